This design comes from an exercise in tuning for small area, a short achievable clock period and few clock cycles on the open sky130 flow, not from production work.
Where RTL was checked, it was by simulation tests only, not by an equivalence proof against the original.
Order is by start time. A run may have started before the one above it ended, and the first run may already hold edits.
The series may have gaps, and a smaller design here may also do less where the tests do not look.
The RTL of runs 21, 35 and 36 was laid out without a check of its function.
The clock cells of runs 31 to 45 come from the design's own scripts or RTL, not from TritonCTS.
The clock port is modelled as an ideal driver, which makes a skipped or thinned clock tree look cheaper than it is; a real chip needs a root buffer or a tree.
Power and IR drop assume default switching activity.

==> design/flow/design.v <==
`default_nettype none
package conv_window_pkg;
    localparam int img_size    = 32;   
    localparam int kernel_size = 5;
    localparam int out_size    = img_size - kernel_size + 1;   
    localparam int num_lines   = 6;    
    localparam int pixel_w    = 8;
    localparam int col_w      = 5;
    localparam int fill_row_w = 6;     
    localparam int line_w     = 3;
    typedef logic [pixel_w-1:0] pixel_t;
    typedef logic signed [pixel_w-1:0] spixel_t;
    typedef spixel_t [kernel_size-1:0][kernel_size-1:0] window_t;
    typedef pixel_t [num_lines-1:0][kernel_size-1:0] block_t;
endpackage
`default_nettype wire
`timescale 1ns/1ns
`default_nettype none
module conv_window_top (
    input  wire                         clk,
    input  wire                         reset_n,
    input  wire                         i_start,
    input  wire                         i_pixel_valid,
    input  wire  [7:0]                  i_pixel,
    input  wire                         i_conv_ready,
    output logic                        o_fill_active,
    output logic [199:0]                o_window,   
    output logic                        o_conv_valid,
    output logic                        o_conv_row_start,
    output logic                        o_conv_row_end,
    output logic                        o_done
);
    localparam int img   = 32;
    localparam int ks    = 5;
    localparam int depth = (ks - 1) * img + ks;   
    logic [depth*8-1:0] chain;   
    logic       active;      
    logic       fill;        
    logic       pending;     
    logic [4:0] row;         
    logic [4:0] col;
    logic       p_start;     
    logic       p_end;
    logic       p_last;
    logic pix_we;
    logic win_pix;
    logic want;
    logic show;
    logic last_pix;
    logic c_start;
    logic c_end;
    assign pix_we   = i_pixel_valid && fill;
    assign win_pix  = pix_we && (row >= 5'd4) && (col >= 5'd4);
    assign last_pix = (row == 5'd31) && (col == 5'd31);
    assign c_start  = (col == 5'd4);
    assign c_end    = (col == 5'd31);
    assign want     = win_pix || pending;
    assign show     = want && i_conv_ready;
    always_ff @(posedge clk) begin
        if (pix_we) chain <= {chain[(depth-1)*8-1:0], i_pixel};
    end
    always_comb begin
        for (int i = 0; i < ks; i++)
            for (int j = 0; j < ks; j++)
                o_window[(i*ks+j)*8 +: 8] = chain[((ks-1-i)*img + (ks-1-j))*8 +: 8];
    end
    assign o_fill_active = fill;
    always_ff @(posedge clk) begin
        if (!reset_n) begin
            active           <= 1'b0;
            fill             <= 1'b0;
            pending          <= 1'b0;
            row              <= '0;
            col              <= '0;
            p_start          <= 1'b0;
            p_end            <= 1'b0;
            p_last           <= 1'b0;
            o_conv_valid     <= 1'b0;
            o_conv_row_start <= 1'b0;
            o_conv_row_end   <= 1'b0;
            o_done           <= 1'b0;
        end else if (!active) begin
            o_conv_valid     <= 1'b0;
            o_conv_row_start <= 1'b0;
            o_conv_row_end   <= 1'b0;
            o_done           <= 1'b0;
            pending          <= 1'b0;
            row              <= '0;
            col              <= '0;
            if (i_start) begin
                active <= 1'b1;
                fill   <= 1'b1;
            end
        end else begin
            if (pix_we) begin
                col <= col + 1'b1;
                if (c_end) row <= row + 1'b1;
                p_start <= c_start;
                p_end   <= c_end;
                p_last  <= last_pix;
            end
            pending          <= want && !i_conv_ready;
            fill             <= !(want && !i_conv_ready) && !(pix_we && last_pix);
            o_conv_valid     <= show;
            o_conv_row_start <= show && (pix_we ? c_start : p_start);
            o_conv_row_end   <= show && (pix_we ? c_end : p_end);
            o_done           <= show && (pix_we ? last_pix : p_last);
            if (show && (pix_we ? last_pix : p_last)) begin
                active <= 1'b0;
                fill   <= 1'b0;
            end
        end
    end
endmodule
`default_nettype wire
==> design/flow/run.sh <==
#!/bin/bash
# synth_recipe.tcl (not shown) runs the flow's synth.tcl, then flattens the netlist and writes it again
# the make line also repeats each setting of config.mk as NAME=value (left out here)
make -C /OpenROAD-flow-scripts/flow DESIGN_CONFIG=/design/flow/config.mk WORK_HOME=/design/flow/orfs CLKGATE_MAP_FILE= SYNTH_SCRIPT=/design/flow/synth_recipe.tcl finish
==> design/flow/config.mk <==
export PLATFORM = sky130hd
export DESIGN_NAME = conv_window_top
export DESIGN_NICKNAME = conv_window_top
export VERILOG_FILES = /design/flow/design.v
export SDC_FILE = /design/flow/constraint.sdc
export NUM_CORES = 4
export LEC_CHECK = 0
export CAP_MARGIN = 20
export CELL_PAD_IN_SITES_DETAIL_PLACEMENT = 2
export CELL_PAD_IN_SITES_GLOBAL_PLACEMENT = 3
export CORE_MARGIN = 2
export CORE_UTILIZATION = 20
export GPL_ROUTABILITY_DRIVEN = 1
export PLACE_DENSITY = 0.3
export SLEW_MARGIN = 20
==> design/flow/constraint.sdc <==
create_clock -name core_clock -period 9.0 [get_ports {clk}]
set_input_delay 1.8000 -clock core_clock [delete_from_list [all_inputs] [get_ports {clk}]]
set_output_delay 1.8000 -clock core_clock [all_outputs]
set_load 0.01 [all_outputs]
==> results of run 1 <==
-- cell usage in the layout (no fill, tap or decap), types with 8 or more instances in the layout --
cell type and n:
inv_1 8, nand2_1 8, bufinv_16 10, clkbuf_1 28, nor2_1 11, dfxtp_1 20
clkbuf_16 142, clkdlybuf4s50_1 217, clkinv_2 20, edfxtp_1 1064, clkinv_1 35
-- kinds of logic after synthesis --
family	count (synthesis)	share of synthesized area, %
simple gates	39	0.582
flops	1084	94.1
mux	1	0.0291
buf+inv	213	4.57
fa+ha+maj	6	0.218
xor+xnor	4	0.102
compound gates	20	0.422
-- layer usage --
metal / routed length, um / vias up / GRT usage (%)
met5: 0 / - / 0
met4: 2600 / 0 / 3.82
met3: 3320 / 170 / 2.45
met2: 23800 / 279 / 8.83
met1: 23600 / 6417 / 7.82
li1: - / 5497 / -
-- cell type report --
class,count,share of cell area (%)
timing repair buffer,225,5.40
antenna,1,0.00592
sequential,1084,76.6
tap,2233,6.61
inverter,9,0.142
multi-input combinational,70,1.10
clock inverter,74,1.50
clock buffer,170,8.66
-- flip-flops by register name (all words and copies together), names as in the netlist --
name,count
active,1
chain,1064
col,5
fill,1
o_conv_row_end,1
o_conv_row_start,1
o_conv_valid,1
o_done,1
p_end,1
p_last,1
p_start,1
pending,1
row,5
-- power groups by stage --
stage | combinational (mW) | clock, mW | sequential (mW)
floorplan | 0.106 | 0 | 5.78
global route | 0.177 | 5.76 | 5.65
detailed placement | 0.169 | 0 | 5.75
CTS | 0.167 | 5.59 | 5.65
finish | 0.158 | 5.29 | 5.65
global placement | 0.161 | 0 | 5.75
-- worst max-delay path: stages --
cell,delay (ns)
clkdlybuf4s50_1,0.70
nand2_2,0.34
clkinv_16,0.50
buf_12,0.67
-- path summary, 6_finish.rpt --
check	slack, ns	end	startpoint
worst max-delay path	4.70	chain[294]	i_pixel_valid
worst min-delay path	0.40	chain[640]	chain[632]
worst max register to register	5.91	chain[294]	fill
worst min register to register	0.40	chain[640]	chain[632]
==> run_results.csv, run 1 <==
group,metric,value,unit
detailed_routing,viasPerCell,3.20,
logic_synthesis,ys_ff_latch,1084,
critical_path,critPathMaxFanout,246,
clock_network,numCtsBuffers,138,
logic_synthesis,yosysSeqAreaShare,94.1,%
sta,fin_ws,4.70,ns
sta,finalCritPeriodShare,47.8,%
logic_synthesis,yosys_warnings,1,
logic_synthesis,synth_common_cells,"edfxtp_1, buf_4, dfxtp_1",
logic_synthesis,yosys.area.top_type_share,92.9,%
final_layout,final_nets,1547,
sta,slew_violations,0,
detailed_routing,first_pass_iters,4,
power,power_density,263,mW/mm^2
sta,rsz0062_at_grt,"no",
final_layout,syn2layout_area_growth,22.8,%
final_layout,fin_util,24.7,%
detailed_routing,drtIter0Drc,1035,
sta,tightest_slew,1.13,ns
sta,max_freq,233,MHz
logic_synthesis,synthCells,1367,
place,post-dp-hpwl,23600,um
clock_network,h-tree-depth,4,
run,drv_cap,0,
final_layout,drive_gt1_share,12.1,%
clock_network,tritoncts,"done",
logic_synthesis,ys.flop_type,"edfxtp_1",
floorplanning,die_area,0.175,mm^2
logic_synthesis,synth_edf_count,1064,
sta,hold_viol,0,
place,dp_cells,3621,
clock_network,post-cts-setup-buffers,0,
logic_synthesis,synth_area_leaders,"edfxtp_1, buf_4, dfxtp_1",
place,dp_slack,3.95,ns
critical_path,cp.arrival,4.65,ns
sta,hold_ws,0.402,ns
critical_path,critPathLaunchType,"input pin",
global_route,grt-ovfl-total,0,
sta,clock_skew,0.0191,ns
power,internal_power,8.82,mW
power,power.leakage,11.1,nW
logic_synthesis,synth.distinct_cells,37,
critical_path,reg2regPathDepth,3,
sta,maxSlewHeadroom,24.5,%
global_route,grt_usage,6.19,%
power,ir_drop,163,uV
critical_path,critical_path_class,"in2reg",
sta,fin_setup_tns,0,ns
power,swShare,20.5,%
final_layout,finalInstanceArea,0.0422,mm^2
global_route,grt_first_pass_wirelength,84700,um
clock_network,path_clk_slew,0.05,ns
detailed_routing,totalWireLength,53300,um
global_route,antenna_found_initial,0,
sta,period_needed,4.30,ns
logic_synthesis,syn_nets,1386,
place,gp_congestion,0.632,
floorplanning,die_x,419,um
worst_hold_path,min_path_cells,0,
detailed_routing,dr_total_vias,12363,
status,status,"timing/DRC/antenna clean",
logic_synthesis,synth_area_leader_cell,"edfxtp_1",
power,sequentialPowerShare,50.9,%
power,power,11.1,mW
global_route,grt_max_degree,247,
critical_path,required,9.35,ns
worst_hold_path,min_path_type,"reg2reg",
clock_network,cts.sinks,1084,
power,combPwrFrac,1.4,%
power,pwr-share-clk,47.7,%
floorplanning,start_util,20.1,%
detailed_routing,ant_nets,0,
logic_synthesis,netlist_area,0.0344,mm^2
place,io_buffers,217,
floorplanning,top_level_ports,218,
final_layout,multi_input_area,465,um^2
clock_network,clock_latency,0.74,ns
final_layout,regArea,0.0324,mm^2
floorplanning,rows,152,
floorplanning,coreArea,0.171,mm^2
global_route,grt_pass1_vias,13650,
clock_network,cts_buffer_depth,3,
detailed_routing,wl_per_cell,13.8,um
logic_synthesis,synth_most_common_cell,"edfxtp_1",
clock_network,cts_resized,0,
place,placed_area,0.0380,mm^2
power,p_sw,2.28,mW
floorplanning,die_h,419,um
final_layout,fill_cells,17675,
logic_synthesis,synth_area_per_cell,25.2,um^2
clock_network,hold_buffers,0,
final_layout,final_cells,3866,
logic_synthesis,async_reset_ff_share,0,%
detailed_routing,route.detailed.drc,0,
sta,finalSetupViolations,0,
critical_path,worst_setup_path_end_kind,"flop",
clock_network,cts_root_buf,"clkbuf_16",
Testbench counts, summed over its fixed seeds: cycles 24,624.
==> run 2: changes to the inputs <==
--- a/design/flow/design.v
+++ b/design/flow/design.v
@@ -38,25 +38,38 @@
     logic       fill;        
-    logic       pending;     
+    logic       got_all;     
     logic [4:0] row;         
     logic [4:0] col;
-    logic       p_start;     
+    logic       in_v;
+    logic [7:0] in_px;
+    logic       in_win;      
+    logic       in_start;    
+    logic       in_end;      
+    logic       in_last;     
+    logic       pend;
+    logic       p_start;
     logic       p_end;
     logic       p_last;
-    logic pix_we;
-    logic win_pix;
+    logic take;
+    logic shift;
+    logic new_win;
     logic want;
     logic show;
-    logic last_pix;
-    logic c_start;
-    logic c_end;
-    assign pix_we   = i_pixel_valid && fill;
-    assign win_pix  = pix_we && (row >= 5'd4) && (col >= 5'd4);
-    assign last_pix = (row == 5'd31) && (col == 5'd31);
-    assign c_start  = (col == 5'd4);
-    assign c_end    = (col == 5'd31);
-    assign want     = win_pix || pending;
-    assign show     = want && i_conv_ready;
-    always_ff @(posedge clk) begin
-        if (pix_we) chain <= {chain[(depth-1)*8-1:0], i_pixel};
-    end
+    logic show_start;
+    logic show_end;
+    logic show_last;
+    logic pend_nxt;
+    logic in_v_nxt;
+    logic got_all_nxt;
+    assign take        = i_pixel_valid && fill;
+    assign shift       = in_v && !pend;
+    assign new_win     = shift && in_win;
+    assign want        = new_win || pend;
+    assign show        = want && i_conv_ready;
+    assign show_start  = new_win ? in_start : p_start;
+    assign show_end    = new_win ? in_end   : p_end;
+    assign show_last   = new_win ? in_last  : p_last;
+    assign pend_nxt    = want && !i_conv_ready;
+    assign in_v_nxt    = take || (in_v && !shift);
+    assign got_all_nxt = got_all || (take && row == 5'd31 && col == 5'd31);
+    assign o_fill_active = fill;
     always_comb begin
@@ -66,3 +79,17 @@
     end
-    assign o_fill_active = fill;
+    always_ff @(posedge clk) begin
+        if (take) begin
+            in_px    <= i_pixel;
+            in_win   <= (row >= 5'd4) && (col >= 5'd4);
+            in_start <= (col == 5'd4);
+            in_end   <= (col == 5'd31);
+            in_last  <= (row == 5'd31) && (col == 5'd31);
+        end
+        if (shift) begin
+            chain   <= {chain[(depth-1)*8-1:0], in_px};
+            p_start <= in_start;
+            p_end   <= in_end;
+            p_last  <= in_last;
+        end
+    end
     always_ff @(posedge clk) begin
@@ -71,8 +98,7 @@
             fill             <= 1'b0;
-            pending          <= 1'b0;
+            got_all          <= 1'b0;
             row              <= '0;
             col              <= '0;
-            p_start          <= 1'b0;
-            p_end            <= 1'b0;
-            p_last           <= 1'b0;
+            in_v             <= 1'b0;
+            pend             <= 1'b0;
             o_conv_valid     <= 1'b0;
@@ -82,2 +108,7 @@
         end else if (!active) begin
+            got_all          <= 1'b0;
+            row              <= '0;
+            col              <= '0;
+            in_v             <= 1'b0;
+            pend             <= 1'b0;
             o_conv_valid     <= 1'b0;
@@ -86,5 +117,2 @@
             o_done           <= 1'b0;
-            pending          <= 1'b0;
-            row              <= '0;
-            col              <= '0;
             if (i_start) begin
@@ -94,16 +122,15 @@
         end else begin
-            if (pix_we) begin
+            if (take) begin
                 col <= col + 1'b1;
-                if (c_end) row <= row + 1'b1;
-                p_start <= c_start;
-                p_end   <= c_end;
-                p_last  <= last_pix;
+                if (col == 5'd31) row <= row + 1'b1;
             end
-            pending          <= want && !i_conv_ready;
-            fill             <= !(want && !i_conv_ready) && !(pix_we && last_pix);
+            got_all          <= got_all_nxt;
+            in_v             <= in_v_nxt;
+            pend             <= pend_nxt;
+            fill             <= !got_all_nxt && !(in_v_nxt && pend_nxt);
             o_conv_valid     <= show;
-            o_conv_row_start <= show && (pix_we ? c_start : p_start);
-            o_conv_row_end   <= show && (pix_we ? c_end : p_end);
-            o_done           <= show && (pix_we ? last_pix : p_last);
-            if (show && (pix_we ? last_pix : p_last)) begin
+            o_conv_row_start <= show && show_start;
+            o_conv_row_end   <= show && show_end;
+            o_done           <= show && show_last;
+            if (show && show_last) begin
                 active <= 1'b0;
==> run 2 against run 1 <==
  * Still clean
  * Global-route usage barely moved
  * Critical path depth fell by 3
  * Cell count rose by 2.8%
  * Cell area rose by 1.3%
  * Flip-flop and latch count rose by 14
  * Critical path type is now reg2out
==> run_results.csv, run 2 <==
group,metric,value,unit
clock_network,tritoncts,"done",
worst_hold_path,min_path_type,"reg2reg",
sta,slew_violations,0,
global_route,grt_pass1_vias,13889,
clock_network,h-tree-depth,4,
logic_synthesis,synth_area_leader_cell,"edfxtp_1",
clock_network,cts.sinks,1098,
logic_synthesis,synthXorXnorAreaFrac,0.101,%
power,power.leakage,10.9,nW
critical_path,crit_buf_inv,1,
clock_network,post-cts-setup-buffers,0,
sta,tightest_slew,1.14,ns
final_layout,largest-register,"chain",
place,io_buffers,217,
final_layout,final_nets,1563,
floorplanning,die_x,421,um
power,swShare,20.0,%
floorplanning,rows,153,
critical_path,cp.arrival,1.99,ns
power,combPwrFrac,0.6,%
sta,max_freq,264,MHz
critical_path,reg2regPathDepth,3,
sta,hold_viol,0,
logic_synthesis,yosys.area_share.adder,0.216,%
logic_synthesis,synth_area_leaders,"edfxtp_1, buf_4, dfxtp_1",
sta,finalSetupViolations,0,
place,post-dp-hpwl,24200,um
sta,clock_skew,0.0180,ns
power,ir_drop,172,uV
global_route,antenna_found_initial,1,
power,sequentialPowerShare,51.4,%
clock_network,clock_latency,0.73,ns
clock_network,cts_root_buf,"clkbuf_16",
detailed_routing,totalWireLength,53400,um
clock_network,numCtsBuffers,138,
logic_synthesis,netlist_area,0.0348,mm^2
final_layout,largest_registers,"chain x1064, in_px x8",
detailed_routing,dr_total_vias,12530,
logic_synthesis,syn_nets,1400,
sta,finalCritPeriodShare,42.1,%
logic_synthesis,synth_most_common_cell,"edfxtp_1",
detailed_routing,route.detailed.drc,0,
floorplanning,start_util,20.1,%
logic_synthesis,yosysSeqAreaShare,94.2,%
final_layout,num_antenna_cells,0,
logic_synthesis,synth_common_cells,"edfxtp_1, buf_4, dfxtp_1",
global_route,grt_max_degree,171,
detailed_routing,first_pass_iters,4,
logic_synthesis,synth.distinct_cells,32,
global_route,grt_usage,6.19,%
detailed_routing,wl_per_cell,13.4,um
logic_synthesis,synthCells,1381,
critical_path,crit_slowest_cell,"clkdlybuf4s50_1",
global_route,grt-ovfl-total,0,
critical_path,cp_top_family,"buffers and inverters",
power,pwr-share-clk,48.0,%
critical_path,critical_path_class,"reg2out",
worst_hold_path,min_path_cells,0,
power,power_density,255,mW/mm^2
critical_path,r2r_slack,6.10,ns
logic_synthesis,synth_comb_area_leader,"buffers and inverters",
worst_hold_path,holdPathEnd,"chain[922]",
critical_path,critPathMaxFanout,2,
status,status,"timing/DRC/antenna clean",
worst_hold_path,hold_start,"chain[914]",
final_layout,drive_gt1_share,11.8,%
global_route,grt_first_pass_wirelength,86400,um
sta,rsz0062_at_grt,"no",
logic_synthesis,yosys.area.top_type_share,93.1,%
run,drv_cap,0,
floorplanning,coreArea,0.173,mm^2
power,p_sw,2.18,mW
logic_synthesis,synthMuxAreaShare,0.144,%
final_layout,largest_reg_flops,1064,
place,gp_congestion,0.621,
detailed_routing,viasPerCell,3.15,
clock_network,cts_buffer_depth,3,
logic_synthesis,ys.flop_type,"edfxtp_1",
floorplanning,top_level_ports,218,
logic_synthesis,synth_edf_count,1079,
detailed_routing,ant_nets,0,
final_layout,syn2layout_area_growth,22.9,%
critical_path,crit_path_max_incr_delay,0.67,ns
critical_path,r2r_end,"chain[628]",
sta,period_needed,3.79,ns
floorplanning,die_h,421,um
clock_network,cts_resized,0,
power,internal_power,8.72,mW
critical_path,required,7.20,ns
power,power,10.9,mW
critical_path,worst_setup_path_end_kind,"output port",
logic_synthesis,async_reset_ff_share,0,%
logic_synthesis,ys_ff_latch,1098,
clock_network,hold_buffers,0,
logic_synthesis,yosys_warnings,1,
final_layout,final_common_cell,"edfxtp_1",
critical_path,rr_startpoint,"in_v",
clock_network,path_clk_slew,0.05,ns
final_layout,final_cell_mix,"edfxtp_1, clkdlybuf4s50_1, clkbuf_16, clkinv_1, clkbuf_1",
floorplanning,die_area,0.177,mm^2
critical_path,critPathLaunchType,"flop",
detailed_routing,drtIter0Drc,997,
final_layout,fin_util,24.7,%
critical_path,critical_path.cell_chain,"clkdlybuf4s50_1",
logic_synthesis,synth-compound-area-share,0.226,%
sta,maxSlewHeadroom,24.0,%
logic_synthesis,synth_area_per_cell,25.2,um^2
logic_synthesis,synth-simple-area-share,0.672,%
[run 2: cell types whose count changed after synthesis, sizes merged, moves of 2 or more]
cell / change
inv: -2
nand2: -3
nand3b: +2
nor3: +4
mux2i: +4
and4: -2
edfxtp: +15
nor4: -2
a211oi: -2
a21oi: -2
[run 2: logic make-up (layout without fill, tap and decap cells)]
kind of cell,after synthesis,count (layout)
DFF,1098,1098
buffers and inverters,211,481
and+or+nand+nor,44,44
AOI/OAI and AO/OA,13,13
adders and majority gates,6,6
muxes,5,5
xor gates and xnor gates,4,4
[run 2: area by class of cell]
| type | count | area [um^2] |
|---|---|---|
| multi-input combinational | 72 | 480 |
| tap | 2325 | 2910 |
| timing repair buffer | 227 | 2310 |
| sequential | 1098 | 32800 |
| clock inverter | 67 | 459 |
| fill | 18002 | 131000 |
| clock buffer | 180 | 3810 |
| inverter | 7 | 26.3 |
[run 2: worst max path at each step]
stage / from / end / slack (ns) / cells after the start
final: chain[264] / o_window[144] / 5.21 / 1
after global routing: fill / o_fill_active / 5.03 / 1
after global placement: i_pixel_valid / in_px[3] / 5.30 / 3
after detailed placement: i_pixel_valid / in_px[3] / 5.21 / 3
after floorplan: in_v / chain[0] / -7.76 / 1
after CTS: chain[264] / o_window[144] / 5.00 / 1
[run 2: through the flow]
| step | hold slack (ns) | instances | worst slack (ns) | instance area [um^2] | TNS [ns] |
|---|---|---|---|---|---|
| finish | 0.406 | 3976 | 5.21 | 42800 | 0 |
| global route | 0.407 | 3976 | 5.03 | 42800 | 0 |
| CTS | 0.407 | 3976 | 5.00 | 42800 | 0 |
| detailed placement | 0.405 | 3729 | 5.21 | 38500 | 0 |
| global placement | 0.400 | 3729 | 5.30 | 38500 | 0 |
| floorplan | 0.400 | 1381 | -7.76 | 34800 | -8285.04 |
[run 2: power groups by stage]
stage | Sequential [mW] | Combinational (mW) | Clock (mW)
floorplan | 5.74 | 0.0406 | 0
global placement | 5.70 | 0.0645 | 0
detailed placement | 5.70 | 0.0672 | 0
CTS | 5.59 | 0.0667 | 5.55
global route | 5.59 | 0.0709 | 5.73
finish | 5.60 | 0.0629 | 5.23
[run 2: per-layer routing]
layer / wire [um] / part of all wire [%] / up-vias / global-route usage, %
met5: 0 / 0 / - / 0
met4: 2210 / 4.1 / 0 / 3.52
met3: 3950 / 7.4 / 139 / 2.73
met2: 23700 / 44 / 305 / 8.89
met1: 23600 / 44 / 6538 / 7.70
li1: - / - / 5548 / -
Testbench counts for the RTL of run 2, summed over its fixed seeds: cycles 24,648.
==> run 3: changes to the inputs <==
--- a/design/flow/config.mk
+++ b/design/flow/config.mk
@@ -8,8 +8,9 @@
 export CAP_MARGIN = 20
-export CELL_PAD_IN_SITES_DETAIL_PLACEMENT = 2
-export CELL_PAD_IN_SITES_GLOBAL_PLACEMENT = 3
+export CELL_PAD_IN_SITES_DETAIL_PLACEMENT = 0
+export CELL_PAD_IN_SITES_GLOBAL_PLACEMENT = 1
 export CORE_MARGIN = 2
-export CORE_UTILIZATION = 20
+export CORE_UTILIZATION = 55
 export GPL_ROUTABILITY_DRIVEN = 1
-export PLACE_DENSITY = 0.3
+export PLACE_DENSITY = 0.65
+export SETUP_SLACK_MARGIN = 5
 export SLEW_MARGIN = 20
==> run 3 against run 2 <==
  * Maximum frequency increased by 4.1%
  * Non-clock buffer count unchanged
  * Via count decreased by 5.7%
  * Largest cell class unchanged
==> run_results.csv, run 3 <==
group,metric,value,unit
status,status,"timing/DRC/antenna clean",
critical_path,critical_path_class,"reg2out",
logic_synthesis,synth_area_leaders,"edfxtp_1, buf_4, dfxtp_1",
clock_network,cts_buffer_depth,3,
detailed_routing,ant_nets,0,
critical_path,critPathLaunchType,"flop",
critical_path,crit_buf_inv,1,
clock_network,h-tree-depth,3,
final_layout,largest_registers,"chain x1064, in_px x8",
power,power.leakage,10.6,nW
power,power_density,253,mW/mm^2
logic_synthesis,yosysSeqAreaShare,94.2,%
clock_network,cts.sinks,1098,
clock_network,post-cts-setup-buffers,0,
worst_hold_path,hold_start,"chain[154]",
sta,finalSetupViolations,0,
critical_path,critPathMaxFanout,10,
floorplanning,die_area,0.0653,mm^2
detailed_routing,dr_total_vias,11821,
final_layout,finalInstanceArea,0.0403,mm^2
logic_synthesis,ys.flop_type,"edfxtp_1",
logic_synthesis,async_reset_ff_share,0,%
floorplanning,top_level_ports,218,
floorplanning,die_x,256,um
worst_hold_path,min_path_type,"reg2reg",
critical_path,reg2regPathDepth,3,
power,ir_drop,163,uV
run,drv_cap,0,
place,dp_cells,2250,
floorplanning,rows,92,
floorplanning,start_util,55.4,%
critical_path,rr_startpoint,"in_v",
sta,maxSlewHeadroom,22.8,%
critical_path,cp_top_family,"buffers and inverters",
sta,tightest_slew,1.16,ns
logic_synthesis,synth_most_common_cell,"edfxtp_1",
detailed_routing,first_pass_iters,4,
critical_path,worst_setup_path_end_kind,"output port",
logic_synthesis,yosys.area.top_type_share,93.1,%
detailed_routing,route.detailed.drc,0,
global_route,antenna_found_initial,0,
worst_hold_path,min_path_cells,0,
critical_path,r2r_slack,5.68,ns
global_route,grt_pass1_vias,11627,
sta,finalCritPeriodShare,40.4,%
clock_network,cts_resized,0,
floorplanning,coreArea,0.0629,mm^2
final_layout,final_cell_mix,"edfxtp_1, clkdlybuf4s50_1, clkbuf_16, clkbuf_1, bufinv_16",
logic_synthesis,yosys_warnings,1,
logic_synthesis,synth_area_leader_cell,"edfxtp_1",
sta,clock_skew,0.0171,ns
critical_path,r2r_end,"chain[1015]",
clock_network,hold_buffers,0,
place,gp_congestion,0.712,
logic_synthesis,synth_edf_count,1079,
detailed_routing,viasPerCell,4.84,
critical_path,crit_slowest_cell,"clkdlybuf4s50_1",
critical_path,cp.arrival,1.84,ns
clock_network,clock_latency,0.63,ns
final_layout,drive_gt1_share,10.4,%
final_layout,multi_input_area,480,um^2
place,placed_area,0.0366,mm^2
detailed_routing,drtIter0Drc,973,
logic_synthesis,synthCells,1381,
clock_network,numCtsBuffers,105,
detailed_routing,totalWireLength,40100,um
final_layout,fill_cells,4170,
global_route,grt-ovfl-total,0,
global_route,grt_first_pass_wirelength,64200,um
sta,period_needed,3.64,ns
clock_network,cts_root_buf,"clkbuf_16",
final_layout,regArea,0.0328,mm^2
critical_path,required,7.20,ns
critical_path,critical_path.cell_chain,"clkdlybuf4s50_1",
sta,slew_violations,0,
sta,fin_setup_tns,0,ns
place,dp_slack,5.49,ns
global_route,grt_max_degree,190,
final_layout,final_common_cell,"edfxtp_1",
logic_synthesis,synth_area_per_cell,25.2,um^2
logic_synthesis,ys_ff_latch,1098,
worst_hold_path,holdPathEnd,"chain[162]",
final_layout,largest-register,"chain",
critical_path,crit_path_max_incr_delay,0.63,ns
global_route,grt_usage,12.2,%
final_layout,final_cells,2443,
logic_synthesis,synth_common_cells,"edfxtp_1, buf_4, dfxtp_1",
place,io_buffers,217,
power,power,10.2,mW
final_layout,largest_reg_flops,1064,
clock_network,tritoncts,"done",
final_layout,syn2layout_area_growth,15.8,%
sta,rsz0062_at_grt,"no",
detailed_routing,wl_per_cell,16.4,um
final_layout,final_nets,1530,
logic_synthesis,netlist_area,0.0348,mm^2
clock_network,path_clk_slew,0.06,ns
critical_path,cp.depth,1,
sta,fin_ws,5.36,ns
floorplanning,die_h,256,um
logic_synthesis,syn_nets,1400,
logic_synthesis,synth.distinct_cells,32,
sta,hold_viol,0,
sta,max_freq,275,MHz
place,post-dp-hpwl,18500,um
final_layout,num_antenna_cells,0,
==> run 3: cell types whose count changed in the layout (fill, tap and decap cells not counted), sizes merged <==
cell	change
clkbuf	-43
clkinv	-26
bufinv	+14
clkinvlp	+5
inv	-4
==> run 3: worst max path at each step <==
stage	from	endpoint	slack (ns)
2_1_floorplan	in_v	chain[0]	-7.76
3_3_place_gp	i_pixel_valid	in_px[6]	5.52
4_1_cts	fill	o_fill_active	5.32
6_report	fill	o_fill_active	5.36
5_1_grt	fill	o_fill_active	5.26
3_5_place_dp	i_pixel_valid	in_px[7]	5.49
==> run 3: where the power goes <==
part	switching, mW	leakage, nW	internal, mW	total (mW)
Combinational	0.0433	1.19	0.0153	0.0586
Sequential	0.00965	7.63	5.58	5.59
Clock	1.76	1.77	2.81	4.57
Total	1.81	10.6	8.40	10.2
==> run 3: stage by stage <==
step | util [%] | hold slack, ns
final | 64.1 | 0.405
after global routing | 64.1 | 0.408
after CTS | 64.1 | 0.401
after detailed placement | 58.3 | 0.405
after global placement | 58.3 | 0.401
after floorplan | - | 0.400
==> run 3: cells by family after synthesis <==
group           synth area share, %
flops                          94.2
buf+inv                        4.48
simple gates                  0.672
compound gates                0.226
fa+ha+maj                     0.216
mux                           0.144
xor+xnor                      0.101
==> run 3: final cells by class <==
class / instances / share of cell area (%)
clock buffer: 137 / 7.18
clock inverter: 56 / 1.89
inverter: 7 / 0.0652
multi-input combinational: 72 / 1.19
sequential: 1098 / 81.3
tap: 846 / 2.63
timing repair buffer: 227 / 5.70
==> run 3: routing by layer <==
layer  GRT usage (%)  vias up  wire length, um  part of all wire (%)
met3            3.86       87             2240                   5.6
met4            4.69        0             1070                   2.7
met1            19.2     6012            19900                    50
li1                -     5458                -                     -
met5               0        -                0                     0
met2            15.9      264            16900                    42
==> run 4: changes to the inputs <==
==> design/flow/flow/run.sh (new file) <==
#!/bin/bash
# Standard ORFS layout with plain buffers on the ports (buffer_ports otherwise
# picks a delay cell) and a setup repair target below the clock period.
set -euo pipefail
export BUFFER_PORTS_ARGS="-buffer_cell sky130_fd_sc_hd__buf_2"
export SETUP_SLACK_MARGIN=5
bash standard.sh > flow_make.log 2>&1
==> design/flow/standard.sh (new file) <==
#!/bin/bash
# synth_recipe.tcl (not shown) runs the flow's synth.tcl, then flattens the netlist and writes it again
# the make line also repeats each setting of config.mk as NAME=value (left out here)
make -C /OpenROAD-flow-scripts/flow DESIGN_CONFIG=/design/flow/config.mk WORK_HOME=/design/flow/orfs CLKGATE_MAP_FILE= SYNTH_SCRIPT=/design/flow/synth_recipe.tcl "${@:-finish}"
--- a/design/flow/config.mk
+++ b/design/flow/config.mk
@@ -14,3 +14,2 @@
 export PLACE_DENSITY = 0.65
-export SETUP_SLACK_MARGIN = 5
 export SLEW_MARGIN = 20
removed: design/flow/run.sh
==> run 4 against run 3 <==
  * Still clean
  * Maximum frequency up 11%
  * Global-route usage barely moved
  * Worst setup slack better by 0.36 ns
==> run_results.csv, run 4 <==
group,metric,value,unit
critical_path,critPathMaxFanout,178,
critical_path,critical_path_class,"reg2reg",
final_layout,final_cell_mix,"edfxtp_1, buf_2, clkbuf_16, clkinv_1, clkbuf_1",
critical_path,worst_setup_path_end_kind,"flop",
critical_path,r2r_slack,5.72,ns
critical_path,r2r_end,"chain[972]",
detailed_routing,first_pass_iters,5,
critical_path,crit_buf_inv,2,
critical_path,crit_path_max_incr_delay,0.80,ns
floorplanning,die_h,256,um
detailed_routing,wl_per_cell,16.4,um
detailed_routing,viasPerCell,4.84,
place,dp_cells,2248,
sta,tightest_slew,1.03,ns
logic_synthesis,yosys.area.top_type_share,93.1,%
final_layout,num_antenna_cells,0,
final_layout,final_nets,1528,
sta,slew_violations,0,
clock_network,clock_latency,0.64,ns
final_layout,syn2layout_area_growth,11.8,%
final_layout,final_common_cell,"edfxtp_1",
clock_network,cts_buffer_depth,3,
sta,period_needed,3.28,ns
detailed_routing,totalWireLength,40000,um
critical_path,crit_slowest_cell,"nor2b_4",
place,io_buffers,217,
detailed_routing,drtIter0Drc,1107,
sta,clock_skew,0.0241,ns
power,power.leakage,10.2,nW
sta,fin_ws,5.72,ns
logic_synthesis,synth.distinct_cells,32,
final_layout,final_cells,2437,
final_layout,largest-register,"chain",
detailed_routing,ant_nets,0,
logic_synthesis,synth_common_cells,"edfxtp_1, buf_4, dfxtp_1",
sta,max_freq,305,MHz
final_layout,largest_registers,"chain x1064, in_px x8",
clock_network,post-cts-setup-buffers,0,
clock_network,cts_root_buf,"clkbuf_16",
critical_path,critPathLaunchType,"flop",
sta,fin_setup_tns,0,ns
logic_synthesis,synth_most_common_cell,"edfxtp_1",
detailed_routing,route.detailed.drc,0,
logic_synthesis,ys.flop_type,"edfxtp_1",
worst_hold_path,holdPathEnd,"chain[899]",
status,status,"timing/DRC/antenna clean",
floorplanning,top_level_ports,218,
critical_path,critical_path.cell_chain,"nor2b_4 -> buf_12 -> buf_12",
logic_synthesis,yosys_warnings,1,
place,gp_congestion,0.742,
final_layout,drive_gt1_share,23.6,%
floorplanning,rows,92,
place,dp_slack,5.50,ns
global_route,antenna_found_initial,0,
logic_synthesis,synth_area_leaders,"edfxtp_1, buf_4, dfxtp_1",
critical_path,rr_startpoint,"in_v",
clock_network,cts.sinks,1098,
clock_network,numCtsBuffers,105,
final_layout,fin_util,61.9,%
sta,finalCritPeriodShare,36.4,%
sta,finalSetupViolations,0,
power,ir_drop,151,uV
floorplanning,die_area,0.0653,mm^2
worst_hold_path,hold_start,"chain[891]",
logic_synthesis,synth_area_per_cell,25.2,um^2
critical_path,required,9.24,ns
floorplanning,die_x,256,um
place,placed_area,0.0355,mm^2
sta,rsz0062_at_grt,"no",
logic_synthesis,synthCells,1381,
logic_synthesis,synth_area_leader_cell,"edfxtp_1",
run,drv_cap,0,
global_route,grt-ovfl-total,0,
logic_synthesis,netlist_area,0.0348,mm^2
sta,hold_viol,0,
clock_network,cts_resized,0,
clock_network,tritoncts,"done",
sta,maxSlewHeadroom,31.4,%
logic_synthesis,ys_ff_latch,1098,
global_route,grt_first_pass_wirelength,63500,um
logic_synthesis,syn_nets,1400,
clock_network,h-tree-depth,3,
critical_path,cp.arrival,3.52,ns
global_route,grt_usage,12.2,%
critical_path,cp_top_family,"buffers and inverters",
logic_synthesis,synth_edf_count,1079,
place,post-dp-hpwl,18500,um
logic_synthesis,yosysSeqAreaShare,94.2,%
power,power_density,255,mW/mm^2
worst_hold_path,min_path_cells,0,
final_layout,largest_reg_flops,1064,
worst_hold_path,min_path_type,"reg2reg",
floorplanning,start_util,55.4,%
clock_network,path_clk_slew,0.06,ns
critical_path,reg2regPathDepth,3,
floorplanning,coreArea,0.0629,mm^2
global_route,grt_pass1_vias,11387,
logic_synthesis,async_reset_ff_share,0,%
global_route,grt_max_degree,183,
critical_path,cpMostUsedCell,"buf_12",
final_layout,finalInstanceArea,0.0389,mm^2
detailed_routing,dr_total_vias,11793,
clock_network,hold_buffers,0,
## run 4: cells by family after synthesis
family / share of synthesized area [%]
AO/OA/AOI/OAI: 0.226
XOR/XNOR: 0.101
adder cells (fa/ha/maj): 0.216
buffers and inverters: 4.48
flip-flops: 94.2
multiplexers: 0.144
AND/OR/NAND/NOR: 0.672
## run 4: layout make-up
class                           instances  area (um^2)
Clock buffer                          127         2740
Clock inverter                         62          617
Fill cell                            4321        23900
Inverter                                7         26.3
Multi-Input combinational cell         72          480
Sequential cell                      1098        32800
Tap cell                              846         1060
Timing Repair Buffer                  225         1200
## run 4: per-layer routing
layer	share of wire (%)	GRT usage [%]
met5	0	0
met2	42	15.6
met1	50	19.6
met4	2.8	5.00
met3	4.8	3.41
## run 4: how the worst max path moves through the flow
stage                     from           to  cells past startpoint  slack [ns]
after floorplan           in_v     chain[0]                      1       -7.76
after global placement    in_v  chain[1057]                      3        5.63
after detailed placement  in_v   chain[677]                      3        5.50
after CTS                 in_v   chain[537]                      3        5.52
after global routing      in_v   chain[290]                      3        5.47
final                     in_v   chain[972]                      3        5.72
## run 4: report_power, final
| group | leakage, nW | switching (mW) | internal (mW) |
|---|---|---|---|
| combinational | 0.934 | 0.0430 | 0.00845 |
| clock | 1.63 | 1.76 | 2.50 |
| sequential | 7.63 | 0.00944 | 5.58 |
## run 4: metrics by stage
stage	power, mW	hold WS [ns]
2_1_floorplan	5.78	0.400
3_3_place_gp	5.75	0.400
3_5_place_dp	5.75	0.405
4_1_cts	10.0	0.395
5_1_grt	10.2	0.409
6_report	9.91	0.394
==> run 5: changes to the inputs <==
==> design/flow/flow/run.sh (replaced) <==
#!/bin/bash
# Standard ORFS layout with plain buffers on the ports (buffer_ports otherwise
# picks a delay cell) and a setup repair target below the clock period.
set -euo pipefail
export BUFFER_PORTS_ARGS="-buffer_cell sky130_fd_sc_hd__buf_1"
export SETUP_SLACK_MARGIN=6.5
bash standard.sh > flow_make.log 2>&1
==> run 5 against run 4 <==
  * Clock-buffer cell count increased by 6
  * Critical path depth decreased by 2
  * Flip-flop and latch count unchanged
  * Register-to-register slack improved by 0.92 ns
  * Cell area increased by 3.5%
  * Via count increased by 5.8%
  * Clock skew decreased by 0.0014 ns
  * Critical path type is now reg2out
  * Largest cell class unchanged
  * Highest routed layer unchanged
==> run_results.csv, run 5 <==
group,metric,value,unit
power,power_density,246,mW/mm^2
detailed_routing,drtIter0Drc,1116,
critical_path,r2r_slack,6.64,ns
detailed_routing,totalWireLength,41900,um
logic_synthesis,synth_area_per_cell,25.2,um^2
final_layout,syn2layout_area_growth,15.6,%
status,status,"timing/DRC/antenna clean",
sta,rsz0062_at_grt,"yes",
clock_network,numCtsBuffers,105,
place,io_buffers,217,
clock_network,tritoncts,"done",
run,drv_cap,0,
floorplanning,die_h,256,um
clock_network,h-tree-depth,3,
final_layout,final_cells,2613,
logic_synthesis,synth_area_leader_cell,"edfxtp_1",
sta,hold_viol,0,
final_layout,final_common_cell,"edfxtp_1",
logic_synthesis,async_reset_ff_share,0,%
floorplanning,top_level_ports,218,
logic_synthesis,synth_common_cells,"edfxtp_1, buf_4, dfxtp_1",
clock_network,clock_latency,0.64,ns
worst_hold_path,hold_start,"chain[144]",
global_route,grt-ovfl-total,0,
logic_synthesis,yosys_warnings,1,
floorplanning,rows,92,
floorplanning,coreArea,0.0629,mm^2
sta,fin_ws,5.95,ns
logic_synthesis,synth_edf_count,1079,
worst_hold_path,min_path_type,"reg2reg",
detailed_routing,ant_nets,0,
critical_path,crit_buf_inv,1,
logic_synthesis,synth.distinct_cells,32,
final_layout,num_antenna_cells,0,
clock_network,cts_buffer_depth,3,
power,power,9.91,mW
logic_synthesis,synth_most_common_cell,"edfxtp_1",
floorplanning,start_util,55.4,%
logic_synthesis,yosys.area.top_type_share,93.1,%
sta,maxSlewHeadroom,27.9,%
detailed_routing,viasPerCell,4.77,
final_layout,largest_registers,"chain x1064, in_px x8",
power,ir_drop,191,uV
detailed_routing,dr_total_vias,12477,
sta,slew_violations,0,
final_layout,largest-register,"chain",
sta,period_needed,3.05,ns
global_route,antenna_found_initial,1,
worst_hold_path,holdPathEnd,"chain[152]",
logic_synthesis,ys_ff_latch,1098,
sta,max_freq,327,MHz
sta,clock_skew,0.0227,ns
sta,hold_ws,0.405,ns
power,power.leakage,11.0,nW
detailed_routing,route.detailed.drc,0,
floorplanning,die_x,256,um
critical_path,cp_top_family,"flip-flops",
critical_path,worst_setup_path_end_kind,"output port",
logic_synthesis,syn_nets,1400,
critical_path,crit_slowest_cell,"edfxtp_1",
worst_hold_path,min_path_cells,0,
place,post-dp-hpwl,17700,um
final_layout,final_cell_mix,"edfxtp_1, buf_4, clkbuf_2, clkbuf_16, buf_1",
final_layout,final_nets,1695,
clock_network,cts_root_buf,"clkbuf_16",
logic_synthesis,synthCells,1381,
logic_synthesis,synth_area_leaders,"edfxtp_1, buf_4, dfxtp_1",
critical_path,critPathLaunchType,"flop",
critical_path,rr_startpoint,"in_v",
critical_path,r2r_end,"chain[911]",
clock_network,path_clk_slew,0.06,ns
critical_path,critPathMaxFanout,2,
final_layout,drive_gt1_share,28.6,%
critical_path,cp.arrival,1.25,ns
detailed_routing,first_pass_iters,4,
global_route,grt_first_pass_wirelength,64800,um
place,dp_slack,5.96,ns
logic_synthesis,netlist_area,0.0348,mm^2
place,dp_cells,2246,
logic_synthesis,ys.flop_type,"edfxtp_1",
floorplanning,die_area,0.0653,mm^2
critical_path,reg2regPathDepth,3,
global_route,grt_usage,12.4,%
critical_path,crit_path_max_incr_delay,0.47,ns
sta,finalSetupViolations,0,
place,gp_congestion,0.738,
critical_path,required,7.20,ns
critical_path,critical_path_class,"reg2out",
clock_network,cts.sinks,1098,
sta,finalCritPeriodShare,33.9,%
logic_synthesis,yosysSeqAreaShare,94.2,%
critical_path,critical_path.cell_chain,"buf_1",
detailed_routing,wl_per_cell,16.0,um
global_route,grt_max_degree,211,
sta,tightest_slew,1.08,ns
global_route,grt_pass1_vias,11935,
final_layout,largest_reg_flops,1064,
## run 5: cell counts after synthesis
No cell type changed its count.
## run 5: area by class of cell
class / count / area, um^2
clock buffer: 133 / 2790
sequential: 1098 / 32800
timing repair buffer: 392 / 2490
fill: 4178 / 22600
multi-input combinational: 72 / 494
tap: 846 / 1060
inverter: 7 / 30.0
clock inverter: 65 / 604
## run 5: worst max-delay path by stage
| stage | start | end | slack (ns) | cells past startpoint |
|---|---|---|---|---|
| floorplan | in_v | chain[0] | -7.76 | 1 |
| global placement | i_pixel_valid | row[3] | 5.99 | 4 |
| detailed placement | i_pixel_valid | row[3] | 5.96 | 4 |
| CTS | chain[531] | o_window[99] | 5.85 | 1 |
| global route | chain[531] | o_window[99] | 5.88 | 1 |
| finish | chain[277] | o_window[141] | 5.95 | 1 |
## run 5: repair_timing
| item | CTS | global route |
|---|---|---|
| setup endpoints to repair | 1068 | 337 |
| setup buffers | 99 | 69 |
| gates cloned | 1 | 0 |
| gates resized for setup | 47 | 146 |
| hold buffers | 0 | 0 |
## run 5: logic make-up after synthesis
| group | count (synthesis) | share of synthesized area (%) |
|---|---|---|
| compound gates | 13 | 0.226 |
| xor+xnor | 4 | 0.101 |
| fa+ha+maj | 6 | 0.216 |
| buf+inv | 211 | 4.48 |
| flops | 1098 | 94.2 |
| mux | 5 | 0.144 |
| simple gates | 44 | 0.672 |
## run 5: power breakdown
part	switching, mW	internal (mW)
sequential	0.00975	5.58
combinational	0.0446	0.0116
clock	1.78	2.48
## run 5: per-layer routing
metal / GRT usage [%] / wire [um]
met5: 0 / 0
met3: 3.12 / 2030
met1: 19.4 / 20400
met4: 5.18 / 1030
met2: 16.7 / 18500
## run 5: stage by stage
step / TNS [ns] / instance area (um^2) / utilization (%)
finish: 0 / 40300 / 64.1
global route: 0 / 40300 / 64.1
CTS: 0 / 39500 / 62.9
detailed placement: 0 / 35300 / 56.1
global placement: 0 / 35300 / 56.1
floorplan: -8285.04 / 34800 / -
==> run 6: changes to the inputs <==
==> design/flow/flow/run.sh (replaced) <==
#!/bin/bash
set -euo pipefail
export BUFFER_PORTS_ARGS="-buffer_cell sky130_fd_sc_hd__buf_1"
export SETUP_SLACK_MARGIN=6.5
export CTS_ARGS="-sink_clustering_enable -repair_clock_nets -dont_use_dummy_load"
bash standard.sh > flow_make.log 2>&1
--- a/design/flow/config.mk
+++ b/design/flow/config.mk
@@ -11,5 +11,5 @@
 export CORE_MARGIN = 2
-export CORE_UTILIZATION = 55
+export CORE_UTILIZATION = 70
 export GPL_ROUTABILITY_DRIVEN = 1
-export PLACE_DENSITY = 0.65
+export PLACE_DENSITY = 0.8
 export SLEW_MARGIN = 20
==> run 6 against run 5 <==
  * Cell area down 2.6%
  * Clock power down 17%
  * Still clean on timing, DRC and antenna
  * Sequential power about the same
  * Utilization up 16 points
  * Maximum frequency up 0.60%
  * Non-clock buffer count unchanged
==> run_results.csv, run 6 <==
group,metric,value,unit
sta,period_needed,3.04,ns
detailed_routing,route.detailed.drc,0,
global_route,grt-ovfl-total,0,
final_layout,fin_util,80.0,%
final_layout,largest-register,"chain",
logic_synthesis,synthCells,1381,
global_route,antenna_found_initial,2,
detailed_routing,routed.top_layer,"met4",
floorplanning,die_x,227,um
sta,maxSlewHeadroom,36.0,%
logic_synthesis,synth_area_leaders,"edfxtp_1, buf_4, dfxtp_1",
critical_path,critical_path_class,"reg2out",
logic_synthesis,netlist_area,0.0348,mm^2
detailed_routing,viasPerCell,5.34,
clock_network,clock_latency,0.62,ns
final_layout,finalInstanceArea,0.0392,mm^2
detailed_routing,drtIter0Drc,1048,
critical_path,r2r_slack,6.61,ns
critical_path,crit_path_max_incr_delay,0.45,ns
final_layout,largest_reg_flops,1064,
final_layout,largest_registers,"chain x1064, in_px x8",
place,dp_slack,5.99,ns
logic_synthesis,synth-simple-area-share,0.672,%
final_layout,syn2layout_area_growth,12.7,%
global_route,grt_max_degree,187,
sta,tightest_slew,0.960,ns
place,dp_cells,2066,
sta,slew_violations,0,
place,io_buffers,217,
logic_synthesis,synth_area_per_cell,25.2,um^2
sta,hold_viol,0,
critical_path,critPathLaunch,"chain[289]",
sta,finalSetupViolations,0,
logic_synthesis,synth_area_leader_cell,"edfxtp_1",
final_layout,final_nets,1689,
sta,finalCritPeriodShare,33.7,%
logic_synthesis,synth_comb_area_leader,"buffers and inverters",
clock_network,tritoncts,"done",
power,ir_drop,160,uV
floorplanning,start_util,71.0,%
detailed_routing,wl_per_cell,21.0,um
critical_path,crit_slowest_cell,"edfxtp_1",
final_layout,final_common_cell,"edfxtp_1",
clock_network,path_clk_slew,0.07,ns
critical_path,critPathLaunchType,"flop",
sta,hold_ws,0.401,ns
logic_synthesis,synthXorXnorAreaFrac,0.101,%
critical_path,cp_top_family,"flip-flops",
logic_synthesis,synth.distinct_cells,32,
global_route,grt_usage,17.7,%
worst_hold_path,hold_start,"chain[308]",
global_route,grt_pass1_vias,12178,
power,power_density,235,mW/mm^2
logic_synthesis,yosys.area.top_type_share,93.1,%
clock_network,hold_buffers,0,
floorplanning,top_level_ports,218,
logic_synthesis,synth-compound-area-share,0.226,%
logic_synthesis,yosysSeqAreaShare,94.2,%
global_route,grt_first_pass_wirelength,68100,um
critical_path,cp.arrival,1.24,ns
logic_synthesis,synth_common_cells,"edfxtp_1, buf_4, dfxtp_1",
worst_hold_path,holdPathEnd,"chain[316]",
detailed_routing,dr_total_vias,12449,
clock_network,cts_root_buf,"clkbuf_16",
worst_hold_path,min_path_type,"reg2reg",
detailed_routing,met3_length,2270,um
power,power,9.20,mW
floorplanning,coreArea,0.0491,mm^2
critical_path,crit_buf_inv,1,
sta,max_freq,329,MHz
final_layout,fill_cells,2325,
detailed_routing,ant_nets,0,
critical_path,reg2regPathDepth,3,
clock_network,cts_buffer_depth,3,
sta,fin_ws,5.96,ns
detailed_routing,wl_met1,21200,um
clock_network,h-tree-depth,3,
logic_synthesis,yosys.area_share.adder,0.216,%
sta,clock_skew,0.0354,ns
place,placed_area,0.0351,mm^2
final_layout,drive_gt1_share,28.4,%
sta,rsz0062_at_grt,"yes",
logic_synthesis,ys_ff_latch,1098,
floorplanning,die_area,0.0515,mm^2
final_layout,num_antenna_cells,0,
critical_path,rr_startpoint,"in_v",
logic_synthesis,yosys_warnings,1,
logic_synthesis,synth_edf_count,1079,
logic_synthesis,synthMuxAreaShare,0.144,%
critical_path,required,7.20,ns
clock_network,cts.sinks,1098,
run,drv_cap,0,
floorplanning,rows,81,
logic_synthesis,syn_nets,1400,
final_layout,final_cells,2332,
logic_synthesis,synth_most_common_cell,"edfxtp_1",
logic_synthesis,async_reset_ff_share,0,%
detailed_routing,first_pass_iters,5,
critical_path,worst_setup_path_end_kind,"output port",
final_layout,final_cell_mix,"edfxtp_1, buf_4, clkbuf_2, clkbuf_16, buf_2",
clock_network,numCtsBuffers,99,
floorplanning,die_h,227,um
critical_path,r2r_end,"chain[1057]",
status,status,"timing/DRC/antenna clean",
place,gp_congestion,0.730,
detailed_routing,met2WireLength,24600,um
logic_synthesis,ys.flop_type,"edfxtp_1",
sta,fin_setup_tns,0,ns
worst_hold_path,min_path_cells,0,
detailed_routing,totalWireLength,49000,um
power,power.leakage,10.6,nW
critical_path,critical_path.cell_chain,"buf_6",
place,post-dp-hpwl,18100,um
critical_path,critPathMaxFanout,2,
run 6: cell counts after synthesis:
Identical to the previous run, type by type.
run 6: worst reg2reg max path, stage by stage, from the launching register on:
cell and delay, ns:
dfxtp_2 0.38, nor2b_4 0.30, buf_16 0.49, buf_6 0.84
run 6: kinds of logic (layout without fill, tap and decap cells):
kind of cell,Yosys count,count (layout)
flops,1098,1098
xor+xnor,4,4
simple gates,44,44
compound gates,13,13
mux,5,5
fa+ha+maj,6,6
buf+inv,211,498
run 6: area by class of cell:
class	instances	area [um^2]	area share, %
clock buffer	99	2480	6.32
inverter	7	30.0	0.0766
multi-input combinational	72	494	1.26
sequential	1098	32800	83.6
tap	664	831	2.12
timing repair buffer	392	2610	6.64
run 6: repair_timing:
item                       4_1_cts  5_1_grt
setup endpoints to repair      765      508
setup buffers                   98       67
cloned                           2        0
gates resized for setup         60      164
run 6: worst max path at each step:
stage | cells past startpoint | end | slack [ns]
6_report | 1 | o_window[121] | 5.96
5_1_grt | 1 | o_window[121] | 5.91
4_1_cts | 1 | o_window[121] | 5.90
3_5_place_dp | 4 | row[3] | 5.99
3_3_place_gp | 4 | row[3] | 5.99
2_1_floorplan | 1 | chain[0] | -7.76
run 6: per-layer routing:
metal / global-route usage (%) / vias up
met5: 0 / -
met4: 6.41 / 0
met3: 3.76 / 80
met2: 26.7 / 328
met1: 26.7 / 6360
li1: - / 5681
run 6: power by group:
group	internal (mW)	switching [mW]	total [mW]
registers	5.58	0.00949	5.59
logic	0.0150	0.0472	0.0622
clock network	1.93	1.62	3.55
total	7.52	1.68	9.20
==> run 7: changes to the inputs <==
==> design/flow/flow/run.sh (replaced) <==
#!/bin/bash
set -euo pipefail
export BUFFER_PORTS_ARGS="-buffer_cell sky130_fd_sc_hd__buf_1"
export SETUP_SLACK_MARGIN=6.5
export CTS_ARGS="-sink_clustering_enable -repair_clock_nets -sink_clustering_size 30 -sink_clustering_max_diameter 100 -dont_use_dummy_load"
bash standard.sh > flow_make.log 2>&1
--- a/design/flow/config.mk
+++ b/design/flow/config.mk
@@ -11,5 +11,5 @@
 export CORE_MARGIN = 2
-export CORE_UTILIZATION = 70
+export CORE_UTILIZATION = 55
 export GPL_ROUTABILITY_DRIVEN = 1
-export PLACE_DENSITY = 0.8
+export PLACE_DENSITY = 0.65
 export SLEW_MARGIN = 20
==> run 7 against run 6 <==
  * Maximum frequency fell by 0.43%
  * Worst hold slack got worse by 0.0034 ns
  * Die area increased by 27%
  * Global-route usage is 6.0 points lower
  * Clock power decreased by 39%
  * Clock-buffer cell count fell by 57
  * Clock skew decreased by 0.011 ns
  * Cell count grew 5.8%
  * Non-clock buffer count up 10
  * Critical path type unchanged
  * Sequential power about the same
  * Critical endpoint is now o_window[141]
  * Sequential share of layout area rose by 2.7 points
  * Flip-flop and latch count is the same
==> run_results.csv, run 7 <==
group,metric,value,unit
status,status,"timing/DRC/antenna clean",
critical_path,critPathMaxFanout,2,
logic_synthesis,yosys_warnings,1,
sta,tightest_slew,1.09,ns
floorplanning,rows,92,
critical_path,worst_setup_path_end_kind,"output port",
power,power.leakage,9.95,nW
critical_path,crit_path_max_incr_delay,0.49,ns
logic_synthesis,synth_edf_count,1079,
logic_synthesis,ys_ff_latch,1098,
final_layout,finalInstanceArea,0.0380,mm^2
sta,finalCritPeriodShare,33.9,%
detailed_routing,route.detailed.drc,0,
critical_path,crit_slowest_cell,"edfxtp_1",
run,drv_cap,0,
detailed_routing,wl_per_cell,16.3,um
place,dp_cells,2246,
final_layout,fill_cells,4378,
clock_network,cts_root_buf,"clkbuf_16",
critical_path,critical_path_class,"reg2out",
global_route,grt-ovfl-total,0,
logic_synthesis,synth_area_per_cell,25.2,um^2
detailed_routing,viasPerCell,4.84,
global_route,grt_usage,11.7,%
floorplanning,die_h,256,um
floorplanning,start_util,55.4,%
final_layout,largest_reg_flops,1064,
critical_path,critPathLaunchType,"flop",
detailed_routing,first_pass_iters,4,
critical_path,critical_path.cell_chain,"buf_1",
critical_path,critPathLaunch,"chain[277]",
detailed_routing,ant_nets,0,
logic_synthesis,netlist_area,0.0348,mm^2
sta,max_freq,328,MHz
final_layout,final_common_cell,"edfxtp_1",
floorplanning,top_level_ports,218,
floorplanning,die_x,256,um
logic_synthesis,syn_nets,1400,
logic_synthesis,synthCells,1381,
logic_synthesis,yosysSeqAreaShare,94.2,%
logic_synthesis,yosys.area.top_type_share,93.1,%
clock_network,hold_buffers,0,
sta,period_needed,3.05,ns
final_layout,final_nets,1642,
final_layout,largest_registers,"chain x1064, in_px x8",
clock_network,clock_latency,0.58,ns
clock_network,cts.sinks,1098,
worst_hold_path,hold_start,"chain[85]",
place,io_buffers,217,
critical_path,rr_startpoint,"in_v",
global_route,grt_pass1_vias,11246,
global_route,grt_max_degree,211,
critical_path,required,7.20,ns
critical_path,cp_top_family,"flip-flops",
sta,rsz0062_at_grt,"yes",
sta,slew_violations,0,
sta,clock_skew,0.0244,ns
global_route,antenna_found_initial,1,
logic_synthesis,async_reset_ff_share,0,%
critical_path,cp.arrival,1.25,ns
clock_network,numCtsBuffers,42,
clock_network,h-tree-depth,2,
sta,maxSlewHeadroom,27.3,%
logic_synthesis,ys.flop_type,"edfxtp_1",
clock_network,tritoncts,"done",
place,gp_congestion,0.738,
sta,finalSetupViolations,0,
floorplanning,coreArea,0.0629,mm^2
global_route,grt_first_pass_wirelength,62100,um
clock_network,path_clk_slew,0.11,ns
detailed_routing,drtIter0Drc,1137,
power,ir_drop,156,uV
final_layout,largest-register,"chain",
final_layout,num_antenna_cells,0,
detailed_routing,totalWireLength,40200,um
place,post-dp-hpwl,17700,um
final_layout,final_cells,2467,
critical_path,r2r_slack,6.63,ns
place,placed_area,0.0353,mm^2
sta,hold_viol,0,
final_layout,drive_gt1_share,25.3,%
final_layout,final_cell_mix,"edfxtp_1, buf_4, clkbuf_2, buf_1, clkbuf_16",
logic_synthesis,synth.distinct_cells,32,
final_layout,syn2layout_area_growth,9.22,%
logic_synthesis,synth_area_leaders,"edfxtp_1, buf_4, dfxtp_1",
power,power_density,206,mW/mm^2
logic_synthesis,synth_common_cells,"edfxtp_1, buf_4, dfxtp_1",
logic_synthesis,synth_most_common_cell,"edfxtp_1",
floorplanning,die_area,0.0653,mm^2
critical_path,crit_buf_inv,1,
worst_hold_path,min_path_type,"reg2reg",
logic_synthesis,synth_area_leader_cell,"edfxtp_1",
clock_network,cts_buffer_depth,3,
detailed_routing,dr_total_vias,11950,
run 7: cell types whose count changed in the layout (fill, tap and decap cells not counted), sizes merged:
cell	change
buf	-16
bufbuf	-1
clkbuf	-30
run 7: cell families (layout without fill, tap and decap cells):
logic type	after synthesis	in the layout	synth area share (%)
flip-flops	1098	1098	94.2
buffers and inverters	211	451	4.48
AND/OR/NAND/NOR	44	44	0.672
AO/OA/AOI/OAI	13	13	0.226
adder cells (fa/ha/maj)	6	6	0.216
multiplexers	5	5	0.144
XOR/XNOR	4	4	0.101
run 7: per-stage QoR:
| stage | total power [mW] | TNS [ns] | util, % | hold WS [ns] | worst slack, ns |
|---|---|---|---|---|---|
| floorplan | 5.78 | -8285.04 | - | 0.400 | -7.76 |
| global placement | 5.75 | 0 | 56.1 | 0.401 | 5.99 |
| detailed placement | 5.75 | 0 | 56.1 | 0.405 | 5.96 |
| CTS | 7.94 | 0 | 59.2 | 0.404 | 5.89 |
| global route | 8.11 | 0 | 60.5 | 0.413 | 5.89 |
| finish | 7.82 | 0 | 60.5 | 0.398 | 5.95 |
run 7: per-layer routing:
layer  global-route usage, %  share of wire [%]
met1                    19.0                 50
met3                    2.26                3.9
met4                    3.56                2.0
met2                    16.4                 44
met5                       0                  0
run 7: repair_timing:
action	CTS	global route
gates resized for setup	19	170
gates cloned	1	1
setup endpoints to repair	1068	534
setup buffers	104	72
run 7: final timing paths:
kind / end / cells past startpoint
worst max-delay path: o_window[141] / 1
worst min-delay path: chain[93] / 0
worst max register to register: chain[1046] / 3
worst min register to register: chain[93] / 0
run 7: where the power goes:
group | internal [mW] | switching [mW]
clock network | 0.846 | 1.33
logic | 0.0136 | 0.0462
registers | 5.57 | 0.00883
run 7: cell type report:
cell class              instances  area, um^2  share of cell area [%]
flip-flops and latches       1098       32800                    86.2
repair buffers                402        2590                    6.82
clock buffers                  42        1050                    2.76
inverters                       7        30.0                  0.0790
multi-input cells              72         494                    1.30
well taps                     846        1060                    2.78
==> run 8: changes to the inputs <==
==> design/flow/flow/run.sh (replaced) <==
#!/bin/bash
set -euo pipefail
export BUFFER_PORTS_ARGS="-buffer_cell sky130_fd_sc_hd__buf_1"
export SETUP_SLACK_MARGIN=0
export CTS_ARGS="-sink_clustering_enable -repair_clock_nets -sink_clustering_size 30 -sink_clustering_max_diameter 100 -dont_use_dummy_load"
bash standard.sh > flow_make.log 2>&1
==> run 8 against run 7 <==
  * Clock power hardly changed
  * Non-clock buffer count fell by 178
  * Cell area is 4.5% lower
  * Utilization down 2.7 points
  * Die area unchanged
  * Wire length down 6.1%
  * Clock-buffer cell count did not move
==> run_results.csv, run 8 <==
group,metric,value,unit
sta,period_needed,3.20,ns
critical_path,required,7.20,ns
worst_hold_path,hold_start,"chain[192]",
logic_synthesis,netlist_area,0.0348,mm^2
logic_synthesis,yosys.area_share.adder,0.216,%
logic_synthesis,synth-compound-area-share,0.226,%
logic_synthesis,synth_common_cells,"edfxtp_1, buf_4, dfxtp_1",
critical_path,worst_setup_path_end_kind,"output port",
final_layout,fin_util,57.8,%
clock_network,h-tree-depth,2,
critical_path,critical_path_class,"reg2out",
floorplanning,rows,92,
critical_path,crit_buf_inv,1,
critical_path,crit_slowest_cell,"dfxtp_1",
worst_hold_path,min_path_type,"reg2reg",
run,drv_cap,0,
critical_path,critPathLaunchType,"flop",
floorplanning,top_level_ports,218,
logic_synthesis,yosys.area.top_type_share,93.1,%
final_layout,largest-register,"chain",
final_layout,fill_cells,4576,
detailed_routing,ant_nets,0,
status,status,"timing/DRC/antenna clean",
clock_network,path_clk_slew,0.11,ns
logic_synthesis,synth_edf_count,1079,
logic_synthesis,async_reset_ff_share,0,%
detailed_routing,drtIter0Drc,1103,
clock_network,hold_buffers,0,
critical_path,rr_startpoint,"in_v",
global_route,grt_first_pass_wirelength,60400,um
detailed_routing,first_pass_iters,4,
sta,finalCritPeriodShare,35.5,%
critical_path,reg2regPathDepth,3,
sta,maxSlewHeadroom,30.4,%
place,io_buffers,217,
final_layout,largest_reg_flops,1064,
clock_network,clock_latency,0.58,ns
logic_synthesis,synth_area_per_cell,25.2,um^2
logic_synthesis,yosysSeqAreaShare,94.2,%
clock_network,cts_root_buf,"clkbuf_16",
clock_network,cts.sinks,1098,
critical_path,critical_path.cell_chain,"buf_1",
clock_network,cts_buffer_depth,3,
clock_network,post-cts-setup-buffers,0,
final_layout,num_antenna_cells,0,
logic_synthesis,yosys_warnings,1,
sta,fin_ws,5.80,ns
global_route,grt_pass1_vias,10892,
critical_path,cp.arrival,1.40,ns
logic_synthesis,ys.flop_type,"edfxtp_1",
critical_path,r2r_end,"chain[367]",
power,power_density,215,mW/mm^2
power,power.leakage,8.67,nW
sta,hold_viol,0,
final_layout,final_common_cell,"edfxtp_1",
clock_network,tritoncts,"done",
sta,rsz0062_at_grt,"no",
logic_synthesis,synth_area_leaders,"edfxtp_1, buf_4, dfxtp_1",
sta,fin_setup_tns,0,ns
final_layout,final_nets,1464,
detailed_routing,totalWireLength,37800,um
global_route,grt_usage,11.4,%
sta,clock_skew,0.0205,ns
sta,hold_ws,0.408,ns
logic_synthesis,synth_area_leader_cell,"edfxtp_1",
detailed_routing,dr_total_vias,11265,
place,dp_slack,5.82,ns
place,post-dp-hpwl,18200,um
floorplanning,coreArea,0.0629,mm^2
power,power,7.81,mW
logic_synthesis,synth-simple-area-share,0.672,%
critical_path,critPathMaxFanout,10,
power,ir_drop,159,uV
global_route,grt_max_degree,191,
logic_synthesis,synth_most_common_cell,"edfxtp_1",
detailed_routing,viasPerCell,4.92,
logic_synthesis,synthCells,1381,
sta,finalSetupViolations,0,
critical_path,crit_path_max_incr_delay,0.61,ns
logic_synthesis,synth.distinct_cells,32,
floorplanning,die_area,0.0653,mm^2
clock_network,cts_resized,0,
global_route,grt-ovfl-total,0,
detailed_routing,wl_per_cell,16.5,um
floorplanning,start_util,55.4,%
final_layout,largest_registers,"chain x1064, in_px x8",
worst_hold_path,holdPathEnd,"chain[200]",
final_layout,syn2layout_area_growth,4.35,%
critical_path,r2r_slack,6.21,ns
final_layout,drive_gt1_share,3.67,%
logic_synthesis,ys_ff_latch,1098,
final_layout,final_cell_mix,"edfxtp_1, buf_1, clkbuf_16, dfxtp_1, nor2_1",
detailed_routing,route.detailed.drc,0,
logic_synthesis,synthXorXnorAreaFrac,0.101,%
critical_path,cp_top_family,"flip-flops",
floorplanning,die_x,256,um
sta,max_freq,313,MHz
clock_network,numCtsBuffers,42,
floorplanning,die_h,256,um
global_route,antenna_found_initial,0,
sta,slew_violations,0,
logic_synthesis,synthMuxAreaShare,0.144,%
logic_synthesis,synth_comb_area_leader,"buffers and inverters",
place,gp_congestion,0.735,
logic_synthesis,syn_nets,1400,
worst_hold_path,min_path_cells,0,
sta,tightest_slew,1.04,ns
-- run 8: cell count changes in the layout (fill, tap and decap cells not counted), sizes merged --
cell,previous run,this run
bufbuf,1,0
clkbuf,210,42
clkinvlp,1,0
inv,6,7
buf,233,224
-- run 8: cell type report --
type / count / area [um^2] / area share (%)
Sequential cell: 1098 / 32800 / 90.2
Clock buffer: 42 / 1050 / 2.89
Multi-Input combinational cell: 72 / 480 / 1.32
Timing Repair Buffer: 224 / 930 / 2.56
Inverter: 7 / 26.3 / 0.0723
Tap cell: 846 / 1060 / 2.91
-- run 8: layer usage --
metal | track usage (%) | part of all wire (%)
met5 | 0 | 0
met4 | 3.49 | 2.3
met3 | 2.17 | 4.0
met2 | 15.8 | 43
met1 | 18.4 | 50
-- run 8: power breakdown --
group          leakage, nW  switching [mW]  internal, mW
Combinational        0.526          0.0428       0.00672
Clock                0.518            1.33         0.846
Sequential            7.63         0.00962          5.57
-- run 8: metrics by stage --
step	instances	instance area, um^2
2_1_floorplan	1381	34800
3_3_place_gp	2247	35300
3_5_place_dp	2247	35300
4_1_cts	2289	36300
5_1_grt	2289	36300
6_report	2289	36300
-- run 8: worst max path at each step --
stage / startpoint / endpoint / slack [ns] / cells past startpoint
after floorplan: in_v / chain[0] / -7.76 / 1
after global placement: i_pixel_valid / in_px[6] / 5.86 / 3
after detailed placement: i_pixel_valid / in_px[7] / 5.82 / 3
after CTS: fill / o_fill_active / 5.77 / 1
after global routing: fill / o_fill_active / 5.71 / 1
final: fill / o_fill_active / 5.80 / 1
-- run 8: cell families (layout without fill, tap and decap cells) --
group	Yosys count	after routing
DFF	1098	1098
buffers and inverters	211	273
and+or+nand+nor	44	44
AOI/OAI and AO/OA	13	13
adders and majority gates	6	6
muxes	5	5
xor gates and xnor gates	4	4
==> run 9: changes to the inputs <==
==> design/flow/flow/run.sh (replaced) <==
#!/bin/bash
set -euo pipefail
export BUFFER_PORTS_ARGS="-buffer_cell sky130_fd_sc_hd__buf_1"
export SETUP_SLACK_MARGIN=5.8
export CTS_ARGS="-sink_clustering_enable -repair_clock_nets -dont_use_dummy_load -sink_clustering_size 20 -sink_clustering_max_diameter 60"
bash standard.sh > flow_make.log 2>&1
==> run 9 against run 8 <==
  * Die area unchanged
  * Maximum frequency grew 4.5%
  * Critical endpoint is now o_window[153]
  * Flip-flop and latch count unchanged
  * Non-clock buffer count stayed put
  * Global-route usage up 0.39 points
==> run_results.csv, run 9 <==
group,metric,value,unit
floorplanning,rows,92,
logic_synthesis,yosys_warnings,1,
final_layout,final_nets,1490,
final_layout,final_common_cell,"edfxtp_1",
logic_synthesis,synth_area_per_cell,25.2,um^2
logic_synthesis,yosys.area_share.adder,0.216,%
logic_synthesis,synth_comb_area_leader,"buffers and inverters",
floorplanning,die_area,0.0653,mm^2
final_layout,final_cell_mix,"edfxtp_1, buf_1, clkbuf_16, dfxtp_1, nor2_1",
floorplanning,start_util,55.4,%
sta,period_needed,3.06,ns
global_route,met1_usage,18.5,%
logic_synthesis,synth_common_cells,"edfxtp_1, buf_4, dfxtp_1",
detailed_routing,totalWireLength,38500,um
logic_synthesis,netlist_area,0.0348,mm^2
detailed_routing,ant_nets,0,
sta,maxSlewHeadroom,29.4,%
global_route,grt_first_pass_wirelength,61800,um
critical_path,critical_path_class,"reg2out",
detailed_routing,first_pass_iters,5,
critical_path,rr_startpoint,"in_v",
logic_synthesis,synthXorXnorAreaFrac,0.101,%
clock_network,clock_latency,0.59,ns
global_route,grt_max_degree,191,
final_layout,syn2layout_area_growth,6.22,%
floorplanning,die_x,256,um
critical_path,r2r_slack,6.24,ns
final_layout,largest_reg_flops,1064,
sta,finalSetupViolations,0,
clock_network,numCtsBuffers,68,
critical_path,worst_setup_path_end_kind,"output port",
logic_synthesis,synth_edf_count,1079,
clock_network,path_clk_slew,0.08,ns
clock_network,cts.sinks,1098,
sta,rsz0062_at_grt,"no",
worst_hold_path,hold_start,"chain[875]",
place,io_buffers,217,
place,gp_congestion,0.735,
final_layout,num_antenna_cells,0,
final_layout,largest_registers,"chain x1064, in_px x8",
clock_network,h-tree-depth,3,
final_layout,largest-register,"chain",
run,drv_cap,0,
logic_synthesis,synth-compound-area-share,0.226,%
logic_synthesis,synth.distinct_cells,32,
floorplanning,die_h,256,um
critical_path,critPathMaxFanout,2,
global_route,grtUsageMet2,16.1,%
critical_path,cp.depth,1,
critical_path,critPathLaunch,"chain[257]",
sta,clock_skew,0.0348,ns
final_layout,drive_gt1_share,5.45,%
detailed_routing,viasPerCell,4.94,
logic_synthesis,synthCells,1381,
status,status,"timing/DRC/antenna clean",
critical_path,reg2regPathDepth,3,
logic_synthesis,synthMuxAreaShare,0.144,%
global_route,antenna_found_initial,0,
global_route,grt.busiest_layer,"met1",
sta,finalCritPeriodShare,34.0,%
clock_network,cts_root_buf,"clkbuf_16",
logic_synthesis,yosysSeqAreaShare,94.2,%
sta,hold_viol,0,
power,power.leakage,8.99,nW
critical_path,crit_path_max_incr_delay,0.50,ns
place,dp_slack,5.82,ns
worst_hold_path,min_path_type,"reg2reg",
logic_synthesis,synth_area_leader_cell,"edfxtp_1",
clock_network,tritoncts,"done",
detailed_routing,route.detailed.drc,0,
power,power_density,228,mW/mm^2
clock_network,cts_buffer_depth,3,
critical_path,r2r_end,"chain[653]",
critical_path,cp_top_family,"flip-flops",
place,dp_cells,2247,
place,post-dp-hpwl,18200,um
logic_synthesis,yosys.area.top_type_share,93.1,%
logic_synthesis,ys.flop_type,"edfxtp_1",
global_route,grt_pass1_vias,11175,
global_route,grt-ovfl-total,0,
detailed_routing,wl_per_cell,16.6,um
logic_synthesis,async_reset_ff_share,0,%
global_route,grt_usage,11.8,%
power,ir_drop,155,uV
critical_path,cp.arrival,1.26,ns
critical_path,critPathLaunchType,"flop",
sta,tightest_slew,1.06,ns
sta,fin_ws,5.94,ns
critical_path,required,7.20,ns
detailed_routing,dr_total_vias,11427,
global_route,use_met3,3.18,%
floorplanning,coreArea,0.0629,mm^2
logic_synthesis,synth_most_common_cell,"edfxtp_1",
logic_synthesis,syn_nets,1400,
logic_synthesis,synth_area_leaders,"edfxtp_1, buf_4, dfxtp_1",
sta,max_freq,327,MHz
logic_synthesis,ys_ff_latch,1098,
final_layout,fin_util,58.8,%
critical_path,critical_path.cell_chain,"buf_1",
final_layout,final_cells,2315,
floorplanning,top_level_ports,218,
critical_path,crit_buf_inv,1,
logic_synthesis,synth-simple-area-share,0.672,%
clock_network,post-cts-setup-buffers,0,
sta,slew_violations,0,
critical_path,crit_end,"o_window[153]",
critical_path,crit_slowest_cell,"edfxtp_1",
sta,hold_ws,0.375,ns
detailed_routing,drtIter0Drc,1096,
sta,fin_setup_tns,0,ns
-- run 9: cell counts after synthesis --
Identical to the previous run, type by type.
-- run 9: metrics by stage --
stage,total power [mW],area [um^2]
after global routing,8.73,37000
final,8.42,37000
after detailed placement,5.75,35300
after CTS,8.56,37000
after floorplan,5.78,34800
after global placement,5.75,35300
-- run 9: layer usage --
metal  vias to the layer above  wire length, um
li1                       5278                -
met1                      5862            19000
met2                       211            16600
met3                        76             1820
met4                         0             1040
met5                         -                0
-- run 9: cell families after synthesis --
group	Yosys count
multiplexers	5
XOR/XNOR	4
adder cells (fa/ha/maj)	6
buffers and inverters	211
AO/OA/AOI/OAI	13
AND/OR/NAND/NOR	44
flip-flops	1098
-- run 9: power by group --
part / switching [mW] / internal (mW)
Clock: 1.44 / 1.34
Combinational: 0.0430 / 0.00672
Sequential: 0.00967 / 5.57
-- run 9: worst min path at each step --
| stage | cells past startpoint | endpoint | slack [ns] |
|---|---|---|---|
| after floorplan | 0 | chain[0] | 0.40 |
| after global placement | 0 | chain[726] | 0.40 |
| after detailed placement | 0 | chain[1011] | 0.40 |
| after CTS | 0 | chain[883] | 0.37 |
| after global routing | 0 | chain[883] | 0.39 |
| final | 0 | chain[883] | 0.37 |
-- run 9: area by class of cell --
class | count | area (um^2)
sequential | 1098 | 32800
fill | 4520 | 25900
clock buffer | 68 | 1700
tap | 846 | 1060
timing repair buffer | 224 | 930
multi-input combinational | 72 | 480
inverter | 7 | 26.3
-- run 9: repair_timing --
item | in CTS | in global routing
hold buffers | 0 | 0
setup endpoints to repair | 1 | 0
resized for setup | 1 | 0
==> run 10: changes to the inputs <==
==> design/flow/flow/run.sh (replaced) <==
#!/bin/bash
set -euo pipefail
export BUFFER_PORTS_ARGS="-buffer_cell sky130_fd_sc_hd__buf_1"
export SETUP_SLACK_MARGIN=5.8
export CTS_ARGS="-sink_clustering_enable -repair_clock_nets -dont_use_dummy_load"
bash standard.sh > flow_make.log 2>&1
==> run 10 against run 9 <==
  * Sequential share of layout area down 2.1 points
  * Maximum frequency decreased by 0.26%
  * Clock skew decreased by 0.0029 ns
  * Via count is 1.8% higher
  * Synthesized cell count did not move
  * Utilization up 1.4 points
  * Cell count increased by 1.6%
  * Total power rose by 9.9%
  * Clock-buffer cell count rose by 36
  * Critical endpoint unchanged
  * Critical path depth unchanged
  * Global-route usage rose by 0.26 points
  * Wire length up 2.2%
  * Still clean on timing, DRC and antenna
==> run_results.csv, run 10 <==
group,metric,value,unit
logic_synthesis,synthCells,1381,
power,power.leakage,9.43,nW
final_layout,largest_registers,"chain x1064, in_px x8",
final_layout,drive_gt1_share,7.71,%
global_route,grt-ovfl-total,0,
critical_path,r2r_end,"chain[401]",
sta,fin_setup_tns,0,ns
place,io_buffers,217,
logic_synthesis,syn_nets,1400,
critical_path,critical_path.cell_chain,"buf_1",
final_layout,largest-register,"chain",
logic_synthesis,yosys.area.top_type_share,93.1,%
critical_path,critical_path_class,"reg2out",
power,ir_drop,174,uV
critical_path,crit_slowest_cell,"edfxtp_1",
clock_network,path_clk_slew,0.06,ns
floorplanning,die_area,0.0653,mm^2
critical_path,critPathMaxFanout,2,
critical_path,cp_top_family,"flip-flops",
final_layout,fill_cells,4425,
detailed_routing,totalWireLength,39400,um
clock_network,tritoncts,"done",
worst_hold_path,hold_start,"chain[199]",
logic_synthesis,ys.flop_type,"edfxtp_1",
critical_path,crit_end,"o_window[153]",
detailed_routing,dr_total_vias,11634,
sta,finalCritPeriodShare,34.1,%
floorplanning,top_level_ports,218,
critical_path,worst_setup_path_end_kind,"output port",
power,internal_power,7.61,mW
critical_path,r2r_slack,6.16,ns
logic_synthesis,synth_edf_count,1079,
global_route,grtUsageMet2,16.0,%
sta,tightest_slew,1.07,ns
clock_network,cts.sinks,1098,
detailed_routing,first_pass_iters,4,
logic_synthesis,async_reset_ff_share,0,%
power,pwr-share-clk,39.0,%
global_route,grt_first_pass_wirelength,63100,um
logic_synthesis,synth_most_common_cell,"edfxtp_1",
detailed_routing,route.detailed.drc,0,
clock_network,numCtsBuffers,104,
power,p_sw,1.64,mW
logic_synthesis,synth_area_leader_cell,"edfxtp_1",
sta,max_freq,326,MHz
place,gp_congestion,0.735,
critical_path,rr_startpoint,"in_v",
critical_path,cp.depth,1,
logic_synthesis,netlist_area,0.0348,mm^2
final_layout,regArea,0.0328,mm^2
floorplanning,start_util,55.4,%
global_route,met1_usage,18.9,%
floorplanning,die_x,256,um
final_layout,largest_reg_flops,1064,
logic_synthesis,synth_common_cells,"edfxtp_1, buf_4, dfxtp_1",
status,status,"timing/DRC/antenna clean",
detailed_routing,drtIter0Drc,1033,
logic_synthesis,synth.distinct_cells,32,
final_layout,syn2layout_area_growth,8.81,%
global_route,antenna_found_initial,0,
critical_path,critPathLaunch,"chain[257]",
run,drv_cap,0,
final_layout,multi_input_area,480,um^2
sta,slew_violations,0,
detailed_routing,ant_nets,0,
global_route,grt_usage,12.0,%
sta,hold_viol,0,
critical_path,crit_buf_inv,1,
clock_network,h-tree-depth,3,
floorplanning,die_h,256,um
power,power_density,244,mW/mm^2
global_route,grt_max_degree,191,
detailed_routing,viasPerCell,4.95,
final_layout,final_common_cell,"edfxtp_1",
critical_path,required,7.20,ns
critical_path,crit_path_max_incr_delay,0.49,ns
sta,maxSlewHeadroom,28.4,%
clock_network,cts_buffer_depth,3,
logic_synthesis,yosys_warnings,1,
critical_path,reg2regPathDepth,3,
final_layout,fin_util,60.3,%
clock_network,cts_root_buf,"clkbuf_16",
power,combPwrFrac,0.5,%
clock_network,cts_resized,1,
global_route,use_met3,3.45,%
final_layout,final_nets,1526,
final_layout,num_antenna_cells,0,
final_layout,final_cell_mix,"edfxtp_1, buf_1, clkbuf_16, dfxtp_1, nor2_1",
critical_path,cp.arrival,1.27,ns
logic_synthesis,yosysSeqAreaShare,94.2,%
sta,clock_skew,0.0319,ns
sta,finalSetupViolations,0,
power,swShare,17.8,%
worst_hold_path,min_path_type,"reg2reg",
power,sequentialPowerShare,60.5,%
clock_network,clock_latency,0.63,ns
floorplanning,coreArea,0.0629,mm^2
global_route,grt_pass1_vias,11563,
logic_synthesis,ys_ff_latch,1098,
global_route,grt.busiest_layer,"met1",
clock_network,post-cts-setup-buffers,0,
logic_synthesis,synth_area_per_cell,25.2,um^2
logic_synthesis,synth_area_leaders,"edfxtp_1, buf_4, dfxtp_1",
detailed_routing,wl_per_cell,16.7,um
floorplanning,rows,92,
sta,rsz0062_at_grt,"no",
sta,period_needed,3.07,ns
place,post-dp-hpwl,18200,um
clock_network,hold_buffers,0,
critical_path,critPathLaunchType,"flop",
[run 10: cell counts after synthesis]
Identical to the previous run, type by type.
[run 10: cells by family after synthesis]
logic type	Yosys count	synth area share [%]
AOI/OAI and AO/OA	13	0.226
xor gates and xnor gates	4	0.101
adders and majority gates	6	0.216
buffers and inverters	211	4.48
DFF	1098	94.2
muxes	5	0.144
and+or+nand+nor	44	0.672
[run 10: worst min path at each step]
| stage | depth (start not counted) | slack (ns) | to |
|---|---|---|---|
| floorplan | 0 | 0.40 | chain[0] |
| global placement | 0 | 0.40 | chain[726] |
| detailed placement | 0 | 0.40 | chain[1011] |
| CTS | 0 | 0.39 | chain[207] |
| global route | 0 | 0.40 | chain[207] |
| finish | 0 | 0.39 | chain[207] |
[run 10: metal layers]
layer | part of all wire [%] | wire length, um
met4 | 3.1 | 1200
met5 | 0 | 0
met2 | 42 | 16700
met3 | 5.6 | 2190
met1 | 49 | 19300
[run 10: through the flow]
step	area [um^2]	setup WS [ns]	total power, mW	hold slack [ns]	instances
5_1_grt	37900	5.84	9.57	0.399	2351
2_1_floorplan	34800	-7.76	5.78	0.400	1381
3_3_place_gp	35300	5.86	5.75	0.401	2247
4_1_cts	37900	5.88	9.40	0.393	2351
6_report	37900	5.93	9.25	0.393	2351
3_5_place_dp	35300	5.82	5.75	0.405	2247
[run 10: cell type report]
cell class | count | area share, %
Tap cell | 846 | 2.79
Sequential cell | 1098 | 86.5
Clock buffer | 104 | 6.87
Timing Repair Buffer | 224 | 2.45
Inverter | 7 | 0.0694
Multi-Input combinational cell | 72 | 1.27
[run 10: power groups by stage]
stage          Clock [mW]  Sequential [mW]  Combinational [mW]
6_report             3.61             5.59              0.0496
5_1_grt              3.93             5.59              0.0556
4_1_cts              3.75             5.59              0.0510
3_5_place_dp            0             5.70              0.0513
3_3_place_gp            0             5.70              0.0493
2_1_floorplan           0             5.74              0.0406
==> run 11: changes to the inputs <==
==> design/flow/flow/run.sh (replaced) <==
#!/bin/bash
set -euo pipefail
export BUFFER_PORTS_ARGS="-buffer_cell sky130_fd_sc_hd__buf_1"
export SETUP_SLACK_MARGIN=5.8
export CTS_ARGS="-sink_clustering_enable -repair_clock_nets -sink_clustering_size 30 -sink_clustering_max_diameter 100 -dont_use_dummy_load"
bash standard.sh > flow_make.log 2>&1
==> run 11 against run 10 <==
  * Clock-buffer cell count fell by 62
  * Synthesized area did not move
  * Total power fell by 16%
  * Flip-flop and latch count did not move
  * Largest power group unchanged
  * Cell count fell by 2.6%
  * Wire length fell by 4.0%
  * Largest cell class unchanged
  * Sequential power barely moved
  * Cell area fell by 4.1%
  * Highest routed layer unchanged
  * Clock skew fell by 0.011 ns
  * Global-route usage fell by 0.65 points
  * Worst hold slack improved by 0.016 ns
==> run_results.csv, run 11 <==
group,metric,value,unit
global_route,grt_max_degree,191,
power,internal_power,6.43,mW
logic_synthesis,yosysSeqAreaShare,94.2,%
detailed_routing,viasPerCell,4.92,
floorplanning,die_h,256,um
critical_path,critical_path_class,"reg2out",
critical_path,required,7.20,ns
sta,fin_ws,5.92,ns
global_route,grt_first_pass_wirelength,60400,um
critical_path,crit_path_max_incr_delay,0.51,ns
logic_synthesis,synth_common_cells,"edfxtp_1, buf_4, dfxtp_1",
power,combPwrFrac,0.6,%
place,gp_congestion,0.735,
sta,fin_setup_tns,0,ns
logic_synthesis,syn_nets,1400,
place,post-dp-hpwl,18200,um
floorplanning,start_util,55.4,%
logic_synthesis,synth-compound-area-share,0.226,%
sta,tightest_slew,1.04,ns
detailed_routing,route.detailed.drc,0,
logic_synthesis,synthXorXnorAreaFrac,0.101,%
logic_synthesis,synth_area_per_cell,25.2,um^2
critical_path,worst_setup_path_end_kind,"output port",
final_layout,fill_cells,4575,
sta,hold_viol,0,
final_layout,final_common_cell,"edfxtp_1",
critical_path,critical_path.cell_chain,"buf_1",
logic_synthesis,synth_area_leaders,"edfxtp_1, buf_4, dfxtp_1",
logic_synthesis,synth_comb_area_leader,"buffers and inverters",
floorplanning,coreArea,0.0629,mm^2
power,power_density,215,mW/mm^2
sta,finalSetupViolations,0,
floorplanning,rows,92,
final_layout,largest_reg_flops,1064,
power,pwr-share-clk,27.9,%
power,swShare,17.7,%
logic_synthesis,synth_edf_count,1079,
worst_hold_path,hold_start,"chain[192]",
logic_synthesis,synthMuxAreaShare,0.144,%
critical_path,crit_slowest_cell,"edfxtp_1",
clock_network,clock_latency,0.58,ns
power,p_sw,1.39,mW
logic_synthesis,ys_ff_latch,1098,
critical_path,crit_buf_inv,1,
detailed_routing,drtIter0Drc,1103,
logic_synthesis,yosys_warnings,1,
sta,maxSlewHeadroom,30.4,%
logic_synthesis,yosys.area.top_type_share,93.1,%
floorplanning,top_level_ports,218,
critical_path,cp_top_family,"flip-flops",
final_layout,final_cell_mix,"edfxtp_1, buf_1, clkbuf_16, dfxtp_1, nor2_1",
clock_network,path_clk_slew,0.11,ns
critical_path,cp.arrival,1.28,ns
global_route,antenna_found_initial,0,
logic_synthesis,synth.distinct_cells,32,
sta,clock_skew,0.0205,ns
critical_path,critPathLaunchType,"flop",
status,status,"timing/DRC/antenna clean",
critical_path,rr_startpoint,"in_v",
power,sequentialPowerShare,71.5,%
sta,period_needed,3.08,ns
detailed_routing,dr_total_vias,11265,
critical_path,critPathLaunch,"chain[257]",
place,dp_slack,5.82,ns
clock_network,post-cts-setup-buffers,0,
final_layout,fin_util,57.8,%
logic_synthesis,yosys.area_share.adder,0.216,%
final_layout,drive_gt1_share,3.74,%
global_route,grt_usage,11.4,%
final_layout,largest-register,"chain",
clock_network,numCtsBuffers,42,
critical_path,r2r_slack,6.21,ns
power,ir_drop,159,uV
critical_path,critPathMaxFanout,2,
clock_network,cts_buffer_depth,3,
sta,slew_violations,0,
run,drv_cap,0,
clock_network,cts_root_buf,"clkbuf_16",
power,power.leakage,8.67,nW
detailed_routing,first_pass_iters,4,
clock_network,h-tree-depth,2,
detailed_routing,ant_nets,0,
clock_network,cts.sinks,1098,
sta,finalCritPeriodShare,34.2,%
global_route,grt_pass1_vias,10892,
detailed_routing,totalWireLength,37800,um
logic_synthesis,async_reset_ff_share,0,%
global_route,grt-ovfl-total,0,
logic_synthesis,synth_most_common_cell,"edfxtp_1",
logic_synthesis,netlist_area,0.0348,mm^2
logic_synthesis,ys.flop_type,"edfxtp_1",
detailed_routing,wl_per_cell,16.5,um
final_layout,final_nets,1464,
logic_synthesis,synth-simple-area-share,0.672,%
floorplanning,die_area,0.0653,mm^2
sta,max_freq,325,MHz
logic_synthesis,synthCells,1381,
final_layout,syn2layout_area_growth,4.36,%
final_layout,largest_registers,"chain x1064, in_px x8",
logic_synthesis,synth_area_leader_cell,"edfxtp_1",
final_layout,num_antenna_cells,0,
place,io_buffers,217,
floorplanning,die_x,256,um
sta,rsz0062_at_grt,"no",
sta,hold_ws,0.408,ns
worst_hold_path,min_path_type,"reg2reg",
clock_network,tritoncts,"done",
## run 11: cell counts after synthesis
No cell type changed its count.
## run 11: layout make-up
| cell class | count | area (um^2) | share of cell area, % |
|---|---|---|---|
| flip-flops and latches | 1098 | 32800 | 90.2 |
| repair buffers | 224 | 930 | 2.56 |
| well taps | 846 | 1060 | 2.91 |
| multi-input cells | 72 | 480 | 1.32 |
| clock buffers | 42 | 1050 | 2.89 |
| inverters | 7 | 26.3 | 0.0723 |
## run 11: path summary, 6_finish.rpt
path              cells past startpoint       endpoint
hold reg to reg                       0     chain[200]
hold / removal                        0     chain[200]
setup / recovery                      1  o_window[153]
setup reg to reg                      3     chain[367]
## run 11: kinds of logic (layout without fill, tap and decap cells)
logic type | after synthesis | after routing
buf+inv | 211 | 273
compound gates | 13 | 13
flops | 1098 | 1098
xor+xnor | 4 | 4
mux | 5 | 5
simple gates | 44 | 44
fa+ha+maj | 6 | 6
## run 11: through the flow
stage / total power [mW] / instances / instance area, um^2
after floorplan: 5.78 / 1381 / 34800
after global placement: 5.75 / 2247 / 35300
after detailed placement: 5.75 / 2247 / 35300
after CTS: 7.93 / 2289 / 36300
after global routing: 8.09 / 2289 / 36300
final: 7.81 / 2289 / 36300
## run 11: repair_timing
action,4_1_cts,5_1_grt
endpoints found under the setup margin,1,0
resized for setup,1,0
hold buffers,0,0
## run 11: power by group through the flow
| stage | clock network [mW] | registers (mW) | logic (mW) |
|---|---|---|---|
| floorplan | 0 | 5.74 | 0.0406 |
| global placement | 0 | 5.70 | 0.0493 |
| detailed placement | 0 | 5.70 | 0.0513 |
| CTS | 2.30 | 5.58 | 0.0510 |
| global route | 2.45 | 5.59 | 0.0556 |
| finish | 2.18 | 5.58 | 0.0496 |
## run 11: per-layer routing
layer  global-route usage [%]  vias to the layer above  wire [um]
met5                        0                        -          0
met4                     3.49                        0        883
met3                     2.17                       56       1500
met2                     15.8                      189      16400
met1                     18.4                     5798      19000
li1                         -                     5222          -
==> run 12: changes to the inputs <==
--- a/design/flow/flow/run.sh
+++ b/design/flow/flow/run.sh
@@ -5,2 +5,3 @@
 export CTS_ARGS="-sink_clustering_enable -repair_clock_nets -sink_clustering_size 30 -sink_clustering_max_diameter 100 -dont_use_dummy_load"
+export POST_CTS_TCL="$(pwd)/flow/post_cts.tcl"
 bash standard.sh > flow_make.log 2>&1
==> design/flow/flow/post_cts.tcl (new file) <==
set block [ord::get_db_block]
set clk_net [$block findNet clk]
set roots {}
foreach it [$clk_net getITerms] { lappend roots [$it getInst] }
puts "post_cts: clock port drives [llength $roots] cell(s)"
if {[llength $roots] == 1} {
  set root [lindex $roots 0]
  set out_net [[$root findITerm X] getNet]
  set loads {}
  foreach it [$out_net getITerms] {
    if {[$it isInputSignal] || [[$it getMTerm] getIoType] eq "INPUT"} { lappend loads $it }
  }
  puts "post_cts: root [$root getName] drives [llength $loads] pin(s)"
  if {[llength $loads] <= 4} {
    foreach it $loads {
      $it disconnect
      $it connect $clk_net
    }
    [$root findITerm A] disconnect
    odb::dbInst_destroy $root
    odb::dbNet_destroy $out_net
    puts "post_cts: removed root buffer"
  }
}
estimate_parasitics -placement
report_clock_latency
==> run 12 against run 11 <==
  * First-iteration DRC count shrank 0.45%
  * Critical path depth is the same
  * Cell count is essentially flat
  * Wire length is essentially flat
  * Clock-buffer cell count shrank 1
  * Worst hold slack gained 0.0018 ns
  * Largest power group unchanged
  * Utilization is essentially flat
  * Still clean on timing, DRC and antenna
==> run_results.csv, run 12 <==
group,metric,value,unit
logic_synthesis,yosysSeqAreaShare,94.2,%
global_route,grt_max_degree,191,
floorplanning,die_area,0.0653,mm^2
critical_path,r2r_end,"chain[806]",
detailed_routing,dr_total_vias,11278,
logic_synthesis,synth.distinct_cells,32,
logic_synthesis,synth_area_per_cell,25.2,um^2
sta,period_needed,2.90,ns
detailed_routing,route.detailed.drc,0,
critical_path,critPathMaxFanout,2,
critical_path,worst_setup_path_end_kind,"output port",
place,dp_cells,2247,
sta,maxSlewHeadroom,27.6,%
logic_synthesis,async_reset_ff_share,0,%
logic_synthesis,synth_most_common_cell,"edfxtp_1",
sta,hold_viol,0,
critical_path,crit_path_max_incr_delay,0.51,ns
detailed_routing,drtIter0Drc,1098,
clock_network,path_clk_slew,0.11,ns
final_layout,regArea,0.0328,mm^2
critical_path,critPathLaunchType,"flop",
logic_synthesis,synthCells,1381,
critical_path,required,7.20,ns
critical_path,critical_path.cell_chain,"buf_1",
critical_path,cp_top_family,"flip-flops",
critical_path,critical_path_class,"reg2out",
logic_synthesis,ys_ff_latch,1098,
critical_path,crit_buf_inv,1,
sta,slew_violations,0,
logic_synthesis,synth_area_leaders,"edfxtp_1, buf_4, dfxtp_1",
final_layout,final_cell_mix,"edfxtp_1, buf_1, clkbuf_16, dfxtp_1, nor2_1",
logic_synthesis,synth_edf_count,1079,
logic_synthesis,synth_area_leader_cell,"edfxtp_1",
sta,clock_skew,0.0236,ns
global_route,grt_usage,11.3,%
power,p_sw,1.36,mW
logic_synthesis,yosys.area.top_type_share,93.1,%
worst_hold_path,min_path_cells,0,
power,combPwrFrac,0.6,%
final_layout,multi_input_area,480,um^2
detailed_routing,ant_nets,0,
global_route,grt_pass1_vias,10869,
critical_path,reg2regPathDepth,3,
final_layout,largest_registers,"chain x1064, in_px x8",
final_layout,largest_reg_flops,1064,
floorplanning,die_h,256,um
sta,finalCritPeriodShare,32.2,%
final_layout,syn2layout_area_growth,4.28,%
sta,finalSetupViolations,0,
logic_synthesis,synth_common_cells,"edfxtp_1, buf_4, dfxtp_1",
final_layout,drive_gt1_share,3.68,%
power,internal_power,6.41,mW
final_layout,final_nets,1463,
critical_path,cp.arrival,1.10,ns
detailed_routing,first_pass_iters,4,
sta,max_freq,345,MHz
worst_hold_path,min_path_type,"reg2reg",
global_route,antenna_found_initial,0,
logic_synthesis,yosys_warnings,1,
floorplanning,rows,92,
logic_synthesis,ys.flop_type,"edfxtp_1",
power,swShare,17.5,%
final_layout,final_cells,2288,
clock_network,clock_latency,0.41,ns
status,status,"timing/DRC/antenna clean",
run,drv_cap,0,
floorplanning,top_level_ports,218,
global_route,grt-ovfl-total,0,
worst_hold_path,hold_start,"chain[192]",
place,io_buffers,217,
place,post-dp-hpwl,18200,um
clock_network,cts.sinks,1098,
power,pwr-share-clk,27.5,%
power,power,7.77,mW
final_layout,num_antenna_cells,0,
power,ir_drop,158,uV
global_route,grt_first_pass_wirelength,60300,um
worst_hold_path,holdPathEnd,"chain[200]",
final_layout,largest-register,"chain",
power,power.leakage,8.66,nW
logic_synthesis,netlist_area,0.0348,mm^2
place,gp_congestion,0.735,
sta,tightest_slew,1.09,ns
power,power_density,214,mW/mm^2
floorplanning,start_util,55.4,%
detailed_routing,viasPerCell,4.93,
final_layout,fill_cells,4577,
logic_synthesis,syn_nets,1400,
power,sequentialPowerShare,71.8,%
critical_path,crit_slowest_cell,"edfxtp_1",
detailed_routing,totalWireLength,37800,um
floorplanning,coreArea,0.0629,mm^2
sta,rsz0062_at_grt,"no",
critical_path,rr_startpoint,"in_v",
final_layout,final_common_cell,"edfxtp_1",
floorplanning,die_x,256,um
detailed_routing,wl_per_cell,16.5,um
critical_path,r2r_slack,6.17,ns
==> run 12: cell counts after synthesis <==
No cell type changed its count.
==> run 12: worst register-to-register path, delay by kind of cell (launching register included) <==
family | cells | cell delay [ns]
buffers and inverters | 2 | 1.74
flip-flops | 1 | 0.40
AND/OR/NAND/NOR | 1 | 0.22
==> run 12: power by group through the flow <==
stage | clock network, mW | registers, mW | logic (mW)
floorplan | 0 | 5.74 | 0.0406
detailed placement | 0 | 5.70 | 0.0513
global placement | 0 | 5.70 | 0.0493
finish | 2.14 | 5.58 | 0.0496
global route | 2.40 | 5.59 | 0.0556
==> run 12: kinds of logic (layout without fill, tap and decap cells) <==
family          Yosys count  in the layout  share of synthesized area (%)
flops                  1098           1098                           94.2
buf+inv                 211            272                           4.48
simple gates             44             44                          0.672
compound gates           13             13                          0.226
fa+ha+maj                 6              6                          0.216
mux                       5              5                          0.144
xor+xnor                  4              4                          0.101
==> run 12: layout make-up <==
class / count / area share [%]
Tap cell: 846 / 2.92
Sequential cell: 1098 / 90.3
Inverter: 7 / 0.0724
Timing Repair Buffer: 224 / 2.56
Multi-Input combinational cell: 72 / 1.32
Clock buffer: 41 / 2.83
==> run 12: worst max-delay path by stage <==
| stage | depth (start not counted) | startpoint | end | slack (ns) |
|---|---|---|---|---|
| floorplan | 1 | in_v | chain[0] | -7.76 |
| detailed placement | 3 | i_pixel_valid | in_px[7] | 5.82 |
| finish | 1 | chain[257] | o_window[153] | 6.10 |
| global route | 3 | in_v | chain[589] | 5.99 |
| global placement | 3 | i_pixel_valid | in_px[6] | 5.86 |
==> run 12: layer usage <==
metal / share of wire [%] / vias up / global-route usage, %
li1: - / 5219 / -
met1: 51 / 5821 / 18.4
met2: 43 / 183 / 15.8
met3: 3.7 / 55 / 1.93
met4: 2.3 / 0 / 3.25
met5: 0 / - / 0
==> run 12: metrics by stage <==
step / hold slack [ns] / instance area (um^2) / util [%] / setup TNS, ns / setup slack (ns)
final: 0.410 / 36300 / 57.8 / 0 / 6.10
after global routing: 0.403 / 36300 / 57.8 / 0 / 5.99
after detailed placement: 0.405 / 35300 / 56.1 / 0 / 5.82
after global placement: 0.401 / 35300 / 56.1 / 0 / 5.86
after floorplan: 0.400 / 34800 / - / -8285.04 / -7.76
==> run 13: changes to the inputs <==
--- a/design/flow/design.v
+++ b/design/flow/design.v
@@ -39,16 +39,9 @@
     logic       got_all;     
+    logic       in_v;        
+    logic [7:0] in_px;
+    logic       pend;        
+    logic       sh;          
     logic [4:0] row;         
     logic [4:0] col;
-    logic       in_v;
-    logic [7:0] in_px;
-    logic       in_win;      
-    logic       in_start;    
-    logic       in_end;      
-    logic       in_last;     
-    logic       pend;
-    logic       p_start;
-    logic       p_end;
-    logic       p_last;
-    logic take;
-    logic shift;
+    logic       all_in;      
     logic new_win;
@@ -59,2 +52,4 @@
     logic show_last;
+    logic take;
+    logic last_take;
     logic pend_nxt;
@@ -63,12 +58,12 @@
     assign take        = i_pixel_valid && fill;
-    assign shift       = in_v && !pend;
-    assign new_win     = shift && in_win;
+    assign new_win     = sh && (row >= 5'd4) && (col >= 5'd4);
     assign want        = new_win || pend;
     assign show        = want && i_conv_ready;
-    assign show_start  = new_win ? in_start : p_start;
-    assign show_end    = new_win ? in_end   : p_end;
-    assign show_last   = new_win ? in_last  : p_last;
+    assign show_start  = pend ? (col == 5'd5) : (col == 5'd4);
+    assign show_end    = pend ? (col == 5'd0) : (col == 5'd31);
+    assign show_last   = pend ? all_in : (row == 5'd31 && col == 5'd31);
     assign pend_nxt    = want && !i_conv_ready;
-    assign in_v_nxt    = take || (in_v && !shift);
-    assign got_all_nxt = got_all || (take && row == 5'd31 && col == 5'd31);
+    assign in_v_nxt    = take || (in_v && !sh);
+    assign last_take   = take && row == 5'd31 && (in_v ? col == 5'd30 : col == 5'd31);
+    assign got_all_nxt = got_all || last_take;
     assign o_fill_active = fill;
@@ -80,15 +75,4 @@
     always_ff @(posedge clk) begin
-        if (take) begin
-            in_px    <= i_pixel;
-            in_win   <= (row >= 5'd4) && (col >= 5'd4);
-            in_start <= (col == 5'd4);
-            in_end   <= (col == 5'd31);
-            in_last  <= (row == 5'd31) && (col == 5'd31);
-        end
-        if (shift) begin
-            chain   <= {chain[(depth-1)*8-1:0], in_px};
-            p_start <= in_start;
-            p_end   <= in_end;
-            p_last  <= in_last;
-        end
+        if (take) in_px <= i_pixel;
+        if (sh) chain <= {chain[(depth-1)*8-1:0], in_px};
     end
@@ -99,6 +83,8 @@
             got_all          <= 1'b0;
+            in_v             <= 1'b0;
+            pend             <= 1'b0;
+            sh               <= 1'b0;
             row              <= '0;
             col              <= '0;
-            in_v             <= 1'b0;
-            pend             <= 1'b0;
+            all_in           <= 1'b0;
             o_conv_valid     <= 1'b0;
@@ -109,6 +95,8 @@
             got_all          <= 1'b0;
+            in_v             <= 1'b0;
+            pend             <= 1'b0;
+            sh               <= 1'b0;
             row              <= '0;
             col              <= '0;
-            in_v             <= 1'b0;
-            pend             <= 1'b0;
+            all_in           <= 1'b0;
             o_conv_valid     <= 1'b0;
@@ -122,5 +110,8 @@
         end else begin
-            if (take) begin
+            if (sh) begin
                 col <= col + 1'b1;
-                if (col == 5'd31) row <= row + 1'b1;
+                if (col == 5'd31) begin
+                    row <= row + 1'b1;
+                    if (row == 5'd31) all_in <= 1'b1;
+                end
             end
@@ -129,2 +120,3 @@
             pend             <= pend_nxt;
+            sh               <= in_v_nxt && !pend_nxt;
             fill             <= !got_all_nxt && !(in_v_nxt && pend_nxt);
==> run 13 against run 12 <==
  * Cell count is essentially flat
  * Worst setup slack lost 0.011 ns
  * Die area shrank 0.41%
  * Critical endpoint is now o_window[134]
  * Clock skew grew 0.020 ns
  * Clock-buffer cell count is the same
  * Clock power is essentially flat
  * Highest routed layer unchanged
  * Largest power group unchanged
  * Critical path depth is the same
  * Sequential power is essentially flat
  * Global-route usage is essentially flat
  * Flip-flop and latch count shrank 5
==> run_results.csv, run 13 <==
group,metric,value,unit
status,status,"timing/DRC/antenna clean",
detailed_routing,dr_total_vias,11233,
place,io_buffers,217,
logic_synthesis,ys_ff_latch,1093,
sta,hold_ws,0.371,ns
sta,max_freq,344,MHz
sta,rsz0062_at_grt,"no",
sta,maxSlewHeadroom,33.1,%
global_route,grt_max_degree,217,
place,placed_area,0.0351,mm^2
sta,fin_setup_tns,0,ns
logic_synthesis,yosys_warnings,1,
logic_synthesis,ys.flop_type,"edfxtp_1",
critical_path,worst_setup_path_end_kind,"output port",
logic_synthesis,syn_nets,1399,
worst_hold_path,min_path_type,"reg2reg",
logic_synthesis,synth-compound-area-share,0.292,%
clock_network,clock_latency,0.41,ns
critical_path,cp_top_family,"flip-flops",
clock_network,cts.sinks,1093,
floorplanning,rows,92,
detailed_routing,drtIter0Drc,1068,
worst_hold_path,holdPathEnd,"chain[73]",
critical_path,rr_startpoint,"sh",
critical_path,r2r_slack,6.32,ns
logic_synthesis,synth_area_leaders,"edfxtp_1, buf_4, dfxtp_1",
final_layout,largest_reg_flops,1064,
detailed_routing,wl_per_cell,16.7,um
critical_path,reg2regPathDepth,3,
final_layout,final_cell_mix,"edfxtp_1, buf_1, clkbuf_16, dfxtp_1, nor2_1",
final_layout,finalInstanceArea,0.0363,mm^2
logic_synthesis,yosys.area_share.adder,0.289,%
clock_network,path_clk_slew,0.11,ns
logic_synthesis,synth_comb_area_leader,"buffers and inverters",
final_layout,syn2layout_area_growth,4.57,%
critical_path,cp.depth,1,
logic_synthesis,netlist_area,0.0347,mm^2
sta,clock_skew,0.0437,ns
logic_synthesis,yosys.area.top_type_share,92.9,%
logic_synthesis,synthCells,1378,
critical_path,cp.arrival,1.11,ns
final_layout,final_nets,1466,
logic_synthesis,synthMuxAreaShare,0.115,%
floorplanning,die_h,255,um
detailed_routing,first_pass_iters,4,
power,power.leakage,8.63,nW
worst_hold_path,hold_start,"chain[65]",
floorplanning,top_level_ports,218,
final_layout,fin_util,57.8,%
logic_synthesis,synth_edf_count,1072,
critical_path,critical_path_class,"reg2out",
logic_synthesis,synth_area_leader_cell,"edfxtp_1",
power,power_density,214,mW/mm^2
critical_path,critical_path.cell_chain,"buf_1",
power,ir_drop,132,uV
worst_hold_path,min_path_cells,0,
logic_synthesis,synth_most_common_cell,"edfxtp_1",
final_layout,num_antenna_cells,0,
sta,slew_violations,0,
logic_synthesis,synth_common_cells,"edfxtp_1, buf_4, dfxtp_1",
detailed_routing,viasPerCell,4.91,
critical_path,crit_path_max_incr_delay,0.52,ns
logic_synthesis,synth.distinct_cells,33,
place,post-dp-hpwl,18400,um
floorplanning,start_util,55.3,%
critical_path,r2r_end,"chain[1041]",
final_layout,final_common_cell,"edfxtp_1",
logic_synthesis,async_reset_ff_share,0,%
global_route,grt_first_pass_wirelength,58300,um
run,drv_cap,0,
critical_path,crit_slowest_cell,"edfxtp_1",
detailed_routing,route.detailed.drc,0,
place,gp_congestion,0.696,
critical_path,crit_buf_inv,1,
critical_path,critPathLaunchType,"flop",
floorplanning,die_area,0.0651,mm^2
floorplanning,coreArea,0.0627,mm^2
sta,finalCritPeriodShare,32.3,%
final_layout,largest-register,"chain",
final_layout,drive_gt1_share,4.37,%
global_route,grt_usage,11.3,%
critical_path,critPathMaxFanout,2,
detailed_routing,totalWireLength,38200,um
critical_path,required,7.20,ns
sta,period_needed,2.91,ns
sta,finalSetupViolations,0,
logic_synthesis,synth-simple-area-share,0.599,%
logic_synthesis,synthXorXnorAreaFrac,0.152,%
floorplanning,die_x,255,um
detailed_routing,ant_nets,0,
logic_synthesis,synth_area_per_cell,25.2,um^2
global_route,grt_pass1_vias,10378,
global_route,antenna_found_initial,1,
logic_synthesis,yosysSeqAreaShare,94.1,%
global_route,grt-ovfl-total,0,
sta,hold_viol,0,
final_layout,largest_registers,"chain x1064, in_px x8",
sta,tightest_slew,1.00,ns
run 13: changes by cell type after synthesis, moves of 2 or more:
cell      change
nor3_1        -2
nand2_1       +6
nand3b_1      -2
ha_1          +2
dfxtp_1       +2
xor2_1        +2
edfxtp_1      -7
nand3_1       -7
run 13: power breakdown:
part	internal [mW]	leakage [nW]	switching, mW	total (mW)
sequential	5.56	7.59	0.0104	5.57
clock	0.827	0.505	1.31	2.14
combinational	0.00813	0.537	0.0475	0.0557
run 13: routing by layer:
metal | track usage (%) | wire length, um
met1 | 18.6 | 19500
met2 | 15.5 | 16300
met3 | 2.06 | 1540
met4 | 3.56 | 895
met5 | 0 | 0
run 13: cell families after synthesis:
group | after synthesis
AO/OA/AOI/OAI | 14
XOR/XNOR | 6
adder cells (fa/ha/maj) | 8
buffers and inverters | 212
flip-flops | 1093
multiplexers | 4
AND/OR/NAND/NOR | 41
run 13: through the flow:
stage               setup WS [ns]  total power, mW  cells
floorplan                   0.276             5.75   1378
detailed placement           5.73             5.74   2245
finish                       6.09             7.76   2289
global placement             5.87             5.74   2245
global route                 6.01             8.03   2289
run 13: area by class of cell:
cell class / count / area (um^2)
Fill cell: 4507 / 26500
Timing Repair Buffer: 228 / 1010
Inverter: 8 / 30.0
Tap cell: 846 / 1060
Multi-Input combinational cell: 73 / 515
Sequential cell: 1093 / 32600
Clock buffer: 41 / 1030
run 13: worst max-delay path by stage:
stage / from / end / slack (ns)
after detailed placement: sh / chain[1056] / 5.73
after global placement: sh / chain[807] / 5.87
after floorplan: sh / o_conv_row_start / 0.28
after global routing: chain[286] / o_window[134] / 6.01
final: chain[286] / o_window[134] / 6.09
Testbench counts for the RTL of run 13, summed over its fixed seeds: cycles 24,648.
==> run 14: changes to the inputs <==
--- a/design/flow/config.mk
+++ b/design/flow/config.mk
@@ -13,2 +13,3 @@
 export GPL_ROUTABILITY_DRIVEN = 1
+export GPL_TIMING_DRIVEN = 1
 export PLACE_DENSITY = 0.65
==> run 14 against run 13 <==
  * Still clean on timing, DRC and antenna
  * Clock skew did not move
  * Synthesized cell count did not move
  * Die area did not move
  * Sequential power barely moved
  * Clock-buffer cell count stayed put
  * Critical path depth unchanged
==> run_results.csv, run 14 <==
group,metric,value,unit
status,status,"timing/DRC/antenna clean",
power,pwr-share-clk,27.6,%
floorplanning,start_util,55.3,%
logic_synthesis,ys_ff_latch,1093,
floorplanning,top_level_ports,218,
clock_network,clock_latency,0.41,ns
power,swShare,17.7,%
clock_network,path_clk_slew,0.11,ns
final_layout,largest_registers,"chain x1064, in_px x8",
power,power,7.76,mW
sta,maxSlewHeadroom,33.1,%
critical_path,critPathLaunchType,"flop",
sta,tightest_slew,1.00,ns
place,gp_congestion,0.696,
detailed_routing,first_pass_iters,4,
logic_synthesis,synth_area_per_cell,25.2,um^2
global_route,grt_max_degree,217,
worst_hold_path,min_path_cells,0,
run,drv_cap,0,
floorplanning,die_area,0.0651,mm^2
final_layout,final_cell_mix,"edfxtp_1, buf_1, clkbuf_16, dfxtp_1, nor2_1",
sta,slew_violations,0,
final_layout,final_common_cell,"edfxtp_1",
floorplanning,die_x,255,um
logic_synthesis,synthXorXnorAreaFrac,0.152,%
power,power.leakage,8.63,nW
critical_path,cp.arrival,1.11,ns
power,p_sw,1.37,mW
logic_synthesis,syn_nets,1399,
critical_path,critical_path.cell_chain,"buf_1",
sta,finalSetupViolations,0,
detailed_routing,wl_per_cell,16.7,um
detailed_routing,drtIter0Drc,1068,
global_route,grt_usage,11.3,%
detailed_routing,totalWireLength,38200,um
floorplanning,rows,92,
critical_path,critPathMaxFanout,2,
critical_path,reg2regPathDepth,3,
logic_synthesis,async_reset_ff_share,0,%
logic_synthesis,yosys.area.top_type_share,92.9,%
logic_synthesis,synthMuxAreaShare,0.115,%
critical_path,crit_slowest_cell,"edfxtp_1",
place,post-dp-hpwl,18400,um
critical_path,cp_top_family,"flip-flops",
logic_synthesis,synth_common_cells,"edfxtp_1, buf_4, dfxtp_1",
power,power_density,214,mW/mm^2
global_route,grt-ovfl-total,0,
logic_synthesis,synth-compound-area-share,0.292,%
logic_synthesis,synth_area_leader_cell,"edfxtp_1",
worst_hold_path,min_path_type,"reg2reg",
final_layout,drive_gt1_share,4.37,%
critical_path,r2r_slack,6.32,ns
critical_path,crit_buf_inv,1,
critical_path,crit_path_max_incr_delay,0.52,ns
logic_synthesis,synth-simple-area-share,0.599,%
sta,fin_setup_tns,0,ns
global_route,grt_first_pass_wirelength,58300,um
final_layout,final_nets,1466,
logic_synthesis,synth_most_common_cell,"edfxtp_1",
final_layout,largest_reg_flops,1064,
detailed_routing,viasPerCell,4.91,
floorplanning,coreArea,0.0627,mm^2
logic_synthesis,synthCells,1378,
sta,rsz0062_at_grt,"no",
sta,max_freq,344,MHz
critical_path,cp.depth,1,
detailed_routing,route.detailed.drc,0,
global_route,antenna_found_initial,1,
final_layout,num_antenna_cells,0,
power,internal_power,6.39,mW
floorplanning,die_h,255,um
clock_network,cts.sinks,1093,
detailed_routing,dr_total_vias,11233,
sta,clock_skew,0.0437,ns
logic_synthesis,synth_edf_count,1072,
power,ir_drop,132,uV
critical_path,required,7.20,ns
logic_synthesis,synth_area_leaders,"edfxtp_1, buf_4, dfxtp_1",
detailed_routing,ant_nets,0,
sta,hold_viol,0,
sta,finalCritPeriodShare,32.3,%
logic_synthesis,netlist_area,0.0347,mm^2
logic_synthesis,synth_comb_area_leader,"buffers and inverters",
final_layout,syn2layout_area_growth,4.57,%
power,sequentialPowerShare,71.7,%
logic_synthesis,yosysSeqAreaShare,94.1,%
power,combPwrFrac,0.7,%
logic_synthesis,yosys.area_share.adder,0.289,%
final_layout,largest-register,"chain",
sta,period_needed,2.91,ns
global_route,grt_pass1_vias,10378,
critical_path,critical_path_class,"reg2out",
logic_synthesis,yosys_warnings,1,
logic_synthesis,synth.distinct_cells,33,
logic_synthesis,ys.flop_type,"edfxtp_1",
place,io_buffers,217,
critical_path,worst_setup_path_end_kind,"output port",
==> run 14: cell counts after synthesis <==
No cell type changed its count.
==> run 14: routing by layer <==
| layer | vias to the layer above | wire length [um] | part of all wire, % | global-route usage, % |
|---|---|---|---|---|
| met5 | - | 0 | 0 | 0 |
| met4 | 0 | 895 | 2.3 | 3.56 |
| met3 | 59 | 1540 | 4.0 | 2.06 |
| met2 | 175 | 16300 | 43 | 15.5 |
| met1 | 5806 | 19500 | 51 | 18.6 |
| li1 | 5193 | - | - | - |
==> run 14: final cells by class <==
cell class	instances	area, um^2
Tap cell	846	1060
Multi-Input combinational cell	73	515
Inverter	8	30.0
Sequential cell	1093	32600
Timing Repair Buffer	228	1010
Fill cell	4507	26500
Clock buffer	41	1030
==> run 14: power groups by stage <==
stage               Sequential (mW)  Clock, mW  Combinational, mW
floorplan                      5.74          0             0.0130
global placement               5.68          0             0.0521
detailed placement             5.68          0             0.0541
global route                   5.57       2.40             0.0624
finish                         5.57       2.14             0.0557
==> run 14: cells by family after synthesis <==
family,after synthesis
XOR/XNOR,6
AND/OR/NAND/NOR,41
AO/OA/AOI/OAI,14
buffers and inverters,212
adder cells (fa/ha/maj),8
multiplexers,4
flip-flops,1093
==> run 14: path summary, 6_finish.rpt <==
| check | from | endpoint |
|---|---|---|
| min | chain[65] | chain[73] |
| max | chain[286] | o_window[134] |
| min reg2reg | chain[65] | chain[73] |
| max reg2reg | sh | chain[1041] |
==> run 14: through the flow <==
step | std cells | hold slack (ns) | util, % | cell area, um^2 | setup slack [ns]
2_1_floorplan | 1378 | 0.400 | - | 34700 | 0.276
3_3_place_gp | 2245 | 0.401 | 56.0 | 35100 | 5.87
3_5_place_dp | 2245 | 0.405 | 56.0 | 35100 | 5.73
5_1_grt | 2289 | 0.385 | 57.8 | 36300 | 6.01
6_report | 2289 | 0.371 | 57.8 | 36300 | 6.09
==> run 15: changes to the inputs <==
==> design/flow/flow/run.sh (replaced) <==
#!/bin/bash
set -euo pipefail
export BUFFER_PORTS_ARGS="-buffer_cell sky130_fd_sc_hd__buf_1"
export SETUP_SLACK_MARGIN=5.8
export CTS_ARGS="-sink_clustering_enable -repair_clock_nets -sink_clustering_size 25 -sink_clustering_max_diameter 80 -dont_use_dummy_load"
export POST_CTS_TCL="$(pwd)/flow/post_cts.tcl"
bash standard.sh > flow_make.log 2>&1
--- a/design/flow/config.mk
+++ b/design/flow/config.mk
@@ -11,6 +11,5 @@
 export CORE_MARGIN = 2
-export CORE_UTILIZATION = 55
+export CORE_UTILIZATION = 70
 export GPL_ROUTABILITY_DRIVEN = 1
-export GPL_TIMING_DRIVEN = 1
-export PLACE_DENSITY = 0.65
+export PLACE_DENSITY = 0.8
 export SLEW_MARGIN = 20
==> run 15 against run 14 <==
  * Critical path type unchanged
  * Maximum frequency grew 0.74%
  * Synthesized cell count is the same
  * Wire length shrank 5.0%
  * Clock skew shrank 0.0083 ns
  * Utilization grew 16 points
  * Clock-buffer cell count grew 7
  * Cell count shrank 7.8%
  * Clock power grew 5%
  * Sequential share of layout area grew 0.34 points
  * Highest routed layer unchanged
  * Critical endpoint is now o_window[146]
  * Flip-flop and latch count is the same
==> run_results.csv, run 15 <==
group,metric,value,unit
sta,rsz0062_at_grt,"no",
logic_synthesis,async_reset_ff_share,0,%
power,combPwrFrac,0.7,%
final_layout,largest-register,"chain",
worst_hold_path,holdPathEnd,"chain[178]",
critical_path,critPathLaunch,"chain[266]",
logic_synthesis,synth_most_common_cell,"edfxtp_1",
detailed_routing,wl_per_cell,17.2,um
critical_path,crit_slowest_cell,"edfxtp_1",
logic_synthesis,synth_area_leaders,"edfxtp_1, buf_4, dfxtp_1",
detailed_routing,viasPerCell,5.28,
floorplanning,rows,81,
status,status,"timing/DRC/antenna clean",
sta,max_freq,346,MHz
sta,hold_viol,0,
place,dp_slack,5.87,ns
detailed_routing,dr_total_vias,11137,
critical_path,r2r_end,"chain[626]",
logic_synthesis,synth_area_leader_cell,"edfxtp_1",
sta,slew_violations,0,
final_layout,syn2layout_area_growth,4.18,%
global_route,grt_first_pass_wirelength,55300,um
worst_hold_path,hold_start,"chain[170]",
critical_path,critical_path.cell_chain,"buf_1",
detailed_routing,met3_length,1950,um
final_layout,final_cell_mix,"edfxtp_1, buf_1, clkbuf_16, dfxtp_1, nor2_1",
power,sequentialPowerShare,70.8,%
detailed_routing,met2WireLength,15400,um
clock_network,path_clk_slew,0.09,ns
final_layout,final_common_cell,"edfxtp_1",
sta,finalCritPeriodShare,32.1,%
critical_path,critical_path_class,"reg2out",
logic_synthesis,synth.distinct_cells,33,
detailed_routing,ant_nets,0,
global_route,antenna_found_initial,0,
final_layout,drive_gt1_share,4.63,%
run,drv_cap,0,
place,post-dp-hpwl,17900,um
final_layout,finalInstanceArea,0.0361,mm^2
logic_synthesis,yosys.area.top_type_share,92.9,%
logic_synthesis,yosysSeqAreaShare,94.1,%
sta,period_needed,2.89,ns
sta,fin_ws,6.11,ns
final_layout,largest_reg_flops,1064,
floorplanning,die_h,227,um
global_route,grt_pass1_vias,10276,
sta,clock_skew,0.0353,ns
floorplanning,die_area,0.0513,mm^2
sta,maxSlewHeadroom,27.3,%
detailed_routing,route.detailed.drc,0,
worst_hold_path,min_path_type,"reg2reg",
power,swShare,17.1,%
critical_path,r2r_slack,6.14,ns
place,placed_area,0.0349,mm^2
floorplanning,die_x,227,um
power,internal_power,6.52,mW
critical_path,crit_buf_inv,1,
floorplanning,start_util,70.8,%
detailed_routing,wl_met1,18200,um
detailed_routing,totalWireLength,36300,um
critical_path,critPathLaunchType,"flop",
critical_path,reg2regPathDepth,2,
critical_path,rr_startpoint,"sh",
logic_synthesis,syn_nets,1399,
power,ir_drop,170,uV
detailed_routing,drtIter0Drc,902,
power,pwr-share-clk,28.5,%
clock_network,cts.sinks,1093,
critical_path,worst_setup_path_end_kind,"output port",
detailed_routing,first_pass_iters,4,
critical_path,critPathMaxFanout,2,
logic_synthesis,yosys_warnings,1,
place,dp_cells,2063,
sta,fin_setup_tns,0,ns
detailed_routing,routed.top_layer,"met4",
sta,hold_ws,0.395,ns
logic_synthesis,synthCells,1378,
logic_synthesis,netlist_area,0.0347,mm^2
final_layout,largest_registers,"chain x1064, in_px x8",
sta,tightest_slew,1.09,ns
global_route,grt_max_degree,212,
logic_synthesis,ys_ff_latch,1093,
final_layout,num_antenna_cells,0,
critical_path,cp_top_family,"flip-flops",
floorplanning,coreArea,0.0490,mm^2
power,power.leakage,8.69,nW
power,p_sw,1.35,mW
place,gp_congestion,0.729,
sta,finalSetupViolations,0,
clock_network,clock_latency,0.42,ns
critical_path,required,7.20,ns
power,power_density,218,mW/mm^2
final_layout,fill_cells,2686,
global_route,grt_usage,13.9,%
final_layout,final_cells,2111,
logic_synthesis,synth_area_per_cell,25.2,um^2
worst_hold_path,min_path_cells,0,
logic_synthesis,synth_edf_count,1072,
global_route,grt-ovfl-total,0,
critical_path,crit_path_max_incr_delay,0.49,ns
final_layout,final_nets,1470,
place,io_buffers,217,
logic_synthesis,synth_common_cells,"edfxtp_1, buf_4, dfxtp_1",
logic_synthesis,ys.flop_type,"edfxtp_1",
floorplanning,top_level_ports,218,
critical_path,cp.arrival,1.09,ns
==> run 15: power by group through the flow <==
stage	sequential [mW]	clock [mW]	combinational (mW)
global placement	5.68	0	0.0511
global route	5.57	2.48	0.0581
detailed placement	5.68	0	0.0533
finish	5.57	2.24	0.0515
floorplan	5.74	0	0.0130
==> run 15: worst max path at each step <==
stage | end | slack [ns] | depth (start not counted)
floorplan | o_conv_row_start | 0.28 | 5
global placement | chain[1055] | 5.99 | 2
detailed placement | chain[1050] | 5.87 | 2
global route | chain[1037] | 5.93 | 2
finish | o_window[146] | 6.11 | 1
==> run 15: per-stage QoR <==
| step | util [%] | power [mW] |
|---|---|---|
| after floorplan | - | 5.75 |
| after global placement | 71.3 | 5.73 |
| after detailed placement | 71.3 | 5.74 |
| after global routing | 73.8 | 8.11 |
| final | 73.8 | 7.86 |
==> run 15: routing by layer <==
metal  vias up  track usage (%)
met1      5659             23.6
met2       223             18.8
li1       5207                -
met5         -                0
met3        48             2.64
met4         0             4.46
==> run 15: layout make-up <==
class                           instances  area, um^2  share of cell area [%]
Inverter                                8        30.0                  0.0831
Multi-Input combinational cell         73         515                    1.43
Tap cell                              664         831                    2.30
Clock buffer                           48        1200                    3.33
Sequential cell                      1093       32600                    90.3
Timing Repair Buffer                  225         923                    2.56
==> run 15: cells by family (layout without fill, tap and decap cells) <==
family	after synthesis	in the layout	synth area share, %
simple gates	41	41	0.599
buf+inv	212	281	4.49
xor+xnor	6	6	0.152
fa+ha+maj	8	8	0.289
compound gates	14	14	0.292
mux	4	4	0.115
flops	1093	1093	94.1
==> run 16: changes to the inputs <==
==> design/flow/flow/run.sh (replaced) <==
#!/bin/bash
set -euo pipefail
export BUFFER_PORTS_ARGS="-buffer_cell sky130_fd_sc_hd__buf_1"
export SETUP_SLACK_MARGIN=5.8
export CTS_ARGS="-sink_clustering_enable -repair_clock_nets -sink_clustering_size 30 -sink_clustering_max_diameter 100 -dont_use_dummy_load"
export POST_CTS_TCL="$(pwd)/flow/post_cts.tcl"
export PRE_DETAIL_PLACE_TCL="$(pwd)/flow/pre_dpl.tcl"
bash standard.sh > flow_make.log 2>&1
==> design/flow/flow/pre_dpl.tcl (new file) <==
# Pull each register that drives an output port next to that port's buffer
# (and the register it feeds, unless that one drives a port itself), so the
# register's output sees a short wire. Detailed placement legalises after.
set block [ord::get_db_block]
set moved 0
set port_ff [dict create]
foreach bt [$block getBTerms] {
  if {[$bt getIoType] ne "OUTPUT"} continue
  set net [$bt getNet]
  set buf ""
  foreach it [$net getITerms] { if {[$it isOutputSignal]} { set buf [$it getInst] } }
  if {$buf eq ""} continue
  set bnet [[$buf findITerm A] getNet]
  set ff ""
  foreach it [$bnet getITerms] { if {[$it isOutputSignal]} { set ff [$it getInst] } }
  if {$ff eq "" || ![[$ff getMaster] isSequential]} continue
  dict set port_ff [$ff getName] [list $ff $buf $bnet]
}
dict for {name v} $port_ff {
  lassign $v ff buf bnet
  set loc [$buf getLocation]
  $ff setLocation [lindex $loc 0] [lindex $loc 1]
  incr moved
  foreach it [$bnet getITerms] {
    set inst [$it getInst]
    if {$inst eq $ff || $inst eq $buf} continue
    if {[[$inst getMaster] isSequential] && ![dict exists $port_ff [$inst getName]]} {
      $inst setLocation [lindex $loc 0] [lindex $loc 1]
      incr moved
    }
  }
}
puts "pre_dpl: moved $moved register(s)"
--- a/design/flow/config.mk
+++ b/design/flow/config.mk
@@ -11,5 +11,5 @@
 export CORE_MARGIN = 2
-export CORE_UTILIZATION = 70
+export CORE_UTILIZATION = 55
 export GPL_ROUTABILITY_DRIVEN = 1
-export PLACE_DENSITY = 0.8
+export PLACE_DENSITY = 0.65
 export SLEW_MARGIN = 20
==> run 16 against run 15 <==
  * Maximum frequency decreased by 0.78%
  * Sequential share of layout area decreased by 0.36 points
  * Still clean on timing, DRC and antenna
  * Wire length increased by 8.9%
  * Synthesized area unchanged
  * Utilization decreased by 16 points
  * Synthesized cell count unchanged
  * Clock skew increased by 0.0053 ns
  * First-iteration DRC count increased by 22%
  * Via count increased by 0.92%
  * Die area increased by 27%
==> run_results.csv, run 16 <==
group,metric,value,unit
logic_synthesis,yosysSeqAreaShare,94.1,%
place,dp_slack,5.61,ns
logic_synthesis,synth_common_cells,"edfxtp_1, buf_4, dfxtp_1",
clock_network,path_clk_slew,0.11,ns
final_layout,drive_gt1_share,4.43,%
power,power.leakage,8.64,nW
critical_path,critical_path_class,"reg2out",
detailed_routing,drtIter0Drc,1101,
floorplanning,start_util,55.3,%
status,status,"timing/DRC/antenna clean",
logic_synthesis,synthMuxAreaShare,0.115,%
logic_synthesis,synth_edf_count,1072,
logic_synthesis,syn_nets,1399,
detailed_routing,met2WireLength,17700,um
logic_synthesis,synth_area_leader_cell,"edfxtp_1",
final_layout,largest-register,"chain",
power,p_sw,1.37,mW
sta,maxSlewHeadroom,28.8,%
detailed_routing,first_pass_iters,4,
detailed_routing,met3_length,1700,um
sta,rsz0062_at_grt,"no",
logic_synthesis,ys_ff_latch,1093,
final_layout,final_common_cell,"edfxtp_1",
logic_synthesis,synth_area_per_cell,25.2,um^2
final_layout,syn2layout_area_growth,4.59,%
logic_synthesis,async_reset_ff_share,0,%
critical_path,worst_setup_path_end_kind,"output port",
logic_synthesis,synth-simple-area-share,0.599,%
floorplanning,die_x,255,um
floorplanning,coreArea,0.0627,mm^2
global_route,grt_first_pass_wirelength,60400,um
place,io_buffers,217,
logic_synthesis,ys.flop_type,"edfxtp_1",
logic_synthesis,netlist_area,0.0347,mm^2
power,pwr-share-clk,27.5,%
sta,fin_setup_tns,0,ns
critical_path,crit_path_max_incr_delay,0.47,ns
final_layout,final_nets,1467,
global_route,grt_pass1_vias,10693,
detailed_routing,routed.top_layer,"met4",
detailed_routing,viasPerCell,4.91,
global_route,grt_max_degree,217,
sta,max_freq,343,MHz
final_layout,fill_cells,4471,
final_layout,largest_reg_flops,1064,
power,internal_power,6.39,mW
critical_path,cp.arrival,1.11,ns
place,placed_area,0.0351,mm^2
final_layout,finalInstanceArea,0.0363,mm^2
run,drv_cap,0,
logic_synthesis,synth_most_common_cell,"edfxtp_1",
floorplanning,die_h,255,um
sta,period_needed,2.91,ns
logic_synthesis,yosys.area_share.adder,0.289,%
sta,clock_skew,0.0406,ns
sta,finalCritPeriodShare,32.4,%
logic_synthesis,yosys.area.top_type_share,92.9,%
power,combPwrFrac,0.7,%
logic_synthesis,synthCells,1378,
critical_path,critPathMaxFanout,2,
critical_path,critPathLaunchType,"flop",
power,power,7.76,mW
place,post-dp-hpwl,19500,um
detailed_routing,ant_nets,0,
logic_synthesis,yosys_warnings,1,
detailed_routing,totalWireLength,39500,um
detailed_routing,wl_met1,19300,um
power,power_density,214,mW/mm^2
sta,hold_viol,0,
critical_path,required,7.20,ns
final_layout,final_cell_mix,"edfxtp_1, buf_1, clkbuf_16, dfxtp_1, nor2_1",
detailed_routing,route.detailed.drc,0,
floorplanning,rows,92,
sta,tightest_slew,1.07,ns
detailed_routing,dr_total_vias,11239,
logic_synthesis,synthXorXnorAreaFrac,0.152,%
critical_path,cp_top_family,"flip-flops",
clock_network,cts.sinks,1093,
logic_synthesis,synth_area_leaders,"edfxtp_1, buf_4, dfxtp_1",
power,swShare,17.7,%
sta,finalSetupViolations,0,
logic_synthesis,synth-compound-area-share,0.292,%
clock_network,clock_latency,0.40,ns
global_route,grt-ovfl-total,0,
power,sequentialPowerShare,71.7,%
floorplanning,top_level_ports,218,
worst_hold_path,min_path_type,"reg2reg",
detailed_routing,wl_per_cell,17.3,um
final_layout,num_antenna_cells,0,
global_route,antenna_found_initial,1,
sta,hold_ws,0.376,ns
logic_synthesis,synth_comb_area_leader,"buffers and inverters",
logic_synthesis,synth.distinct_cells,33,
final_layout,largest_registers,"chain x1064, in_px x8",
global_route,grt_usage,11.8,%
critical_path,critical_path.cell_chain,"buf_1",
sta,slew_violations,0,
sta,fin_ws,6.09,ns
power,ir_drop,123,uV
critical_path,crit_slowest_cell,"edfxtp_1",
critical_path,crit_buf_inv,1,
floorplanning,die_area,0.0651,mm^2
place,gp_congestion,0.696,
run 16: cell count changes in the layout (fill, tap and decap cells not counted):
cell / delta
clkbuf_16: -7
buf_16: +3
buf_4: +1
run 16: layout make-up:
type / instances / area, um^2 / share of cell area [%]
sequential: 1093 / 32600 / 90.0
tap: 846 / 1060 / 2.92
clock buffer: 41 / 1030 / 2.83
timing repair buffer: 229 / 1010 / 2.80
multi-input combinational: 73 / 515 / 1.42
inverter: 8 / 30.0 / 0.0828
run 16: final timing paths:
kind / start / end / slack, ns / cells after the start
setup reg to reg: sh / chain[565] / 6.15 / 2
hold reg to reg: chain[145] / chain[153] / 0.38 / 0
setup / recovery: chain[267] / o_window[147] / 6.09 / 1
hold / removal: chain[145] / chain[153] / 0.38 / 0
run 16: metal layers:
metal | vias up | GRT usage [%]
li1 | 5197 | -
met3 | 52 | 2.26
met1 | 5806 | 18.7
met5 | - | 0
met2 | 184 | 16.8
met4 | 0 | 3.46
run 16: through the flow:
stage,instances,utilization (%)
finish,2290,57.8
global route,2290,57.8
detailed placement,2245,56.0
global placement,2245,56.0
floorplan,1378,-
run 16: kinds of logic (layout without fill, tap and decap cells):
logic type,count (synthesis),in the layout
xor gates and xnor gates,6,6
muxes,4,4
AOI/OAI and AO/OA,14,14
adders and majority gates,8,8
buffers and inverters,212,278
and+or+nand+nor,41,41
DFF,1093,1093
run 16: power by group through the flow:
stage          combinational [mW]  clock (mW)  sequential [mW]
2_1_floorplan              0.0130           0             5.74
3_3_place_gp               0.0521           0             5.68
3_5_place_dp               0.0547           0             5.68
5_1_grt                    0.0630        2.41             5.57
6_report                   0.0563        2.14             5.57
==> run 17: changes to the inputs <==
==> design/flow/flow/run.sh (replaced) <==
#!/bin/bash
set -euo pipefail
export BUFFER_PORTS_ARGS="-buffer_cell sky130_fd_sc_hd__buf_1"
export SETUP_SLACK_MARGIN=6.2
export CTS_ARGS="-sink_clustering_enable -repair_clock_nets -sink_clustering_size 30 -sink_clustering_max_diameter 100 -dont_use_dummy_load"
export POST_CTS_TCL="$(pwd)/flow/post_cts.tcl"
bash standard.sh > flow_make.log 2>&1
removed: design/flow/flow/pre_dpl.tcl
==> run 17 against run 16 <==
  * Still clean
  * Synthesized cell count did not move
  * Maximum frequency rose by 0.11%
  * Synthesized area did not move
  * Cell area rose by 4.1%
  * Total power rose by 0.12%
  * Largest cell class unchanged
  * Largest power group unchanged
==> run_results.csv, run 17 <==
group,metric,value,unit
run,drv_cap,0,
global_route,grt_first_pass_wirelength,60100,um
final_layout,final_cell_mix,"edfxtp_1, buf_4, clkbuf_2, buf_1, clkbuf_16",
logic_synthesis,synth_common_cells,"edfxtp_1, buf_4, dfxtp_1",
logic_synthesis,synth_comb_area_leader,"buffers and inverters",
sta,maxSlewHeadroom,34.2,%
floorplanning,start_util,55.3,%
sta,finalSetupViolations,0,
clock_network,cts.sinks,1093,
power,power,7.77,mW
logic_synthesis,synth_edf_count,1072,
sta,hold_ws,0.372,ns
logic_synthesis,yosys_warnings,1,
final_layout,largest_reg_flops,1064,
floorplanning,coreArea,0.0627,mm^2
floorplanning,die_x,255,um
place,post-dp-hpwl,18400,um
logic_synthesis,yosys.area_share.adder,0.289,%
critical_path,cp_top_family,"flip-flops",
final_layout,final_cells,2449,
final_layout,syn2layout_area_growth,8.86,%
logic_synthesis,synth-compound-area-share,0.292,%
power,ir_drop,132,uV
place,gp_congestion,0.696,
global_route,grt_usage,11.7,%
critical_path,critPathLaunchType,"flop",
detailed_routing,dr_total_vias,11797,
logic_synthesis,ys.flop_type,"edfxtp_1",
critical_path,critical_path.cell_chain,"clkbuf_2",
logic_synthesis,synth_area_leader_cell,"edfxtp_1",
final_layout,largest_registers,"chain x1064, in_px x8",
detailed_routing,drtIter0Drc,1132,
logic_synthesis,synthCells,1378,
sta,tightest_slew,0.987,ns
sta,hold_viol,0,
sta,period_needed,2.91,ns
final_layout,final_nets,1626,
floorplanning,die_area,0.0651,mm^2
critical_path,critPathMaxFanout,2,
status,status,"timing/DRC/antenna clean",
sta,clock_skew,0.0428,ns
critical_path,crit_slowest_cell,"edfxtp_1",
power,power_density,206,mW/mm^2
critical_path,worst_setup_path_end_kind,"output port",
final_layout,num_antenna_cells,0,
final_layout,multi_input_area,515,um^2
critical_path,critical_path_class,"reg2out",
logic_synthesis,synth-simple-area-share,0.599,%
detailed_routing,ant_nets,0,
logic_synthesis,ys_ff_latch,1093,
floorplanning,die_h,255,um
logic_synthesis,netlist_area,0.0347,mm^2
global_route,grt_pass1_vias,10819,
worst_hold_path,min_path_type,"reg2reg",
sta,finalCritPeriodShare,32.3,%
logic_synthesis,async_reset_ff_share,0,%
sta,max_freq,344,MHz
detailed_routing,first_pass_iters,4,
place,io_buffers,217,
logic_synthesis,synthMuxAreaShare,0.115,%
clock_network,path_clk_slew,0.11,ns
sta,slew_violations,0,
global_route,grt_max_degree,208,
global_route,antenna_found_initial,1,
global_route,grt-ovfl-total,0,
logic_synthesis,yosysSeqAreaShare,94.1,%
logic_synthesis,synth_area_per_cell,25.2,um^2
final_layout,drive_gt1_share,22.6,%
final_layout,fin_util,60.2,%
logic_synthesis,synth_area_leaders,"edfxtp_1, buf_4, dfxtp_1",
final_layout,final_common_cell,"edfxtp_1",
critical_path,crit_buf_inv,1,
detailed_routing,wl_per_cell,16.4,um
logic_synthesis,yosys.area.top_type_share,92.9,%
sta,rsz0062_at_grt,"yes",
floorplanning,top_level_ports,218,
final_layout,largest-register,"chain",
critical_path,cp.arrival,1.11,ns
logic_synthesis,synthXorXnorAreaFrac,0.152,%
detailed_routing,totalWireLength,40100,um
logic_synthesis,syn_nets,1399,
place,dp_cells,2245,
detailed_routing,viasPerCell,4.82,
logic_synthesis,synth.distinct_cells,33,
floorplanning,rows,92,
sta,fin_setup_tns,0,ns
power,power.leakage,9.73,nW
detailed_routing,route.detailed.drc,0,
final_layout,fill_cells,4369,
final_layout,regArea,0.0326,mm^2
logic_synthesis,synth_most_common_cell,"edfxtp_1",
clock_network,clock_latency,0.40,ns
critical_path,crit_path_max_incr_delay,0.52,ns
critical_path,required,7.20,ns
==> run 17: cell counts after synthesis <==
No cell type changed its count.
==> run 17: routing by layer <==
layer	up-vias	track usage, %	part of all wire (%)
li1	5516	-	-
met1	6056	19.0	50
met2	168	16.3	44
met3	57	2.08	3.7
met4	0	3.56	2.2
met5	-	0	0
==> run 17: report_power, final <==
| part | internal (mW) | leakage [nW] | switching, mW | total [mW] |
|---|---|---|---|---|
| clock network | 0.827 | 0.505 | 1.31 | 2.14 |
| registers | 5.55 | 7.59 | 0.0105 | 5.57 |
| logic | 0.0133 | 1.63 | 0.0486 | 0.0619 |
==> run 17: metrics by stage <==
step / area [um^2] / worst slack, ns
2_1_floorplan: 34700 / 0.276
3_3_place_gp: 35100 / 5.87
3_5_place_dp: 35100 / 5.73
5_1_grt: 37700 / 6.01
6_report: 37700 / 6.09
==> run 17: kinds of logic (layout without fill, tap and decap cells) <==
logic type,Yosys count,in the layout
buffers and inverters,212,437
xor gates and xnor gates,6,6
muxes,4,4
AOI/OAI and AO/OA,14,14
adders and majority gates,8,8
DFF,1093,1093
and+or+nand+nor,41,41
==> run 17: layout make-up <==
cell class / instances / area share [%]
Sequential cell: 1093 / 86.4
Timing Repair Buffer: 388 / 6.60
Multi-Input combinational cell: 73 / 1.37
Tap cell: 846 / 2.80
Inverter: 8 / 0.0796
Clock buffer: 41 / 2.72
==> run 17: worst paths after layout <==
kind,cells after the start,start,slack [ns],endpoint
min reg2reg,0,chain[65],0.37,chain[73]
max,1,chain[793],6.09,o_window[49]
min,0,chain[65],0.37,chain[73]
max reg2reg,2,sh,6.52,chain[767]
==> run 18: changes to the inputs <==
--- a/design/flow/flow/run.sh
+++ b/design/flow/flow/run.sh
@@ -3,3 +3,3 @@
 export BUFFER_PORTS_ARGS="-buffer_cell sky130_fd_sc_hd__buf_1"
-export SETUP_SLACK_MARGIN=6.2
+export SETUP_SLACK_MARGIN=6.35
 export CTS_ARGS="-sink_clustering_enable -repair_clock_nets -sink_clustering_size 30 -sink_clustering_max_diameter 100 -dont_use_dummy_load"
==> run 18 against run 17 <==
  * Register-to-register slack improved by 0.08 ns
  * Clock-buffer cell count is the same
  * Synthesized cell count stayed put
  * Maximum frequency is essentially flat
  * Clock skew is essentially flat
  * Worst hold slack gained 0.00052 ns
  * Critical path depth did not move
  * Sequential share of layout area fell by 0.25 points
  * Clock power about the same
  * Total power about the same
  * Critical endpoint unchanged
  * Largest cell class unchanged
==> run_results.csv, run 18 <==
group,metric,value,unit
global_route,grt.busiest_layer,"met1",
power,swShare,17.7,%
power,combPwrFrac,0.8,%
sta,rsz0062_at_grt,"yes",
power,ir_drop,132,uV
critical_path,critPathMaxFanout,2,
final_layout,fin_util,60.3,%
critical_path,crit_path_max_incr_delay,0.52,ns
power,pwr-share-clk,27.6,%
final_layout,finalInstanceArea,0.0379,mm^2
logic_synthesis,synth.distinct_cells,33,
logic_synthesis,synth_most_common_cell,"edfxtp_1",
sta,finalSetupViolations,0,
critical_path,crit_slowest_cell,"edfxtp_1",
floorplanning,rows,92,
detailed_routing,viasPerCell,4.82,
run,drv_cap,0,
logic_synthesis,synth_area_per_cell,25.2,um^2
power,power_density,205,mW/mm^2
place,dp_slack,5.73,ns
global_route,use_met3,2.08,%
logic_synthesis,yosysSeqAreaShare,94.1,%
logic_synthesis,yosys.area.top_type_share,92.9,%
clock_network,clock_latency,0.40,ns
detailed_routing,dr_total_vias,11832,
global_route,grt_first_pass_wirelength,60200,um
final_layout,drive_gt1_share,25.9,%
sta,period_needed,2.91,ns
detailed_routing,drtIter0Drc,1120,
final_layout,syn2layout_area_growth,9.18,%
final_layout,final_common_cell,"edfxtp_1",
floorplanning,die_x,255,um
sta,max_freq,344,MHz
place,io_buffers,217,
worst_hold_path,min_path_type,"reg2reg",
final_layout,largest-register,"chain",
global_route,grtUsageMet2,16.5,%
logic_synthesis,syn_nets,1399,
critical_path,cp_top_family,"flip-flops",
sta,fin_setup_tns,0,ns
critical_path,critical_path_class,"reg2out",
place,placed_area,0.0351,mm^2
sta,hold_viol,0,
sta,tightest_slew,0.993,ns
floorplanning,coreArea,0.0627,mm^2
final_layout,largest_registers,"chain x1064, in_px x8",
floorplanning,die_area,0.0651,mm^2
power,p_sw,1.37,mW
detailed_routing,route.detailed.drc,0,
sta,fin_ws,6.09,ns
final_layout,final_nets,1630,
logic_synthesis,synthCells,1378,
sta,slew_violations,0,
final_layout,fill_cells,4359,
clock_network,path_clk_slew,0.11,ns
floorplanning,top_level_ports,218,
global_route,grt_usage,11.7,%
clock_network,cts.sinks,1093,
logic_synthesis,synth_area_leaders,"edfxtp_1, buf_4, dfxtp_1",
logic_synthesis,netlist_area,0.0347,mm^2
final_layout,num_antenna_cells,0,
critical_path,critPathLaunchType,"flop",
final_layout,final_cell_mix,"edfxtp_1, clkbuf_2, buf_4, clkbuf_16, buf_1",
logic_synthesis,async_reset_ff_share,0,%
critical_path,critical_path.cell_chain,"clkbuf_2",
sta,maxSlewHeadroom,33.8,%
sta,clock_skew,0.0423,ns
global_route,grt_max_degree,208,
critical_path,crit_buf_inv,1,
global_route,grt_pass1_vias,10856,
detailed_routing,ant_nets,0,
power,power.leakage,9.88,nW
critical_path,required,7.20,ns
power,internal_power,6.40,mW
global_route,antenna_found_initial,1,
status,status,"timing/DRC/antenna clean",
final_layout,largest_reg_flops,1064,
logic_synthesis,yosys_warnings,1,
detailed_routing,wl_per_cell,16.4,um
logic_synthesis,synth_area_leader_cell,"edfxtp_1",
floorplanning,die_h,255,um
logic_synthesis,synth_common_cells,"edfxtp_1, buf_4, dfxtp_1",
global_route,met1_usage,18.9,%
power,sequentialPowerShare,71.6,%
critical_path,worst_setup_path_end_kind,"output port",
sta,finalCritPeriodShare,32.3,%
floorplanning,start_util,55.3,%
global_route,grt-ovfl-total,0,
logic_synthesis,ys.flop_type,"edfxtp_1",
logic_synthesis,ys_ff_latch,1093,
place,gp_congestion,0.696,
critical_path,cp.arrival,1.11,ns
detailed_routing,first_pass_iters,6,
logic_synthesis,synth_edf_count,1072,
place,post-dp-hpwl,18400,um
sta,hold_ws,0.372,ns
detailed_routing,totalWireLength,40300,um
==> run 18: cell types whose count changed in the layout (fill, tap and decap cells not counted) <==
cell / change
nand2_1: -1
dfxtp_2: +2
dfxtp_1: -2
clkbuf_2: +48
buf_1: -48
buf_4: +4
nand2_2: +1
buf_2: -2
buf_6: +1
buf_8: +1
==> run 18: power by group through the flow <==
stage	registers, mW	clock network [mW]	logic, mW
2_1_floorplan	5.74	0	0.0130
5_1_grt	5.57	2.40	0.0696
3_5_place_dp	5.68	0	0.0541
6_report	5.57	2.14	0.0625
3_3_place_gp	5.68	0	0.0521
==> run 18: path summary, 6_finish.rpt <==
kind         startpoint           end  slack (ns)  cells after the start
max          chain[793]  o_window[49]        6.09                      1
min           chain[65]     chain[73]        0.37                      0
max reg2reg          sh    chain[474]        6.60                      2
min reg2reg   chain[65]     chain[73]        0.37                      0
==> run 18: cells by family (layout without fill, tap and decap cells) <==
group	after synthesis	after routing	share of synthesized area (%)
compound gates	14	14	0.292
buf+inv	212	441	4.49
xor+xnor	6	6	0.152
mux	4	4	0.115
flops	1093	1093	94.1
fa+ha+maj	8	8	0.289
simple gates	41	41	0.599
==> run 18: layer usage <==
layer | wire, um | vias up
met2 | 17800 | 173
met4 | 895 | 0
met5 | 0 | -
li1 | - | 5523
met1 | 20100 | 6082
met3 | 1480 | 54
==> run 18: final cells by class <==
class | instances | area, um^2 | share of cell area [%]
clock buffer | 41 | 1030 | 2.71
inverter | 8 | 30.0 | 0.0793
multi-input combinational | 73 | 518 | 1.37
sequential | 1093 | 32600 | 86.2
tap | 846 | 1060 | 2.80
timing repair buffer | 392 | 2600 | 6.86
==> run 18: through the flow <==
step | instances | power (mW)
global placement | 2245 | 5.74
global route | 2453 | 8.04
detailed placement | 2245 | 5.74
finish | 2453 | 7.77
floorplan | 1378 | 5.75
==> run 18: worst register-to-register path, delay by kind of cell, from the launching register on <==
| kind | cells | cell delay (ns) |
|---|---|---|
| flip-flops | 1 | 0.73 |
| buffers and inverters | 2 | 1.31 |
==> run 19: changes to the inputs <==
==> design/flow/flow/run.sh (replaced) <==
#!/bin/bash
set -euo pipefail
export BUFFER_PORTS_ARGS="-buffer_cell sky130_fd_sc_hd__buf_2"
export SETUP_SLACK_MARGIN=5.8
export CTS_ARGS="-sink_clustering_enable -repair_clock_nets -sink_clustering_size 30 -sink_clustering_max_diameter 100 -dont_use_dummy_load"
export POST_CTS_TCL="$(pwd)/flow/post_cts.tcl"
bash standard.sh > flow_make.log 2>&1
==> run 19 against run 18 <==
  * Sequential share of layout area grew 3.2 points
  * Largest cell class unchanged
  * Non-clock buffer count shrank 164
  * Wire length shrank 3.4%
  * Register-to-register slack lost 0.37 ns
  * Still clean
==> run_results.csv, run 19 <==
group,metric,value,unit
logic_synthesis,ys.flop_type,"edfxtp_1",
place,post-dp-hpwl,18800,um
critical_path,crit_path_max_incr_delay,0.53,ns
critical_path,critical_path_class,"reg2out",
detailed_routing,ant_nets,0,
floorplanning,top_level_ports,218,
logic_synthesis,yosysSeqAreaShare,94.1,%
final_layout,largest_reg_flops,1064,
final_layout,drive_gt1_share,19.4,%
detailed_routing,drtIter0Drc,1030,
place,placed_area,0.0354,mm^2
status,status,"timing/DRC/antenna clean",
logic_synthesis,synthCells,1378,
detailed_routing,totalWireLength,38900,um
logic_synthesis,synth_area_per_cell,25.2,um^2
logic_synthesis,synth_area_leaders,"edfxtp_1, buf_4, dfxtp_1",
sta,finalCritPeriodShare,32.6,%
logic_synthesis,netlist_area,0.0347,mm^2
final_layout,largest_registers,"chain x1064, in_px x8",
final_layout,final_cells,2289,
logic_synthesis,yosys_warnings,1,
detailed_routing,first_pass_iters,4,
critical_path,cp_top_family,"flip-flops",
critical_path,rr_startpoint,"sh",
logic_synthesis,synth.distinct_cells,33,
detailed_routing,route.detailed.drc,0,
clock_network,path_clk_slew,0.11,ns
power,power.leakage,9.03,nW
power,power,7.76,mW
floorplanning,coreArea,0.0627,mm^2
final_layout,final_common_cell,"edfxtp_1",
sta,period_needed,2.94,ns
sta,finalSetupViolations,0,
critical_path,critPathMaxFanout,2,
logic_synthesis,async_reset_ff_share,0,%
sta,rsz0062_at_grt,"no",
sta,maxSlewHeadroom,33.4,%
sta,clock_skew,0.0239,ns
logic_synthesis,yosys.area.top_type_share,92.9,%
power,power_density,213,mW/mm^2
sta,slew_violations,0,
logic_synthesis,ys_ff_latch,1093,
final_layout,final_nets,1466,
critical_path,cp.arrival,1.14,ns
logic_synthesis,synth_edf_count,1072,
place,dp_cells,2245,
critical_path,r2r_end,"chain[1004]",
worst_hold_path,min_path_type,"reg2reg",
floorplanning,rows,92,
final_layout,largest-register,"chain",
place,io_buffers,217,
final_layout,num_antenna_cells,0,
detailed_routing,viasPerCell,4.94,
place,dp_slack,5.72,ns
logic_synthesis,synth_area_leader_cell,"edfxtp_1",
global_route,grt_pass1_vias,10527,
worst_hold_path,min_path_cells,0,
logic_synthesis,synth_most_common_cell,"edfxtp_1",
critical_path,worst_setup_path_end_kind,"output port",
place,gp_congestion,0.679,
floorplanning,die_h,255,um
critical_path,required,7.20,ns
final_layout,finalInstanceArea,0.0365,mm^2
final_layout,fill_cells,4484,
sta,fin_ws,6.06,ns
global_route,grt_max_degree,183,
critical_path,crit_slowest_cell,"edfxtp_1",
floorplanning,die_x,255,um
final_layout,final_cell_mix,"edfxtp_1, buf_2, clkbuf_16, dfxtp_1, nor2_1",
clock_network,clock_latency,0.41,ns
worst_hold_path,hold_start,"chain[329]",
run,drv_cap,0,
critical_path,critPathLaunchType,"flop",
final_layout,syn2layout_area_growth,5.25,%
critical_path,critical_path.cell_chain,"buf_6",
sta,max_freq,341,MHz
detailed_routing,wl_per_cell,17.0,um
floorplanning,start_util,55.3,%
critical_path,reg2regPathDepth,2,
detailed_routing,dr_total_vias,11299,
floorplanning,die_area,0.0651,mm^2
global_route,grt_usage,11.5,%
sta,fin_setup_tns,0,ns
sta,hold_viol,0,
clock_network,cts.sinks,1093,
global_route,antenna_found_initial,0,
global_route,grt-ovfl-total,0,
logic_synthesis,synth_common_cells,"edfxtp_1, buf_4, dfxtp_1",
critical_path,crit_buf_inv,1,
critical_path,r2r_slack,6.23,ns
logic_synthesis,syn_nets,1399,
worst_hold_path,holdPathEnd,"chain[337]",
global_route,grt_first_pass_wirelength,59100,um
sta,tightest_slew,1.00,ns
power,ir_drop,154,uV
run 19: cell type report:
cell class | count | area [um^2] | share of cell area (%)
Inverter | 8 | 30.0 | 0.0823
Sequential cell | 1093 | 32600 | 89.4
Multi-Input combinational cell | 73 | 515 | 1.41
Timing Repair Buffer | 228 | 1240 | 3.41
Clock buffer | 41 | 1030 | 2.81
Tap cell | 846 | 1060 | 2.90
run 19: worst max path at each step:
stage | start | endpoint | slack, ns | cells after the start
2_1_floorplan | sh | o_conv_row_start | 0.28 | 5
3_3_place_gp | sh | chain[1056] | 5.86 | 2
3_5_place_dp | sh | chain[1040] | 5.72 | 2
5_1_grt | chain[536] | o_window[88] | 6.01 | 1
6_report | chain[536] | o_window[88] | 6.06 | 1
run 19: metrics by stage:
stage | utilization, % | hold slack (ns)
6_report | 58.2 | 0.402
2_1_floorplan | - | 0.400
3_3_place_gp | 56.5 | 0.401
5_1_grt | 58.2 | 0.408
3_5_place_dp | 56.5 | 0.405
run 19: report_power, final:
group | internal, mW | total, mW | switching [mW] | leakage, nW
registers | 5.56 | 5.57 | 0.0105 | 7.59
clock network | 0.826 | 2.14 | 1.31 | 0.505
logic | 0.00903 | 0.0568 | 0.0477 | 0.930
total | 6.39 | 7.76 | 1.37 | 9.03
run 19: logic make-up after synthesis:
logic type,synth area share (%)
buf+inv,4.49
xor+xnor,0.152
compound gates,0.292
mux,0.115
fa+ha+maj,0.289
simple gates,0.599
flops,94.1
run 19: per-layer routing:
layer	routed length, um	share of wire [%]	track usage (%)	up-vias
met3	1500	3.9	2.17	55
met5	0	0	0	-
li1	-	-	-	5201
met4	914	2.4	3.56	0
met2	16600	43	15.8	170
met1	19900	51	18.9	5873
==> run 20: changes to the inputs <==
--- a/design/flow/flow/run.sh
+++ b/design/flow/flow/run.sh
@@ -6,2 +6,3 @@
 export POST_CTS_TCL="$(pwd)/flow/post_cts.tcl"
+export PRE_DETAIL_PLACE_TCL="$(pwd)/flow/pre_dpl.tcl"
 bash standard.sh > flow_make.log 2>&1
==> design/flow/flow/pre_dpl.tcl (new file) <==
# Pull each register that drives an output port next to that port's buffer
# (and the register it feeds, unless that one drives a port itself), so the
# register's output sees a short wire. Detailed placement legalises after.
set block [ord::get_db_block]
set moved 0
set port_ff [dict create]
foreach bt [$block getBTerms] {
  if {[$bt getIoType] ne "OUTPUT"} continue
  set net [$bt getNet]
  set buf ""
  foreach it [$net getITerms] { if {[$it isOutputSignal]} { set buf [$it getInst] } }
  if {$buf eq ""} continue
  set bnet [[$buf findITerm A] getNet]
  set ff ""
  foreach it [$bnet getITerms] { if {[$it isOutputSignal]} { set ff [$it getInst] } }
  if {$ff eq "" || ![[$ff getMaster] isSequential]} continue
  dict set port_ff [$ff getName] [list $ff $buf $bnet]
}
dict for {name v} $port_ff {
  lassign $v ff buf bnet
  set loc [$buf getLocation]
  $ff setLocation [lindex $loc 0] [lindex $loc 1]
  incr moved
  foreach it [$bnet getITerms] {
    set inst [$it getInst]
    if {$inst eq $ff || $inst eq $buf} continue
    if {[[$inst getMaster] isSequential] && ![dict exists $port_ff [$inst getName]]} {
      $inst setLocation [lindex $loc 0] [lindex $loc 1]
      incr moved
    }
  }
}
puts "pre_dpl: moved $moved register(s)"
==> run 20 against run 19 <==
  * Still clean on timing, DRC and antenna
  * Global-route usage is 0.19 points higher
  * First-iteration DRC count grew 9.9%
  * Sequential power is essentially flat
  * Utilization barely moved
  * Cell area hardly changed
  * Maximum frequency is 0.55% higher
  * Largest power group unchanged
==> run_results.csv, run 20 <==
group,metric,value,unit
status,status,"timing/DRC/antenna clean",
floorplanning,die_h,255,um
detailed_routing,first_pass_iters,4,
power,internal_power,6.39,mW
place,io_buffers,217,
logic_synthesis,synth_edf_count,1072,
critical_path,r2r_slack,6.21,ns
final_layout,finalInstanceArea,0.0365,mm^2
power,power.leakage,9.02,nW
worst_hold_path,min_path_type,"reg2reg",
logic_synthesis,synth_area_leaders,"edfxtp_1, buf_4, dfxtp_1",
detailed_routing,ant_nets,0,
critical_path,crit_buf_inv,1,
floorplanning,rows,92,
floorplanning,die_area,0.0651,mm^2
critical_path,required,7.20,ns
final_layout,final_nets,1465,
logic_synthesis,synth_area_per_cell,25.2,um^2
logic_synthesis,syn_nets,1399,
global_route,grt_pass1_vias,10537,
floorplanning,start_util,55.3,%
detailed_routing,wl_per_cell,17.2,um
final_layout,largest_registers,"chain x1064, in_px x8",
final_layout,num_antenna_cells,0,
sta,tightest_slew,1.00,ns
power,power_density,213,mW/mm^2
critical_path,critPathMaxFanout,2,
critical_path,r2r_end,"chain[1047]",
floorplanning,coreArea,0.0627,mm^2
critical_path,crit_slowest_cell,"edfxtp_1",
final_layout,largest-register,"chain",
power,sequentialPowerShare,71.7,%
critical_path,critPathLaunchType,"flop",
sta,period_needed,2.92,ns
critical_path,crit_end,"o_window[147]",
sta,finalCritPeriodShare,32.4,%
logic_synthesis,synth.distinct_cells,33,
logic_synthesis,ys.flop_type,"edfxtp_1",
detailed_routing,dr_total_vias,11245,
power,pwr-share-clk,27.5,%
global_route,grt_usage,11.7,%
logic_synthesis,synth_most_common_cell,"edfxtp_1",
place,post-dp-hpwl,19500,um
final_layout,fin_util,58.1,%
logic_synthesis,synth_common_cells,"edfxtp_1, buf_4, dfxtp_1",
final_layout,drive_gt1_share,19.3,%
sta,rsz0062_at_grt,"no",
power,swShare,17.6,%
global_route,grt-ovfl-total,0,
logic_synthesis,yosys.area.top_type_share,92.9,%
logic_synthesis,async_reset_ff_share,0,%
sta,finalSetupViolations,0,
place,gp_congestion,0.679,
critical_path,critical_path.cell_chain,"buf_2",
detailed_routing,route.detailed.drc,0,
critical_path,cp.arrival,1.12,ns
floorplanning,die_x,255,um
global_route,antenna_found_initial,2,
place,placed_area,0.0354,mm^2
final_layout,syn2layout_area_growth,5.22,%
power,ir_drop,152,uV
logic_synthesis,synthCells,1378,
logic_synthesis,netlist_area,0.0347,mm^2
clock_network,path_clk_slew,0.11,ns
final_layout,final_cell_mix,"edfxtp_1, buf_2, clkbuf_16, dfxtp_1, nor2_1",
sta,hold_ws,0.383,ns
detailed_routing,viasPerCell,4.91,
floorplanning,top_level_ports,218,
sta,maxSlewHeadroom,33.2,%
logic_synthesis,ys_ff_latch,1093,
clock_network,cts.sinks,1093,
logic_synthesis,yosysSeqAreaShare,94.1,%
critical_path,cp.depth,1,
critical_path,rr_startpoint,"sh",
critical_path,critPathLaunch,"chain[267]",
power,combPwrFrac,0.7,%
final_layout,largest_reg_flops,1064,
critical_path,cp_top_family,"flip-flops",
power,p_sw,1.37,mW
critical_path,worst_setup_path_end_kind,"output port",
sta,hold_viol,0,
critical_path,crit_path_max_incr_delay,0.52,ns
sta,max_freq,342,MHz
sta,fin_setup_tns,0,ns
sta,slew_violations,0,
sta,clock_skew,0.0340,ns
clock_network,clock_latency,0.40,ns
global_route,grt_first_pass_wirelength,60100,um
critical_path,critical_path_class,"reg2out",
run,drv_cap,0,
final_layout,final_common_cell,"edfxtp_1",
detailed_routing,drtIter0Drc,1132,
critical_path,reg2regPathDepth,2,
global_route,grt_max_degree,183,
logic_synthesis,synth_area_leader_cell,"edfxtp_1",
detailed_routing,totalWireLength,39300,um
logic_synthesis,yosys_warnings,1,
==> run 20: layout make-up <==
class / count / area, um^2
Sequential cell: 1093 / 32600
Fill cell: 4429 / 26300
Multi-Input combinational cell: 73 / 515
Tap cell: 846 / 1060
Clock buffer: 41 / 1030
Inverter: 8 / 30.0
Timing Repair Buffer: 227 / 1230
==> run 20: logic make-up after synthesis <==
group / share of synthesized area, %
AOI/OAI and AO/OA: 0.292
xor gates and xnor gates: 0.152
adders and majority gates: 0.289
buffers and inverters: 4.49
DFF: 94.1
muxes: 0.115
and+or+nand+nor: 0.599
==> run 20: through the flow <==
stage	power [mW]	cells	worst slack [ns]
floorplan	5.75	1378	0.276
global placement	5.74	2245	5.86
detailed placement	5.74	2245	5.68
global route	8.04	2288	5.99
finish	7.76	2288	6.08
==> run 20: metal layers <==
layer  up-vias  wire, um  global-route usage, %
li1       5203         -                      -
met4         0       844                   3.09
met5         -         0                      0
met1      5795     19500                   18.9
met2       195     17200                   16.4
met3        52      1800                   2.45
==> run 20: power by group through the flow <==
| stage | clock network [mW] | registers, mW | logic (mW) |
|---|---|---|---|
| 6_report | 2.14 | 5.57 | 0.0567 |
| 5_1_grt | 2.41 | 5.57 | 0.0638 |
| 3_5_place_dp | 0 | 5.68 | 0.0568 |
| 3_3_place_gp | 0 | 5.68 | 0.0544 |
| 2_1_floorplan | 0 | 5.74 | 0.0130 |
==> run 20: worst min path at each step <==
stage / from / endpoint / slack (ns) / depth (start not counted)
after global routing: chain[365] / chain[373] / 0.39 / 0
after detailed placement: chain[994] / chain[1002] / 0.40 / 0
after global placement: in_px[5] / chain[5] / 0.40 / 0
final: chain[121] / chain[129] / 0.38 / 0
after floorplan: in_px[0] / chain[0] / 0.40 / 0
==> run 21: changes to the inputs <==
--- a/design/flow/design.v
+++ b/design/flow/design.v
@@ -38,7 +38,3 @@
     logic       fill;        
-    logic       got_all;     
-    logic       in_v;        
-    logic [7:0] in_px;
     logic       pend;        
-    logic       sh;          
     logic [4:0] row;         
@@ -46,2 +42,3 @@
     logic       all_in;      
+    logic take;
     logic new_win;
@@ -52,9 +49,6 @@
     logic show_last;
-    logic take;
-    logic last_take;
     logic pend_nxt;
-    logic in_v_nxt;
-    logic got_all_nxt;
+    logic all_in_nxt;
     assign take        = i_pixel_valid && fill;
-    assign new_win     = sh && (row >= 5'd4) && (col >= 5'd4);
+    assign new_win     = take && (row >= 5'd4) && (col >= 5'd4);
     assign want        = new_win || pend;
@@ -65,5 +59,3 @@
     assign pend_nxt    = want && !i_conv_ready;
-    assign in_v_nxt    = take || (in_v && !sh);
-    assign last_take   = take && row == 5'd31 && (in_v ? col == 5'd30 : col == 5'd31);
-    assign got_all_nxt = got_all || last_take;
+    assign all_in_nxt  = all_in || (take && row == 5'd31 && col == 5'd31);
     assign o_fill_active = fill;
@@ -75,4 +67,3 @@
     always_ff @(posedge clk) begin
-        if (take) in_px <= i_pixel;
-        if (sh) chain <= {chain[(depth-1)*8-1:0], in_px};
+        if (take) chain <= {chain[(depth-1)*8-1:0], i_pixel};
     end
@@ -82,6 +73,3 @@
             fill             <= 1'b0;
-            got_all          <= 1'b0;
-            in_v             <= 1'b0;
             pend             <= 1'b0;
-            sh               <= 1'b0;
             row              <= '0;
@@ -94,6 +82,3 @@
         end else if (!active) begin
-            got_all          <= 1'b0;
-            in_v             <= 1'b0;
             pend             <= 1'b0;
-            sh               <= 1'b0;
             row              <= '0;
@@ -110,14 +95,9 @@
         end else begin
-            if (sh) begin
+            if (take) begin
                 col <= col + 1'b1;
-                if (col == 5'd31) begin
-                    row <= row + 1'b1;
-                    if (row == 5'd31) all_in <= 1'b1;
-                end
+                if (col == 5'd31) row <= row + 1'b1;
             end
-            got_all          <= got_all_nxt;
-            in_v             <= in_v_nxt;
+            all_in           <= all_in_nxt;
             pend             <= pend_nxt;
-            sh               <= in_v_nxt && !pend_nxt;
-            fill             <= !got_all_nxt && !(in_v_nxt && pend_nxt);
+            fill             <= !all_in_nxt && !pend_nxt;
             o_conv_valid     <= show;
==> design/flow/flow/run.sh (replaced) <==
#!/bin/bash
set -euo pipefail
export BUFFER_PORTS_ARGS="-buffer_cell sky130_fd_sc_hd__buf_1"
export SETUP_SLACK_MARGIN=5.8
export CTS_ARGS="-sink_clustering_enable -repair_clock_nets -sink_clustering_size 30 -sink_clustering_max_diameter 100 -dont_use_dummy_load"
export POST_CTS_TCL="$(pwd)/flow/post_cts.tcl"
bash standard.sh > flow_make.log 2>&1
removed: design/flow/flow/pre_dpl.tcl
==> run 21 against run 20 <==
  * Non-clock buffer count rose by 3
  * Synthesized area is 1.0% lower
  * Clock skew up 0.038 ns
  * Clock-buffer cell count did not move
  * Flip-flop and latch count decreased by 11
  * First-iteration DRC count fell by 21%
  * Clock power about the same
  * Worst setup slack got worse by 0.29 ns
  * Utilization grew 0.26 points
  * Via count fell by 1.5%
  * Critical path type is now in2reg
  * Critical endpoint is now chain[528]
  * Largest power group unchanged
  * Highest routed layer unchanged
==> run_results.csv, run 21 <==
group,metric,value,unit
worst_hold_path,hold_start,"chain[303]",
global_route,antenna_found_initial,0,
logic_synthesis,synth_edf_count,1064,
worst_hold_path,min_path_cells,0,
global_route,grt_pass1_vias,10486,
final_layout,largest_registers,"chain x1064, col x5, row x5",
detailed_routing,viasPerCell,4.89,
critical_path,required,9.04,ns
detailed_routing,totalWireLength,38600,um
detailed_routing,wl_per_cell,17.1,um
critical_path,rr_startpoint,"fill",
critical_path,worst_setup_path_end_kind,"flop",
critical_path,critical_path.cell_chain,"buf_1 -> nand2_8 -> clkinv_16 -> bufbuf_16",
power,power_density,219,mW/mm^2
logic_synthesis,yosysSeqAreaShare,94.2,%
final_layout,final_nets,1450,
clock_network,cts.sinks,1082,
logic_synthesis,syn_nets,1376,
status,status,"timing/DRC/antenna clean",
critical_path,cp.arrival,3.25,ns
sta,hold_viol,0,
critical_path,crit_path_max_incr_delay,0.60,ns
critical_path,cp.depth,4,
logic_synthesis,yosys.area.top_type_share,93.1,%
floorplanning,top_level_ports,218,
global_route,grt-ovfl-total,0,
logic_synthesis,ys_ff_latch,1082,
sta,clock_skew,0.0719,ns
critical_path,r2r_slack,6.88,ns
logic_synthesis,synth_most_common_cell,"edfxtp_1",
run,drv_cap,0,
logic_synthesis,async_reset_ff_share,0,%
sta,slew_violations,0,
detailed_routing,ant_nets,0,
power,power.leakage,8.97,nW
detailed_routing,drtIter0Drc,893,
power,power,7.89,mW
place,post-dp-hpwl,18400,um
final_layout,largest_reg_flops,1064,
detailed_routing,first_pass_iters,5,
clock_network,clock_latency,0.41,ns
floorplanning,die_x,254,um
sta,finalCritPeriodShare,35.6,%
logic_synthesis,synth_area_leaders,"edfxtp_1, buf_4, dfxtp_1",
global_route,grt_usage,11.5,%
final_layout,final_common_cell,"edfxtp_1",
worst_hold_path,min_path_type,"reg2reg",
sta,maxSlewHeadroom,49.3,%
sta,tightest_slew,0.761,ns
global_route,grt_max_degree,155,
floorplanning,die_area,0.0644,mm^2
critical_path,critPathMaxFanout,108,
critical_path,reg2regPathDepth,3,
critical_path,critPathLaunchType,"input pin",
place,gp_congestion,0.678,
logic_synthesis,synth.distinct_cells,33,
sta,fin_setup_tns,0,ns
clock_network,path_clk_slew,0.11,ns
final_layout,num_antenna_cells,0,
detailed_routing,dr_total_vias,11071,
critical_path,crit_slowest_cell,"bufbuf_16",
final_layout,largest-register,"chain",
power,ir_drop,166,uV
logic_synthesis,synth_area_per_cell,25.3,um^2
logic_synthesis,ys.flop_type,"edfxtp_1",
floorplanning,coreArea,0.0617,mm^2
place,io_buffers,217,
logic_synthesis,yosys_warnings,1,
place,dp_cells,2218,
final_layout,drive_gt1_share,4.48,%
logic_synthesis,netlist_area,0.0343,mm^2
sta,period_needed,3.21,ns
worst_hold_path,holdPathEnd,"chain[311]",
floorplanning,die_h,254,um
detailed_routing,route.detailed.drc,0,
sta,max_freq,312,MHz
final_layout,final_cells,2265,
logic_synthesis,synthCells,1356,
final_layout,syn2layout_area_growth,5.05,%
logic_synthesis,synth_common_cells,"edfxtp_1, buf_4, dfxtp_1",
critical_path,r2r_end,"chain[528]",
global_route,grt_first_pass_wirelength,58400,um
sta,finalSetupViolations,0,
critical_path,crit_buf_inv,3,
floorplanning,start_util,55.6,%
floorplanning,rows,91,
logic_synthesis,synth_area_leader_cell,"edfxtp_1",
critical_path,critical_path_class,"in2reg",
final_layout,final_cell_mix,"edfxtp_1, buf_1, clkbuf_16, dfxtp_1, nand2_1",
sta,rsz0062_at_grt,"yes",
critical_path,cp_top_family,"buffers and inverters",
[run 21: changes by cell type after synthesis, moves of 2 or more]
cell,change
edfxtp_1,-8
nor2_1,-6
a21oi_1,-2
nand3_1,+5
and2_1,-2
or3_4,+2
dfxtp_1,-3
xor2_1,-2
[run 21: report_power, final]
part	switching, mW	total, mW	internal [mW]
combinational	0.117	0.140	0.0225
sequential	0.0241	5.62	5.60
clock	1.30	2.13	0.826
total	1.44	7.89	6.44
[run 21: area by class of cell]
| cell class | count | area [um^2] |
|---|---|---|
| Multi-Input combinational cell | 65 | 477 |
| Clock buffer | 41 | 1030 |
| Inverter | 8 | 56.3 |
| Timing Repair Buffer | 230 | 1100 |
| Timing Repair inverter | 2 | 27.5 |
| Tap cell | 837 | 1050 |
| Fill cell | 4393 | 25700 |
| Sequential cell | 1082 | 32300 |
[run 21: logic make-up (layout without fill, tap and decap cells)]
family / count (synthesis) / after routing / share of synthesized area [%]
adders and majority gates: 7 / 7 / 0.255
DFF: 1082 / 1082 / 94.2
xor gates and xnor gates: 4 / 4 / 0.102
and+or+nand+nor: 36 / 36 / 0.533
muxes: 3 / 3 / 0.0875
AOI/OAI and AO/OA: 15 / 15 / 0.365
buffers and inverters: 209 / 281 / 4.47
[run 21: worst max path at each step]
stage	start	to
2_1_floorplan	i_pixel_valid	active
3_3_place_gp	i_pixel_valid	chain[456]
3_5_place_dp	i_pixel_valid	chain[592]
5_1_grt	i_pixel_valid	chain[592]
6_report	i_pixel_valid	chain[528]
[run 21: through the flow]
stage / cell area (um^2) / hold WS [ns] / worst slack, ns / utilization (%)
finish: 36000 / 0.343 / 5.79 / 58.4
detailed placement: 34800 / 0.405 / 4.31 / 56.4
floorplan: 34300 / 0.400 / 4.17 / -
global placement: 34800 / 0.401 / 4.42 / 56.4
global route: 36000 / 0.334 / 5.69 / 58.4
[run 21: per-layer routing]
| metal | track usage (%) | wire [um] | share of wire [%] | vias to the layer above |
|---|---|---|---|---|
| met5 | 0 | 0 | 0 | - |
| met4 | 3.46 | 765 | 2.0 | 0 |
| met3 | 2.17 | 1850 | 4.8 | 43 |
| met2 | 15.9 | 16400 | 43 | 193 |
| met1 | 18.7 | 19600 | 51 | 5682 |
| li1 | - | - | - | 5153 |
==> run 22: changes to the inputs <==
==> design/flow/design.v: back to that of run 13 <==
--- a/design/flow/flow/run.sh
+++ b/design/flow/flow/run.sh
@@ -6,2 +6,3 @@
 export POST_CTS_TCL="$(pwd)/flow/post_cts.tcl"
+export PLACE_PINS_ARGS='-group_pins {o_window[0] o_window[8] o_window[16] o_window[24] o_window[32] o_window[1] o_window[9] o_window[17] o_window[25] o_window[33] o_window[2] o_window[10] o_window[18] o_window[26] o_window[34] o_window[3] o_window[11] o_window[19] o_window[27] o_window[35] o_window[4] o_window[12] o_window[20] o_window[28] o_window[36] o_window[5] o_window[13] o_window[21] o_window[29] o_window[37] o_window[6] o_window[14] o_window[22] o_window[30] o_window[38] o_window[7] o_window[15] o_window[23] o_window[31] o_window[39]} -group_pins {o_window[40] o_window[48] o_window[56] o_window[64] o_window[72] o_window[41] o_window[49] o_window[57] o_window[65] o_window[73] o_window[42] o_window[50] o_window[58] o_window[66] o_window[74] o_window[43] o_window[51] o_window[59] o_window[67] o_window[75] o_window[44] o_window[52] o_window[60] o_window[68] o_window[76] o_window[45] o_window[53] o_window[61] o_window[69] o_window[77] o_window[46] o_window[54] o_window[62] o_window[70] o_window[78] o_window[47] o_window[55] o_window[63] o_window[71] o_window[79]} -group_pins {o_window[80] o_window[88] o_window[96] o_window[104] o_window[112] o_window[81] o_window[89] o_window[97] o_window[105] o_window[113] o_window[82] o_window[90] o_window[98] o_window[106] o_window[114] o_window[83] o_window[91] o_window[99] o_window[107] o_window[115] o_window[84] o_window[92] o_window[100] o_window[108] o_window[116] o_window[85] o_window[93] o_window[101] o_window[109] o_window[117] o_window[86] o_window[94] o_window[102] o_window[110] o_window[118] o_window[87] o_window[95] o_window[103] o_window[111] o_window[119]} -group_pins {o_window[120] o_window[128] o_window[136] o_window[144] o_window[152] o_window[121] o_window[129] o_window[137] o_window[145] o_window[153] o_window[122] o_window[130] o_window[138] o_window[146] o_window[154] o_window[123] o_window[131] o_window[139] o_window[147] o_window[155] o_window[124] o_window[132] o_window[140] o_window[148] o_window[156] o_window[125] o_window[133] o_window[141] o_window[149] o_window[157] o_window[126] o_window[134] o_window[142] o_window[150] o_window[158] o_window[127] o_window[135] o_window[143] o_window[151] o_window[159]} -group_pins {o_window[160] o_window[168] o_window[176] o_window[184] o_window[192] o_window[161] o_window[169] o_window[177] o_window[185] o_window[193] o_window[162] o_window[170] o_window[178] o_window[186] o_window[194] o_window[163] o_window[171] o_window[179] o_window[187] o_window[195] o_window[164] o_window[172] o_window[180] o_window[188] o_window[196] o_window[165] o_window[173] o_window[181] o_window[189] o_window[197] o_window[166] o_window[174] o_window[182] o_window[190] o_window[198] o_window[167] o_window[175] o_window[183] o_window[191] o_window[199]}'
 bash standard.sh > flow_make.log 2>&1
==> run 22 against run 21 <==
  * First-iteration DRC count rose by 18%
  * Flip-flop and latch count increased by 11
  * Utilization shrank 0.63 points
  * Die area grew 1.0%
  * Largest cell class unchanged
==> run_results.csv, run 22 <==
group,metric,value,unit
final_layout,drive_gt1_share,4.37,%
final_layout,multi_input_area,515,um^2
detailed_routing,wl_per_cell,17.6,um
logic_synthesis,yosys.area_share.adder,0.289,%
critical_path,crit_buf_inv,3,
logic_synthesis,async_reset_ff_share,0,%
clock_network,clock_latency,0.43,ns
critical_path,worst_setup_path_end_kind,"flop",
logic_synthesis,synth_area_per_cell,25.2,um^2
critical_path,r2r_slack,6.12,ns
final_layout,regArea,0.0326,mm^2
worst_hold_path,min_path_cells,0,
floorplanning,die_x,255,um
logic_synthesis,synth-simple-area-share,0.599,%
sta,max_freq,347,MHz
status,status,"timing/DRC/antenna clean",
logic_synthesis,yosys_warnings,1,
sta,fin_ws,6.12,ns
critical_path,critical_path.cell_chain,"buf_16 -> buf_12 -> buf_16",
detailed_routing,totalWireLength,40200,um
global_route,grt_pass1_vias,10482,
logic_synthesis,ys_ff_latch,1093,
sta,finalSetupViolations,0,
detailed_routing,met2WireLength,17100,um
power,ir_drop,171,uV
sta,rsz0062_at_grt,"no",
floorplanning,rows,92,
power,power.leakage,8.63,nW
floorplanning,top_level_ports,218,
logic_synthesis,synthMuxAreaShare,0.115,%
floorplanning,start_util,55.3,%
global_route,grt_first_pass_wirelength,60100,um
detailed_routing,route.detailed.drc,0,
critical_path,cp.arrival,2.95,ns
final_layout,num_antenna_cells,0,
detailed_routing,wl_met1,20100,um
detailed_routing,met3_length,2280,um
floorplanning,coreArea,0.0627,mm^2
critical_path,crit_path_max_incr_delay,0.69,ns
logic_synthesis,yosys.area.top_type_share,92.9,%
worst_hold_path,holdPathEnd,"chain[739]",
sta,tightest_slew,1.03,ns
logic_synthesis,synth.distinct_cells,33,
detailed_routing,first_pass_iters,4,
place,io_buffers,217,
critical_path,reg2regPathDepth,3,
detailed_routing,ant_nets,0,
worst_hold_path,min_path_type,"reg2reg",
critical_path,critPathLaunchType,"flop",
power,swShare,17.6,%
detailed_routing,dr_total_vias,11266,
global_route,grt-ovfl-total,0,
final_layout,syn2layout_area_growth,4.54,%
power,sequentialPowerShare,71.8,%
sta,hold_viol,0,
detailed_routing,routed.top_layer,"met4",
clock_network,cts.sinks,1093,
logic_synthesis,synth_edf_count,1072,
sta,maxSlewHeadroom,31.7,%
logic_synthesis,syn_nets,1399,
power,power_density,214,mW/mm^2
floorplanning,die_area,0.0651,mm^2
critical_path,r2r_end,"chain[831]",
logic_synthesis,synth_comb_area_leader,"buffers and inverters",
final_layout,largest_reg_flops,1064,
logic_synthesis,synth_most_common_cell,"edfxtp_1",
sta,slew_violations,0,
power,combPwrFrac,0.7,%
power,p_sw,1.37,mW
final_layout,final_cell_mix,"edfxtp_1, buf_1, clkbuf_16, dfxtp_1, nor2_1",
sta,finalCritPeriodShare,32.0,%
critical_path,critical_path_class,"reg2reg",
sta,fin_setup_tns,0,ns
global_route,grt_max_degree,227,
logic_synthesis,yosysSeqAreaShare,94.1,%
logic_synthesis,synth_common_cells,"edfxtp_1, buf_4, dfxtp_1",
logic_synthesis,ys.flop_type,"edfxtp_1",
detailed_routing,viasPerCell,4.92,
logic_synthesis,synthCells,1378,
critical_path,cpMostUsedCell,"buf_16",
sta,clock_skew,0.0482,ns
logic_synthesis,netlist_area,0.0347,mm^2
logic_synthesis,synth_area_leader_cell,"edfxtp_1",
critical_path,rr_startpoint,"sh",
critical_path,critPathMaxFanout,182,
logic_synthesis,synth_area_leaders,"edfxtp_1, buf_4, dfxtp_1",
detailed_routing,drtIter0Drc,1058,
place,dp_slack,5.83,ns
run,drv_cap,0,
sta,period_needed,2.88,ns
final_layout,largest-register,"chain",
final_layout,final_common_cell,"edfxtp_1",
critical_path,crit_slowest_cell,"dfxtp_4",
power,pwr-share-clk,27.5,%
global_route,antenna_found_initial,0,
global_route,grt_usage,11.9,%
place,gp_congestion,0.727,
final_layout,largest_registers,"chain x1064, in_px x8",
worst_hold_path,hold_start,"chain[731]",
floorplanning,die_h,255,um
logic_synthesis,synthXorXnorAreaFrac,0.152,%
critical_path,required,9.06,ns
final_layout,final_nets,1466,
clock_network,path_clk_slew,0.11,ns
critical_path,cp_top_family,"buffers and inverters",
power,internal_power,6.39,mW
place,post-dp-hpwl,21100,um
final_layout,fill_cells,4465,
logic_synthesis,synth-compound-area-share,0.292,%
-- run 22: how the worst max path moves through the flow --
stage	start	endpoint	slack [ns]	cells after the start
after floorplan	sh	o_conv_row_start	0.28	5
after global placement	sh	chain[518]	5.88	2
after detailed placement	sh	chain[478]	5.83	2
after global routing	sh	chain[1041]	5.87	3
final	sh	chain[831]	6.12	3
-- run 22: cells by family after synthesis --
| logic type | Yosys count |
|---|---|
| DFF | 1093 |
| buffers and inverters | 212 |
| and+or+nand+nor | 41 |
| AOI/OAI and AO/OA | 14 |
| adders and majority gates | 8 |
| xor gates and xnor gates | 6 |
| muxes | 4 |
-- run 22: per-stage QoR --
| step | total power [mW] | util [%] | area [um^2] | std cells | hold slack (ns) |
|---|---|---|---|---|---|
| finish | 7.76 | 57.8 | 36200 | 2289 | 0.395 |
| global placement | 5.74 | 56.0 | 35100 | 2245 | 0.401 |
| detailed placement | 5.74 | 56.0 | 35100 | 2245 | 0.405 |
| floorplan | 5.75 | - | 34700 | 1378 | 0.400 |
| global route | 8.01 | 57.8 | 36200 | 2289 | 0.394 |
-- run 22: power by group through the flow --
stage	Clock [mW]	Combinational (mW)	Sequential, mW
global placement	0	0.0534	5.68
global route	2.38	0.0627	5.57
floorplan	0	0.0130	5.74
detailed placement	0	0.0547	5.68
finish	2.13	0.0563	5.57
-- run 22: area by class of cell --
type / instances / area share [%]
clock buffers: 41 / 2.83
inverters: 8 / 0.0829
multi-input cells: 73 / 1.42
flip-flops and latches: 1093 / 90.0
well taps: 846 / 2.92
repair buffers: 228 / 2.75
-- run 22: worst reg2reg max path: stages (launching register included) --
cell     delay [ns]
dfxtp_4        0.69
buf_16         0.67
buf_12         0.65
buf_16         0.48
-- run 22: metal layers --
layer | vias up | GRT usage (%)
met5 | - | 0
met4 | 0 | 3.26
met3 | 52 | 2.64
met2 | 246 | 16.6
met1 | 5766 | 19.3
li1 | 5202 | -
Testbench counts for the RTL of run 22, summed over its fixed seeds: cycles 24,648.
==> run 23: changes to the inputs <==
==> design/flow/flow/run.sh (replaced) <==
#!/bin/bash
set -euo pipefail
export BUFFER_PORTS_ARGS="-buffer_cell sky130_fd_sc_hd__buf_1"
export SETUP_SLACK_MARGIN=5.8
export CTS_ARGS="-sink_clustering_enable -repair_clock_nets -sink_clustering_size 30 -sink_clustering_max_diameter 100 -dont_use_dummy_load"
export POST_CTS_TCL="$(pwd)/flow/post_cts.tcl"
export PLACE_PINS_ARGS='-group_pins {o_window[0] o_window[8] o_window[16] o_window[24] o_window[32]} -group_pins {o_window[1] o_window[9] o_window[17] o_window[25] o_window[33]} -group_pins {o_window[2] o_window[10] o_window[18] o_window[26] o_window[34]} -group_pins {o_window[3] o_window[11] o_window[19] o_window[27] o_window[35]} -group_pins {o_window[4] o_window[12] o_window[20] o_window[28] o_window[36]} -group_pins {o_window[5] o_window[13] o_window[21] o_window[29] o_window[37]} -group_pins {o_window[6] o_window[14] o_window[22] o_window[30] o_window[38]} -group_pins {o_window[7] o_window[15] o_window[23] o_window[31] o_window[39]} -group_pins {o_window[40] o_window[48] o_window[56] o_window[64] o_window[72]} -group_pins {o_window[41] o_window[49] o_window[57] o_window[65] o_window[73]} -group_pins {o_window[42] o_window[50] o_window[58] o_window[66] o_window[74]} -group_pins {o_window[43] o_window[51] o_window[59] o_window[67] o_window[75]} -group_pins {o_window[44] o_window[52] o_window[60] o_window[68] o_window[76]} -group_pins {o_window[45] o_window[53] o_window[61] o_window[69] o_window[77]} -group_pins {o_window[46] o_window[54] o_window[62] o_window[70] o_window[78]} -group_pins {o_window[47] o_window[55] o_window[63] o_window[71] o_window[79]} -group_pins {o_window[80] o_window[88] o_window[96] o_window[104] o_window[112]} -group_pins {o_window[81] o_window[89] o_window[97] o_window[105] o_window[113]} -group_pins {o_window[82] o_window[90] o_window[98] o_window[106] o_window[114]} -group_pins {o_window[83] o_window[91] o_window[99] o_window[107] o_window[115]} -group_pins {o_window[84] o_window[92] o_window[100] o_window[108] o_window[116]} -group_pins {o_window[85] o_window[93] o_window[101] o_window[109] o_window[117]} -group_pins {o_window[86] o_window[94] o_window[102] o_window[110] o_window[118]} -group_pins {o_window[87] o_window[95] o_window[103] o_window[111] o_window[119]} -group_pins {o_window[120] o_window[128] o_window[136] o_window[144] o_window[152]} -group_pins {o_window[121] o_window[129] o_window[137] o_window[145] o_window[153]} -group_pins {o_window[122] o_window[130] o_window[138] o_window[146] o_window[154]} -group_pins {o_window[123] o_window[131] o_window[139] o_window[147] o_window[155]} -group_pins {o_window[124] o_window[132] o_window[140] o_window[148] o_window[156]} -group_pins {o_window[125] o_window[133] o_window[141] o_window[149] o_window[157]} -group_pins {o_window[126] o_window[134] o_window[142] o_window[150] o_window[158]} -group_pins {o_window[127] o_window[135] o_window[143] o_window[151] o_window[159]} -group_pins {o_window[160] o_window[168] o_window[176] o_window[184] o_window[192]} -group_pins {o_window[161] o_window[169] o_window[177] o_window[185] o_window[193]} -group_pins {o_window[162] o_window[170] o_window[178] o_window[186] o_window[194]} -group_pins {o_window[163] o_window[171] o_window[179] o_window[187] o_window[195]} -group_pins {o_window[164] o_window[172] o_window[180] o_window[188] o_window[196]} -group_pins {o_window[165] o_window[173] o_window[181] o_window[189] o_window[197]} -group_pins {o_window[166] o_window[174] o_window[182] o_window[190] o_window[198]} -group_pins {o_window[167] o_window[175] o_window[183] o_window[191] o_window[199]}'
bash standard.sh > flow_make.log 2>&1
==> run 23 against run 22 <==
  * Still clean
  * Sequential share of layout area rose by 0.13 points
  * Synthesized cell count did not move
  * Critical path depth fell by 2
  * Clock power barely moved
  * Cell area fell by 0.14%
  * Flip-flop and latch count did not move
  * Maximum frequency rose by 1.7%
  * Via count fell by 0.20%
  * Total power fell by 0.11%
  * Largest power group unchanged
  * Highest routed layer unchanged
==> run_results.csv, run 23 <==
group,metric,value,unit
status,status,"timing/DRC/antenna clean",
power,internal_power,6.39,mW
critical_path,cp.arrival,1.03,ns
power,swShare,17.5,%
detailed_routing,route.detailed.drc,0,
floorplanning,coreArea,0.0627,mm^2
sta,hold_viol,0,
critical_path,cp_top_family,"flip-flops",
final_layout,drive_gt1_share,4.10,%
sta,max_freq,353,MHz
critical_path,worst_setup_path_end_kind,"output port",
power,pwr-share-clk,27.5,%
detailed_routing,dr_total_vias,11244,
final_layout,final_common_cell,"edfxtp_1",
sta,finalCritPeriodShare,31.5,%
floorplanning,rows,92,
detailed_routing,wl_per_cell,16.2,um
critical_path,r2r_slack,6.28,ns
floorplanning,die_area,0.0651,mm^2
detailed_routing,first_pass_iters,4,
logic_synthesis,synth_most_common_cell,"edfxtp_1",
sta,fin_setup_tns,0,ns
logic_synthesis,ys_ff_latch,1093,
logic_synthesis,yosysSeqAreaShare,94.1,%
place,gp_congestion,0.688,
worst_hold_path,min_path_type,"reg2reg",
logic_synthesis,synth_area_leader_cell,"edfxtp_1",
logic_synthesis,syn_nets,1399,
clock_network,path_clk_slew,0.11,ns
worst_hold_path,min_path_cells,0,
worst_hold_path,hold_start,"chain[345]",
power,power_density,214,mW/mm^2
critical_path,required,7.20,ns
sta,clock_skew,0.0364,ns
detailed_routing,totalWireLength,37000,um
logic_synthesis,synth_common_cells,"edfxtp_1, buf_4, dfxtp_1",
worst_hold_path,holdPathEnd,"chain[353]",
critical_path,critPathMaxFanout,2,
power,power.leakage,8.60,nW
detailed_routing,ant_nets,0,
global_route,grt_first_pass_wirelength,57500,um
sta,finalSetupViolations,0,
logic_synthesis,netlist_area,0.0347,mm^2
global_route,grt_pass1_vias,10453,
global_route,grt_usage,11.0,%
critical_path,reg2regPathDepth,2,
final_layout,fill_cells,4470,
floorplanning,top_level_ports,218,
floorplanning,die_x,255,um
critical_path,crit_slowest_cell,"edfxtp_1",
sta,period_needed,2.83,ns
critical_path,critical_path.cell_chain,"buf_1",
place,placed_area,0.0351,mm^2
clock_network,clock_latency,0.40,ns
final_layout,syn2layout_area_growth,4.39,%
floorplanning,start_util,55.3,%
power,combPwrFrac,0.7,%
power,p_sw,1.36,mW
sta,maxSlewHeadroom,19.6,%
logic_synthesis,ys.flop_type,"edfxtp_1",
logic_synthesis,synthCells,1378,
final_layout,finalInstanceArea,0.0362,mm^2
run,drv_cap,0,
final_layout,largest-register,"chain",
final_layout,largest_registers,"chain x1064, in_px x8",
final_layout,final_nets,1462,
critical_path,crit_buf_inv,1,
logic_synthesis,synth.distinct_cells,33,
sta,slew_violations,0,
final_layout,final_cell_mix,"edfxtp_1, buf_1, clkbuf_16, dfxtp_1, nor2_1",
logic_synthesis,yosys_warnings,1,
power,sequentialPowerShare,71.8,%
global_route,grt-ovfl-total,0,
floorplanning,die_h,255,um
clock_network,cts.sinks,1093,
critical_path,crit_path_max_incr_delay,0.46,ns
critical_path,rr_startpoint,"sh",
global_route,antenna_found_initial,0,
logic_synthesis,synth_edf_count,1072,
critical_path,critPathLaunch,"chain[256]",
global_route,grt_max_degree,203,
logic_synthesis,yosys.area.top_type_share,92.9,%
power,ir_drop,158,uV
detailed_routing,viasPerCell,4.92,
place,io_buffers,217,
sta,tightest_slew,1.21,ns
final_layout,largest_reg_flops,1064,
logic_synthesis,synth_area_per_cell,25.2,um^2
detailed_routing,drtIter0Drc,1098,
critical_path,critical_path_class,"reg2out",
critical_path,r2r_end,"chain[1052]",
final_layout,num_antenna_cells,0,
logic_synthesis,synth_area_leaders,"edfxtp_1, buf_4, dfxtp_1",
sta,rsz0062_at_grt,"no",
place,post-dp-hpwl,17100,um
critical_path,critPathLaunchType,"flop",
logic_synthesis,async_reset_ff_share,0,%
[run 23: cell types whose count changed in the layout (fill, tap and decap cells not counted)]
cell / delta
buf_4: -4
buf_12: +3
buf_16: -3
[run 23: worst max-delay path by stage]
stage	end	cells after the start
5_1_grt	chain[225]	2
3_5_place_dp	chain[801]	2
3_3_place_gp	chain[785]	2
6_report	o_window[152]	1
2_1_floorplan	o_conv_row_start	5
[run 23: logic make-up after synthesis]
kind of cell | after synthesis | share of synthesized area [%]
AO/OA/AOI/OAI | 14 | 0.292
XOR/XNOR | 6 | 0.152
adder cells (fa/ha/maj) | 8 | 0.289
buffers and inverters | 212 | 4.49
flip-flops | 1093 | 94.1
multiplexers | 4 | 0.115
AND/OR/NAND/NOR | 41 | 0.599
[run 23: area by class of cell]
type / instances / area (um^2) / share of cell area (%)
Sequential cell: 1093 / 32600 / 90.1
Tap cell: 846 / 1060 / 2.92
Clock buffer: 41 / 1030 / 2.83
Timing Repair Buffer: 224 / 946 / 2.61
Multi-Input combinational cell: 73 / 515 / 1.42
Inverter: 8 / 30.0 / 0.0830
[run 23: per-layer routing]
metal  wire length [um]  up-vias  share of wire (%)  track usage (%)
li1                   -     5196                  -                -
met1              18700     5823                 50             18.2
met2              16000      170                 43             14.8
met3               1480       55                4.0             2.34
met4                817        0                2.2             3.11
met5                  0        -                  0                0
[run 23: metrics by stage]
| stage | hold WS, ns | instances | total power, mW | setup slack [ns] | util, % |
|---|---|---|---|---|---|
| 5_1_grt | 0.381 | 2285 | 8.03 | 6.02 | 57.7 |
| 2_1_floorplan | 0.400 | 1378 | 5.75 | 0.276 | - |
| 6_report | 0.377 | 2285 | 7.75 | 6.17 | 57.7 |
| 3_5_place_dp | 0.405 | 2243 | 5.74 | 5.77 | 56.0 |
| 3_3_place_gp | 0.401 | 2243 | 5.73 | 5.92 | 56.0 |
[run 23: power by group through the flow]
stage | Clock [mW] | Sequential [mW] | Combinational [mW]
after global placement | 0 | 5.68 | 0.0514
final | 2.13 | 5.57 | 0.0538
after detailed placement | 0 | 5.68 | 0.0538
after floorplan | 0 | 5.74 | 0.0130
after global routing | 2.40 | 5.57 | 0.0605
==> run 24: changes to the inputs <==
--- a/design/flow/flow/run.sh
+++ b/design/flow/flow/run.sh
@@ -4,3 +4,3 @@
 export SETUP_SLACK_MARGIN=5.8
-export CTS_ARGS="-sink_clustering_enable -repair_clock_nets -sink_clustering_size 30 -sink_clustering_max_diameter 100 -dont_use_dummy_load"
+export CTS_ARGS="-sink_clustering_enable -repair_clock_nets -sink_clustering_size 25 -sink_clustering_max_diameter 80 -dont_use_dummy_load"
 export POST_CTS_TCL="$(pwd)/flow/post_cts.tcl"
--- a/design/flow/config.mk
+++ b/design/flow/config.mk
@@ -11,5 +11,5 @@
 export CORE_MARGIN = 2
-export CORE_UTILIZATION = 55
+export CORE_UTILIZATION = 70
 export GPL_ROUTABILITY_DRIVEN = 1
-export PLACE_DENSITY = 0.65
+export PLACE_DENSITY = 0.8
 export SLEW_MARGIN = 20
==> run 24 against run 23 <==
  * Still clean on timing, DRC and antenna
  * Clock-buffer cell count rose by 7
  * Cell area barely moved
  * Global-route usage rose by 2.6 points
  * Sequential power barely moved
  * Clock power rose by 5%
  * Critical path type is now reg2reg
  * Critical endpoint is now chain[520]
  * Largest power group unchanged
==> run_results.csv, run 24 <==
group,metric,value,unit
critical_path,required,9.03,ns
logic_synthesis,yosysSeqAreaShare,94.1,%
final_layout,syn2layout_area_growth,4.32,%
final_layout,final_common_cell,"edfxtp_1",
power,p_sw,1.34,mW
worst_hold_path,min_path_type,"reg2reg",
logic_synthesis,async_reset_ff_share,0,%
critical_path,crit_buf_inv,2,
logic_synthesis,synth_area_leader_cell,"edfxtp_1",
sta,max_freq,341,MHz
sta,fin_setup_tns,0,ns
floorplanning,die_x,227,um
sta,hold_viol,0,
floorplanning,start_util,70.8,%
power,sequentialPowerShare,70.9,%
worst_hold_path,min_path_cells,0,
sta,slew_violations,0,
logic_synthesis,yosys_warnings,1,
sta,tightest_slew,1.12,ns
worst_hold_path,holdPathEnd,"chain[628]",
run,drv_cap,0,
global_route,grt-ovfl-total,0,
logic_synthesis,ys_ff_latch,1093,
final_layout,largest-register,"chain",
logic_synthesis,yosys.area.top_type_share,92.9,%
final_layout,final_nets,1470,
logic_synthesis,synth_area_leaders,"edfxtp_1, buf_4, dfxtp_1",
sta,rsz0062_at_grt,"no",
detailed_routing,ant_nets,0,
place,dp_cells,2061,
critical_path,reg2regPathDepth,2,
global_route,grt_first_pass_wirelength,54400,um
critical_path,rr_startpoint,"sh",
final_layout,final_cells,2111,
critical_path,critPathLaunchType,"flop",
detailed_routing,wl_met1,18000,um
status,status,"timing/DRC/antenna clean",
power,swShare,17.0,%
final_layout,fill_cells,2672,
power,combPwrFrac,0.7,%
sta,period_needed,2.93,ns
detailed_routing,wl_per_cell,16.9,um
critical_path,critical_path.cell_chain,"buf_16 -> buf_12",
detailed_routing,met3_length,1510,um
final_layout,final_cell_mix,"edfxtp_1, buf_1, clkbuf_16, dfxtp_1, nor2_1",
logic_synthesis,syn_nets,1399,
final_layout,drive_gt1_share,4.63,%
detailed_routing,met2WireLength,15400,um
detailed_routing,routed.top_layer,"met4",
critical_path,r2r_end,"chain[520]",
logic_synthesis,netlist_area,0.0347,mm^2
critical_path,critPathMaxFanout,217,
global_route,grt_usage,13.6,%
global_route,grt_max_degree,221,
power,power.leakage,8.70,nW
detailed_routing,viasPerCell,5.27,
final_layout,largest_reg_flops,1064,
place,gp_congestion,0.731,
critical_path,crit_path_max_incr_delay,0.99,ns
global_route,grt_pass1_vias,10072,
logic_synthesis,synth_area_per_cell,25.2,um^2
critical_path,critical_path_class,"reg2reg",
critical_path,cp.arrival,2.96,ns
floorplanning,die_h,227,um
power,power_density,217,mW/mm^2
logic_synthesis,ys.flop_type,"edfxtp_1",
clock_network,cts.sinks,1093,
detailed_routing,dr_total_vias,11123,
floorplanning,top_level_ports,218,
clock_network,path_clk_slew,0.09,ns
floorplanning,coreArea,0.0490,mm^2
critical_path,worst_setup_path_end_kind,"flop",
logic_synthesis,synth_edf_count,1072,
detailed_routing,totalWireLength,35700,um
power,internal_power,6.52,mW
critical_path,r2r_slack,6.07,ns
worst_hold_path,hold_start,"chain[620]",
sta,finalSetupViolations,0,
logic_synthesis,synth.distinct_cells,33,
clock_network,clock_latency,0.42,ns
global_route,antenna_found_initial,0,
critical_path,cp_top_family,"buffers and inverters",
floorplanning,die_area,0.0513,mm^2
critical_path,crit_slowest_cell,"dfxtp_4",
sta,finalCritPeriodShare,32.6,%
sta,clock_skew,0.0377,ns
power,ir_drop,195,uV
final_layout,num_antenna_cells,0,
floorplanning,rows,81,
power,pwr-share-clk,28.4,%
place,post-dp-hpwl,17100,um
logic_synthesis,synth_common_cells,"edfxtp_1, buf_4, dfxtp_1",
detailed_routing,first_pass_iters,7,
detailed_routing,drtIter0Drc,920,
detailed_routing,route.detailed.drc,0,
final_layout,largest_registers,"chain x1064, in_px x8",
logic_synthesis,synth_most_common_cell,"edfxtp_1",
sta,maxSlewHeadroom,25.1,%
place,io_buffers,217,
logic_synthesis,synthCells,1378,
-- run 24: metrics by stage --
| step | hold WS, ns | area, um^2 | utilization, % | total power, mW | setup slack [ns] |
|---|---|---|---|---|---|
| 2_1_floorplan | 0.400 | 34700 | - | 5.75 | 0.276 |
| 3_3_place_gp | 0.402 | 34900 | 71.3 | 5.73 | 5.76 |
| 3_5_place_dp | 0.405 | 34900 | 71.3 | 5.74 | 5.65 |
| 5_1_grt | 0.404 | 36200 | 73.9 | 8.10 | 5.82 |
| 6_report | 0.387 | 36200 | 73.9 | 7.85 | 6.07 |
-- run 24: routing by layer --
layer	track usage [%]	vias up
li1	-	5211
met1	23.1	5642
met2	18.3	212
met3	2.68	58
met4	4.27	0
met5	0	-
-- run 24: power by group through the flow --
| stage | sequential [mW] | clock, mW | combinational [mW] |
|---|---|---|---|
| after floorplan | 5.74 | 0 | 0.0130 |
| after global placement | 5.68 | 0 | 0.0506 |
| after detailed placement | 5.68 | 0 | 0.0527 |
| after global routing | 5.57 | 2.47 | 0.0587 |
| final | 5.57 | 2.23 | 0.0525 |
-- run 24: kinds of logic (layout without fill, tap and decap cells) --
kind of cell | count (synthesis) | count (layout) | synth area share [%]
AO/OA/AOI/OAI | 14 | 14 | 0.292
XOR/XNOR | 6 | 6 | 0.152
adder cells (fa/ha/maj) | 8 | 8 | 0.289
buffers and inverters | 212 | 281 | 4.49
flip-flops | 1093 | 1093 | 94.1
multiplexers | 4 | 4 | 0.115
AND/OR/NAND/NOR | 41 | 41 | 0.599
-- run 24: how the worst max path moves through the flow --
stage,from,to,slack (ns),cells past startpoint
6_report,sh,chain[520],6.07,2
5_1_grt,sh,chain[1058],5.82,3
3_5_place_dp,sh,chain[540],5.65,2
3_3_place_gp,sh,chain[532],5.76,2
2_1_floorplan,sh,o_conv_row_start,0.28,5
-- run 24: worst reg2reg max path: stages (launching register included) --
cell and delay (ns):
dfxtp_4 0.99, buf_16 0.50, buf_12 0.83
-- run 24: cell type report --
| type | instances | area (um^2) | area share (%) |
|---|---|---|---|
| multi-input combinational | 73 | 515 | 1.43 |
| sequential | 1093 | 32600 | 90.2 |
| tap | 664 | 831 | 2.30 |
| timing repair buffer | 225 | 973 | 2.69 |
| clock buffer | 48 | 1200 | 3.32 |
| inverter | 8 | 30.0 | 0.0830 |
==> run 25: changes to the inputs <==
==> design/flow/flow/run.sh (replaced) <==
#!/bin/bash
set -euo pipefail
export BUFFER_PORTS_ARGS="-buffer_cell sky130_fd_sc_hd__buf_1"
export SETUP_SLACK_MARGIN=5.8
export CTS_ARGS="-sink_clustering_enable -repair_clock_nets -sink_clustering_size 30 -sink_clustering_max_diameter 100 -dont_use_dummy_load"
export POST_CTS_TCL="$(pwd)/flow/post_cts.tcl"
export PRE_DETAIL_PLACE_TCL="$(pwd)/flow/pre_dpl.tcl"
export PLACE_PINS_ARGS='-group_pins {o_window[0] o_window[8] o_window[16] o_window[24] o_window[32]} -group_pins {o_window[1] o_window[9] o_window[17] o_window[25] o_window[33]} -group_pins {o_window[2] o_window[10] o_window[18] o_window[26] o_window[34]} -group_pins {o_window[3] o_window[11] o_window[19] o_window[27] o_window[35]} -group_pins {o_window[4] o_window[12] o_window[20] o_window[28] o_window[36]} -group_pins {o_window[5] o_window[13] o_window[21] o_window[29] o_window[37]} -group_pins {o_window[6] o_window[14] o_window[22] o_window[30] o_window[38]} -group_pins {o_window[7] o_window[15] o_window[23] o_window[31] o_window[39]} -group_pins {o_window[40] o_window[48] o_window[56] o_window[64] o_window[72]} -group_pins {o_window[41] o_window[49] o_window[57] o_window[65] o_window[73]} -group_pins {o_window[42] o_window[50] o_window[58] o_window[66] o_window[74]} -group_pins {o_window[43] o_window[51] o_window[59] o_window[67] o_window[75]} -group_pins {o_window[44] o_window[52] o_window[60] o_window[68] o_window[76]} -group_pins {o_window[45] o_window[53] o_window[61] o_window[69] o_window[77]} -group_pins {o_window[46] o_window[54] o_window[62] o_window[70] o_window[78]} -group_pins {o_window[47] o_window[55] o_window[63] o_window[71] o_window[79]} -group_pins {o_window[80] o_window[88] o_window[96] o_window[104] o_window[112]} -group_pins {o_window[81] o_window[89] o_window[97] o_window[105] o_window[113]} -group_pins {o_window[82] o_window[90] o_window[98] o_window[106] o_window[114]} -group_pins {o_window[83] o_window[91] o_window[99] o_window[107] o_window[115]} -group_pins {o_window[84] o_window[92] o_window[100] o_window[108] o_window[116]} -group_pins {o_window[85] o_window[93] o_window[101] o_window[109] o_window[117]} -group_pins {o_window[86] o_window[94] o_window[102] o_window[110] o_window[118]} -group_pins {o_window[87] o_window[95] o_window[103] o_window[111] o_window[119]} -group_pins {o_window[120] o_window[128] o_window[136] o_window[144] o_window[152]} -group_pins {o_window[121] o_window[129] o_window[137] o_window[145] o_window[153]} -group_pins {o_window[122] o_window[130] o_window[138] o_window[146] o_window[154]} -group_pins {o_window[123] o_window[131] o_window[139] o_window[147] o_window[155]} -group_pins {o_window[124] o_window[132] o_window[140] o_window[148] o_window[156]} -group_pins {o_window[125] o_window[133] o_window[141] o_window[149] o_window[157]} -group_pins {o_window[126] o_window[134] o_window[142] o_window[150] o_window[158]} -group_pins {o_window[127] o_window[135] o_window[143] o_window[151] o_window[159]} -group_pins {o_window[160] o_window[168] o_window[176] o_window[184] o_window[192]} -group_pins {o_window[161] o_window[169] o_window[177] o_window[185] o_window[193]} -group_pins {o_window[162] o_window[170] o_window[178] o_window[186] o_window[194]} -group_pins {o_window[163] o_window[171] o_window[179] o_window[187] o_window[195]} -group_pins {o_window[164] o_window[172] o_window[180] o_window[188] o_window[196]} -group_pins {o_window[165] o_window[173] o_window[181] o_window[189] o_window[197]} -group_pins {o_window[166] o_window[174] o_window[182] o_window[190] o_window[198]} -group_pins {o_window[167] o_window[175] o_window[183] o_window[191] o_window[199]}'
bash standard.sh > flow_make.log 2>&1
==> design/flow/flow/pre_dpl.tcl (new file) <==
# Pull each register that drives an output port next to that port's buffer
# (and the register it feeds, unless that one drives a port itself), so the
# register's output sees a short wire. Detailed placement legalises after.
set block [ord::get_db_block]
set moved 0
set port_ff [dict create]
foreach bt [$block getBTerms] {
  if {[$bt getIoType] ne "OUTPUT"} continue
  set net [$bt getNet]
  set buf ""
  foreach it [$net getITerms] { if {[$it isOutputSignal]} { set buf [$it getInst] } }
  if {$buf eq ""} continue
  set bnet [[$buf findITerm A] getNet]
  set ff ""
  foreach it [$bnet getITerms] { if {[$it isOutputSignal]} { set ff [$it getInst] } }
  if {$ff eq "" || ![[$ff getMaster] isSequential]} continue
  dict set port_ff [$ff getName] [list $ff $buf $bnet]
}
dict for {name v} $port_ff {
  lassign $v ff buf bnet
  set loc [$buf getLocation]
  $ff setLocation [lindex $loc 0] [lindex $loc 1]
  incr moved
  foreach it [$bnet getITerms] {
    set inst [$it getInst]
    if {$inst eq $ff || $inst eq $buf} continue
    if {[[$inst getMaster] isSequential] && ![dict exists $port_ff [$inst getName]]} {
      $inst setLocation [lindex $loc 0] [lindex $loc 1]
      incr moved
    }
  }
}
puts "pre_dpl: moved $moved register(s)"
--- a/design/flow/config.mk
+++ b/design/flow/config.mk
@@ -11,5 +11,5 @@
 export CORE_MARGIN = 2
-export CORE_UTILIZATION = 70
+export CORE_UTILIZATION = 55
 export GPL_ROUTABILITY_DRIVEN = 1
-export PLACE_DENSITY = 0.8
+export PLACE_DENSITY = 0.65
 export SLEW_MARGIN = 20
==> run 25 against run 24 <==
  * First-iteration DRC count up 19%
  * Register-to-register slack improved by 0.27 ns
  * Non-clock buffer count decreased by 1
  * Worst hold slack improved by 0.00065 ns
  * Maximum frequency is 4.7% higher
  * Flip-flop and latch count stayed put
  * Clock skew rose by 0.0041 ns
  * Synthesized area stayed put
  * Die area grew 27%
  * Synthesized cell count unchanged
  * Largest cell class unchanged
==> run_results.csv, run 25 <==
group,metric,value,unit
status,status,"timing/DRC/antenna clean",
sta,rsz0062_at_grt,"no",
detailed_routing,first_pass_iters,4,
critical_path,critical_path_class,"reg2out",
final_layout,final_common_cell,"edfxtp_1",
logic_synthesis,synth_most_common_cell,"edfxtp_1",
critical_path,critical_path.cell_chain,"buf_1",
logic_synthesis,synth_area_per_cell,25.2,um^2
final_layout,fill_cells,4450,
critical_path,critPathMaxFanout,2,
worst_hold_path,min_path_type,"reg2reg",
detailed_routing,totalWireLength,37800,um
final_layout,num_antenna_cells,0,
final_layout,largest_reg_flops,1064,
logic_synthesis,yosysSeqAreaShare,94.1,%
global_route,grt_pass1_vias,10516,
final_layout,drive_gt1_share,4.10,%
detailed_routing,ant_nets,0,
logic_synthesis,synth_edf_count,1072,
logic_synthesis,synthMuxAreaShare,0.115,%
sta,finalCritPeriodShare,31.1,%
detailed_routing,wl_per_cell,16.5,um
run,drv_cap,0,
floorplanning,rows,92,
logic_synthesis,yosys.area_share.adder,0.289,%
clock_network,path_clk_slew,0.11,ns
critical_path,cp.arrival,1.00,ns
sta,fin_setup_tns,0,ns
logic_synthesis,async_reset_ff_share,0,%
power,ir_drop,132,uV
logic_synthesis,synth_common_cells,"edfxtp_1, buf_4, dfxtp_1",
detailed_routing,drtIter0Drc,1099,
critical_path,crit_path_max_incr_delay,0.43,ns
sta,max_freq,357,MHz
power,power.leakage,8.60,nW
logic_synthesis,netlist_area,0.0347,mm^2
clock_network,clock_latency,0.42,ns
logic_synthesis,synth-compound-area-share,0.292,%
global_route,grt_usage,11.1,%
global_route,grt-ovfl-total,0,
critical_path,worst_setup_path_end_kind,"output port",
logic_synthesis,yosys_warnings,1,
final_layout,largest-register,"chain",
place,io_buffers,217,
logic_synthesis,synth_comb_area_leader,"buffers and inverters",
place,post-dp-hpwl,17800,um
global_route,antenna_found_initial,0,
critical_path,critPathLaunchType,"flop",
floorplanning,coreArea,0.0627,mm^2
sta,slew_violations,0,
logic_synthesis,synthCells,1378,
final_layout,final_cells,2285,
floorplanning,die_h,255,um
global_route,grt_max_degree,203,
final_layout,final_nets,1462,
floorplanning,die_area,0.0651,mm^2
logic_synthesis,syn_nets,1399,
clock_network,cts.sinks,1093,
floorplanning,top_level_ports,218,
place,dp_cells,2243,
detailed_routing,dr_total_vias,11209,
sta,maxSlewHeadroom,27.6,%
logic_synthesis,synth.distinct_cells,33,
sta,hold_viol,0,
place,dp_slack,5.75,ns
power,power,7.75,mW
critical_path,crit_slowest_cell,"edfxtp_1",
logic_synthesis,synth_area_leader_cell,"edfxtp_1",
place,gp_congestion,0.688,
critical_path,required,7.20,ns
power,power_density,214,mW/mm^2
sta,period_needed,2.80,ns
final_layout,syn2layout_area_growth,4.41,%
final_layout,fin_util,57.7,%
floorplanning,die_x,255,um
logic_synthesis,ys_ff_latch,1093,
global_route,grt_first_pass_wirelength,58100,um
sta,tightest_slew,1.09,ns
critical_path,cp_top_family,"flip-flops",
final_layout,largest_registers,"chain x1064, in_px x8",
detailed_routing,viasPerCell,4.91,
sta,clock_skew,0.0418,ns
sta,finalSetupViolations,0,
logic_synthesis,synth_area_leaders,"edfxtp_1, buf_4, dfxtp_1",
floorplanning,start_util,55.3,%
detailed_routing,route.detailed.drc,0,
logic_synthesis,synthXorXnorAreaFrac,0.152,%
sta,fin_ws,6.20,ns
critical_path,crit_buf_inv,1,
logic_synthesis,ys.flop_type,"edfxtp_1",
logic_synthesis,synth-simple-area-share,0.599,%
logic_synthesis,yosys.area.top_type_share,92.9,%
final_layout,final_cell_mix,"edfxtp_1, buf_1, clkbuf_16, dfxtp_1, nor2_1",
## run 25: cell types whose count changed in the layout (fill, tap and decap cells not counted), sizes merged
cell	change
clkbuf	-8
## run 25: cell type report
type	instances	area (um^2)	share of cell area, %
sequential	1093	32600	90.1
tap	846	1060	2.92
inverter	8	30.0	0.0830
timing repair buffer	224	953	2.63
multi-input combinational	73	515	1.42
clock buffer	41	1030	2.83
## run 25: kinds of logic after synthesis
kind of cell,count (synthesis)
AND/OR/NAND/NOR,41
flip-flops,1093
multiplexers,4
buffers and inverters,212
XOR/XNOR,6
adder cells (fa/ha/maj),8
AO/OA/AOI/OAI,14
## run 25: worst reg2reg max path, cell delays in order (launching register included)
cell and delay [ns]:
dfxtp_4 0.57, buf_12 0.65, buf_12 0.84
## run 25: final timing paths
kind	startpoint	to	slack, ns	depth (start not counted)
max	chain[273]	o_window[137]	6.20	1
min	chain[297]	chain[305]	0.39	0
max reg2reg	sh	chain[161]	6.34	2
min reg2reg	chain[297]	chain[305]	0.39	0
## run 25: metal layers
metal | part of all wire (%) | global-route usage (%) | vias to the layer above
met1 | 51 | 18.0 | 5796
met5 | 0 | 0 | -
met4 | 1.8 | 2.71 | 0
met3 | 4.3 | 2.53 | 42
met2 | 43 | 15.5 | 181
li1 | - | - | 5190
## run 25: report_power, final
part	switching, mW	internal [mW]
sequential	0.0100	5.56
combinational	0.0478	0.00716
clock	1.30	0.826
## run 25: per-stage QoR
stage | hold slack (ns) | instance area, um^2
finish | 0.388 | 36200
global route | 0.404 | 36200
detailed placement | 0.405 | 35100
global placement | 0.401 | 35100
floorplan | 0.400 | 34700
==> run 26: changes to the inputs <==
--- a/design/flow/flow/run.sh
+++ b/design/flow/flow/run.sh
@@ -4,3 +4,3 @@
 export SETUP_SLACK_MARGIN=5.8
-export CTS_ARGS="-sink_clustering_enable -repair_clock_nets -sink_clustering_size 30 -sink_clustering_max_diameter 100 -dont_use_dummy_load"
+export CTS_ARGS="-sink_clustering_enable -repair_clock_nets -sink_clustering_size 22 -sink_clustering_max_diameter 80 -dont_use_dummy_load"
 export POST_CTS_TCL="$(pwd)/flow/post_cts.tcl"
==> run 26 against run 25 <==
  * Maximum frequency is 0.31% lower
  * Global-route usage is 0.17 points higher
  * Synthesized cell count is the same
  * Synthesized area stayed put
  * Still clean on timing, DRC and antenna
==> run_results.csv, run 26 <==
group,metric,value,unit
global_route,grt_usage,11.3,%
detailed_routing,wl_per_cell,16.6,um
critical_path,worst_setup_path_end_kind,"output port",
critical_path,critical_path_class,"reg2out",
floorplanning,rows,92,
logic_synthesis,async_reset_ff_share,0,%
critical_path,crit_end,"o_window[75]",
run,drv_cap,0,
logic_synthesis,synth_area_leader_cell,"edfxtp_1",
detailed_routing,dr_total_vias,11349,
logic_synthesis,netlist_area,0.0347,mm^2
floorplanning,die_x,255,um
global_route,grt.busiest_layer,"met1",
logic_synthesis,ys.flop_type,"edfxtp_1",
power,power.leakage,8.78,nW
floorplanning,start_util,55.3,%
floorplanning,die_h,255,um
critical_path,cp_top_family,"flip-flops",
floorplanning,top_level_ports,218,
floorplanning,die_area,0.0651,mm^2
final_layout,drive_gt1_share,5.02,%
logic_synthesis,ys_ff_latch,1093,
final_layout,final_nets,1476,
place,io_buffers,217,
logic_synthesis,synth_edf_count,1072,
global_route,grt_first_pass_wirelength,59000,um
final_layout,finalInstanceArea,0.0365,mm^2
final_layout,largest_registers,"chain x1064, in_px x8",
critical_path,required,7.20,ns
floorplanning,coreArea,0.0627,mm^2
critical_path,rr_startpoint,"sh",
global_route,use_met3,2.27,%
logic_synthesis,yosys_warnings,1,
global_route,grt_pass1_vias,10739,
detailed_routing,ant_nets,0,
critical_path,critPathLaunchType,"flop",
critical_path,crit_path_max_incr_delay,0.42,ns
critical_path,reg2regPathDepth,2,
final_layout,final_cell_mix,"edfxtp_1, buf_1, clkbuf_16, dfxtp_1, nor2_1",
logic_synthesis,syn_nets,1399,
global_route,met1_usage,18.1,%
sta,tightest_slew,1.08,ns
clock_network,clock_latency,0.44,ns
sta,max_freq,356,MHz
critical_path,r2r_slack,6.36,ns
logic_synthesis,synth_common_cells,"edfxtp_1, buf_4, dfxtp_1",
critical_path,critPathMaxFanout,2,
detailed_routing,route.detailed.drc,0,
clock_network,path_clk_slew,0.08,ns
final_layout,final_common_cell,"edfxtp_1",
final_layout,largest-register,"chain",
logic_synthesis,yosys.area.top_type_share,92.9,%
status,status,"timing/DRC/antenna clean",
sta,maxSlewHeadroom,27.8,%
sta,finalSetupViolations,0,
final_layout,syn2layout_area_growth,5.42,%
place,post-dp-hpwl,17800,um
logic_synthesis,synth_area_per_cell,25.2,um^2
detailed_routing,drtIter0Drc,1125,
global_route,grt-ovfl-total,0,
critical_path,cp.arrival,1.01,ns
detailed_routing,viasPerCell,4.94,
logic_synthesis,synth_most_common_cell,"edfxtp_1",
power,ir_drop,144,uV
critical_path,critical_path.cell_chain,"buf_1",
place,gp_congestion,0.688,
power,power_density,221,mW/mm^2
place,placed_area,0.0351,mm^2
global_route,grtUsageMet2,15.7,%
logic_synthesis,synth.distinct_cells,33,
critical_path,r2r_end,"chain[41]",
sta,slew_violations,0,
sta,rsz0062_at_grt,"no",
sta,hold_viol,0,
critical_path,crit_slowest_cell,"edfxtp_1",
logic_synthesis,yosysSeqAreaShare,94.1,%
sta,period_needed,2.81,ns
global_route,antenna_found_initial,0,
sta,fin_setup_tns,0,ns
final_layout,num_antenna_cells,0,
critical_path,crit_buf_inv,1,
detailed_routing,first_pass_iters,6,
final_layout,largest_reg_flops,1064,
critical_path,cp.depth,1,
clock_network,cts.sinks,1093,
detailed_routing,totalWireLength,38100,um
logic_synthesis,synthCells,1378,
global_route,grt_max_degree,203,
worst_hold_path,min_path_type,"reg2reg",
sta,finalCritPeriodShare,31.2,%
logic_synthesis,synth_area_leaders,"edfxtp_1, buf_4, dfxtp_1",
sta,clock_skew,0.0421,ns
critical_path,critPathLaunch,"chain[771]",
==> run 26: how the worst min path moves through the flow <==
stage	start	end	cells after the start
final	chain[49]	chain[57]	0
after global routing	chain[209]	chain[217]	0
after detailed placement	chain[1021]	chain[1029]	0
after global placement	chain[328]	chain[336]	0
after floorplan	in_px[0]	chain[0]	0
==> run 26: layout make-up <==
class                           count  area [um^2]
Sequential cell                  1093        32600
Timing Repair Buffer              224          953
Clock buffer                       55         1380
Multi-Input combinational cell     73          515
Inverter                            8         30.0
Fill cell                        4405        26200
Tap cell                          846         1060
==> run 26: power breakdown <==
part	leakage, nW	internal, mW	switching, mW
sequential	7.59	5.55	0.00992
combinational	0.507	0.00716	0.0478
clock	0.678	1.09	1.36
==> run 26: cells by family after synthesis <==
| family | count (synthesis) | synth area share, % |
|---|---|---|
| AND/OR/NAND/NOR | 41 | 0.599 |
| AO/OA/AOI/OAI | 14 | 0.292 |
| multiplexers | 4 | 0.115 |
| adder cells (fa/ha/maj) | 8 | 0.289 |
| flip-flops | 1093 | 94.1 |
| buffers and inverters | 212 | 4.49 |
| XOR/XNOR | 6 | 0.152 |
==> run 26: metrics by stage <==
step	util [%]	std cells	power [mW]	setup WS [ns]	hold slack (ns)
finish	58.3	2299	8.06	6.19	0.389
global route	58.3	2299	8.37	6.13	0.395
detailed placement	56.0	2243	5.74	5.75	0.405
global placement	56.0	2243	5.73	5.92	0.401
floorplan	-	1378	5.75	0.276	0.400
==> run 26: per-layer routing <==
metal	up-vias	part of all wire (%)
met5	-	0
met4	0	2.3
met3	61	4.2
met2	208	44
met1	5864	50
li1	5216	-
==> run 27: changes to the inputs <==
--- a/design/flow/flow/run.sh
+++ b/design/flow/flow/run.sh
@@ -4,3 +4,3 @@
 export SETUP_SLACK_MARGIN=5.8
-export CTS_ARGS="-sink_clustering_enable -repair_clock_nets -sink_clustering_size 22 -sink_clustering_max_diameter 80 -dont_use_dummy_load"
+export CTS_ARGS="-sink_clustering_enable -repair_clock_nets -sink_clustering_size 36 -sink_clustering_max_diameter 90 -dont_use_dummy_load"
 export POST_CTS_TCL="$(pwd)/flow/post_cts.tcl"
==> run 27 against run 26 <==
  * Maximum frequency increased by 0.43%
  * Utilization is 0.76 points lower
  * Clock power decreased by 18%
  * Cell area decreased by 1.3%
  * Worst setup slack gained 0.012 ns
==> run_results.csv, run 27 <==
group,metric,value,unit
status,status,"timing/DRC/antenna clean",
sta,finalCritPeriodShare,31.1,%
logic_synthesis,async_reset_ff_share,0,%
logic_synthesis,synth_area_leader_cell,"edfxtp_1",
floorplanning,die_x,255,um
final_layout,drive_gt1_share,3.77,%
logic_synthesis,ys_ff_latch,1093,
logic_synthesis,synth_edf_count,1072,
critical_path,crit_path_max_incr_delay,0.43,ns
place,placed_area,0.0351,mm^2
clock_network,clock_latency,0.41,ns
floorplanning,die_area,0.0651,mm^2
floorplanning,start_util,55.3,%
logic_synthesis,yosysSeqAreaShare,94.1,%
critical_path,required,7.20,ns
logic_synthesis,synth_most_common_cell,"edfxtp_1",
power,combPwrFrac,0.7,%
sta,rsz0062_at_grt,"no",
power,power.leakage,8.54,nW
logic_synthesis,synth_area_leaders,"edfxtp_1, buf_4, dfxtp_1",
critical_path,crit_end,"o_window[163]",
sta,period_needed,2.80,ns
sta,clock_skew,0.0347,ns
critical_path,rr_startpoint,"sh",
logic_synthesis,synth_common_cells,"edfxtp_1, buf_4, dfxtp_1",
power,sequentialPowerShare,72.9,%
final_layout,largest_registers,"chain x1064, in_px x8",
logic_synthesis,syn_nets,1399,
sta,maxSlewHeadroom,28.9,%
clock_network,cts.sinks,1093,
critical_path,crit_slowest_cell,"edfxtp_1",
power,p_sw,1.34,mW
critical_path,cp.depth,1,
power,internal_power,6.30,mW
sta,tightest_slew,1.07,ns
final_layout,final_nets,1457,
detailed_routing,dr_total_vias,11198,
worst_hold_path,min_path_type,"reg2reg",
detailed_routing,totalWireLength,37500,um
critical_path,cp.arrival,1.00,ns
sta,max_freq,357,MHz
critical_path,cp_top_family,"flip-flops",
critical_path,critical_path.cell_chain,"buf_1",
final_layout,num_antenna_cells,0,
critical_path,worst_setup_path_end_kind,"output port",
critical_path,crit_buf_inv,1,
detailed_routing,ant_nets,0,
logic_synthesis,yosys_warnings,1,
logic_synthesis,ys.flop_type,"edfxtp_1",
logic_synthesis,synth_area_per_cell,25.2,um^2
final_layout,largest_reg_flops,1064,
final_layout,final_common_cell,"edfxtp_1",
sta,hold_viol,0,
detailed_routing,drtIter0Drc,1096,
final_layout,largest-register,"chain",
place,post-dp-hpwl,17800,um
place,io_buffers,217,
power,pwr-share-clk,26.4,%
global_route,antenna_found_initial,0,
logic_synthesis,yosys.area.top_type_share,92.9,%
floorplanning,top_level_ports,218,
floorplanning,die_h,255,um
critical_path,critical_path_class,"reg2out",
final_layout,finalInstanceArea,0.0361,mm^2
floorplanning,coreArea,0.0627,mm^2
floorplanning,rows,92,
detailed_routing,viasPerCell,4.91,
critical_path,critPathLaunch,"chain[35]",
logic_synthesis,synthCells,1378,
final_layout,fill_cells,4453,
power,swShare,17.5,%
global_route,grt_max_degree,203,
final_layout,syn2layout_area_growth,4.05,%
critical_path,critPathMaxFanout,2,
global_route,grt-ovfl-total,0,
power,ir_drop,160,uV
sta,finalSetupViolations,0,
critical_path,critPathLaunchType,"flop",
power,power_density,212,mW/mm^2
detailed_routing,wl_per_cell,16.5,um
critical_path,reg2regPathDepth,2,
critical_path,r2r_slack,6.39,ns
detailed_routing,first_pass_iters,4,
global_route,grt_first_pass_wirelength,57900,um
global_route,grt_pass1_vias,10480,
sta,slew_violations,0,
sta,fin_setup_tns,0,ns
clock_network,path_clk_slew,0.12,ns
logic_synthesis,synth.distinct_cells,33,
final_layout,final_cell_mix,"edfxtp_1, buf_1, clkbuf_16, dfxtp_1, nor2_1",
critical_path,r2r_end,"chain[434]",
place,gp_congestion,0.688,
global_route,grt_usage,11.1,%
logic_synthesis,netlist_area,0.0347,mm^2
run,drv_cap,0,
detailed_routing,route.detailed.drc,0,
run 27: power by group through the flow:
stage | sequential (mW) | combinational [mW] | clock, mW
floorplan | 5.74 | 0.0130 | 0
global placement | 5.68 | 0.0514 | 0
detailed placement | 5.68 | 0.0538 | 0
global route | 5.57 | 0.0616 | 2.28
finish | 5.57 | 0.0548 | 2.01
run 27: cells by family after synthesis:
logic type	after synthesis	synth area share [%]
DFF	1093	94.1
buffers and inverters	212	4.49
and+or+nand+nor	41	0.599
AOI/OAI and AO/OA	14	0.292
adders and majority gates	8	0.289
xor gates and xnor gates	6	0.152
muxes	4	0.115
run 27: final cells by class:
class / instances / area (um^2) / share of cell area (%)
tap: 846 / 1060 / 2.93
inverter: 8 / 30.0 / 0.0832
multi-input combinational: 73 / 515 / 1.43
clock buffer: 36 / 901 / 2.50
timing repair buffer: 224 / 953 / 2.64
sequential: 1093 / 32600 / 90.4
run 27: per-layer routing:
metal / GRT usage, % / routed length, um / vias to the layer above
li1: - / - / 5179
met1: 18.1 / 19000 / 5803
met2: 15.5 / 16400 / 163
met3: 1.91 / 1320 / 53
met4: 3.34 / 853 / 0
met5: 0 / 0 / -
run 27: stage by stage:
step | setup slack [ns] | total power, mW | util (%) | hold slack [ns] | std cells
floorplan | 0.276 | 5.75 | - | 0.400 | 1378
global placement | 5.92 | 5.73 | 56.0 | 0.401 | 2243
detailed placement | 5.75 | 5.74 | 56.0 | 0.405 | 2243
global route | 6.14 | 7.91 | 57.5 | 0.390 | 2280
finish | 6.20 | 7.63 | 57.5 | 0.384 | 2280
run 27: how the worst min path moves through the flow:
| stage | to | start | cells past startpoint | slack (ns) |
|---|---|---|---|---|
| after global placement | chain[336] | chain[328] | 0 | 0.40 |
| after floorplan | chain[0] | in_px[0] | 0 | 0.40 |
| final | chain[349] | chain[341] | 0 | 0.38 |
| after global routing | chain[349] | chain[341] | 0 | 0.39 |
| after detailed placement | chain[1029] | chain[1021] | 0 | 0.40 |
==> run 28: changes to the inputs <==
--- a/design/flow/design.v
+++ b/design/flow/design.v
@@ -34,3 +34,4 @@
     localparam int ks    = 5;
-    localparam int depth = (ks - 1) * img + ks;   
+    localparam int depth = (ks - 1) * img + ks - 1;   
+    logic [7:0]         in_px;   
     logic [depth*8-1:0] chain;   
@@ -38,5 +39,2 @@
     logic       fill;        
-    logic       got_all;     
-    logic       in_v;        
-    logic [7:0] in_px;
     logic       pend;        
@@ -46,2 +44,3 @@
     logic       all_in;      
+    logic take;
     logic new_win;
@@ -52,9 +51,6 @@
     logic show_last;
-    logic take;
-    logic last_take;
     logic pend_nxt;
-    logic in_v_nxt;
-    logic got_all_nxt;
+    logic all_in_nxt;
     assign take        = i_pixel_valid && fill;
-    assign new_win     = sh && (row >= 5'd4) && (col >= 5'd4);
+    assign new_win     = take && (row >= 5'd4) && (col >= 5'd4);
     assign want        = new_win || pend;
@@ -65,5 +61,3 @@
     assign pend_nxt    = want && !i_conv_ready;
-    assign in_v_nxt    = take || (in_v && !sh);
-    assign last_take   = take && row == 5'd31 && (in_v ? col == 5'd30 : col == 5'd31);
-    assign got_all_nxt = got_all || last_take;
+    assign all_in_nxt  = all_in || (take && row == 5'd31 && col == 5'd31);
     assign o_fill_active = fill;
@@ -72,3 +66,6 @@
             for (int j = 0; j < ks; j++)
-                o_window[(i*ks+j)*8 +: 8] = chain[((ks-1-i)*img + (ks-1-j))*8 +: 8];
+                if (i == ks - 1 && j == ks - 1)
+                    o_window[(i*ks+j)*8 +: 8] = in_px;
+                else
+                    o_window[(i*ks+j)*8 +: 8] = chain[((ks-1-i)*img + (ks-1-j) - 1)*8 +: 8];
     end
@@ -82,4 +79,2 @@
             fill             <= 1'b0;
-            got_all          <= 1'b0;
-            in_v             <= 1'b0;
             pend             <= 1'b0;
@@ -94,4 +89,2 @@
         end else if (!active) begin
-            got_all          <= 1'b0;
-            in_v             <= 1'b0;
             pend             <= 1'b0;
@@ -110,14 +103,10 @@
         end else begin
-            if (sh) begin
+            if (take) begin
                 col <= col + 1'b1;
-                if (col == 5'd31) begin
-                    row <= row + 1'b1;
-                    if (row == 5'd31) all_in <= 1'b1;
-                end
+                if (col == 5'd31) row <= row + 1'b1;
             end
-            got_all          <= got_all_nxt;
-            in_v             <= in_v_nxt;
+            all_in           <= all_in_nxt;
             pend             <= pend_nxt;
-            sh               <= in_v_nxt && !pend_nxt;
-            fill             <= !got_all_nxt && !(in_v_nxt && pend_nxt);
+            sh               <= (take || pend) && !pend_nxt;
+            fill             <= !all_in_nxt && !pend_nxt;
             o_conv_valid     <= show;
--- a/design/flow/flow/run.sh
+++ b/design/flow/flow/run.sh
@@ -4,3 +4,3 @@
 export SETUP_SLACK_MARGIN=5.8
-export CTS_ARGS="-sink_clustering_enable -repair_clock_nets -sink_clustering_size 36 -sink_clustering_max_diameter 90 -dont_use_dummy_load"
+export CTS_ARGS="-sink_clustering_enable -repair_clock_nets -sink_clustering_size 30 -sink_clustering_max_diameter 100 -dont_use_dummy_load"
 export POST_CTS_TCL="$(pwd)/flow/post_cts.tcl"
==> run 28 against run 27 <==
  * Clock skew down 0.0044 ns
  * Worst setup slack worse by 0.080 ns
  * Sequential share of layout area down 0.21 points
  * Flip-flop and latch count down 10
  * Worst hold slack better by 0.015 ns
  * Total power up 0.52%
  * Wire length down 1.6%
  * Cell area down 0.63%
  * Critical path type unchanged
  * Sequential power down 1%
  * Register-to-register slack worse by 0.15 ns
==> run_results.csv, run 28 <==
group,metric,value,unit
critical_path,rr_startpoint,"sh",
logic_synthesis,synth_area_leaders,"edfxtp_1, buf_4, dfxtp_1",
sta,fin_setup_tns,0,ns
logic_synthesis,ys_ff_latch,1083,
critical_path,critPathMaxFanout,8,
sta,finalSetupViolations,0,
worst_hold_path,min_path_cells,0,
critical_path,cp.depth,1,
logic_synthesis,synthCells,1351,
detailed_routing,drtIter0Drc,1190,
clock_network,clock_latency,0.42,ns
global_route,grt-ovfl-total,0,
critical_path,required,7.20,ns
logic_synthesis,async_reset_ff_share,0,%
clock_network,cts.sinks,1083,
critical_path,critPathLaunchType,"flop",
floorplanning,coreArea,0.0616,mm^2
logic_synthesis,yosysSeqAreaShare,94.3,%
power,power.leakage,8.54,nW
place,dp_cells,2220,
critical_path,crit_buf_inv,1,
place,dp_slack,5.98,ns
logic_synthesis,ys.flop_type,"edfxtp_1",
place,io_buffers,217,
detailed_routing,ant_nets,0,
sta,hold_viol,0,
global_route,use_met3,2.08,%
detailed_routing,route.detailed.drc,0,
sta,clock_skew,0.0303,ns
final_layout,num_antenna_cells,0,
run,drv_cap,0,
logic_synthesis,synth_area_leader_cell,"edfxtp_1",
power,power_density,214,mW/mm^2
critical_path,crit_slowest_cell,"dfxtp_1",
power,ir_drop,149,uV
floorplanning,die_x,254,um
critical_path,r2r_slack,6.24,ns
final_layout,final_cell_mix,"edfxtp_1, buf_1, clkbuf_16, dfxtp_1, nand2_1",
global_route,grtUsageMet2,15.3,%
detailed_routing,wl_per_cell,16.3,um
logic_synthesis,synth_common_cells,"edfxtp_1, buf_4, dfxtp_1",
sta,fin_ws,6.12,ns
global_route,grt_first_pass_wirelength,57700,um
detailed_routing,totalWireLength,36900,um
critical_path,r2r_end,"chain[996]",
final_layout,drive_gt1_share,4.00,%
logic_synthesis,yosys.area.top_type_share,93.2,%
detailed_routing,viasPerCell,4.90,
critical_path,worst_setup_path_end_kind,"output port",
status,status,"timing/DRC/antenna clean",
worst_hold_path,holdPathEnd,"chain[121]",
power,power,7.67,mW
detailed_routing,first_pass_iters,4,
final_layout,regArea,0.0323,mm^2
final_layout,multi_input_area,465,um^2
critical_path,crit_path_max_incr_delay,0.49,ns
sta,tightest_slew,1.07,ns
floorplanning,die_h,254,um
critical_path,reg2regPathDepth,2,
final_layout,largest_registers,"chain x1056, in_px x8",
logic_synthesis,yosys_warnings,1,
final_layout,final_common_cell,"edfxtp_1",
global_route,grt_usage,11.2,%
floorplanning,start_util,55.6,%
place,gp_congestion,0.696,
critical_path,cp_top_family,"flip-flops",
worst_hold_path,hold_start,"chain[113]",
floorplanning,rows,91,
logic_synthesis,synth_edf_count,1064,
final_layout,final_nets,1447,
floorplanning,top_level_ports,218,
worst_hold_path,min_path_type,"reg2reg",
sta,max_freq,347,MHz
global_route,grt_max_degree,222,
critical_path,critical_path_class,"reg2out",
logic_synthesis,synth_area_per_cell,25.4,um^2
place,post-dp-hpwl,17700,um
critical_path,cp.arrival,1.08,ns
critical_path,critical_path.cell_chain,"buf_1",
sta,rsz0062_at_grt,"no",
detailed_routing,dr_total_vias,11082,
global_route,met1_usage,18.4,%
logic_synthesis,synth.distinct_cells,36,
clock_network,path_clk_slew,0.10,ns
global_route,grt_pass1_vias,10496,
global_route,antenna_found_initial,0,
logic_synthesis,synth_most_common_cell,"edfxtp_1",
sta,maxSlewHeadroom,28.4,%
logic_synthesis,syn_nets,1371,
sta,period_needed,2.88,ns
sta,slew_violations,0,
final_layout,syn2layout_area_growth,4.60,%
logic_synthesis,netlist_area,0.0343,mm^2
floorplanning,die_area,0.0643,mm^2
final_layout,largest_reg_flops,1056,
global_route,grt.busiest_layer,"met1",
final_layout,largest-register,"chain",
final_layout,final_cells,2262,
sta,finalCritPeriodShare,32.0,%
final_layout,fill_cells,4302,
run 28: cell types whose count changed after synthesis, sizes merged, moves of 4 or more:
cell    before   now
nor2        14     8
nand3        0     4
buf        201   193
edfxtp    1072  1064
run 28: kinds of logic after synthesis:
logic type | synth area share, %
buffers and inverters | 4.30
AND/OR/NAND/NOR | 0.522
AO/OA/AOI/OAI | 0.391
multiplexers | 0.0876
flip-flops | 94.3
adder cells (fa/ha/maj) | 0.256
XOR/XNOR | 0.102
run 28: area by class of cell:
class / count / area share, %
flip-flops and latches: 1083 / 90.2
well taps: 837 / 2.92
clock buffers: 41 / 2.86
repair buffers: 227 / 2.65
multi-input cells: 68 / 1.30
inverters: 6 / 0.0628
run 28: per-layer routing:
| metal | up-vias | routed length, um |
|---|---|---|
| li1 | 5151 | - |
| met1 | 5682 | 18700 |
| met2 | 193 | 15900 |
| met3 | 56 | 1540 |
| met4 | 0 | 872 |
| met5 | - | 0 |
run 28: power by group:
part | switching, mW | internal (mW) | leakage (nW)
Combinational | 0.0435 | 0.00749 | 0.522
Clock | 1.29 | 0.826 | 0.505
Sequential | 0.00989 | 5.50 | 7.51
Total | 1.34 | 6.33 | 8.54
run 28: stage by stage:
step,cell area [um^2],util (%),hold WS [ns]
finish,35800,58.2,0.400
floorplan,34300,-,0.400
global route,35800,58.2,0.400
global placement,34800,56.5,0.402
detailed placement,34800,56.5,0.405
run 28: worst max-delay path by stage:
| stage | from | end | slack [ns] |
|---|---|---|---|
| 2_1_floorplan | sh | chain[0] | 1.04 |
| 3_5_place_dp | i_pixel_valid | in_px[2] | 5.98 |
| 3_3_place_gp | i_pixel_valid | col[0] | 6.04 |
| 6_report | fill | o_fill_active | 6.12 |
| 5_1_grt | sh | chain[1036] | 6.03 |
run 28: worst reg2reg max path, cell delays in order (launching register included):
cell and delay [ns]:
dfxtp_4 0.64, buf_12 0.66, buf_4 1.06
Testbench counts for the RTL of run 28, summed over its fixed seeds: cycles 24,624.
==> run 29: changes to the inputs <==
--- a/design/flow/flow/pre_dpl.tcl
+++ b/design/flow/flow/pre_dpl.tcl
@@ -2,3 +2,4 @@
 # (and the register it feeds, unless that one drives a port itself), so the
-# register's output sees a short wire. Detailed placement legalises after.
+# register's output sees a short wire. Registers that also feed logic stay
+# where global placement put them. Detailed placement legalises after.
 set block [ord::get_db_block]
@@ -16,2 +17,8 @@
   if {$ff eq "" || ![[$ff getMaster] isSequential]} continue
+  set only_regs 1
+  foreach it [$bnet getITerms] {
+    set inst [$it getInst]
+    if {$inst ne $ff && $inst ne $buf && ![[$inst getMaster] isSequential]} { set only_regs 0 }
+  }
+  if {!$only_regs} continue
   dict set port_ff [$ff getName] [list $ff $buf $bnet]
==> run 29 against run 28 <==
  * Cell area is the same
  * Via count grew 0.58%
  * Cell count unchanged
  * Critical path type unchanged
  * Critical endpoint unchanged
  * Largest cell class unchanged
==> run_results.csv, run 29 <==
group,metric,value,unit
critical_path,critical_path.cell_chain,"buf_1",
floorplanning,die_h,254,um
sta,slew_violations,0,
final_layout,largest_reg_flops,1056,
logic_synthesis,synthCells,1351,
logic_synthesis,yosysSeqAreaShare,94.3,%
critical_path,cp.arrival,1.07,ns
logic_synthesis,netlist_area,0.0343,mm^2
critical_path,rr_startpoint,"sh",
detailed_routing,dr_total_vias,11146,
critical_path,crit_path_max_incr_delay,0.48,ns
detailed_routing,totalWireLength,37000,um
worst_hold_path,min_path_type,"reg2reg",
power,power,7.67,mW
place,io_buffers,217,
global_route,grt_first_pass_wirelength,57800,um
power,p_sw,1.34,mW
critical_path,critPathMaxFanout,8,
critical_path,reg2regPathDepth,2,
worst_hold_path,holdPathEnd,"chain[97]",
run,drv_cap,0,
critical_path,critPathLaunchType,"flop",
final_layout,final_common_cell,"edfxtp_1",
sta,hold_viol,0,
final_layout,largest_registers,"chain x1056, in_px x8",
global_route,antenna_found_initial,0,
global_route,grt_usage,11.1,%
logic_synthesis,synth_area_leader_cell,"edfxtp_1",
floorplanning,die_area,0.0643,mm^2
status,status,"timing/DRC/antenna clean",
global_route,grt_pass1_vias,10573,
logic_synthesis,ys_ff_latch,1083,
sta,tightest_slew,1.17,ns
place,post-dp-hpwl,17500,um
final_layout,final_cell_mix,"edfxtp_1, buf_1, clkbuf_16, dfxtp_1, nand2_1",
logic_synthesis,async_reset_ff_share,0,%
final_layout,drive_gt1_share,4.00,%
final_layout,num_antenna_cells,0,
logic_synthesis,yosys.area.top_type_share,93.2,%
clock_network,path_clk_slew,0.10,ns
critical_path,worst_setup_path_end_kind,"output port",
critical_path,crit_buf_inv,1,
global_route,grt-ovfl-total,0,
detailed_routing,wl_per_cell,16.4,um
floorplanning,top_level_ports,218,
critical_path,required,7.20,ns
logic_synthesis,synth_edf_count,1064,
logic_synthesis,synth_most_common_cell,"edfxtp_1",
logic_synthesis,synth_area_per_cell,25.4,um^2
critical_path,crit_slowest_cell,"dfxtp_1",
critical_path,r2r_slack,6.22,ns
detailed_routing,viasPerCell,4.93,
floorplanning,start_util,55.6,%
logic_synthesis,ys.flop_type,"edfxtp_1",
sta,finalCritPeriodShare,31.9,%
final_layout,fill_cells,4281,
floorplanning,rows,91,
detailed_routing,route.detailed.drc,0,
critical_path,cp_top_family,"flip-flops",
logic_synthesis,synth.distinct_cells,36,
sta,period_needed,2.87,ns
detailed_routing,drtIter0Drc,1109,
sta,fin_setup_tns,0,ns
sta,finalSetupViolations,0,
final_layout,largest-register,"chain",
sta,clock_skew,0.0337,ns
power,swShare,17.5,%
power,combPwrFrac,0.7,%
clock_network,cts.sinks,1083,
detailed_routing,first_pass_iters,4,
power,power.leakage,8.54,nW
sta,rsz0062_at_grt,"no",
power,internal_power,6.33,mW
sta,max_freq,348,MHz
sta,maxSlewHeadroom,22.2,%
power,power_density,214,mW/mm^2
detailed_routing,ant_nets,0,
critical_path,r2r_end,"chain[1036]",
power,pwr-share-clk,27.6,%
logic_synthesis,synth_common_cells,"edfxtp_1, buf_4, dfxtp_1",
critical_path,critical_path_class,"reg2out",
logic_synthesis,yosys_warnings,1,
floorplanning,die_x,254,um
worst_hold_path,min_path_cells,0,
floorplanning,coreArea,0.0616,mm^2
final_layout,final_nets,1447,
final_layout,syn2layout_area_growth,4.60,%
global_route,grt_max_degree,222,
logic_synthesis,syn_nets,1371,
power,ir_drop,144,uV
worst_hold_path,hold_start,"chain[89]",
clock_network,clock_latency,0.41,ns
logic_synthesis,synth_area_leaders,"edfxtp_1, buf_4, dfxtp_1",
place,gp_congestion,0.696,
power,sequentialPowerShare,71.8,%
## run 29: cell counts after synthesis
No cell type changed its count.
## run 29: per-layer routing
| layer | wire, um | share of wire, % | up-vias | track usage (%) |
|---|---|---|---|---|
| met4 | 846 | 2.3 | 0 | 3.46 |
| met3 | 1390 | 3.8 | 52 | 2.06 |
| met1 | 19100 | 51 | 5766 | 18.3 |
| met5 | 0 | 0 | - | 0 |
| met2 | 15700 | 42 | 175 | 15.2 |
| li1 | - | - | 5153 | - |
## run 29: kinds of logic (layout without fill, tap and decap cells)
family	after synthesis	after routing	synth area share, %
AOI/OAI and AO/OA	19	19	0.391
and+or+nand+nor	35	35	0.522
adders and majority gates	7	7	0.256
DFF	1083	1083	94.3
xor gates and xnor gates	4	4	0.102
muxes	3	3	0.0876
buffers and inverters	200	274	4.30
## run 29: how the worst max path moves through the flow
stage	cells past startpoint	startpoint	to
finish	1	fill	o_fill_active
floorplan	0	sh	chain[0]
detailed placement	3	i_pixel_valid	in_px[2]
global route	3	sh	chain[1021]
global placement	5	i_pixel_valid	col[0]
## run 29: power by group through the flow
stage / Sequential, mW / Clock, mW / Combinational (mW)
floorplan: 5.67 / 0 / 0.0116
global placement: 5.62 / 0 / 0.0496
detailed placement: 5.62 / 0 / 0.0523
global route: 5.51 / 2.38 / 0.0574
finish: 5.51 / 2.12 / 0.0511
## run 29: area by class of cell
type / instances / area (um^2) / share of cell area, %
Inverter: 6 / 22.5 / 0.0628
Sequential cell: 1083 / 32300 / 90.2
Timing Repair Buffer: 227 / 951 / 2.65
Clock buffer: 41 / 1030 / 2.86
Multi-Input combinational cell: 68 / 465 / 1.30
Tap cell: 837 / 1050 / 2.92
## run 29: metrics by stage
step           worst slack, ns  hold slack [ns]  util, %  cells  instance area (um^2)
2_1_floorplan             1.04            0.400        -   1351                 34300
3_3_place_gp              6.04            0.402     56.5   2220                 34800
3_5_place_dp              5.99            0.405     56.5   2220                 34800
5_1_grt                   6.03            0.396     58.2   2262                 35800
6_report                  6.13            0.388     58.2   2262                 35800
==> run 30: changes to the inputs <==
--- a/design/flow/flow/pre_dpl.tcl
+++ b/design/flow/flow/pre_dpl.tcl
@@ -40 +40,22 @@
 puts "pre_dpl: moved $moved register(s)"
+
+# A register that drives an output port and logic besides gets the strongest
+# drive of its cell type.
+set upsized 0
+foreach bt [$block getBTerms] {
+  if {[$bt getIoType] ne "OUTPUT"} continue
+  set buf ""
+  foreach it [[$bt getNet] getITerms] { if {[$it isOutputSignal]} { set buf [$it getInst] } }
+  if {$buf eq ""} continue
+  set bnet [[$buf findITerm A] getNet]
+  foreach it [$bnet getITerms] {
+    if {![$it isOutputSignal]} continue
+    set ff [$it getInst]
+    set m [[$ff getMaster] getName]
+    if {[llength [$bnet getITerms]] > 3 && [regsub {_[12]$} $m {_4} m4] && [llength [get_lib_cells -quiet */$m4]]} {
+      replace_cell [$ff getName] $m4
+      incr upsized
+    }
+  }
+}
+puts "pre_dpl: upsized $upsized register(s)"
==> run 30 against run 29 <==
  * Still clean on timing, DRC and antenna
  * Clock skew shrank 0.0024 ns
  * Non-clock buffer count is the same
  * Flip-flop and latch count is the same
  * Critical path depth is the same
  * Worst setup slack gained 0.062 ns
  * Synthesized area is the same
  * Sequential share of layout area is essentially flat
  * Clock power is essentially flat
  * Largest cell class unchanged
  * Largest power group unchanged
==> run_results.csv, run 30 <==
group,metric,value,unit
status,status,"timing/DRC/antenna clean",
floorplanning,die_area,0.0643,mm^2
clock_network,clock_latency,0.41,ns
final_layout,largest-register,"chain",
final_layout,largest_registers,"chain x1056, in_px x8",
floorplanning,start_util,55.6,%
critical_path,rr_startpoint,"sh",
logic_synthesis,async_reset_ff_share,0,%
clock_network,cts.sinks,1083,
logic_synthesis,synth_area_per_cell,25.4,um^2
floorplanning,top_level_ports,218,
sta,slew_violations,0,
critical_path,required,7.20,ns
place,post-dp-hpwl,17500,um
detailed_routing,dr_total_vias,11129,
final_layout,final_nets,1447,
detailed_routing,first_pass_iters,4,
global_route,antenna_found_initial,0,
logic_synthesis,yosys.area.top_type_share,93.2,%
worst_hold_path,min_path_type,"reg2reg",
logic_synthesis,syn_nets,1371,
critical_path,critical_path_class,"reg2out",
critical_path,critPathMaxFanout,2,
final_layout,fin_util,58.2,%
sta,finalSetupViolations,0,
global_route,grt_usage,11.2,%
final_layout,multi_input_area,465,um^2
logic_synthesis,synth_area_leader_cell,"edfxtp_1",
sta,max_freq,356,MHz
place,gp_congestion,0.696,
sta,hold_viol,0,
logic_synthesis,ys.flop_type,"edfxtp_1",
detailed_routing,wl_per_cell,16.4,um
final_layout,fill_cells,4290,
floorplanning,coreArea,0.0616,mm^2
critical_path,crit_buf_inv,1,
final_layout,syn2layout_area_growth,4.61,%
run,drv_cap,0,
power,ir_drop,149,uV
critical_path,critical_path.cell_chain,"buf_1",
logic_synthesis,yosysSeqAreaShare,94.3,%
final_layout,drive_gt1_share,4.07,%
logic_synthesis,ys_ff_latch,1083,
logic_synthesis,synth.distinct_cells,36,
final_layout,regArea,0.0323,mm^2
final_layout,final_common_cell,"edfxtp_1",
clock_network,path_clk_slew,0.11,ns
logic_synthesis,synth_edf_count,1064,
logic_synthesis,synthCells,1351,
global_route,grt-ovfl-total,0,
detailed_routing,ant_nets,0,
critical_path,crit_path_max_incr_delay,0.44,ns
final_layout,largest_reg_flops,1056,
final_layout,final_cell_mix,"edfxtp_1, buf_1, clkbuf_16, dfxtp_1, nand2_1",
logic_synthesis,synth_area_leaders,"edfxtp_1, buf_4, dfxtp_1",
sta,fin_setup_tns,0,ns
place,io_buffers,217,
power,power_density,214,mW/mm^2
detailed_routing,viasPerCell,4.92,
critical_path,crit_slowest_cell,"edfxtp_1",
sta,rsz0062_at_grt,"no",
final_layout,num_antenna_cells,0,
logic_synthesis,netlist_area,0.0343,mm^2
sta,maxSlewHeadroom,24.0,%
sta,clock_skew,0.0313,ns
floorplanning,die_x,254,um
worst_hold_path,hold_start,"chain[89]",
power,power.leakage,8.54,nW
detailed_routing,drtIter0Drc,1157,
global_route,grt_first_pass_wirelength,57700,um
critical_path,cp_top_family,"flip-flops",
sta,tightest_slew,1.14,ns
sta,period_needed,2.81,ns
critical_path,cp.arrival,1.01,ns
critical_path,worst_setup_path_end_kind,"output port",
global_route,grt_max_degree,222,
floorplanning,die_h,254,um
critical_path,critPathLaunch,"chain[268]",
detailed_routing,totalWireLength,37000,um
sta,finalCritPeriodShare,31.2,%
floorplanning,rows,91,
critical_path,critPathLaunchType,"flop",
logic_synthesis,synth_common_cells,"edfxtp_1, buf_4, dfxtp_1",
logic_synthesis,synth_most_common_cell,"edfxtp_1",
global_route,grt_pass1_vias,10541,
logic_synthesis,yosys_warnings,1,
detailed_routing,route.detailed.drc,0,
==> run 30: cell families (layout without fill, tap and decap cells) <==
kind of cell,after synthesis,after routing,synth area share [%]
multiplexers,3,3,0.0876
flip-flops,1083,1083,94.3
adder cells (fa/ha/maj),7,7,0.256
buffers and inverters,200,274,4.30
XOR/XNOR,4,4,0.102
AO/OA/AOI/OAI,19,19,0.391
AND/OR/NAND/NOR,35,35,0.522
==> run 30: power breakdown <==
group / switching, mW / internal, mW
combinational: 0.0434 / 0.00750
sequential: 0.00985 / 5.50
clock: 1.29 / 0.826
==> run 30: through the flow <==
step | setup WS [ns] | cell area [um^2] | instances | hold slack (ns) | total power, mW
detailed placement | 5.98 | 34800 | 2220 | 0.405 | 5.68
floorplan | 1.04 | 34300 | 1351 | 0.400 | 5.68
global route | 6.02 | 35900 | 2262 | 0.398 | 7.95
finish | 6.19 | 35900 | 2262 | 0.389 | 7.67
global placement | 6.04 | 34800 | 2220 | 0.402 | 5.67
==> run 30: worst paths after layout <==
check / end / slack [ns] / cells after the start
min reg2reg: chain[97] / 0.39 / 0
max reg2reg: chain[1036] / 6.22 / 2
min: chain[97] / 0.39 / 0
max: o_window[140] / 6.19 / 1
==> run 30: area by class of cell <==
class,count,share of cell area (%)
Clock buffer,41,2.86
Inverter,6,0.0628
Multi-Input combinational cell,68,1.30
Sequential cell,1083,90.2
Tap cell,837,2.92
Timing Repair Buffer,227,2.65
==> run 30: per-layer routing <==
layer  track usage (%)  wire (um)
met5                 0          0
met3              2.08       1500
met2              15.3      15900
met1              18.3      18800
met4              3.48        857
==> run 31: changes to the inputs <==
--- a/design/flow/flow/run.sh
+++ b/design/flow/flow/run.sh
@@ -3,5 +3,8 @@
 export BUFFER_PORTS_ARGS="-buffer_cell sky130_fd_sc_hd__buf_1"
-export SETUP_SLACK_MARGIN=5.8
+export SETUP_SLACK_MARGIN=6.4
+export SKIP_CTS_REPAIR_TIMING=1
 export CTS_ARGS="-sink_clustering_enable -repair_clock_nets -sink_clustering_size 30 -sink_clustering_max_diameter 100 -dont_use_dummy_load"
 export POST_CTS_TCL="$(pwd)/flow/post_cts.tcl"
+export CLK_INV_L1=sky130_fd_sc_hd__inv_16
+export CLK_INV_L2=sky130_fd_sc_hd__inv_12
 export PRE_DETAIL_PLACE_TCL="$(pwd)/flow/pre_dpl.tcl"
--- a/design/flow/flow/post_cts.tcl
+++ b/design/flow/flow/post_cts.tcl
@@ -1,3 +1,13 @@
 set block [ord::get_db_block]
+set db [ord::get_db]
 set clk_net [$block findNet clk]
+
+proc loads_of {net} {
+  set l {}
+  foreach it [$net getITerms] {
+    if {[$it isInputSignal] || [[$it getMTerm] getIoType] eq "INPUT"} { lappend l $it }
+  }
+  return $l
+}
+
 set roots {}
@@ -8,6 +18,3 @@
   set out_net [[$root findITerm X] getNet]
-  set loads {}
-  foreach it [$out_net getITerms] {
-    if {[$it isInputSignal] || [[$it getMTerm] getIoType] eq "INPUT"} { lappend loads $it }
-  }
+  set loads [loads_of $out_net]
   puts "post_cts: root [$root getName] drives [llength $loads] pin(s)"
@@ -24,3 +31,52 @@
 }
+
+# Check the tree: port -> level 1 buffers -> level 2 buffers -> registers only
+set level1 {}
+set level2 {}
+set ok 1
+foreach it [loads_of $clk_net] {
+  set inst [$it getInst]
+  if {![string match *clkbuf* [[$inst getMaster] getName]]} { set ok 0; continue }
+  lappend level1 $inst
+  foreach it2 [loads_of [[$inst findITerm X] getNet]] {
+    set i2 [$it2 getInst]
+    if {![string match *clkbuf* [[$i2 getMaster] getName]]} { set ok 0; continue }
+    lappend level2 $i2
+    foreach it3 [loads_of [[$i2 findITerm X] getNet]] {
+      if {![[[$it3 getInst] getMaster] isSequential]} { set ok 0 }
+    }
+  }
+}
+set nregs 0
+foreach inst [$block getInsts] {
+  if {[[$inst getMaster] isSequential]} { incr nregs }
+}
+set reached 0
+foreach i2 $level2 { incr reached [llength [loads_of [[$i2 findITerm X] getNet]]] }
+puts "post_cts: level 1 [llength $level1], level 2 [llength $level2], registers $reached of $nregs, ok $ok"
+
+proc swap_to_inv {inst master_name} {
+  set block [ord::get_db_block]
+  set m [[ord::get_db] findMaster $master_name]
+  set name [$inst getName]
+  set loc [$inst getLocation]
+  set in_net [[$inst findITerm A] getNet]
+  set out_net [[$inst findITerm X] getNet]
+  odb::dbInst_destroy $inst
+  set new [odb::dbInst_create $block $m $name]
+  $new setLocation [lindex $loc 0] [lindex $loc 1]
+  $new setPlacementStatus PLACED
+  [$new findITerm A] connect $in_net
+  [$new findITerm Y] connect $out_net
+}
+
+if {$ok && $reached == $nregs && [llength $level1] <= 4} {
+  foreach inst $level1 { swap_to_inv $inst $::env(CLK_INV_L1) }
+  foreach inst $level2 { swap_to_inv $inst $::env(CLK_INV_L2) }
+  puts "post_cts: clock tree levels now inverters"
+  detailed_placement
+  check_placement -verbose
+}
 estimate_parasitics -placement
 report_clock_latency
+report_clock_min_period
==> run 31 against run 30 <==
  * Clock skew rose by 0.0025 ns
  * Sequential share of layout area fell by 1.0 points
  * Synthesized cell count unchanged
  * Total power is 4.3% lower
==> run_results.csv, run 31 <==
group,metric,value,unit
floorplanning,top_level_ports,218,
status,status,"timing/DRC/antenna clean",
critical_path,critPathLaunchType,"flop",
floorplanning,coreArea,0.0616,mm^2
critical_path,required,7.20,ns
logic_synthesis,synth_area_per_cell,25.4,um^2
final_layout,largest_registers,"chain x1056, in_px x8",
floorplanning,start_util,55.6,%
worst_hold_path,min_path_type,"reg2reg",
clock_network,path_clk_slew,0.10,ns
final_layout,drive_gt1_share,19.6,%
final_layout,syn2layout_area_growth,5.83,%
logic_synthesis,yosys_warnings,1,
detailed_routing,first_pass_iters,6,
global_route,antenna_found_initial,0,
logic_synthesis,synth_area_leader_cell,"edfxtp_1",
sta,period_needed,2.63,ns
clock_network,clock_latency,0.24,ns
power,power_density,203,mW/mm^2
global_route,grt_pass1_vias,10567,
logic_synthesis,synth_common_cells,"edfxtp_1, buf_4, dfxtp_1",
sta,clock_skew,0.0338,ns
logic_synthesis,synth.distinct_cells,36,
sta,tightest_slew,1.01,ns
floorplanning,die_area,0.0643,mm^2
logic_synthesis,yosys.area.top_type_share,93.2,%
logic_synthesis,yosysSeqAreaShare,94.3,%
sta,maxSlewHeadroom,32.5,%
final_layout,final_common_cell,"edfxtp_1",
final_layout,largest_reg_flops,1056,
global_route,grt_first_pass_wirelength,57700,um
logic_synthesis,syn_nets,1371,
detailed_routing,route.detailed.drc,0,
critical_path,cp.arrival,0.83,ns
critical_path,critPathMaxFanout,2,
sta,max_freq,381,MHz
logic_synthesis,ys_ff_latch,1083,
logic_synthesis,synth_most_common_cell,"edfxtp_1",
sta,slew_violations,0,
critical_path,crit_buf_inv,1,
global_route,grt-ovfl-total,0,
detailed_routing,totalWireLength,38000,um
logic_synthesis,ys.flop_type,"edfxtp_1",
detailed_routing,dr_total_vias,11402,
sta,hold_ws,0.391,ns
critical_path,critical_path.cell_chain,"clkbuf_2",
floorplanning,die_x,254,um
place,dp_cells,2220,
clock_network,cts.sinks,1083,
final_layout,num_antenna_cells,0,
critical_path,worst_setup_path_end_kind,"output port",
sta,finalCritPeriodShare,29.2,%
final_layout,largest-register,"chain",
place,dp_slack,5.98,ns
power,ir_drop,212,uV
critical_path,crit_path_max_incr_delay,0.43,ns
detailed_routing,ant_nets,0,
sta,rsz0062_at_grt,"yes",
sta,hold_viol,0,
global_route,grt_usage,11.1,%
logic_synthesis,synth_edf_count,1064,
run,drv_cap,0,
power,power.leakage,9.08,nW
sta,finalSetupViolations,0,
place,gp_congestion,0.696,
global_route,grt_max_degree,222,
final_layout,final_nets,1510,
detailed_routing,viasPerCell,4.90,
detailed_routing,drtIter0Drc,1141,
critical_path,critical_path_class,"reg2out",
logic_synthesis,synth_area_leaders,"edfxtp_1, buf_4, dfxtp_1",
sta,fin_setup_tns,0,ns
logic_synthesis,synthCells,1351,
sta,fin_ws,6.37,ns
logic_synthesis,netlist_area,0.0343,mm^2
final_layout,final_cell_mix,"edfxtp_1, clkbuf_2, buf_4, buf_1, inv_12",
logic_synthesis,async_reset_ff_share,0,%
critical_path,crit_slowest_cell,"edfxtp_1",
critical_path,cp_top_family,"flip-flops",
place,post-dp-hpwl,17500,um
detailed_routing,wl_per_cell,16.4,um
place,io_buffers,217,
floorplanning,die_h,254,um
floorplanning,rows,91,
final_layout,final_cells,2325,
==> run 31: cell counts after synthesis <==
Identical to the previous run, type by type.
==> run 31: worst paths after layout <==
check	endpoint	slack, ns	cells after the start	from
max	o_window[105]	6.37	1	chain[513]
max reg2reg	chain[686]	6.50	3	sh
min	chain[97]	0.39	0	chain[89]
min reg2reg	chain[97]	0.39	0	chain[89]
==> run 31: per-stage QoR <==
stage                     area (um^2)  util [%]  power [mW]
after floorplan                 34300         -        5.68
after global placement          34800      56.5        5.67
final                           36300      58.9        7.35
after global routing            36300      58.9        7.62
after detailed placement        34800      56.5        5.68
==> run 31: cell families after synthesis <==
| family | Yosys count | synth area share [%] |
|---|---|---|
| flip-flops | 1083 | 94.3 |
| buffers and inverters | 200 | 4.30 |
| AND/OR/NAND/NOR | 35 | 0.522 |
| AO/OA/AOI/OAI | 19 | 0.391 |
| adder cells (fa/ha/maj) | 7 | 0.256 |
| XOR/XNOR | 4 | 0.102 |
| multiplexers | 3 | 0.0876 |
==> run 31: report_power, final <==
group | internal (mW) | leakage (nW) | switching (mW)
clock network | 0.244 | 0.309 | 1.54
logic | 0.0124 | 1.26 | 0.0453
registers | 5.50 | 7.51 | 0.00958
==> run 31: final cells by class <==
class                      count  area [um^2]
inverter                      47          708
fill                        4329        25300
multi-input combinational     68          478
timing repair buffer         290         1700
sequential                  1083        32300
tap                          837         1050
==> run 31: per-layer routing <==
layer | track usage, % | wire length, um
met5 | 0 | 0
met4 | 3.66 | 974
met3 | 1.94 | 1440
met2 | 15.4 | 16800
met1 | 18.2 | 18900
==> run 32: changes to the inputs <==
--- a/design/flow/flow/run.sh
+++ b/design/flow/flow/run.sh
@@ -5,6 +5,6 @@
 export SKIP_CTS_REPAIR_TIMING=1
-export CTS_ARGS="-sink_clustering_enable -repair_clock_nets -sink_clustering_size 30 -sink_clustering_max_diameter 100 -dont_use_dummy_load"
+export CTS_ARGS="-sink_clustering_enable -repair_clock_nets -sink_clustering_size 20 -sink_clustering_max_diameter 80 -dont_use_dummy_load"
 export POST_CTS_TCL="$(pwd)/flow/post_cts.tcl"
 export CLK_INV_L1=sky130_fd_sc_hd__inv_16
-export CLK_INV_L2=sky130_fd_sc_hd__inv_12
+export CLK_INV_L2=sky130_fd_sc_hd__inv_8
 export PRE_DETAIL_PLACE_TCL="$(pwd)/flow/pre_dpl.tcl"
==> run 32 against run 31 <==
  * Still clean on timing, DRC and antenna
  * Wire length rose by 1.9%
  * Die area did not move
  * Sequential share of layout area fell by 0.13 points
  * Synthesized cell count did not move
  * Clock skew fell by 0.0063 ns
  * Critical endpoint unchanged
==> run_results.csv, run 32 <==
group,metric,value,unit
status,status,"timing/DRC/antenna clean",
logic_synthesis,synth_edf_count,1064,
final_layout,finalInstanceArea,0.0363,mm^2
sta,finalCritPeriodShare,29.2,%
clock_network,clock_latency,0.23,ns
global_route,grt-ovfl-total,0,
logic_synthesis,synth_most_common_cell,"edfxtp_1",
sta,max_freq,381,MHz
logic_synthesis,syn_nets,1371,
global_route,grt_first_pass_wirelength,58700,um
place,post-dp-hpwl,17500,um
detailed_routing,first_pass_iters,4,
logic_synthesis,synth_area_leaders,"edfxtp_1, buf_4, dfxtp_1",
sta,clock_skew,0.0275,ns
power,power_density,203,mW/mm^2
critical_path,r2r_end,"chain[567]",
critical_path,critPathLaunchType,"flop",
sta,rsz0062_at_grt,"yes",
final_layout,drive_gt1_share,20.4,%
final_layout,largest_reg_flops,1056,
sta,tightest_slew,1.02,ns
critical_path,r2r_slack,6.55,ns
sta,slew_violations,0,
final_layout,final_cell_mix,"edfxtp_1, clkbuf_2, buf_4, inv_8, buf_1",
clock_network,path_clk_slew,0.09,ns
logic_synthesis,synth_common_cells,"edfxtp_1, buf_4, dfxtp_1",
critical_path,required,7.20,ns
critical_path,critPathMaxFanout,2,
final_layout,fin_util,59.0,%
floorplanning,die_area,0.0643,mm^2
sta,finalSetupViolations,0,
critical_path,critPathLaunch,"chain[513]",
logic_synthesis,netlist_area,0.0343,mm^2
global_route,grt_usage,11.3,%
detailed_routing,drtIter0Drc,1074,
detailed_routing,viasPerCell,4.91,
final_layout,largest-register,"chain",
power,ir_drop,218,uV
sta,fin_setup_tns,0,ns
final_layout,final_cells,2345,
place,io_buffers,217,
logic_synthesis,yosys_warnings,1,
detailed_routing,wl_per_cell,16.5,um
place,placed_area,0.0348,mm^2
final_layout,largest_registers,"chain x1056, in_px x8",
critical_path,crit_buf_inv,1,
clock_network,cts.sinks,1083,
sta,hold_viol,0,
critical_path,rr_startpoint,"sh",
floorplanning,coreArea,0.0616,mm^2
critical_path,worst_setup_path_end_kind,"output port",
place,dp_cells,2220,
place,gp_congestion,0.696,
run,drv_cap,0,
logic_synthesis,synthCells,1351,
critical_path,cp_top_family,"flip-flops",
floorplanning,die_x,254,um
sta,maxSlewHeadroom,32.0,%
critical_path,critical_path.cell_chain,"clkbuf_2",
global_route,grt_max_degree,222,
final_layout,num_antenna_cells,0,
logic_synthesis,ys_ff_latch,1083,
critical_path,crit_end,"o_window[105]",
logic_synthesis,synth.distinct_cells,36,
logic_synthesis,async_reset_ff_share,0,%
critical_path,crit_slowest_cell,"edfxtp_1",
detailed_routing,dr_total_vias,11521,
global_route,grt_pass1_vias,10786,
floorplanning,start_util,55.6,%
critical_path,crit_path_max_incr_delay,0.43,ns
logic_synthesis,yosys.area.top_type_share,93.2,%
final_layout,syn2layout_area_growth,5.99,%
floorplanning,rows,91,
detailed_routing,ant_nets,0,
worst_hold_path,min_path_type,"reg2reg",
logic_synthesis,synth_area_leader_cell,"edfxtp_1",
critical_path,cp.arrival,0.83,ns
logic_synthesis,yosysSeqAreaShare,94.3,%
power,power.leakage,9.15,nW
critical_path,cp.depth,1,
logic_synthesis,synth_area_per_cell,25.4,um^2
detailed_routing,route.detailed.drc,0,
detailed_routing,totalWireLength,38700,um
global_route,antenna_found_initial,0,
final_layout,final_nets,1530,
sta,period_needed,2.63,ns
final_layout,final_common_cell,"edfxtp_1",
logic_synthesis,ys.flop_type,"edfxtp_1",
critical_path,critical_path_class,"reg2out",
floorplanning,die_h,254,um
power,power,7.38,mW
floorplanning,top_level_ports,218,
critical_path,reg2regPathDepth,3,
==> run 32: routing by layer <==
layer | vias up | track usage (%) | wire, um
met1 | 5903 | 18.3 | 19200
met4 | 0 | 3.95 | 953
li1 | 5335 | - | -
met5 | - | 0 | 0
met3 | 65 | 2.25 | 1620
met2 | 218 | 15.5 | 17000
==> run 32: stage by stage <==
step           worst slack (ns)  hold WS, ns
2_1_floorplan              1.04        0.400
3_3_place_gp               6.04        0.402
3_5_place_dp               5.98        0.405
5_1_grt                    6.33        0.402
6_report                   6.37        0.396
==> run 32: kinds of logic (layout without fill, tap and decap cells) <==
logic type               Yosys count  count (layout)  share of synthesized area [%]
AO/OA/AOI/OAI                     19              19                          0.391
AND/OR/NAND/NOR                   35              35                          0.522
adder cells (fa/ha/maj)            7               7                          0.256
flip-flops                      1083            1083                           94.3
multiplexers                       3               3                         0.0876
buffers and inverters            200             357                           4.30
XOR/XNOR                           4               4                          0.102
==> run 32: layout make-up <==
type,count,area (um^2)
Tap cell,837,1050
Multi-Input combinational cell,68,478
Timing Repair Buffer,292,1730
Sequential cell,1083,32300
Fill cell,4336,25300
Inverter,65,726
==> run 32: how the worst min path moves through the flow <==
stage,start,end,cells after the start
global placement,chain[491],chain[499],0
finish,chain[177],chain[185],0
global route,chain[177],chain[185],0
floorplan,chain[992],chain[1000],0
detailed placement,chain[1006],chain[1014],0
==> run 32: report_power, final <==
group | internal (mW) | switching [mW] | leakage, nW
logic | 0.0135 | 0.0458 | 1.27
clock network | 0.244 | 1.57 | 0.372
registers | 5.50 | 0.00958 | 7.51
total | 5.76 | 1.62 | 9.15
==> run 33: changes to the inputs <==
--- a/design/flow/flow/run.sh
+++ b/design/flow/flow/run.sh
@@ -3,8 +3,8 @@
 export BUFFER_PORTS_ARGS="-buffer_cell sky130_fd_sc_hd__buf_1"
-export SETUP_SLACK_MARGIN=6.4
+export SETUP_SLACK_MARGIN=6.36
 export SKIP_CTS_REPAIR_TIMING=1
-export CTS_ARGS="-sink_clustering_enable -repair_clock_nets -sink_clustering_size 20 -sink_clustering_max_diameter 80 -dont_use_dummy_load"
+export CTS_ARGS="-sink_clustering_enable -repair_clock_nets -sink_clustering_size 30 -sink_clustering_max_diameter 100 -dont_use_dummy_load"
 export POST_CTS_TCL="$(pwd)/flow/post_cts.tcl"
 export CLK_INV_L1=sky130_fd_sc_hd__inv_16
-export CLK_INV_L2=sky130_fd_sc_hd__inv_8
+export CLK_INV_L2=sky130_fd_sc_hd__inv_12
 export PRE_DETAIL_PLACE_TCL="$(pwd)/flow/pre_dpl.tcl"
==> run 33 against run 32 <==
  * Sequential share of layout area up 1.2 points
  * Critical path type unchanged
  * Clock skew rose by 0.0066 ns
  * Critical endpoint unchanged
  * Cell area decreased by 1.3%
  * Total power decreased by 0.46%
==> run_results.csv, run 33 <==
group,metric,value,unit
run,drv_cap,0,
logic_synthesis,synth_common_cells,"edfxtp_1, buf_4, dfxtp_1",
power,pwr-share-clk,24.3,%
clock_network,cts.sinks,1083,
floorplanning,start_util,55.6,%
critical_path,critical_path_class,"reg2out",
final_layout,fin_util,58.2,%
final_layout,largest_reg_flops,1056,
worst_hold_path,min_path_type,"reg2reg",
sta,period_needed,2.63,ns
critical_path,critPathMaxFanout,2,
critical_path,required,7.20,ns
logic_synthesis,synthCells,1351,
floorplanning,die_h,254,um
sta,finalSetupViolations,0,
logic_synthesis,synth_edf_count,1064,
sta,fin_setup_tns,0,ns
power,swShare,21.7,%
critical_path,cp_top_family,"flip-flops",
clock_network,path_clk_slew,0.10,ns
final_layout,final_common_cell,"edfxtp_1",
critical_path,crit_slowest_cell,"edfxtp_1",
sta,tightest_slew,1.00,ns
global_route,grt_max_degree,222,
critical_path,cp.arrival,0.83,ns
logic_synthesis,async_reset_ff_share,0,%
sta,clock_skew,0.0341,ns
critical_path,critical_path.cell_chain,"clkbuf_2",
power,sequentialPowerShare,75.0,%
final_layout,largest-register,"chain",
logic_synthesis,ys.flop_type,"edfxtp_1",
floorplanning,die_area,0.0643,mm^2
logic_synthesis,ys_ff_latch,1083,
critical_path,r2r_slack,6.50,ns
place,dp_cells,2220,
final_layout,drive_gt1_share,8.16,%
detailed_routing,totalWireLength,37500,um
final_layout,final_cells,2295,
critical_path,crit_buf_inv,1,
critical_path,critPathLaunchType,"flop",
power,p_sw,1.59,mW
detailed_routing,drtIter0Drc,1132,
global_route,antenna_found_initial,0,
logic_synthesis,synth_area_per_cell,25.4,um^2
place,post-dp-hpwl,17500,um
final_layout,syn2layout_area_growth,4.63,%
logic_synthesis,netlist_area,0.0343,mm^2
clock_network,clock_latency,0.24,ns
detailed_routing,route.detailed.drc,0,
logic_synthesis,yosysSeqAreaShare,94.3,%
logic_synthesis,syn_nets,1371,
detailed_routing,ant_nets,0,
sta,rsz0062_at_grt,"yes",
logic_synthesis,synth_most_common_cell,"edfxtp_1",
detailed_routing,viasPerCell,4.91,
final_layout,final_cell_mix,"edfxtp_1, buf_1, inv_12, buf_4, clkbuf_2",
sta,max_freq,381,MHz
detailed_routing,wl_per_cell,16.4,um
global_route,grt_usage,11.1,%
logic_synthesis,yosys_warnings,1,
place,io_buffers,217,
logic_synthesis,synth_area_leaders,"edfxtp_1, buf_4, dfxtp_1",
logic_synthesis,yosys.area.top_type_share,93.2,%
final_layout,largest_registers,"chain x1056, in_px x8",
critical_path,crit_path_max_incr_delay,0.43,ns
floorplanning,die_x,254,um
sta,hold_viol,0,
power,power_density,205,mW/mm^2
global_route,grt-ovfl-total,0,
sta,maxSlewHeadroom,33.0,%
critical_path,worst_setup_path_end_kind,"output port",
floorplanning,rows,91,
global_route,grt_first_pass_wirelength,57700,um
power,combPwrFrac,0.7,%
global_route,grt_pass1_vias,10567,
logic_synthesis,synth_area_leader_cell,"edfxtp_1",
final_layout,final_nets,1480,
logic_synthesis,synth.distinct_cells,36,
detailed_routing,first_pass_iters,4,
power,internal_power,5.75,mW
place,gp_congestion,0.696,
sta,finalCritPeriodShare,29.2,%
sta,slew_violations,0,
final_layout,num_antenna_cells,0,
floorplanning,coreArea,0.0616,mm^2
detailed_routing,dr_total_vias,11276,
power,power.leakage,8.57,nW
floorplanning,top_level_ports,218,
power,ir_drop,212,uV
status,status,"timing/DRC/antenna clean",
[run 33: cell counts after synthesis]
Identical to the previous run, type by type.
[run 33: logic make-up (layout without fill, tap and decap cells)]
logic type,after synthesis,in the layout,share of synthesized area [%]
xor gates and xnor gates,4,4,0.102
adders and majority gates,7,7,0.256
AOI/OAI and AO/OA,19,19,0.391
muxes,3,3,0.0876
DFF,1083,1083,94.3
buffers and inverters,200,307,4.30
and+or+nand+nor,35,35,0.522
[run 33: cell type report]
class / instances / area [um^2]
sequential: 1083 / 32300
fill: 4324 / 25700
timing repair buffer: 260 / 1290
tap: 837 / 1050
inverter: 47 / 708
multi-input combinational: 68 / 470
[run 33: routing by layer]
layer  up-vias  routed length (um)  share of wire [%]  GRT usage (%)
met5         -                   0                  0              0
met4         0                 974                2.6           3.66
met3        55                1420                3.8           1.94
met2       189               16200                 43           15.4
met1      5809               18900                 50           18.2
li1       5223                   -                  -              -
[run 33: power groups by stage]
| stage | sequential, mW | combinational, mW | clock (mW) |
|---|---|---|---|
| 6_report | 5.51 | 0.0547 | 1.78 |
| 5_1_grt | 5.51 | 0.0611 | 2.05 |
| 3_5_place_dp | 5.62 | 0.0523 | 0 |
| 3_3_place_gp | 5.62 | 0.0496 | 0 |
| 2_1_floorplan | 5.67 | 0.0116 | 0 |
[run 33: path summary, 6_finish.rpt]
check | end | cells past startpoint | from
min reg2reg | chain[97] | 0 | chain[89]
min | chain[97] | 0 | chain[89]
max reg2reg | chain[686] | 3 | sh
max | o_window[105] | 1 | chain[513]
[run 33: stage by stage]
step           setup slack (ns)  instance area [um^2]  power (mW)  hold slack [ns]
6_report                   6.37                 35900        7.35            0.390
3_5_place_dp               5.98                 34800        5.68            0.405
2_1_floorplan              1.04                 34300        5.68            0.400
3_3_place_gp               6.04                 34800        5.67            0.402
5_1_grt                    6.30                 35900        7.62            0.399
==> run 34: changes to the inputs <==
--- a/design/flow/flow/run.sh
+++ b/design/flow/flow/run.sh
@@ -3,3 +3,3 @@
 export BUFFER_PORTS_ARGS="-buffer_cell sky130_fd_sc_hd__buf_1"
-export SETUP_SLACK_MARGIN=6.36
+export SETUP_SLACK_MARGIN=6.3
 export SKIP_CTS_REPAIR_TIMING=1
==> run 34 against run 33 <==
  * Still clean on timing, DRC and antenna
  * Highest routed layer unchanged
  * Register-to-register slack worse by 0.03 ns
  * Largest cell class unchanged
  * Largest power group unchanged
  * Critical path type unchanged
  * Clock skew hardly changed
  * Die area stayed put
==> run_results.csv, run 34 <==
group,metric,value,unit
logic_synthesis,synth_common_cells,"edfxtp_1, buf_4, dfxtp_1",
final_layout,fill_cells,4331,
clock_network,cts.sinks,1083,
critical_path,cp_top_family,"flip-flops",
logic_synthesis,ys_ff_latch,1083,
place,gp_congestion,0.696,
logic_synthesis,ys.flop_type,"edfxtp_1",
final_layout,drive_gt1_share,4.48,%
final_layout,final_common_cell,"edfxtp_1",
floorplanning,coreArea,0.0616,mm^2
logic_synthesis,yosysSeqAreaShare,94.3,%
floorplanning,die_h,254,um
place,io_buffers,217,
logic_synthesis,synthCells,1351,
sta,hold_viol,0,
logic_synthesis,synth_area_leaders,"edfxtp_1, buf_4, dfxtp_1",
critical_path,crit_path_max_incr_delay,0.43,ns
critical_path,crit_slowest_cell,"edfxtp_1",
detailed_routing,viasPerCell,4.94,
logic_synthesis,synth_most_common_cell,"edfxtp_1",
floorplanning,rows,91,
logic_synthesis,async_reset_ff_share,0,%
logic_synthesis,synth.distinct_cells,36,
run,drv_cap,0,
critical_path,critPathLaunchType,"flop",
detailed_routing,dr_total_vias,11183,
critical_path,crit_buf_inv,1,
sta,period_needed,2.63,ns
power,ir_drop,212,uV
sta,max_freq,380,MHz
floorplanning,top_level_ports,218,
sta,tightest_slew,1.01,ns
detailed_routing,ant_nets,0,
floorplanning,die_x,254,um
critical_path,cp.arrival,0.83,ns
final_layout,largest-register,"chain",
logic_synthesis,yosys_warnings,1,
clock_network,path_clk_slew,0.10,ns
critical_path,critical_path.cell_chain,"buf_1",
global_route,antenna_found_initial,0,
detailed_routing,wl_per_cell,16.5,um
detailed_routing,first_pass_iters,4,
critical_path,worst_setup_path_end_kind,"output port",
final_layout,final_nets,1451,
detailed_routing,drtIter0Drc,1030,
logic_synthesis,synth_edf_count,1064,
detailed_routing,totalWireLength,37300,um
floorplanning,die_area,0.0643,mm^2
detailed_routing,route.detailed.drc,0,
global_route,grt_pass1_vias,10567,
logic_synthesis,synth_area_per_cell,25.4,um^2
critical_path,critical_path_class,"reg2out",
place,dp_cells,2220,
sta,fin_ws,6.37,ns
sta,finalCritPeriodShare,29.3,%
final_layout,num_antenna_cells,0,
sta,finalSetupViolations,0,
power,power_density,206,mW/mm^2
final_layout,final_cell_mix,"edfxtp_1, buf_1, inv_12, dfxtp_1, nand2_1",
global_route,grt_first_pass_wirelength,57700,um
global_route,grt-ovfl-total,0,
global_route,grt_max_degree,222,
logic_synthesis,synth_area_leader_cell,"edfxtp_1",
sta,clock_skew,0.0346,ns
worst_hold_path,min_path_type,"reg2reg",
place,post-dp-hpwl,17500,um
final_layout,fin_util,57.8,%
final_layout,final_cells,2266,
sta,rsz0062_at_grt,"yes",
power,power.leakage,8.38,nW
logic_synthesis,netlist_area,0.0343,mm^2
place,dp_slack,5.98,ns
critical_path,critPathMaxFanout,2,
sta,slew_violations,0,
logic_synthesis,syn_nets,1371,
critical_path,required,7.20,ns
final_layout,syn2layout_area_growth,3.91,%
final_layout,largest_reg_flops,1056,
global_route,grt_usage,11.1,%
floorplanning,start_util,55.6,%
logic_synthesis,yosys.area.top_type_share,93.2,%
sta,fin_setup_tns,0,ns
final_layout,largest_registers,"chain x1056, in_px x8",
status,status,"timing/DRC/antenna clean",
clock_network,clock_latency,0.24,ns
sta,maxSlewHeadroom,32.6,%
run 34: changes by cell type in the layout (fill, tap and decap cells not counted), sizes merged:
| cell | change |
|---|---|
| buf | -3 |
| clkbuf | -26 |
run 34: worst paths after layout:
check,start,end,slack [ns],cells after the start
max,chain[268],o_window[140],6.37,1
min,chain[89],chain[97],0.39,0
max reg2reg,sh,chain[856],6.47,3
min reg2reg,chain[89],chain[97],0.39,0
run 34: layout make-up:
type	instances	area [um^2]	area share (%)
Timing Repair Buffer	231	1050	2.94
Inverter	47	708	1.99
Sequential cell	1083	32300	90.8
Multi-Input combinational cell	68	470	1.32
Tap cell	837	1050	2.94
run 34: logic make-up (layout without fill, tap and decap cells):
kind of cell,count (synthesis),in the layout,share of synthesized area (%)
compound gates,19,19,0.391
xor+xnor,4,4,0.102
mux,3,3,0.0876
flops,1083,1083,94.3
simple gates,35,35,0.522
buf+inv,200,278,4.30
fa+ha+maj,7,7,0.256
run 34: report_power, final:
group / internal (mW) / leakage (nW) / switching (mW)
Combinational: 0.00967 / 0.555 / 0.0442
Clock: 0.244 / 0.309 / 1.54
Sequential: 5.50 / 7.51 / 0.0101
run 34: metrics by stage:
step / total power, mW / instance area (um^2) / hold slack (ns)
final: 7.35 / 35600 / 0.390
after global placement: 5.67 / 34800 / 0.402
after detailed placement: 5.68 / 34800 / 0.405
after floorplan: 5.68 / 34300 / 0.400
after global routing: 7.62 / 35600 / 0.399
run 34: layer usage:
layer / global-route usage (%) / vias up / wire length [um]
li1: - / 5172 / -
met1: 18.2 / 5753 / 18900
met2: 15.4 / 203 / 16000
met3: 1.94 / 55 / 1450
met4: 3.66 / 0 / 966
met5: 0 / - / 0
==> run 35: changes to the inputs <==
--- a/design/flow/design.v
+++ b/design/flow/design.v
@@ -71,5 +71,18 @@
     end
+    logic [depth*8-1:0] chain_in;
+    assign chain_in = {chain[(depth-1)*8-1:0], in_px};
     always_ff @(posedge clk) begin
-        if (take) in_px <= i_pixel;
-        if (sh) chain <= {chain[(depth-1)*8-1:0], in_px};
+        in_px <= ({8{take}} & i_pixel) | ({8{!take}} & in_px);
+    end
+    for (genvar k = 0; k < depth; k++) begin : g_chain
+        localparam bit is_tap = ((k + 1) % img) < ks;
+        if (is_tap) begin : g_tap
+            always_ff @(posedge clk) begin
+                chain[k*8 +: 8] <= ({8{sh}} & chain_in[k*8 +: 8]) | ({8{!sh}} & chain[k*8 +: 8]);
+            end
+        end else begin : g_line
+            always_ff @(posedge clk) begin
+                if (sh) chain[k*8 +: 8] <= chain_in[k*8 +: 8];
+            end
+        end
     end
==> run 35 against run 34 <==
  * Still clean
  * Register-to-register slack got worse by 0.02 ns
  * Clock skew rose by 0.036 ns
  * Clock power barely moved
  * Sequential share of layout area fell by 0.054 points
  * Via count fell by 0.48%
  * Worst setup slack improved by 0.0062 ns
  * Global-route usage rose by 0.18 points
  * Cell area barely moved
  * Synthesized area barely moved
  * Critical endpoint is now o_window[111]
  * Highest routed layer unchanged
==> run_results.csv, run 35 <==
group,metric,value,unit
critical_path,cp.depth,1,
floorplanning,top_level_ports,218,
floorplanning,start_util,55.6,%
place,post-dp-hpwl,17900,um
power,power.leakage,8.39,nW
sta,period_needed,2.63,ns
logic_synthesis,synth_area_leaders,"edfxtp_1, buf_4, dfxtp_1",
sta,finalCritPeriodShare,29.2,%
critical_path,reg2regPathDepth,2,
sta,slew_violations,0,
logic_synthesis,synth_area_leader_cell,"edfxtp_1",
critical_path,critPathLaunchType,"flop",
clock_network,path_clk_slew,0.10,ns
worst_hold_path,min_path_cells,0,
final_layout,final_common_cell,"edfxtp_1",
global_route,grt-ovfl-total,0,
detailed_routing,first_pass_iters,4,
critical_path,cp.arrival,0.83,ns
detailed_routing,drtIter0Drc,980,
global_route,grt_usage,11.3,%
global_route,grt_first_pass_wirelength,58400,um
sta,maxSlewHeadroom,38.8,%
floorplanning,die_area,0.0644,mm^2
final_layout,fin_util,57.7,%
logic_synthesis,yosysSeqAreaShare,94.3,%
place,io_buffers,217,
power,power,7.34,mW
detailed_routing,dr_total_vias,11129,
status,status,"timing/DRC/antenna clean",
final_layout,finalInstanceArea,0.0356,mm^2
detailed_routing,totalWireLength,37400,um
place,placed_area,0.0348,mm^2
place,dp_cells,2218,
logic_synthesis,syn_nets,1370,
sta,rsz0062_at_grt,"no",
power,power_density,206,mW/mm^2
final_layout,final_nets,1451,
critical_path,critical_path_class,"reg2out",
logic_synthesis,synth_common_cells,"edfxtp_1, buf_4, dfxtp_1",
detailed_routing,viasPerCell,4.91,
place,gp_congestion,0.692,
final_layout,final_cells,2267,
global_route,antenna_found_initial,0,
detailed_routing,route.detailed.drc,0,
global_route,grt_max_degree,227,
clock_network,clock_latency,0.23,ns
critical_path,cp_top_family,"flip-flops",
clock_network,cts.sinks,1083,
floorplanning,die_x,254,um
floorplanning,rows,91,
worst_hold_path,min_path_type,"reg2reg",
sta,tightest_slew,0.919,ns
sta,clock_skew,0.0702,ns
run,drv_cap,0,
critical_path,required,7.20,ns
sta,finalSetupViolations,0,
logic_synthesis,synth.distinct_cells,33,
final_layout,final_cell_mix,"edfxtp_1, buf_1, inv_12, dfxtp_1, nor2_1",
critical_path,crit_slowest_cell,"edfxtp_1",
sta,hold_ws,0.344,ns
critical_path,worst_setup_path_end_kind,"output port",
critical_path,crit_buf_inv,1,
floorplanning,die_h,254,um
logic_synthesis,synth_most_common_cell,"edfxtp_1",
logic_synthesis,yosys_warnings,1,
final_layout,drive_gt1_share,4.48,%
detailed_routing,ant_nets,0,
floorplanning,coreArea,0.0617,mm^2
global_route,grt_pass1_vias,10558,
critical_path,critical_path.cell_chain,"buf_1",
logic_synthesis,synth_area_per_cell,25.4,um^2
sta,fin_ws,6.37,ns
logic_synthesis,synthCells,1350,
critical_path,crit_path_max_incr_delay,0.42,ns
critical_path,critPathMaxFanout,2,
logic_synthesis,ys_ff_latch,1083,
detailed_routing,wl_per_cell,16.5,um
sta,hold_viol,0,
logic_synthesis,yosys.area.top_type_share,93.2,%
place,dp_slack,5.88,ns
logic_synthesis,synth_edf_count,1064,
sta,fin_setup_tns,0,ns
logic_synthesis,async_reset_ff_share,0,%
logic_synthesis,ys.flop_type,"edfxtp_1",
sta,max_freq,381,MHz
power,ir_drop,181,uV
logic_synthesis,netlist_area,0.0343,mm^2
final_layout,syn2layout_area_growth,3.92,%
-- run 35: cell types whose count changed in the layout (fill, tap and decap cells not counted), moves of 2 or more --
cell	before	now
nor2_1	8	12
o21ai_0	3	1
nand2_1	9	6
buf_12	1	3
nor3_1	2	4
buf_4	4	6
-- run 35: metal layers --
metal / GRT usage (%) / part of all wire, %
met1: 18.2 / 50
met2: 15.8 / 44
met3: 2.06 / 3.7
met4: 3.78 / 2.6
met5: 0 / 0
-- run 35: path summary, 6_finish.rpt --
kind | from | end | slack, ns
worst min register to register | chain[379] | chain[387] | 0.34
worst max-delay path | flop | o_window[111] | 6.37
worst max register to register | sh | flop | 6.45
worst min-delay path | chain[379] | chain[387] | 0.34
-- run 35: cell type report --
cell class,count,area [um^2]
diodes,1,2.50
repair buffers,233,1070
multi-input cells,67,468
inverters,46,701
well taps,837,1050
flip-flops and latches,1083,32300
fillers,4402,26100
-- run 35: power breakdown --
| group | internal, mW | total (mW) | switching (mW) |
|---|---|---|---|
| combinational | 0.00976 | 0.0515 | 0.0417 |
| sequential | 5.49 | 5.50 | 0.00924 |
| clock | 0.243 | 1.79 | 1.54 |
| total | 5.75 | 7.34 | 1.59 |
-- run 35: cell families (layout without fill, tap and decap cells) --
group | count (synthesis) | count (layout) | synth area share [%]
DFF | 1083 | 1083 | 94.3
AOI/OAI and AO/OA | 10 | 10 | 0.190
xor gates and xnor gates | 5 | 5 | 0.128
adders and majority gates | 7 | 7 | 0.255
and+or+nand+nor | 42 | 42 | 0.704
other | 0 | 1 | 0
muxes | 3 | 3 | 0.0876
buffers and inverters | 200 | 279 | 4.35
-- run 35: worst register-to-register path, stage by stage (launching register included) --
cell	delay, ns
dfxtp_4	0.76
buf_16	0.55
buf_6	0.82
==> run 36: changes to the inputs <==
--- a/design/flow/design.v
+++ b/design/flow/design.v
@@ -74,3 +74,3 @@
     always_ff @(posedge clk) begin
-        in_px <= ({8{take}} & i_pixel) | ({8{!take}} & in_px);
+        in_px <= in_px ^ ({8{take}} & (i_pixel ^ in_px));
     end
@@ -80,3 +80,3 @@
             always_ff @(posedge clk) begin
-                chain[k*8 +: 8] <= ({8{sh}} & chain_in[k*8 +: 8]) | ({8{!sh}} & chain[k*8 +: 8]);
+                chain[k*8 +: 8] <= chain[k*8 +: 8] ^ ({8{sh}} & (chain_in[k*8 +: 8] ^ chain[k*8 +: 8]));
             end
==> run 36 against run 35 <==
  * Global-route usage is 0.10 points higher
  * Utilization hardly changed
  * Clock skew is 0.0099 ns higher
  * Sequential power barely moved
  * Sequential share of layout area hardly changed
  * Synthesized area stayed put
  * Synthesized cell count is the same
  * Register-to-register slack improved by 0.15 ns
  * Critical path depth grew 4
  * Clock power barely moved
  * Total power about the same
==> run_results.csv, run 36 <==
group,metric,value,unit
status,status,"timing/DRC/antenna clean",
critical_path,reg2regPathDepth,3,
critical_path,worst_setup_path_end_kind,"flop",
detailed_routing,dr_total_vias,11121,
clock_network,path_clk_slew,0.11,ns
sta,rsz0062_at_grt,"no",
logic_synthesis,synth_area_leaders,"edfxtp_1, buf_4, dfxtp_1",
floorplanning,die_x,254,um
final_layout,final_nets,1453,
final_layout,finalInstanceArea,0.0356,mm^2
floorplanning,rows,91,
logic_synthesis,yosys.area.top_type_share,93.2,%
logic_synthesis,ys.flop_type,"edfxtp_1",
place,post-dp-hpwl,18100,um
detailed_routing,route.detailed.drc,0,
critical_path,crit_end,"fill",
logic_synthesis,yosys_warnings,1,
sta,hold_ws,0.356,ns
global_route,grt_usage,11.4,%
power,swShare,21.8,%
place,placed_area,0.0348,mm^2
power,internal_power,5.75,mW
place,dp_slack,5.69,ns
place,dp_cells,2217,
logic_synthesis,synthXorXnorAreaFrac,0.128,%
critical_path,r2r_end,"chain[1011]",
global_route,grt_first_pass_wirelength,58800,um
worst_hold_path,min_path_type,"reg2reg",
floorplanning,die_h,254,um
floorplanning,die_area,0.0644,mm^2
floorplanning,top_level_ports,218,
critical_path,critPathMaxFanout,4,
power,power,7.35,mW
final_layout,drive_gt1_share,4.68,%
power,power_density,206,mW/mm^2
logic_synthesis,synthCells,1350,
floorplanning,start_util,55.6,%
final_layout,final_cell_mix,"edfxtp_1, buf_1, inv_12, dfxtp_1, nor2_1",
sta,clock_skew,0.0801,ns
logic_synthesis,synth_common_cells,"edfxtp_1, buf_4, dfxtp_1",
critical_path,crit_path_max_incr_delay,0.40,ns
critical_path,critical_path_class,"in2reg",
sta,fin_setup_tns,0,ns
global_route,grt_max_degree,224,
power,combPwrFrac,0.7,%
critical_path,critPathLaunch,"i_pixel_valid",
critical_path,critical_path.cell_chain,"buf_1 -> a21oi_1 -> or2_1 -> o41ai_2 -> a211oi_1",
floorplanning,coreArea,0.0617,mm^2
final_layout,fin_util,57.8,%
sta,finalSetupViolations,0,
sta,fin_ws,6.35,ns
sta,slew_violations,0,
logic_synthesis,synth_area_leader_cell,"edfxtp_1",
detailed_routing,ant_nets,0,
logic_synthesis,synth_most_common_cell,"edfxtp_1",
final_layout,syn2layout_area_growth,3.96,%
sta,period_needed,2.65,ns
place,io_buffers,217,
global_route,grt-ovfl-total,0,
sta,maxSlewHeadroom,38.3,%
detailed_routing,wl_per_cell,16.8,um
clock_network,cts.sinks,1083,
critical_path,crit_slowest_cell,"o41ai_2",
final_layout,multi_input_area,463,um^2
critical_path,critPathLaunchType,"input pin",
power,power.leakage,8.40,nW
sta,max_freq,377,MHz
logic_synthesis,netlist_area,0.0343,mm^2
logic_synthesis,synth-compound-area-share,0.190,%
sta,hold_viol,0,
sta,finalCritPeriodShare,29.5,%
clock_network,clock_latency,0.23,ns
detailed_routing,viasPerCell,4.90,
power,pwr-share-clk,24.4,%
critical_path,r2r_slack,6.60,ns
logic_synthesis,synth_comb_area_leader,"buffers and inverters",
critical_path,rr_startpoint,"sh",
detailed_routing,first_pass_iters,4,
sta,tightest_slew,0.925,ns
logic_synthesis,synth_area_per_cell,25.4,um^2
logic_synthesis,yosys.area_share.adder,0.255,%
place,gp_congestion,0.698,
worst_hold_path,min_path_cells,0,
power,sequentialPowerShare,74.9,%
critical_path,cp.arrival,2.77,ns
detailed_routing,totalWireLength,38200,um
final_layout,final_common_cell,"edfxtp_1",
global_route,grt_pass1_vias,10491,
critical_path,required,9.12,ns
final_layout,final_cells,2268,
final_layout,regArea,0.0323,mm^2
logic_synthesis,synthMuxAreaShare,0.0876,%
logic_synthesis,async_reset_ff_share,0,%
final_layout,num_antenna_cells,0,
power,p_sw,1.60,mW
logic_synthesis,yosysSeqAreaShare,94.3,%
logic_synthesis,ys_ff_latch,1083,
run,drv_cap,0,
logic_synthesis,synth-simple-area-share,0.690,%
detailed_routing,drtIter0Drc,830,
logic_synthesis,syn_nets,1370,
global_route,antenna_found_initial,0,
logic_synthesis,synth.distinct_cells,33,
power,ir_drop,187,uV
logic_synthesis,synth_edf_count,1064,
final_layout,fill_cells,4431,
[run 36: changes by cell type after synthesis]
cell / change
nand2_4: -1
buf_8: -1
nand2_2: +1
buf_12: +1
[run 36: critical path, delay by kind of cell]
kind,cells,cell delay (ns)
AO/OA/AOI/OAI,3,0.61
buffers and inverters,1,0.09
AND/OR/NAND/NOR,1,0.28
[run 36: metal layers]
layer | share of wire (%) | global-route usage [%]
met3 | 4.0 | 2.11
met4 | 2.1 | 3.26
met2 | 43 | 15.7
met1 | 51 | 18.8
met5 | 0 | 0
[run 36: cell type report]
type	count	share of cell area, %
Tap cell	837	2.94
Multi-Input combinational cell	67	1.30
Timing Repair Buffer	235	3.08
Sequential cell	1083	90.7
Inverter	46	1.97
[run 36: worst min-delay path by stage]
| stage | startpoint | endpoint |
|---|---|---|
| 2_1_floorplan | chain[240] | flop |
| 3_3_place_gp | chain[490] | chain[498] |
| 3_5_place_dp | chain[1013] | flop |
| 5_1_grt | chain[44] | chain[52] |
| 6_report | chain[44] | chain[52] |
[run 36: kinds of logic (layout without fill, tap and decap cells)]
group,Yosys count,after routing
adder cells (fa/ha/maj),7,7
AO/OA/AOI/OAI,10,10
XOR/XNOR,5,5
multiplexers,3,3
flip-flops,1083,1083
buffers and inverters,200,281
AND/OR/NAND/NOR,42,42
[run 36: power by group through the flow]
| stage | logic, mW | registers [mW] | clock network (mW) |
|---|---|---|---|
| 6_report | 0.0530 | 5.50 | 1.79 |
| 5_1_grt | 0.0586 | 5.51 | 2.06 |
| 3_5_place_dp | 0.0482 | 5.62 | 0 |
| 3_3_place_gp | 0.0454 | 5.62 | 0 |
| 2_1_floorplan | 0.0121 | 5.66 | 0 |
==> run 37: changes to the inputs <==
--- a/design/flow/design.v
+++ b/design/flow/design.v
@@ -71,18 +71,5 @@
     end
-    logic [depth*8-1:0] chain_in;
-    assign chain_in = {chain[(depth-1)*8-1:0], in_px};
     always_ff @(posedge clk) begin
-        in_px <= in_px ^ ({8{take}} & (i_pixel ^ in_px));
-    end
-    for (genvar k = 0; k < depth; k++) begin : g_chain
-        localparam bit is_tap = ((k + 1) % img) < ks;
-        if (is_tap) begin : g_tap
-            always_ff @(posedge clk) begin
-                chain[k*8 +: 8] <= chain[k*8 +: 8] ^ ({8{sh}} & (chain_in[k*8 +: 8] ^ chain[k*8 +: 8]));
-            end
-        end else begin : g_line
-            always_ff @(posedge clk) begin
-                if (sh) chain[k*8 +: 8] <= chain_in[k*8 +: 8];
-            end
-        end
+        if (take) in_px <= i_pixel;
+        if (sh) chain <= {chain[(depth-1)*8-1:0], in_px};
     end
--- a/design/flow/flow/run.sh
+++ b/design/flow/flow/run.sh
@@ -5,6 +5,6 @@
 export SKIP_CTS_REPAIR_TIMING=1
-export CTS_ARGS="-sink_clustering_enable -repair_clock_nets -sink_clustering_size 30 -sink_clustering_max_diameter 100 -dont_use_dummy_load"
+export CTS_ARGS="-sink_clustering_enable -repair_clock_nets -sink_clustering_size 22 -sink_clustering_max_diameter 80 -dont_use_dummy_load"
 export POST_CTS_TCL="$(pwd)/flow/post_cts.tcl"
 export CLK_INV_L1=sky130_fd_sc_hd__inv_16
-export CLK_INV_L2=sky130_fd_sc_hd__inv_12
+export CLK_INV_L2=sky130_fd_sc_hd__inv_8
 export PRE_DETAIL_PLACE_TCL="$(pwd)/flow/pre_dpl.tcl"
==> run 37 against run 36 <==
  * Synthesized cell count hardly changed
  * Largest cell class unchanged
  * Cell count is 0.49% higher
  * Total power is 0.36% lower
  * First-iteration DRC count is 31% higher
==> run_results.csv, run 37 <==
group,metric,value,unit
critical_path,critical_path.cell_chain,"buf_1",
logic_synthesis,ys_ff_latch,1083,
final_layout,largest-register,"chain",
power,combPwrFrac,0.7,%
critical_path,required,7.20,ns
power,power,7.32,mW
power,sequentialPowerShare,75.2,%
floorplanning,rows,91,
floorplanning,die_h,254,um
logic_synthesis,synth_common_cells,"edfxtp_1, buf_4, dfxtp_1",
floorplanning,top_level_ports,218,
place,gp_congestion,0.696,
global_route,grt_first_pass_wirelength,58700,um
final_layout,drive_gt1_share,5.34,%
detailed_routing,first_pass_iters,4,
floorplanning,coreArea,0.0616,mm^2
logic_synthesis,synth_most_common_cell,"edfxtp_1",
power,pwr-share-clk,24.0,%
floorplanning,die_area,0.0643,mm^2
logic_synthesis,ys.flop_type,"edfxtp_1",
detailed_routing,wl_per_cell,16.6,um
sta,rsz0062_at_grt,"yes",
logic_synthesis,synth.distinct_cells,36,
final_layout,syn2layout_area_growth,3.80,%
logic_synthesis,async_reset_ff_share,0,%
power,power.leakage,8.41,nW
floorplanning,start_util,55.6,%
sta,hold_viol,0,
sta,finalSetupViolations,0,
sta,maxSlewHeadroom,33.1,%
final_layout,final_nets,1464,
logic_synthesis,yosys_warnings,1,
status,status,"timing/DRC/antenna clean",
clock_network,path_clk_slew,0.10,ns
critical_path,cp.arrival,0.83,ns
detailed_routing,viasPerCell,4.94,
critical_path,critPathMaxFanout,2,
detailed_routing,route.detailed.drc,0,
detailed_routing,totalWireLength,37900,um
power,power_density,206,mW/mm^2
critical_path,crit_buf_inv,1,
sta,max_freq,380,MHz
critical_path,cp_top_family,"flip-flops",
logic_synthesis,synthCells,1351,
global_route,grt-ovfl-total,0,
logic_synthesis,yosys.area.top_type_share,93.2,%
detailed_routing,dr_total_vias,11247,
critical_path,critical_path_class,"reg2out",
final_layout,num_antenna_cells,0,
final_layout,fin_util,57.7,%
critical_path,worst_setup_path_end_kind,"output port",
logic_synthesis,syn_nets,1371,
place,io_buffers,217,
final_layout,largest_registers,"chain x1056, in_px x8",
place,post-dp-hpwl,17500,um
power,ir_drop,178,uV
sta,finalCritPeriodShare,29.2,%
floorplanning,die_x,254,um
worst_hold_path,min_path_type,"reg2reg",
global_route,grt_usage,11.4,%
sta,fin_setup_tns,0,ns
detailed_routing,drtIter0Drc,1087,
critical_path,crit_path_max_incr_delay,0.43,ns
sta,tightest_slew,1.00,ns
power,internal_power,5.74,mW
detailed_routing,ant_nets,0,
sta,period_needed,2.63,ns
logic_synthesis,synth_area_leader_cell,"edfxtp_1",
critical_path,critPathLaunchType,"flop",
global_route,grt_max_degree,222,
final_layout,final_cell_mix,"edfxtp_1, buf_1, inv_8, dfxtp_1, nand2_1",
clock_network,clock_latency,0.24,ns
global_route,antenna_found_initial,0,
critical_path,crit_slowest_cell,"edfxtp_1",
final_layout,final_common_cell,"edfxtp_1",
clock_network,cts.sinks,1083,
logic_synthesis,yosysSeqAreaShare,94.3,%
logic_synthesis,synth_area_leaders,"edfxtp_1, buf_4, dfxtp_1",
power,p_sw,1.59,mW
sta,clock_skew,0.0253,ns
logic_synthesis,synth_edf_count,1064,
global_route,grt_pass1_vias,10726,
power,swShare,21.7,%
logic_synthesis,netlist_area,0.0343,mm^2
run,drv_cap,0,
sta,slew_violations,0,
final_layout,largest_reg_flops,1056,
logic_synthesis,synth_area_per_cell,25.4,um^2
## run 37: changes by cell type after synthesis, moves of 2 or more
cell,change
nor3_1,-2
o21ai_0,+2
nor2_1,-4
nand2_1,+3
## run 37: path summary, 6_finish.rpt
path / start / endpoint / slack [ns] / cells past startpoint
worst min register to register: chain[51] / chain[59] / 0.40 / 0
worst max register to register: sh / chain[586] / 6.46 / 3
worst max-delay path: chain[513] / o_window[105] / 6.37 / 1
worst min-delay path: chain[51] / chain[59] / 0.40 / 0
## run 37: layout make-up
class,instances,area (um^2)
multi-input combinational,68,470
inverter,60,669
tap,837,1050
timing repair buffer,231,1050
fill,4323,26000
sequential,1083,32300
## run 37: power by group through the flow
stage / Clock [mW] / Combinational [mW] / Sequential, mW
global route: 2.04 / 0.0602 / 5.51
global placement: 0 / 0.0496 / 5.62
detailed placement: 0 / 0.0523 / 5.62
floorplan: 0 / 0.0116 / 5.67
finish: 1.76 / 0.0539 / 5.51
## run 37: stage by stage
step                      hold slack, ns  area (um^2)  instances  setup WS [ns]
after global routing               0.396        35600       2279           6.29
final                              0.404        35600       2279           6.37
after global placement             0.402        34800       2220           6.04
after floorplan                    0.400        34300       1351           1.04
after detailed placement           0.405        34800       2220           5.98
## run 37: logic make-up after synthesis
logic type | count (synthesis) | synth area share, %
flops | 1083 | 94.3
simple gates | 35 | 0.522
buf+inv | 200 | 4.30
mux | 3 | 0.0876
fa+ha+maj | 7 | 0.256
xor+xnor | 4 | 0.102
compound gates | 19 | 0.391
## run 37: routing by layer
metal	vias to the layer above	track usage [%]	wire length, um	part of all wire (%)
met5	-	0	0	0
met4	0	3.97	982	2.6
met3	65	2.18	1630	4.3
met2	216	15.5	16300	43
met1	5767	18.4	19000	50
li1	5199	-	-	-
Testbench counts for the RTL of run 37, summed over its fixed seeds: cycles 24,624.
==> run 38: changes to the inputs <==
--- a/design/flow/design.v
+++ b/design/flow/design.v
@@ -79,7 +79,2 @@
             fill             <= 1'b0;
-            pend             <= 1'b0;
-            sh               <= 1'b0;
-            row              <= '0;
-            col              <= '0;
-            all_in           <= 1'b0;
             o_conv_valid     <= 1'b0;
@@ -89,7 +84,2 @@
         end else if (!active) begin
-            pend             <= 1'b0;
-            sh               <= 1'b0;
-            row              <= '0;
-            col              <= '0;
-            all_in           <= 1'b0;
             o_conv_valid     <= 1'b0;
@@ -103,9 +93,2 @@
         end else begin
-            if (take) begin
-                col <= col + 1'b1;
-                if (col == 5'd31) row <= row + 1'b1;
-            end
-            all_in           <= all_in_nxt;
-            pend             <= pend_nxt;
-            sh               <= (take || pend) && !pend_nxt;
             fill             <= !all_in_nxt && !pend_nxt;
@@ -121,2 +104,19 @@
     end
+    always_ff @(posedge clk) begin
+        if (!active) begin
+            pend   <= 1'b0;
+            sh     <= 1'b0;
+            row    <= '0;
+            col    <= '0;
+            all_in <= 1'b0;
+        end else begin
+            if (take) begin
+                col <= col + 1'b1;
+                if (col == 5'd31) row <= row + 1'b1;
+            end
+            all_in <= all_in_nxt;
+            pend   <= pend_nxt;
+            sh     <= (take || pend) && !pend_nxt;
+        end
+    end
 endmodule
--- a/design/flow/flow/run.sh
+++ b/design/flow/flow/run.sh
@@ -5,6 +5,6 @@
 export SKIP_CTS_REPAIR_TIMING=1
-export CTS_ARGS="-sink_clustering_enable -repair_clock_nets -sink_clustering_size 22 -sink_clustering_max_diameter 80 -dont_use_dummy_load"
+export CTS_ARGS="-sink_clustering_enable -repair_clock_nets -sink_clustering_size 30 -sink_clustering_max_diameter 100 -dont_use_dummy_load"
 export POST_CTS_TCL="$(pwd)/flow/post_cts.tcl"
 export CLK_INV_L1=sky130_fd_sc_hd__inv_16
-export CLK_INV_L2=sky130_fd_sc_hd__inv_8
+export CLK_INV_L2=sky130_fd_sc_hd__inv_12
 export PRE_DETAIL_PLACE_TCL="$(pwd)/flow/pre_dpl.tcl"
==> run 38 against run 37 <==
  * Still clean on timing, DRC and antenna
  * Synthesized area is essentially flat
  * Clock power is essentially flat
  * Synthesized cell count is essentially flat
  * Wire length shrank 1.4%
  * Via count shrank 1.0%
  * Flip-flop and latch count is the same
  * Total power grew 1.1%
  * Utilization shrank 0.15 points
  * Worst hold slack lost 0.015 ns
  * Cell area is essentially flat
==> run_results.csv, run 38 <==
group,metric,value,unit
critical_path,critPathLaunchType,"flop",
floorplanning,die_x,254,um
detailed_routing,route.detailed.drc,0,
critical_path,crit_slowest_cell,"edfxtp_1",
final_layout,fin_util,57.6,%
global_route,grt-ovfl-total,0,
global_route,grt_first_pass_wirelength,57300,um
global_route,grt_pass1_vias,10384,
logic_synthesis,synth_area_per_cell,25.4,um^2
global_route,grt_usage,11.2,%
global_route,grtUsageMet2,15.4,%
critical_path,crit_buf_inv,1,
detailed_routing,first_pass_iters,4,
floorplanning,start_util,55.6,%
floorplanning,die_h,254,um
global_route,met1_usage,18.3,%
critical_path,crit_path_max_incr_delay,0.42,ns
logic_synthesis,synth.distinct_cells,35,
logic_synthesis,syn_nets,1372,
detailed_routing,wl_per_cell,16.5,um
detailed_routing,ant_nets,0,
logic_synthesis,yosysSeqAreaShare,94.3,%
logic_synthesis,synth_edf_count,1064,
logic_synthesis,ys.flop_type,"edfxtp_1",
critical_path,critPathMaxFanout,2,
floorplanning,die_area,0.0643,mm^2
global_route,grt_max_degree,203,
global_route,grt.busiest_layer,"met1",
place,gp_congestion,0.711,
sta,period_needed,2.66,ns
critical_path,critical_path.cell_chain,"buf_1",
logic_synthesis,synth_most_common_cell,"edfxtp_1",
status,status,"timing/DRC/antenna clean",
global_route,antenna_found_initial,0,
logic_synthesis,synthCells,1352,
logic_synthesis,netlist_area,0.0343,mm^2
floorplanning,coreArea,0.0617,mm^2
detailed_routing,viasPerCell,4.92,
sta,slew_violations,0,
sta,tightest_slew,0.941,ns
power,power.leakage,8.43,nW
sta,finalSetupViolations,0,
place,post-dp-hpwl,18100,um
place,io_buffers,217,
sta,rsz0062_at_grt,"yes",
final_layout,syn2layout_area_growth,3.67,%
sta,maxSlewHeadroom,37.3,%
global_route,use_met3,2.44,%
critical_path,critical_path_class,"reg2out",
sta,fin_setup_tns,0,ns
sta,hold_viol,0,
power,power_density,208,mW/mm^2
detailed_routing,totalWireLength,37300,um
power,ir_drop,222,uV
sta,clock_skew,0.0582,ns
final_layout,multi_input_area,459,um^2
final_layout,num_antenna_cells,0,
clock_network,clock_latency,0.24,ns
worst_hold_path,min_path_type,"reg2reg",
final_layout,largest-register,"chain",
detailed_routing,dr_total_vias,11130,
detailed_routing,drtIter0Drc,1066,
floorplanning,top_level_ports,218,
final_layout,final_cell_mix,"edfxtp_1, buf_1, inv_12, dfxtp_1, nor2_1",
logic_synthesis,synth_area_leader_cell,"edfxtp_1",
clock_network,path_clk_slew,0.10,ns
logic_synthesis,async_reset_ff_share,0,%
critical_path,required,7.20,ns
final_layout,final_nets,1445,
logic_synthesis,yosys.area.top_type_share,93.2,%
logic_synthesis,ys_ff_latch,1083,
critical_path,worst_setup_path_end_kind,"output port",
final_layout,largest_registers,"chain x1056, in_px x8",
critical_path,cp.arrival,0.86,ns
run,drv_cap,0,
final_layout,final_common_cell,"edfxtp_1",
final_layout,regArea,0.0323,mm^2
final_layout,drive_gt1_share,4.15,%
floorplanning,rows,91,
logic_synthesis,synth_area_leaders,"edfxtp_1, buf_4, dfxtp_1",
logic_synthesis,yosys_warnings,1,
final_layout,fill_cells,4465,
clock_network,cts.sinks,1083,
sta,max_freq,376,MHz
sta,finalCritPeriodShare,29.6,%
critical_path,cp_top_family,"flip-flops",
logic_synthesis,synth_common_cells,"edfxtp_1, buf_4, dfxtp_1",
final_layout,largest_reg_flops,1056,
==> run 38: layout make-up <==
class / instances / share of cell area [%]
Sequential cell: 1083 / 91.0
Tap cell: 837 / 2.95
Timing Repair Buffer: 226 / 2.77
Inverter: 48 / 2.00
Multi-Input combinational cell: 66 / 1.29
==> run 38: cell families after synthesis <==
| logic type | Yosys count | share of synthesized area, % |
|---|---|---|
| flops | 1083 | 94.3 |
| buf+inv | 203 | 4.36 |
| simple gates | 34 | 0.518 |
| compound gates | 18 | 0.376 |
| fa+ha+maj | 7 | 0.255 |
| xor+xnor | 4 | 0.102 |
| mux | 3 | 0.0876 |
==> run 38: per-stage QoR <==
stage          hold slack (ns)  power [mW]  setup slack, ns  std cells  area, um^2
2_1_floorplan            0.400        5.75             1.04       1352       34300
3_3_place_gp             0.401        5.73             6.02       2218       34800
3_5_place_dp             0.405        5.73             5.88       2218       34800
5_1_grt                  0.391        7.68             6.29       2260       35500
6_report                 0.388        7.40             6.34       2260       35500
==> run 38: per-layer routing <==
metal / routed length (um) / vias up
met5: 0 / -
met4: 783 / 0
met3: 1630 / 51
met2: 15900 / 202
met1: 19000 / 5717
li1: - / 5160
==> run 38: worst paths after layout <==
path / startpoint / endpoint / slack, ns / depth (start not counted)
setup / recovery: chain[251] / o_window[155] / 6.34 / 1
hold / removal: chain[571] / chain[579] / 0.39 / 0
setup reg to reg: sh / chain[1055] / 6.40 / 2
hold reg to reg: chain[571] / chain[579] / 0.39 / 0
==> run 38: power by group <==
| part | switching (mW) | leakage (nW) | internal [mW] |
|---|---|---|---|
| registers | 0.0149 | 7.59 | 5.53 |
| logic | 0.0642 | 0.532 | 0.0105 |
| clock network | 1.54 | 0.309 | 0.244 |
Testbench counts for the RTL of run 38, summed over its fixed seeds: cycles 24,624.
==> run 39: changes to the inputs <==
--- a/design/flow/flow/run.sh
+++ b/design/flow/flow/run.sh
@@ -2,3 +2,3 @@
 set -euo pipefail
-export BUFFER_PORTS_ARGS="-buffer_cell sky130_fd_sc_hd__buf_1"
+export BUFFER_PORTS_ARGS="-buffer_cell sky130_fd_sc_hd__buf_2"
 export SETUP_SLACK_MARGIN=6.3
==> run 39 against run 38 <==
  * Via count about the same
  * Global-route usage decreased by 0.15 points
  * Critical path depth unchanged
  * Clock power about the same
  * Wire length fell by 1.4%
  * Cell area grew 0.75%
  * Sequential share of layout area decreased by 0.68 points
  * Critical path type unchanged
  * Highest routed layer unchanged
==> run_results.csv, run 39 <==
group,metric,value,unit
status,status,"timing/DRC/antenna clean",
final_layout,largest_reg_flops,1056,
power,power_density,207,mW/mm^2
floorplanning,die_h,254,um
sta,finalSetupViolations,0,
power,ir_drop,190,uV
logic_synthesis,yosys_warnings,1,
power,pwr-share-clk,24.1,%
power,swShare,21.8,%
critical_path,crit_path_max_incr_delay,0.42,ns
final_layout,final_nets,1446,
logic_synthesis,synthCells,1352,
detailed_routing,viasPerCell,4.92,
global_route,grt_usage,11.0,%
floorplanning,start_util,55.6,%
floorplanning,die_x,254,um
clock_network,path_clk_slew,0.10,ns
logic_synthesis,synth_most_common_cell,"edfxtp_1",
logic_synthesis,synth_common_cells,"edfxtp_1, buf_4, dfxtp_1",
worst_hold_path,min_path_type,"reg2reg",
final_layout,largest-register,"chain",
global_route,grt-ovfl-total,0,
sta,period_needed,2.62,ns
critical_path,cp_top_family,"flip-flops",
logic_synthesis,synth_area_leaders,"edfxtp_1, buf_4, dfxtp_1",
logic_synthesis,ys_ff_latch,1083,
critical_path,crit_buf_inv,1,
logic_synthesis,synth_edf_count,1064,
sta,clock_skew,0.0587,ns
logic_synthesis,yosys.area.top_type_share,93.2,%
sta,finalCritPeriodShare,29.1,%
detailed_routing,wl_per_cell,16.3,um
sta,tightest_slew,1.09,ns
power,power.leakage,8.85,nW
detailed_routing,route.detailed.drc,0,
worst_hold_path,min_path_cells,0,
place,post-dp-hpwl,17400,um
critical_path,crit_slowest_cell,"edfxtp_1",
critical_path,r2r_slack,6.46,ns
final_layout,num_antenna_cells,0,
sta,slew_violations,0,
final_layout,final_common_cell,"edfxtp_1",
critical_path,critical_path_class,"reg2out",
sta,hold_viol,0,
critical_path,required,7.20,ns
critical_path,cp.depth,1,
final_layout,final_cell_mix,"edfxtp_1, buf_2, inv_12, dfxtp_1, nor2_1",
critical_path,critPathLaunchType,"flop",
final_layout,largest_registers,"chain x1056, in_px x8",
final_layout,syn2layout_area_growth,4.45,%
global_route,grt_pass1_vias,10539,
run,drv_cap,0,
logic_synthesis,synth.distinct_cells,35,
floorplanning,die_area,0.0643,mm^2
critical_path,critical_path.cell_chain,"buf_2",
detailed_routing,drtIter0Drc,900,
place,gp_congestion,0.696,
final_layout,drive_gt1_share,19.3,%
floorplanning,coreArea,0.0617,mm^2
floorplanning,top_level_ports,218,
floorplanning,rows,91,
detailed_routing,ant_nets,0,
power,p_sw,1.62,mW
global_route,grt_first_pass_wirelength,57500,um
logic_synthesis,ys.flop_type,"edfxtp_1",
critical_path,critPathMaxFanout,2,
sta,max_freq,382,MHz
sta,rsz0062_at_grt,"no",
place,io_buffers,217,
logic_synthesis,yosysSeqAreaShare,94.3,%
sta,maxSlewHeadroom,27.6,%
sta,fin_setup_tns,0,ns
logic_synthesis,async_reset_ff_share,0,%
critical_path,cp.arrival,0.82,ns
logic_synthesis,synth_area_leader_cell,"edfxtp_1",
logic_synthesis,synth_area_per_cell,25.4,um^2
clock_network,clock_latency,0.23,ns
place,dp_cells,2218,
power,combPwrFrac,1.0,%
final_layout,fill_cells,4384,
clock_network,cts.sinks,1083,
power,sequentialPowerShare,74.9,%
global_route,grt_max_degree,223,
detailed_routing,dr_total_vias,11119,
critical_path,worst_setup_path_end_kind,"output port",
global_route,antenna_found_initial,0,
logic_synthesis,netlist_area,0.0343,mm^2
final_layout,final_cells,2261,
sta,hold_ws,0.408,ns
power,internal_power,5.79,mW
detailed_routing,first_pass_iters,4,
detailed_routing,totalWireLength,36800,um
logic_synthesis,syn_nets,1372,
critical_path,reg2regPathDepth,2,
final_layout,fin_util,58.0,%
## run 39: through the flow
stage	setup WS (ns)	instance area (um^2)	power, mW
floorplan	1.04	34300	5.75
global placement	6.21	35100	5.73
detailed placement	6.18	35100	5.74
global route	6.30	35800	7.68
finish	6.38	35800	7.40
## run 39: worst paths after layout
path                            startpoint            to
worst max-delay path            chain[791]  o_window[55]
worst min-delay path            chain[406]    chain[414]
worst max register to register          sh    chain[551]
worst min register to register  chain[406]    chain[414]
## run 39: cells by family after synthesis
kind of cell / share of synthesized area (%)
XOR/XNOR: 0.102
multiplexers: 0.0876
flip-flops: 94.3
adder cells (fa/ha/maj): 0.255
AND/OR/NAND/NOR: 0.518
AO/OA/AOI/OAI: 0.376
buffers and inverters: 4.36
## run 39: cell type report
cell class / count / area (um^2) / area share, %
Sequential cell: 1083 / 32300 / 90.3
Inverter: 48 / 708 / 1.98
Multi-Input combinational cell: 66 / 459 / 1.28
Tap cell: 837 / 1050 / 2.92
Timing Repair Buffer: 227 / 1260 / 3.51
## run 39: layer usage
metal  track usage (%)  vias up  share of wire, %  wire (um)
met5                 0        -                 0          0
met4              3.28        0               2.1        783
met3              2.23       47               4.1       1520
met2              14.9      191                43      15700
met1              18.2     5716                51      18800
li1                  -     5165                 -          -
## run 39: power by group through the flow
stage	Clock [mW]	Combinational (mW)	Sequential (mW)
2_1_floorplan	0	0.0173	5.73
3_3_place_gp	0	0.0753	5.66
3_5_place_dp	0	0.0783	5.66
5_1_grt	2.04	0.0864	5.55
6_report	1.78	0.0773	5.54
==> run 40: changes to the inputs <==
--- a/design/flow/flow/run.sh
+++ b/design/flow/flow/run.sh
@@ -2,3 +2,3 @@
 set -euo pipefail
-export BUFFER_PORTS_ARGS="-buffer_cell sky130_fd_sc_hd__buf_2"
+export BUFFER_PORTS_ARGS="-buffer_cell sky130_fd_sc_hd__buf_1"
 export SETUP_SLACK_MARGIN=6.3
--- a/design/flow/config.mk
+++ b/design/flow/config.mk
@@ -11,5 +11,5 @@
 export CORE_MARGIN = 2
-export CORE_UTILIZATION = 55
+export CORE_UTILIZATION = 45
 export GPL_ROUTABILITY_DRIVEN = 1
-export PLACE_DENSITY = 0.65
+export PLACE_DENSITY = 0.55
 export SLEW_MARGIN = 20
==> run 40 against run 39 <==
  * Critical path depth is the same
  * Worst setup slack lost 0.012 ns
  * Worst hold slack lost 0.0086 ns
  * Sequential share of layout area grew 0.072 points
  * Global-route usage shrank 1.8 points
  * First-iteration DRC count grew 15%
  * Cell area is essentially flat
  * Die area grew 22%
==> run_results.csv, run 40 <==
group,metric,value,unit
global_route,antenna_found_initial,0,
final_layout,final_cells,2402,
critical_path,cp_top_family,"flip-flops",
detailed_routing,viasPerCell,4.64,
critical_path,crit_slowest_cell,"edfxtp_1",
logic_synthesis,yosys.area.top_type_share,93.2,%
critical_path,worst_setup_path_end_kind,"output port",
place,dp_cells,2357,
critical_path,critical_path_class,"reg2out",
critical_path,rr_startpoint,"sh",
critical_path,critPathLaunch,"chain[529]",
logic_synthesis,synth_area_leader_cell,"edfxtp_1",
place,io_buffers,217,
sta,period_needed,2.63,ns
sta,finalSetupViolations,0,
logic_synthesis,synth_common_cells,"edfxtp_1, buf_4, dfxtp_1",
critical_path,required,7.20,ns
final_layout,largest-register,"chain",
detailed_routing,wl_per_cell,15.9,um
logic_synthesis,yosys.area_share.adder,0.255,%
worst_hold_path,hold_start,"chain[695]",
logic_synthesis,netlist_area,0.0343,mm^2
sta,rsz0062_at_grt,"no",
sta,clock_skew,0.0527,ns
critical_path,critical_path.cell_chain,"buf_1",
floorplanning,die_x,280,um
final_layout,num_antenna_cells,0,
floorplanning,rows,101,
logic_synthesis,synth_comb_area_leader,"buffers and inverters",
final_layout,syn2layout_area_growth,4.36,%
logic_synthesis,synth-compound-area-share,0.376,%
final_layout,final_cell_mix,"edfxtp_1, buf_1, inv_12, dfxtp_1, nor2_1",
place,post-dp-hpwl,17600,um
sta,slew_violations,0,
power,power_density,208,mW/mm^2
status,status,"timing/DRC/antenna clean",
place,gp_congestion,0.689,
logic_synthesis,yosys_warnings,1,
critical_path,crit_path_max_incr_delay,0.42,ns
logic_synthesis,synth_area_per_cell,25.4,um^2
detailed_routing,first_pass_iters,4,
global_route,grt_usage,9.25,%
floorplanning,die_area,0.0784,mm^2
clock_network,path_clk_slew,0.11,ns
logic_synthesis,synth-simple-area-share,0.518,%
logic_synthesis,synth_edf_count,1064,
floorplanning,top_level_ports,218,
logic_synthesis,syn_nets,1372,
clock_network,cts.sinks,1083,
sta,finalCritPeriodShare,29.2,%
logic_synthesis,synthXorXnorAreaFrac,0.102,%
detailed_routing,drtIter0Drc,1033,
logic_synthesis,yosysSeqAreaShare,94.3,%
sta,hold_viol,0,
global_route,grt.busiest_layer,"met1",
final_layout,largest_reg_flops,1056,
power,power,7.43,mW
floorplanning,coreArea,0.0757,mm^2
floorplanning,die_h,280,um
critical_path,r2r_end,"chain[1028]",
logic_synthesis,ys_ff_latch,1083,
run,drv_cap,0,
sta,max_freq,380,MHz
logic_synthesis,async_reset_ff_share,0,%
final_layout,final_nets,1446,
critical_path,reg2regPathDepth,2,
worst_hold_path,min_path_type,"reg2reg",
global_route,grt_pass1_vias,10673,
detailed_routing,ant_nets,0,
logic_synthesis,synthMuxAreaShare,0.0876,%
sta,fin_setup_tns,0,ns
clock_network,clock_latency,0.24,ns
detailed_routing,route.detailed.drc,0,
critical_path,crit_end,"o_window[89]",
global_route,grt_max_degree,220,
global_route,grt_first_pass_wirelength,59500,um
logic_synthesis,synth_area_leaders,"edfxtp_1, buf_4, dfxtp_1",
critical_path,critPathMaxFanout,2,
final_layout,drive_gt1_share,4.28,%
detailed_routing,totalWireLength,38100,um
final_layout,fill_cells,6066,
critical_path,r2r_slack,6.48,ns
logic_synthesis,synth.distinct_cells,35,
floorplanning,start_util,45.3,%
power,power.leakage,8.46,nW
final_layout,fin_util,47.3,%
global_route,grtUsageMet2,12.7,%
critical_path,critPathLaunchType,"flop",
sta,maxSlewHeadroom,33.8,%
critical_path,cp.depth,1,
global_route,grt-ovfl-total,0,
final_layout,largest_registers,"chain x1056, in_px x8",
critical_path,cp.arrival,0.83,ns
global_route,met1_usage,14.7,%
global_route,use_met3,2.11,%
logic_synthesis,ys.flop_type,"edfxtp_1",
power,ir_drop,218,uV
logic_synthesis,synth_most_common_cell,"edfxtp_1",
detailed_routing,dr_total_vias,11154,
logic_synthesis,synthCells,1352,
final_layout,final_common_cell,"edfxtp_1",
critical_path,crit_buf_inv,1,
sta,tightest_slew,0.994,ns
-- run 40: cell count changes in the layout (fill, tap and decap cells not counted) --
cell,change
buf_2,-217
inv_1,-1
buf_16,+3
buf_1,+215
clkbuf_2,+2
clkinvlp_4,+1
buf_4,-3
-- run 40: final cells by class --
cell class	count	area [um^2]	area share [%]
inverter	48	712	1.99
multi-input combinational	66	459	1.28
sequential	1083	32300	90.4
tap	978	1220	3.42
timing repair buffer	227	1050	2.93
-- run 40: how the worst min path moves through the flow --
stage               slack, ns  depth (start not counted)          end
finish                   0.40                          0   chain[703]
global route             0.41                          0   chain[390]
detailed placement       0.40                          0  chain[1021]
global placement         0.40                          0   chain[104]
floorplan                0.40                          0  chain[1000]
-- run 40: report_power, final --
group	switching, mW	total [mW]	internal [mW]
Sequential	0.0144	5.54	5.53
Combinational	0.0660	0.0782	0.0122
Clock	1.56	1.81	0.243
-- run 40: cell families (layout without fill, tap and decap cells) --
kind of cell | count (synthesis) | after routing
DFF | 1083 | 1083
buffers and inverters | 203 | 275
and+or+nand+nor | 34 | 34
AOI/OAI and AO/OA | 18 | 18
adders and majority gates | 7 | 7
xor gates and xnor gates | 4 | 4
muxes | 3 | 3
-- run 40: stage by stage --
stage	worst slack, ns	hold WS, ns	area (um^2)
floorplan	1.04	0.400	34300
global route	6.30	0.411	35800
finish	6.37	0.399	35800
detailed placement	5.71	0.405	35000
global placement	5.85	0.401	35000
-- run 40: layer usage --
| layer | routed length, um | vias to the layer above |
|---|---|---|
| met3 | 1630 | 57 |
| met1 | 19500 | 5762 |
| met4 | 910 | 0 |
| met2 | 16100 | 181 |
| li1 | - | 5154 |
| met5 | 0 | - |
==> run 41: changes to the inputs <==
--- a/design/flow/config.mk
+++ b/design/flow/config.mk
@@ -11,5 +11,5 @@
 export CORE_MARGIN = 2
-export CORE_UTILIZATION = 45
+export CORE_UTILIZATION = 65
 export GPL_ROUTABILITY_DRIVEN = 1
-export PLACE_DENSITY = 0.55
+export PLACE_DENSITY = 0.75
 export SLEW_MARGIN = 20
==> run 41 against run 40 <==
  * Largest power group unchanged
  * Highest routed layer unchanged
  * Still clean on timing, DRC and antenna
  * Register-to-register slack hardly changed
  * First-iteration DRC count down 10%
  * Global-route usage rose by 3.7 points
  * Die area is 30% lower
  * Worst setup slack worse by 0.018 ns
  * Maximum frequency is 0.66% lower
==> run_results.csv, run 41 <==
group,metric,value,unit
worst_hold_path,min_path_cells,0,
worst_hold_path,hold_start,"chain[56]",
critical_path,cp_top_family,"flip-flops",
floorplanning,die_x,234,um
global_route,grt_first_pass_wirelength,55500,um
run,drv_cap,0,
critical_path,r2r_end,"chain[930]",
final_layout,syn2layout_area_growth,3.13,%
final_layout,final_common_cell,"edfxtp_1",
floorplanning,rows,84,
status,status,"timing/DRC/antenna clean",
final_layout,largest_reg_flops,1056,
critical_path,reg2regPathDepth,2,
sta,tightest_slew,1.03,ns
critical_path,critPathLaunchType,"flop",
detailed_routing,wl_per_cell,17.4,um
critical_path,required,7.20,ns
logic_synthesis,yosysSeqAreaShare,94.3,%
sta,fin_setup_tns,0,ns
final_layout,largest-register,"chain",
clock_network,path_clk_slew,0.11,ns
sta,hold_ws,0.354,ns
global_route,grt_pass1_vias,10181,
logic_synthesis,async_reset_ff_share,0,%
global_route,antenna_found_initial,0,
detailed_routing,first_pass_iters,6,
sta,maxSlewHeadroom,31.2,%
logic_synthesis,synthCells,1352,
place,post-dp-hpwl,18100,um
floorplanning,top_level_ports,218,
logic_synthesis,syn_nets,1372,
detailed_routing,totalWireLength,36700,um
detailed_routing,drtIter0Drc,930,
sta,finalCritPeriodShare,29.4,%
clock_network,clock_latency,0.23,ns
final_layout,final_nets,1444,
logic_synthesis,yosys.area.top_type_share,93.2,%
power,power_density,209,mW/mm^2
logic_synthesis,synth_area_leader_cell,"edfxtp_1",
logic_synthesis,synth_area_leaders,"edfxtp_1, buf_4, dfxtp_1",
sta,period_needed,2.65,ns
global_route,grt_usage,12.9,%
critical_path,rr_startpoint,"sh",
critical_path,r2r_slack,6.48,ns
logic_synthesis,ys.flop_type,"edfxtp_1",
logic_synthesis,yosys_warnings,1,
critical_path,critical_path_class,"reg2out",
logic_synthesis,synth.distinct_cells,35,
logic_synthesis,synth_edf_count,1064,
floorplanning,start_util,65.5,%
final_layout,final_cell_mix,"edfxtp_1, buf_1, inv_12, dfxtp_1, nor2_1",
critical_path,critPathMaxFanout,2,
worst_hold_path,holdPathEnd,"chain[64]",
place,io_buffers,217,
critical_path,crit_slowest_cell,"edfxtp_1",
final_layout,largest_registers,"chain x1056, in_px x8",
logic_synthesis,synth_common_cells,"edfxtp_1, buf_4, dfxtp_1",
sta,clock_skew,0.0683,ns
logic_synthesis,netlist_area,0.0343,mm^2
sta,finalSetupViolations,0,
detailed_routing,viasPerCell,5.24,
sta,max_freq,377,MHz
floorplanning,coreArea,0.0523,mm^2
logic_synthesis,ys_ff_latch,1083,
global_route,grt-ovfl-total,0,
global_route,grt_max_degree,232,
critical_path,crit_path_max_incr_delay,0.44,ns
floorplanning,die_h,234,um
logic_synthesis,synth_area_per_cell,25.4,um^2
sta,hold_viol,0,
critical_path,critical_path.cell_chain,"buf_1",
sta,rsz0062_at_grt,"no",
floorplanning,die_area,0.0546,mm^2
logic_synthesis,synth_most_common_cell,"edfxtp_1",
power,ir_drop,200,uV
critical_path,crit_buf_inv,1,
sta,slew_violations,0,
critical_path,worst_setup_path_end_kind,"output port",
power,power.leakage,8.43,nW
final_layout,num_antenna_cells,0,
detailed_routing,dr_total_vias,11062,
critical_path,cp.arrival,0.85,ns
final_layout,drive_gt1_share,4.08,%
place,gp_congestion,0.697,
detailed_routing,ant_nets,0,
worst_hold_path,min_path_type,"reg2reg",
detailed_routing,route.detailed.drc,0,
clock_network,cts.sinks,1083,
## run 41: cell count changes in the layout (fill, tap and decap cells not counted)
cell and change:
clkbuf_16 -1, buf_12 +1, buf_1 +1, buf_16 -2
clkbuf_2 -1
## run 41: final cells by class
type / instances / area (um^2)
inverters: 48 / 712
multi-input cells: 66 / 459
flip-flops and latches: 1083 / 32300
fillers: 3226 / 17000
well taps: 688 / 861
repair buffers: 225 / 986
## run 41: power by group
group          total [mW]  leakage [nW]  internal, mW  switching, mW
Combinational      0.0740         0.529        0.0106         0.0634
Sequential           5.54          7.59          5.53         0.0148
Clock                1.76         0.309         0.244           1.51
## run 41: worst max-delay path by stage
stage                              from           end  slack (ns)  cells after the start
after floorplan                      sh      chain[0]        1.04                      0
after detailed placement  i_pixel_valid      in_px[1]        5.99                      3
final                        chain[522]  o_window[98]        6.35                      1
after global placement    i_pixel_valid      in_px[1]        6.02                      3
after global routing                 sh   chain[1001]        6.29                      2
## run 41: stage by stage
| step | total power, mW | worst slack (ns) | instances | util (%) | instance area, um^2 |
|---|---|---|---|---|---|
| after floorplan | 5.75 | 1.04 | 1352 | - | 34300 |
| after global placement | 5.73 | 6.02 | 2067 | 66.1 | 34600 |
| after detailed placement | 5.73 | 5.99 | 2067 | 66.1 | 34600 |
| after global routing | 7.64 | 6.29 | 2110 | 67.6 | 35400 |
| final | 7.37 | 6.35 | 2110 | 67.6 | 35400 |
## run 41: per-layer routing
metal / routed length (um) / global-route usage, %
met5: 0 / 0
met4: 645 / 3.56
met3: 1590 / 2.34
met2: 16000 / 17.8
met1: 18400 / 21.7
## run 41: logic make-up (layout without fill, tap and decap cells)
family / count (synthesis) / in the layout / share of synthesized area (%)
compound gates: 18 / 18 / 0.376
fa+ha+maj: 7 / 7 / 0.255
mux: 3 / 3 / 0.0876
xor+xnor: 4 / 4 / 0.102
buf+inv: 203 / 273 / 4.36
simple gates: 34 / 34 / 0.518
flops: 1083 / 1083 / 94.3
## run 41: worst register-to-register path, delay by kind of cell (launching register included)
| kind | cells | cell delay, ns |
|---|---|---|
| buf+inv | 2 | 1.31 |
| flops | 1 | 0.66 |
==> run 42: changes to the inputs <==
==> design/flow/flow/run.sh (replaced) <==
#!/bin/bash
# Layout flow: the standard ORFS flow (standard.sh), steered through ORFS's
# own variables and step hooks. The design, clock period and constraints are
# the standard flow's; only how the layout is made changes:
#  - ports get plain buf_1 buffers (buffer_ports otherwise picks a delay cell);
#  - the pins of each o_window bit lane (the five window columns of one window
#    row and bit, which are five consecutive shift-register stages) are kept
#    together on the die edge;
#  - pre_dpl.tcl pulls each register that only feeds an output buffer and the
#    next shift stage next to its output buffer before detailed placement;
#  - CTS builds fewer, larger sink clusters, and post_cts.tcl removes the root
#    buffer (the clock port drives the four first-level buffers) and turns the
#    two remaining levels into inverters, giving a faster balanced tree;
#  - repair_timing aims below the clock period; its CTS-step run is skipped,
#    because the tree it would see there is the one post_cts.tcl replaces.
# Each ORFS step writes its full log under orfs/logs/; make's output goes to
# flow_make.log.
set -euo pipefail
here="$(pwd)"

export BUFFER_PORTS_ARGS="-buffer_cell sky130_fd_sc_hd__buf_1"
export SETUP_SLACK_MARGIN=6.3
export SKIP_CTS_REPAIR_TIMING=1
export CTS_ARGS="-sink_clustering_enable -repair_clock_nets -sink_clustering_size 30 -sink_clustering_max_diameter 100 -dont_use_dummy_load"
export POST_CTS_TCL="$here/flow/post_cts.tcl"
export CLK_INV_L1=sky130_fd_sc_hd__inv_16
export CLK_INV_L2=sky130_fd_sc_hd__inv_12
export PRE_DETAIL_PLACE_TCL="$here/flow/pre_dpl.tcl"

pins=""
for i in 0 1 2 3 4; do
  for b in 0 1 2 3 4 5 6 7; do
    g=""
    for j in 0 1 2 3 4; do g="$g o_window[$(( (i*5+j)*8+b ))]"; done
    pins="$pins -group_pins {${g# }}"
  done
done
export PLACE_PINS_ARGS="${pins# }"

bash standard.sh > flow_make.log 2>&1
--- a/design/flow/config.mk
+++ b/design/flow/config.mk
@@ -11,5 +11,5 @@
 export CORE_MARGIN = 2
-export CORE_UTILIZATION = 65
+export CORE_UTILIZATION = 55
 export GPL_ROUTABILITY_DRIVEN = 1
-export PLACE_DENSITY = 0.75
+export PLACE_DENSITY = 0.65
 export SLEW_MARGIN = 20
==> run 42 against run 41 <==
  * Clock power barely moved
  * Global-route usage shrank 1.7 points
  * First-iteration DRC count increased by 15%
  * Synthesized cell count unchanged
  * Utilization down 10 points
==> run_results.csv, run 42 <==
group,metric,value,unit
final_layout,final_cell_mix,"edfxtp_1, buf_1, inv_12, dfxtp_1, nor2_1",
final_layout,num_antenna_cells,0,
power,p_sw,1.62,mW
critical_path,cp_top_family,"flip-flops",
critical_path,r2r_slack,6.40,ns
final_layout,largest-register,"chain",
power,combPwrFrac,1.0,%
worst_hold_path,holdPathEnd,"chain[579]",
critical_path,critPathLaunch,"chain[251]",
final_layout,largest_reg_flops,1056,
logic_synthesis,synthCells,1352,
run,drv_cap,0,
power,power_density,208,mW/mm^2
floorplanning,die_h,254,um
sta,finalCritPeriodShare,29.6,%
logic_synthesis,synth_comb_area_leader,"buffers and inverters",
global_route,met1_usage,18.3,%
place,io_buffers,217,
critical_path,crit_buf_inv,1,
power,internal_power,5.78,mW
status,status,"timing/DRC/antenna clean",
logic_synthesis,synth_common_cells,"edfxtp_1, buf_4, dfxtp_1",
logic_synthesis,synth_edf_count,1064,
logic_synthesis,synth.distinct_cells,35,
power,pwr-share-clk,24.1,%
power,swShare,21.9,%
critical_path,critical_path_class,"reg2out",
critical_path,cp.arrival,0.86,ns
floorplanning,top_level_ports,218,
detailed_routing,wl_per_cell,16.5,um
detailed_routing,drtIter0Drc,1066,
worst_hold_path,hold_start,"chain[571]",
logic_synthesis,yosys.area_share.adder,0.255,%
logic_synthesis,ys_ff_latch,1083,
logic_synthesis,ys.flop_type,"edfxtp_1",
sta,clock_skew,0.0582,ns
logic_synthesis,synth_area_leader_cell,"edfxtp_1",
sta,max_freq,376,MHz
place,post-dp-hpwl,18100,um
sta,hold_viol,0,
final_layout,finalInstanceArea,0.0355,mm^2
critical_path,r2r_end,"chain[1055]",
clock_network,path_clk_slew,0.10,ns
place,dp_cells,2218,
logic_synthesis,synth_area_leaders,"edfxtp_1, buf_4, dfxtp_1",
logic_synthesis,synthXorXnorAreaFrac,0.102,%
final_layout,fin_util,57.6,%
logic_synthesis,synth_most_common_cell,"edfxtp_1",
global_route,grt.busiest_layer,"met1",
floorplanning,rows,91,
logic_synthesis,synth-compound-area-share,0.376,%
logic_synthesis,synth_area_per_cell,25.4,um^2
critical_path,crit_path_max_incr_delay,0.42,ns
logic_synthesis,yosysSeqAreaShare,94.3,%
critical_path,required,7.20,ns
sta,tightest_slew,0.941,ns
sta,period_needed,2.66,ns
power,power,7.40,mW
global_route,antenna_found_initial,0,
worst_hold_path,min_path_type,"reg2reg",
critical_path,critical_path.cell_chain,"buf_1",
global_route,use_met3,2.44,%
final_layout,largest_registers,"chain x1056, in_px x8",
final_layout,drive_gt1_share,4.15,%
worst_hold_path,min_path_cells,0,
global_route,grt_max_degree,203,
detailed_routing,route.detailed.drc,0,
critical_path,critPathLaunchType,"flop",
final_layout,fill_cells,4465,
floorplanning,start_util,55.6,%
sta,rsz0062_at_grt,"yes",
floorplanning,die_x,254,um
sta,finalSetupViolations,0,
critical_path,rr_startpoint,"sh",
detailed_routing,dr_total_vias,11130,
logic_synthesis,syn_nets,1372,
place,gp_congestion,0.711,
floorplanning,coreArea,0.0617,mm^2
logic_synthesis,yosys_warnings,1,
detailed_routing,ant_nets,0,
clock_network,clock_latency,0.24,ns
global_route,grtUsageMet2,15.4,%
critical_path,worst_setup_path_end_kind,"output port",
sta,fin_setup_tns,0,ns
global_route,grt_first_pass_wirelength,57300,um
logic_synthesis,yosys.area.top_type_share,93.2,%
sta,slew_violations,0,
final_layout,final_common_cell,"edfxtp_1",
detailed_routing,viasPerCell,4.92,
floorplanning,die_area,0.0643,mm^2
detailed_routing,first_pass_iters,4,
final_layout,final_nets,1445,
global_route,grt-ovfl-total,0,
power,ir_drop,222,uV
detailed_routing,totalWireLength,37300,um
power,sequentialPowerShare,74.9,%
logic_synthesis,netlist_area,0.0343,mm^2
sta,maxSlewHeadroom,37.3,%
logic_synthesis,synthMuxAreaShare,0.0876,%
final_layout,final_cells,2260,
critical_path,crit_slowest_cell,"edfxtp_1",
final_layout,syn2layout_area_growth,3.67,%
place,placed_area,0.0348,mm^2
power,power.leakage,8.43,nW
critical_path,reg2regPathDepth,2,
logic_synthesis,async_reset_ff_share,0,%
logic_synthesis,synth-simple-area-share,0.518,%
global_route,grt_pass1_vias,10384,
global_route,grt_usage,11.2,%
critical_path,critPathMaxFanout,2,
clock_network,cts.sinks,1083,
run 42: worst max path at each step:
stage          cells after the start            end  slack [ns]
2_1_floorplan                      0       chain[0]        1.04
3_3_place_gp                       2      chain[11]        6.02
3_5_place_dp                       2     chain[626]        5.88
5_1_grt                            2     chain[251]        6.29
6_report                           1  o_window[155]        6.34
run 42: cell type report:
type | instances | area, um^2 | share of cell area, %
Sequential cell | 1083 | 32300 | 91.0
Tap cell | 837 | 1050 | 2.95
Timing Repair Buffer | 226 | 986 | 2.77
Inverter | 48 | 712 | 2.00
Multi-Input combinational cell | 66 | 459 | 1.29
run 42: cell families after synthesis:
family / Yosys count
compound gates: 18
fa+ha+maj: 7
buf+inv: 203
flops: 1083
simple gates: 34
xor+xnor: 4
mux: 3
run 42: per-stage QoR:
| step | hold slack (ns) | setup slack (ns) |
|---|---|---|
| after global placement | 0.401 | 6.02 |
| after detailed placement | 0.405 | 5.88 |
| after floorplan | 0.400 | 1.04 |
| after global routing | 0.391 | 6.29 |
| final | 0.388 | 6.34 |
run 42: routing by layer:
layer | part of all wire, % | vias to the layer above
met1 | 51 | 5717
met5 | 0 | -
met3 | 4.4 | 51
met2 | 43 | 202
li1 | - | 5160
met4 | 2.1 | 0
run 42: power by group through the flow:
stage	Sequential (mW)	Combinational [mW]	Clock (mW)
2_1_floorplan	5.73	0.0173	0
3_3_place_gp	5.66	0.0699	0
3_5_place_dp	5.66	0.0730	0
5_1_grt	5.55	0.0834	2.05
6_report	5.54	0.0746	1.78
==> run 43: changes to the inputs <==
--- a/design/flow/flow/run.sh
+++ b/design/flow/flow/run.sh
@@ -4,3 +4,3 @@
 # the standard flow's; only how the layout is made changes:
-#  - ports get plain buf_1 buffers (buffer_ports otherwise picks a delay cell);
+#  - ports get plain buf_2 buffers (buffer_ports otherwise picks a delay cell);
 #  - the pins of each o_window bit lane (the five window columns of one window
@@ -20,3 +20,3 @@
 
-export BUFFER_PORTS_ARGS="-buffer_cell sky130_fd_sc_hd__buf_1"
+export BUFFER_PORTS_ARGS="-buffer_cell sky130_fd_sc_hd__buf_2"
 export SETUP_SLACK_MARGIN=6.3
==> run 43 against run 42 <==
  * Still clean
  * Critical path depth unchanged
  * Via count about the same
  * Flip-flop and latch count did not move
  * Global-route usage down 0.15 points
  * Maximum frequency rose by 1.5%
  * Register-to-register slack better by 0.06 ns
  * Synthesized cell count unchanged
  * Worst hold slack improved by 0.019 ns
  * Largest cell class unchanged
==> run_results.csv, run 43 <==
group,metric,value,unit
power,swShare,21.8,%
final_layout,largest_registers,"chain x1056, in_px x8",
power,power_density,207,mW/mm^2
logic_synthesis,synth_most_common_cell,"edfxtp_1",
logic_synthesis,ys.flop_type,"edfxtp_1",
logic_synthesis,synth_area_per_cell,25.4,um^2
floorplanning,coreArea,0.0617,mm^2
floorplanning,die_h,254,um
sta,tightest_slew,1.09,ns
power,power.leakage,8.85,nW
critical_path,crit_buf_inv,1,
power,pwr-share-clk,24.1,%
sta,finalCritPeriodShare,29.1,%
logic_synthesis,syn_nets,1372,
detailed_routing,wl_per_cell,16.3,um
detailed_routing,viasPerCell,4.92,
final_layout,final_nets,1446,
logic_synthesis,synthCells,1352,
clock_network,path_clk_slew,0.10,ns
worst_hold_path,min_path_type,"reg2reg",
detailed_routing,totalWireLength,36800,um
detailed_routing,ant_nets,0,
logic_synthesis,synth_edf_count,1064,
sta,rsz0062_at_grt,"no",
sta,maxSlewHeadroom,27.6,%
place,post-dp-hpwl,17400,um
sta,clock_skew,0.0587,ns
sta,hold_viol,0,
logic_synthesis,ys_ff_latch,1083,
global_route,grt_first_pass_wirelength,57500,um
logic_synthesis,synth_area_leader_cell,"edfxtp_1",
power,p_sw,1.62,mW
clock_network,clock_latency,0.23,ns
power,internal_power,5.79,mW
final_layout,final_cell_mix,"edfxtp_1, buf_2, inv_12, dfxtp_1, nor2_1",
place,gp_congestion,0.696,
status,status,"timing/DRC/antenna clean",
sta,finalSetupViolations,0,
critical_path,crit_path_max_incr_delay,0.42,ns
logic_synthesis,async_reset_ff_share,0,%
clock_network,cts.sinks,1083,
floorplanning,rows,91,
detailed_routing,first_pass_iters,4,
final_layout,final_common_cell,"edfxtp_1",
global_route,antenna_found_initial,0,
critical_path,cp.arrival,0.82,ns
final_layout,largest-register,"chain",
logic_synthesis,netlist_area,0.0343,mm^2
logic_synthesis,synth_common_cells,"edfxtp_1, buf_4, dfxtp_1",
global_route,grt_pass1_vias,10539,
final_layout,num_antenna_cells,0,
critical_path,critical_path_class,"reg2out",
detailed_routing,route.detailed.drc,0,
critical_path,worst_setup_path_end_kind,"output port",
final_layout,syn2layout_area_growth,4.45,%
floorplanning,start_util,55.6,%
sta,fin_setup_tns,0,ns
sta,period_needed,2.62,ns
final_layout,fill_cells,4384,
final_layout,drive_gt1_share,19.3,%
logic_synthesis,yosys.area.top_type_share,93.2,%
run,drv_cap,0,
power,sequentialPowerShare,74.9,%
logic_synthesis,synth.distinct_cells,35,
global_route,grt_usage,11.0,%
power,combPwrFrac,1.0,%
place,io_buffers,217,
power,ir_drop,190,uV
logic_synthesis,synth_area_leaders,"edfxtp_1, buf_4, dfxtp_1",
sta,slew_violations,0,
place,dp_slack,6.18,ns
critical_path,crit_slowest_cell,"edfxtp_1",
sta,max_freq,382,MHz
critical_path,critPathMaxFanout,2,
floorplanning,die_x,254,um
logic_synthesis,yosys_warnings,1,
critical_path,critical_path.cell_chain,"buf_2",
critical_path,cp_top_family,"flip-flops",
detailed_routing,drtIter0Drc,900,
floorplanning,die_area,0.0643,mm^2
critical_path,required,7.20,ns
floorplanning,top_level_ports,218,
final_layout,largest_reg_flops,1056,
sta,fin_ws,6.38,ns
logic_synthesis,yosysSeqAreaShare,94.3,%
detailed_routing,dr_total_vias,11119,
critical_path,critPathLaunchType,"flop",
global_route,grt_max_degree,223,
global_route,grt-ovfl-total,0,
## run 43: cell counts after synthesis
Identical to the previous run, type by type.
## run 43: stage by stage
| step | util, % | hold slack (ns) | cell area, um^2 | std cells | power [mW] |
|---|---|---|---|---|---|
| after floorplan | - | 0.400 | 34300 | 1352 | 5.75 |
| after global placement | 56.8 | 0.402 | 35100 | 2218 | 5.73 |
| after detailed placement | 56.8 | 0.405 | 35100 | 2218 | 5.74 |
| after global routing | 58.0 | 0.421 | 35800 | 2261 | 7.68 |
| final | 58.0 | 0.408 | 35800 | 2261 | 7.40 |
## run 43: layer usage
metal / up-vias / wire (um) / track usage (%)
li1: 5165 / - / -
met1: 5716 / 18800 / 18.2
met2: 191 / 15700 / 14.9
met3: 47 / 1520 / 2.23
met4: 0 / 783 / 3.28
met5: - / 0 / 0
## run 43: final timing paths
kind	from	end	slack, ns	depth (start not counted)
max	chain[791]	o_window[55]	6.38	1
min	chain[406]	chain[414]	0.41	0
max reg2reg	sh	chain[551]	6.46	2
min reg2reg	chain[406]	chain[414]	0.41	0
## run 43: final cells by class
cell class	count	area, um^2	area share (%)
Tap cell	837	1050	2.92
Timing Repair Buffer	227	1260	3.51
Multi-Input combinational cell	66	459	1.28
Sequential cell	1083	32300	90.3
Inverter	48	708	1.98
## run 43: power groups by stage
stage / registers, mW / logic (mW) / clock network (mW)
after global placement: 5.66 / 0.0753 / 0
after detailed placement: 5.66 / 0.0783 / 0
after global routing: 5.55 / 0.0864 / 2.04
final: 5.54 / 0.0773 / 1.78
after floorplan: 5.73 / 0.0173 / 0
## run 43: logic make-up after synthesis
group | share of synthesized area (%)
AOI/OAI and AO/OA | 0.376
xor gates and xnor gates | 0.102
adders and majority gates | 0.255
buffers and inverters | 4.36
DFF | 94.3
muxes | 0.0876
and+or+nand+nor | 0.518
==> run 44: changes to the inputs <==
--- a/design/flow/flow/run.sh
+++ b/design/flow/flow/run.sh
@@ -23,6 +23,6 @@
 export SKIP_CTS_REPAIR_TIMING=1
-export CTS_ARGS="-sink_clustering_enable -repair_clock_nets -sink_clustering_size 30 -sink_clustering_max_diameter 100 -dont_use_dummy_load"
+export CTS_ARGS="-sink_clustering_enable -repair_clock_nets -sink_clustering_size 22 -sink_clustering_max_diameter 80 -dont_use_dummy_load"
 export POST_CTS_TCL="$here/flow/post_cts.tcl"
 export CLK_INV_L1=sky130_fd_sc_hd__inv_16
-export CLK_INV_L2=sky130_fd_sc_hd__inv_12
+export CLK_INV_L2=sky130_fd_sc_hd__inv_8
 export PRE_DETAIL_PLACE_TCL="$here/flow/pre_dpl.tcl"
==> run 44 against run 43 <==
  * Cell area decreased by 0.11%
  * Flip-flop and latch count unchanged
  * Total power fell by 0.38%
==> run_results.csv, run 44 <==
group,metric,value,unit
final_layout,fin_util,58.0,%
detailed_routing,first_pass_iters,4,
status,status,"timing/DRC/antenna clean",
final_layout,syn2layout_area_growth,4.34,%
logic_synthesis,synth_common_cells,"edfxtp_1, buf_4, dfxtp_1",
critical_path,required,7.20,ns
logic_synthesis,yosys_warnings,1,
sta,fin_setup_tns,0,ns
power,combPwrFrac,1.0,%
critical_path,crit_buf_inv,1,
logic_synthesis,synth_area_leader_cell,"edfxtp_1",
sta,hold_viol,0,
sta,maxSlewHeadroom,29.3,%
floorplanning,start_util,55.6,%
logic_synthesis,synthCells,1352,
final_layout,fill_cells,4396,
power,pwr-share-clk,23.8,%
global_route,grt_usage,11.2,%
sta,max_freq,383,MHz
critical_path,crit_slowest_cell,"edfxtp_1",
detailed_routing,route.detailed.drc,0,
place,io_buffers,217,
final_layout,largest_registers,"chain x1056, in_px x8",
power,swShare,21.8,%
clock_network,path_clk_slew,0.10,ns
sta,hold_ws,0.411,ns
logic_synthesis,ys.flop_type,"edfxtp_1",
logic_synthesis,yosysSeqAreaShare,94.3,%
sta,slew_violations,0,
logic_synthesis,synth_area_per_cell,25.4,um^2
final_layout,final_cell_mix,"edfxtp_1, buf_2, inv_8, dfxtp_1, nor2_1",
logic_synthesis,synth.distinct_cells,35,
floorplanning,die_x,254,um
floorplanning,coreArea,0.0617,mm^2
clock_network,clock_latency,0.23,ns
logic_synthesis,ys_ff_latch,1083,
global_route,grt_pass1_vias,10634,
place,gp_congestion,0.696,
clock_network,cts.sinks,1083,
sta,tightest_slew,1.06,ns
final_layout,finalInstanceArea,0.0358,mm^2
final_layout,drive_gt1_share,20.0,%
logic_synthesis,async_reset_ff_share,0,%
power,internal_power,5.77,mW
detailed_routing,viasPerCell,4.94,
power,ir_drop,184,uV
floorplanning,die_h,254,um
final_layout,largest_reg_flops,1056,
power,p_sw,1.61,mW
power,power.leakage,8.88,nW
detailed_routing,drtIter0Drc,895,
logic_synthesis,netlist_area,0.0343,mm^2
sta,period_needed,2.61,ns
detailed_routing,totalWireLength,37200,um
critical_path,critPathLaunchType,"flop",
global_route,antenna_found_initial,0,
place,post-dp-hpwl,17400,um
logic_synthesis,syn_nets,1372,
floorplanning,die_area,0.0643,mm^2
place,placed_area,0.0351,mm^2
critical_path,critical_path.cell_chain,"buf_2",
floorplanning,top_level_ports,218,
detailed_routing,dr_total_vias,11226,
floorplanning,rows,91,
logic_synthesis,synth_edf_count,1064,
logic_synthesis,synth_most_common_cell,"edfxtp_1",
critical_path,critPathMaxFanout,2,
logic_synthesis,yosys.area.top_type_share,93.2,%
final_layout,largest-register,"chain",
global_route,grt-ovfl-total,0,
detailed_routing,wl_per_cell,16.4,um
critical_path,cp.arrival,0.81,ns
final_layout,final_nets,1459,
sta,rsz0062_at_grt,"no",
critical_path,cp_top_family,"flip-flops",
sta,finalSetupViolations,0,
global_route,grt_first_pass_wirelength,58000,um
worst_hold_path,min_path_type,"reg2reg",
critical_path,crit_path_max_incr_delay,0.42,ns
final_layout,final_cells,2274,
critical_path,critical_path_class,"reg2out",
detailed_routing,ant_nets,0,
power,sequentialPowerShare,75.1,%
place,dp_cells,2218,
global_route,grt_max_degree,223,
final_layout,final_common_cell,"edfxtp_1",
critical_path,worst_setup_path_end_kind,"output port",
run,drv_cap,0,
power,power_density,206,mW/mm^2
final_layout,num_antenna_cells,0,
sta,finalCritPeriodShare,29.0,%
sta,clock_skew,0.0312,ns
logic_synthesis,synth_area_leaders,"edfxtp_1, buf_4, dfxtp_1",
## run 44: cell counts after synthesis
No cell type changed its count.
## run 44: final timing paths
check	from	to	slack, ns	cells after the start
worst max-delay path	chain[791]	o_window[55]	6.39	1
worst min-delay path	chain[104]	chain[112]	0.41	0
worst min register to register	chain[104]	chain[112]	0.41	0
worst max register to register	sh	chain[692]	6.48	2
## run 44: per-layer routing
metal  vias to the layer above  track usage, %  part of all wire (%)
li1                       5194               -                     -
met1                      5763            18.4                    51
met2                       203            14.9                    43
met3                        66            2.79                   4.6
met4                         0            3.08                   2.2
met5                         -               0                     0
## run 44: cell families (layout without fill, tap and decap cells)
kind of cell / after synthesis / count (layout) / share of synthesized area (%)
flops: 1083 / 1083 / 94.3
buf+inv: 203 / 288 / 4.36
simple gates: 34 / 34 / 0.518
compound gates: 18 / 18 / 0.376
fa+ha+maj: 7 / 7 / 0.255
xor+xnor: 4 / 4 / 0.102
mux: 3 / 3 / 0.0876
## run 44: metrics by stage
step                      total power [mW]  worst slack [ns]
after floorplan                       5.75              1.04
after global placement                5.73              6.21
after detailed placement              5.74              6.18
after global routing                  7.66              6.33
final                                 7.38              6.39
## run 44: layout make-up
type	count	area (um^2)	share of cell area [%]
inverters	61	669	1.87
repair buffers	227	1260	3.51
multi-input cells	66	459	1.28
well taps	837	1050	2.93
flip-flops and latches	1083	32300	90.4
## run 44: power by group through the flow
stage                     Clock [mW]  Combinational, mW  Sequential [mW]
final                           1.76             0.0774             5.54
after global placement             0             0.0753             5.66
after detailed placement           0             0.0783             5.66
after floorplan                    0             0.0173             5.73
after global routing            2.02             0.0863             5.55
==> run 45: changes to the inputs <==
--- a/design/flow/flow/run.sh
+++ b/design/flow/flow/run.sh
@@ -21,3 +21,3 @@
 export BUFFER_PORTS_ARGS="-buffer_cell sky130_fd_sc_hd__buf_2"
-export SETUP_SLACK_MARGIN=6.3
+export SETUP_SLACK_MARGIN=6.36
 export SKIP_CTS_REPAIR_TIMING=1
==> run 45 against run 44 <==
  * Wire length increased by 0.97%
  * Sequential share of layout area is 0.66 points lower
  * Total power about the same
  * Largest cell class unchanged
  * Critical path type unchanged
  * Still clean
==> run_results.csv, run 45 <==
group,metric,value,unit
critical_path,critPathLaunchType,"flop",
critical_path,cp_top_family,"flip-flops",
logic_synthesis,synth_most_common_cell,"edfxtp_1",
sta,tightest_slew,1.05,ns
status,status,"timing/DRC/antenna clean",
logic_synthesis,synth_area_leader_cell,"edfxtp_1",
global_route,antenna_found_initial,0,
detailed_routing,totalWireLength,37600,um
critical_path,crit_path_max_incr_delay,0.42,ns
critical_path,r2r_slack,6.46,ns
sta,rsz0062_at_grt,"yes",
sta,clock_skew,0.0328,ns
detailed_routing,drtIter0Drc,842,
logic_synthesis,ys_ff_latch,1083,
logic_synthesis,synth_common_cells,"edfxtp_1, buf_4, dfxtp_1",
logic_synthesis,yosys.area.top_type_share,93.2,%
floorplanning,die_h,254,um
final_layout,final_cell_mix,"edfxtp_1, buf_2, inv_8, buf_4, dfxtp_1",
final_layout,largest-register,"chain",
critical_path,critPathMaxFanout,2,
logic_synthesis,netlist_area,0.0343,mm^2
logic_synthesis,synth_area_per_cell,25.4,um^2
sta,fin_setup_tns,0,ns
final_layout,largest_registers,"chain x1056, in_px x8",
sta,maxSlewHeadroom,29.8,%
detailed_routing,viasPerCell,4.91,
critical_path,required,7.20,ns
final_layout,finalInstanceArea,0.0360,mm^2
critical_path,worst_setup_path_end_kind,"output port",
place,gp_congestion,0.696,
final_layout,drive_gt1_share,21.7,%
detailed_routing,dr_total_vias,11322,
final_layout,num_antenna_cells,0,
clock_network,cts.sinks,1083,
critical_path,critPathLaunch,"chain[761]",
critical_path,rr_startpoint,"sh",
sta,slew_violations,0,
critical_path,cp.arrival,0.81,ns
global_route,grt_max_degree,223,
power,power_density,205,mW/mm^2
logic_synthesis,yosysSeqAreaShare,94.3,%
sta,finalCritPeriodShare,29.0,%
place,dp_slack,6.18,ns
floorplanning,coreArea,0.0617,mm^2
final_layout,final_nets,1489,
critical_path,crit_buf_inv,1,
logic_synthesis,synth_edf_count,1064,
place,io_buffers,217,
detailed_routing,route.detailed.drc,0,
power,power.leakage,9.02,nW
logic_synthesis,synth.distinct_cells,35,
run,drv_cap,0,
worst_hold_path,min_path_type,"reg2reg",
final_layout,fin_util,58.4,%
final_layout,syn2layout_area_growth,5.10,%
floorplanning,die_x,254,um
place,post-dp-hpwl,17400,um
sta,hold_viol,0,
place,placed_area,0.0351,mm^2
global_route,grt-ovfl-total,0,
logic_synthesis,async_reset_ff_share,0,%
final_layout,largest_reg_flops,1056,
critical_path,crit_slowest_cell,"edfxtp_1",
floorplanning,die_area,0.0643,mm^2
critical_path,critical_path_class,"reg2out",
detailed_routing,wl_per_cell,16.3,um
floorplanning,top_level_ports,218,
logic_synthesis,yosys_warnings,1,
power,ir_drop,184,uV
sta,fin_ws,6.39,ns
global_route,grt_pass1_vias,10634,
sta,max_freq,383,MHz
global_route,grt_usage,11.2,%
logic_synthesis,syn_nets,1372,
clock_network,path_clk_slew,0.10,ns
power,power,7.37,mW
logic_synthesis,synth_area_leaders,"edfxtp_1, buf_4, dfxtp_1",
floorplanning,rows,91,
clock_network,clock_latency,0.23,ns
sta,period_needed,2.61,ns
logic_synthesis,ys.flop_type,"edfxtp_1",
worst_hold_path,hold_start,"chain[104]",
detailed_routing,ant_nets,0,
global_route,grt_first_pass_wirelength,58000,um
final_layout,final_common_cell,"edfxtp_1",
floorplanning,start_util,55.6,%
critical_path,critical_path.cell_chain,"buf_2",
sta,finalSetupViolations,0,
logic_synthesis,synthCells,1352,
detailed_routing,first_pass_iters,4,
## run 45: cell types whose count changed in the layout (fill, tap and decap cells not counted), sizes merged
cell,before,now
buf,226,256
## run 45: worst paths after layout
kind                                endpoint  depth (start not counted)
worst max-delay path            o_window[73]                          1
worst min-delay path              chain[112]                          0
worst max register to register    chain[893]                          2
worst min register to register    chain[112]                          0
## run 45: area by class of cell
type,count,area [um^2]
inverter,61,669
tap,837,1050
timing repair buffer,257,1520
fill,4371,25700
sequential,1083,32300
multi-input combinational,66,459
## run 45: stage by stage
step / hold WS (ns) / instances
floorplan: 0.400 / 1352
global placement: 0.402 / 2218
detailed placement: 0.405 / 2218
global route: 0.415 / 2304
finish: 0.412 / 2304
## run 45: cell families after synthesis
group / synth area share [%]
AOI/OAI and AO/OA: 0.376
xor gates and xnor gates: 0.102
adders and majority gates: 0.255
buffers and inverters: 4.36
DFF: 94.3
muxes: 0.0876
and+or+nand+nor: 0.518
## run 45: metal layers
layer | part of all wire (%) | GRT usage [%]
met1 | 50 | 18.4
met4 | 2.2 | 3.08
met5 | 0 | 0
met2 | 43 | 14.9
met3 | 4.6 | 2.79
## run 45: power breakdown
| part | switching, mW | internal [mW] | total [mW] |
|---|---|---|---|
| Sequential | 0.0139 | 5.53 | 5.54 |
| Clock | 1.53 | 0.229 | 1.75 |
| Combinational | 0.0648 | 0.0139 | 0.0787 |
| Total | 1.60 | 5.77 | 7.37 |
==> run 46: changes to the inputs <==
--- a/design/flow/flow/run.sh
+++ b/design/flow/flow/run.sh
@@ -21,5 +21,5 @@
 export BUFFER_PORTS_ARGS="-buffer_cell sky130_fd_sc_hd__buf_2"
-export SETUP_SLACK_MARGIN=6.36
+export SETUP_SLACK_MARGIN=6.3
 export SKIP_CTS_REPAIR_TIMING=1
-export CTS_ARGS="-sink_clustering_enable -repair_clock_nets -sink_clustering_size 22 -sink_clustering_max_diameter 80 -dont_use_dummy_load"
+export CTS_ARGS="-sink_clustering_enable -repair_clock_nets -sink_clustering_size 18 -sink_clustering_max_diameter 70 -dont_use_dummy_load"
 export POST_CTS_TCL="$here/flow/post_cts.tcl"
==> run 46 against run 45 <==
  * Die area unchanged
  * Flip-flop and latch count stayed put
  * Wire length increased by 2.4%
  * Via count grew 1.8%
  * Combinational power up 3.2%
  * Cell count rose by 1.9%
  * Critical endpoint is now o_window[86]
  * Still clean
==> run_results.csv, run 46 <==
group,metric,value,unit
detailed_routing,wl_per_cell,16.4,um
global_route,antenna_found_initial,0,
final_layout,largest-register,"chain",
logic_synthesis,yosysSeqAreaShare,94.3,%
detailed_routing,totalWireLength,38500,um
place,post-dp-hpwl,17400,um
critical_path,critPathLaunchType,"flop",
status,status,"timing/DRC/antenna clean",
sta,max_freq,336,MHz
logic_synthesis,netlist_area,0.0343,mm^2
logic_synthesis,synth_common_cells,"edfxtp_1, buf_4, dfxtp_1",
detailed_routing,met3_length,1920,um
detailed_routing,wl_met1,19200,um
logic_synthesis,synthMuxAreaShare,0.0876,%
sta,maxSlewHeadroom,27.5,%
sta,hold_viol,0,
sta,finalCritPeriodShare,33.1,%
logic_synthesis,yosys_warnings,1,
critical_path,required,7.20,ns
sta,tightest_slew,1.09,ns
detailed_routing,route.detailed.drc,0,
floorplanning,die_x,254,um
final_layout,num_antenna_cells,0,
critical_path,r2r_end,"chain[836]",
place,gp_congestion,0.696,
critical_path,crit_slowest_cell,"edfxtp_1",
floorplanning,start_util,55.6,%
global_route,grt_usage,11.6,%
final_layout,syn2layout_area_growth,9.06,%
place,dp_cells,2218,
floorplanning,die_h,254,um
clock_network,cts.sinks,1083,
clock_network,tritoncts,"done",
detailed_routing,dr_total_vias,11526,
critical_path,critical_path.cell_chain,"buf_2",
logic_synthesis,synth-compound-area-share,0.376,%
final_layout,largest_reg_flops,1056,
critical_path,critical_path_class,"reg2out",
logic_synthesis,synth-simple-area-share,0.518,%
critical_path,crit_path_max_incr_delay,0.41,ns
detailed_routing,first_pass_iters,5,
logic_synthesis,synth_most_common_cell,"edfxtp_1",
detailed_routing,drtIter0Drc,869,
floorplanning,top_level_ports,218,
floorplanning,rows,91,
logic_synthesis,synth_area_per_cell,25.4,um^2
critical_path,worst_setup_path_end_kind,"output port",
logic_synthesis,synthCells,1352,
sta,slew_violations,0,
critical_path,crit_buf_inv,1,
clock_network,path_clk_slew,0.07,ns
detailed_routing,ant_nets,0,
sta,clock_skew,0.0347,ns
critical_path,rr_startpoint,"sh",
logic_synthesis,synth.distinct_cells,35,
global_route,grt_first_pass_wirelength,59200,um
logic_synthesis,synth_area_leader_cell,"edfxtp_1",
run,drv_cap,0,
logic_synthesis,yosys.area.top_type_share,93.2,%
final_layout,final_cell_mix,"edfxtp_1, buf_2, clkbuf_16, buf_4, dfxtp_1",
logic_synthesis,ys_ff_latch,1083,
critical_path,r2r_slack,6.46,ns
final_layout,final_common_cell,"edfxtp_1",
worst_hold_path,min_path_cells,0,
place,io_buffers,217,
critical_path,critPathMaxFanout,2,
final_layout,drive_gt1_share,24.0,%
logic_synthesis,synth_comb_area_leader,"buffers and inverters",
logic_synthesis,ys.flop_type,"edfxtp_1",
final_layout,final_cells,2347,
final_layout,fill_cells,4217,
critical_path,cp.arrival,1.18,ns
final_layout,finalInstanceArea,0.0374,mm^2
final_layout,final_nets,1532,
power,ir_drop,143,uV
place,placed_area,0.0351,mm^2
logic_synthesis,syn_nets,1372,
detailed_routing,routed.top_layer,"met4",
worst_hold_path,hold_start,"chain[434]",
detailed_routing,met2WireLength,16300,um
power,power_density,226,mW/mm^2
logic_synthesis,synth_area_leaders,"edfxtp_1, buf_4, dfxtp_1",
sta,finalSetupViolations,0,
global_route,grt_pass1_vias,10852,
global_route,grt-ovfl-total,0,
critical_path,cp_top_family,"flip-flops",
critical_path,reg2regPathDepth,2,
power,power.leakage,9.68,nW
sta,fin_setup_tns,0,ns
logic_synthesis,synth_edf_count,1064,
worst_hold_path,holdPathEnd,"chain[442]",
sta,period_needed,2.98,ns
clock_network,clock_latency,0.60,ns
floorplanning,coreArea,0.0617,mm^2
detailed_routing,viasPerCell,4.91,
sta,rsz0062_at_grt,"yes",
global_route,grt_max_degree,223,
logic_synthesis,async_reset_ff_share,0,%
worst_hold_path,min_path_type,"reg2reg",
floorplanning,die_area,0.0643,mm^2
logic_synthesis,yosys.area_share.adder,0.255,%
final_layout,largest_registers,"chain x1056, in_px x8",
logic_synthesis,synthXorXnorAreaFrac,0.102,%
-- run 46: cell count changes in the layout (fill, tap and decap cells not counted) --
cell       before  now
clkbuf_16       1   71
inv_8          50    0
buf_4          34   61
buf_2         211  204
buf_6           6   13
inv_16          4    0
dfxtp_1        17   15
dfxtp_2         0    2
-- run 46: worst max path at each step --
stage,slack [ns],start,cells past startpoint,end
after floorplan,1.04,sh,0,chain[0]
after global placement,6.21,i_pixel_valid,3,in_px[1]
after detailed placement,6.18,i_pixel_valid,3,in_px[1]
after global routing,5.94,chain[542],1,o_window[86]
final,6.02,chain[542],1,o_window[86]
-- run 46: final cells by class, clock buffers not listed --
type,instances,area (um^2),area share [%]
Inverter,7,26.3,0.0703
Multi-Input combinational cell,66,459,1.23
Tap cell,837,1050,2.80
Timing Repair Buffer,284,1770,4.72
Sequential cell,1083,32300,86.5
-- run 46: power by group --
| group | switching, mW | internal, mW | total, mW |
|---|---|---|---|
| Combinational | 0.0657 | 0.0155 | 0.0812 |
| Sequential | 0.0133 | 5.53 | 5.54 |
| Clock | 1.44 | 1.38 | 2.82 |
| Total | 1.52 | 6.93 | 8.44 |
-- run 46: cell families after synthesis --
kind of cell,count (synthesis)
DFF,1083
and+or+nand+nor,34
muxes,3
adders and majority gates,7
buffers and inverters,203
xor gates and xnor gates,4
AOI/OAI and AO/OA,18
-- run 46: through the flow --
step	utilization (%)	hold slack (ns)	setup WS [ns]	power, mW
after global placement	56.8	0.402	6.21	5.73
final	60.6	0.393	6.02	8.44
after floorplan	-	0.400	1.04	5.75
after global routing	60.6	0.403	5.94	8.75
after detailed placement	56.8	0.405	6.18	5.74
-- run 46: layer usage --
metal | vias up | track usage (%)
met5 | - | 0
met4 | 0 | 4.37
met3 | 80 | 3.43
met2 | 225 | 15.1
met1 | 5892 | 18.5
li1 | 5329 | -

-- port drivers added, routing unchanged --
No port has a modelled driver above. Below, the same layouts with a new extraction and two added sets of constraints. Step 1: set_driving_cell puts a clkbuf_16 on clk and a buf_2 on each other input, an assumption about the parent block. Step 2, shift: input delay + t, output delay - t, t = (earliest + latest rising clock arrival at the registers) / 2. This alone moves slack from input paths to output paths. Slacks: no drivers / after step 1 / after step 2; pairs: no drivers / after step 1.
run | t (ns) | setup WS [ns] | hold slack, ns | slew at the worst register clock pin (ns) | cell pins on the clock port's net
run 1 | 0.792 | 4.700 / 4.719 / 3.927 | 0.402 / 0.402 / 0.402 | 0.06 / 0.06 | 1
run 2 | 0.794 | 5.210 / 5.139 / 5.304 | 0.406 / 0.406 / 0.406 | 0.06 / 0.06 | 1
run 3 | 0.684 | 5.360 / 5.300 / 5.471 | 0.405 / 0.405 / 0.405 | 0.06 / 0.06 | 1
run 4 | 0.686 | 5.723 / 5.699 / 5.723 | 0.394 / 0.394 / 0.394 | 0.06 / 0.06 | 1
run 5 | 0.689 | 5.946 / 5.887 / 5.925 | 0.405 / 0.405 / 0.405 | 0.06 / 0.06 | 1
run 6 | 0.657 | 5.965 / 5.910 / 6.154 | 0.401 / 0.401 / 0.401 | 0.08 / 0.08 | 1
run 7 | 0.637 | 5.952 / 5.893 / 5.959 | 0.398 / 0.398 / 0.398 | 0.11 / 0.11 | 1
run 8 | 0.637 | 5.801 / 5.741 / 5.848 | 0.408 / 0.408 / 0.408 | 0.11 / 0.11 | 1
run 9 | 0.637 | 5.938 / 5.878 / 5.825 | 0.375 / 0.375 / 0.375 | 0.08 / 0.08 | 1
run 10 | 0.672 | 5.930 / 5.871 / 5.846 | 0.393 / 0.393 / 0.393 | 0.06 / 0.06 | 1
run 11 | 0.637 | 5.920 / 5.860 / 5.856 | 0.408 / 0.408 / 0.408 | 0.11 / 0.11 | 1
run 12 | 0.510 | 6.100 / 5.988 / 5.837 | 0.410 / 0.410 / 0.410 | 0.11 / 0.11 | 4
run 13 | 0.502 | 6.089 / 5.975 / 5.997 | 0.371 / 0.371 / 0.371 | 0.11 / 0.11 | 4
run 14 | 0.502 | 6.089 / 5.975 / 5.997 | 0.371 / 0.371 / 0.371 | 0.11 / 0.11 | 4
run 15 | 0.514 | 6.110 / 5.996 / 6.055 | 0.395 / 0.395 / 0.395 | 0.10 / 0.10 | 4
run 16 | 0.503 | 6.088 / 5.976 / 6.015 | 0.376 / 0.376 / 0.376 | 0.11 / 0.11 | 4
run 17 | 0.504 | 6.091 / 5.976 / 6.001 | 0.372 / 0.372 / 0.372 | 0.11 / 0.11 | 4
run 18 | 0.504 | 6.091 / 5.976 / 6.118 | 0.372 / 0.372 / 0.372 | 0.11 / 0.11 | 4
run 19 | 0.516 | 6.064 / 5.950 / 6.009 | 0.402 / 0.402 / 0.402 | 0.11 / 0.11 | 4
run 20 | 0.508 | 6.080 / 5.965 / 6.028 | 0.383 / 0.383 / 0.383 | 0.11 / 0.11 | 4
run 21 | 0.494 | 5.793 / 5.874 / 5.380 | 0.343 / 0.343 / 0.343 | 0.11 / 0.11 | 4
run 22 | 0.503 | 6.116 / 6.026 / 5.969 | 0.395 / 0.395 / 0.395 | 0.11 / 0.11 | 4
run 23 | 0.506 | 6.166 / 6.051 / 5.973 | 0.377 / 0.377 / 0.377 | 0.11 / 0.11 | 4
run 24 | 0.510 | 6.067 / 6.062 / 5.983 | 0.387 / 0.387 / 0.387 | 0.09 / 0.09 | 4
run 25 | 0.514 | 6.198 / 6.085 / 5.833 | 0.388 / 0.388 / 0.388 | 0.11 / 0.11 | 4
run 26 | 0.530 | 6.189 / 6.076 / 5.825 | 0.389 / 0.389 / 0.389 | 0.09 / 0.09 | 4
run 27 | 0.504 | 6.201 / 6.088 / 5.841 | 0.384 / 0.384 / 0.384 | 0.12 / 0.12 | 4
run 28 | 0.508 | 6.121 / 6.013 / 5.966 | 0.400 / 0.400 / 0.400 | 0.11 / 0.11 | 4
run 29 | 0.511 | 6.130 / 6.017 / 5.970 | 0.388 / 0.388 / 0.388 | 0.11 / 0.11 | 4
run 30 | 0.510 | 6.192 / 6.081 / 5.971 | 0.389 / 0.389 / 0.389 | 0.11 / 0.11 | 4
run 31 | 0.449 | 6.372 / 6.150 / 6.185 | 0.391 / 0.390 / 0.390 | 0.11 / 0.11 | 4
run 32 | 0.445 | 6.373 / 6.148 / 6.179 | 0.396 / 0.396 / 0.396 | 0.11 / 0.11 | 4
run 33 | 0.449 | 6.372 / 6.150 / 6.113 | 0.390 / 0.390 / 0.390 | 0.11 / 0.11 | 4
run 34 | 0.449 | 6.367 / 6.143 / 6.106 | 0.390 / 0.390 / 0.390 | 0.11 / 0.12 | 4
run 35 | 0.423 | 6.373 / 6.152 / 6.157 | 0.344 / 0.342 / 0.342 | 0.11 / 0.11 | 4
run 36 | 0.416 | 6.346 / 6.139 / 6.125 | 0.356 / 0.355 / 0.355 | 0.11 / 0.11 | 4
run 37 | 0.443 | 6.369 / 6.144 / 6.115 | 0.404 / 0.404 / 0.404 | 0.11 / 0.11 | 4
run 38 | 0.432 | 6.340 / 6.120 / 6.227 | 0.388 / 0.387 / 0.387 | 0.11 / 0.11 | 4
run 39 | 0.425 | 6.380 / 6.159 / 6.221 | 0.408 / 0.407 / 0.407 | 0.11 / 0.11 | 4
run 40 | 0.440 | 6.368 / 6.145 / 6.190 | 0.399 / 0.399 / 0.399 | 0.11 / 0.11 | 4
run 41 | 0.420 | 6.350 / 6.127 / 6.229 | 0.354 / 0.353 / 0.353 | 0.11 / 0.11 | 4
run 42 | 0.432 | 6.340 / 6.120 / 6.227 | 0.388 / 0.387 / 0.387 | 0.11 / 0.11 | 4
run 43 | 0.425 | 6.380 / 6.159 / 6.221 | 0.408 / 0.407 / 0.407 | 0.11 / 0.11 | 4
run 44 | 0.434 | 6.388 / 6.166 / 6.199 | 0.411 / 0.412 / 0.412 | 0.11 / 0.11 | 4
run 45 | 0.434 | 6.391 / 6.168 / 6.206 | 0.412 / 0.412 / 0.412 | 0.11 / 0.11 | 4
run 46 | 0.643 | 6.022 / 5.960 / 6.215 | 0.393 / 0.393 / 0.393 | 0.07 / 0.07 | 1
After both steps every run listed still meets setup and hold. The setup slack of run 1, which loses most, moves by +0.019 ns with the drivers and by -0.773 ns with both steps.
